Background: an optimization exercise with open tools, aiming at a short achievable clock period and few clock cycles per item. Do not read the settings as production practice. At most, simulation tests tie the RTL to the original design; equivalence was not proved. Runs are listed by start time; runs that overlapped did not see each other's results, and the first one shown may already differ from the original design. Not every run is shown, and edits may drop behaviour that the tests do not exercise. No functional check of the RTL was part of run 1. Power figures rest on the tool's default switching activity, not on a simulated workload.

**flow/config.mk**
```make
export PLATFORM = sky130hd
export DESIGN_NAME = mul_share_arb
export DESIGN_NICKNAME = mul_share_arb
export VERILOG_FILES = /design/flow/design.v
export SDC_FILE = /design/flow/constraint.sdc
export NUM_CORES = 4
export LEC_CHECK = 0
export CAP_MARGIN = 20
export CORE_MARGIN = 2
export CORE_UTILIZATION = 40
export SLEW_MARGIN = 20
```
**flow/constraint.sdc**
```tcl
create_clock -name core_clock -period 8.0 [get_ports {clk}]
set_input_delay 1.6000 -clock core_clock [delete_from_list [all_inputs] [get_ports {clk}]]
set_output_delay 1.6000 -clock core_clock [all_outputs]
set_load 0.01 [all_outputs]
```
**flow/design.v**
```verilog
package fpu_pkg;
    localparam int WIDTH_DEFAULT = 24;
    localparam logic [1:0] S_IDLE = 2'd0;
    localparam logic [1:0] S_CALC = 2'd1;
    localparam logic [1:0] S_RESP = 2'd2;
endpackage
module mulx_front (
    input  logic [23:0] a,
    input  logic [23:0] b,
    output logic [252:0] rows
);
    wire w0 = a[0] & b[0];
    wire w1 = a[0] & b[1];
    wire w2 = a[0] & b[2];
    wire w3 = a[0] & b[3];
    wire w4 = a[0] & b[4];
    wire w5 = a[0] & b[5];
    wire w6 = a[0] & b[6];
    wire w7 = a[0] & b[7];
    wire w8 = a[0] & b[8];
    wire w9 = a[0] & b[9];
    wire w10 = a[0] & b[10];
    wire w11 = a[0] & b[11];
    wire w12 = a[0] & b[12];
    wire w13 = a[0] & b[13];
    wire w14 = a[0] & b[14];
    wire w15 = a[0] & b[15];
    wire w16 = a[0] & b[16];
    wire w17 = a[0] & b[17];
    wire w18 = a[0] & b[18];
    wire w19 = a[0] & b[19];
    wire w20 = a[0] & b[20];
    wire w21 = a[0] & b[21];
    wire w22 = a[0] & b[22];
    wire w23 = a[0] & b[23];
    wire w24 = a[1] & b[0];
    wire w25 = a[1] & b[1];
    wire w26 = a[1] & b[2];
    wire w27 = a[1] & b[3];
    wire w28 = a[1] & b[4];
    wire w29 = a[1] & b[5];
    wire w30 = a[1] & b[6];
    wire w31 = a[1] & b[7];
    wire w32 = a[1] & b[8];
    wire w33 = a[1] & b[9];
    wire w34 = a[1] & b[10];
    wire w35 = a[1] & b[11];
    wire w36 = a[1] & b[12];
    wire w37 = a[1] & b[13];
    wire w38 = a[1] & b[14];
    wire w39 = a[1] & b[15];
    wire w40 = a[1] & b[16];
    wire w41 = a[1] & b[17];
    wire w42 = a[1] & b[18];
    wire w43 = a[1] & b[19];
    wire w44 = a[1] & b[20];
    wire w45 = a[1] & b[21];
    wire w46 = a[1] & b[22];
    wire w47 = a[1] & b[23];
    wire w48 = a[2] & b[0];
    wire w49 = a[2] & b[1];
    wire w50 = a[2] & b[2];
    wire w51 = a[2] & b[3];
    wire w52 = a[2] & b[4];
    wire w53 = a[2] & b[5];
    wire w54 = a[2] & b[6];
    wire w55 = a[2] & b[7];
    wire w56 = a[2] & b[8];
    wire w57 = a[2] & b[9];
    wire w58 = a[2] & b[10];
    wire w59 = a[2] & b[11];
    wire w60 = a[2] & b[12];
    wire w61 = a[2] & b[13];
    wire w62 = a[2] & b[14];
    wire w63 = a[2] & b[15];
    wire w64 = a[2] & b[16];
    wire w65 = a[2] & b[17];
    wire w66 = a[2] & b[18];
    wire w67 = a[2] & b[19];
    wire w68 = a[2] & b[20];
    wire w69 = a[2] & b[21];
    wire w70 = a[2] & b[22];
    wire w71 = a[2] & b[23];
    wire w72 = a[3] & b[0];
    wire w73 = a[3] & b[1];
    wire w74 = a[3] & b[2];
    wire w75 = a[3] & b[3];
    wire w76 = a[3] & b[4];
    wire w77 = a[3] & b[5];
    wire w78 = a[3] & b[6];
    wire w79 = a[3] & b[7];
    wire w80 = a[3] & b[8];
    wire w81 = a[3] & b[9];
    wire w82 = a[3] & b[10];
    wire w83 = a[3] & b[11];
    wire w84 = a[3] & b[12];
    wire w85 = a[3] & b[13];
    wire w86 = a[3] & b[14];
    wire w87 = a[3] & b[15];
    wire w88 = a[3] & b[16];
    wire w89 = a[3] & b[17];
    wire w90 = a[3] & b[18];
    wire w91 = a[3] & b[19];
    wire w92 = a[3] & b[20];
    wire w93 = a[3] & b[21];
    wire w94 = a[3] & b[22];
    wire w95 = a[3] & b[23];
    wire w96 = a[4] & b[0];
    wire w97 = a[4] & b[1];
    wire w98 = a[4] & b[2];
    wire w99 = a[4] & b[3];
    wire w100 = a[4] & b[4];
    wire w101 = a[4] & b[5];
    wire w102 = a[4] & b[6];
    wire w103 = a[4] & b[7];
    wire w104 = a[4] & b[8];
    wire w105 = a[4] & b[9];
    wire w106 = a[4] & b[10];
    wire w107 = a[4] & b[11];
    wire w108 = a[4] & b[12];
    wire w109 = a[4] & b[13];
    wire w110 = a[4] & b[14];
    wire w111 = a[4] & b[15];
    wire w112 = a[4] & b[16];
    wire w113 = a[4] & b[17];
    wire w114 = a[4] & b[18];
    wire w115 = a[4] & b[19];
    wire w116 = a[4] & b[20];
    wire w117 = a[4] & b[21];
    wire w118 = a[4] & b[22];
    wire w119 = a[4] & b[23];
    wire w120 = a[5] & b[0];
    wire w121 = a[5] & b[1];
    wire w122 = a[5] & b[2];
    wire w123 = a[5] & b[3];
    wire w124 = a[5] & b[4];
    wire w125 = a[5] & b[5];
    wire w126 = a[5] & b[6];
    wire w127 = a[5] & b[7];
    wire w128 = a[5] & b[8];
    wire w129 = a[5] & b[9];
    wire w130 = a[5] & b[10];
    wire w131 = a[5] & b[11];
    wire w132 = a[5] & b[12];
    wire w133 = a[5] & b[13];
    wire w134 = a[5] & b[14];
    wire w135 = a[5] & b[15];
    wire w136 = a[5] & b[16];
    wire w137 = a[5] & b[17];
    wire w138 = a[5] & b[18];
    wire w139 = a[5] & b[19];
    wire w140 = a[5] & b[20];
    wire w141 = a[5] & b[21];
    wire w142 = a[5] & b[22];
    wire w143 = a[5] & b[23];
    wire w144 = a[6] & b[0];
    wire w145 = a[6] & b[1];
    wire w146 = a[6] & b[2];
    wire w147 = a[6] & b[3];
    wire w148 = a[6] & b[4];
    wire w149 = a[6] & b[5];
    wire w150 = a[6] & b[6];
    wire w151 = a[6] & b[7];
    wire w152 = a[6] & b[8];
    wire w153 = a[6] & b[9];
    wire w154 = a[6] & b[10];
    wire w155 = a[6] & b[11];
    wire w156 = a[6] & b[12];
    wire w157 = a[6] & b[13];
    wire w158 = a[6] & b[14];
    wire w159 = a[6] & b[15];
    wire w160 = a[6] & b[16];
    wire w161 = a[6] & b[17];
    wire w162 = a[6] & b[18];
    wire w163 = a[6] & b[19];
    wire w164 = a[6] & b[20];
    wire w165 = a[6] & b[21];
    wire w166 = a[6] & b[22];
    wire w167 = a[6] & b[23];
    wire w168 = a[7] & b[0];
    wire w169 = a[7] & b[1];
    wire w170 = a[7] & b[2];
    wire w171 = a[7] & b[3];
    wire w172 = a[7] & b[4];
    wire w173 = a[7] & b[5];
    wire w174 = a[7] & b[6];
    wire w175 = a[7] & b[7];
    wire w176 = a[7] & b[8];
    wire w177 = a[7] & b[9];
    wire w178 = a[7] & b[10];
    wire w179 = a[7] & b[11];
    wire w180 = a[7] & b[12];
    wire w181 = a[7] & b[13];
    wire w182 = a[7] & b[14];
    wire w183 = a[7] & b[15];
    wire w184 = a[7] & b[16];
    wire w185 = a[7] & b[17];
    wire w186 = a[7] & b[18];
    wire w187 = a[7] & b[19];
    wire w188 = a[7] & b[20];
    wire w189 = a[7] & b[21];
    wire w190 = a[7] & b[22];
    wire w191 = a[7] & b[23];
    wire w192 = a[8] & b[0];
    wire w193 = a[8] & b[1];
    wire w194 = a[8] & b[2];
    wire w195 = a[8] & b[3];
    wire w196 = a[8] & b[4];
    wire w197 = a[8] & b[5];
    wire w198 = a[8] & b[6];
    wire w199 = a[8] & b[7];
    wire w200 = a[8] & b[8];
    wire w201 = a[8] & b[9];
    wire w202 = a[8] & b[10];
    wire w203 = a[8] & b[11];
    wire w204 = a[8] & b[12];
    wire w205 = a[8] & b[13];
    wire w206 = a[8] & b[14];
    wire w207 = a[8] & b[15];
    wire w208 = a[8] & b[16];
    wire w209 = a[8] & b[17];
    wire w210 = a[8] & b[18];
    wire w211 = a[8] & b[19];
    wire w212 = a[8] & b[20];
    wire w213 = a[8] & b[21];
    wire w214 = a[8] & b[22];
    wire w215 = a[8] & b[23];
    wire w216 = a[9] & b[0];
    wire w217 = a[9] & b[1];
    wire w218 = a[9] & b[2];
    wire w219 = a[9] & b[3];
    wire w220 = a[9] & b[4];
    wire w221 = a[9] & b[5];
    wire w222 = a[9] & b[6];
    wire w223 = a[9] & b[7];
    wire w224 = a[9] & b[8];
    wire w225 = a[9] & b[9];
    wire w226 = a[9] & b[10];
    wire w227 = a[9] & b[11];
    wire w228 = a[9] & b[12];
    wire w229 = a[9] & b[13];
    wire w230 = a[9] & b[14];
    wire w231 = a[9] & b[15];
    wire w232 = a[9] & b[16];
    wire w233 = a[9] & b[17];
    wire w234 = a[9] & b[18];
    wire w235 = a[9] & b[19];
    wire w236 = a[9] & b[20];
    wire w237 = a[9] & b[21];
    wire w238 = a[9] & b[22];
    wire w239 = a[9] & b[23];
    wire w240 = a[10] & b[0];
    wire w241 = a[10] & b[1];
    wire w242 = a[10] & b[2];
    wire w243 = a[10] & b[3];
    wire w244 = a[10] & b[4];
    wire w245 = a[10] & b[5];
    wire w246 = a[10] & b[6];
    wire w247 = a[10] & b[7];
    wire w248 = a[10] & b[8];
    wire w249 = a[10] & b[9];
    wire w250 = a[10] & b[10];
    wire w251 = a[10] & b[11];
    wire w252 = a[10] & b[12];
    wire w253 = a[10] & b[13];
    wire w254 = a[10] & b[14];
    wire w255 = a[10] & b[15];
    wire w256 = a[10] & b[16];
    wire w257 = a[10] & b[17];
    wire w258 = a[10] & b[18];
    wire w259 = a[10] & b[19];
    wire w260 = a[10] & b[20];
    wire w261 = a[10] & b[21];
    wire w262 = a[10] & b[22];
    wire w263 = a[10] & b[23];
    wire w264 = a[11] & b[0];
    wire w265 = a[11] & b[1];
    wire w266 = a[11] & b[2];
    wire w267 = a[11] & b[3];
    wire w268 = a[11] & b[4];
    wire w269 = a[11] & b[5];
    wire w270 = a[11] & b[6];
    wire w271 = a[11] & b[7];
    wire w272 = a[11] & b[8];
    wire w273 = a[11] & b[9];
    wire w274 = a[11] & b[10];
    wire w275 = a[11] & b[11];
    wire w276 = a[11] & b[12];
    wire w277 = a[11] & b[13];
    wire w278 = a[11] & b[14];
    wire w279 = a[11] & b[15];
    wire w280 = a[11] & b[16];
    wire w281 = a[11] & b[17];
    wire w282 = a[11] & b[18];
    wire w283 = a[11] & b[19];
    wire w284 = a[11] & b[20];
    wire w285 = a[11] & b[21];
    wire w286 = a[11] & b[22];
    wire w287 = a[11] & b[23];
    wire w288 = a[12] & b[0];
    wire w289 = a[12] & b[1];
    wire w290 = a[12] & b[2];
    wire w291 = a[12] & b[3];
    wire w292 = a[12] & b[4];
    wire w293 = a[12] & b[5];
    wire w294 = a[12] & b[6];
    wire w295 = a[12] & b[7];
    wire w296 = a[12] & b[8];
    wire w297 = a[12] & b[9];
    wire w298 = a[12] & b[10];
    wire w299 = a[12] & b[11];
    wire w300 = a[12] & b[12];
    wire w301 = a[12] & b[13];
    wire w302 = a[12] & b[14];
    wire w303 = a[12] & b[15];
    wire w304 = a[12] & b[16];
    wire w305 = a[12] & b[17];
    wire w306 = a[12] & b[18];
    wire w307 = a[12] & b[19];
    wire w308 = a[12] & b[20];
    wire w309 = a[12] & b[21];
    wire w310 = a[12] & b[22];
    wire w311 = a[12] & b[23];
    wire w312 = a[13] & b[0];
    wire w313 = a[13] & b[1];
    wire w314 = a[13] & b[2];
    wire w315 = a[13] & b[3];
    wire w316 = a[13] & b[4];
    wire w317 = a[13] & b[5];
    wire w318 = a[13] & b[6];
    wire w319 = a[13] & b[7];
    wire w320 = a[13] & b[8];
    wire w321 = a[13] & b[9];
    wire w322 = a[13] & b[10];
    wire w323 = a[13] & b[11];
    wire w324 = a[13] & b[12];
    wire w325 = a[13] & b[13];
    wire w326 = a[13] & b[14];
    wire w327 = a[13] & b[15];
    wire w328 = a[13] & b[16];
    wire w329 = a[13] & b[17];
    wire w330 = a[13] & b[18];
    wire w331 = a[13] & b[19];
    wire w332 = a[13] & b[20];
    wire w333 = a[13] & b[21];
    wire w334 = a[13] & b[22];
    wire w335 = a[13] & b[23];
    wire w336 = a[14] & b[0];
    wire w337 = a[14] & b[1];
    wire w338 = a[14] & b[2];
    wire w339 = a[14] & b[3];
    wire w340 = a[14] & b[4];
    wire w341 = a[14] & b[5];
    wire w342 = a[14] & b[6];
    wire w343 = a[14] & b[7];
    wire w344 = a[14] & b[8];
    wire w345 = a[14] & b[9];
    wire w346 = a[14] & b[10];
    wire w347 = a[14] & b[11];
    wire w348 = a[14] & b[12];
    wire w349 = a[14] & b[13];
    wire w350 = a[14] & b[14];
    wire w351 = a[14] & b[15];
    wire w352 = a[14] & b[16];
    wire w353 = a[14] & b[17];
    wire w354 = a[14] & b[18];
    wire w355 = a[14] & b[19];
    wire w356 = a[14] & b[20];
    wire w357 = a[14] & b[21];
    wire w358 = a[14] & b[22];
    wire w359 = a[14] & b[23];
    wire w360 = a[15] & b[0];
    wire w361 = a[15] & b[1];
    wire w362 = a[15] & b[2];
    wire w363 = a[15] & b[3];
    wire w364 = a[15] & b[4];
    wire w365 = a[15] & b[5];
    wire w366 = a[15] & b[6];
    wire w367 = a[15] & b[7];
    wire w368 = a[15] & b[8];
    wire w369 = a[15] & b[9];
    wire w370 = a[15] & b[10];
    wire w371 = a[15] & b[11];
    wire w372 = a[15] & b[12];
    wire w373 = a[15] & b[13];
    wire w374 = a[15] & b[14];
    wire w375 = a[15] & b[15];
    wire w376 = a[15] & b[16];
    wire w377 = a[15] & b[17];
    wire w378 = a[15] & b[18];
    wire w379 = a[15] & b[19];
    wire w380 = a[15] & b[20];
    wire w381 = a[15] & b[21];
    wire w382 = a[15] & b[22];
    wire w383 = a[15] & b[23];
    wire w384 = a[16] & b[0];
    wire w385 = a[16] & b[1];
    wire w386 = a[16] & b[2];
    wire w387 = a[16] & b[3];
    wire w388 = a[16] & b[4];
    wire w389 = a[16] & b[5];
    wire w390 = a[16] & b[6];
    wire w391 = a[16] & b[7];
    wire w392 = a[16] & b[8];
    wire w393 = a[16] & b[9];
    wire w394 = a[16] & b[10];
    wire w395 = a[16] & b[11];
    wire w396 = a[16] & b[12];
    wire w397 = a[16] & b[13];
    wire w398 = a[16] & b[14];
    wire w399 = a[16] & b[15];
    wire w400 = a[16] & b[16];
    wire w401 = a[16] & b[17];
    wire w402 = a[16] & b[18];
    wire w403 = a[16] & b[19];
    wire w404 = a[16] & b[20];
    wire w405 = a[16] & b[21];
    wire w406 = a[16] & b[22];
    wire w407 = a[16] & b[23];
    wire w408 = a[17] & b[0];
    wire w409 = a[17] & b[1];
    wire w410 = a[17] & b[2];
    wire w411 = a[17] & b[3];
    wire w412 = a[17] & b[4];
    wire w413 = a[17] & b[5];
    wire w414 = a[17] & b[6];
    wire w415 = a[17] & b[7];
    wire w416 = a[17] & b[8];
    wire w417 = a[17] & b[9];
    wire w418 = a[17] & b[10];
    wire w419 = a[17] & b[11];
    wire w420 = a[17] & b[12];
    wire w421 = a[17] & b[13];
    wire w422 = a[17] & b[14];
    wire w423 = a[17] & b[15];
    wire w424 = a[17] & b[16];
    wire w425 = a[17] & b[17];
    wire w426 = a[17] & b[18];
    wire w427 = a[17] & b[19];
    wire w428 = a[17] & b[20];
    wire w429 = a[17] & b[21];
    wire w430 = a[17] & b[22];
    wire w431 = a[17] & b[23];
    wire w432 = a[18] & b[0];
    wire w433 = a[18] & b[1];
    wire w434 = a[18] & b[2];
    wire w435 = a[18] & b[3];
    wire w436 = a[18] & b[4];
    wire w437 = a[18] & b[5];
    wire w438 = a[18] & b[6];
    wire w439 = a[18] & b[7];
    wire w440 = a[18] & b[8];
    wire w441 = a[18] & b[9];
    wire w442 = a[18] & b[10];
    wire w443 = a[18] & b[11];
    wire w444 = a[18] & b[12];
    wire w445 = a[18] & b[13];
    wire w446 = a[18] & b[14];
    wire w447 = a[18] & b[15];
    wire w448 = a[18] & b[16];
    wire w449 = a[18] & b[17];
    wire w450 = a[18] & b[18];
    wire w451 = a[18] & b[19];
    wire w452 = a[18] & b[20];
    wire w453 = a[18] & b[21];
    wire w454 = a[18] & b[22];
    wire w455 = a[18] & b[23];
    wire w456 = a[19] & b[0];
    wire w457 = a[19] & b[1];
    wire w458 = a[19] & b[2];
    wire w459 = a[19] & b[3];
    wire w460 = a[19] & b[4];
    wire w461 = a[19] & b[5];
    wire w462 = a[19] & b[6];
    wire w463 = a[19] & b[7];
    wire w464 = a[19] & b[8];
    wire w465 = a[19] & b[9];
    wire w466 = a[19] & b[10];
    wire w467 = a[19] & b[11];
    wire w468 = a[19] & b[12];
    wire w469 = a[19] & b[13];
    wire w470 = a[19] & b[14];
    wire w471 = a[19] & b[15];
    wire w472 = a[19] & b[16];
    wire w473 = a[19] & b[17];
    wire w474 = a[19] & b[18];
    wire w475 = a[19] & b[19];
    wire w476 = a[19] & b[20];
    wire w477 = a[19] & b[21];
    wire w478 = a[19] & b[22];
    wire w479 = a[19] & b[23];
    wire w480 = a[20] & b[0];
    wire w481 = a[20] & b[1];
    wire w482 = a[20] & b[2];
    wire w483 = a[20] & b[3];
    wire w484 = a[20] & b[4];
    wire w485 = a[20] & b[5];
    wire w486 = a[20] & b[6];
    wire w487 = a[20] & b[7];
    wire w488 = a[20] & b[8];
    wire w489 = a[20] & b[9];
    wire w490 = a[20] & b[10];
    wire w491 = a[20] & b[11];
    wire w492 = a[20] & b[12];
    wire w493 = a[20] & b[13];
    wire w494 = a[20] & b[14];
    wire w495 = a[20] & b[15];
    wire w496 = a[20] & b[16];
    wire w497 = a[20] & b[17];
    wire w498 = a[20] & b[18];
    wire w499 = a[20] & b[19];
    wire w500 = a[20] & b[20];
    wire w501 = a[20] & b[21];
    wire w502 = a[20] & b[22];
    wire w503 = a[20] & b[23];
    wire w504 = a[21] & b[0];
    wire w505 = a[21] & b[1];
    wire w506 = a[21] & b[2];
    wire w507 = a[21] & b[3];
    wire w508 = a[21] & b[4];
    wire w509 = a[21] & b[5];
    wire w510 = a[21] & b[6];
    wire w511 = a[21] & b[7];
    wire w512 = a[21] & b[8];
    wire w513 = a[21] & b[9];
    wire w514 = a[21] & b[10];
    wire w515 = a[21] & b[11];
    wire w516 = a[21] & b[12];
    wire w517 = a[21] & b[13];
    wire w518 = a[21] & b[14];
    wire w519 = a[21] & b[15];
    wire w520 = a[21] & b[16];
    wire w521 = a[21] & b[17];
    wire w522 = a[21] & b[18];
    wire w523 = a[21] & b[19];
    wire w524 = a[21] & b[20];
    wire w525 = a[21] & b[21];
    wire w526 = a[21] & b[22];
    wire w527 = a[21] & b[23];
    wire w528 = a[22] & b[0];
    wire w529 = a[22] & b[1];
    wire w530 = a[22] & b[2];
    wire w531 = a[22] & b[3];
    wire w532 = a[22] & b[4];
    wire w533 = a[22] & b[5];
    wire w534 = a[22] & b[6];
    wire w535 = a[22] & b[7];
    wire w536 = a[22] & b[8];
    wire w537 = a[22] & b[9];
    wire w538 = a[22] & b[10];
    wire w539 = a[22] & b[11];
    wire w540 = a[22] & b[12];
    wire w541 = a[22] & b[13];
    wire w542 = a[22] & b[14];
    wire w543 = a[22] & b[15];
    wire w544 = a[22] & b[16];
    wire w545 = a[22] & b[17];
    wire w546 = a[22] & b[18];
    wire w547 = a[22] & b[19];
    wire w548 = a[22] & b[20];
    wire w549 = a[22] & b[21];
    wire w550 = a[22] & b[22];
    wire w551 = a[22] & b[23];
    wire w552 = a[23] & b[0];
    wire w553 = a[23] & b[1];
    wire w554 = a[23] & b[2];
    wire w555 = a[23] & b[3];
    wire w556 = a[23] & b[4];
    wire w557 = a[23] & b[5];
    wire w558 = a[23] & b[6];
    wire w559 = a[23] & b[7];
    wire w560 = a[23] & b[8];
    wire w561 = a[23] & b[9];
    wire w562 = a[23] & b[10];
    wire w563 = a[23] & b[11];
    wire w564 = a[23] & b[12];
    wire w565 = a[23] & b[13];
    wire w566 = a[23] & b[14];
    wire w567 = a[23] & b[15];
    wire w568 = a[23] & b[16];
    wire w569 = a[23] & b[17];
    wire w570 = a[23] & b[18];
    wire w571 = a[23] & b[19];
    wire w572 = a[23] & b[20];
    wire w573 = a[23] & b[21];
    wire w574 = a[23] & b[22];
    wire w575 = a[23] & b[23];
    wire w576 = w19 ^ w42;
    wire w577 = w19 & w42;
    wire w578 = w20 ^ w43 ^ w66;
    wire w579 = (w20 & w43) | (w20 & w66) | (w43 & w66);
    wire w580 = w89 ^ w112;
    wire w581 = w89 & w112;
    wire w582 = w21 ^ w44 ^ w67;
    wire w583 = (w21 & w44) | (w21 & w67) | (w44 & w67);
    wire w584 = w90 ^ w113 ^ w136;
    wire w585 = (w90 & w113) | (w90 & w136) | (w113 & w136);
    wire w586 = w159 ^ w182;
    wire w587 = w159 & w182;
    wire w588 = w22 ^ w45 ^ w68;
    wire w589 = (w22 & w45) | (w22 & w68) | (w45 & w68);
    wire w590 = w91 ^ w114 ^ w137;
    wire w591 = (w91 & w114) | (w91 & w137) | (w114 & w137);
    wire w592 = w160 ^ w183 ^ w206;
    wire w593 = (w160 & w183) | (w160 & w206) | (w183 & w206);
    wire w594 = w229 ^ w252;
    wire w595 = w229 & w252;
    wire w596 = w23 ^ w46 ^ w69;
    wire w597 = (w23 & w46) | (w23 & w69) | (w46 & w69);
    wire w598 = w92 ^ w115 ^ w138;
    wire w599 = (w92 & w115) | (w92 & w138) | (w115 & w138);
    wire w600 = w161 ^ w184 ^ w207;
    wire w601 = (w161 & w184) | (w161 & w207) | (w184 & w207);
    wire w602 = w230 ^ w253 ^ w276;
    wire w603 = (w230 & w253) | (w230 & w276) | (w253 & w276);
    wire w604 = w299 ^ w322;
    wire w605 = w299 & w322;
    wire w606 = w47 ^ w70 ^ w93;
    wire w607 = (w47 & w70) | (w47 & w93) | (w70 & w93);
    wire w608 = w116 ^ w139 ^ w162;
    wire w609 = (w116 & w139) | (w116 & w162) | (w139 & w162);
    wire w610 = w185 ^ w208 ^ w231;
    wire w611 = (w185 & w208) | (w185 & w231) | (w208 & w231);
    wire w612 = w254 ^ w277 ^ w300;
    wire w613 = (w254 & w277) | (w254 & w300) | (w277 & w300);
    wire w614 = w323 ^ w346;
    wire w615 = w323 & w346;
    wire w616 = w71 ^ w94 ^ w117;
    wire w617 = (w71 & w94) | (w71 & w117) | (w94 & w117);
    wire w618 = w140 ^ w163 ^ w186;
    wire w619 = (w140 & w163) | (w140 & w186) | (w163 & w186);
    wire w620 = w209 ^ w232 ^ w255;
    wire w621 = (w209 & w232) | (w209 & w255) | (w232 & w255);
    wire w622 = w278 ^ w301 ^ w324;
    wire w623 = (w278 & w301) | (w278 & w324) | (w301 & w324);
    wire w624 = w95 ^ w118 ^ w141;
    wire w625 = (w95 & w118) | (w95 & w141) | (w118 & w141);
    wire w626 = w164 ^ w187 ^ w210;
    wire w627 = (w164 & w187) | (w164 & w210) | (w187 & w210);
    wire w628 = w233 ^ w256 ^ w279;
    wire w629 = (w233 & w256) | (w233 & w279) | (w256 & w279);
    wire w630 = w119 ^ w142 ^ w165;
    wire w631 = (w119 & w142) | (w119 & w165) | (w142 & w165);
    wire w632 = w188 ^ w211 ^ w234;
    wire w633 = (w188 & w211) | (w188 & w234) | (w211 & w234);
    wire w634 = w143 ^ w166 ^ w189;
    wire w635 = (w143 & w166) | (w143 & w189) | (w166 & w189);
    wire w636 = w13 ^ w36;
    wire w637 = w13 & w36;
    wire w638 = w14 ^ w37 ^ w60;
    wire w639 = (w14 & w37) | (w14 & w60) | (w37 & w60);
    wire w640 = w83 ^ w106;
    wire w641 = w83 & w106;
    wire w642 = w15 ^ w38 ^ w61;
    wire w643 = (w15 & w38) | (w15 & w61) | (w38 & w61);
    wire w644 = w84 ^ w107 ^ w130;
    wire w645 = (w84 & w107) | (w84 & w130) | (w107 & w130);
    wire w646 = w153 ^ w176;
    wire w647 = w153 & w176;
    wire w648 = w16 ^ w39 ^ w62;
    wire w649 = (w16 & w39) | (w16 & w62) | (w39 & w62);
    wire w650 = w85 ^ w108 ^ w131;
    wire w651 = (w85 & w108) | (w85 & w131) | (w108 & w131);
    wire w652 = w154 ^ w177 ^ w200;
    wire w653 = (w154 & w177) | (w154 & w200) | (w177 & w200);
    wire w654 = w223 ^ w246;
    wire w655 = w223 & w246;
    wire w656 = w17 ^ w40 ^ w63;
    wire w657 = (w17 & w40) | (w17 & w63) | (w40 & w63);
    wire w658 = w86 ^ w109 ^ w132;
    wire w659 = (w86 & w109) | (w86 & w132) | (w109 & w132);
    wire w660 = w155 ^ w178 ^ w201;
    wire w661 = (w155 & w178) | (w155 & w201) | (w178 & w201);
    wire w662 = w224 ^ w247 ^ w270;
    wire w663 = (w224 & w247) | (w224 & w270) | (w247 & w270);
    wire w664 = w293 ^ w316;
    wire w665 = w293 & w316;
    wire w666 = w18 ^ w41 ^ w64;
    wire w667 = (w18 & w41) | (w18 & w64) | (w41 & w64);
    wire w668 = w87 ^ w110 ^ w133;
    wire w669 = (w87 & w110) | (w87 & w133) | (w110 & w133);
    wire w670 = w156 ^ w179 ^ w202;
    wire w671 = (w156 & w179) | (w156 & w202) | (w179 & w202);
    wire w672 = w225 ^ w248 ^ w271;
    wire w673 = (w225 & w248) | (w225 & w271) | (w248 & w271);
    wire w674 = w294 ^ w317 ^ w340;
    wire w675 = (w294 & w317) | (w294 & w340) | (w317 & w340);
    wire w676 = w363 ^ w386;
    wire w677 = w363 & w386;
    wire w678 = w576 ^ w65 ^ w88;
    wire w679 = (w576 & w65) | (w576 & w88) | (w65 & w88);
    wire w680 = w111 ^ w134 ^ w157;
    wire w681 = (w111 & w134) | (w111 & w157) | (w134 & w157);
    wire w682 = w180 ^ w203 ^ w226;
    wire w683 = (w180 & w203) | (w180 & w226) | (w203 & w226);
    wire w684 = w249 ^ w272 ^ w295;
    wire w685 = (w249 & w272) | (w249 & w295) | (w272 & w295);
    wire w686 = w318 ^ w341 ^ w364;
    wire w687 = (w318 & w341) | (w318 & w364) | (w341 & w364);
    wire w688 = w387 ^ w410 ^ w433;
    wire w689 = (w387 & w410) | (w387 & w433) | (w410 & w433);
    wire w690 = w577 ^ w578 ^ w580;
    wire w691 = (w577 & w578) | (w577 & w580) | (w578 & w580);
    wire w692 = w135 ^ w158 ^ w181;
    wire w693 = (w135 & w158) | (w135 & w181) | (w158 & w181);
    wire w694 = w204 ^ w227 ^ w250;
    wire w695 = (w204 & w227) | (w204 & w250) | (w227 & w250);
    wire w696 = w273 ^ w296 ^ w319;
    wire w697 = (w273 & w296) | (w273 & w319) | (w296 & w319);
    wire w698 = w342 ^ w365 ^ w388;
    wire w699 = (w342 & w365) | (w342 & w388) | (w365 & w388);
    wire w700 = w411 ^ w434 ^ w457;
    wire w701 = (w411 & w434) | (w411 & w457) | (w434 & w457);
    wire w702 = w579 ^ w581 ^ w582;
    wire w703 = (w579 & w581) | (w579 & w582) | (w581 & w582);
    wire w704 = w584 ^ w586 ^ w205;
    wire w705 = (w584 & w586) | (w584 & w205) | (w586 & w205);
    wire w706 = w228 ^ w251 ^ w274;
    wire w707 = (w228 & w251) | (w228 & w274) | (w251 & w274);
    wire w708 = w297 ^ w320 ^ w343;
    wire w709 = (w297 & w320) | (w297 & w343) | (w320 & w343);
    wire w710 = w366 ^ w389 ^ w412;
    wire w711 = (w366 & w389) | (w366 & w412) | (w389 & w412);
    wire w712 = w435 ^ w458 ^ w481;
    wire w713 = (w435 & w458) | (w435 & w481) | (w458 & w481);
    wire w714 = w583 ^ w585 ^ w587;
    wire w715 = (w583 & w585) | (w583 & w587) | (w585 & w587);
    wire w716 = w588 ^ w590 ^ w592;
    wire w717 = (w588 & w590) | (w588 & w592) | (w590 & w592);
    wire w718 = w594 ^ w275 ^ w298;
    wire w719 = (w594 & w275) | (w594 & w298) | (w275 & w298);
    wire w720 = w321 ^ w344 ^ w367;
    wire w721 = (w321 & w344) | (w321 & w367) | (w344 & w367);
    wire w722 = w390 ^ w413 ^ w436;
    wire w723 = (w390 & w413) | (w390 & w436) | (w413 & w436);
    wire w724 = w459 ^ w482 ^ w505;
    wire w725 = (w459 & w482) | (w459 & w505) | (w482 & w505);
    wire w726 = w589 ^ w591 ^ w593;
    wire w727 = (w589 & w591) | (w589 & w593) | (w591 & w593);
    wire w728 = w595 ^ w596 ^ w598;
    wire w729 = (w595 & w596) | (w595 & w598) | (w596 & w598);
    wire w730 = w600 ^ w602 ^ w604;
    wire w731 = (w600 & w602) | (w600 & w604) | (w602 & w604);
    wire w732 = w345 ^ w368 ^ w391;
    wire w733 = (w345 & w368) | (w345 & w391) | (w368 & w391);
    wire w734 = w414 ^ w437 ^ w460;
    wire w735 = (w414 & w437) | (w414 & w460) | (w437 & w460);
    wire w736 = w483 ^ w506 ^ w529;
    wire w737 = (w483 & w506) | (w483 & w529) | (w506 & w529);
    wire w738 = w597 ^ w599 ^ w601;
    wire w739 = (w597 & w599) | (w597 & w601) | (w599 & w601);
    wire w740 = w603 ^ w605 ^ w606;
    wire w741 = (w603 & w605) | (w603 & w606) | (w605 & w606);
    wire w742 = w608 ^ w610 ^ w612;
    wire w743 = (w608 & w610) | (w608 & w612) | (w610 & w612);
    wire w744 = w614 ^ w369 ^ w392;
    wire w745 = (w614 & w369) | (w614 & w392) | (w369 & w392);
    wire w746 = w415 ^ w438 ^ w461;
    wire w747 = (w415 & w438) | (w415 & w461) | (w438 & w461);
    wire w748 = w484 ^ w507 ^ w530;
    wire w749 = (w484 & w507) | (w484 & w530) | (w507 & w530);
    wire w750 = w607 ^ w609 ^ w611;
    wire w751 = (w607 & w609) | (w607 & w611) | (w609 & w611);
    wire w752 = w613 ^ w615 ^ w616;
    wire w753 = (w613 & w615) | (w613 & w616) | (w615 & w616);
    wire w754 = w618 ^ w620 ^ w622;
    wire w755 = (w618 & w620) | (w618 & w622) | (w620 & w622);
    wire w756 = w347 ^ w370 ^ w393;
    wire w757 = (w347 & w370) | (w347 & w393) | (w370 & w393);
    wire w758 = w416 ^ w439 ^ w462;
    wire w759 = (w416 & w439) | (w416 & w462) | (w439 & w462);
    wire w760 = w485 ^ w508 ^ w531;
    wire w761 = (w485 & w508) | (w485 & w531) | (w508 & w531);
    wire w762 = w617 ^ w619 ^ w621;
    wire w763 = (w617 & w619) | (w617 & w621) | (w619 & w621);
    wire w764 = w623 ^ w624 ^ w626;
    wire w765 = (w623 & w624) | (w623 & w626) | (w624 & w626);
    wire w766 = w628 ^ w302 ^ w325;
    wire w767 = (w628 & w302) | (w628 & w325) | (w302 & w325);
    wire w768 = w348 ^ w371 ^ w394;
    wire w769 = (w348 & w371) | (w348 & w394) | (w371 & w394);
    wire w770 = w417 ^ w440 ^ w463;
    wire w771 = (w417 & w440) | (w417 & w463) | (w440 & w463);
    wire w772 = w486 ^ w509 ^ w532;
    wire w773 = (w486 & w509) | (w486 & w532) | (w509 & w532);
    wire w774 = w625 ^ w627 ^ w629;
    wire w775 = (w625 & w627) | (w625 & w629) | (w627 & w629);
    wire w776 = w630 ^ w632 ^ w257;
    wire w777 = (w630 & w632) | (w630 & w257) | (w632 & w257);
    wire w778 = w280 ^ w303 ^ w326;
    wire w779 = (w280 & w303) | (w280 & w326) | (w303 & w326);
    wire w780 = w349 ^ w372 ^ w395;
    wire w781 = (w349 & w372) | (w349 & w395) | (w372 & w395);
    wire w782 = w418 ^ w441 ^ w464;
    wire w783 = (w418 & w441) | (w418 & w464) | (w441 & w464);
    wire w784 = w487 ^ w510 ^ w533;
    wire w785 = (w487 & w510) | (w487 & w533) | (w510 & w533);
    wire w786 = w631 ^ w633 ^ w634;
    wire w787 = (w631 & w633) | (w631 & w634) | (w633 & w634);
    wire w788 = w212 ^ w235 ^ w258;
    wire w789 = (w212 & w235) | (w212 & w258) | (w235 & w258);
    wire w790 = w281 ^ w304 ^ w327;
    wire w791 = (w281 & w304) | (w281 & w327) | (w304 & w327);
    wire w792 = w350 ^ w373 ^ w396;
    wire w793 = (w350 & w373) | (w350 & w396) | (w373 & w396);
    wire w794 = w419 ^ w442 ^ w465;
    wire w795 = (w419 & w442) | (w419 & w465) | (w442 & w465);
    wire w796 = w488 ^ w511 ^ w534;
    wire w797 = (w488 & w511) | (w488 & w534) | (w511 & w534);
    wire w798 = w635 ^ w167 ^ w190;
    wire w799 = (w635 & w167) | (w635 & w190) | (w167 & w190);
    wire w800 = w213 ^ w236 ^ w259;
    wire w801 = (w213 & w236) | (w213 & w259) | (w236 & w259);
    wire w802 = w282 ^ w305 ^ w328;
    wire w803 = (w282 & w305) | (w282 & w328) | (w305 & w328);
    wire w804 = w351 ^ w374 ^ w397;
    wire w805 = (w351 & w374) | (w351 & w397) | (w374 & w397);
    wire w806 = w420 ^ w443 ^ w466;
    wire w807 = (w420 & w443) | (w420 & w466) | (w443 & w466);
    wire w808 = w489 ^ w512 ^ w535;
    wire w809 = (w489 & w512) | (w489 & w535) | (w512 & w535);
    wire w810 = w191 ^ w214 ^ w237;
    wire w811 = (w191 & w214) | (w191 & w237) | (w214 & w237);
    wire w812 = w260 ^ w283 ^ w306;
    wire w813 = (w260 & w283) | (w260 & w306) | (w283 & w306);
    wire w814 = w329 ^ w352 ^ w375;
    wire w815 = (w329 & w352) | (w329 & w375) | (w352 & w375);
    wire w816 = w398 ^ w421 ^ w444;
    wire w817 = (w398 & w421) | (w398 & w444) | (w421 & w444);
    wire w818 = w467 ^ w490 ^ w513;
    wire w819 = (w467 & w490) | (w467 & w513) | (w490 & w513);
    wire w820 = w215 ^ w238 ^ w261;
    wire w821 = (w215 & w238) | (w215 & w261) | (w238 & w261);
    wire w822 = w284 ^ w307 ^ w330;
    wire w823 = (w284 & w307) | (w284 & w330) | (w307 & w330);
    wire w824 = w353 ^ w376 ^ w399;
    wire w825 = (w353 & w376) | (w353 & w399) | (w376 & w399);
    wire w826 = w422 ^ w445 ^ w468;
    wire w827 = (w422 & w445) | (w422 & w468) | (w445 & w468);
    wire w828 = w239 ^ w262 ^ w285;
    wire w829 = (w239 & w262) | (w239 & w285) | (w262 & w285);
    wire w830 = w308 ^ w331 ^ w354;
    wire w831 = (w308 & w331) | (w308 & w354) | (w331 & w354);
    wire w832 = w377 ^ w400 ^ w423;
    wire w833 = (w377 & w400) | (w377 & w423) | (w400 & w423);
    wire w834 = w263 ^ w286 ^ w309;
    wire w835 = (w263 & w286) | (w263 & w309) | (w286 & w309);
    wire w836 = w332 ^ w355 ^ w378;
    wire w837 = (w332 & w355) | (w332 & w378) | (w355 & w378);
    wire w838 = w287 ^ w310 ^ w333;
    wire w839 = (w287 & w310) | (w287 & w333) | (w310 & w333);
    wire w840 = w9 ^ w32;
    wire w841 = w9 & w32;
    wire w842 = w10 ^ w33 ^ w56;
    wire w843 = (w10 & w33) | (w10 & w56) | (w33 & w56);
    wire w844 = w79 ^ w102;
    wire w845 = w79 & w102;
    wire w846 = w11 ^ w34 ^ w57;
    wire w847 = (w11 & w34) | (w11 & w57) | (w34 & w57);
    wire w848 = w80 ^ w103 ^ w126;
    wire w849 = (w80 & w103) | (w80 & w126) | (w103 & w126);
    wire w850 = w149 ^ w172;
    wire w851 = w149 & w172;
    wire w852 = w12 ^ w35 ^ w58;
    wire w853 = (w12 & w35) | (w12 & w58) | (w35 & w58);
    wire w854 = w81 ^ w104 ^ w127;
    wire w855 = (w81 & w104) | (w81 & w127) | (w104 & w127);
    wire w856 = w150 ^ w173 ^ w196;
    wire w857 = (w150 & w173) | (w150 & w196) | (w173 & w196);
    wire w858 = w219 ^ w242;
    wire w859 = w219 & w242;
    wire w860 = w636 ^ w59 ^ w82;
    wire w861 = (w636 & w59) | (w636 & w82) | (w59 & w82);
    wire w862 = w105 ^ w128 ^ w151;
    wire w863 = (w105 & w128) | (w105 & w151) | (w128 & w151);
    wire w864 = w174 ^ w197 ^ w220;
    wire w865 = (w174 & w197) | (w174 & w220) | (w197 & w220);
    wire w866 = w243 ^ w266 ^ w289;
    wire w867 = (w243 & w266) | (w243 & w289) | (w266 & w289);
    wire w868 = w637 ^ w638 ^ w640;
    wire w869 = (w637 & w638) | (w637 & w640) | (w638 & w640);
    wire w870 = w129 ^ w152 ^ w175;
    wire w871 = (w129 & w152) | (w129 & w175) | (w152 & w175);
    wire w872 = w198 ^ w221 ^ w244;
    wire w873 = (w198 & w221) | (w198 & w244) | (w221 & w244);
    wire w874 = w267 ^ w290 ^ w313;
    wire w875 = (w267 & w290) | (w267 & w313) | (w290 & w313);
    wire w876 = w639 ^ w641 ^ w642;
    wire w877 = (w639 & w641) | (w639 & w642) | (w641 & w642);
    wire w878 = w644 ^ w646 ^ w199;
    wire w879 = (w644 & w646) | (w644 & w199) | (w646 & w199);
    wire w880 = w222 ^ w245 ^ w268;
    wire w881 = (w222 & w245) | (w222 & w268) | (w245 & w268);
    wire w882 = w291 ^ w314 ^ w337;
    wire w883 = (w291 & w314) | (w291 & w337) | (w314 & w337);
    wire w884 = w643 ^ w645 ^ w647;
    wire w885 = (w643 & w645) | (w643 & w647) | (w645 & w647);
    wire w886 = w648 ^ w650 ^ w652;
    wire w887 = (w648 & w650) | (w648 & w652) | (w650 & w652);
    wire w888 = w654 ^ w269 ^ w292;
    wire w889 = (w654 & w269) | (w654 & w292) | (w269 & w292);
    wire w890 = w315 ^ w338 ^ w361;
    wire w891 = (w315 & w338) | (w315 & w361) | (w338 & w361);
    wire w892 = w649 ^ w651 ^ w653;
    wire w893 = (w649 & w651) | (w649 & w653) | (w651 & w653);
    wire w894 = w655 ^ w656 ^ w658;
    wire w895 = (w655 & w656) | (w655 & w658) | (w656 & w658);
    wire w896 = w660 ^ w662 ^ w664;
    wire w897 = (w660 & w662) | (w660 & w664) | (w662 & w664);
    wire w898 = w339 ^ w362 ^ w385;
    wire w899 = (w339 & w362) | (w339 & w385) | (w362 & w385);
    wire w900 = w657 ^ w659 ^ w661;
    wire w901 = (w657 & w659) | (w657 & w661) | (w659 & w661);
    wire w902 = w663 ^ w665 ^ w666;
    wire w903 = (w663 & w665) | (w663 & w666) | (w665 & w666);
    wire w904 = w668 ^ w670 ^ w672;
    wire w905 = (w668 & w670) | (w668 & w672) | (w670 & w672);
    wire w906 = w674 ^ w676 ^ w409;
    wire w907 = (w674 & w676) | (w674 & w409) | (w676 & w409);
    wire w908 = w667 ^ w669 ^ w671;
    wire w909 = (w667 & w669) | (w667 & w671) | (w669 & w671);
    wire w910 = w673 ^ w675 ^ w677;
    wire w911 = (w673 & w675) | (w673 & w677) | (w675 & w677);
    wire w912 = w678 ^ w680 ^ w682;
    wire w913 = (w678 & w680) | (w678 & w682) | (w680 & w682);
    wire w914 = w684 ^ w686 ^ w688;
    wire w915 = (w684 & w686) | (w684 & w688) | (w686 & w688);
    wire w916 = w679 ^ w681 ^ w683;
    wire w917 = (w679 & w681) | (w679 & w683) | (w681 & w683);
    wire w918 = w685 ^ w687 ^ w689;
    wire w919 = (w685 & w687) | (w685 & w689) | (w687 & w689);
    wire w920 = w690 ^ w692 ^ w694;
    wire w921 = (w690 & w692) | (w690 & w694) | (w692 & w694);
    wire w922 = w696 ^ w698 ^ w700;
    wire w923 = (w696 & w698) | (w696 & w700) | (w698 & w700);
    wire w924 = w691 ^ w693 ^ w695;
    wire w925 = (w691 & w693) | (w691 & w695) | (w693 & w695);
    wire w926 = w697 ^ w699 ^ w701;
    wire w927 = (w697 & w699) | (w697 & w701) | (w699 & w701);
    wire w928 = w702 ^ w704 ^ w706;
    wire w929 = (w702 & w704) | (w702 & w706) | (w704 & w706);
    wire w930 = w708 ^ w710 ^ w712;
    wire w931 = (w708 & w710) | (w708 & w712) | (w710 & w712);
    wire w932 = w703 ^ w705 ^ w707;
    wire w933 = (w703 & w705) | (w703 & w707) | (w705 & w707);
    wire w934 = w709 ^ w711 ^ w713;
    wire w935 = (w709 & w711) | (w709 & w713) | (w711 & w713);
    wire w936 = w714 ^ w716 ^ w718;
    wire w937 = (w714 & w716) | (w714 & w718) | (w716 & w718);
    wire w938 = w720 ^ w722 ^ w724;
    wire w939 = (w720 & w722) | (w720 & w724) | (w722 & w724);
    wire w940 = w715 ^ w717 ^ w719;
    wire w941 = (w715 & w717) | (w715 & w719) | (w717 & w719);
    wire w942 = w721 ^ w723 ^ w725;
    wire w943 = (w721 & w723) | (w721 & w725) | (w723 & w725);
    wire w944 = w726 ^ w728 ^ w730;
    wire w945 = (w726 & w728) | (w726 & w730) | (w728 & w730);
    wire w946 = w732 ^ w734 ^ w736;
    wire w947 = (w732 & w734) | (w732 & w736) | (w734 & w736);
    wire w948 = w727 ^ w729 ^ w731;
    wire w949 = (w727 & w729) | (w727 & w731) | (w729 & w731);
    wire w950 = w733 ^ w735 ^ w737;
    wire w951 = (w733 & w735) | (w733 & w737) | (w735 & w737);
    wire w952 = w738 ^ w740 ^ w742;
    wire w953 = (w738 & w740) | (w738 & w742) | (w740 & w742);
    wire w954 = w744 ^ w746 ^ w748;
    wire w955 = (w744 & w746) | (w744 & w748) | (w746 & w748);
    wire w956 = w739 ^ w741 ^ w743;
    wire w957 = (w739 & w741) | (w739 & w743) | (w741 & w743);
    wire w958 = w745 ^ w747 ^ w749;
    wire w959 = (w745 & w747) | (w745 & w749) | (w747 & w749);
    wire w960 = w750 ^ w752 ^ w754;
    wire w961 = (w750 & w752) | (w750 & w754) | (w752 & w754);
    wire w962 = w756 ^ w758 ^ w760;
    wire w963 = (w756 & w758) | (w756 & w760) | (w758 & w760);
    wire w964 = w751 ^ w753 ^ w755;
    wire w965 = (w751 & w753) | (w751 & w755) | (w753 & w755);
    wire w966 = w757 ^ w759 ^ w761;
    wire w967 = (w757 & w759) | (w757 & w761) | (w759 & w761);
    wire w968 = w762 ^ w764 ^ w766;
    wire w969 = (w762 & w764) | (w762 & w766) | (w764 & w766);
    wire w970 = w768 ^ w770 ^ w772;
    wire w971 = (w768 & w770) | (w768 & w772) | (w770 & w772);
    wire w972 = w763 ^ w765 ^ w767;
    wire w973 = (w763 & w765) | (w763 & w767) | (w765 & w767);
    wire w974 = w769 ^ w771 ^ w773;
    wire w975 = (w769 & w771) | (w769 & w773) | (w771 & w773);
    wire w976 = w774 ^ w776 ^ w778;
    wire w977 = (w774 & w776) | (w774 & w778) | (w776 & w778);
    wire w978 = w780 ^ w782 ^ w784;
    wire w979 = (w780 & w782) | (w780 & w784) | (w782 & w784);
    wire w980 = w775 ^ w777 ^ w779;
    wire w981 = (w775 & w777) | (w775 & w779) | (w777 & w779);
    wire w982 = w781 ^ w783 ^ w785;
    wire w983 = (w781 & w783) | (w781 & w785) | (w783 & w785);
    wire w984 = w786 ^ w788 ^ w790;
    wire w985 = (w786 & w788) | (w786 & w790) | (w788 & w790);
    wire w986 = w792 ^ w794 ^ w796;
    wire w987 = (w792 & w794) | (w792 & w796) | (w794 & w796);
    wire w988 = w787 ^ w789 ^ w791;
    wire w989 = (w787 & w789) | (w787 & w791) | (w789 & w791);
    wire w990 = w793 ^ w795 ^ w797;
    wire w991 = (w793 & w795) | (w793 & w797) | (w795 & w797);
    wire w992 = w798 ^ w800 ^ w802;
    wire w993 = (w798 & w800) | (w798 & w802) | (w800 & w802);
    wire w994 = w804 ^ w806 ^ w808;
    wire w995 = (w804 & w806) | (w804 & w808) | (w806 & w808);
    wire w996 = w799 ^ w801 ^ w803;
    wire w997 = (w799 & w801) | (w799 & w803) | (w801 & w803);
    wire w998 = w805 ^ w807 ^ w809;
    wire w999 = (w805 & w807) | (w805 & w809) | (w807 & w809);
    wire w1000 = w810 ^ w812 ^ w814;
    wire w1001 = (w810 & w812) | (w810 & w814) | (w812 & w814);
    wire w1002 = w816 ^ w818 ^ w536;
    wire w1003 = (w816 & w818) | (w816 & w536) | (w818 & w536);
    wire w1004 = w811 ^ w813 ^ w815;
    wire w1005 = (w811 & w813) | (w811 & w815) | (w813 & w815);
    wire w1006 = w817 ^ w819 ^ w820;
    wire w1007 = (w817 & w819) | (w817 & w820) | (w819 & w820);
    wire w1008 = w822 ^ w824 ^ w826;
    wire w1009 = (w822 & w824) | (w822 & w826) | (w824 & w826);
    wire w1010 = w491 ^ w514 ^ w537;
    wire w1011 = (w491 & w514) | (w491 & w537) | (w514 & w537);
    wire w1012 = w821 ^ w823 ^ w825;
    wire w1013 = (w821 & w823) | (w821 & w825) | (w823 & w825);
    wire w1014 = w827 ^ w828 ^ w830;
    wire w1015 = (w827 & w828) | (w827 & w830) | (w828 & w830);
    wire w1016 = w832 ^ w446 ^ w469;
    wire w1017 = (w832 & w446) | (w832 & w469) | (w446 & w469);
    wire w1018 = w492 ^ w515 ^ w538;
    wire w1019 = (w492 & w515) | (w492 & w538) | (w515 & w538);
    wire w1020 = w829 ^ w831 ^ w833;
    wire w1021 = (w829 & w831) | (w829 & w833) | (w831 & w833);
    wire w1022 = w834 ^ w836 ^ w401;
    wire w1023 = (w834 & w836) | (w834 & w401) | (w836 & w401);
    wire w1024 = w424 ^ w447 ^ w470;
    wire w1025 = (w424 & w447) | (w424 & w470) | (w447 & w470);
    wire w1026 = w493 ^ w516 ^ w539;
    wire w1027 = (w493 & w516) | (w493 & w539) | (w516 & w539);
    wire w1028 = w835 ^ w837 ^ w838;
    wire w1029 = (w835 & w837) | (w835 & w838) | (w837 & w838);
    wire w1030 = w356 ^ w379 ^ w402;
    wire w1031 = (w356 & w379) | (w356 & w402) | (w379 & w402);
    wire w1032 = w425 ^ w448 ^ w471;
    wire w1033 = (w425 & w448) | (w425 & w471) | (w448 & w471);
    wire w1034 = w494 ^ w517 ^ w540;
    wire w1035 = (w494 & w517) | (w494 & w540) | (w517 & w540);
    wire w1036 = w839 ^ w311 ^ w334;
    wire w1037 = (w839 & w311) | (w839 & w334) | (w311 & w334);
    wire w1038 = w357 ^ w380 ^ w403;
    wire w1039 = (w357 & w380) | (w357 & w403) | (w380 & w403);
    wire w1040 = w426 ^ w449 ^ w472;
    wire w1041 = (w426 & w449) | (w426 & w472) | (w449 & w472);
    wire w1042 = w495 ^ w518 ^ w541;
    wire w1043 = (w495 & w518) | (w495 & w541) | (w518 & w541);
    wire w1044 = w335 ^ w358 ^ w381;
    wire w1045 = (w335 & w358) | (w335 & w381) | (w358 & w381);
    wire w1046 = w404 ^ w427 ^ w450;
    wire w1047 = (w404 & w427) | (w404 & w450) | (w427 & w450);
    wire w1048 = w473 ^ w496 ^ w519;
    wire w1049 = (w473 & w496) | (w473 & w519) | (w496 & w519);
    wire w1050 = w359 ^ w382 ^ w405;
    wire w1051 = (w359 & w382) | (w359 & w405) | (w382 & w405);
    wire w1052 = w428 ^ w451 ^ w474;
    wire w1053 = (w428 & w451) | (w428 & w474) | (w451 & w474);
    wire w1054 = w383 ^ w406 ^ w429;
    wire w1055 = (w383 & w406) | (w383 & w429) | (w406 & w429);
    wire w1056 = w6 ^ w29;
    wire w1057 = w6 & w29;
    wire w1058 = w7 ^ w30 ^ w53;
    wire w1059 = (w7 & w30) | (w7 & w53) | (w30 & w53);
    wire w1060 = w76 ^ w99;
    wire w1061 = w76 & w99;
    wire w1062 = w8 ^ w31 ^ w54;
    wire w1063 = (w8 & w31) | (w8 & w54) | (w31 & w54);
    wire w1064 = w77 ^ w100 ^ w123;
    wire w1065 = (w77 & w100) | (w77 & w123) | (w100 & w123);
    wire w1066 = w146 ^ w169;
    wire w1067 = w146 & w169;
    wire w1068 = w840 ^ w55 ^ w78;
    wire w1069 = (w840 & w55) | (w840 & w78) | (w55 & w78);
    wire w1070 = w101 ^ w124 ^ w147;
    wire w1071 = (w101 & w124) | (w101 & w147) | (w124 & w147);
    wire w1072 = w170 ^ w193 ^ w216;
    wire w1073 = (w170 & w193) | (w170 & w216) | (w193 & w216);
    wire w1074 = w841 ^ w842 ^ w844;
    wire w1075 = (w841 & w842) | (w841 & w844) | (w842 & w844);
    wire w1076 = w125 ^ w148 ^ w171;
    wire w1077 = (w125 & w148) | (w125 & w171) | (w148 & w171);
    wire w1078 = w194 ^ w217 ^ w240;
    wire w1079 = (w194 & w217) | (w194 & w240) | (w217 & w240);
    wire w1080 = w843 ^ w845 ^ w846;
    wire w1081 = (w843 & w845) | (w843 & w846) | (w845 & w846);
    wire w1082 = w848 ^ w850 ^ w195;
    wire w1083 = (w848 & w850) | (w848 & w195) | (w850 & w195);
    wire w1084 = w218 ^ w241 ^ w264;
    wire w1085 = (w218 & w241) | (w218 & w264) | (w241 & w264);
    wire w1086 = w847 ^ w849 ^ w851;
    wire w1087 = (w847 & w849) | (w847 & w851) | (w849 & w851);
    wire w1088 = w852 ^ w854 ^ w856;
    wire w1089 = (w852 & w854) | (w852 & w856) | (w854 & w856);
    wire w1090 = w858 ^ w265 ^ w288;
    wire w1091 = (w858 & w265) | (w858 & w288) | (w265 & w288);
    wire w1092 = w853 ^ w855 ^ w857;
    wire w1093 = (w853 & w855) | (w853 & w857) | (w855 & w857);
    wire w1094 = w859 ^ w860 ^ w862;
    wire w1095 = (w859 & w860) | (w859 & w862) | (w860 & w862);
    wire w1096 = w864 ^ w866 ^ w312;
    wire w1097 = (w864 & w866) | (w864 & w312) | (w866 & w312);
    wire w1098 = w861 ^ w863 ^ w865;
    wire w1099 = (w861 & w863) | (w861 & w865) | (w863 & w865);
    wire w1100 = w867 ^ w868 ^ w870;
    wire w1101 = (w867 & w868) | (w867 & w870) | (w868 & w870);
    wire w1102 = w872 ^ w874 ^ w336;
    wire w1103 = (w872 & w874) | (w872 & w336) | (w874 & w336);
    wire w1104 = w869 ^ w871 ^ w873;
    wire w1105 = (w869 & w871) | (w869 & w873) | (w871 & w873);
    wire w1106 = w875 ^ w876 ^ w878;
    wire w1107 = (w875 & w876) | (w875 & w878) | (w876 & w878);
    wire w1108 = w880 ^ w882 ^ w360;
    wire w1109 = (w880 & w882) | (w880 & w360) | (w882 & w360);
    wire w1110 = w877 ^ w879 ^ w881;
    wire w1111 = (w877 & w879) | (w877 & w881) | (w879 & w881);
    wire w1112 = w883 ^ w884 ^ w886;
    wire w1113 = (w883 & w884) | (w883 & w886) | (w884 & w886);
    wire w1114 = w888 ^ w890 ^ w384;
    wire w1115 = (w888 & w890) | (w888 & w384) | (w890 & w384);
    wire w1116 = w885 ^ w887 ^ w889;
    wire w1117 = (w885 & w887) | (w885 & w889) | (w887 & w889);
    wire w1118 = w891 ^ w892 ^ w894;
    wire w1119 = (w891 & w892) | (w891 & w894) | (w892 & w894);
    wire w1120 = w896 ^ w898 ^ w408;
    wire w1121 = (w896 & w898) | (w896 & w408) | (w898 & w408);
    wire w1122 = w893 ^ w895 ^ w897;
    wire w1123 = (w893 & w895) | (w893 & w897) | (w895 & w897);
    wire w1124 = w899 ^ w900 ^ w902;
    wire w1125 = (w899 & w900) | (w899 & w902) | (w900 & w902);
    wire w1126 = w904 ^ w906 ^ w432;
    wire w1127 = (w904 & w906) | (w904 & w432) | (w906 & w432);
    wire w1128 = w901 ^ w903 ^ w905;
    wire w1129 = (w901 & w903) | (w901 & w905) | (w903 & w905);
    wire w1130 = w907 ^ w908 ^ w910;
    wire w1131 = (w907 & w908) | (w907 & w910) | (w908 & w910);
    wire w1132 = w912 ^ w914 ^ w456;
    wire w1133 = (w912 & w914) | (w912 & w456) | (w914 & w456);
    wire w1134 = w909 ^ w911 ^ w913;
    wire w1135 = (w909 & w911) | (w909 & w913) | (w911 & w913);
    wire w1136 = w915 ^ w916 ^ w918;
    wire w1137 = (w915 & w916) | (w915 & w918) | (w916 & w918);
    wire w1138 = w920 ^ w922 ^ w480;
    wire w1139 = (w920 & w922) | (w920 & w480) | (w922 & w480);
    wire w1140 = w917 ^ w919 ^ w921;
    wire w1141 = (w917 & w919) | (w917 & w921) | (w919 & w921);
    wire w1142 = w923 ^ w924 ^ w926;
    wire w1143 = (w923 & w924) | (w923 & w926) | (w924 & w926);
    wire w1144 = w928 ^ w930 ^ w504;
    wire w1145 = (w928 & w930) | (w928 & w504) | (w930 & w504);
    wire w1146 = w925 ^ w927 ^ w929;
    wire w1147 = (w925 & w927) | (w925 & w929) | (w927 & w929);
    wire w1148 = w931 ^ w932 ^ w934;
    wire w1149 = (w931 & w932) | (w931 & w934) | (w932 & w934);
    wire w1150 = w936 ^ w938 ^ w528;
    wire w1151 = (w936 & w938) | (w936 & w528) | (w938 & w528);
    wire w1152 = w933 ^ w935 ^ w937;
    wire w1153 = (w933 & w935) | (w933 & w937) | (w935 & w937);
    wire w1154 = w939 ^ w940 ^ w942;
    wire w1155 = (w939 & w940) | (w939 & w942) | (w940 & w942);
    wire w1156 = w944 ^ w946 ^ w552;
    wire w1157 = (w944 & w946) | (w944 & w552) | (w946 & w552);
    wire w1158 = w941 ^ w943 ^ w945;
    wire w1159 = (w941 & w943) | (w941 & w945) | (w943 & w945);
    wire w1160 = w947 ^ w948 ^ w950;
    wire w1161 = (w947 & w948) | (w947 & w950) | (w948 & w950);
    wire w1162 = w952 ^ w954 ^ w553;
    wire w1163 = (w952 & w954) | (w952 & w553) | (w954 & w553);
    wire w1164 = w949 ^ w951 ^ w953;
    wire w1165 = (w949 & w951) | (w949 & w953) | (w951 & w953);
    wire w1166 = w955 ^ w956 ^ w958;
    wire w1167 = (w955 & w956) | (w955 & w958) | (w956 & w958);
    wire w1168 = w960 ^ w962 ^ w554;
    wire w1169 = (w960 & w962) | (w960 & w554) | (w962 & w554);
    wire w1170 = w957 ^ w959 ^ w961;
    wire w1171 = (w957 & w959) | (w957 & w961) | (w959 & w961);
    wire w1172 = w963 ^ w964 ^ w966;
    wire w1173 = (w963 & w964) | (w963 & w966) | (w964 & w966);
    wire w1174 = w968 ^ w970 ^ w555;
    wire w1175 = (w968 & w970) | (w968 & w555) | (w970 & w555);
    wire w1176 = w965 ^ w967 ^ w969;
    wire w1177 = (w965 & w967) | (w965 & w969) | (w967 & w969);
    wire w1178 = w971 ^ w972 ^ w974;
    wire w1179 = (w971 & w972) | (w971 & w974) | (w972 & w974);
    wire w1180 = w976 ^ w978 ^ w556;
    wire w1181 = (w976 & w978) | (w976 & w556) | (w978 & w556);
    wire w1182 = w973 ^ w975 ^ w977;
    wire w1183 = (w973 & w975) | (w973 & w977) | (w975 & w977);
    wire w1184 = w979 ^ w980 ^ w982;
    wire w1185 = (w979 & w980) | (w979 & w982) | (w980 & w982);
    wire w1186 = w984 ^ w986 ^ w557;
    wire w1187 = (w984 & w986) | (w984 & w557) | (w986 & w557);
    wire w1188 = w981 ^ w983 ^ w985;
    wire w1189 = (w981 & w983) | (w981 & w985) | (w983 & w985);
    wire w1190 = w987 ^ w988 ^ w990;
    wire w1191 = (w987 & w988) | (w987 & w990) | (w988 & w990);
    wire w1192 = w992 ^ w994 ^ w558;
    wire w1193 = (w992 & w994) | (w992 & w558) | (w994 & w558);
    wire w1194 = w989 ^ w991 ^ w993;
    wire w1195 = (w989 & w991) | (w989 & w993) | (w991 & w993);
    wire w1196 = w995 ^ w996 ^ w998;
    wire w1197 = (w995 & w996) | (w995 & w998) | (w996 & w998);
    wire w1198 = w1000 ^ w1002 ^ w559;
    wire w1199 = (w1000 & w1002) | (w1000 & w559) | (w1002 & w559);
    wire w1200 = w997 ^ w999 ^ w1001;
    wire w1201 = (w997 & w999) | (w997 & w1001) | (w999 & w1001);
    wire w1202 = w1003 ^ w1004 ^ w1006;
    wire w1203 = (w1003 & w1004) | (w1003 & w1006) | (w1004 & w1006);
    wire w1204 = w1008 ^ w1010 ^ w560;
    wire w1205 = (w1008 & w1010) | (w1008 & w560) | (w1010 & w560);
    wire w1206 = w1005 ^ w1007 ^ w1009;
    wire w1207 = (w1005 & w1007) | (w1005 & w1009) | (w1007 & w1009);
    wire w1208 = w1011 ^ w1012 ^ w1014;
    wire w1209 = (w1011 & w1012) | (w1011 & w1014) | (w1012 & w1014);
    wire w1210 = w1016 ^ w1018 ^ w561;
    wire w1211 = (w1016 & w1018) | (w1016 & w561) | (w1018 & w561);
    wire w1212 = w1013 ^ w1015 ^ w1017;
    wire w1213 = (w1013 & w1015) | (w1013 & w1017) | (w1015 & w1017);
    wire w1214 = w1019 ^ w1020 ^ w1022;
    wire w1215 = (w1019 & w1020) | (w1019 & w1022) | (w1020 & w1022);
    wire w1216 = w1024 ^ w1026 ^ w562;
    wire w1217 = (w1024 & w1026) | (w1024 & w562) | (w1026 & w562);
    wire w1218 = w1021 ^ w1023 ^ w1025;
    wire w1219 = (w1021 & w1023) | (w1021 & w1025) | (w1023 & w1025);
    wire w1220 = w1027 ^ w1028 ^ w1030;
    wire w1221 = (w1027 & w1028) | (w1027 & w1030) | (w1028 & w1030);
    wire w1222 = w1032 ^ w1034 ^ w563;
    wire w1223 = (w1032 & w1034) | (w1032 & w563) | (w1034 & w563);
    wire w1224 = w1029 ^ w1031 ^ w1033;
    wire w1225 = (w1029 & w1031) | (w1029 & w1033) | (w1031 & w1033);
    wire w1226 = w1035 ^ w1036 ^ w1038;
    wire w1227 = (w1035 & w1036) | (w1035 & w1038) | (w1036 & w1038);
    wire w1228 = w1040 ^ w1042 ^ w564;
    wire w1229 = (w1040 & w1042) | (w1040 & w564) | (w1042 & w564);
    wire w1230 = w1037 ^ w1039 ^ w1041;
    wire w1231 = (w1037 & w1039) | (w1037 & w1041) | (w1039 & w1041);
    wire w1232 = w1043 ^ w1044 ^ w1046;
    wire w1233 = (w1043 & w1044) | (w1043 & w1046) | (w1044 & w1046);
    wire w1234 = w1048 ^ w542 ^ w565;
    wire w1235 = (w1048 & w542) | (w1048 & w565) | (w542 & w565);
    wire w1236 = w1045 ^ w1047 ^ w1049;
    wire w1237 = (w1045 & w1047) | (w1045 & w1049) | (w1047 & w1049);
    wire w1238 = w1050 ^ w1052 ^ w497;
    wire w1239 = (w1050 & w1052) | (w1050 & w497) | (w1052 & w497);
    wire w1240 = w520 ^ w543 ^ w566;
    wire w1241 = (w520 & w543) | (w520 & w566) | (w543 & w566);
    wire w1242 = w1051 ^ w1053 ^ w1054;
    wire w1243 = (w1051 & w1053) | (w1051 & w1054) | (w1053 & w1054);
    wire w1244 = w452 ^ w475 ^ w498;
    wire w1245 = (w452 & w475) | (w452 & w498) | (w475 & w498);
    wire w1246 = w521 ^ w544 ^ w567;
    wire w1247 = (w521 & w544) | (w521 & w567) | (w544 & w567);
    wire w1248 = w1055 ^ w407 ^ w430;
    wire w1249 = (w1055 & w407) | (w1055 & w430) | (w407 & w430);
    wire w1250 = w453 ^ w476 ^ w499;
    wire w1251 = (w453 & w476) | (w453 & w499) | (w476 & w499);
    wire w1252 = w522 ^ w545 ^ w568;
    wire w1253 = (w522 & w545) | (w522 & w568) | (w545 & w568);
    wire w1254 = w431 ^ w454 ^ w477;
    wire w1255 = (w431 & w454) | (w431 & w477) | (w454 & w477);
    wire w1256 = w500 ^ w523 ^ w546;
    wire w1257 = (w500 & w523) | (w500 & w546) | (w523 & w546);
    wire w1258 = w455 ^ w478 ^ w501;
    wire w1259 = (w455 & w478) | (w455 & w501) | (w478 & w501);
    assign rows[0] = w0;
    assign rows[1] = w1;
    assign rows[2] = w24;
    assign rows[3] = w2;
    assign rows[4] = w25;
    assign rows[5] = w48;
    assign rows[6] = w3;
    assign rows[7] = w26;
    assign rows[8] = w49;
    assign rows[9] = w72;
    assign rows[10] = w4;
    assign rows[11] = w27;
    assign rows[12] = w50;
    assign rows[13] = w73;
    assign rows[14] = w96;
    assign rows[15] = w5;
    assign rows[16] = w28;
    assign rows[17] = w51;
    assign rows[18] = w74;
    assign rows[19] = w97;
    assign rows[20] = w120;
    assign rows[21] = w1056;
    assign rows[22] = w52;
    assign rows[23] = w75;
    assign rows[24] = w98;
    assign rows[25] = w121;
    assign rows[26] = w144;
    assign rows[27] = w1057;
    assign rows[28] = w1058;
    assign rows[29] = w1060;
    assign rows[30] = w122;
    assign rows[31] = w145;
    assign rows[32] = w168;
    assign rows[33] = w1059;
    assign rows[34] = w1061;
    assign rows[35] = w1062;
    assign rows[36] = w1064;
    assign rows[37] = w1066;
    assign rows[38] = w192;
    assign rows[39] = w1063;
    assign rows[40] = w1065;
    assign rows[41] = w1067;
    assign rows[42] = w1068;
    assign rows[43] = w1070;
    assign rows[44] = w1072;
    assign rows[45] = w1069;
    assign rows[46] = w1071;
    assign rows[47] = w1073;
    assign rows[48] = w1074;
    assign rows[49] = w1076;
    assign rows[50] = w1078;
    assign rows[51] = w1075;
    assign rows[52] = w1077;
    assign rows[53] = w1079;
    assign rows[54] = w1080;
    assign rows[55] = w1082;
    assign rows[56] = w1084;
    assign rows[57] = w1081;
    assign rows[58] = w1083;
    assign rows[59] = w1085;
    assign rows[60] = w1086;
    assign rows[61] = w1088;
    assign rows[62] = w1090;
    assign rows[63] = w1087;
    assign rows[64] = w1089;
    assign rows[65] = w1091;
    assign rows[66] = w1092;
    assign rows[67] = w1094;
    assign rows[68] = w1096;
    assign rows[69] = w1093;
    assign rows[70] = w1095;
    assign rows[71] = w1097;
    assign rows[72] = w1098;
    assign rows[73] = w1100;
    assign rows[74] = w1102;
    assign rows[75] = w1099;
    assign rows[76] = w1101;
    assign rows[77] = w1103;
    assign rows[78] = w1104;
    assign rows[79] = w1106;
    assign rows[80] = w1108;
    assign rows[81] = w1105;
    assign rows[82] = w1107;
    assign rows[83] = w1109;
    assign rows[84] = w1110;
    assign rows[85] = w1112;
    assign rows[86] = w1114;
    assign rows[87] = w1111;
    assign rows[88] = w1113;
    assign rows[89] = w1115;
    assign rows[90] = w1116;
    assign rows[91] = w1118;
    assign rows[92] = w1120;
    assign rows[93] = w1117;
    assign rows[94] = w1119;
    assign rows[95] = w1121;
    assign rows[96] = w1122;
    assign rows[97] = w1124;
    assign rows[98] = w1126;
    assign rows[99] = w1123;
    assign rows[100] = w1125;
    assign rows[101] = w1127;
    assign rows[102] = w1128;
    assign rows[103] = w1130;
    assign rows[104] = w1132;
    assign rows[105] = w1129;
    assign rows[106] = w1131;
    assign rows[107] = w1133;
    assign rows[108] = w1134;
    assign rows[109] = w1136;
    assign rows[110] = w1138;
    assign rows[111] = w1135;
    assign rows[112] = w1137;
    assign rows[113] = w1139;
    assign rows[114] = w1140;
    assign rows[115] = w1142;
    assign rows[116] = w1144;
    assign rows[117] = w1141;
    assign rows[118] = w1143;
    assign rows[119] = w1145;
    assign rows[120] = w1146;
    assign rows[121] = w1148;
    assign rows[122] = w1150;
    assign rows[123] = w1147;
    assign rows[124] = w1149;
    assign rows[125] = w1151;
    assign rows[126] = w1152;
    assign rows[127] = w1154;
    assign rows[128] = w1156;
    assign rows[129] = w1153;
    assign rows[130] = w1155;
    assign rows[131] = w1157;
    assign rows[132] = w1158;
    assign rows[133] = w1160;
    assign rows[134] = w1162;
    assign rows[135] = w1159;
    assign rows[136] = w1161;
    assign rows[137] = w1163;
    assign rows[138] = w1164;
    assign rows[139] = w1166;
    assign rows[140] = w1168;
    assign rows[141] = w1165;
    assign rows[142] = w1167;
    assign rows[143] = w1169;
    assign rows[144] = w1170;
    assign rows[145] = w1172;
    assign rows[146] = w1174;
    assign rows[147] = w1171;
    assign rows[148] = w1173;
    assign rows[149] = w1175;
    assign rows[150] = w1176;
    assign rows[151] = w1178;
    assign rows[152] = w1180;
    assign rows[153] = w1177;
    assign rows[154] = w1179;
    assign rows[155] = w1181;
    assign rows[156] = w1182;
    assign rows[157] = w1184;
    assign rows[158] = w1186;
    assign rows[159] = w1183;
    assign rows[160] = w1185;
    assign rows[161] = w1187;
    assign rows[162] = w1188;
    assign rows[163] = w1190;
    assign rows[164] = w1192;
    assign rows[165] = w1189;
    assign rows[166] = w1191;
    assign rows[167] = w1193;
    assign rows[168] = w1194;
    assign rows[169] = w1196;
    assign rows[170] = w1198;
    assign rows[171] = w1195;
    assign rows[172] = w1197;
    assign rows[173] = w1199;
    assign rows[174] = w1200;
    assign rows[175] = w1202;
    assign rows[176] = w1204;
    assign rows[177] = w1201;
    assign rows[178] = w1203;
    assign rows[179] = w1205;
    assign rows[180] = w1206;
    assign rows[181] = w1208;
    assign rows[182] = w1210;
    assign rows[183] = w1207;
    assign rows[184] = w1209;
    assign rows[185] = w1211;
    assign rows[186] = w1212;
    assign rows[187] = w1214;
    assign rows[188] = w1216;
    assign rows[189] = w1213;
    assign rows[190] = w1215;
    assign rows[191] = w1217;
    assign rows[192] = w1218;
    assign rows[193] = w1220;
    assign rows[194] = w1222;
    assign rows[195] = w1219;
    assign rows[196] = w1221;
    assign rows[197] = w1223;
    assign rows[198] = w1224;
    assign rows[199] = w1226;
    assign rows[200] = w1228;
    assign rows[201] = w1225;
    assign rows[202] = w1227;
    assign rows[203] = w1229;
    assign rows[204] = w1230;
    assign rows[205] = w1232;
    assign rows[206] = w1234;
    assign rows[207] = w1231;
    assign rows[208] = w1233;
    assign rows[209] = w1235;
    assign rows[210] = w1236;
    assign rows[211] = w1238;
    assign rows[212] = w1240;
    assign rows[213] = w1237;
    assign rows[214] = w1239;
    assign rows[215] = w1241;
    assign rows[216] = w1242;
    assign rows[217] = w1244;
    assign rows[218] = w1246;
    assign rows[219] = w1243;
    assign rows[220] = w1245;
    assign rows[221] = w1247;
    assign rows[222] = w1248;
    assign rows[223] = w1250;
    assign rows[224] = w1252;
    assign rows[225] = w1249;
    assign rows[226] = w1251;
    assign rows[227] = w1253;
    assign rows[228] = w1254;
    assign rows[229] = w1256;
    assign rows[230] = w569;
    assign rows[231] = w1255;
    assign rows[232] = w1257;
    assign rows[233] = w1258;
    assign rows[234] = w524;
    assign rows[235] = w547;
    assign rows[236] = w570;
    assign rows[237] = w1259;
    assign rows[238] = w479;
    assign rows[239] = w502;
    assign rows[240] = w525;
    assign rows[241] = w548;
    assign rows[242] = w571;
    assign rows[243] = w503;
    assign rows[244] = w526;
    assign rows[245] = w549;
    assign rows[246] = w572;
    assign rows[247] = w527;
    assign rows[248] = w550;
    assign rows[249] = w573;
    assign rows[250] = w551;
    assign rows[251] = w574;
    assign rows[252] = w575;
endmodule
module mulx_back (
    input  logic [252:0] rows,
    output logic [47:0] prod
);
    wire w0 = rows[10] ^ rows[11];
    wire w1 = rows[10] & rows[11];
    wire w2 = rows[15] ^ rows[16] ^ rows[17];
    wire w3 = (rows[15] & rows[16]) | (rows[15] & rows[17]) | (rows[16] & rows[17]);
    wire w4 = rows[18] ^ rows[19];
    wire w5 = rows[18] & rows[19];
    wire w6 = rows[21] ^ rows[22] ^ rows[23];
    wire w7 = (rows[21] & rows[22]) | (rows[21] & rows[23]) | (rows[22] & rows[23]);
    wire w8 = rows[24] ^ rows[25] ^ rows[26];
    wire w9 = (rows[24] & rows[25]) | (rows[24] & rows[26]) | (rows[25] & rows[26]);
    wire w10 = rows[27] ^ rows[28] ^ rows[29];
    wire w11 = (rows[27] & rows[28]) | (rows[27] & rows[29]) | (rows[28] & rows[29]);
    wire w12 = rows[30] ^ rows[31] ^ rows[32];
    wire w13 = (rows[30] & rows[31]) | (rows[30] & rows[32]) | (rows[31] & rows[32]);
    wire w14 = rows[33] ^ rows[34] ^ rows[35];
    wire w15 = (rows[33] & rows[34]) | (rows[33] & rows[35]) | (rows[34] & rows[35]);
    wire w16 = rows[36] ^ rows[37] ^ rows[38];
    wire w17 = (rows[36] & rows[37]) | (rows[36] & rows[38]) | (rows[37] & rows[38]);
    wire w18 = rows[39] ^ rows[40] ^ rows[41];
    wire w19 = (rows[39] & rows[40]) | (rows[39] & rows[41]) | (rows[40] & rows[41]);
    wire w20 = rows[42] ^ rows[43] ^ rows[44];
    wire w21 = (rows[42] & rows[43]) | (rows[42] & rows[44]) | (rows[43] & rows[44]);
    wire w22 = rows[45] ^ rows[46] ^ rows[47];
    wire w23 = (rows[45] & rows[46]) | (rows[45] & rows[47]) | (rows[46] & rows[47]);
    wire w24 = rows[48] ^ rows[49] ^ rows[50];
    wire w25 = (rows[48] & rows[49]) | (rows[48] & rows[50]) | (rows[49] & rows[50]);
    wire w26 = rows[51] ^ rows[52] ^ rows[53];
    wire w27 = (rows[51] & rows[52]) | (rows[51] & rows[53]) | (rows[52] & rows[53]);
    wire w28 = rows[54] ^ rows[55] ^ rows[56];
    wire w29 = (rows[54] & rows[55]) | (rows[54] & rows[56]) | (rows[55] & rows[56]);
    wire w30 = rows[57] ^ rows[58] ^ rows[59];
    wire w31 = (rows[57] & rows[58]) | (rows[57] & rows[59]) | (rows[58] & rows[59]);
    wire w32 = rows[60] ^ rows[61] ^ rows[62];
    wire w33 = (rows[60] & rows[61]) | (rows[60] & rows[62]) | (rows[61] & rows[62]);
    wire w34 = rows[63] ^ rows[64] ^ rows[65];
    wire w35 = (rows[63] & rows[64]) | (rows[63] & rows[65]) | (rows[64] & rows[65]);
    wire w36 = rows[66] ^ rows[67] ^ rows[68];
    wire w37 = (rows[66] & rows[67]) | (rows[66] & rows[68]) | (rows[67] & rows[68]);
    wire w38 = rows[69] ^ rows[70] ^ rows[71];
    wire w39 = (rows[69] & rows[70]) | (rows[69] & rows[71]) | (rows[70] & rows[71]);
    wire w40 = rows[72] ^ rows[73] ^ rows[74];
    wire w41 = (rows[72] & rows[73]) | (rows[72] & rows[74]) | (rows[73] & rows[74]);
    wire w42 = rows[75] ^ rows[76] ^ rows[77];
    wire w43 = (rows[75] & rows[76]) | (rows[75] & rows[77]) | (rows[76] & rows[77]);
    wire w44 = rows[78] ^ rows[79] ^ rows[80];
    wire w45 = (rows[78] & rows[79]) | (rows[78] & rows[80]) | (rows[79] & rows[80]);
    wire w46 = rows[81] ^ rows[82] ^ rows[83];
    wire w47 = (rows[81] & rows[82]) | (rows[81] & rows[83]) | (rows[82] & rows[83]);
    wire w48 = rows[84] ^ rows[85] ^ rows[86];
    wire w49 = (rows[84] & rows[85]) | (rows[84] & rows[86]) | (rows[85] & rows[86]);
    wire w50 = rows[87] ^ rows[88] ^ rows[89];
    wire w51 = (rows[87] & rows[88]) | (rows[87] & rows[89]) | (rows[88] & rows[89]);
    wire w52 = rows[90] ^ rows[91] ^ rows[92];
    wire w53 = (rows[90] & rows[91]) | (rows[90] & rows[92]) | (rows[91] & rows[92]);
    wire w54 = rows[93] ^ rows[94] ^ rows[95];
    wire w55 = (rows[93] & rows[94]) | (rows[93] & rows[95]) | (rows[94] & rows[95]);
    wire w56 = rows[96] ^ rows[97] ^ rows[98];
    wire w57 = (rows[96] & rows[97]) | (rows[96] & rows[98]) | (rows[97] & rows[98]);
    wire w58 = rows[99] ^ rows[100] ^ rows[101];
    wire w59 = (rows[99] & rows[100]) | (rows[99] & rows[101]) | (rows[100] & rows[101]);
    wire w60 = rows[102] ^ rows[103] ^ rows[104];
    wire w61 = (rows[102] & rows[103]) | (rows[102] & rows[104]) | (rows[103] & rows[104]);
    wire w62 = rows[105] ^ rows[106] ^ rows[107];
    wire w63 = (rows[105] & rows[106]) | (rows[105] & rows[107]) | (rows[106] & rows[107]);
    wire w64 = rows[108] ^ rows[109] ^ rows[110];
    wire w65 = (rows[108] & rows[109]) | (rows[108] & rows[110]) | (rows[109] & rows[110]);
    wire w66 = rows[111] ^ rows[112] ^ rows[113];
    wire w67 = (rows[111] & rows[112]) | (rows[111] & rows[113]) | (rows[112] & rows[113]);
    wire w68 = rows[114] ^ rows[115] ^ rows[116];
    wire w69 = (rows[114] & rows[115]) | (rows[114] & rows[116]) | (rows[115] & rows[116]);
    wire w70 = rows[117] ^ rows[118] ^ rows[119];
    wire w71 = (rows[117] & rows[118]) | (rows[117] & rows[119]) | (rows[118] & rows[119]);
    wire w72 = rows[120] ^ rows[121] ^ rows[122];
    wire w73 = (rows[120] & rows[121]) | (rows[120] & rows[122]) | (rows[121] & rows[122]);
    wire w74 = rows[123] ^ rows[124] ^ rows[125];
    wire w75 = (rows[123] & rows[124]) | (rows[123] & rows[125]) | (rows[124] & rows[125]);
    wire w76 = rows[126] ^ rows[127] ^ rows[128];
    wire w77 = (rows[126] & rows[127]) | (rows[126] & rows[128]) | (rows[127] & rows[128]);
    wire w78 = rows[129] ^ rows[130] ^ rows[131];
    wire w79 = (rows[129] & rows[130]) | (rows[129] & rows[131]) | (rows[130] & rows[131]);
    wire w80 = rows[132] ^ rows[133] ^ rows[134];
    wire w81 = (rows[132] & rows[133]) | (rows[132] & rows[134]) | (rows[133] & rows[134]);
    wire w82 = rows[135] ^ rows[136] ^ rows[137];
    wire w83 = (rows[135] & rows[136]) | (rows[135] & rows[137]) | (rows[136] & rows[137]);
    wire w84 = rows[138] ^ rows[139] ^ rows[140];
    wire w85 = (rows[138] & rows[139]) | (rows[138] & rows[140]) | (rows[139] & rows[140]);
    wire w86 = rows[141] ^ rows[142] ^ rows[143];
    wire w87 = (rows[141] & rows[142]) | (rows[141] & rows[143]) | (rows[142] & rows[143]);
    wire w88 = rows[144] ^ rows[145] ^ rows[146];
    wire w89 = (rows[144] & rows[145]) | (rows[144] & rows[146]) | (rows[145] & rows[146]);
    wire w90 = rows[147] ^ rows[148] ^ rows[149];
    wire w91 = (rows[147] & rows[148]) | (rows[147] & rows[149]) | (rows[148] & rows[149]);
    wire w92 = rows[150] ^ rows[151] ^ rows[152];
    wire w93 = (rows[150] & rows[151]) | (rows[150] & rows[152]) | (rows[151] & rows[152]);
    wire w94 = rows[153] ^ rows[154] ^ rows[155];
    wire w95 = (rows[153] & rows[154]) | (rows[153] & rows[155]) | (rows[154] & rows[155]);
    wire w96 = rows[156] ^ rows[157] ^ rows[158];
    wire w97 = (rows[156] & rows[157]) | (rows[156] & rows[158]) | (rows[157] & rows[158]);
    wire w98 = rows[159] ^ rows[160] ^ rows[161];
    wire w99 = (rows[159] & rows[160]) | (rows[159] & rows[161]) | (rows[160] & rows[161]);
    wire w100 = rows[162] ^ rows[163] ^ rows[164];
    wire w101 = (rows[162] & rows[163]) | (rows[162] & rows[164]) | (rows[163] & rows[164]);
    wire w102 = rows[165] ^ rows[166] ^ rows[167];
    wire w103 = (rows[165] & rows[166]) | (rows[165] & rows[167]) | (rows[166] & rows[167]);
    wire w104 = rows[168] ^ rows[169] ^ rows[170];
    wire w105 = (rows[168] & rows[169]) | (rows[168] & rows[170]) | (rows[169] & rows[170]);
    wire w106 = rows[171] ^ rows[172] ^ rows[173];
    wire w107 = (rows[171] & rows[172]) | (rows[171] & rows[173]) | (rows[172] & rows[173]);
    wire w108 = rows[174] ^ rows[175] ^ rows[176];
    wire w109 = (rows[174] & rows[175]) | (rows[174] & rows[176]) | (rows[175] & rows[176]);
    wire w110 = rows[177] ^ rows[178] ^ rows[179];
    wire w111 = (rows[177] & rows[178]) | (rows[177] & rows[179]) | (rows[178] & rows[179]);
    wire w112 = rows[180] ^ rows[181] ^ rows[182];
    wire w113 = (rows[180] & rows[181]) | (rows[180] & rows[182]) | (rows[181] & rows[182]);
    wire w114 = rows[183] ^ rows[184] ^ rows[185];
    wire w115 = (rows[183] & rows[184]) | (rows[183] & rows[185]) | (rows[184] & rows[185]);
    wire w116 = rows[186] ^ rows[187] ^ rows[188];
    wire w117 = (rows[186] & rows[187]) | (rows[186] & rows[188]) | (rows[187] & rows[188]);
    wire w118 = rows[189] ^ rows[190] ^ rows[191];
    wire w119 = (rows[189] & rows[190]) | (rows[189] & rows[191]) | (rows[190] & rows[191]);
    wire w120 = rows[192] ^ rows[193] ^ rows[194];
    wire w121 = (rows[192] & rows[193]) | (rows[192] & rows[194]) | (rows[193] & rows[194]);
    wire w122 = rows[195] ^ rows[196] ^ rows[197];
    wire w123 = (rows[195] & rows[196]) | (rows[195] & rows[197]) | (rows[196] & rows[197]);
    wire w124 = rows[198] ^ rows[199] ^ rows[200];
    wire w125 = (rows[198] & rows[199]) | (rows[198] & rows[200]) | (rows[199] & rows[200]);
    wire w126 = rows[201] ^ rows[202] ^ rows[203];
    wire w127 = (rows[201] & rows[202]) | (rows[201] & rows[203]) | (rows[202] & rows[203]);
    wire w128 = rows[204] ^ rows[205] ^ rows[206];
    wire w129 = (rows[204] & rows[205]) | (rows[204] & rows[206]) | (rows[205] & rows[206]);
    wire w130 = rows[207] ^ rows[208] ^ rows[209];
    wire w131 = (rows[207] & rows[208]) | (rows[207] & rows[209]) | (rows[208] & rows[209]);
    wire w132 = rows[210] ^ rows[211] ^ rows[212];
    wire w133 = (rows[210] & rows[211]) | (rows[210] & rows[212]) | (rows[211] & rows[212]);
    wire w134 = rows[213] ^ rows[214] ^ rows[215];
    wire w135 = (rows[213] & rows[214]) | (rows[213] & rows[215]) | (rows[214] & rows[215]);
    wire w136 = rows[216] ^ rows[217] ^ rows[218];
    wire w137 = (rows[216] & rows[217]) | (rows[216] & rows[218]) | (rows[217] & rows[218]);
    wire w138 = rows[219] ^ rows[220] ^ rows[221];
    wire w139 = (rows[219] & rows[220]) | (rows[219] & rows[221]) | (rows[220] & rows[221]);
    wire w140 = rows[222] ^ rows[223] ^ rows[224];
    wire w141 = (rows[222] & rows[223]) | (rows[222] & rows[224]) | (rows[223] & rows[224]);
    wire w142 = rows[225] ^ rows[226] ^ rows[227];
    wire w143 = (rows[225] & rows[226]) | (rows[225] & rows[227]) | (rows[226] & rows[227]);
    wire w144 = rows[228] ^ rows[229] ^ rows[230];
    wire w145 = (rows[228] & rows[229]) | (rows[228] & rows[230]) | (rows[229] & rows[230]);
    wire w146 = rows[231] ^ rows[232] ^ rows[233];
    wire w147 = (rows[231] & rows[232]) | (rows[231] & rows[233]) | (rows[232] & rows[233]);
    wire w148 = rows[234] ^ rows[235] ^ rows[236];
    wire w149 = (rows[234] & rows[235]) | (rows[234] & rows[236]) | (rows[235] & rows[236]);
    wire w150 = rows[237] ^ rows[238] ^ rows[239];
    wire w151 = (rows[237] & rows[238]) | (rows[237] & rows[239]) | (rows[238] & rows[239]);
    wire w152 = rows[240] ^ rows[241] ^ rows[242];
    wire w153 = (rows[240] & rows[241]) | (rows[240] & rows[242]) | (rows[241] & rows[242]);
    wire w154 = rows[243] ^ rows[244] ^ rows[245];
    wire w155 = (rows[243] & rows[244]) | (rows[243] & rows[245]) | (rows[244] & rows[245]);
    wire w156 = rows[6] ^ rows[7];
    wire w157 = rows[6] & rows[7];
    wire w158 = w0 ^ rows[12] ^ rows[13];
    wire w159 = (w0 & rows[12]) | (w0 & rows[13]) | (rows[12] & rows[13]);
    wire w160 = w1 ^ w2 ^ w4;
    wire w161 = (w1 & w2) | (w1 & w4) | (w2 & w4);
    wire w162 = w3 ^ w5 ^ w6;
    wire w163 = (w3 & w5) | (w3 & w6) | (w5 & w6);
    wire w164 = w7 ^ w9 ^ w10;
    wire w165 = (w7 & w9) | (w7 & w10) | (w9 & w10);
    wire w166 = w11 ^ w13 ^ w14;
    wire w167 = (w11 & w13) | (w11 & w14) | (w13 & w14);
    wire w168 = w15 ^ w17 ^ w18;
    wire w169 = (w15 & w17) | (w15 & w18) | (w17 & w18);
    wire w170 = w19 ^ w21 ^ w22;
    wire w171 = (w19 & w21) | (w19 & w22) | (w21 & w22);
    wire w172 = w23 ^ w25 ^ w26;
    wire w173 = (w23 & w25) | (w23 & w26) | (w25 & w26);
    wire w174 = w27 ^ w29 ^ w30;
    wire w175 = (w27 & w29) | (w27 & w30) | (w29 & w30);
    wire w176 = w31 ^ w33 ^ w34;
    wire w177 = (w31 & w33) | (w31 & w34) | (w33 & w34);
    wire w178 = w35 ^ w37 ^ w38;
    wire w179 = (w35 & w37) | (w35 & w38) | (w37 & w38);
    wire w180 = w39 ^ w41 ^ w42;
    wire w181 = (w39 & w41) | (w39 & w42) | (w41 & w42);
    wire w182 = w43 ^ w45 ^ w46;
    wire w183 = (w43 & w45) | (w43 & w46) | (w45 & w46);
    wire w184 = w47 ^ w49 ^ w50;
    wire w185 = (w47 & w49) | (w47 & w50) | (w49 & w50);
    wire w186 = w51 ^ w53 ^ w54;
    wire w187 = (w51 & w53) | (w51 & w54) | (w53 & w54);
    wire w188 = w55 ^ w57 ^ w58;
    wire w189 = (w55 & w57) | (w55 & w58) | (w57 & w58);
    wire w190 = w59 ^ w61 ^ w62;
    wire w191 = (w59 & w61) | (w59 & w62) | (w61 & w62);
    wire w192 = w63 ^ w65 ^ w66;
    wire w193 = (w63 & w65) | (w63 & w66) | (w65 & w66);
    wire w194 = w67 ^ w69 ^ w70;
    wire w195 = (w67 & w69) | (w67 & w70) | (w69 & w70);
    wire w196 = w71 ^ w73 ^ w74;
    wire w197 = (w71 & w73) | (w71 & w74) | (w73 & w74);
    wire w198 = w75 ^ w77 ^ w78;
    wire w199 = (w75 & w77) | (w75 & w78) | (w77 & w78);
    wire w200 = w79 ^ w81 ^ w82;
    wire w201 = (w79 & w81) | (w79 & w82) | (w81 & w82);
    wire w202 = w83 ^ w85 ^ w86;
    wire w203 = (w83 & w85) | (w83 & w86) | (w85 & w86);
    wire w204 = w87 ^ w89 ^ w90;
    wire w205 = (w87 & w89) | (w87 & w90) | (w89 & w90);
    wire w206 = w91 ^ w93 ^ w94;
    wire w207 = (w91 & w93) | (w91 & w94) | (w93 & w94);
    wire w208 = w95 ^ w97 ^ w98;
    wire w209 = (w95 & w97) | (w95 & w98) | (w97 & w98);
    wire w210 = w99 ^ w101 ^ w102;
    wire w211 = (w99 & w101) | (w99 & w102) | (w101 & w102);
    wire w212 = w103 ^ w105 ^ w106;
    wire w213 = (w103 & w105) | (w103 & w106) | (w105 & w106);
    wire w214 = w107 ^ w109 ^ w110;
    wire w215 = (w107 & w109) | (w107 & w110) | (w109 & w110);
    wire w216 = w111 ^ w113 ^ w114;
    wire w217 = (w111 & w113) | (w111 & w114) | (w113 & w114);
    wire w218 = w115 ^ w117 ^ w118;
    wire w219 = (w115 & w117) | (w115 & w118) | (w117 & w118);
    wire w220 = w119 ^ w121 ^ w122;
    wire w221 = (w119 & w121) | (w119 & w122) | (w121 & w122);
    wire w222 = w123 ^ w125 ^ w126;
    wire w223 = (w123 & w125) | (w123 & w126) | (w125 & w126);
    wire w224 = w127 ^ w129 ^ w130;
    wire w225 = (w127 & w129) | (w127 & w130) | (w129 & w130);
    wire w226 = w131 ^ w133 ^ w134;
    wire w227 = (w131 & w133) | (w131 & w134) | (w133 & w134);
    wire w228 = w135 ^ w137 ^ w138;
    wire w229 = (w135 & w137) | (w135 & w138) | (w137 & w138);
    wire w230 = w139 ^ w141 ^ w142;
    wire w231 = (w139 & w141) | (w139 & w142) | (w141 & w142);
    wire w232 = w143 ^ w145 ^ w146;
    wire w233 = (w143 & w145) | (w143 & w146) | (w145 & w146);
    wire w234 = w147 ^ w149 ^ w150;
    wire w235 = (w147 & w149) | (w147 & w150) | (w149 & w150);
    wire w236 = w151 ^ w153 ^ w154;
    wire w237 = (w151 & w153) | (w151 & w154) | (w153 & w154);
    wire w238 = w155 ^ rows[247] ^ rows[248];
    wire w239 = (w155 & rows[247]) | (w155 & rows[248]) | (rows[247] & rows[248]);
    wire w240 = rows[3] ^ rows[4];
    wire w241 = rows[3] & rows[4];
    wire w242 = w156 ^ rows[8] ^ rows[9];
    wire w243 = (w156 & rows[8]) | (w156 & rows[9]) | (rows[8] & rows[9]);
    wire w244 = w157 ^ w158 ^ rows[14];
    wire w245 = (w157 & w158) | (w157 & rows[14]) | (w158 & rows[14]);
    wire w246 = w159 ^ w160 ^ rows[20];
    wire w247 = (w159 & w160) | (w159 & rows[20]) | (w160 & rows[20]);
    wire w248 = w161 ^ w162 ^ w8;
    wire w249 = (w161 & w162) | (w161 & w8) | (w162 & w8);
    wire w250 = w163 ^ w164 ^ w12;
    wire w251 = (w163 & w164) | (w163 & w12) | (w164 & w12);
    wire w252 = w165 ^ w166 ^ w16;
    wire w253 = (w165 & w166) | (w165 & w16) | (w166 & w16);
    wire w254 = w167 ^ w168 ^ w20;
    wire w255 = (w167 & w168) | (w167 & w20) | (w168 & w20);
    wire w256 = w169 ^ w170 ^ w24;
    wire w257 = (w169 & w170) | (w169 & w24) | (w170 & w24);
    wire w258 = w171 ^ w172 ^ w28;
    wire w259 = (w171 & w172) | (w171 & w28) | (w172 & w28);
    wire w260 = w173 ^ w174 ^ w32;
    wire w261 = (w173 & w174) | (w173 & w32) | (w174 & w32);
    wire w262 = w175 ^ w176 ^ w36;
    wire w263 = (w175 & w176) | (w175 & w36) | (w176 & w36);
    wire w264 = w177 ^ w178 ^ w40;
    wire w265 = (w177 & w178) | (w177 & w40) | (w178 & w40);
    wire w266 = w179 ^ w180 ^ w44;
    wire w267 = (w179 & w180) | (w179 & w44) | (w180 & w44);
    wire w268 = w181 ^ w182 ^ w48;
    wire w269 = (w181 & w182) | (w181 & w48) | (w182 & w48);
    wire w270 = w183 ^ w184 ^ w52;
    wire w271 = (w183 & w184) | (w183 & w52) | (w184 & w52);
    wire w272 = w185 ^ w186 ^ w56;
    wire w273 = (w185 & w186) | (w185 & w56) | (w186 & w56);
    wire w274 = w187 ^ w188 ^ w60;
    wire w275 = (w187 & w188) | (w187 & w60) | (w188 & w60);
    wire w276 = w189 ^ w190 ^ w64;
    wire w277 = (w189 & w190) | (w189 & w64) | (w190 & w64);
    wire w278 = w191 ^ w192 ^ w68;
    wire w279 = (w191 & w192) | (w191 & w68) | (w192 & w68);
    wire w280 = w193 ^ w194 ^ w72;
    wire w281 = (w193 & w194) | (w193 & w72) | (w194 & w72);
    wire w282 = w195 ^ w196 ^ w76;
    wire w283 = (w195 & w196) | (w195 & w76) | (w196 & w76);
    wire w284 = w197 ^ w198 ^ w80;
    wire w285 = (w197 & w198) | (w197 & w80) | (w198 & w80);
    wire w286 = w199 ^ w200 ^ w84;
    wire w287 = (w199 & w200) | (w199 & w84) | (w200 & w84);
    wire w288 = w201 ^ w202 ^ w88;
    wire w289 = (w201 & w202) | (w201 & w88) | (w202 & w88);
    wire w290 = w203 ^ w204 ^ w92;
    wire w291 = (w203 & w204) | (w203 & w92) | (w204 & w92);
    wire w292 = w205 ^ w206 ^ w96;
    wire w293 = (w205 & w206) | (w205 & w96) | (w206 & w96);
    wire w294 = w207 ^ w208 ^ w100;
    wire w295 = (w207 & w208) | (w207 & w100) | (w208 & w100);
    wire w296 = w209 ^ w210 ^ w104;
    wire w297 = (w209 & w210) | (w209 & w104) | (w210 & w104);
    wire w298 = w211 ^ w212 ^ w108;
    wire w299 = (w211 & w212) | (w211 & w108) | (w212 & w108);
    wire w300 = w213 ^ w214 ^ w112;
    wire w301 = (w213 & w214) | (w213 & w112) | (w214 & w112);
    wire w302 = w215 ^ w216 ^ w116;
    wire w303 = (w215 & w216) | (w215 & w116) | (w216 & w116);
    wire w304 = w217 ^ w218 ^ w120;
    wire w305 = (w217 & w218) | (w217 & w120) | (w218 & w120);
    wire w306 = w219 ^ w220 ^ w124;
    wire w307 = (w219 & w220) | (w219 & w124) | (w220 & w124);
    wire w308 = w221 ^ w222 ^ w128;
    wire w309 = (w221 & w222) | (w221 & w128) | (w222 & w128);
    wire w310 = w223 ^ w224 ^ w132;
    wire w311 = (w223 & w224) | (w223 & w132) | (w224 & w132);
    wire w312 = w225 ^ w226 ^ w136;
    wire w313 = (w225 & w226) | (w225 & w136) | (w226 & w136);
    wire w314 = w227 ^ w228 ^ w140;
    wire w315 = (w227 & w228) | (w227 & w140) | (w228 & w140);
    wire w316 = w229 ^ w230 ^ w144;
    wire w317 = (w229 & w230) | (w229 & w144) | (w230 & w144);
    wire w318 = w231 ^ w232 ^ w148;
    wire w319 = (w231 & w232) | (w231 & w148) | (w232 & w148);
    wire w320 = w233 ^ w234 ^ w152;
    wire w321 = (w233 & w234) | (w233 & w152) | (w234 & w152);
    wire w322 = w235 ^ w236 ^ rows[246];
    wire w323 = (w235 & w236) | (w235 & rows[246]) | (w236 & rows[246]);
    wire w324 = w237 ^ w238 ^ rows[249];
    wire w325 = (w237 & w238) | (w237 & rows[249]) | (w238 & rows[249]);
    wire w326 = w239 ^ rows[250] ^ rows[251];
    wire w327 = (w239 & rows[250]) | (w239 & rows[251]) | (rows[250] & rows[251]);
    wire [47:0] x = {1'b0, w327, w325, w323, w321, w319, w317, w315, w313, w311, w309, w307, w305, w303, w301, w299, w297, w295, w293, w291, w289, w287, w285, w283, w281, w279, w277, w275, w273, w271, w269, w267, w265, w263, w261, w259, w257, w255, w253, w251, w249, w247, w245, w243, w241, w240, rows[1], rows[0]};
    wire [47:0] y = {1'b0, rows[252], w326, w324, w322, w320, w318, w316, w314, w312, w310, w308, w306, w304, w302, w300, w298, w296, w294, w292, w290, w288, w286, w284, w282, w280, w278, w276, w274, w272, w270, w268, w266, w264, w262, w260, w258, w256, w254, w252, w250, w248, w246, w244, w242, rows[5], rows[2], 1'b0};
    assign prod = x + y;
endmodule
module mulx_pipe (
    input  logic        clk,
    input  logic        en,
    input  logic [23:0] a,
    input  logic [23:0] b,
    output logic [47:0] prod
);
    logic [252:0] rows_d, rows_q;
    mulx_front u_front (.a(a), .b(b), .rows(rows_d));
    always_ff @(posedge clk) if (en) rows_q <= rows_d;
    mulx_back u_back (.rows(rows_q), .prod(prod));
endmodule
module mul_share_arb #(
    parameter int WIDTH = fpu_pkg::WIDTH_DEFAULT
) (
    input  logic               clk,
    input  logic               rst,
    input  logic               req0_valid,
    output logic               req0_ready,
    input  logic [WIDTH-1:0]   req0_a,
    input  logic [WIDTH-1:0]   req0_b,
    output logic               rsp0_valid,
    input  logic               rsp0_ready,
    output logic [2*WIDTH-1:0] rsp0_prod,
    input  logic               req1_valid,
    output logic               req1_ready,
    input  logic [WIDTH-1:0]   req1_a,
    input  logic [WIDTH-1:0]   req1_b,
    output logic               rsp1_valid,
    input  logic               rsp1_ready,
    output logic [2*WIDTH-1:0] rsp1_prod,
    output logic               busy
);
    logic          v0_q, v1_q;      
    logic          prio1_q;         
    logic          free0, free1;    
    logic          acc0, acc1;
    assign free0 = ~v0_q | rsp0_ready;
    assign free1 = ~v1_q | rsp1_ready;
    assign req0_ready = ~rst & free0 & (~req1_valid | ~prio1_q);
    assign req1_ready = ~rst & free1 & (~req0_valid |  prio1_q);
    assign acc0 = req0_valid & req0_ready;
    assign acc1 = req1_valid & req1_ready;
    assign rsp0_valid = v0_q;
    assign rsp1_valid = v1_q;
    assign busy       = v0_q | v1_q;
    mulx_pipe u_m0 (.clk(clk), .en(free0), .a(req0_a), .b(req0_b), .prod(rsp0_prod));
    mulx_pipe u_m1 (.clk(clk), .en(free1), .a(req1_a), .b(req1_b), .prod(rsp1_prod));
    always_ff @(posedge clk or posedge rst) begin
        if (rst) begin
            v0_q    <= 1'b0;
            v1_q    <= 1'b0;
            prio1_q <= 1'b0;
        end else begin
            v0_q <= acc0 | (v0_q & ~rsp0_ready);
            v1_q <= acc1 | (v1_q & ~rsp1_ready);
            if (acc0) prio1_q <= 1'b1;
            if (acc1) prio1_q <= 1'b0;
        end
    end
endmodule
```
**flow/run.sh**
```bash
#!/bin/bash
# synth_recipe.tcl (not shown) runs the flow's synth.tcl, then flattens the netlist and writes it again
# the make line also repeats each setting of config.mk as NAME=value (left out here)
make -C /OpenROAD-flow-scripts/flow DESIGN_CONFIG=/design/flow/config.mk WORK_HOME=/design/flow/orfs CLKGATE_MAP_FILE= SYNTH_SCRIPT=/design/flow/synth_recipe.tcl finish
```
==> results of run 1 <==
[critical path: cells and delay by family, from the launching register on]
family / cells / cell delay [ns]
flip-flops: 1 / 0.32
AND/OR/NAND/NOR: 3 / 0.42
AO/OA/AOI/OAI: 6 / 1.81
adder cells (fa/ha/maj): 4 / 1.86
buffers and inverters: 6 / 0.96
[how the worst max path moves through the flow]
| stage | from | to | depth (start not counted) |
|---|---|---|---|
| global placement | u_m0.rows_q[33]$_DFFE_PN_ | rsp0_prod[40] | 19 |
| global route | u_m0.rows_q[33]$_DFFE_PN_ | rsp0_prod[40] | 19 |
| CTS | u_m0.rows_q[33]$_DFFE_PN_ | rsp0_prod[44] | 19 |
| floorplan | rsp1_ready | req1_ready | 3 |
| detailed placement | u_m0.rows_q[33]$_DFFE_PN_ | rsp0_prod[44] | 19 |
| finish | u_m1.rows_q[33]$_DFFE_PN_ | rsp1_prod[43] | 19 |
[what timing repair did]
item / CTS / global route
gates resized for setup: 0 / 3
setup buffers: 0 / 0
setup endpoints to repair: 0 / 6
[state kept, by name, summed over array words and instances, names as in the netlist]
| register | count |
|---|---|
| u_m0.rows_q | 253 |
| u_m1.rows_q | 253 |
| prio1_q | 1 |
| v0_q | 1 |
| v1_q | 1 |
[synth_stat cells (3+ instances only)]
master / instances / area (um2)
a31o_2: 3 / 26.3
a21oi_1: 96 / 480
xor2_1: 26 / 228
a211oi_1: 13 / 97.6
nand2b_1: 12 / 75.1
nor2_1: 48 / 180
o21a_1: 11 / 82.6
a41oi_1: 3 / 26.3
or3_1: 4 / 25.0
ha_1: 138 / 1730
xnor2_1: 54 / 473
and2_1: 784 / 4900
a221oi_1: 3 / 26.3
nand2_1: 427 / 1600
a211o_1: 3 / 26.3
o21ai_0: 60 / 300
nor3_1: 9 / 45.0
dfrtp_1: 3 / 75.1
o21bai_1: 11 / 82.6
a31oi_1: 7 / 43.8
inv_1: 1346 / 5050
clkbuf_1: 214 / 803
o21ai_1: 4 / 20.0
o31ai_1: 6 / 45.0
nand3_1: 20 / 100
edfxtp_1: 506 / 15200
a21o_1: 57 / 428
fa_1: 968 / 19400
and3_1: 7 / 43.8
nor2b_1: 15 / 93.8
nand4_1: 16 / 100
[stage by stage]
| stage | setup slack [ns] | cells | area (um2) | utilization | hold WS, ns |
|---|---|---|---|---|---|
| floorplan | 0.807 | 4910 | 52100 | - | 0.507 |
| global placement | 0.932 | 6730 | 56200 | 0.434 | 0.532 |
| detailed placement | 1.00 | 6730 | 56200 | 0.434 | 0.558 |
| CTS | 0.238 | 6843 | 58200 | 0.450 | 0.573 |
| global route | 0.0177 | 6843 | 58200 | 0.450 | 0.611 |
| finish | 0.363 | 6843 | 58200 | 0.450 | 0.574 |
[cells in the final DEF, fill, tap and decap left out, types with 10 or more instances in the layout]
cell type and instances:
o21ai_0 60, nor2b_1 15, buf_4 91, a211oi_1 13, fa_1 968, clkinv_2 13, nand4_1 16, o21a_1 11
xor2_1 26, edfxtp_1 506, nor2_1 48, a21oi_1 96, inv_1 1346, ha_1 138, and2_1 784, a21o_1 57
clkbuf_16 62, nand2b_1 10, nand3_1 20, nand2_1 427, clkdlybuf4s50_1 189, xnor2_1 54, o21bai_1 11, buf_2 13
[area by class of cell]
| cell class | instances | area (um2) |
|---|---|---|
| timing repair buffer | 295 | 2680 |
| sequential | 509 | 15300 |
| fill | 12100 | 71100 |
| clock buffer | 70 | 1580 |
| multi-input combinational | 2838 | 31000 |
| tap | 1742 | 2180 |
| clock inverter | 43 | 469 |
| inverter | 1346 | 5050 |
[routing by layer]
metal | global-route usage | up-vias
met5 | 0 | -
met4 | 0.0567 | 4
met3 | 0.0292 | 215
met2 | 0.364 | 1097
met1 | 0.285 | 17400
li1 | - | 14700
[cells by family after synthesis]
| family | share of synthesized area |
|---|---|
| flip-flops | 0.293 |
| AND/OR/NAND/NOR | 0.139 |
| AO/OA/AOI/OAI | 0.0371 |
| adder cells (fa/ha/maj) | 0.405 |
| XOR/XNOR | 0.0134 |
| buffers and inverters | 0.113 |
==> summary.txt, run 1 <==
Detailed routing
  • Antenna Nets Post-Route: 0
  • Vias: 33.4k
  • Routed wl met2: 67.1 mm
  • Via density: 4.88
  • Drt first pass iters: 6
  • DR WL met3: 8.45 mm
  • Max Used Layer: met5
  • DR iter-0 viols: 2695
  • Metal1 wirelength: 58.3 mm
  • Final wirelength: 137 mm
  • DRC: 0
  • Routed len/inst: 20.1 um

Layout
  • Fin nets: 6259
  • Fraction of layout cells with a size suffix above 1: 0.0431
  • Area growth from synthesis to layout: 11.8%
  • # diodes: 0

Global routing
  • Largest net degree at the start of global routing: 161
  • Initial antenna violation count: 6
  • Gr usage total: 0.213
  • GRT overflow: 0
  • First-pass GRT wire length: 214 mm
  • Vias in the first global route: 36.2k

Timing
  • Final worst path period need: 7.64 ns
  • Setup TNS: 0 ns
  • RSZ-0062 raised after global routing: false
  • Worst-Margin Slew: 1.11 ns
  • Final Skew: 0.0211 ns
  • Setup violators final: 0
  • Final hold violation count: 0
  • Max Transition Viols Final: 0
  • Fmax: 0.131 GHz
  • Final worst path period share: 0.955
  • Slew HR: 0.258

Critical path
  • Reg2reg start: v1_q$_DFF_PP0_
  • Crit-path cells: inv_1, fa_1, inv_1, fa_1, inv_1, fa_1, inv_1, ha_1, and2_1, a221oi_1, o21a_1, o21ai_1, a211oi_1, nor3_1, buf_4, o21ai_0, nor3b_1, a211oi_1, clkdlybuf4s50_1
  • Data arrival, critical path: 6.04 ns
  • CP peak stage delay: 0.59 ns
  • Critical Path RT: 6.40 ns
  • RR Endpoint: u_m1.rows_q[196]$_DFFE_PN_
  • Critical path launch point type: flip-flop
  • CP Class: reg -> out
  • Top cell by count, worst path: inv_1
  • Worst R2R Path Depth: 3
  • Slowest cell on crit path: clkdlybuf4s50_1
  • CP Capture Type: primary output
  • R2r setup slk: 5.15 ns
  • Highest net fanout along the worst path: 5

Floorplanning
  • Die ar.: 0.133 mm2
  • Num rows: 132
  • # IOs: 203
  • Chip width: 365 um
  • Core box area: 0.129 mm2
  • Starting density of the core: 0.403
  • Chip height: 365 um

Clocking
  • Clock latency (worst-skew pair): 0.65 ns
  • Root Driver: clkbuf_16
  • Max Root-Sink Buffers: 3
  • TritonCTS Buffers: 61
  • Sink Count: 509
  • Worst-path clk slew: 0.06 ns
  • CTS tree: done
  • Number of H-tree levels: 2
  • Hold-fix buffers, CTS: 0

Hold path
  • Hold Crit Start: prio1_q$_DFFE_PP0P_
  • Endpoint, Worst Hold: prio1_q$_DFFE_PP0P_
  • Min-delay worst type: reg -> reg
  • Hold path cells: 2

Place
  • Final Wtd Congestion: 0.823
  • I/O Buffers: 202
  • DP Wirelength: 95.0 mm

Logic synthesis
  • Share of the yosys chip area belonging to registers: 0.293
  • Mapped Cells: 4910
  • Post-synth EDFFs: 506
  • Async set or reset register ratio after synthesis: 0.00589
  • Syn nets: 6118
  • Seq cells post-synth: 509
  • Cell Area, Synth: 0.0521 mm2
  • Yosys cell types: 59
  • Syn Area/Cell: 10.6 um2
  • Yosys warns: 2
  • Ys flop type: edfxtp_1

Run status
  • Status: complete, no violations

Flow run
  • Max-cap violations: 0
Power of run 1 is left out: the tool's default activity adds up to more than one toggle a clock period on the data nets, which glitch-free logic cannot reach.
==> run 2, diff against run 1 <==
--- a/flow/design.v
+++ b/flow/design.v
@@ -9,3 +9,3 @@
     input  logic [23:0] b,
-    output logic [252:0] rows
+    output logic [176:0] rows
 );
@@ -1271,2 +1271,158 @@
     wire w1259 = (w455 & w478) | (w455 & w501) | (w478 & w501);
+    wire w1260 = w4 ^ w27;
+    wire w1261 = w4 & w27;
+    wire w1262 = w5 ^ w28 ^ w51;
+    wire w1263 = (w5 & w28) | (w5 & w51) | (w28 & w51);
+    wire w1264 = w74 ^ w97;
+    wire w1265 = w74 & w97;
+    wire w1266 = w1056 ^ w52 ^ w75;
+    wire w1267 = (w1056 & w52) | (w1056 & w75) | (w52 & w75);
+    wire w1268 = w98 ^ w121 ^ w144;
+    wire w1269 = (w98 & w121) | (w98 & w144) | (w121 & w144);
+    wire w1270 = w1057 ^ w1058 ^ w1060;
+    wire w1271 = (w1057 & w1058) | (w1057 & w1060) | (w1058 & w1060);
+    wire w1272 = w122 ^ w145 ^ w168;
+    wire w1273 = (w122 & w145) | (w122 & w168) | (w145 & w168);
+    wire w1274 = w1059 ^ w1061 ^ w1062;
+    wire w1275 = (w1059 & w1061) | (w1059 & w1062) | (w1061 & w1062);
+    wire w1276 = w1064 ^ w1066 ^ w192;
+    wire w1277 = (w1064 & w1066) | (w1064 & w192) | (w1066 & w192);
+    wire w1278 = w1063 ^ w1065 ^ w1067;
+    wire w1279 = (w1063 & w1065) | (w1063 & w1067) | (w1065 & w1067);
+    wire w1280 = w1068 ^ w1070 ^ w1072;
+    wire w1281 = (w1068 & w1070) | (w1068 & w1072) | (w1070 & w1072);
+    wire w1282 = w1069 ^ w1071 ^ w1073;
+    wire w1283 = (w1069 & w1071) | (w1069 & w1073) | (w1071 & w1073);
+    wire w1284 = w1074 ^ w1076 ^ w1078;
+    wire w1285 = (w1074 & w1076) | (w1074 & w1078) | (w1076 & w1078);
+    wire w1286 = w1075 ^ w1077 ^ w1079;
+    wire w1287 = (w1075 & w1077) | (w1075 & w1079) | (w1077 & w1079);
+    wire w1288 = w1080 ^ w1082 ^ w1084;
+    wire w1289 = (w1080 & w1082) | (w1080 & w1084) | (w1082 & w1084);
+    wire w1290 = w1081 ^ w1083 ^ w1085;
+    wire w1291 = (w1081 & w1083) | (w1081 & w1085) | (w1083 & w1085);
+    wire w1292 = w1086 ^ w1088 ^ w1090;
+    wire w1293 = (w1086 & w1088) | (w1086 & w1090) | (w1088 & w1090);
+    wire w1294 = w1087 ^ w1089 ^ w1091;
+    wire w1295 = (w1087 & w1089) | (w1087 & w1091) | (w1089 & w1091);
+    wire w1296 = w1092 ^ w1094 ^ w1096;
+    wire w1297 = (w1092 & w1094) | (w1092 & w1096) | (w1094 & w1096);
+    wire w1298 = w1093 ^ w1095 ^ w1097;
+    wire w1299 = (w1093 & w1095) | (w1093 & w1097) | (w1095 & w1097);
+    wire w1300 = w1098 ^ w1100 ^ w1102;
+    wire w1301 = (w1098 & w1100) | (w1098 & w1102) | (w1100 & w1102);
+    wire w1302 = w1099 ^ w1101 ^ w1103;
+    wire w1303 = (w1099 & w1101) | (w1099 & w1103) | (w1101 & w1103);
+    wire w1304 = w1104 ^ w1106 ^ w1108;
+    wire w1305 = (w1104 & w1106) | (w1104 & w1108) | (w1106 & w1108);
+    wire w1306 = w1105 ^ w1107 ^ w1109;
+    wire w1307 = (w1105 & w1107) | (w1105 & w1109) | (w1107 & w1109);
+    wire w1308 = w1110 ^ w1112 ^ w1114;
+    wire w1309 = (w1110 & w1112) | (w1110 & w1114) | (w1112 & w1114);
+    wire w1310 = w1111 ^ w1113 ^ w1115;
+    wire w1311 = (w1111 & w1113) | (w1111 & w1115) | (w1113 & w1115);
+    wire w1312 = w1116 ^ w1118 ^ w1120;
+    wire w1313 = (w1116 & w1118) | (w1116 & w1120) | (w1118 & w1120);
+    wire w1314 = w1117 ^ w1119 ^ w1121;
+    wire w1315 = (w1117 & w1119) | (w1117 & w1121) | (w1119 & w1121);
+    wire w1316 = w1122 ^ w1124 ^ w1126;
+    wire w1317 = (w1122 & w1124) | (w1122 & w1126) | (w1124 & w1126);
+    wire w1318 = w1123 ^ w1125 ^ w1127;
+    wire w1319 = (w1123 & w1125) | (w1123 & w1127) | (w1125 & w1127);
+    wire w1320 = w1128 ^ w1130 ^ w1132;
+    wire w1321 = (w1128 & w1130) | (w1128 & w1132) | (w1130 & w1132);
+    wire w1322 = w1129 ^ w1131 ^ w1133;
+    wire w1323 = (w1129 & w1131) | (w1129 & w1133) | (w1131 & w1133);
+    wire w1324 = w1134 ^ w1136 ^ w1138;
+    wire w1325 = (w1134 & w1136) | (w1134 & w1138) | (w1136 & w1138);
+    wire w1326 = w1135 ^ w1137 ^ w1139;
+    wire w1327 = (w1135 & w1137) | (w1135 & w1139) | (w1137 & w1139);
+    wire w1328 = w1140 ^ w1142 ^ w1144;
+    wire w1329 = (w1140 & w1142) | (w1140 & w1144) | (w1142 & w1144);
+    wire w1330 = w1141 ^ w1143 ^ w1145;
+    wire w1331 = (w1141 & w1143) | (w1141 & w1145) | (w1143 & w1145);
+    wire w1332 = w1146 ^ w1148 ^ w1150;
+    wire w1333 = (w1146 & w1148) | (w1146 & w1150) | (w1148 & w1150);
+    wire w1334 = w1147 ^ w1149 ^ w1151;
+    wire w1335 = (w1147 & w1149) | (w1147 & w1151) | (w1149 & w1151);
+    wire w1336 = w1152 ^ w1154 ^ w1156;
+    wire w1337 = (w1152 & w1154) | (w1152 & w1156) | (w1154 & w1156);
+    wire w1338 = w1153 ^ w1155 ^ w1157;
+    wire w1339 = (w1153 & w1155) | (w1153 & w1157) | (w1155 & w1157);
+    wire w1340 = w1158 ^ w1160 ^ w1162;
+    wire w1341 = (w1158 & w1160) | (w1158 & w1162) | (w1160 & w1162);
+    wire w1342 = w1159 ^ w1161 ^ w1163;
+    wire w1343 = (w1159 & w1161) | (w1159 & w1163) | (w1161 & w1163);
+    wire w1344 = w1164 ^ w1166 ^ w1168;
+    wire w1345 = (w1164 & w1166) | (w1164 & w1168) | (w1166 & w1168);
+    wire w1346 = w1165 ^ w1167 ^ w1169;
+    wire w1347 = (w1165 & w1167) | (w1165 & w1169) | (w1167 & w1169);
+    wire w1348 = w1170 ^ w1172 ^ w1174;
+    wire w1349 = (w1170 & w1172) | (w1170 & w1174) | (w1172 & w1174);
+    wire w1350 = w1171 ^ w1173 ^ w1175;
+    wire w1351 = (w1171 & w1173) | (w1171 & w1175) | (w1173 & w1175);
+    wire w1352 = w1176 ^ w1178 ^ w1180;
+    wire w1353 = (w1176 & w1178) | (w1176 & w1180) | (w1178 & w1180);
+    wire w1354 = w1177 ^ w1179 ^ w1181;
+    wire w1355 = (w1177 & w1179) | (w1177 & w1181) | (w1179 & w1181);
+    wire w1356 = w1182 ^ w1184 ^ w1186;
+    wire w1357 = (w1182 & w1184) | (w1182 & w1186) | (w1184 & w1186);
+    wire w1358 = w1183 ^ w1185 ^ w1187;
+    wire w1359 = (w1183 & w1185) | (w1183 & w1187) | (w1185 & w1187);
+    wire w1360 = w1188 ^ w1190 ^ w1192;
+    wire w1361 = (w1188 & w1190) | (w1188 & w1192) | (w1190 & w1192);
+    wire w1362 = w1189 ^ w1191 ^ w1193;
+    wire w1363 = (w1189 & w1191) | (w1189 & w1193) | (w1191 & w1193);
+    wire w1364 = w1194 ^ w1196 ^ w1198;
+    wire w1365 = (w1194 & w1196) | (w1194 & w1198) | (w1196 & w1198);
+    wire w1366 = w1195 ^ w1197 ^ w1199;
+    wire w1367 = (w1195 & w1197) | (w1195 & w1199) | (w1197 & w1199);
+    wire w1368 = w1200 ^ w1202 ^ w1204;
+    wire w1369 = (w1200 & w1202) | (w1200 & w1204) | (w1202 & w1204);
+    wire w1370 = w1201 ^ w1203 ^ w1205;
+    wire w1371 = (w1201 & w1203) | (w1201 & w1205) | (w1203 & w1205);
+    wire w1372 = w1206 ^ w1208 ^ w1210;
+    wire w1373 = (w1206 & w1208) | (w1206 & w1210) | (w1208 & w1210);
+    wire w1374 = w1207 ^ w1209 ^ w1211;
+    wire w1375 = (w1207 & w1209) | (w1207 & w1211) | (w1209 & w1211);
+    wire w1376 = w1212 ^ w1214 ^ w1216;
+    wire w1377 = (w1212 & w1214) | (w1212 & w1216) | (w1214 & w1216);
+    wire w1378 = w1213 ^ w1215 ^ w1217;
+    wire w1379 = (w1213 & w1215) | (w1213 & w1217) | (w1215 & w1217);
+    wire w1380 = w1218 ^ w1220 ^ w1222;
+    wire w1381 = (w1218 & w1220) | (w1218 & w1222) | (w1220 & w1222);
+    wire w1382 = w1219 ^ w1221 ^ w1223;
+    wire w1383 = (w1219 & w1221) | (w1219 & w1223) | (w1221 & w1223);
+    wire w1384 = w1224 ^ w1226 ^ w1228;
+    wire w1385 = (w1224 & w1226) | (w1224 & w1228) | (w1226 & w1228);
+    wire w1386 = w1225 ^ w1227 ^ w1229;
+    wire w1387 = (w1225 & w1227) | (w1225 & w1229) | (w1227 & w1229);
+    wire w1388 = w1230 ^ w1232 ^ w1234;
+    wire w1389 = (w1230 & w1232) | (w1230 & w1234) | (w1232 & w1234);
+    wire w1390 = w1231 ^ w1233 ^ w1235;
+    wire w1391 = (w1231 & w1233) | (w1231 & w1235) | (w1233 & w1235);
+    wire w1392 = w1236 ^ w1238 ^ w1240;
+    wire w1393 = (w1236 & w1238) | (w1236 & w1240) | (w1238 & w1240);
+    wire w1394 = w1237 ^ w1239 ^ w1241;
+    wire w1395 = (w1237 & w1239) | (w1237 & w1241) | (w1239 & w1241);
+    wire w1396 = w1242 ^ w1244 ^ w1246;
+    wire w1397 = (w1242 & w1244) | (w1242 & w1246) | (w1244 & w1246);
+    wire w1398 = w1243 ^ w1245 ^ w1247;
+    wire w1399 = (w1243 & w1245) | (w1243 & w1247) | (w1245 & w1247);
+    wire w1400 = w1248 ^ w1250 ^ w1252;
+    wire w1401 = (w1248 & w1250) | (w1248 & w1252) | (w1250 & w1252);
+    wire w1402 = w1249 ^ w1251 ^ w1253;
+    wire w1403 = (w1249 & w1251) | (w1249 & w1253) | (w1251 & w1253);
+    wire w1404 = w1254 ^ w1256 ^ w569;
+    wire w1405 = (w1254 & w1256) | (w1254 & w569) | (w1256 & w569);
+    wire w1406 = w1255 ^ w1257 ^ w1258;
+    wire w1407 = (w1255 & w1257) | (w1255 & w1258) | (w1257 & w1258);
+    wire w1408 = w524 ^ w547 ^ w570;
+    wire w1409 = (w524 & w547) | (w524 & w570) | (w547 & w570);
+    wire w1410 = w1259 ^ w479 ^ w502;
+    wire w1411 = (w1259 & w479) | (w1259 & w502) | (w479 & w502);
+    wire w1412 = w525 ^ w548 ^ w571;
+    wire w1413 = (w525 & w548) | (w525 & w571) | (w548 & w571);
+    wire w1414 = w503 ^ w526 ^ w549;
+    wire w1415 = (w503 & w526) | (w503 & w549) | (w526 & w549);
     assign rows[0] = w0;
@@ -1281,580 +1437,348 @@
     assign rows[9] = w72;
-    assign rows[10] = w4;
-    assign rows[11] = w27;
-    assign rows[12] = w50;
-    assign rows[13] = w73;
-    assign rows[14] = w96;
-    assign rows[15] = w5;
-    assign rows[16] = w28;
-    assign rows[17] = w51;
-    assign rows[18] = w74;
-    assign rows[19] = w97;
-    assign rows[20] = w120;
-    assign rows[21] = w1056;
-    assign rows[22] = w52;
-    assign rows[23] = w75;
-    assign rows[24] = w98;
-    assign rows[25] = w121;
-    assign rows[26] = w144;
-    assign rows[27] = w1057;
-    assign rows[28] = w1058;
-    assign rows[29] = w1060;
-    assign rows[30] = w122;
-    assign rows[31] = w145;
-    assign rows[32] = w168;
-    assign rows[33] = w1059;
-    assign rows[34] = w1061;
-    assign rows[35] = w1062;
-    assign rows[36] = w1064;
-    assign rows[37] = w1066;
-    assign rows[38] = w192;
-    assign rows[39] = w1063;
-    assign rows[40] = w1065;
-    assign rows[41] = w1067;
-    assign rows[42] = w1068;
-    assign rows[43] = w1070;
-    assign rows[44] = w1072;
-    assign rows[45] = w1069;
-    assign rows[46] = w1071;
-    assign rows[47] = w1073;
-    assign rows[48] = w1074;
-    assign rows[49] = w1076;
-    assign rows[50] = w1078;
-    assign rows[51] = w1075;
-    assign rows[52] = w1077;
-    assign rows[53] = w1079;
-    assign rows[54] = w1080;
-    assign rows[55] = w1082;
-    assign rows[56] = w1084;
-    assign rows[57] = w1081;
-    assign rows[58] = w1083;
-    assign rows[59] = w1085;
-    assign rows[60] = w1086;
-    assign rows[61] = w1088;
-    assign rows[62] = w1090;
-    assign rows[63] = w1087;
-    assign rows[64] = w1089;
-    assign rows[65] = w1091;
-    assign rows[66] = w1092;
-    assign rows[67] = w1094;
-    assign rows[68] = w1096;
-    assign rows[69] = w1093;
-    assign rows[70] = w1095;
-    assign rows[71] = w1097;
-    assign rows[72] = w1098;
-    assign rows[73] = w1100;
-    assign rows[74] = w1102;
-    assign rows[75] = w1099;
-    assign rows[76] = w1101;
-    assign rows[77] = w1103;
-    assign rows[78] = w1104;
-    assign rows[79] = w1106;
-    assign rows[80] = w1108;
-    assign rows[81] = w1105;
-    assign rows[82] = w1107;
-    assign rows[83] = w1109;
-    assign rows[84] = w1110;
-    assign rows[85] = w1112;
-    assign rows[86] = w1114;
-    assign rows[87] = w1111;
-    assign rows[88] = w1113;
-    assign rows[89] = w1115;
-    assign rows[90] = w1116;
-    assign rows[91] = w1118;
-    assign rows[92] = w1120;
-    assign rows[93] = w1117;
-    assign rows[94] = w1119;
-    assign rows[95] = w1121;
-    assign rows[96] = w1122;
-    assign rows[97] = w1124;
-    assign rows[98] = w1126;
-    assign rows[99] = w1123;
-    assign rows[100] = w1125;
-    assign rows[101] = w1127;
-    assign rows[102] = w1128;
-    assign rows[103] = w1130;
-    assign rows[104] = w1132;
-    assign rows[105] = w1129;
-    assign rows[106] = w1131;
-    assign rows[107] = w1133;
-    assign rows[108] = w1134;
-    assign rows[109] = w1136;
-    assign rows[110] = w1138;
-    assign rows[111] = w1135;
-    assign rows[112] = w1137;
-    assign rows[113] = w1139;
-    assign rows[114] = w1140;
-    assign rows[115] = w1142;
-    assign rows[116] = w1144;
-    assign rows[117] = w1141;
-    assign rows[118] = w1143;
-    assign rows[119] = w1145;
-    assign rows[120] = w1146;
-    assign rows[121] = w1148;
-    assign rows[122] = w1150;
-    assign rows[123] = w1147;
-    assign rows[124] = w1149;
-    assign rows[125] = w1151;
-    assign rows[126] = w1152;
-    assign rows[127] = w1154;
-    assign rows[128] = w1156;
-    assign rows[129] = w1153;
-    assign rows[130] = w1155;
-    assign rows[131] = w1157;
-    assign rows[132] = w1158;
-    assign rows[133] = w1160;
-    assign rows[134] = w1162;
-    assign rows[135] = w1159;
-    assign rows[136] = w1161;
-    assign rows[137] = w1163;
-    assign rows[138] = w1164;
-    assign rows[139] = w1166;
-    assign rows[140] = w1168;
-    assign rows[141] = w1165;
-    assign rows[142] = w1167;
-    assign rows[143] = w1169;
-    assign rows[144] = w1170;
-    assign rows[145] = w1172;
-    assign rows[146] = w1174;
-    assign rows[147] = w1171;
-    assign rows[148] = w1173;
-    assign rows[149] = w1175;
-    assign rows[150] = w1176;
-    assign rows[151] = w1178;
-    assign rows[152] = w1180;
-    assign rows[153] = w1177;
-    assign rows[154] = w1179;
-    assign rows[155] = w1181;
-    assign rows[156] = w1182;
-    assign rows[157] = w1184;
-    assign rows[158] = w1186;
-    assign rows[159] = w1183;
-    assign rows[160] = w1185;
-    assign rows[161] = w1187;
-    assign rows[162] = w1188;
-    assign rows[163] = w1190;
-    assign rows[164] = w1192;
-    assign rows[165] = w1189;
-    assign rows[166] = w1191;
-    assign rows[167] = w1193;
-    assign rows[168] = w1194;
-    assign rows[169] = w1196;
-    assign rows[170] = w1198;
-    assign rows[171] = w1195;
-    assign rows[172] = w1197;
-    assign rows[173] = w1199;
-    assign rows[174] = w1200;
-    assign rows[175] = w1202;
-    assign rows[176] = w1204;
-    assign rows[177] = w1201;
-    assign rows[178] = w1203;
-    assign rows[179] = w1205;
-    assign rows[180] = w1206;
-    assign rows[181] = w1208;
-    assign rows[182] = w1210;
-    assign rows[183] = w1207;
-    assign rows[184] = w1209;
-    assign rows[185] = w1211;
-    assign rows[186] = w1212;
-    assign rows[187] = w1214;
-    assign rows[188] = w1216;
-    assign rows[189] = w1213;
-    assign rows[190] = w1215;
-    assign rows[191] = w1217;
-    assign rows[192] = w1218;
-    assign rows[193] = w1220;
-    assign rows[194] = w1222;
-    assign rows[195] = w1219;
-    assign rows[196] = w1221;
-    assign rows[197] = w1223;
-    assign rows[198] = w1224;
-    assign rows[199] = w1226;
-    assign rows[200] = w1228;
-    assign rows[201] = w1225;
-    assign rows[202] = w1227;
-    assign rows[203] = w1229;
-    assign rows[204] = w1230;
-    assign rows[205] = w1232;
-    assign rows[206] = w1234;
-    assign rows[207] = w1231;
-    assign rows[208] = w1233;
-    assign rows[209] = w1235;
-    assign rows[210] = w1236;
-    assign rows[211] = w1238;
-    assign rows[212] = w1240;
-    assign rows[213] = w1237;
-    assign rows[214] = w1239;
-    assign rows[215] = w1241;
-    assign rows[216] = w1242;
-    assign rows[217] = w1244;
-    assign rows[218] = w1246;
-    assign rows[219] = w1243;
-    assign rows[220] = w1245;
-    assign rows[221] = w1247;
-    assign rows[222] = w1248;
-    assign rows[223] = w1250;
-    assign rows[224] = w1252;
-    assign rows[225] = w1249;
-    assign rows[226] = w1251;
-    assign rows[227] = w1253;
-    assign rows[228] = w1254;
-    assign rows[229] = w1256;
-    assign rows[230] = w569;
-    assign rows[231] = w1255;
-    assign rows[232] = w1257;
-    assign rows[233] = w1258;
-    assign rows[234] = w524;
-    assign rows[235] = w547;
-    assign rows[236] = w570;
-    assign rows[237] = w1259;
-    assign rows[238] = w479;
-    assign rows[239] = w502;
-    assign rows[240] = w525;
-    assign rows[241] = w548;
-    assign rows[242] = w571;
-    assign rows[243] = w503;
-    assign rows[244] = w526;
-    assign rows[245] = w549;
-    assign rows[246] = w572;
-    assign rows[247] = w527;
-    assign rows[248] = w550;
-    assign rows[249] = w573;
-    assign rows[250] = w551;
-    assign rows[251] = w574;
-    assign rows[252] = w575;
+    assign rows[10] = w1260;
+    assign rows[11] = w50;
+    assign rows[12] = w73;
+    assign rows[13] = w96;
+    assign rows[14] = w1261;
+    assign rows[15] = w1262;
+    assign rows[16] = w1264;
+    assign rows[17] = w120;
+    assign rows[18] = w1263;
+    assign rows[19] = w1265;
+    assign rows[20] = w1266;
+    assign rows[21] = w1268;
+    assign rows[22] = w1267;
+    assign rows[23] = w1269;
+    assign rows[24] = w1270;
+    assign rows[25] = w1272;
+    assign rows[26] = w1271;
+    assign rows[27] = w1273;
+    assign rows[28] = w1274;
+    assign rows[29] = w1276;
+    assign rows[30] = w1275;
+    assign rows[31] = w1277;
+    assign rows[32] = w1278;
+    assign rows[33] = w1280;
+    assign rows[34] = w1279;
+    assign rows[35] = w1281;
+    assign rows[36] = w1282;
+    assign rows[37] = w1284;
+    assign rows[38] = w1283;
+    assign rows[39] = w1285;
+    assign rows[40] = w1286;
+    assign rows[41] = w1288;
+    assign rows[42] = w1287;
+    assign rows[43] = w1289;
+    assign rows[44] = w1290;
+    assign rows[45] = w1292;
+    assign rows[46] = w1291;
+    assign rows[47] = w1293;
+    assign rows[48] = w1294;
+    assign rows[49] = w1296;
+    assign rows[50] = w1295;
+    assign rows[51] = w1297;
+    assign rows[52] = w1298;
+    assign rows[53] = w1300;
+    assign rows[54] = w1299;
+    assign rows[55] = w1301;
+    assign rows[56] = w1302;
+    assign rows[57] = w1304;
+    assign rows[58] = w1303;
+    assign rows[59] = w1305;
+    assign rows[60] = w1306;
+    assign rows[61] = w1308;
+    assign rows[62] = w1307;
+    assign rows[63] = w1309;
+    assign rows[64] = w1310;
+    assign rows[65] = w1312;
+    assign rows[66] = w1311;
+    assign rows[67] = w1313;
+    assign rows[68] = w1314;
+    assign rows[69] = w1316;
+    assign rows[70] = w1315;
+    assign rows[71] = w1317;
+    assign rows[72] = w1318;
+    assign rows[73] = w1320;
+    assign rows[74] = w1319;
+    assign rows[75] = w1321;
+    assign rows[76] = w1322;
+    assign rows[77] = w1324;
+    assign rows[78] = w1323;
+    assign rows[79] = w1325;
+    assign rows[80] = w1326;
+    assign rows[81] = w1328;
+    assign rows[82] = w1327;
+    assign rows[83] = w1329;
+    assign rows[84] = w1330;
+    assign rows[85] = w1332;
+    assign rows[86] = w1331;
+    assign rows[87] = w1333;
+    assign rows[88] = w1334;
+    assign rows[89] = w1336;
+    assign rows[90] = w1335;
+    assign rows[91] = w1337;
+    assign rows[92] = w1338;
+    assign rows[93] = w1340;
+    assign rows[94] = w1339;
+    assign rows[95] = w1341;
+    assign rows[96] = w1342;
+    assign rows[97] = w1344;
+    assign rows[98] = w1343;
+    assign rows[99] = w1345;
+    assign rows[100] = w1346;
+    assign rows[101] = w1348;
+    assign rows[102] = w1347;
+    assign rows[103] = w1349;
+    assign rows[104] = w1350;
+    assign rows[105] = w1352;
+    assign rows[106] = w1351;
+    assign rows[107] = w1353;
+    assign rows[108] = w1354;
+    assign rows[109] = w1356;
+    assign rows[110] = w1355;
+    assign rows[111] = w1357;
+    assign rows[112] = w1358;
+    assign rows[113] = w1360;
+    assign rows[114] = w1359;
+    assign rows[115] = w1361;
+    assign rows[116] = w1362;
+    assign rows[117] = w1364;
+    assign rows[118] = w1363;
+    assign rows[119] = w1365;
+    assign rows[120] = w1366;
+    assign rows[121] = w1368;
+    assign rows[122] = w1367;
+    assign rows[123] = w1369;
+    assign rows[124] = w1370;
+    assign rows[125] = w1372;
+    assign rows[126] = w1371;
+    assign rows[127] = w1373;
+    assign rows[128] = w1374;
+    assign rows[129] = w1376;
+    assign rows[130] = w1375;
+    assign rows[131] = w1377;
+    assign rows[132] = w1378;
+    assign rows[133] = w1380;
+    assign rows[134] = w1379;
+    assign rows[135] = w1381;
+    assign rows[136] = w1382;
+    assign rows[137] = w1384;
+    assign rows[138] = w1383;
+    assign rows[139] = w1385;
+    assign rows[140] = w1386;
+    assign rows[141] = w1388;
+    assign rows[142] = w1387;
+    assign rows[143] = w1389;
+    assign rows[144] = w1390;
+    assign rows[145] = w1392;
+    assign rows[146] = w1391;
+    assign rows[147] = w1393;
+    assign rows[148] = w1394;
+    assign rows[149] = w1396;
+    assign rows[150] = w1395;
+    assign rows[151] = w1397;
+    assign rows[152] = w1398;
+    assign rows[153] = w1400;
+    assign rows[154] = w1399;
+    assign rows[155] = w1401;
+    assign rows[156] = w1402;
+    assign rows[157] = w1404;
+    assign rows[158] = w1403;
+    assign rows[159] = w1405;
+    assign rows[160] = w1406;
+    assign rows[161] = w1408;
+    assign rows[162] = w1407;
+    assign rows[163] = w1409;
+    assign rows[164] = w1410;
+    assign rows[165] = w1412;
+    assign rows[166] = w1411;
+    assign rows[167] = w1413;
+    assign rows[168] = w1414;
+    assign rows[169] = w572;
+    assign rows[170] = w1415;
+    assign rows[171] = w527;
+    assign rows[172] = w550;
+    assign rows[173] = w573;
+    assign rows[174] = w551;
+    assign rows[175] = w574;
+    assign rows[176] = w575;
 endmodule
 module mulx_back (
-    input  logic [252:0] rows,
+    input  logic [176:0] rows,
     output logic [47:0] prod
 );
-    wire w0 = rows[10] ^ rows[11];
-    wire w1 = rows[10] & rows[11];
-    wire w2 = rows[15] ^ rows[16] ^ rows[17];
-    wire w3 = (rows[15] & rows[16]) | (rows[15] & rows[17]) | (rows[16] & rows[17]);
-    wire w4 = rows[18] ^ rows[19];
-    wire w5 = rows[18] & rows[19];
-    wire w6 = rows[21] ^ rows[22] ^ rows[23];
-    wire w7 = (rows[21] & rows[22]) | (rows[21] & rows[23]) | (rows[22] & rows[23]);
-    wire w8 = rows[24] ^ rows[25] ^ rows[26];
-    wire w9 = (rows[24] & rows[25]) | (rows[24] & rows[26]) | (rows[25] & rows[26]);
-    wire w10 = rows[27] ^ rows[28] ^ rows[29];
-    wire w11 = (rows[27] & rows[28]) | (rows[27] & rows[29]) | (rows[28] & rows[29]);
+    wire w0 = rows[6] ^ rows[7];
+    wire w1 = rows[6] & rows[7];
+    wire w2 = rows[10] ^ rows[11] ^ rows[12];
+    wire w3 = (rows[10] & rows[11]) | (rows[10] & rows[12]) | (rows[11] & rows[12]);
+    wire w4 = rows[14] ^ rows[15] ^ rows[16];
+    wire w5 = (rows[14] & rows[15]) | (rows[14] & rows[16]) | (rows[15] & rows[16]);
+    wire w6 = rows[18] ^ rows[19] ^ rows[20];
+    wire w7 = (rows[18] & rows[19]) | (rows[18] & rows[20]) | (rows[19] & rows[20]);
+    wire w8 = rows[22] ^ rows[23] ^ rows[24];
+    wire w9 = (rows[22] & rows[23]) | (rows[22] & rows[24]) | (rows[23] & rows[24]);
+    wire w10 = rows[26] ^ rows[27] ^ rows[28];
+    wire w11 = (rows[26] & rows[27]) | (rows[26] & rows[28]) | (rows[27] & rows[28]);
     wire w12 = rows[30] ^ rows[31] ^ rows[32];
     wire w13 = (rows[30] & rows[31]) | (rows[30] & rows[32]) | (rows[31] & rows[32]);
-    wire w14 = rows[33] ^ rows[34] ^ rows[35];
-    wire w15 = (rows[33] & rows[34]) | (rows[33] & rows[35]) | (rows[34] & rows[35]);
-    wire w16 = rows[36] ^ rows[37] ^ rows[38];
-    wire w17 = (rows[36] & rows[37]) | (rows[36] & rows[38]) | (rows[37] & rows[38]);
-    wire w18 = rows[39] ^ rows[40] ^ rows[41];
-    wire w19 = (rows[39] & rows[40]) | (rows[39] & rows[41]) | (rows[40] & rows[41]);
-    wire w20 = rows[42] ^ rows[43] ^ rows[44];
-    wire w21 = (rows[42] & rows[43]) | (rows[42] & rows[44]) | (rows[43] & rows[44]);
-    wire w22 = rows[45] ^ rows[46] ^ rows[47];
-    wire w23 = (rows[45] & rows[46]) | (rows[45] & rows[47]) | (rows[46] & rows[47]);
-    wire w24 = rows[48] ^ rows[49] ^ rows[50];
-    wire w25 = (rows[48] & rows[49]) | (rows[48] & rows[50]) | (rows[49] & rows[50]);
-    wire w26 = rows[51] ^ rows[52] ^ rows[53];
-    wire w27 = (rows[51] & rows[52]) | (rows[51] & rows[53]) | (rows[52] & rows[53]);
-    wire w28 = rows[54] ^ rows[55] ^ rows[56];
-    wire w29 = (rows[54] & rows[55]) | (rows[54] & rows[56]) | (rows[55] & rows[56]);
-    wire w30 = rows[57] ^ rows[58] ^ rows[59];
-    wire w31 = (rows[57] & rows[58]) | (rows[57] & rows[59]) | (rows[58] & rows[59]);
-    wire w32 = rows[60] ^ rows[61] ^ rows[62];
-    wire w33 = (rows[60] & rows[61]) | (rows[60] & rows[62]) | (rows[61] & rows[62]);
-    wire w34 = rows[63] ^ rows[64] ^ rows[65];
-    wire w35 = (rows[63] & rows[64]) | (rows[63] & rows[65]) | (rows[64] & rows[65]);
-    wire w36 = rows[66] ^ rows[67] ^ rows[68];
-    wire w37 = (rows[66] & rows[67]) | (rows[66] & rows[68]) | (rows[67] & rows[68]);
-    wire w38 = rows[69] ^ rows[70] ^ rows[71];
-    wire w39 = (rows[69] & rows[70]) | (rows[69] & rows[71]) | (rows[70] & rows[71]);
-    wire w40 = rows[72] ^ rows[73] ^ rows[74];
-    wire w41 = (rows[72] & rows[73]) | (rows[72] & rows[74]) | (rows[73] & rows[74]);
-    wire w42 = rows[75] ^ rows[76] ^ rows[77];
-    wire w43 = (rows[75] & rows[76]) | (rows[75] & rows[77]) | (rows[76] & rows[77]);
-    wire w44 = rows[78] ^ rows[79] ^ rows[80];
-    wire w45 = (rows[78] & rows[79]) | (rows[78] & rows[80]) | (rows[79] & rows[80]);
-    wire w46 = rows[81] ^ rows[82] ^ rows[83];
-    wire w47 = (rows[81] & rows[82]) | (rows[81] & rows[83]) | (rows[82] & rows[83]);
-    wire w48 = rows[84] ^ rows[85] ^ rows[86];
-    wire w49 = (rows[84] & rows[85]) | (rows[84] & rows[86]) | (rows[85] & rows[86]);
-    wire w50 = rows[87] ^ rows[88] ^ rows[89];
-    wire w51 = (rows[87] & rows[88]) | (rows[87] & rows[89]) | (rows[88] & rows[89]);
-    wire w52 = rows[90] ^ rows[91] ^ rows[92];
-    wire w53 = (rows[90] & rows[91]) | (rows[90] & rows[92]) | (rows[91] & rows[92]);
-    wire w54 = rows[93] ^ rows[94] ^ rows[95];
-    wire w55 = (rows[93] & rows[94]) | (rows[93] & rows[95]) | (rows[94] & rows[95]);
-    wire w56 = rows[96] ^ rows[97] ^ rows[98];
-    wire w57 = (rows[96] & rows[97]) | (rows[96] & rows[98]) | (rows[97] & rows[98]);
-    wire w58 = rows[99] ^ rows[100] ^ rows[101];
-    wire w59 = (rows[99] & rows[100]) | (rows[99] & rows[101]) | (rows[100] & rows[101]);
-    wire w60 = rows[102] ^ rows[103] ^ rows[104];
-    wire w61 = (rows[102] & rows[103]) | (rows[102] & rows[104]) | (rows[103] & rows[104]);
-    wire w62 = rows[105] ^ rows[106] ^ rows[107];
-    wire w63 = (rows[105] & rows[106]) | (rows[105] & rows[107]) | (rows[106] & rows[107]);
-    wire w64 = rows[108] ^ rows[109] ^ rows[110];
-    wire w65 = (rows[108] & rows[109]) | (rows[108] & rows[110]) | (rows[109] & rows[110]);
-    wire w66 = rows[111] ^ rows[112] ^ rows[113];
-    wire w67 = (rows[111] & rows[112]) | (rows[111] & rows[113]) | (rows[112] & rows[113]);
-    wire w68 = rows[114] ^ rows[115] ^ rows[116];
-    wire w69 = (rows[114] & rows[115]) | (rows[114] & rows[116]) | (rows[115] & rows[116]);
-    wire w70 = rows[117] ^ rows[118] ^ rows[119];
-    wire w71 = (rows[117] & rows[118]) | (rows[117] & rows[119]) | (rows[118] & rows[119]);
-    wire w72 = rows[120] ^ rows[121] ^ rows[122];
-    wire w73 = (rows[120] & rows[121]) | (rows[120] & rows[122]) | (rows[121] & rows[122]);
-    wire w74 = rows[123] ^ rows[124] ^ rows[125];
-    wire w75 = (rows[123] & rows[124]) | (rows[123] & rows[125]) | (rows[124] & rows[125]);
-    wire w76 = rows[126] ^ rows[127] ^ rows[128];
-    wire w77 = (rows[126] & rows[127]) | (rows[126] & rows[128]) | (rows[127] & rows[128]);
-    wire w78 = rows[129] ^ rows[130] ^ rows[131];
-    wire w79 = (rows[129] & rows[130]) | (rows[129] & rows[131]) | (rows[130] & rows[131]);
-    wire w80 = rows[132] ^ rows[133] ^ rows[134];
-    wire w81 = (rows[132] & rows[133]) | (rows[132] & rows[134]) | (rows[133] & rows[134]);
-    wire w82 = rows[135] ^ rows[136] ^ rows[137];
-    wire w83 = (rows[135] & rows[136]) | (rows[135] & rows[137]) | (rows[136] & rows[137]);
-    wire w84 = rows[138] ^ rows[139] ^ rows[140];
-    wire w85 = (rows[138] & rows[139]) | (rows[138] & rows[140]) | (rows[139] & rows[140]);
-    wire w86 = rows[141] ^ rows[142] ^ rows[143];
-    wire w87 = (rows[141] & rows[142]) | (rows[141] & rows[143]) | (rows[142] & rows[143]);
-    wire w88 = rows[144] ^ rows[145] ^ rows[146];
-    wire w89 = (rows[144] & rows[145]) | (rows[144] & rows[146]) | (rows[145] & rows[146]);
-    wire w90 = rows[147] ^ rows[148] ^ rows[149];
-    wire w91 = (rows[147] & rows[148]) | (rows[147] & rows[149]) | (rows[148] & rows[149]);
-    wire w92 = rows[150] ^ rows[151] ^ rows[152];
-    wire w93 = (rows[150] & rows[151]) | (rows[150] & rows[152]) | (rows[151] & rows[152]);
-    wire w94 = rows[153] ^ rows[154] ^ rows[155];
-    wire w95 = (rows[153] & rows[154]) | (rows[153] & rows[155]) | (rows[154] & rows[155]);
-    wire w96 = rows[156] ^ rows[157] ^ rows[158];
-    wire w97 = (rows[156] & rows[157]) | (rows[156] & rows[158]) | (rows[157] & rows[158]);
-    wire w98 = rows[159] ^ rows[160] ^ rows[161];
-    wire w99 = (rows[159] & rows[160]) | (rows[159] & rows[161]) | (rows[160] & rows[161]);
-    wire w100 = rows[162] ^ rows[163] ^ rows[164];
-    wire w101 = (rows[162] & rows[163]) | (rows[162] & rows[164]) | (rows[163] & rows[164]);
-    wire w102 = rows[165] ^ rows[166] ^ rows[167];
-    wire w103 = (rows[165] & rows[166]) | (rows[165] & rows[167]) | (rows[166] & rows[167]);
-    wire w104 = rows[168] ^ rows[169] ^ rows[170];
-    wire w105 = (rows[168] & rows[169]) | (rows[168] & rows[170]) | (rows[169] & rows[170]);
-    wire w106 = rows[171] ^ rows[172] ^ rows[173];
-    wire w107 = (rows[171] & rows[172]) | (rows[171] & rows[173]) | (rows[172] & rows[173]);
-    wire w108 = rows[174] ^ rows[175] ^ rows[176];
-    wire w109 = (rows[174] & rows[175]) | (rows[174] & rows[176]) | (rows[175] & rows[176]);
-    wire w110 = rows[177] ^ rows[178] ^ rows[179];
-    wire w111 = (rows[177] & rows[178]) | (rows[177] & rows[179]) | (rows[178] & rows[179]);
-    wire w112 = rows[180] ^ rows[181] ^ rows[182];
-    wire w113 = (rows[180] & rows[181]) | (rows[180] & rows[182]) | (rows[181] & rows[182]);
-    wire w114 = rows[183] ^ rows[184] ^ rows[185];
-    wire w115 = (rows[183] & rows[184]) | (rows[183] & rows[185]) | (rows[184] & rows[185]);
-    wire w116 = rows[186] ^ rows[187] ^ rows[188];
-    wire w117 = (rows[186] & rows[187]) | (rows[186] & rows[188]) | (rows[187] & rows[188]);
-    wire w118 = rows[189] ^ rows[190] ^ rows[191];
-    wire w119 = (rows[189] & rows[190]) | (rows[189] & rows[191]) | (rows[190] & rows[191]);
-    wire w120 = rows[192] ^ rows[193] ^ rows[194];
-    wire w121 = (rows[192] & rows[193]) | (rows[192] & rows[194]) | (rows[193] & rows[194]);
-    wire w122 = rows[195] ^ rows[196] ^ rows[197];
-    wire w123 = (rows[195] & rows[196]) | (rows[195] & rows[197]) | (rows[196] & rows[197]);
-    wire w124 = rows[198] ^ rows[199] ^ rows[200];
-    wire w125 = (rows[198] & rows[199]) | (rows[198] & rows[200]) | (rows[199] & rows[200]);
-    wire w126 = rows[201] ^ rows[202] ^ rows[203];
-    wire w127 = (rows[201] & rows[202]) | (rows[201] & rows[203]) | (rows[202] & rows[203]);
-    wire w128 = rows[204] ^ rows[205] ^ rows[206];
-    wire w129 = (rows[204] & rows[205]) | (rows[204] & rows[206]) | (rows[205] & rows[206]);
-    wire w130 = rows[207] ^ rows[208] ^ rows[209];
-    wire w131 = (rows[207] & rows[208]) | (rows[207] & rows[209]) | (rows[208] & rows[209]);
-    wire w132 = rows[210] ^ rows[211] ^ rows[212];
-    wire w133 = (rows[210] & rows[211]) | (rows[210] & rows[212]) | (rows[211] & rows[212]);
-    wire w134 = rows[213] ^ rows[214] ^ rows[215];
-    wire w135 = (rows[213] & rows[214]) | (rows[213] & rows[215]) | (rows[214] & rows[215]);
-    wire w136 = rows[216] ^ rows[217] ^ rows[218];
-    wire w137 = (rows[216] & rows[217]) | (rows[216] & rows[218]) | (rows[217] & rows[218]);
-    wire w138 = rows[219] ^ rows[220] ^ rows[221];
-    wire w139 = (rows[219] & rows[220]) | (rows[219] & rows[221]) | (rows[220] & rows[221]);
-    wire w140 = rows[222] ^ rows[223] ^ rows[224];
-    wire w141 = (rows[222] & rows[223]) | (rows[222] & rows[224]) | (rows[223] & rows[224]);
-    wire w142 = rows[225] ^ rows[226] ^ rows[227];
-    wire w143 = (rows[225] & rows[226]) | (rows[225] & rows[227]) | (rows[226] & rows[227]);
-    wire w144 = rows[228] ^ rows[229] ^ rows[230];
-    wire w145 = (rows[228] & rows[229]) | (rows[228] & rows[230]) | (rows[229] & rows[230]);
-    wire w146 = rows[231] ^ rows[232] ^ rows[233];
-    wire w147 = (rows[231] & rows[232]) | (rows[231] & rows[233]) | (rows[232] & rows[233]);
-    wire w148 = rows[234] ^ rows[235] ^ rows[236];
-    wire w149 = (rows[234] & rows[235]) | (rows[234] & rows[236]) | (rows[235] & rows[236]);
-    wire w150 = rows[237] ^ rows[238] ^ rows[239];
-    wire w151 = (rows[237] & rows[238]) | (rows[237] & rows[239]) | (rows[238] & rows[239]);
-    wire w152 = rows[240] ^ rows[241] ^ rows[242];
-    wire w153 = (rows[240] & rows[241]) | (rows[240] & rows[242]) | (rows[241] & rows[242]);
-    wire w154 = rows[243] ^ rows[244] ^ rows[245];
-    wire w155 = (rows[243] & rows[244]) | (rows[243] & rows[245]) | (rows[244] & rows[245]);
-    wire w156 = rows[6] ^ rows[7];
-    wire w157 = rows[6] & rows[7];
-    wire w158 = w0 ^ rows[12] ^ rows[13];
-    wire w159 = (w0 & rows[12]) | (w0 & rows[13]) | (rows[12] & rows[13]);
-    wire w160 = w1 ^ w2 ^ w4;
-    wire w161 = (w1 & w2) | (w1 & w4) | (w2 & w4);
-    wire w162 = w3 ^ w5 ^ w6;
-    wire w163 = (w3 & w5) | (w3 & w6) | (w5 & w6);
-    wire w164 = w7 ^ w9 ^ w10;
-    wire w165 = (w7 & w9) | (w7 & w10) | (w9 & w10);
-    wire w166 = w11 ^ w13 ^ w14;
-    wire w167 = (w11 & w13) | (w11 & w14) | (w13 & w14);
-    wire w168 = w15 ^ w17 ^ w18;
-    wire w169 = (w15 & w17) | (w15 & w18) | (w17 & w18);
-    wire w170 = w19 ^ w21 ^ w22;
-    wire w171 = (w19 & w21) | (w19 & w22) | (w21 & w22);
-    wire w172 = w23 ^ w25 ^ w26;
-    wire w173 = (w23 & w25) | (w23 & w26) | (w25 & w26);
-    wire w174 = w27 ^ w29 ^ w30;
-    wire w175 = (w27 & w29) | (w27 & w30) | (w29 & w30);
-    wire w176 = w31 ^ w33 ^ w34;
-    wire w177 = (w31 & w33) | (w31 & w34) | (w33 & w34);
-    wire w178 = w35 ^ w37 ^ w38;
-    wire w179 = (w35 & w37) | (w35 & w38) | (w37 & w38);
-    wire w180 = w39 ^ w41 ^ w42;
-    wire w181 = (w39 & w41) | (w39 & w42) | (w41 & w42);
-    wire w182 = w43 ^ w45 ^ w46;
-    wire w183 = (w43 & w45) | (w43 & w46) | (w45 & w46);
-    wire w184 = w47 ^ w49 ^ w50;
-    wire w185 = (w47 & w49) | (w47 & w50) | (w49 & w50);
-    wire w186 = w51 ^ w53 ^ w54;
-    wire w187 = (w51 & w53) | (w51 & w54) | (w53 & w54);
-    wire w188 = w55 ^ w57 ^ w58;
-    wire w189 = (w55 & w57) | (w55 & w58) | (w57 & w58);
-    wire w190 = w59 ^ w61 ^ w62;
-    wire w191 = (w59 & w61) | (w59 & w62) | (w61 & w62);
-    wire w192 = w63 ^ w65 ^ w66;
-    wire w193 = (w63 & w65) | (w63 & w66) | (w65 & w66);
-    wire w194 = w67 ^ w69 ^ w70;
-    wire w195 = (w67 & w69) | (w67 & w70) | (w69 & w70);
-    wire w196 = w71 ^ w73 ^ w74;
-    wire w197 = (w71 & w73) | (w71 & w74) | (w73 & w74);
-    wire w198 = w75 ^ w77 ^ w78;
-    wire w199 = (w75 & w77) | (w75 & w78) | (w77 & w78);
-    wire w200 = w79 ^ w81 ^ w82;
-    wire w201 = (w79 & w81) | (w79 & w82) | (w81 & w82);
-    wire w202 = w83 ^ w85 ^ w86;
-    wire w203 = (w83 & w85) | (w83 & w86) | (w85 & w86);
-    wire w204 = w87 ^ w89 ^ w90;
-    wire w205 = (w87 & w89) | (w87 & w90) | (w89 & w90);
-    wire w206 = w91 ^ w93 ^ w94;
-    wire w207 = (w91 & w93) | (w91 & w94) | (w93 & w94);
-    wire w208 = w95 ^ w97 ^ w98;
-    wire w209 = (w95 & w97) | (w95 & w98) | (w97 & w98);
-    wire w210 = w99 ^ w101 ^ w102;
-    wire w211 = (w99 & w101) | (w99 & w102) | (w101 & w102);
-    wire w212 = w103 ^ w105 ^ w106;
-    wire w213 = (w103 & w105) | (w103 & w106) | (w105 & w106);
-    wire w214 = w107 ^ w109 ^ w110;
-    wire w215 = (w107 & w109) | (w107 & w110) | (w109 & w110);
-    wire w216 = w111 ^ w113 ^ w114;
-    wire w217 = (w111 & w113) | (w111 & w114) | (w113 & w114);
-    wire w218 = w115 ^ w117 ^ w118;
-    wire w219 = (w115 & w117) | (w115 & w118) | (w117 & w118);
-    wire w220 = w119 ^ w121 ^ w122;
-    wire w221 = (w119 & w121) | (w119 & w122) | (w121 & w122);
-    wire w222 = w123 ^ w125 ^ w126;
-    wire w223 = (w123 & w125) | (w123 & w126) | (w125 & w126);
-    wire w224 = w127 ^ w129 ^ w130;
-    wire w225 = (w127 & w129) | (w127 & w130) | (w129 & w130);
-    wire w226 = w131 ^ w133 ^ w134;
-    wire w227 = (w131 & w133) | (w131 & w134) | (w133 & w134);
-    wire w228 = w135 ^ w137 ^ w138;
-    wire w229 = (w135 & w137) | (w135 & w138) | (w137 & w138);
-    wire w230 = w139 ^ w141 ^ w142;
-    wire w231 = (w139 & w141) | (w139 & w142) | (w141 & w142);
-    wire w232 = w143 ^ w145 ^ w146;
-    wire w233 = (w143 & w145) | (w143 & w146) | (w145 & w146);
-    wire w234 = w147 ^ w149 ^ w150;
-    wire w235 = (w147 & w149) | (w147 & w150) | (w149 & w150);
-    wire w236 = w151 ^ w153 ^ w154;
-    wire w237 = (w151 & w153) | (w151 & w154) | (w153 & w154);
-    wire w238 = w155 ^ rows[247] ^ rows[248];
-    wire w239 = (w155 & rows[247]) | (w155 & rows[248]) | (rows[247] & rows[248]);
-    wire w240 = rows[3] ^ rows[4];
-    wire w241 = rows[3] & rows[4];
-    wire w242 = w156 ^ rows[8] ^ rows[9];
-    wire w243 = (w156 & rows[8]) | (w156 & rows[9]) | (rows[8] & rows[9]);
-    wire w244 = w157 ^ w158 ^ rows[14];
-    wire w245 = (w157 & w158) | (w157 & rows[14]) | (w158 & rows[14]);
-    wire w246 = w159 ^ w160 ^ rows[20];
-    wire w247 = (w159 & w160) | (w159 & rows[20]) | (w160 & rows[20]);
-    wire w248 = w161 ^ w162 ^ w8;
-    wire w249 = (w161 & w162) | (w161 & w8) | (w162 & w8);
-    wire w250 = w163 ^ w164 ^ w12;
-    wire w251 = (w163 & w164) | (w163 & w12) | (w164 & w12);
-    wire w252 = w165 ^ w166 ^ w16;
-    wire w253 = (w165 & w166) | (w165 & w16) | (w166 & w16);
-    wire w254 = w167 ^ w168 ^ w20;
-    wire w255 = (w167 & w168) | (w167 & w20) | (w168 & w20);
-    wire w256 = w169 ^ w170 ^ w24;
-    wire w257 = (w169 & w170) | (w169 & w24) | (w170 & w24);
-    wire w258 = w171 ^ w172 ^ w28;
-    wire w259 = (w171 & w172) | (w171 & w28) | (w172 & w28);
-    wire w260 = w173 ^ w174 ^ w32;
-    wire w261 = (w173 & w174) | (w173 & w32) | (w174 & w32);
-    wire w262 = w175 ^ w176 ^ w36;
-    wire w263 = (w175 & w176) | (w175 & w36) | (w176 & w36);
-    wire w264 = w177 ^ w178 ^ w40;
-    wire w265 = (w177 & w178) | (w177 & w40) | (w178 & w40);
-    wire w266 = w179 ^ w180 ^ w44;
-    wire w267 = (w179 & w180) | (w179 & w44) | (w180 & w44);
-    wire w268 = w181 ^ w182 ^ w48;
-    wire w269 = (w181 & w182) | (w181 & w48) | (w182 & w48);
-    wire w270 = w183 ^ w184 ^ w52;
-    wire w271 = (w183 & w184) | (w183 & w52) | (w184 & w52);
-    wire w272 = w185 ^ w186 ^ w56;
-    wire w273 = (w185 & w186) | (w185 & w56) | (w186 & w56);
-    wire w274 = w187 ^ w188 ^ w60;
-    wire w275 = (w187 & w188) | (w187 & w60) | (w188 & w60);
-    wire w276 = w189 ^ w190 ^ w64;
-    wire w277 = (w189 & w190) | (w189 & w64) | (w190 & w64);
-    wire w278 = w191 ^ w192 ^ w68;
-    wire w279 = (w191 & w192) | (w191 & w68) | (w192 & w68);
-    wire w280 = w193 ^ w194 ^ w72;
-    wire w281 = (w193 & w194) | (w193 & w72) | (w194 & w72);
-    wire w282 = w195 ^ w196 ^ w76;
-    wire w283 = (w195 & w196) | (w195 & w76) | (w196 & w76);
-    wire w284 = w197 ^ w198 ^ w80;
-    wire w285 = (w197 & w198) | (w197 & w80) | (w198 & w80);
-    wire w286 = w199 ^ w200 ^ w84;
-    wire w287 = (w199 & w200) | (w199 & w84) | (w200 & w84);
-    wire w288 = w201 ^ w202 ^ w88;
-    wire w289 = (w201 & w202) | (w201 & w88) | (w202 & w88);
-    wire w290 = w203 ^ w204 ^ w92;
-    wire w291 = (w203 & w204) | (w203 & w92) | (w204 & w92);
-    wire w292 = w205 ^ w206 ^ w96;
-    wire w293 = (w205 & w206) | (w205 & w96) | (w206 & w96);
-    wire w294 = w207 ^ w208 ^ w100;
-    wire w295 = (w207 & w208) | (w207 & w100) | (w208 & w100);
-    wire w296 = w209 ^ w210 ^ w104;
-    wire w297 = (w209 & w210) | (w209 & w104) | (w210 & w104);
-    wire w298 = w211 ^ w212 ^ w108;
-    wire w299 = (w211 & w212) | (w211 & w108) | (w212 & w108);
-    wire w300 = w213 ^ w214 ^ w112;
-    wire w301 = (w213 & w214) | (w213 & w112) | (w214 & w112);
-    wire w302 = w215 ^ w216 ^ w116;
-    wire w303 = (w215 & w216) | (w215 & w116) | (w216 & w116);
-    wire w304 = w217 ^ w218 ^ w120;
-    wire w305 = (w217 & w218) | (w217 & w120) | (w218 & w120);
-    wire w306 = w219 ^ w220 ^ w124;
-    wire w307 = (w219 & w220) | (w219 & w124) | (w220 & w124);
-    wire w308 = w221 ^ w222 ^ w128;
-    wire w309 = (w221 & w222) | (w221 & w128) | (w222 & w128);
-    wire w310 = w223 ^ w224 ^ w132;
-    wire w311 = (w223 & w224) | (w223 & w132) | (w224 & w132);
-    wire w312 = w225 ^ w226 ^ w136;
-    wire w313 = (w225 & w226) | (w225 & w136) | (w226 & w136);
-    wire w314 = w227 ^ w228 ^ w140;
-    wire w315 = (w227 & w228) | (w227 & w140) | (w228 & w140);
-    wire w316 = w229 ^ w230 ^ w144;
-    wire w317 = (w229 & w230) | (w229 & w144) | (w230 & w144);
-    wire w318 = w231 ^ w232 ^ w148;
-    wire w319 = (w231 & w232) | (w231 & w148) | (w232 & w148);
-    wire w320 = w233 ^ w234 ^ w152;
-    wire w321 = (w233 & w234) | (w233 & w152) | (w234 & w152);
-    wire w322 = w235 ^ w236 ^ rows[246];
-    wire w323 = (w235 & w236) | (w235 & rows[246]) | (w236 & rows[246]);
-    wire w324 = w237 ^ w238 ^ rows[249];
-    wire w325 = (w237 & w238) | (w237 & rows[249]) | (w238 & rows[249]);
-    wire w326 = w239 ^ rows[250] ^ rows[251];
-    wire w327 = (w239 & rows[250]) | (w239 & rows[251]) | (rows[250] & rows[251]);
-    wire [47:0] x = {1'b0, w327, w325, w323, w321, w319, w317, w315, w313, w311, w309, w307, w305, w303, w301, w299, w297, w295, w293, w291, w289, w287, w285, w283, w281, w279, w277, w275, w273, w271, w269, w267, w265, w263, w261, w259, w257, w255, w253, w251, w249, w247, w245, w243, w241, w240, rows[1], rows[0]};
-    wire [47:0] y = {1'b0, rows[252], w326, w324, w322, w320, w318, w316, w314, w312, w310, w308, w306, w304, w302, w300, w298, w296, w294, w292, w290, w288, w286, w284, w282, w280, w278, w276, w274, w272, w270, w268, w266, w264, w262, w260, w258, w256, w254, w252, w250, w248, w246, w244, w242, rows[5], rows[2], 1'b0};
+    wire w14 = rows[34] ^ rows[35] ^ rows[36];
+    wire w15 = (rows[34] & rows[35]) | (rows[34] & rows[36]) | (rows[35] & rows[36]);
+    wire w16 = rows[38] ^ rows[39] ^ rows[40];
+    wire w17 = (rows[38] & rows[39]) | (rows[38] & rows[40]) | (rows[39] & rows[40]);
+    wire w18 = rows[42] ^ rows[43] ^ rows[44];
+    wire w19 = (rows[42] & rows[43]) | (rows[42] & rows[44]) | (rows[43] & rows[44]);
+    wire w20 = rows[46] ^ rows[47] ^ rows[48];
+    wire w21 = (rows[46] & rows[47]) | (rows[46] & rows[48]) | (rows[47] & rows[48]);
+    wire w22 = rows[50] ^ rows[51] ^ rows[52];
+    wire w23 = (rows[50] & rows[51]) | (rows[50] & rows[52]) | (rows[51] & rows[52]);
+    wire w24 = rows[54] ^ rows[55] ^ rows[56];
+    wire w25 = (rows[54] & rows[55]) | (rows[54] & rows[56]) | (rows[55] & rows[56]);
+    wire w26 = rows[58] ^ rows[59] ^ rows[60];
+    wire w27 = (rows[58] & rows[59]) | (rows[58] & rows[60]) | (rows[59] & rows[60]);
+    wire w28 = rows[62] ^ rows[63] ^ rows[64];
+    wire w29 = (rows[62] & rows[63]) | (rows[62] & rows[64]) | (rows[63] & rows[64]);
+    wire w30 = rows[66] ^ rows[67] ^ rows[68];
+    wire w31 = (rows[66] & rows[67]) | (rows[66] & rows[68]) | (rows[67] & rows[68]);
+    wire w32 = rows[70] ^ rows[71] ^ rows[72];
+    wire w33 = (rows[70] & rows[71]) | (rows[70] & rows[72]) | (rows[71] & rows[72]);
+    wire w34 = rows[74] ^ rows[75] ^ rows[76];
+    wire w35 = (rows[74] & rows[75]) | (rows[74] & rows[76]) | (rows[75] & rows[76]);
+    wire w36 = rows[78] ^ rows[79] ^ rows[80];
+    wire w37 = (rows[78] & rows[79]) | (rows[78] & rows[80]) | (rows[79] & rows[80]);
+    wire w38 = rows[82] ^ rows[83] ^ rows[84];
+    wire w39 = (rows[82] & rows[83]) | (rows[82] & rows[84]) | (rows[83] & rows[84]);
+    wire w40 = rows[86] ^ rows[87] ^ rows[88];
+    wire w41 = (rows[86] & rows[87]) | (rows[86] & rows[88]) | (rows[87] & rows[88]);
+    wire w42 = rows[90] ^ rows[91] ^ rows[92];
+    wire w43 = (rows[90] & rows[91]) | (rows[90] & rows[92]) | (rows[91] & rows[92]);
+    wire w44 = rows[94] ^ rows[95] ^ rows[96];
+    wire w45 = (rows[94] & rows[95]) | (rows[94] & rows[96]) | (rows[95] & rows[96]);
+    wire w46 = rows[98] ^ rows[99] ^ rows[100];
+    wire w47 = (rows[98] & rows[99]) | (rows[98] & rows[100]) | (rows[99] & rows[100]);
+    wire w48 = rows[102] ^ rows[103] ^ rows[104];
+    wire w49 = (rows[102] & rows[103]) | (rows[102] & rows[104]) | (rows[103] & rows[104]);
+    wire w50 = rows[106] ^ rows[107] ^ rows[108];
+    wire w51 = (rows[106] & rows[107]) | (rows[106] & rows[108]) | (rows[107] & rows[108]);
+    wire w52 = rows[110] ^ rows[111] ^ rows[112];
+    wire w53 = (rows[110] & rows[111]) | (rows[110] & rows[112]) | (rows[111] & rows[112]);
+    wire w54 = rows[114] ^ rows[115] ^ rows[116];
+    wire w55 = (rows[114] & rows[115]) | (rows[114] & rows[116]) | (rows[115] & rows[116]);
+    wire w56 = rows[118] ^ rows[119] ^ rows[120];
+    wire w57 = (rows[118] & rows[119]) | (rows[118] & rows[120]) | (rows[119] & rows[120]);
+    wire w58 = rows[122] ^ rows[123] ^ rows[124];
+    wire w59 = (rows[122] & rows[123]) | (rows[122] & rows[124]) | (rows[123] & rows[124]);
+    wire w60 = rows[126] ^ rows[127] ^ rows[128];
+    wire w61 = (rows[126] & rows[127]) | (rows[126] & rows[128]) | (rows[127] & rows[128]);
+    wire w62 = rows[130] ^ rows[131] ^ rows[132];
+    wire w63 = (rows[130] & rows[131]) | (rows[130] & rows[132]) | (rows[131] & rows[132]);
+    wire w64 = rows[134] ^ rows[135] ^ rows[136];
+    wire w65 = (rows[134] & rows[135]) | (rows[134] & rows[136]) | (rows[135] & rows[136]);
+    wire w66 = rows[138] ^ rows[139] ^ rows[140];
+    wire w67 = (rows[138] & rows[139]) | (rows[138] & rows[140]) | (rows[139] & rows[140]);
+    wire w68 = rows[142] ^ rows[143] ^ rows[144];
+    wire w69 = (rows[142] & rows[143]) | (rows[142] & rows[144]) | (rows[143] & rows[144]);
+    wire w70 = rows[146] ^ rows[147] ^ rows[148];
+    wire w71 = (rows[146] & rows[147]) | (rows[146] & rows[148]) | (rows[147] & rows[148]);
+    wire w72 = rows[150] ^ rows[151] ^ rows[152];
+    wire w73 = (rows[150] & rows[151]) | (rows[150] & rows[152]) | (rows[151] & rows[152]);
+    wire w74 = rows[154] ^ rows[155] ^ rows[156];
+    wire w75 = (rows[154] & rows[155]) | (rows[154] & rows[156]) | (rows[155] & rows[156]);
+    wire w76 = rows[158] ^ rows[159] ^ rows[160];
+    wire w77 = (rows[158] & rows[159]) | (rows[158] & rows[160]) | (rows[159] & rows[160]);
+    wire w78 = rows[162] ^ rows[163] ^ rows[164];
+    wire w79 = (rows[162] & rows[163]) | (rows[162] & rows[164]) | (rows[163] & rows[164]);
+    wire w80 = rows[166] ^ rows[167] ^ rows[168];
+    wire w81 = (rows[166] & rows[167]) | (rows[166] & rows[168]) | (rows[167] & rows[168]);
+    wire w82 = rows[170] ^ rows[171] ^ rows[172];
+    wire w83 = (rows[170] & rows[171]) | (rows[170] & rows[172]) | (rows[171] & rows[172]);
+    wire w84 = rows[3] ^ rows[4];
+    wire w85 = rows[3] & rows[4];
+    wire w86 = w0 ^ rows[8] ^ rows[9];
+    wire w87 = (w0 & rows[8]) | (w0 & rows[9]) | (rows[8] & rows[9]);
+    wire w88 = w1 ^ w2 ^ rows[13];
+    wire w89 = (w1 & w2) | (w1 & rows[13]) | (w2 & rows[13]);
+    wire w90 = w3 ^ w4 ^ rows[17];
+    wire w91 = (w3 & w4) | (w3 & rows[17]) | (w4 & rows[17]);
+    wire w92 = w5 ^ w6 ^ rows[21];
+    wire w93 = (w5 & w6) | (w5 & rows[21]) | (w6 & rows[21]);
+    wire w94 = w7 ^ w8 ^ rows[25];
+    wire w95 = (w7 & w8) | (w7 & rows[25]) | (w8 & rows[25]);
+    wire w96 = w9 ^ w10 ^ rows[29];
+    wire w97 = (w9 & w10) | (w9 & rows[29]) | (w10 & rows[29]);
+    wire w98 = w11 ^ w12 ^ rows[33];
+    wire w99 = (w11 & w12) | (w11 & rows[33]) | (w12 & rows[33]);
+    wire w100 = w13 ^ w14 ^ rows[37];
+    wire w101 = (w13 & w14) | (w13 & rows[37]) | (w14 & rows[37]);
+    wire w102 = w15 ^ w16 ^ rows[41];
+    wire w103 = (w15 & w16) | (w15 & rows[41]) | (w16 & rows[41]);
+    wire w104 = w17 ^ w18 ^ rows[45];
+    wire w105 = (w17 & w18) | (w17 & rows[45]) | (w18 & rows[45]);
+    wire w106 = w19 ^ w20 ^ rows[49];
+    wire w107 = (w19 & w20) | (w19 & rows[49]) | (w20 & rows[49]);
+    wire w108 = w21 ^ w22 ^ rows[53];
+    wire w109 = (w21 & w22) | (w21 & rows[53]) | (w22 & rows[53]);
+    wire w110 = w23 ^ w24 ^ rows[57];
+    wire w111 = (w23 & w24) | (w23 & rows[57]) | (w24 & rows[57]);
+    wire w112 = w25 ^ w26 ^ rows[61];
+    wire w113 = (w25 & w26) | (w25 & rows[61]) | (w26 & rows[61]);
+    wire w114 = w27 ^ w28 ^ rows[65];
+    wire w115 = (w27 & w28) | (w27 & rows[65]) | (w28 & rows[65]);
+    wire w116 = w29 ^ w30 ^ rows[69];
+    wire w117 = (w29 & w30) | (w29 & rows[69]) | (w30 & rows[69]);
+    wire w118 = w31 ^ w32 ^ rows[73];
+    wire w119 = (w31 & w32) | (w31 & rows[73]) | (w32 & rows[73]);
+    wire w120 = w33 ^ w34 ^ rows[77];
+    wire w121 = (w33 & w34) | (w33 & rows[77]) | (w34 & rows[77]);
+    wire w122 = w35 ^ w36 ^ rows[81];
+    wire w123 = (w35 & w36) | (w35 & rows[81]) | (w36 & rows[81]);
+    wire w124 = w37 ^ w38 ^ rows[85];
+    wire w125 = (w37 & w38) | (w37 & rows[85]) | (w38 & rows[85]);
+    wire w126 = w39 ^ w40 ^ rows[89];
+    wire w127 = (w39 & w40) | (w39 & rows[89]) | (w40 & rows[89]);
+    wire w128 = w41 ^ w42 ^ rows[93];
+    wire w129 = (w41 & w42) | (w41 & rows[93]) | (w42 & rows[93]);
+    wire w130 = w43 ^ w44 ^ rows[97];
+    wire w131 = (w43 & w44) | (w43 & rows[97]) | (w44 & rows[97]);
+    wire w132 = w45 ^ w46 ^ rows[101];
+    wire w133 = (w45 & w46) | (w45 & rows[101]) | (w46 & rows[101]);
+    wire w134 = w47 ^ w48 ^ rows[105];
+    wire w135 = (w47 & w48) | (w47 & rows[105]) | (w48 & rows[105]);
+    wire w136 = w49 ^ w50 ^ rows[109];
+    wire w137 = (w49 & w50) | (w49 & rows[109]) | (w50 & rows[109]);
+    wire w138 = w51 ^ w52 ^ rows[113];
+    wire w139 = (w51 & w52) | (w51 & rows[113]) | (w52 & rows[113]);
+    wire w140 = w53 ^ w54 ^ rows[117];
+    wire w141 = (w53 & w54) | (w53 & rows[117]) | (w54 & rows[117]);
+    wire w142 = w55 ^ w56 ^ rows[121];
+    wire w143 = (w55 & w56) | (w55 & rows[121]) | (w56 & rows[121]);
+    wire w144 = w57 ^ w58 ^ rows[125];
+    wire w145 = (w57 & w58) | (w57 & rows[125]) | (w58 & rows[125]);
+    wire w146 = w59 ^ w60 ^ rows[129];
+    wire w147 = (w59 & w60) | (w59 & rows[129]) | (w60 & rows[129]);
+    wire w148 = w61 ^ w62 ^ rows[133];
+    wire w149 = (w61 & w62) | (w61 & rows[133]) | (w62 & rows[133]);
+    wire w150 = w63 ^ w64 ^ rows[137];
+    wire w151 = (w63 & w64) | (w63 & rows[137]) | (w64 & rows[137]);
+    wire w152 = w65 ^ w66 ^ rows[141];
+    wire w153 = (w65 & w66) | (w65 & rows[141]) | (w66 & rows[141]);
+    wire w154 = w67 ^ w68 ^ rows[145];
+    wire w155 = (w67 & w68) | (w67 & rows[145]) | (w68 & rows[145]);
+    wire w156 = w69 ^ w70 ^ rows[149];
+    wire w157 = (w69 & w70) | (w69 & rows[149]) | (w70 & rows[149]);
+    wire w158 = w71 ^ w72 ^ rows[153];
+    wire w159 = (w71 & w72) | (w71 & rows[153]) | (w72 & rows[153]);
+    wire w160 = w73 ^ w74 ^ rows[157];
+    wire w161 = (w73 & w74) | (w73 & rows[157]) | (w74 & rows[157]);
+    wire w162 = w75 ^ w76 ^ rows[161];
+    wire w163 = (w75 & w76) | (w75 & rows[161]) | (w76 & rows[161]);
+    wire w164 = w77 ^ w78 ^ rows[165];
+    wire w165 = (w77 & w78) | (w77 & rows[165]) | (w78 & rows[165]);
+    wire w166 = w79 ^ w80 ^ rows[169];
+    wire w167 = (w79 & w80) | (w79 & rows[169]) | (w80 & rows[169]);
+    wire w168 = w81 ^ w82 ^ rows[173];
+    wire w169 = (w81 & w82) | (w81 & rows[173]) | (w82 & rows[173]);
+    wire w170 = w83 ^ rows[174] ^ rows[175];
+    wire w171 = (w83 & rows[174]) | (w83 & rows[175]) | (rows[174] & rows[175]);
+    wire [47:0] x = {1'b0, w171, w169, w167, w165, w163, w161, w159, w157, w155, w153, w151, w149, w147, w145, w143, w141, w139, w137, w135, w133, w131, w129, w127, w125, w123, w121, w119, w117, w115, w113, w111, w109, w107, w105, w103, w101, w99, w97, w95, w93, w91, w89, w87, w85, w84, rows[1], rows[0]};
+    wire [47:0] y = {1'b0, rows[176], w170, w168, w166, w164, w162, w160, w158, w156, w154, w152, w150, w148, w146, w144, w142, w140, w138, w136, w134, w132, w130, w128, w126, w124, w122, w120, w118, w116, w114, w112, w110, w108, w106, w104, w102, w100, w98, w96, w94, w92, w90, w88, w86, rows[5], rows[2], 1'b0};
     assign prod = x + y;
@@ -1868,3 +1792,3 @@
 );
-    logic [252:0] rows_d, rows_q;
+    logic [176:0] rows_d, rows_q;
     mulx_front u_front (.a(a), .b(b), .rows(rows_d));
==> summary.txt, run 2 <==
Run status
  • Status: complete, no violations (unchanged)

Global routing
  • M1 GR Usage: 0.292 (was 0.285)
  • Met2 usage: 0.379 (was 0.364)
  • Gr usage total: 0.221 (was 0.213)
  • Initial antenna violation count: 8 (was 6)
  • Largest net degree at the start of global routing: 81 (was 161)
  • GRT overflow: 0 (unchanged)
  • First-pass GRT wire length: 194 mm (was 214 mm)
  • Met3 Use GR: 0.0278 (was 0.0292)
  • Most used routing layer: met2 (unchanged)
  • Vias in the first global route: 32.6k (was 36.2k)

Clocking
  • CTS tree: done (unchanged)
  • Post-CTS sizing: 0 (unchanged)
  • Number of H-tree levels: 2 (unchanged)
  • Max Root-Sink Buffers: 3 (unchanged)
  • Root Driver: clkbuf_16 (unchanged)
  • TritonCTS Buffers: 44 (was 61)
  • Setup bufs post-CTS: 0 (unchanged)
  • Clock latency (worst-skew pair): 0.59 ns (was 0.65 ns)
  • Sink Count: 357 (was 509)
  • Worst-path clk slew: 0.07 ns (was 0.06 ns)
  • Hold-fix buffers, CTS: 0 (unchanged)

Critical path
  • Highest net fanout along the worst path: 4 (was 5)
  • Reg2reg start: v1_q$_DFF_PP0_ (unchanged)
  • CP Class: reg -> out (unchanged)
  • CP Capture Type: primary output (unchanged)
  • Critical Path RT: 6.40 ns (about the same)
  • Critical path launch point type: flip-flop (unchanged)
  • R2r setup slk: 5.60 ns (was 5.15 ns)
  • RR Endpoint: u_m1.rows_q[156]$_DFFE_PN_ (was u_m1.rows_q[196]$_DFFE_PN_)
  • Worst R2R Path Depth: 2 (was 3)
  • Data arrival, critical path: 5.57 ns (was 6.04 ns)

Detailed routing
  • Vias: 29.5k (was 33.4k)
  • Drt first pass iters: 5 (was 6)
  • DRC: 0 (unchanged)
  • Final wirelength: 125 mm (was 137 mm)
  • DR iter-0 viols: 1846 (was 2695)
  • Via density: 5.18 (was 4.88)
  • Routed len/inst: 21.9 um (was 20.1 um)
  • Antenna Nets Post-Route: 0 (unchanged)

Timing
  • Final worst path period share: 0.896 (was 0.955)
  • Setup violators final: 0 (unchanged)
  • Max Transition Viols Final: 0 (unchanged)
  • Worst-Margin Slew: 1.12 ns (was 1.11 ns)
  • Final hold violation count: 0 (unchanged)
  • Fmax: 0.139 GHz (was 0.131 GHz)
  • Setup TNS: 0 ns (unchanged)
  • Final Skew: 0.0281 ns (was 0.0211 ns)
  • Final worst path period need: 7.17 ns (was 7.64 ns)
  • Slew HR: 0.250 (was 0.258)
  • RSZ-0062 raised after global routing: false (unchanged)

Layout
  • Filler cells: 10.5k (was 12.1k)
  • Fin nets: 5372 (was 6259)
  • Biggest regs: u_m0.rows_q x177, u_m1.rows_q x177 (was u_m0.rows_q x253, u_m1.rows_q x253)
  • Area growth from synthesis to layout: 11.5% (was 11.8%)
  • Commonest non-fill, non-tap cells in the layout: fa_1, and2_1, inv_1, edfxtp_1, nand2_1 (was inv_1, fa_1, and2_1, edfxtp_1, nand2_1)
  • Fraction of layout cells with a size suffix above 1: 0.0467 (was 0.0431)
  • Commonest non-fill, non-tap cell in the layout: fa_1 (was inv_1)

Logic synthesis
  • Post-synth EDFFs: 354 (was 506)
  • Async set or reset register ratio after synthesis: 0.00840 (was 0.00589)
  • Area leader, netlist: fa_1 (unchanged)
  • Post-synth top cells: fa_1, and2_1, inv_1 (was inv_1, fa_1, and2_1)
  • Seq cells post-synth: 357 (was 509)
  • Yosys cell types: 70 (was 59)
  • Yosys warns: 2 (unchanged)
  • Mapped Cells: 4041 (was 4910)
  • Most common cell in the synthesized netlist: fa_1 (was inv_1)
  • Cell Area, Synth: 0.0452 mm2 (was 0.0521 mm2)
  • Ys flop type: edfxtp_1 (unchanged)
  • Syn nets: 5249 (was 6118)
  • Syn Area/Cell: 11.2 um2 (was 10.6 um2)
  • Ranking of synthesized cells by area: fa_1, edfxtp_1, and2_1 (was fa_1, edfxtp_1, inv_1)
  • Synth top area share: 0.429 (was 0.372)
  • Share of the yosys chip area belonging to registers: 0.237 (was 0.293)

Floorplanning
  • Chip width: 340 um (was 365 um)
  • Core box area: 0.112 mm2 (was 0.129 mm2)
  • Die ar.: 0.116 mm2 (was 0.133 mm2)
  • Num rows: 123 (was 132)
  • Starting density of the core: 0.402 (was 0.403)
  • # IOs: 203 (unchanged)
  • Chip height: 340 um (was 365 um)

Place
  • DP Wirelength: 89.4 mm (was 95.0 mm)
  • Final Wtd Congestion: 0.857 (was 0.823)
  • I/O Buffers: 202 (unchanged)

Hold path
  • Endpoint, Worst Hold: prio1_q$_DFFE_PP0P_ (unchanged)
  • Hold Crit Start: prio1_q$_DFFE_PP0P_ (unchanged)
  • Hold path cells: 2 (unchanged)
  • Min-delay worst type: reg -> reg (unchanged)

Flow run
  • Max-cap violations: 0 (unchanged)
-- run 2: routing by layer --
layer	vias up	routed length, um
met5	-	0
met4	0	4200
met3	237	7720
met2	1090	61200
met1	15600	51900
li1	12600	-
-- run 2: cell type report --
| class | instances | area (um2) | share of cell area |
|---|---|---|---|
| multi-input cells | 2831 | 31300 | 0.621 |
| flip-flops and latches | 357 | 10700 | 0.212 |
| repair buffers | 298 | 2710 | 0.0538 |
| inverters | 632 | 2370 | 0.0471 |
| well taps | 1500 | 1880 | 0.0372 |
| clock buffers | 48 | 1120 | 0.0221 |
| clock inverters | 29 | 318 | 0.00630 |
| diodes | 3 | 7.51 | 0.000149 |
-- run 2: kinds of logic after synthesis --
kind of cell,synth area share
AND/OR/NAND/NOR,0.164
AO/OA/AOI/OAI,0.0443
adder cells (fa/ha/maj),0.467
XOR/XNOR,0.0163
multiplexers,0.000221
flip-flops,0.237
buffers and inverters,0.0711
-- run 2: critical path, cell delays in order, from the launching register on --
cell and delay, ns:
edfxtp_1 0.41, fa_1 0.56, inv_1 0.07, fa_1 0.50
inv_1 0.04, ha_1 0.31, o21ai_1 0.18, o21ai_1 0.12
a31oi_2 0.25, o2111ai_1 0.53, a211o_1 0.47, a211oi_2 0.37
a21oi_1 0.19, nor4b_1 0.28, a311o_1 0.17, clkdlybuf4s50_1 0.53
-- run 2: how the worst max path moves through the flow --
| stage | startpoint | endpoint | slack [ns] | depth (start not counted) |
|---|---|---|---|---|
| floorplan | rsp1_ready | req1_ready | 1.86 | 3 |
| global placement | u_m0.rows_q[14]$_DFFE_PN_ | rsp0_prod[43] | 1.50 | 15 |
| detailed placement | u_m0.rows_q[14]$_DFFE_PN_ | rsp0_prod[43] | 1.46 | 15 |
| CTS | u_m0.rows_q[14]$_DFFE_PN_ | rsp0_prod[43] | 0.81 | 15 |
| global route | u_m0.rows_q[66]$_DFFE_PN_ | rsp0_prod[45] | 0.50 | 13 |
| finish | u_m0.rows_q[14]$_DFFE_PN_ | rsp0_prod[43] | 0.83 | 15 |
-- run 2: per-stage QoR --
stage               worst slack [ns]   util  area (um2)  hold slack (ns)  instances
finish                         0.831  0.449       50400            0.575       5698
global route                   0.501  0.449       50400            0.612       5696
CTS                            0.814  0.449       50400            0.563       5695
detailed placement              1.46  0.436       49000            0.547       5618
global placement                1.50  0.436       49000            0.524       5618
floorplan                       1.86      -       45200            0.507       4041
Testbench counts for the RTL of run 2, summed over its fixed seeds: cycles 1,608, items 1,600.
Power of run 2 is left out for the same reason.
==> run 3, diff against run 2 <==
--- a/flow/config.mk
+++ b/flow/config.mk
@@ -7,2 +7,3 @@
 export LEC_CHECK = 0
+export ABC_CLOCK_PERIOD_IN_PS = 3000
 export CAP_MARGIN = 20
@@ -10,2 +11,3 @@
 export CORE_UTILIZATION = 40
+export SETUP_SLACK_MARGIN = 5
 export SLEW_MARGIN = 20
==> summary.txt, run 3 <==
Critical path
  • Critical path launch point type: flip-flop (unchanged)
  • Critical Path RT: 6.40 ns (about the same)
  • Reg2reg start: v0_q$_DFF_PP0_ (was v1_q$_DFF_PP0_)
  • Highest net fanout along the worst path: 4 (unchanged)
  • CP Class: reg -> out (unchanged)
  • CP Capture Type: primary output (unchanged)
  • Data arrival, critical path: 4.70 ns (was 5.57 ns)
  • Worst R2R Path Depth: 5 (was 2)
  • R2r setup slk: 5.63 ns (was 5.60 ns)
  • RR Endpoint: u_m0.rows_q[61]$_DFFE_PN_ (was u_m1.rows_q[156]$_DFFE_PN_)

Global routing
  • First-pass GRT wire length: 228 mm (was 194 mm)
  • GRT overflow: 0 (unchanged)
  • Gr usage total: 0.266 (was 0.221)
  • Largest net degree at the start of global routing: 79 (was 81)
  • Initial antenna violation count: 20 (was 8)
  • Vias in the first global route: 36.3k (was 32.6k)

Floorplanning
  • Chip width: 340 um (unchanged)
  • Core box area: 0.112 mm2 (unchanged)
  • Die ar.: 0.116 mm2 (unchanged)
  • Num rows: 123 (unchanged)
  • Chip height: 340 um (unchanged)
  • Starting density of the core: 0.402 (unchanged)
  • # IOs: 203 (unchanged)

Clocking
  • Hold-fix buffers, CTS: 0 (unchanged)
  • Root Driver: clkbuf_16 (unchanged)
  • Max Root-Sink Buffers: 3 (unchanged)
  • Sink Count: 357 (unchanged)
  • TritonCTS Buffers: 44 (unchanged)
  • Worst-path clk slew: 0.06 ns (was 0.07 ns)
  • Clock latency (worst-skew pair): 0.60 ns (was 0.59 ns)
  • Number of H-tree levels: 2 (unchanged)
  • CTS tree: done (unchanged)

Layout
  • Commonest non-fill, non-tap cell in the layout: and2_1 (was fa_1)
  • Area growth from synthesis to layout: 34.2% (was 11.5%)
  • Commonest non-fill, non-tap cells in the layout: and2_1, fa_1, inv_1, edfxtp_1, fa_2 (was fa_1, and2_1, inv_1, edfxtp_1, nand2_1)
  • Biggest regs: u_m0.rows_q x177, u_m1.rows_q x177 (unchanged)
  • Filler cells: 9309 (was 10.5k)
  • Final instance area: 0.0607 mm2 (was 0.0504 mm2)
  • Register area: 0.0107 mm2 (about the same)
  • Fin nets: 5826 (was 5372)
  • Multi-input gate area: 0.0346 mm2 (was 0.0313 mm2)
  • Fraction of layout cells with a size suffix above 1: 0.364 (was 0.0467)

Timing
  • Worst-Margin Slew: 0.898 ns (was 1.12 ns)
  • Final Skew: 0.0279 ns (was 0.0281 ns)
  • RSZ-0062 raised after global routing: true (was false)
  • Slew HR: 0.401 (was 0.250)
  • Hold WS: 0.583 ns (was 0.575 ns)
  • Setup TNS: 0 ns (unchanged)
  • Setup violators final: 0 (unchanged)
  • Max Transition Viols Final: 0 (unchanged)
  • Final hold violation count: 0 (unchanged)
  • Fmax: 0.159 GHz (was 0.139 GHz)
  • Final worst path period need: 6.30 ns (was 7.17 ns)
  • Final worst path period share: 0.788 (was 0.896)

Hold path
  • Endpoint, Worst Hold: prio1_q$_DFFE_PP0P_ (unchanged)
  • Min-delay worst type: reg -> reg (unchanged)
  • Hold Crit Start: prio1_q$_DFFE_PP0P_ (unchanged)
  • Hold path cells: 2 (unchanged)

Logic synthesis
  • Share of the yosys chip area belonging to registers: 0.237 (unchanged)
  • Seq cells post-synth: 357 (unchanged)
  • Syn Area/Cell: 11.2 um2 (unchanged)
  • Syn nets: 5249 (unchanged)
  • Ranking of synthesized cells by area: fa_1, edfxtp_1, and2_1 (unchanged)
  • Area leader, netlist: fa_1 (unchanged)
  • Post-synth EDFFs: 354 (unchanged)
  • Cell Area, Synth: 0.0452 mm2 (unchanged)
  • Post-synth top cells: fa_1, and2_1, inv_1 (unchanged)
  • Mapped Cells: 4041 (unchanged)
  • Ys flop type: edfxtp_1 (unchanged)
  • Most common cell in the synthesized netlist: fa_1 (unchanged)
  • Synth top area share: 0.429 (unchanged)
  • Yosys warns: 2 (unchanged)
  • Yosys cell types: 70 (unchanged)
  • Async set or reset register ratio after synthesis: 0.00840 (unchanged)

Detailed routing
  • Via density: 5.32 (was 5.18)
  • Final wirelength: 152 mm (was 125 mm)
  • DRC: 0 (unchanged)
  • Drt first pass iters: 5 (unchanged)
  • DR WL met3: 14.1 mm (was 7.72 mm)
  • Max Used Layer: met5 (was met4)
  • Antenna Nets Post-Route: 0 (unchanged)
  • Metal1 wirelength: 61.4 mm (was 51.9 mm)
  • Vias: 32.8k (was 29.5k)
  • DR iter-0 viols: 2788 (was 1846)
  • Routed len/inst: 24.6 um (was 21.9 um)
  • Routed wl met2: 70.3 mm (was 61.2 mm)

Run status
  • Status: complete, no violations (unchanged)

Place
  • Final Wtd Congestion: 0.857 (about the same)
  • DP Wirelength: 90.8 mm (was 89.4 mm)
  • Placed cell areas: 0.0497 mm2 (was 0.0490 mm2)
  • I/O Buffers: 202 (unchanged)

Flow run
  • Max-cap violations: 0 (unchanged)
[run 3: changes by cell type in the layout (fill, tap and decap cells not counted), sizes merged]
| cell | change |
|---|---|
| inv | +3 |
| clkinvlp | -2 |
| dlygate4sd2 | +4 |
| bufinv | -4 |
| buf | +607 |
| clkdlybuf4s15 | +6 |
| dlymetal6s2s | +2 |
| clkdlybuf4s50 | -195 |
| diode | +6 |
| clkbuf | +8 |
| bufbuf | +22 |
| nand2b | +4 |
| clkinv | +3 |
[run 3: worst max path at each step]
stage | startpoint | end | slack, ns | cells after the start
global placement | u_m1.rows_q[100]$_DFFE_PN_ | rsp1_prod[45] | 1.63 | 13
finish | u_m0.rows_q[10]$_DFFE_PN_ | rsp0_prod[42] | 1.70 | 14
CTS | u_m0.rows_q[10]$_DFFE_PN_ | rsp0_prod[42] | 1.70 | 14
floorplan | u_m0.rows_q[12]$_DFFE_PN_ | rsp0_prod[42] | 2.85 | 12
detailed placement | u_m1.rows_q[100]$_DFFE_PN_ | rsp1_prod[45] | 1.64 | 13
global route | u_m0.rows_q[10]$_DFFE_PN_ | rsp0_prod[42] | 1.58 | 14
[run 3: critical path, cell delays in order (launching register included)]
cell	delay (ns)
edfxtp_1	0.40
fa_1	0.58
fa_1	0.47
ha_4	0.21
or4_4	0.53
a211oi_4	0.26
o211ai_1	0.17
a211o_2	0.44
nand2_4	0.13
o31ai_4	0.10
a211oi_4	0.29
buf_4	0.16
o21bai_1	0.06
xor2_1	0.16
buf_2	0.15
[run 3: through the flow]
stage | util | setup WS, ns | std cells
3_3_place_gp | 0.442 | 1.63 | 5619
6_report | 0.540 | 1.70 | 6162
4_1_cts | 0.524 | 1.70 | 6066
3_5_place_dp | 0.442 | 1.64 | 5619
5_1_grt | 0.540 | 1.58 | 6154
2_1_floorplan | - | 2.85 | 4041
[run 3: metal layers]
metal | GRT usage | vias to the layer above
li1 | - | 13600
met1 | 0.360 | 17200
met2 | 0.419 | 1587
met3 | 0.0621 | 376
met4 | 0.0941 | 4
met5 | 0.00368 | -
[run 3: cells by family (layout without fill, tap and decap cells)]
group | Yosys count | after routing | share of synthesized area
adders and majority gates | 1106 | 1106 | 0.467
DFF | 357 | 357 | 0.237
buffers and inverters | 853 | 1461 | 0.0711
muxes | 1 | 1 | 0.000221
other | 0 | 9 | 0
AOI/OAI and AO/OA | 297 | 297 | 0.0443
xor gates and xnor gates | 84 | 84 | 0.0163
and+or+nand+nor | 1343 | 1347 | 0.164
[run 3: cell type report]
cell class                 count  share of cell area
tap                         1500              0.0309
clock buffer                  52              0.0190
inverter                     632              0.0391
multi-input combinational   2835               0.571
antenna                        9            0.000371
sequential                   357               0.176
clock inverter                29             0.00357
timing repair buffer         748               0.160
[run 3: repair_timing]
action,CTS,global route
setup endpoints to repair,641,481
pin swaps,456,276
resized for setup,2075,340
setup buffers,290,85
gates cloned,76,2
Power of run 3 is left out for the same reason.
--- run 4: outline of the changes from run 3 ---
flow/design.v: 1846 -> 7228 lines; modules unchanged: 1
  mulx_pp: new, 1157 lines, not shown
  mulx_csa0: new, 149 lines
  mulx_csa1: new, 509 lines, not shown
  mulx_csa2: new, 541 lines, not shown
  mulx_csa3: new, 512 lines, not shown
  mulx_csa4: new, 393 lines, not shown
  mulx_csa5: new, 214 lines, not shown
  mulx_csa6: new, 224 lines, not shown
  mulx_gp: new, 189 lines
  mulx_pb1: new, 187 lines, not shown
  mulx_pb2: new, 183 lines, not shown
  mulx_pb3: new, 175 lines, not shown
  mulx_pb4: new, 159 lines
  mulx_pb5: new, 127 lines
  mulx_pb6: new, 63 lines
  mulx_sum: new, 98 lines
  mulx_front: edited, 1599 -> 1695 lines, shown in part
  mulx_back: edited, 180 -> 586 lines, not shown
  mulx_pipe: edited, 12 -> 12 lines
==> module mulx_csa0 as of run 4 <==
module mulx_csa0 (
    input  logic [83:0] i,
    output logic [59:0] o
);
    wire w0 = i[0] ^ i[1];
    wire w1 = i[0] & i[1];
    wire w2 = i[2] ^ i[3];
    wire w3 = w2 ^ i[4];
    wire w4 = w2 ? i[4] : i[2];
    wire w5 = i[5] ^ i[6];
    wire w6 = i[5] & i[6];
    wire w7 = i[7] ^ i[8];
    wire w8 = w7 ^ i[9];
    wire w9 = w7 ? i[9] : i[7];
    wire w10 = i[10] ^ i[11];
    wire w11 = w10 ^ i[12];
    wire w12 = w10 ? i[12] : i[10];
    wire w13 = i[13] ^ i[14];
    wire w14 = i[13] & i[14];
    wire w15 = i[15] ^ i[16];
    wire w16 = w15 ^ i[17];
    wire w17 = w15 ? i[17] : i[15];
    wire w18 = i[18] ^ i[19];
    wire w19 = w18 ^ i[20];
    wire w20 = w18 ? i[20] : i[18];
    wire w21 = i[21] ^ i[22];
    wire w22 = w21 ^ i[23];
    wire w23 = w21 ? i[23] : i[21];
    wire w24 = i[24] ^ i[25];
    wire w25 = i[24] & i[25];
    wire w26 = i[26] ^ i[27];
    wire w27 = w26 ^ i[28];
    wire w28 = w26 ? i[28] : i[26];
    wire w29 = i[29] ^ i[30];
    wire w30 = w29 ^ i[31];
    wire w31 = w29 ? i[31] : i[29];
    wire w32 = i[32] ^ i[33];
    wire w33 = w32 ^ i[34];
    wire w34 = w32 ? i[34] : i[32];
    wire w35 = i[35] ^ i[36];
    wire w36 = w35 ^ i[37];
    wire w37 = w35 ? i[37] : i[35];
    wire w38 = i[38] ^ i[39];
    wire w39 = i[38] & i[39];
    wire w40 = i[40] ^ i[41];
    wire w41 = w40 ^ i[42];
    wire w42 = w40 ? i[42] : i[40];
    wire w43 = i[43] ^ i[44];
    wire w44 = w43 ^ i[45];
    wire w45 = w43 ? i[45] : i[43];
    wire w46 = i[46] ^ i[47];
    wire w47 = w46 ^ i[48];
    wire w48 = w46 ? i[48] : i[46];
    wire w49 = i[49] ^ i[50];
    wire w50 = w49 ^ i[51];
    wire w51 = w49 ? i[51] : i[49];
    wire w52 = i[52] ^ i[53];
    wire w53 = i[52] & i[53];
    wire w54 = i[54] ^ i[55];
    wire w55 = w54 ^ i[56];
    wire w56 = w54 ? i[56] : i[54];
    wire w57 = i[57] ^ i[58];
    wire w58 = w57 ^ i[59];
    wire w59 = w57 ? i[59] : i[57];
    wire w60 = i[60] ^ i[61];
    wire w61 = w60 ^ i[62];
    wire w62 = w60 ? i[62] : i[60];
    wire w63 = i[63] ^ i[64];
    wire w64 = w63 ^ i[65];
    wire w65 = w63 ? i[65] : i[63];
    wire w66 = i[66] ^ i[67];
    wire w67 = w66 ^ i[68];
    wire w68 = w66 ? i[68] : i[66];
    wire w69 = i[69] ^ i[70];
    wire w70 = w69 ^ i[71];
    wire w71 = w69 ? i[71] : i[69];
    wire w72 = i[72] ^ i[73];
    wire w73 = w72 ^ i[74];
    wire w74 = w72 ? i[74] : i[72];
    wire w75 = i[75] ^ i[76];
    wire w76 = w75 ^ i[77];
    wire w77 = w75 ? i[77] : i[75];
    wire w78 = i[78] ^ i[79];
    wire w79 = w78 ^ i[80];
    wire w80 = w78 ? i[80] : i[78];
    wire w81 = i[81] ^ i[82];
    wire w82 = w81 ^ i[83];
    wire w83 = w81 ? i[83] : i[81];
    assign o[0] = w0;
    assign o[1] = w1;
    assign o[2] = w3;
    assign o[3] = w4;
    assign o[4] = w5;
    assign o[5] = w6;
    assign o[6] = w8;
    assign o[7] = w9;
    assign o[8] = w11;
    assign o[9] = w12;
    assign o[10] = w13;
    assign o[11] = w14;
    assign o[12] = w16;
    assign o[13] = w17;
    assign o[14] = w19;
    assign o[15] = w20;
    assign o[16] = w22;
    assign o[17] = w23;
    assign o[18] = w24;
    assign o[19] = w25;
    assign o[20] = w27;
    assign o[21] = w28;
    assign o[22] = w30;
    assign o[23] = w31;
    assign o[24] = w33;
    assign o[25] = w34;
    assign o[26] = w36;
    assign o[27] = w37;
    assign o[28] = w38;
    assign o[29] = w39;
    assign o[30] = w41;
    assign o[31] = w42;
    assign o[32] = w44;
    assign o[33] = w45;
    assign o[34] = w47;
    assign o[35] = w48;
    assign o[36] = w50;
    assign o[37] = w51;
    assign o[38] = w52;
    assign o[39] = w53;
    assign o[40] = w55;
    assign o[41] = w56;
    assign o[42] = w58;
    assign o[43] = w59;
    assign o[44] = w61;
    assign o[45] = w62;
    assign o[46] = w64;
    assign o[47] = w65;
    assign o[48] = w67;
    assign o[49] = w68;
    assign o[50] = w70;
    assign o[51] = w71;
    assign o[52] = w73;
    assign o[53] = w74;
    assign o[54] = w76;
    assign o[55] = w77;
    assign o[56] = w79;
    assign o[57] = w80;
    assign o[58] = w82;
    assign o[59] = w83;
endmodule
==> module mulx_gp as of run 4 <==
module mulx_gp (
    input  logic [91:0] i,
    output logic [91:0] o
);
    wire w0 = i[0] ^ i[1];
    wire w1 = i[0] & i[1];
    wire w2 = i[2] ^ i[3];
    wire w3 = i[2] & i[3];
    wire w4 = i[4] ^ i[5];
    wire w5 = i[4] & i[5];
    wire w6 = i[6] ^ i[7];
    wire w7 = i[6] & i[7];
    wire w8 = i[8] ^ i[9];
    wire w9 = i[8] & i[9];
    wire w10 = i[10] ^ i[11];
    wire w11 = i[10] & i[11];
    wire w12 = i[12] ^ i[13];
    wire w13 = i[12] & i[13];
    wire w14 = i[14] ^ i[15];
    wire w15 = i[14] & i[15];
    wire w16 = i[16] ^ i[17];
    wire w17 = i[16] & i[17];
    wire w18 = i[18] ^ i[19];
    wire w19 = i[18] & i[19];
    wire w20 = i[20] ^ i[21];
    wire w21 = i[20] & i[21];
    wire w22 = i[22] ^ i[23];
    wire w23 = i[22] & i[23];
    wire w24 = i[24] ^ i[25];
    wire w25 = i[24] & i[25];
    wire w26 = i[26] ^ i[27];
    wire w27 = i[26] & i[27];
    wire w28 = i[28] ^ i[29];
    wire w29 = i[28] & i[29];
    wire w30 = i[30] ^ i[31];
    wire w31 = i[30] & i[31];
    wire w32 = i[32] ^ i[33];
    wire w33 = i[32] & i[33];
    wire w34 = i[34] ^ i[35];
    wire w35 = i[34] & i[35];
    wire w36 = i[36] ^ i[37];
    wire w37 = i[36] & i[37];
    wire w38 = i[38] ^ i[39];
    wire w39 = i[38] & i[39];
    wire w40 = i[40] ^ i[41];
    wire w41 = i[40] & i[41];
    wire w42 = i[42] ^ i[43];
    wire w43 = i[42] & i[43];
    wire w44 = i[44] ^ i[45];
    wire w45 = i[44] & i[45];
    wire w46 = i[46] ^ i[47];
    wire w47 = i[46] & i[47];
    wire w48 = i[48] ^ i[49];
    wire w49 = i[48] & i[49];
    wire w50 = i[50] ^ i[51];
    wire w51 = i[50] & i[51];
    wire w52 = i[52] ^ i[53];
    wire w53 = i[52] & i[53];
    wire w54 = i[54] ^ i[55];
    wire w55 = i[54] & i[55];
    wire w56 = i[56] ^ i[57];
    wire w57 = i[56] & i[57];
    wire w58 = i[58] ^ i[59];
    wire w59 = i[58] & i[59];
    wire w60 = i[60] ^ i[61];
    wire w61 = i[60] & i[61];
    wire w62 = i[62] ^ i[63];
    wire w63 = i[62] & i[63];
    wire w64 = i[64] ^ i[65];
    wire w65 = i[64] & i[65];
    wire w66 = i[66] ^ i[67];
    wire w67 = i[66] & i[67];
    wire w68 = i[68] ^ i[69];
    wire w69 = i[68] & i[69];
    wire w70 = i[70] ^ i[71];
    wire w71 = i[70] & i[71];
    wire w72 = i[72] ^ i[73];
    wire w73 = i[72] & i[73];
    wire w74 = i[74] ^ i[75];
    wire w75 = i[74] & i[75];
    wire w76 = i[76] ^ i[77];
    wire w77 = i[76] & i[77];
    wire w78 = i[78] ^ i[79];
    wire w79 = i[78] & i[79];
    wire w80 = i[80] ^ i[81];
    wire w81 = i[80] & i[81];
    wire w82 = i[82] ^ i[83];
    wire w83 = i[82] & i[83];
    wire w84 = i[84] ^ i[85];
    wire w85 = i[84] & i[85];
    wire w86 = i[86] ^ i[87];
    wire w87 = i[86] & i[87];
    wire w88 = i[88] ^ i[89];
    wire w89 = i[88] & i[89];
    wire w90 = i[90] ^ i[91];
    wire w91 = i[90] & i[91];
    assign o[0] = w0;
    assign o[1] = w1;
    assign o[2] = w2;
    assign o[3] = w3;
    assign o[4] = w4;
    assign o[5] = w5;
    assign o[6] = w6;
    assign o[7] = w7;
    assign o[8] = w8;
    assign o[9] = w9;
    assign o[10] = w10;
    assign o[11] = w11;
    assign o[12] = w12;
    assign o[13] = w13;
    assign o[14] = w14;
    assign o[15] = w15;
    assign o[16] = w16;
    assign o[17] = w17;
    assign o[18] = w18;
    assign o[19] = w19;
    assign o[20] = w20;
    assign o[21] = w21;
    assign o[22] = w22;
    assign o[23] = w23;
    assign o[24] = w24;
    assign o[25] = w25;
    assign o[26] = w26;
    assign o[27] = w27;
    assign o[28] = w28;
    assign o[29] = w29;
    assign o[30] = w30;
    assign o[31] = w31;
    assign o[32] = w32;
    assign o[33] = w33;
    assign o[34] = w34;
    assign o[35] = w35;
    assign o[36] = w36;
    assign o[37] = w37;
    assign o[38] = w38;
    assign o[39] = w39;
    assign o[40] = w40;
    assign o[41] = w41;
    assign o[42] = w42;
    assign o[43] = w43;
    assign o[44] = w44;
    assign o[45] = w45;
    assign o[46] = w46;
    assign o[47] = w47;
    assign o[48] = w48;
    assign o[49] = w49;
    assign o[50] = w50;
    assign o[51] = w51;
    assign o[52] = w52;
    assign o[53] = w53;
    assign o[54] = w54;
    assign o[55] = w55;
    assign o[56] = w56;
    assign o[57] = w57;
    assign o[58] = w58;
    assign o[59] = w59;
    assign o[60] = w60;
    assign o[61] = w61;
    assign o[62] = w62;
    assign o[63] = w63;
    assign o[64] = w64;
    assign o[65] = w65;
    assign o[66] = w66;
    assign o[67] = w67;
    assign o[68] = w68;
    assign o[69] = w69;
    assign o[70] = w70;
    assign o[71] = w71;
    assign o[72] = w72;
    assign o[73] = w73;
    assign o[74] = w74;
    assign o[75] = w75;
    assign o[76] = w76;
    assign o[77] = w77;
    assign o[78] = w78;
    assign o[79] = w79;
    assign o[80] = w80;
    assign o[81] = w81;
    assign o[82] = w82;
    assign o[83] = w83;
    assign o[84] = w84;
    assign o[85] = w85;
    assign o[86] = w86;
    assign o[87] = w87;
    assign o[88] = w88;
    assign o[89] = w89;
    assign o[90] = w90;
    assign o[91] = w91;
endmodule
==> module mulx_pb4 as of run 4 <==
module mulx_pb4 (
    input  logic [92:0] i,
    output logic [76:0] o
);
    wire w0 = i[0] & i[1];
    wire w1 = i[3] | (i[2] & i[4]);
    wire w2 = i[2] & i[5];
    wire w3 = i[7] | (i[6] & i[8]);
    wire w4 = i[6] & i[9];
    wire w5 = i[11] | (i[10] & i[12]);
    wire w6 = i[10] & i[13];
    wire w7 = i[15] | (i[14] & i[16]);
    wire w8 = i[14] & i[17];
    wire w9 = i[19] | (i[18] & i[20]);
    wire w10 = i[18] & i[21];
    wire w11 = i[23] | (i[22] & i[24]);
    wire w12 = i[22] & i[25];
    wire w13 = i[27] | (i[26] & i[28]);
    wire w14 = i[26] & i[29];
    wire w15 = i[31] | (i[30] & i[32]);
    wire w16 = i[30] & i[0];
    wire w17 = i[34] | (i[33] & i[3]);
    wire w18 = i[33] & i[2];
    wire w19 = i[36] | (i[35] & i[7]);
    wire w20 = i[35] & i[6];
    wire w21 = i[38] | (i[37] & i[11]);
    wire w22 = i[37] & i[10];
    wire w23 = i[40] | (i[39] & i[15]);
    wire w24 = i[39] & i[14];
    wire w25 = i[42] | (i[41] & i[19]);
    wire w26 = i[41] & i[18];
    wire w27 = i[44] | (i[43] & i[23]);
    wire w28 = i[43] & i[22];
    wire w29 = i[46] | (i[45] & i[27]);
    wire w30 = i[45] & i[26];
    wire w31 = i[48] | (i[47] & i[31]);
    wire w32 = i[47] & i[30];
    wire w33 = i[50] | (i[49] & i[34]);
    wire w34 = i[49] & i[33];
    wire w35 = i[52] | (i[51] & i[36]);
    wire w36 = i[51] & i[35];
    wire w37 = i[54] | (i[53] & i[38]);
    wire w38 = i[53] & i[37];
    wire w39 = i[56] | (i[55] & i[40]);
    wire w40 = i[55] & i[39];
    wire w41 = i[58] | (i[57] & i[42]);
    wire w42 = i[57] & i[41];
    wire w43 = i[60] | (i[59] & i[44]);
    wire w44 = i[59] & i[43];
    wire w45 = i[62] | (i[61] & i[46]);
    wire w46 = i[61] & i[45];
    wire w47 = i[64] | (i[63] & i[48]);
    wire w48 = i[63] & i[47];
    wire w49 = i[66] | (i[65] & i[50]);
    wire w50 = i[65] & i[49];
    wire w51 = i[68] | (i[67] & i[52]);
    wire w52 = i[67] & i[51];
    wire w53 = i[70] | (i[69] & i[54]);
    wire w54 = i[69] & i[53];
    wire w55 = i[72] | (i[71] & i[56]);
    wire w56 = i[71] & i[55];
    wire w57 = i[74] | (i[73] & i[58]);
    wire w58 = i[73] & i[57];
    wire w59 = i[76] | (i[75] & i[60]);
    wire w60 = i[75] & i[59];
    wire w61 = i[78] | (i[77] & i[62]);
    wire w62 = i[77] & i[61];
    wire w63 = i[80] | (i[79] & i[64]);
    wire w64 = i[79] & i[63];
    wire w65 = i[82] | (i[81] & i[66]);
    wire w66 = i[81] & i[65];
    wire w67 = i[84] | (i[83] & i[68]);
    wire w68 = i[83] & i[67];
    wire w69 = i[86] | (i[85] & i[70]);
    wire w70 = i[85] & i[69];
    wire w71 = i[88] | (i[87] & i[72]);
    wire w72 = i[87] & i[71];
    wire w73 = i[90] | (i[89] & i[74]);
    wire w74 = i[89] & i[73];
    wire w75 = i[92] | (i[91] & i[76]);
    wire w76 = i[91] & i[75];
    assign o[0] = w0;
    assign o[1] = w1;
    assign o[2] = w2;
    assign o[3] = w3;
    assign o[4] = w4;
    assign o[5] = w5;
    assign o[6] = w6;
    assign o[7] = w7;
    assign o[8] = w8;
    assign o[9] = w9;
    assign o[10] = w10;
    assign o[11] = w11;
    assign o[12] = w12;
    assign o[13] = w13;
    assign o[14] = w14;
    assign o[15] = w15;
    assign o[16] = w16;
    assign o[17] = w17;
    assign o[18] = w18;
    assign o[19] = w19;
    assign o[20] = w20;
    assign o[21] = w21;
    assign o[22] = w22;
    assign o[23] = w23;
    assign o[24] = w24;
    assign o[25] = w25;
    assign o[26] = w26;
    assign o[27] = w27;
    assign o[28] = w28;
    assign o[29] = w29;
    assign o[30] = w30;
    assign o[31] = w31;
    assign o[32] = w32;
    assign o[33] = w33;
    assign o[34] = w34;
    assign o[35] = w35;
    assign o[36] = w36;
    assign o[37] = w37;
    assign o[38] = w38;
    assign o[39] = w39;
    assign o[40] = w40;
    assign o[41] = w41;
    assign o[42] = w42;
    assign o[43] = w43;
    assign o[44] = w44;
    assign o[45] = w45;
    assign o[46] = w46;
    assign o[47] = w47;
    assign o[48] = w48;
    assign o[49] = w49;
    assign o[50] = w50;
    assign o[51] = w51;
    assign o[52] = w52;
    assign o[53] = w53;
    assign o[54] = w54;
    assign o[55] = w55;
    assign o[56] = w56;
    assign o[57] = w57;
    assign o[58] = w58;
    assign o[59] = w59;
    assign o[60] = w60;
    assign o[61] = w61;
    assign o[62] = w62;
    assign o[63] = w63;
    assign o[64] = w64;
    assign o[65] = w65;
    assign o[66] = w66;
    assign o[67] = w67;
    assign o[68] = w68;
    assign o[69] = w69;
    assign o[70] = w70;
    assign o[71] = w71;
    assign o[72] = w72;
    assign o[73] = w73;
    assign o[74] = w74;
    assign o[75] = w75;
    assign o[76] = w76;
endmodule
==> module mulx_pb5 as of run 4 <==
module mulx_pb5 (
    input  logic [92:0] i,
    output logic [60:0] o
);
    wire w0 = i[0] & i[1];
    wire w1 = i[3] | (i[2] & i[4]);
    wire w2 = i[2] & i[5];
    wire w3 = i[7] | (i[6] & i[8]);
    wire w4 = i[6] & i[9];
    wire w5 = i[11] | (i[10] & i[12]);
    wire w6 = i[10] & i[13];
    wire w7 = i[15] | (i[14] & i[16]);
    wire w8 = i[14] & i[17];
    wire w9 = i[19] | (i[18] & i[20]);
    wire w10 = i[18] & i[21];
    wire w11 = i[23] | (i[22] & i[24]);
    wire w12 = i[22] & i[25];
    wire w13 = i[27] | (i[26] & i[28]);
    wire w14 = i[26] & i[29];
    wire w15 = i[31] | (i[30] & i[32]);
    wire w16 = i[30] & i[33];
    wire w17 = i[35] | (i[34] & i[36]);
    wire w18 = i[34] & i[37];
    wire w19 = i[39] | (i[38] & i[40]);
    wire w20 = i[38] & i[41];
    wire w21 = i[43] | (i[42] & i[44]);
    wire w22 = i[42] & i[45];
    wire w23 = i[47] | (i[46] & i[48]);
    wire w24 = i[46] & i[49];
    wire w25 = i[51] | (i[50] & i[52]);
    wire w26 = i[50] & i[53];
    wire w27 = i[55] | (i[54] & i[56]);
    wire w28 = i[54] & i[57];
    wire w29 = i[59] | (i[58] & i[60]);
    wire w30 = i[58] & i[61];
    wire w31 = i[63] | (i[62] & i[64]);
    wire w32 = i[62] & i[0];
    wire w33 = i[66] | (i[65] & i[3]);
    wire w34 = i[65] & i[2];
    wire w35 = i[68] | (i[67] & i[7]);
    wire w36 = i[67] & i[6];
    wire w37 = i[70] | (i[69] & i[11]);
    wire w38 = i[69] & i[10];
    wire w39 = i[72] | (i[71] & i[15]);
    wire w40 = i[71] & i[14];
    wire w41 = i[74] | (i[73] & i[19]);
    wire w42 = i[73] & i[18];
    wire w43 = i[76] | (i[75] & i[23]);
    wire w44 = i[75] & i[22];
    wire w45 = i[78] | (i[77] & i[27]);
    wire w46 = i[77] & i[26];
    wire w47 = i[80] | (i[79] & i[31]);
    wire w48 = i[79] & i[30];
    wire w49 = i[82] | (i[81] & i[35]);
    wire w50 = i[81] & i[34];
    wire w51 = i[84] | (i[83] & i[39]);
    wire w52 = i[83] & i[38];
    wire w53 = i[86] | (i[85] & i[43]);
    wire w54 = i[85] & i[42];
    wire w55 = i[88] | (i[87] & i[47]);
    wire w56 = i[87] & i[46];
    wire w57 = i[90] | (i[89] & i[51]);
    wire w58 = i[89] & i[50];
    wire w59 = i[92] | (i[91] & i[55]);
    wire w60 = i[91] & i[54];
    assign o[0] = w0;
    assign o[1] = w1;
    assign o[2] = w2;
    assign o[3] = w3;
    assign o[4] = w4;
    assign o[5] = w5;
    assign o[6] = w6;
    assign o[7] = w7;
    assign o[8] = w8;
    assign o[9] = w9;
    assign o[10] = w10;
    assign o[11] = w11;
    assign o[12] = w12;
    assign o[13] = w13;
    assign o[14] = w14;
    assign o[15] = w15;
    assign o[16] = w16;
    assign o[17] = w17;
    assign o[18] = w18;
    assign o[19] = w19;
    assign o[20] = w20;
    assign o[21] = w21;
    assign o[22] = w22;
    assign o[23] = w23;
    assign o[24] = w24;
    assign o[25] = w25;
    assign o[26] = w26;
    assign o[27] = w27;
    assign o[28] = w28;
    assign o[29] = w29;
    assign o[30] = w30;
    assign o[31] = w31;
    assign o[32] = w32;
    assign o[33] = w33;
    assign o[34] = w34;
    assign o[35] = w35;
    assign o[36] = w36;
    assign o[37] = w37;
    assign o[38] = w38;
    assign o[39] = w39;
    assign o[40] = w40;
    assign o[41] = w41;
    assign o[42] = w42;
    assign o[43] = w43;
    assign o[44] = w44;
    assign o[45] = w45;
    assign o[46] = w46;
    assign o[47] = w47;
    assign o[48] = w48;
    assign o[49] = w49;
    assign o[50] = w50;
    assign o[51] = w51;
    assign o[52] = w52;
    assign o[53] = w53;
    assign o[54] = w54;
    assign o[55] = w55;
    assign o[56] = w56;
    assign o[57] = w57;
    assign o[58] = w58;
    assign o[59] = w59;
    assign o[60] = w60;
endmodule
==> module mulx_pb6 as of run 4 <==
module mulx_pb6 (
    input  logic [57:0] i,
    output logic [28:0] o
);
    wire w0 = i[0] & i[1];
    wire w1 = i[3] | (i[2] & i[4]);
    wire w2 = i[2] & i[5];
    wire w3 = i[7] | (i[6] & i[8]);
    wire w4 = i[6] & i[9];
    wire w5 = i[11] | (i[10] & i[12]);
    wire w6 = i[10] & i[13];
    wire w7 = i[15] | (i[14] & i[16]);
    wire w8 = i[14] & i[17];
    wire w9 = i[19] | (i[18] & i[20]);
    wire w10 = i[18] & i[21];
    wire w11 = i[23] | (i[22] & i[24]);
    wire w12 = i[22] & i[25];
    wire w13 = i[27] | (i[26] & i[28]);
    wire w14 = i[26] & i[29];
    wire w15 = i[31] | (i[30] & i[32]);
    wire w16 = i[30] & i[33];
    wire w17 = i[35] | (i[34] & i[36]);
    wire w18 = i[34] & i[37];
    wire w19 = i[39] | (i[38] & i[40]);
    wire w20 = i[38] & i[41];
    wire w21 = i[43] | (i[42] & i[44]);
    wire w22 = i[42] & i[45];
    wire w23 = i[47] | (i[46] & i[48]);
    wire w24 = i[46] & i[49];
    wire w25 = i[51] | (i[50] & i[52]);
    wire w26 = i[50] & i[53];
    wire w27 = i[55] | (i[54] & i[56]);
    wire w28 = i[54] & i[57];
    assign o[0] = w0;
    assign o[1] = w1;
    assign o[2] = w2;
    assign o[3] = w3;
    assign o[4] = w4;
    assign o[5] = w5;
    assign o[6] = w6;
    assign o[7] = w7;
    assign o[8] = w8;
    assign o[9] = w9;
    assign o[10] = w10;
    assign o[11] = w11;
    assign o[12] = w12;
    assign o[13] = w13;
    assign o[14] = w14;
    assign o[15] = w15;
    assign o[16] = w16;
    assign o[17] = w17;
    assign o[18] = w18;
    assign o[19] = w19;
    assign o[20] = w20;
    assign o[21] = w21;
    assign o[22] = w22;
    assign o[23] = w23;
    assign o[24] = w24;
    assign o[25] = w25;
    assign o[26] = w26;
    assign o[27] = w27;
    assign o[28] = w28;
endmodule
==> module mulx_sum as of run 4 <==
module mulx_sum (
    input  logic [92:0] i,
    output logic [47:0] o
);
    wire w0 = i[2] ^ i[3];
    wire w1 = i[4] ^ i[5];
    wire w2 = i[6] ^ i[7];
    wire w3 = i[8] ^ i[9];
    wire w4 = i[10] ^ i[11];
    wire w5 = i[12] ^ i[13];
    wire w6 = i[14] ^ i[15];
    wire w7 = i[16] ^ i[17];
    wire w8 = i[18] ^ i[19];
    wire w9 = i[20] ^ i[21];
    wire w10 = i[22] ^ i[23];
    wire w11 = i[24] ^ i[25];
    wire w12 = i[26] ^ i[27];
    wire w13 = i[28] ^ i[29];
    wire w14 = i[30] ^ i[31];
    wire w15 = i[32] ^ i[33];
    wire w16 = i[34] ^ i[35];
    wire w17 = i[36] ^ i[37];
    wire w18 = i[38] ^ i[39];
    wire w19 = i[40] ^ i[41];
    wire w20 = i[42] ^ i[43];
    wire w21 = i[44] ^ i[45];
    wire w22 = i[46] ^ i[47];
    wire w23 = i[48] ^ i[49];
    wire w24 = i[50] ^ i[51];
    wire w25 = i[52] ^ i[53];
    wire w26 = i[54] ^ i[55];
    wire w27 = i[56] ^ i[57];
    wire w28 = i[58] ^ i[59];
    wire w29 = i[60] ^ i[61];
    wire w30 = i[62] ^ i[63];
    wire w31 = i[64] ^ i[65];
    wire w32 = i[66] ^ i[67];
    wire w33 = i[68] ^ i[69];
    wire w34 = i[70] ^ i[71];
    wire w35 = i[72] ^ i[73];
    wire w36 = i[74] ^ i[75];
    wire w37 = i[76] ^ i[77];
    wire w38 = i[78] ^ i[79];
    wire w39 = i[80] ^ i[81];
    wire w40 = i[82] ^ i[83];
    wire w41 = i[84] ^ i[85];
    wire w42 = i[86] ^ i[87];
    wire w43 = i[88] ^ i[89];
    wire w44 = i[90] ^ i[91];
    assign o[0] = i[0];
    assign o[1] = i[1];
    assign o[2] = w0;
    assign o[3] = w1;
    assign o[4] = w2;
    assign o[5] = w3;
    assign o[6] = w4;
    assign o[7] = w5;
    assign o[8] = w6;
    assign o[9] = w7;
    assign o[10] = w8;
    assign o[11] = w9;
    assign o[12] = w10;
    assign o[13] = w11;
    assign o[14] = w12;
    assign o[15] = w13;
    assign o[16] = w14;
    assign o[17] = w15;
    assign o[18] = w16;
    assign o[19] = w17;
    assign o[20] = w18;
    assign o[21] = w19;
    assign o[22] = w20;
    assign o[23] = w21;
    assign o[24] = w22;
    assign o[25] = w23;
    assign o[26] = w24;
    assign o[27] = w25;
    assign o[28] = w26;
    assign o[29] = w27;
    assign o[30] = w28;
    assign o[31] = w29;
    assign o[32] = w30;
    assign o[33] = w31;
    assign o[34] = w32;
    assign o[35] = w33;
    assign o[36] = w34;
    assign o[37] = w35;
    assign o[38] = w36;
    assign o[39] = w37;
    assign o[40] = w38;
    assign o[41] = w39;
    assign o[42] = w40;
    assign o[43] = w41;
    assign o[44] = w42;
    assign o[45] = w43;
    assign o[46] = w44;
    assign o[47] = i[92];
endmodule
==> module mulx_front as of run 4, first 117 of 1695 lines <==
module mulx_front (
    input  logic [23:0] a,
    input  logic [23:0] b,
    output logic [92:0] rows
);
    logic f0;
    logic f1;
    logic f2;
    logic f3;
    logic f4;
    logic f5;
    logic f6;
    logic f7;
    logic f8;
    logic f9;
    logic f10;
    logic f11;
    logic f12;
    logic f13;
    logic f14;
    logic f15;
    logic f16;
    logic f17;
    logic f18;
    logic f19;
    logic f20;
    logic f21;
    logic f22;
    logic f23;
    logic f24;
    logic f25;
    logic f26;
    logic f27;
    logic f28;
    logic f29;
    logic f30;
    logic f31;
    logic f32;
    logic f33;
    logic f34;
    logic f35;
    logic f36;
    logic f37;
    logic f38;
    logic f39;
    logic f40;
    logic f41;
    logic f42;
    logic f43;
    logic f44;
    logic f45;
    logic f46;
    logic f47;
    logic f48;
    logic f49;
    logic f50;
    logic f51;
    logic f52;
    logic f53;
    logic f54;
    logic f55;
    logic f56;
    logic f57;
    logic f58;
    logic f59;
    logic f60;
    logic f61;
    logic f62;
    logic f63;
    logic f64;
    logic f65;
    logic f66;
    logic f67;
    logic f68;
    logic f69;
    logic f70;
    logic f71;
    logic f72;
    logic f73;
    logic f74;
    logic f75;
    logic f76;
    logic f77;
    logic f78;
    logic f79;
    logic f80;
    logic f81;
    logic f82;
    logic f83;
    logic f84;
    logic f85;
    logic f86;
    logic f87;
    logic f88;
    logic f89;
    logic f90;
    logic f91;
    logic f92;
    logic f93;
    logic f94;
    logic f95;
    logic f96;
    logic f97;
    logic f98;
    logic f99;
    logic f100;
    logic f101;
    logic f102;
    logic f103;
    logic f104;
    logic f105;
    logic f106;
    logic f107;
    logic f108;
    logic f109;
    logic f110;
    logic f111;
==> module mulx_pipe, changes in run 4 <==
@@ -7,3 +7,3 @@
 );
-    logic [176:0] rows_d, rows_q;
+    logic [92:0] rows_d, rows_q;
     mulx_front u_front (.a(a), .b(b), .rows(rows_d));
--- a/flow/config.mk
+++ b/flow/config.mk
@@ -7,3 +7,2 @@
 export LEC_CHECK = 0
-export ABC_CLOCK_PERIOD_IN_PS = 3000
 export CAP_MARGIN = 20
@@ -13 +12,2 @@
 export SLEW_MARGIN = 20
+export SYNTH_HIERARCHICAL = 1
==> summary.txt, run 4 <==
Layout
  • Biggest regs: u_m0.rows_q x93, u_m1.rows_q x93 (was u_m0.rows_q x177, u_m1.rows_q x177)
  • Fin nets: 5409 (was 5826)
  • Final Util: 0.335 (was 0.540)
  • Commonest non-fill, non-tap cells in the layout: and2_1, xor3_1, maj3_2, and2_4, buf_4 (was and2_1, fa_1, inv_1, edfxtp_1, fa_2)
  • Commonest non-fill, non-tap cell in the layout: and2_1 (unchanged)
  • Fraction of layout cells with a size suffix above 1: 0.450 (was 0.364)
  • Area growth from synthesis to layout: -16.9% (was 34.2%)

Timing
  • Worst-Margin Slew: 1.06 ns (was 0.898 ns)
  • Final worst path period share: 0.578 (was 0.788)
  • Final worst path period need: 4.62 ns (was 6.30 ns)
  • Final Skew: 0.0290 ns (was 0.0279 ns)
  • Final hold violation count: 0 (unchanged)
  • RSZ-0062 raised after global routing: true (unchanged)
  • Slew HR: 0.293 (was 0.401)
  • Fmax: 0.216 GHz (was 0.159 GHz)
  • Setup TNS: 0 ns (unchanged)
  • Setup violators final: 0 (unchanged)
  • Max Transition Viols Final: 0 (unchanged)

Clocking
  • CTS tree: done (unchanged)
  • Root Driver: clkbuf_16 (unchanged)
  • Sink Count: 189 (was 357)
  • Number of H-tree levels: 4 (was 2)
  • Max Root-Sink Buffers: 2 (was 3)
  • TritonCTS Buffers: 17 (was 44)
  • Worst-path clk slew: 0.10 ns (was 0.06 ns)
  • Clock latency (worst-skew pair): 0.55 ns (was 0.60 ns)

Flow run
  • Max-cap violations: 0 (unchanged)

Detailed routing
  • Via density: 4.91 (was 5.32)
  • Final wirelength: 197 mm (was 152 mm)
  • DR iter-0 viols: 3036 (was 2788)
  • DRC: 0 (unchanged)
  • Drt first pass iters: 6 (was 5)
  • Vias: 39.4k (was 32.8k)
  • Antenna Nets Post-Route: 0 (unchanged)
  • Routed len/inst: 24.5 um (was 24.6 um)

Critical path
  • Critical path launch point type: flip-flop (unchanged)
  • Top cell by count, worst path: a21o_1
  • RR Endpoint: u_m1.rows_q[39]$_DFFE_PP_ (was u_m0.rows_q[61]$_DFFE_PN_)
  • Crit. Startpoint: u_m1.rows_q[23]$_DFFE_PP_ (was u_m0.rows_q[10]$_DFFE_PN_)
  • Slowest cell on crit path: edfxtp_1 (was fa_1)
  • Highest net fanout along the worst path: 4 (unchanged)
  • CP endpoint: rsp1_prod[44] (was rsp0_prod[42])
  • Data arrival, critical path: 3.02 ns (was 4.70 ns)
  • Worst R2R Path Depth: 4 (was 5)
  • Reg2reg start: v1_q$_DFF_PP0_ (was v0_q$_DFF_PP0_)
  • CP peak stage delay: 0.58 ns (about the same)
  • CP Capture Type: primary output (unchanged)
  • R2r setup slk: 5.73 ns (was 5.63 ns)
  • Critical Path RT: 6.40 ns (about the same)
  • Crit-path cells: ha_4, a21o_1, a21o_1, a21o_1, a21o_1, a21o_1, a21o_1, xor2_4, buf_6 (was fa_1, fa_1, ha_4, or4_4, a211oi_4, o211ai_1, a211o_2, nand2_4, o31ai_4, a211oi_4, buf_4, o21bai_1, xor2_1, buf_2)
  • CP Class: reg -> out (unchanged)

Hold path
  • Hold path cells: 1 (was 2)
  • Min-delay worst type: reg -> reg (unchanged)
  • Hold Crit Start: prio1_q$_DFFE_PP0P_ (unchanged)

Floorplanning
  • Chip width: 469 um (was 340 um)
  • Num rows: 170 (was 123)
  • # IOs: 203 (unchanged)
  • Core box area: 0.215 mm2 (was 0.112 mm2)
  • Starting density of the core: 0.403 (was 0.402)
  • Chip height: 469 um (was 340 um)
  • Die ar.: 0.220 mm2 (was 0.116 mm2)

Power
  • Final Power: 26.8 mW
  • Static leakage: 34.3 nW
  • PwrDens: 372 mW/mm2
  • VDD IR max: 0.000192 V

Place
  • I/O Buffers: 202 (unchanged)
  • Final Wtd Congestion: 0.870 (was 0.857)
  • DP Wirelength: 133 mm (was 90.8 mm)

Global routing
  • First-pass GRT wire length: 280 mm (was 228 mm)
  • GRT overflow: 0 (unchanged)
  • Gr usage total: 0.171 (was 0.266)
  • Largest net degree at the start of global routing: 78 (was 79)
  • Vias in the first global route: 39.6k (was 36.3k)
  • Initial antenna violation count: 26 (was 20)

Run status
  • Status: complete, no violations (unchanged)

Logic synthesis
  • Syn nets: 8928 (was 5249)
  • Yosys warns: 8 (was 2)
  • Mapped Cells: 8688 (was 4041)
  • Syn Area/Cell: 9.98 um2 (was 11.2 um2)
  • Cell Area, Synth: 0.0867 mm2 (was 0.0452 mm2)
-- run 4: worst max-delay path, delay by kind of cell (launching register included) --
family | cells | cell delay, ns
buffers and inverters | 1 | 0.14
xor gates and xnor gates | 1 | 0.25
adders and majority gates | 1 | 0.31
DFF | 1 | 0.58
AOI/OAI and AO/OA | 6 | 1.18
-- run 4: what timing repair did --
| action | in CTS | in global routing |
|---|---|---|
| setup buffers | 377 | 152 |
| setup endpoints to repair | 427 | 247 |
| gates cloned | 48 | 5 |
| pin swaps | 728 | 394 |
| hold buffers | 0 | 0 |
| resized for setup | 2090 | 265 |
-- run 4: routing by layer --
layer	global-route usage	wire (um)
met1	0.253	94300
met2	0.265	87100
met3	0.0183	11100
met4	0.0425	4360
met5	0	0
-- run 4: where the power goes --
| part | switching (mW) | internal, mW | leakage (nW) |
|---|---|---|---|
| Combinational | 10.3 | 13.0 | 32.0 |
| Sequential | 0.431 | 2.16 | 2.01 |
| Clock | 0.492 | 0.465 | 0.284 |
| Total | 11.2 | 15.6 | 34.3 |
-- run 4: area by class of cell --
cell class | instances | area, um2
clock buffer | 17 | 425
fill | 21100 | 143000
multi-input combinational | 4089 | 52200
clock inverter | 14 | 159
inverter | 2 | 7.51
sequential | 189 | 5660
tap | 2838 | 3550
antenna | 14 | 35.0
timing repair buffer | 870 | 10000
-- run 4: how the worst min path moves through the flow --
stage	to	slack [ns]
6_report	prio1_q$_DFFE_PP0P_	0.67
3_3_place_gp	prio1_q$_DFFE_PP0P_	0.52
5_1_grt	prio1_q$_DFFE_PP0P_	0.69
3_5_place_dp	prio1_q$_DFFE_PP0P_	0.54
4_1_cts	prio1_q$_DFFE_PP0P_	0.63
2_1_floorplan	prio1_q$_DFFE_PP0P_	0.50
-- run 4: per-stage QoR --
stage | std cells | setup slack (ns) | instance area, um2 | hold WS [ns]
after detailed placement | 7406 | 1.84 | 61100 | 0.543
after floorplan | 8688 | 2.59 | 91800 | 0.504
after global placement | 7406 | 1.81 | 61100 | 0.522
final | 8033 | 3.38 | 72000 | 0.666
after CTS | 7862 | 3.32 | 69900 | 0.632
after global routing | 8023 | 3.28 | 72000 | 0.691
Testbench counts for the RTL of run 4, summed over its fixed seeds: cycles 1,608, items 1,600.
==> run 5, diff against run 4 <==
--- a/flow/config.mk
+++ b/flow/config.mk
@@ -9,3 +9,3 @@
 export CORE_MARGIN = 2
-export CORE_UTILIZATION = 40
+export CORE_UTILIZATION = 60
 export SETUP_SLACK_MARGIN = 5
==> summary.txt, run 5 <==
Power
  • VDD IR max: 0.000340 V (was 0.000192 V)
  • Static leakage: 34.3 nW (about the same)
  • Power share of the clock group: 0.039 (was 0.036)
  • Switching share of power: 0.400 (was 0.419)
  • PwrDens: 350 mW/mm2 (was 372 mW/mm2)
  • Final Power: 24.6 mW (was 26.8 mW)
  • Seq pwr share: 0.108 (was 0.097)
  • Int Pwr: 14.8 mW (was 15.6 mW)
  • Psw: 9.85 mW (was 11.2 mW)
  • Gate power share: 0.853 (was 0.868)

Critical path
  • Critical Path RT: 6.40 ns (about the same)
  • Worst R2R Path Depth: 5 (was 4)
  • CP Capture Type: primary output (unchanged)
  • CP Class: reg -> out (unchanged)
  • Critical path launch point type: flip-flop (unchanged)
  • Data arrival, critical path: 3.08 ns (was 3.02 ns)
  • Highest net fanout along the worst path: 4 (unchanged)

Detailed routing
  • DRC: 0 (unchanged)
  • Final wirelength: 189 mm (was 197 mm)
  • Vias: 39.4k (about the same)
  • Routed len/inst: 26.7 um (was 24.5 um)
  • Antenna Nets Post-Route: 0 (unchanged)
  • Drt first pass iters: 6 (unchanged)
  • Via density: 5.55 (was 4.91)
  • DR iter-0 viols: 2981 (was 3036)

Global routing
  • GRT overflow: 0 (unchanged)
  • Initial antenna violation count: 10 (was 26)
  • Largest net degree at the start of global routing: 68 (was 78)
  • Vias in the first global route: 39.3k (was 39.6k)
  • Gr usage total: 0.250 (was 0.171)
  • First-pass GRT wire length: 271 mm (was 280 mm)

Timing
  • Worst-Margin Slew: 0.980 ns (was 1.06 ns)
  • Slew HR: 0.347 (was 0.293)
  • Final worst path period need: 4.68 ns (was 4.62 ns)
  • RSZ-0062 raised after global routing: true (unchanged)
  • Fmax: 0.214 GHz (was 0.216 GHz)
  • Setup TNS: 0 ns (unchanged)
  • Max Transition Viols Final: 0 (unchanged)
  • Hold WS: 0.680 ns (was 0.666 ns)
  • Final worst path period share: 0.585 (was 0.578)
  • Setup violators final: 0 (unchanged)
  • Final Skew: 0.0150 ns (was 0.0290 ns)
  • Final hold violation count: 0 (unchanged)

Run status
  • Status: complete, no violations (unchanged)

Clocking
  • Sink Count: 189 (unchanged)
  • Root Driver: clkbuf_16 (unchanged)
  • Number of H-tree levels: 4 (unchanged)
  • Worst-path clk slew: 0.10 ns (about the same)
  • Max Root-Sink Buffers: 2 (unchanged)
  • Clock latency (worst-skew pair): 0.55 ns (about the same)
  • Hold-fix buffers, CTS: 0 (unchanged)
  • CTS tree: done (unchanged)
  • TritonCTS Buffers: 17 (unchanged)

Place
  • Inst Count DP: 6469 (was 7406)
  • Final Wtd Congestion: 0.882 (was 0.870)
  • I/O Buffers: 202 (unchanged)
  • DP Wirelength: 129 mm (was 133 mm)
  • Placed cell areas: 0.0599 mm2 (was 0.0611 mm2)

Layout
  • Filler cells: 12.7k (was 21.1k)
  • Fin nets: 5414 (was 5409)
  • Fraction of layout cells with a size suffix above 1: 0.448 (was 0.450)
  • Final instance area: 0.0702 mm2 (was 0.0720 mm2)
  • Register area: 0.00566 mm2 (unchanged)
  • Non-Filler Instances: 7092 (was 8033)
  • Commonest non-fill, non-tap cell in the layout: and2_1 (unchanged)
  • Commonest non-fill, non-tap cells in the layout: and2_1, xor3_1, maj3_2, and2_4, a21o_1 (was and2_1, xor3_1, maj3_2, and2_4, buf_4)
  • Area growth from synthesis to layout: -18.9% (was -16.9%)
  • Biggest regs: u_m0.rows_q x93, u_m1.rows_q x93 (unchanged)
  • Multi-input gate area: 0.0515 mm2 (was 0.0522 mm2)

Floorplanning
  • Die ar.: 0.148 mm2 (was 0.220 mm2)
  • Starting density of the core: 0.604 (was 0.403)
  • Core box area: 0.143 mm2 (was 0.215 mm2)
  • Num rows: 139 (was 170)
  • Chip width: 384 um (was 469 um)
  • # IOs: 203 (unchanged)
  • Chip height: 384 um (was 469 um)

Hold path
  • Min-delay worst type: reg -> reg (unchanged)
  • Hold path cells: 1 (unchanged)

Logic synthesis
  • Mapped Cells: 8688 (unchanged)
  • Yosys warns: 8 (unchanged)
  • Cell Area, Synth: 0.0867 mm2 (unchanged)
  • Syn nets: 8928 (unchanged)
  • Syn Area/Cell: 9.98 um2 (unchanged)

Flow run
  • Max-cap violations: 0 (unchanged)
-- run 5: final timing paths --
path                                      startpoint                         to  slack [ns]
setup / recovery           u_m1.rows_q[69]$_DFFE_PP_              rsp1_prod[40]        3.32
hold / removal                   prio1_q$_DFFE_PP0P_        prio1_q$_DFFE_PP0P_        0.68
setup reg to reg                      v1_q$_DFF_PP0_  u_m1.rows_q[70]$_DFFE_PP_        5.72
hold reg to reg                  prio1_q$_DFFE_PP0P_        prio1_q$_DFFE_PP0P_        0.68
max in group asynchronous                        rst             v0_q$_DFF_PP0_        6.95
min in group asynchronous                        rst             v1_q$_DFF_PP0_        0.92
-- run 5: metal layers --
layer  part of all wire  track usage  vias up
met5                  0            0        -
met4              0.018       0.0525        0
met3              0.065       0.0388      160
met2               0.44        0.385     1292
met1               0.47        0.370    20300
li1                   -            -    17600
-- run 5: layout make-up --
cell class / instances / area share
Inverter: 2 / 0.000107
Antenna cell: 2 / 0.0000712
Multi-Input combinational cell: 4089 / 0.732
Timing Repair Buffer: 875 / 0.144
Tap cell: 1903 / 0.0339
Sequential cell: 189 / 0.0806
Clock buffer: 17 / 0.00606
Clock inverter: 15 / 0.00273
-- run 5: metrics by stage --
stage          setup slack, ns  utilization
2_1_floorplan             2.59            -
4_1_cts                   3.34        0.472
3_3_place_gp              1.80        0.417
3_5_place_dp              1.85        0.417
6_report                  3.32        0.490
5_1_grt                   3.31        0.490
-- run 5: repair_timing --
item	CTS	global route
endpoints found under the hold margin	0	0
endpoints found under the setup margin	403	247
gates cloned	51	3
gates resized for setup	1952	335
setup buffers	343	192
pin swaps	662	451
-- run 5: power groups by stage --
stage | Clock (mW) | Sequential, mW | Combinational, mW
final | 0.949 | 2.67 | 21.0
after global routing | 1.00 | 2.69 | 22.1
after CTS | 0.974 | 2.64 | 20.1
after detailed placement | 0 | 2.52 | 19.1
after global placement | 0 | 2.52 | 19.1
after floorplan | 0 | 2.27 | 28.7
-- run 5: critical path, stage by stage, from the launching register on --
cell,delay (ns)
edfxtp_1,0.62
ha_4,0.36
a21o_1,0.22
a21o_1,0.23
a21o_1,0.20
a21o_1,0.18
a21o_1,0.16
a21o_1,0.22
xor2_2,0.17
buf_2,0.17
==> run 6, diff against run 5 <==
--- a/flow/design.v
+++ b/flow/design.v
@@ -3705,3 +3705,3 @@
 endmodule
-module mulx_gp (
+module mulx_b0 (
     input  logic [91:0] i,
@@ -3894,5 +3894,5 @@
 endmodule
-module mulx_pb1 (
+module mulx_b1 (
     input  logic [92:0] i,
-    output logic [90:0] o
+    output logic [179:0] o
 );
@@ -3989,2 +3989,91 @@
     wire w90 = i[91] & i[89];
+    wire w91 = w2 & i[1];
+    wire w92 = w3 | (w4 & i[4]);
+    wire w93 = w4 & w0;
+    wire w94 = w5 | (w6 & w1);
+    wire w95 = w6 & w2;
+    wire w96 = w7 | (w8 & w3);
+    wire w97 = w8 & w4;
+    wire w98 = w9 | (w10 & w5);
+    wire w99 = w10 & w6;
+    wire w100 = w11 | (w12 & w7);
+    wire w101 = w12 & w8;
+    wire w102 = w13 | (w14 & w9);
+    wire w103 = w14 & w10;
+    wire w104 = w15 | (w16 & w11);
+    wire w105 = w16 & w12;
+    wire w106 = w17 | (w18 & w13);
+    wire w107 = w18 & w14;
+    wire w108 = w19 | (w20 & w15);
+    wire w109 = w20 & w16;
+    wire w110 = w21 | (w22 & w17);
+    wire w111 = w22 & w18;
+    wire w112 = w23 | (w24 & w19);
+    wire w113 = w24 & w20;
+    wire w114 = w25 | (w26 & w21);
+    wire w115 = w26 & w22;
+    wire w116 = w27 | (w28 & w23);
+    wire w117 = w28 & w24;
+    wire w118 = w29 | (w30 & w25);
+    wire w119 = w30 & w26;
+    wire w120 = w31 | (w32 & w27);
+    wire w121 = w32 & w28;
+    wire w122 = w33 | (w34 & w29);
+    wire w123 = w34 & w30;
+    wire w124 = w35 | (w36 & w31);
+    wire w125 = w36 & w32;
+    wire w126 = w37 | (w38 & w33);
+    wire w127 = w38 & w34;
+    wire w128 = w39 | (w40 & w35);
+    wire w129 = w40 & w36;
+    wire w130 = w41 | (w42 & w37);
+    wire w131 = w42 & w38;
+    wire w132 = w43 | (w44 & w39);
+    wire w133 = w44 & w40;
+    wire w134 = w45 | (w46 & w41);
+    wire w135 = w46 & w42;
+    wire w136 = w47 | (w48 & w43);
+    wire w137 = w48 & w44;
+    wire w138 = w49 | (w50 & w45);
+    wire w139 = w50 & w46;
+    wire w140 = w51 | (w52 & w47);
+    wire w141 = w52 & w48;
+    wire w142 = w53 | (w54 & w49);
+    wire w143 = w54 & w50;
+    wire w144 = w55 | (w56 & w51);
+    wire w145 = w56 & w52;
+    wire w146 = w57 | (w58 & w53);
+    wire w147 = w58 & w54;
+    wire w148 = w59 | (w60 & w55);
+    wire w149 = w60 & w56;
+    wire w150 = w61 | (w62 & w57);
+    wire w151 = w62 & w58;
+    wire w152 = w63 | (w64 & w59);
+    wire w153 = w64 & w60;
+    wire w154 = w65 | (w66 & w61);
+    wire w155 = w66 & w62;
+    wire w156 = w67 | (w68 & w63);
+    wire w157 = w68 & w64;
+    wire w158 = w69 | (w70 & w65);
+    wire w159 = w70 & w66;
+    wire w160 = w71 | (w72 & w67);
+    wire w161 = w72 & w68;
+    wire w162 = w73 | (w74 & w69);
+    wire w163 = w74 & w70;
+    wire w164 = w75 | (w76 & w71);
+    wire w165 = w76 & w72;
+    wire w166 = w77 | (w78 & w73);
+    wire w167 = w78 & w74;
+    wire w168 = w79 | (w80 & w75);
+    wire w169 = w80 & w76;
+    wire w170 = w81 | (w82 & w77);
+    wire w171 = w82 & w78;
+    wire w172 = w83 | (w84 & w79);
+    wire w173 = w84 & w80;
+    wire w174 = w85 | (w86 & w81);
+    wire w175 = w86 & w82;
+    wire w176 = w87 | (w88 & w83);
+    wire w177 = w88 & w84;
+    wire w178 = w89 | (w90 & w85);
+    wire w179 = w90 & w86;
     assign o[0] = w0;
@@ -4080,189 +4169,95 @@
     assign o[90] = w90;
+    assign o[91] = w91;
+    assign o[92] = w92;
+    assign o[93] = w93;
+    assign o[94] = w94;
+    assign o[95] = w95;
+    assign o[96] = w96;
+    assign o[97] = w97;
+    assign o[98] = w98;
+    assign o[99] = w99;
+    assign o[100] = w100;
+    assign o[101] = w101;
+    assign o[102] = w102;
+    assign o[103] = w103;
+    assign o[104] = w104;
+    assign o[105] = w105;
+    assign o[106] = w106;
+    assign o[107] = w107;
+    assign o[108] = w108;
+    assign o[109] = w109;
+    assign o[110] = w110;
+    assign o[111] = w111;
+    assign o[112] = w112;
+    assign o[113] = w113;
+    assign o[114] = w114;
+    assign o[115] = w115;
+    assign o[116] = w116;
+    assign o[117] = w117;
+    assign o[118] = w118;
+    assign o[119] = w119;
+    assign o[120] = w120;
+    assign o[121] = w121;
+    assign o[122] = w122;
+    assign o[123] = w123;
+    assign o[124] = w124;
+    assign o[125] = w125;
+    assign o[126] = w126;
+    assign o[127] = w127;
+    assign o[128] = w128;
+    assign o[129] = w129;
+    assign o[130] = w130;
+    assign o[131] = w131;
+    assign o[132] = w132;
+    assign o[133] = w133;
+    assign o[134] = w134;
+    assign o[135] = w135;
+    assign o[136] = w136;
+    assign o[137] = w137;
+    assign o[138] = w138;
+    assign o[139] = w139;
+    assign o[140] = w140;
+    assign o[141] = w141;
+    assign o[142] = w142;
+    assign o[143] = w143;
+    assign o[144] = w144;
+    assign o[145] = w145;
+    assign o[146] = w146;
+    assign o[147] = w147;
+    assign o[148] = w148;
+    assign o[149] = w149;
+    assign o[150] = w150;
+    assign o[151] = w151;
+    assign o[152] = w152;
+    assign o[153] = w153;
+    assign o[154] = w154;
+    assign o[155] = w155;
+    assign o[156] = w156;
+    assign o[157] = w157;
+    assign o[158] = w158;
+    assign o[159] = w159;
+    assign o[160] = w160;
+    assign o[161] = w161;
+    assign o[162] = w162;
+    assign o[163] = w163;
+    assign o[164] = w164;
+    assign o[165] = w165;
+    assign o[166] = w166;
+    assign o[167] = w167;
+    assign o[168] = w168;
+    assign o[169] = w169;
+    assign o[170] = w170;
+    assign o[171] = w171;
+    assign o[172] = w172;
+    assign o[173] = w173;
+    assign o[174] = w174;
+    assign o[175] = w175;
+    assign o[176] = w176;
+    assign o[177] = w177;
+    assign o[178] = w178;
+    assign o[179] = w179;
 endmodule
-module mulx_pb2 (
-    input  logic [92:0] i,
-    output logic [88:0] o
-);
-    wire w0 = i[0] & i[1];
-    wire w1 = i[3] | (i[2] & i[4]);
-    wire w2 = i[2] & i[5];
-    wire w3 = i[7] | (i[6] & i[8]);
-    wire w4 = i[6] & i[0];
-    wire w5 = i[10] | (i[9] & i[3]);
-    wire w6 = i[9] & i[2];
-    wire w7 = i[12] | (i[11] & i[7]);
-    wire w8 = i[11] & i[6];
-    wire w9 = i[14] | (i[13] & i[10]);
-    wire w10 = i[13] & i[9];
-    wire w11 = i[16] | (i[15] & i[12]);
-    wire w12 = i[15] & i[11];
-    wire w13 = i[18] | (i[17] & i[14]);
-    wire w14 = i[17] & i[13];
-    wire w15 = i[20] | (i[19] & i[16]);
-    wire w16 = i[19] & i[15];
-    wire w17 = i[22] | (i[21] & i[18]);
-    wire w18 = i[21] & i[17];
-    wire w19 = i[24] | (i[23] & i[20]);
-    wire w20 = i[23] & i[19];
-    wire w21 = i[26] | (i[25] & i[22]);
-    wire w22 = i[25] & i[21];
-    wire w23 = i[28] | (i[27] & i[24]);
-    wire w24 = i[27] & i[23];
-    wire w25 = i[30] | (i[29] & i[26]);
-    wire w26 = i[29] & i[25];
-    wire w27 = i[32] | (i[31] & i[28]);
-    wire w28 = i[31] & i[27];
-    wire w29 = i[34] | (i[33] & i[30]);
-    wire w30 = i[33] & i[29];
-    wire w31 = i[36] | (i[35] & i[32]);
-    wire w32 = i[35] & i[31];
-    wire w33 = i[38] | (i[37] & i[34]);
-    wire w34 = i[37] & i[33];
-    wire w35 = i[40] | (i[39] & i[36]);
-    wire w36 = i[39] & i[35];
-    wire w37 = i[42] | (i[41] & i[38]);
-    wire w38 = i[41] & i[37];
-    wire w39 = i[44] | (i[43] & i[40]);
-    wire w40 = i[43] & i[39];
-    wire w41 = i[46] | (i[45] & i[42]);
-    wire w42 = i[45] & i[41];
-    wire w43 = i[48] | (i[47] & i[44]);
-    wire w44 = i[47] & i[43];
-    wire w45 = i[50] | (i[49] & i[46]);
-    wire w46 = i[49] & i[45];
-    wire w47 = i[52] | (i[51] & i[48]);
-    wire w48 = i[51] & i[47];
-    wire w49 = i[54] | (i[53] & i[50]);
-    wire w50 = i[53] & i[49];
-    wire w51 = i[56] | (i[55] & i[52]);
-    wire w52 = i[55] & i[51];
-    wire w53 = i[58] | (i[57] & i[54]);
-    wire w54 = i[57] & i[53];
-    wire w55 = i[60] | (i[59] & i[56]);
-    wire w56 = i[59] & i[55];
-    wire w57 = i[62] | (i[61] & i[58]);
-    wire w58 = i[61] & i[57];
-    wire w59 = i[64] | (i[63] & i[60]);
-    wire w60 = i[63] & i[59];
-    wire w61 = i[66] | (i[65] & i[62]);
-    wire w62 = i[65] & i[61];
-    wire w63 = i[68] | (i[67] & i[64]);
-    wire w64 = i[67] & i[63];
-    wire w65 = i[70] | (i[69] & i[66]);
-    wire w66 = i[69] & i[65];
-    wire w67 = i[72] | (i[71] & i[68]);
-    wire w68 = i[71] & i[67];
-    wire w69 = i[74] | (i[73] & i[70]);
-    wire w70 = i[73] & i[69];
-    wire w71 = i[76] | (i[75] & i[72]);
-    wire w72 = i[75] & i[71];
-    wire w73 = i[78] | (i[77] & i[74]);
-    wire w74 = i[77] & i[73];
-    wire w75 = i[80] | (i[79] & i[76]);
-    wire w76 = i[79] & i[75];
-    wire w77 = i[82] | (i[81] & i[78]);
-    wire w78 = i[81] & i[77];
-    wire w79 = i[84] | (i[83] & i[80]);
-    wire w80 = i[83] & i[79];
-    wire w81 = i[86] | (i[85] & i[82]);
-    wire w82 = i[85] & i[81];
-    wire w83 = i[88] | (i[87] & i[84]);
-    wire w84 = i[87] & i[83];
-    wire w85 = i[90] | (i[89] & i[86]);
-    wire w86 = i[89] & i[85];
-    wire w87 = i[92] | (i[91] & i[88]);
-    wire w88 = i[91] & i[87];
-    assign o[0] = w0;
-    assign o[1] = w1;
-    assign o[2] = w2;
-    assign o[3] = w3;
-    assign o[4] = w4;
-    assign o[5] = w5;
-    assign o[6] = w6;
-    assign o[7] = w7;
-    assign o[8] = w8;
-    assign o[9] = w9;
-    assign o[10] = w10;
-    assign o[11] = w11;
-    assign o[12] = w12;
-    assign o[13] = w13;
-    assign o[14] = w14;
-    assign o[15] = w15;
-    assign o[16] = w16;
-    assign o[17] = w17;
-    assign o[18] = w18;
-    assign o[19] = w19;
-    assign o[20] = w20;
-    assign o[21] = w21;
-    assign o[22] = w22;
-    assign o[23] = w23;
-    assign o[24] = w24;
-    assign o[25] = w25;
-    assign o[26] = w26;
-    assign o[27] = w27;
-    assign o[28] = w28;
-    assign o[29] = w29;
-    assign o[30] = w30;
-    assign o[31] = w31;
-    assign o[32] = w32;
-    assign o[33] = w33;
-    assign o[34] = w34;
-    assign o[35] = w35;
-    assign o[36] = w36;
-    assign o[37] = w37;
-    assign o[38] = w38;
-    assign o[39] = w39;
-    assign o[40] = w40;
-    assign o[41] = w41;
-    assign o[42] = w42;
-    assign o[43] = w43;
-    assign o[44] = w44;
-    assign o[45] = w45;
-    assign o[46] = w46;
-    assign o[47] = w47;
-    assign o[48] = w48;
-    assign o[49] = w49;
-    assign o[50] = w50;
-    assign o[51] = w51;
-    assign o[52] = w52;
-    assign o[53] = w53;
-    assign o[54] = w54;
-    assign o[55] = w55;
-    assign o[56] = w56;
-    assign o[57] = w57;
-    assign o[58] = w58;
-    assign o[59] = w59;
-    assign o[60] = w60;
-    assign o[61] = w61;
-    assign o[62] = w62;
-    assign o[63] = w63;
-    assign o[64] = w64;
-    assign o[65] = w65;
-    assign o[66] = w66;
-    assign o[67] = w67;
-    assign o[68] = w68;
-    assign o[69] = w69;
-    assign o[70] = w70;
-    assign o[71] = w71;
-    assign o[72] = w72;
-    assign o[73] = w73;
-    assign o[74] = w74;
-    assign o[75] = w75;
-    assign o[76] = w76;
-    assign o[77] = w77;
-    assign o[78] = w78;
-    assign o[79] = w79;
-    assign o[80] = w80;
-    assign o[81] = w81;
-    assign o[82] = w82;
-    assign o[83] = w83;
-    assign o[84] = w84;
-    assign o[85] = w85;
-    assign o[86] = w86;
-    assign o[87] = w87;
-    assign o[88] = w88;
-endmodule
-module mulx_pb3 (
+module mulx_b2 (
     input  logic [92:0] i,
-    output logic [84:0] o
+    output logic [161:0] o
 );
@@ -4353,2 +4348,79 @@
     wire w84 = i[91] & i[83];
+    wire w85 = w8 & i[1];
+    wire w86 = w9 | (w10 & i[4]);
+    wire w87 = w10 & i[5];
+    wire w88 = w11 | (w12 & i[8]);
+    wire w89 = w12 & i[9];
+    wire w90 = w13 | (w14 & i[12]);
+    wire w91 = w14 & i[13];
+    wire w92 = w15 | (w16 & i[16]);
+    wire w93 = w16 & w0;
+    wire w94 = w17 | (w18 & w1);
+    wire w95 = w18 & w2;
+    wire w96 = w19 | (w20 & w3);
+    wire w97 = w20 & w4;
+    wire w98 = w21 | (w22 & w5);
+    wire w99 = w22 & w6;
+    wire w100 = w23 | (w24 & w7);
+    wire w101 = w24 & w8;
+    wire w102 = w25 | (w26 & w9);
+    wire w103 = w26 & w10;
+    wire w104 = w27 | (w28 & w11);
+    wire w105 = w28 & w12;
+    wire w106 = w29 | (w30 & w13);
+    wire w107 = w30 & w14;
+    wire w108 = w31 | (w32 & w15);
+    wire w109 = w32 & w16;
+    wire w110 = w33 | (w34 & w17);
+    wire w111 = w34 & w18;
+    wire w112 = w35 | (w36 & w19);
+    wire w113 = w36 & w20;
+    wire w114 = w37 | (w38 & w21);
+    wire w115 = w38 & w22;
+    wire w116 = w39 | (w40 & w23);
+    wire w117 = w40 & w24;
+    wire w118 = w41 | (w42 & w25);
+    wire w119 = w42 & w26;
+    wire w120 = w43 | (w44 & w27);
+    wire w121 = w44 & w28;
+    wire w122 = w45 | (w46 & w29);
+    wire w123 = w46 & w30;
+    wire w124 = w47 | (w48 & w31);
+    wire w125 = w48 & w32;
+    wire w126 = w49 | (w50 & w33);
+    wire w127 = w50 & w34;
+    wire w128 = w51 | (w52 & w35);
+    wire w129 = w52 & w36;
+    wire w130 = w53 | (w54 & w37);
+    wire w131 = w54 & w38;
+    wire w132 = w55 | (w56 & w39);
+    wire w133 = w56 & w40;
+    wire w134 = w57 | (w58 & w41);
+    wire w135 = w58 & w42;
+    wire w136 = w59 | (w60 & w43);
+    wire w137 = w60 & w44;
+    wire w138 = w61 | (w62 & w45);
+    wire w139 = w62 & w46;
+    wire w140 = w63 | (w64 & w47);
+    wire w141 = w64 & w48;
+    wire w142 = w65 | (w66 & w49);
+    wire w143 = w66 & w50;
+    wire w144 = w67 | (w68 & w51);
+    wire w145 = w68 & w52;
+    wire w146 = w69 | (w70 & w53);
+    wire w147 = w70 & w54;
+    wire w148 = w71 | (w72 & w55);
+    wire w149 = w72 & w56;
+    wire w150 = w73 | (w74 & w57);
+    wire w151 = w74 & w58;
+    wire w152 = w75 | (w76 & w59);
+    wire w153 = w76 & w60;
+    wire w154 = w77 | (w78 & w61);
+    wire w155 = w78 & w62;
+    wire w156 = w79 | (w80 & w63);
+    wire w157 = w80 & w64;
+    wire w158 = w81 | (w82 & w65);
+    wire w159 = w82 & w66;
+    wire w160 = w83 | (w84 & w67);
+    wire w161 = w84 & w68;
     assign o[0] = w0;
@@ -4438,165 +4510,83 @@
     assign o[84] = w84;
+    assign o[85] = w85;
+    assign o[86] = w86;
+    assign o[87] = w87;
+    assign o[88] = w88;
+    assign o[89] = w89;
+    assign o[90] = w90;
+    assign o[91] = w91;
+    assign o[92] = w92;
+    assign o[93] = w93;
+    assign o[94] = w94;
+    assign o[95] = w95;
+    assign o[96] = w96;
+    assign o[97] = w97;
+    assign o[98] = w98;
+    assign o[99] = w99;
+    assign o[100] = w100;
+    assign o[101] = w101;
+    assign o[102] = w102;
+    assign o[103] = w103;
+    assign o[104] = w104;
+    assign o[105] = w105;
+    assign o[106] = w106;
+    assign o[107] = w107;
+    assign o[108] = w108;
+    assign o[109] = w109;
+    assign o[110] = w110;
+    assign o[111] = w111;
+    assign o[112] = w112;
+    assign o[113] = w113;
+    assign o[114] = w114;
+    assign o[115] = w115;
+    assign o[116] = w116;
+    assign o[117] = w117;
+    assign o[118] = w118;
+    assign o[119] = w119;
+    assign o[120] = w120;
+    assign o[121] = w121;
+    assign o[122] = w122;
+    assign o[123] = w123;
+    assign o[124] = w124;
+    assign o[125] = w125;
+    assign o[126] = w126;
+    assign o[127] = w127;
+    assign o[128] = w128;
+    assign o[129] = w129;
+    assign o[130] = w130;
+    assign o[131] = w131;
+    assign o[132] = w132;
+    assign o[133] = w133;
+    assign o[134] = w134;
+    assign o[135] = w135;
+    assign o[136] = w136;
+    assign o[137] = w137;
+    assign o[138] = w138;
+    assign o[139] = w139;
+    assign o[140] = w140;
+    assign o[141] = w141;
+    assign o[142] = w142;
+    assign o[143] = w143;
+    assign o[144] = w144;
+    assign o[145] = w145;
+    assign o[146] = w146;
+    assign o[147] = w147;
+    assign o[148] = w148;
+    assign o[149] = w149;
+    assign o[150] = w150;
+    assign o[151] = w151;
+    assign o[152] = w152;
+    assign o[153] = w153;
+    assign o[154] = w154;
+    assign o[155] = w155;
+    assign o[156] = w156;
+    assign o[157] = w157;
+    assign o[158] = w158;
+    assign o[159] = w159;
+    assign o[160] = w160;
+    assign o[161] = w161;
 endmodule
-module mulx_pb4 (
-    input  logic [92:0] i,
-    output logic [76:0] o
-);
-    wire w0 = i[0] & i[1];
-    wire w1 = i[3] | (i[2] & i[4]);
-    wire w2 = i[2] & i[5];
-    wire w3 = i[7] | (i[6] & i[8]);
-    wire w4 = i[6] & i[9];
-    wire w5 = i[11] | (i[10] & i[12]);
-    wire w6 = i[10] & i[13];
-    wire w7 = i[15] | (i[14] & i[16]);
-    wire w8 = i[14] & i[17];
-    wire w9 = i[19] | (i[18] & i[20]);
-    wire w10 = i[18] & i[21];
-    wire w11 = i[23] | (i[22] & i[24]);
-    wire w12 = i[22] & i[25];
-    wire w13 = i[27] | (i[26] & i[28]);
-    wire w14 = i[26] & i[29];
-    wire w15 = i[31] | (i[30] & i[32]);
-    wire w16 = i[30] & i[0];
-    wire w17 = i[34] | (i[33] & i[3]);
-    wire w18 = i[33] & i[2];
-    wire w19 = i[36] | (i[35] & i[7]);
-    wire w20 = i[35] & i[6];
-    wire w21 = i[38] | (i[37] & i[11]);
-    wire w22 = i[37] & i[10];
-    wire w23 = i[40] | (i[39] & i[15]);
-    wire w24 = i[39] & i[14];
-    wire w25 = i[42] | (i[41] & i[19]);
-    wire w26 = i[41] & i[18];
-    wire w27 = i[44] | (i[43] & i[23]);
-    wire w28 = i[43] & i[22];
-    wire w29 = i[46] | (i[45] & i[27]);
-    wire w30 = i[45] & i[26];
-    wire w31 = i[48] | (i[47] & i[31]);
-    wire w32 = i[47] & i[30];
-    wire w33 = i[50] | (i[49] & i[34]);
-    wire w34 = i[49] & i[33];
-    wire w35 = i[52] | (i[51] & i[36]);
-    wire w36 = i[51] & i[35];
-    wire w37 = i[54] | (i[53] & i[38]);
-    wire w38 = i[53] & i[37];
-    wire w39 = i[56] | (i[55] & i[40]);
-    wire w40 = i[55] & i[39];
-    wire w41 = i[58] | (i[57] & i[42]);
-    wire w42 = i[57] & i[41];
-    wire w43 = i[60] | (i[59] & i[44]);
-    wire w44 = i[59] & i[43];
-    wire w45 = i[62] | (i[61] & i[46]);
-    wire w46 = i[61] & i[45];
-    wire w47 = i[64] | (i[63] & i[48]);
-    wire w48 = i[63] & i[47];
-    wire w49 = i[66] | (i[65] & i[50]);
-    wire w50 = i[65] & i[49];
-    wire w51 = i[68] | (i[67] & i[52]);
-    wire w52 = i[67] & i[51];
-    wire w53 = i[70] | (i[69] & i[54]);
-    wire w54 = i[69] & i[53];
-    wire w55 = i[72] | (i[71] & i[56]);
-    wire w56 = i[71] & i[55];
-    wire w57 = i[74] | (i[73] & i[58]);
-    wire w58 = i[73] & i[57];
-    wire w59 = i[76] | (i[75] & i[60]);
-    wire w60 = i[75] & i[59];
-    wire w61 = i[78] | (i[77] & i[62]);
-    wire w62 = i[77] & i[61];
-    wire w63 = i[80] | (i[79] & i[64]);
-    wire w64 = i[79] & i[63];
-    wire w65 = i[82] | (i[81] & i[66]);
-    wire w66 = i[81] & i[65];
-    wire w67 = i[84] | (i[83] & i[68]);
-    wire w68 = i[83] & i[67];
-    wire w69 = i[86] | (i[85] & i[70]);
-    wire w70 = i[85] & i[69];
-    wire w71 = i[88] | (i[87] & i[72]);
-    wire w72 = i[87] & i[71];
-    wire w73 = i[90] | (i[89] & i[74]);
-    wire w74 = i[89] & i[73];
-    wire w75 = i[92] | (i[91] & i[76]);
-    wire w76 = i[91] & i[75];
-    assign o[0] = w0;
-    assign o[1] = w1;
-    assign o[2] = w2;
-    assign o[3] = w3;
-    assign o[4] = w4;
-    assign o[5] = w5;
-    assign o[6] = w6;
-    assign o[7] = w7;
-    assign o[8] = w8;
-    assign o[9] = w9;
-    assign o[10] = w10;
-    assign o[11] = w11;
-    assign o[12] = w12;
-    assign o[13] = w13;
-    assign o[14] = w14;
-    assign o[15] = w15;
-    assign o[16] = w16;
-    assign o[17] = w17;
-    assign o[18] = w18;
-    assign o[19] = w19;
-    assign o[20] = w20;
-    assign o[21] = w21;
-    assign o[22] = w22;
-    assign o[23] = w23;
-    assign o[24] = w24;
-    assign o[25] = w25;
-    assign o[26] = w26;
-    assign o[27] = w27;
-    assign o[28] = w28;
-    assign o[29] = w29;
-    assign o[30] = w30;
-    assign o[31] = w31;
-    assign o[32] = w32;
-    assign o[33] = w33;
-    assign o[34] = w34;
-    assign o[35] = w35;
-    assign o[36] = w36;
-    assign o[37] = w37;
-    assign o[38] = w38;
-    assign o[39] = w39;
-    assign o[40] = w40;
-    assign o[41] = w41;
-    assign o[42] = w42;
-    assign o[43] = w43;
-    assign o[44] = w44;
-    assign o[45] = w45;
-    assign o[46] = w46;
-    assign o[47] = w47;
-    assign o[48] = w48;
-    assign o[49] = w49;
-    assign o[50] = w50;
-    assign o[51] = w51;
-    assign o[52] = w52;
-    assign o[53] = w53;
-    assign o[54] = w54;
-    assign o[55] = w55;
-    assign o[56] = w56;
-    assign o[57] = w57;
-    assign o[58] = w58;
-    assign o[59] = w59;
-    assign o[60] = w60;
-    assign o[61] = w61;
-    assign o[62] = w62;
-    assign o[63] = w63;
-    assign o[64] = w64;
-    assign o[65] = w65;
-    assign o[66] = w66;
-    assign o[67] = w67;
-    assign o[68] = w68;
-    assign o[69] = w69;
-    assign o[70] = w70;
-    assign o[71] = w71;
-    assign o[72] = w72;
-    assign o[73] = w73;
-    assign o[74] = w74;
-    assign o[75] = w75;
-    assign o[76] = w76;
-endmodule
-module mulx_pb5 (
-    input  logic [92:0] i,
-    output logic [60:0] o
+module mulx_b3 (
+    input  logic [138:0] i,
+    output logic [137:0] o
 );
@@ -4663,2 +4653,76 @@
     wire w60 = i[91] & i[54];
+    wire w61 = w32 & i[1];
+    wire w62 = w33 | (w34 & i[4]);
+    wire w63 = w34 & i[5];
+    wire w64 = w35 | (w36 & i[8]);
+    wire w65 = w36 & i[9];
+    wire w66 = w37 | (w38 & i[12]);
+    wire w67 = w38 & i[13];
+    wire w68 = w39 | (w40 & i[16]);
+    wire w69 = w40 & i[17];
+    wire w70 = w41 | (w42 & i[20]);
+    wire w71 = w42 & i[21];
+    wire w72 = w43 | (w44 & i[24]);
+    wire w73 = w44 & i[25];
+    wire w74 = w45 | (w46 & i[28]);
+    wire w75 = w46 & i[29];
+    wire w76 = w47 | (w48 & i[32]);
+    wire w77 = w48 & i[33];
+    wire w78 = w49 | (w50 & i[36]);
+    wire w79 = w50 & i[37];
+    wire w80 = w51 | (w52 & i[40]);
+    wire w81 = w52 & i[41];
+    wire w82 = w53 | (w54 & i[44]);
+    wire w83 = w54 & i[45];
+    wire w84 = w55 | (w56 & i[48]);
+    wire w85 = w56 & i[49];
+    wire w86 = w57 | (w58 & i[52]);
+    wire w87 = w58 & i[53];
+    wire w88 = w59 | (w60 & i[56]);
+    wire w89 = w60 & i[57];
+    wire w90 = i[94] ^ i[4];
+    wire w91 = i[95] ^ i[8];
+    wire w92 = i[96] ^ i[12];
+    wire w93 = i[97] ^ i[16];
+    wire w94 = i[98] ^ i[20];
+    wire w95 = i[99] ^ i[24];
+    wire w96 = i[100] ^ i[28];
+    wire w97 = i[101] ^ i[32];
+    wire w98 = i[102] ^ i[36];
+    wire w99 = i[103] ^ i[40];
+    wire w100 = i[104] ^ i[44];
+    wire w101 = i[105] ^ i[48];
+    wire w102 = i[106] ^ i[52];
+    wire w103 = i[107] ^ i[56];
+    wire w104 = i[108] ^ i[60];
+    wire w105 = i[109] ^ i[64];
+    wire w106 = i[110] ^ w1;
+    wire w107 = i[111] ^ w3;
+    wire w108 = i[112] ^ w5;
+    wire w109 = i[113] ^ w7;
+    wire w110 = i[114] ^ w9;
+    wire w111 = i[115] ^ w11;
+    wire w112 = i[116] ^ w13;
+    wire w113 = i[117] ^ w15;
+    wire w114 = i[118] ^ w17;
+    wire w115 = i[119] ^ w19;
+    wire w116 = i[120] ^ w21;
+    wire w117 = i[121] ^ w23;
+    wire w118 = i[122] ^ w25;
+    wire w119 = i[123] ^ w27;
+    wire w120 = i[124] ^ w29;
+    wire w121 = i[125] ^ w31;
+    wire w122 = i[126] ^ w62;
+    wire w123 = i[127] ^ w64;
+    wire w124 = i[128] ^ w66;
+    wire w125 = i[129] ^ w68;
+    wire w126 = i[130] ^ w70;
+    wire w127 = i[131] ^ w72;
+    wire w128 = i[132] ^ w74;
+    wire w129 = i[133] ^ w76;
+    wire w130 = i[134] ^ w78;
+    wire w131 = i[135] ^ w80;
+    wire w132 = i[136] ^ w82;
+    wire w133 = i[137] ^ w84;
+    wire w134 = i[138] ^ w86;
     assign o[0] = w0;
@@ -4724,163 +4788,79 @@
     assign o[60] = w60;
-endmodule
-module mulx_pb6 (
-    input  logic [57:0] i,
-    output logic [28:0] o
-);
-    wire w0 = i[0] & i[1];
-    wire w1 = i[3] | (i[2] & i[4]);
-    wire w2 = i[2] & i[5];
-    wire w3 = i[7] | (i[6] & i[8]);
-    wire w4 = i[6] & i[9];
-    wire w5 = i[11] | (i[10] & i[12]);
-    wire w6 = i[10] & i[13];
-    wire w7 = i[15] | (i[14] & i[16]);
-    wire w8 = i[14] & i[17];
-    wire w9 = i[19] | (i[18] & i[20]);
-    wire w10 = i[18] & i[21];
-    wire w11 = i[23] | (i[22] & i[24]);
-    wire w12 = i[22] & i[25];
-    wire w13 = i[27] | (i[26] & i[28]);
-    wire w14 = i[26] & i[29];
-    wire w15 = i[31] | (i[30] & i[32]);
-    wire w16 = i[30] & i[33];
-    wire w17 = i[35] | (i[34] & i[36]);
-    wire w18 = i[34] & i[37];
-    wire w19 = i[39] | (i[38] & i[40]);
-    wire w20 = i[38] & i[41];
-    wire w21 = i[43] | (i[42] & i[44]);
-    wire w22 = i[42] & i[45];
-    wire w23 = i[47] | (i[46] & i[48]);
-    wire w24 = i[46] & i[49];
-    wire w25 = i[51] | (i[50] & i[52]);
-    wire w26 = i[50] & i[53];
-    wire w27 = i[55] | (i[54] & i[56]);
-    wire w28 = i[54] & i[57];
-    assign o[0] = w0;
-    assign o[1] = w1;
-    assign o[2] = w2;
-    assign o[3] = w3;
-    assign o[4] = w4;
-    assign o[5] = w5;
-    assign o[6] = w6;
-    assign o[7] = w7;
-    assign o[8] = w8;
-    assign o[9] = w9;
-    assign o[10] = w10;
-    assign o[11] = w11;
-    assign o[12] = w12;
-    assign o[13] = w13;
-    assign o[14] = w14;
-    assign o[15] = w15;
-    assign o[16] = w16;
-    assign o[17] = w17;
-    assign o[18] = w18;
-    assign o[19] = w19;
-    assign o[20] = w20;
-    assign o[21] = w21;
-    assign o[22] = w22;
-    assign o[23] = w23;
-    assign o[24] = w24;
-    assign o[25] = w25;
-    assign o[26] = w26;
-    assign o[27] = w27;
-    assign o[28] = w28;
-endmodule
-module mulx_sum (
-    input  logic [92:0] i,
-    output logic [47:0] o
-);
-    wire w0 = i[2] ^ i[3];
-    wire w1 = i[4] ^ i[5];
-    wire w2 = i[6] ^ i[7];
-    wire w3 = i[8] ^ i[9];
-    wire w4 = i[10] ^ i[11];
-    wire w5 = i[12] ^ i[13];
-    wire w6 = i[14] ^ i[15];
-    wire w7 = i[16] ^ i[17];
-    wire w8 = i[18] ^ i[19];
-    wire w9 = i[20] ^ i[21];
-    wire w10 = i[22] ^ i[23];
-    wire w11 = i[24] ^ i[25];
-    wire w12 = i[26] ^ i[27];
-    wire w13 = i[28] ^ i[29];
-    wire w14 = i[30] ^ i[31];
-    wire w15 = i[32] ^ i[33];
-    wire w16 = i[34] ^ i[35];
-    wire w17 = i[36] ^ i[37];
-    wire w18 = i[38] ^ i[39];
-    wire w19 = i[40] ^ i[41];
-    wire w20 = i[42] ^ i[43];
-    wire w21 = i[44] ^ i[45];
-    wire w22 = i[46] ^ i[47];
-    wire w23 = i[48] ^ i[49];
-    wire w24 = i[50] ^ i[51];
-    wire w25 = i[52] ^ i[53];
-    wire w26 = i[54] ^ i[55];
-    wire w27 = i[56] ^ i[57];
-    wire w28 = i[58] ^ i[59];
-    wire w29 = i[60] ^ i[61];
-    wire w30 = i[62] ^ i[63];
-    wire w31 = i[64] ^ i[65];
-    wire w32 = i[66] ^ i[67];
-    wire w33 = i[68] ^ i[69];
-    wire w34 = i[70] ^ i[71];
-    wire w35 = i[72] ^ i[73];
-    wire w36 = i[74] ^ i[75];
-    wire w37 = i[76] ^ i[77];
-    wire w38 = i[78] ^ i[79];
-    wire w39 = i[80] ^ i[81];
-    wire w40 = i[82] ^ i[83];
-    wire w41 = i[84] ^ i[85];
-    wire w42 = i[86] ^ i[87];
-    wire w43 = i[88] ^ i[89];
-    wire w44 = i[90] ^ i[91];
-    assign o[0] = i[0];
-    assign o[1] = i[1];
-    assign o[2] = w0;
-    assign o[3] = w1;
-    assign o[4] = w2;
-    assign o[5] = w3;
-    assign o[6] = w4;
-    assign o[7] = w5;
-    assign o[8] = w6;
-    assign o[9] = w7;
-    assign o[10] = w8;
-    assign o[11] = w9;
-    assign o[12] = w10;
-    assign o[13] = w11;
-    assign o[14] = w12;
-    assign o[15] = w13;
-    assign o[16] = w14;
-    assign o[17] = w15;
-    assign o[18] = w16;
-    assign o[19] = w17;
-    assign o[20] = w18;
-    assign o[21] = w19;
-    assign o[22] = w20;
-    assign o[23] = w21;
-    assign o[24] = w22;
-    assign o[25] = w23;
-    assign o[26] = w24;
-    assign o[27] = w25;
-    assign o[28] = w26;
-    assign o[29] = w27;
-    assign o[30] = w28;
-    assign o[31] = w29;
-    assign o[32] = w30;
-    assign o[33] = w31;
-    assign o[34] = w32;
-    assign o[35] = w33;
-    assign o[36] = w34;
-    assign o[37] = w35;
-    assign o[38] = w36;
-    assign o[39] = w37;
-    assign o[40] = w38;
-    assign o[41] = w39;
-    assign o[42] = w40;
-    assign o[43] = w41;
-    assign o[44] = w42;
-    assign o[45] = w43;
-    assign o[46] = w44;
-    assign o[47] = i[92];
+    assign o[61] = w61;
+    assign o[62] = w62;
+    assign o[63] = w63;
+    assign o[64] = w64;
+    assign o[65] = w65;
+    assign o[66] = w66;
+    assign o[67] = w67;
+    assign o[68] = w68;
+    assign o[69] = w69;
+    assign o[70] = w70;
+    assign o[71] = w71;
+    assign o[72] = w72;
+    assign o[73] = w73;
+    assign o[74] = w74;
+    assign o[75] = w75;
+    assign o[76] = w76;
+    assign o[77] = w77;
+    assign o[78] = w78;
+    assign o[79] = w79;
+    assign o[80] = w80;
+    assign o[81] = w81;
+    assign o[82] = w82;
+    assign o[83] = w83;
+    assign o[84] = w84;
+    assign o[85] = w85;
+    assign o[86] = w86;
+    assign o[87] = w87;
+    assign o[88] = w88;
+    assign o[89] = w89;
+    assign o[90] = i[1];
+    assign o[91] = i[93];
+    assign o[92] = w90;
+    assign o[93] = w91;
+    assign o[94] = w92;
+    assign o[95] = w93;
+    assign o[96] = w94;
+    assign o[97] = w95;
+    assign o[98] = w96;
+    assign o[99] = w97;
+    assign o[100] = w98;
+    assign o[101] = w99;
+    assign o[102] = w100;
+    assign o[103] = w101;
+    assign o[104] = w102;
+    assign o[105] = w103;
+    assign o[106] = w104;
+    assign o[107] = w105;
+    assign o[108] = w106;
+    assign o[109] = w107;
+    assign o[110] = w108;
+    assign o[111] = w109;
+    assign o[112] = w110;
+    assign o[113] = w111;
+    assign o[114] = w112;
+    assign o[115] = w113;
+    assign o[116] = w114;
+    assign o[117] = w115;
+    assign o[118] = w116;
+    assign o[119] = w117;
+    assign o[120] = w118;
+    assign o[121] = w119;
+    assign o[122] = w120;
+    assign o[123] = w121;
+    assign o[124] = w122;
+    assign o[125] = w123;
+    assign o[126] = w124;
+    assign o[127] = w125;
+    assign o[128] = w126;
+    assign o[129] = w127;
+    assign o[130] = w128;
+    assign o[131] = w129;
+    assign o[132] = w130;
+    assign o[133] = w131;
+    assign o[134] = w132;
+    assign o[135] = w133;
+    assign o[136] = w134;
+    assign o[137] = w88;
 endmodule
@@ -7157,10 +7137,6 @@
     logic k571;
-    mulx_gp u_mulx_gp (.i({rows[92], rows[46], rows[91], rows[45], rows[90], rows[44], rows[89], rows[43], rows[88], rows[42], rows[87], rows[41], rows[86], rows[40], rows[85], rows[39], rows[84], rows[38], rows[83], rows[37], rows[82], rows[36], rows[81], rows[35], rows[80], rows[34], rows[79], rows[33], rows[78], rows[32], rows[77], rows[31], rows[76], rows[30], rows[75], rows[29], rows[74], rows[28], rows[73], rows[27], rows[72], rows[26], rows[71], rows[25], rows[70], rows[24], rows[69], rows[23], rows[68], rows[22], rows[67], rows[21], rows[66], rows[20], rows[65], rows[19], rows[64], rows[18], rows[63], rows[17], rows[62], rows[16], rows[61], rows[15], rows[60], rows[14], rows[59], rows[13], rows[58], rows[12], rows[57], rows[11], rows[56], rows[10], rows[55], rows[9], rows[54], rows[8], rows[53], rows[7], rows[52], rows[6], rows[51], rows[5], rows[50], rows[4], rows[49], rows[3], rows[48], rows[2], rows[47], rows[1]}), .o({k91, k90, k89, k88, k87, k86, k85, k84, k83, k82, k81, k80, k79, k78, k77, k76, k75, k74, k73, k72, k71, k70, k69, k68, k67, k66, k65, k64, k63, k62, k61, k60, k59, k58, k57, k56, k55, k54, k53, k52, k51, k50, k49, k48, k47, k46, k45, k44, k43, k42, k41, k40, k39, k38, k37, k36, k35, k34, k33, k32, k31, k30, k29, k28, k27, k26, k25, k24, k23, k22, k21, k20, k19, k18, k17, k16, k15, k14, k13, k12, k11, k10, k9, k8, k7, k6, k5, k4, k3, k2, k1, k0}));
-    mulx_pb1 u_mulx_pb1 (.i({k91, k90, k89, k88, k87, k86, k85, k84, k83, k82, k81, k80, k79, k78, k77, k76, k75, k74, k73, k72, k71, k70, k69, k68, k67, k66, k65, k64, k63, k62, k61, k60, k59, k58, k57, k56, k55, k54, k53, k52, k51, k50, k49, k48, k47, k46, k45, k44, k43, k42, k41, k40, k39, k38, k37, k36, k35, k34, k33, k32, k31, k30, k29, k28, k27, k26, k25, k24, k23, k22, k21, k20, k19, k18, k17, k16, k15, k14, k13, k12, k11, k10, k9, k8, k7, k6, k5, k4, k1, k3, k2, rows[0], k0}), .o({k182, k181, k180, k179, k178, k177, k176, k175, k174, k173, k172, k171, k170, k169, k168, k167, k166, k165, k164, k163, k162, k161, k160, k159, k158, k157, k156, k155, k154, k153, k152, k151, k150, k149, k148, k147, k146, k145, k144, k143, k142, k141, k140, k139, k138, k137, k136, k135, k134, k133, k132, k131, k130, k129, k128, k127, k126, k125, k124, k123, k122, k121, k120, k119, k118, k117, k116, k115, k114, k113, k112, k111, k110, k109, k108, k107, k106, k105, k104, k103, k102, k101, k100, k99, k98, k97, k96, k95, k94, k93, k92}));
-    mulx_pb2 u_mulx_pb2 (.i({k181, k182, k179, k180, k177, k178, k175, k176, k173, k174, k171, k172, k169, k170, k167, k168, k165, k166, k163, k164, k161, k162, k159, k160, k157, k158, k155, k156, k153, k154, k151, k152, k149, k150, k147, k148, k145, k146, k143, k144, k141, k142, k139, k140, k137, k138, k135, k136, k133, k134, k131, k132, k129, k130, k127, k128, k125, k126, k123, k124, k121, k122, k119, k120, k117, k118, k115, k116, k113, k114, k111, k112, k109, k110, k107, k108, k105, k106, k103, k104, k101, k102, k99, k100, k93, k97, k98, k92, k1, k95, k96, rows[0], k94}), .o({k271, k270, k269, k268, k267, k266, k265, k264, k263, k262, k261, k260, k259, k258, k257, k256, k255, k254, k253, k252, k251, k250, k249, k248, k247, k246, k245, k244, k243, k242, k241, k240, k239, k238, k237, k236, k235, k234, k233, k232, k231, k230, k229, k228, k227, k226, k225, k224, k223, k222, k221, k220, k219, k218, k217, k216, k215, k214, k213, k212, k211, k210, k209, k208, k207, k206, k205, k204, k203, k202, k201, k200, k199, k198, k197, k196, k195, k194, k193, k192, k191, k190, k189, k188, k187, k186, k185, k184, k183}));
-    mulx_pb3 u_mulx_pb3 (.i({k270, k271, k268, k269, k266, k267, k264, k265, k262, k263, k260, k261, k258, k259, k256, k257, k254, k255, k252, k253, k250, k251, k248, k249, k246, k247, k244, k245, k242, k243, k240, k241, k238, k239, k236, k237, k234, k235, k232, k233, k230, k231, k228, k229, k226, k227, k224, k225, k222, k223, k220, k221, k218, k219, k216, k217, k214, k215, k212, k213, k210, k211, k208, k209, k206, k207, k204, k205, k202, k203, k200, k201, k198, k199, k196, k197, k186, k194, k195, k185, k184, k192, k193, k183, k93, k190, k191, k92, k1, k188, k189, rows[0], k187}), .o({k356, k355, k354, k353, k352, k351, k350, k349, k348, k347, k346, k345, k344, k343, k342, k341, k340, k339, k338, k337, k336, k335, k334, k333, k332, k331, k330, k329, k328, k327, k326, k325, k324, k323, k322, k321, k320, k319, k318, k317, k316, k315, k314, k313, k312, k311, k310, k309, k308, k307, k306, k305, k304, k303, k302, k301, k300, k299, k298, k297, k296, k295, k294, k293, k292, k291, k290, k289, k288, k287, k286, k285, k284, k283, k282, k281, k280, k279, k278, k277, k276, k275, k274, k273, k272}));
-    mulx_pb4 u_mulx_pb4 (.i({k355, k356, k353, k354, k351, k352, k349, k350, k347, k348, k345, k346, k343, k344, k341, k342, k339, k340, k337, k338, k335, k336, k333, k334, k331, k332, k329, k330, k327, k328, k325, k326, k323, k324, k321, k322, k319, k320, k317, k318, k315, k316, k313, k314, k311, k312, k309, k310, k307, k308, k305, k306, k303, k304, k301, k302, k299, k300, k297, k298, k279, k295, k296, k278, k277, k293, k294, k276, k275, k291, k292, k274, k273, k289, k290, k272, k186, k287, k288, k185, k184, k285, k286, k183, k93, k283, k284, k92, k1, k281, k282, rows[0], k280}), .o({k433, k432, k431, k430, k429, k428, k427, k426, k425, k424, k423, k422, k421, k420, k419, k418, k417, k416, k415, k414, k413, k412, k411, k410, k409, k408, k407, k406, k405, k404, k403, k402, k401, k400, k399, k398, k397, k396, k395, k394, k393, k392, k391, k390, k389, k388, k387, k386, k385, k384, k383, k382, k381, k380, k379, k378, k377, k376, k375, k374, k373, k372, k371, k370, k369, k368, k367, k366, k365, k364, k363, k362, k361, k360, k359, k358, k357}));
-    mulx_pb5 u_mulx_pb5 (.i({k432, k433, k430, k431, k428, k429, k426, k427, k424, k425, k422, k423, k420, k421, k418, k419, k416, k417, k414, k415, k412, k413, k410, k411, k408, k409, k406, k407, k372, k404, k405, k371, k370, k402, k403, k369, k368, k400, k401, k367, k366, k398, k399, k365, k364, k396, k397, k363, k362, k394, k395, k361, k360, k392, k393, k359, k358, k390, k391, k357, k279, k388, k389, k278, k277, k386, k387, k276, k275, k384, k385, k274, k273, k382, k383, k272, k186, k380, k381, k185, k184, k378, k379, k183, k93, k376, k377, k92, k1, k374, k375, rows[0], k373}), .o({k494, k493, k492, k491, k490, k489, k488, k487, k486, k485, k484, k483, k482, k481, k480, k479, k478, k477, k476, k475, k474, k473, k472, k471, k470, k469, k468, k467, k466, k465, k464, k463, k462, k461, k460, k459, k458, k457, k456, k455, k454, k453, k452, k451, k450, k449, k448, k447, k446, k445, k444, k443, k442, k441, k440, k439, k438, k437, k436, k435, k434}));
-    mulx_pb6 u_mulx_pb6 (.i({k369, k368, k493, k494, k367, k366, k491, k492, k365, k364, k489, k490, k363, k362, k487, k488, k361, k360, k485, k486, k359, k358, k483, k484, k357, k279, k481, k482, k278, k277, k479, k480, k276, k275, k477, k478, k274, k273, k475, k476, k272, k186, k473, k474, k185, k184, k471, k472, k183, k93, k469, k470, k92, k1, k467, k468, rows[0], k466}), .o({k523, k522, k521, k520, k519, k518, k517, k516, k515, k514, k513, k512, k511, k510, k509, k508, k507, k506, k505, k504, k503, k502, k501, k500, k499, k498, k497, k496, k495}));
-    mulx_sum u_mulx_sum (.i({k522, k520, k90, k518, k88, k516, k86, k514, k84, k512, k82, k510, k80, k508, k78, k506, k76, k504, k74, k502, k72, k500, k70, k498, k68, k496, k66, k465, k64, k463, k62, k461, k60, k459, k58, k457, k56, k455, k54, k453, k52, k451, k50, k449, k48, k447, k46, k445, k44, k443, k42, k441, k40, k439, k38, k437, k36, k435, k34, k372, k32, k370, k30, k368, k28, k366, k26, k364, k24, k362, k22, k360, k20, k358, k18, k279, k16, k277, k14, k275, k12, k273, k10, k186, k8, k184, k6, k93, k4, k1, k2, k0, rows[0]}), .o({k571, k570, k569, k568, k567, k566, k565, k564, k563, k562, k561, k560, k559, k558, k557, k556, k555, k554, k553, k552, k551, k550, k549, k548, k547, k546, k545, k544, k543, k542, k541, k540, k539, k538, k537, k536, k535, k534, k533, k532, k531, k530, k529, k528, k527, k526, k525, k524}));
+    mulx_b0 u_mulx_b0 (.i({rows[92], rows[46], rows[91], rows[45], rows[90], rows[44], rows[89], rows[43], rows[88], rows[42], rows[87], rows[41], rows[86], rows[40], rows[85], rows[39], rows[84], rows[38], rows[83], rows[37], rows[82], rows[36], rows[81], rows[35], rows[80], rows[34], rows[79], rows[33], rows[78], rows[32], rows[77], rows[31], rows[76], rows[30], rows[75], rows[29], rows[74], rows[28], rows[73], rows[27], rows[72], rows[26], rows[71], rows[25], rows[70], rows[24], rows[69], rows[23], rows[68], rows[22], rows[67], rows[21], rows[66], rows[20], rows[65], rows[19], rows[64], rows[18], rows[63], rows[17], rows[62], rows[16], rows[61], rows[15], rows[60], rows[14], rows[59], rows[13], rows[58], rows[12], rows[57], rows[11], rows[56], rows[10], rows[55], rows[9], rows[54], rows[8], rows[53], rows[7], rows[52], rows[6], rows[51], rows[5], rows[50], rows[4], rows[49], rows[3], rows[48], rows[2], rows[47], rows[1]}), .o({k91, k90, k89, k88, k87, k86, k85, k84, k83, k82, k81, k80, k79, k78, k77, k76, k75, k74, k73, k72, k71, k70, k69, k68, k67, k66, k65, k64, k63, k62, k61, k60, k59, k58, k57, k56, k55, k54, k53, k52, k51, k50, k49, k48, k47, k46, k45, k44, k43, k42, k41, k40, k39, k38, k37, k36, k35, k34, k33, k32, k31, k30, k29, k28, k27, k26, k25, k24, k23, k22, k21, k20, k19, k18, k17, k16, k15, k14, k13, k12, k11, k10, k9, k8, k7, k6, k5, k4, k3, k2, k1, k0}));
+    mulx_b1 u_mulx_b1 (.i({k91, k90, k89, k88, k87, k86, k85, k84, k83, k82, k81, k80, k79, k78, k77, k76, k75, k74, k73, k72, k71, k70, k69, k68, k67, k66, k65, k64, k63, k62, k61, k60, k59, k58, k57, k56, k55, k54, k53, k52, k51, k50, k49, k48, k47, k46, k45, k44, k43, k42, k41, k40, k39, k38, k37, k36, k35, k34, k33, k32, k31, k30, k29, k28, k27, k26, k25, k24, k23, k22, k21, k20, k19, k18, k17, k16, k15, k14, k13, k12, k11, k10, k9, k8, k7, k6, k5, k4, k1, k3, k2, rows[0], k0}), .o({k271, k270, k269, k268, k267, k266, k265, k264, k263, k262, k261, k260, k259, k258, k257, k256, k255, k254, k253, k252, k251, k250, k249, k248, k247, k246, k245, k244, k243, k242, k241, k240, k239, k238, k237, k236, k235, k234, k233, k232, k231, k230, k229, k228, k227, k226, k225, k224, k223, k222, k221, k220, k219, k218, k217, k216, k215, k214, k213, k212, k211, k210, k209, k208, k207, k206, k205, k204, k203, k202, k201, k200, k199, k198, k197, k196, k195, k194, k193, k192, k191, k190, k189, k188, k187, k186, k185, k184, k183, k182, k181, k180, k179, k178, k177, k176, k175, k174, k173, k172, k171, k170, k169, k168, k167, k166, k165, k164, k163, k162, k161, k160, k159, k158, k157, k156, k155, k154, k153, k152, k151, k150, k149, k148, k147, k146, k145, k144, k143, k142, k141, k140, k139, k138, k137, k136, k135, k134, k133, k132, k131, k130, k129, k128, k127, k126, k125, k124, k123, k122, k121, k120, k119, k118, k117, k116, k115, k114, k113, k112, k111, k110, k109, k108, k107, k106, k105, k104, k103, k102, k101, k100, k99, k98, k97, k96, k95, k94, k93, k92}));
+    mulx_b2 u_mulx_b2 (.i({k270, k271, k268, k269, k266, k267, k264, k265, k262, k263, k260, k261, k258, k259, k256, k257, k254, k255, k252, k253, k250, k251, k248, k249, k246, k247, k244, k245, k242, k243, k240, k241, k238, k239, k236, k237, k234, k235, k232, k233, k230, k231, k228, k229, k226, k227, k224, k225, k222, k223, k220, k221, k218, k219, k216, k217, k214, k215, k212, k213, k210, k211, k208, k209, k206, k207, k204, k205, k202, k203, k200, k201, k198, k199, k196, k197, k186, k194, k195, k185, k184, k192, k193, k183, k93, k190, k191, k92, k1, k188, k189, rows[0], k187}), .o({k433, k432, k431, k430, k429, k428, k427, k426, k425, k424, k423, k422, k421, k420, k419, k418, k417, k416, k415, k414, k413, k412, k411, k410, k409, k408, k407, k406, k405, k404, k403, k402, k401, k400, k399, k398, k397, k396, k395, k394, k393, k392, k391, k390, k389, k388, k387, k386, k385, k384, k383, k382, k381, k380, k379, k378, k377, k376, k375, k374, k373, k372, k371, k370, k369, k368, k367, k366, k365, k364, k363, k362, k361, k360, k359, k358, k357, k356, k355, k354, k353, k352, k351, k350, k349, k348, k347, k346, k345, k344, k343, k342, k341, k340, k339, k338, k337, k336, k335, k334, k333, k332, k331, k330, k329, k328, k327, k326, k325, k324, k323, k322, k321, k320, k319, k318, k317, k316, k315, k314, k313, k312, k311, k310, k309, k308, k307, k306, k305, k304, k303, k302, k301, k300, k299, k298, k297, k296, k295, k294, k293, k292, k291, k290, k289, k288, k287, k286, k285, k284, k283, k282, k281, k280, k279, k278, k277, k276, k275, k274, k273, k272}));
+    mulx_b3 u_mulx_b3 (.i({k90, k88, k86, k84, k82, k80, k78, k76, k74, k72, k70, k68, k66, k64, k62, k60, k58, k56, k54, k52, k50, k48, k46, k44, k42, k40, k38, k36, k34, k32, k30, k28, k26, k24, k22, k20, k18, k16, k14, k12, k10, k8, k6, k4, k2, k0, k432, k433, k430, k431, k428, k429, k426, k427, k424, k425, k422, k423, k420, k421, k418, k419, k416, k417, k414, k415, k412, k413, k410, k411, k408, k409, k406, k407, k372, k404, k405, k371, k370, k402, k403, k369, k368, k400, k401, k367, k366, k398, k399, k365, k364, k396, k397, k363, k362, k394, k395, k361, k360, k392, k393, k359, k358, k390, k391, k357, k279, k388, k389, k278, k277, k386, k387, k276, k275, k384, k385, k274, k273, k382, k383, k272, k186, k380, k381, k185, k184, k378, k379, k183, k93, k376, k377, k92, k1, k374, k375, rows[0], k373}), .o({k571, k570, k569, k568, k567, k566, k565, k564, k563, k562, k561, k560, k559, k558, k557, k556, k555, k554, k553, k552, k551, k550, k549, k548, k547, k546, k545, k544, k543, k542, k541, k540, k539, k538, k537, k536, k535, k534, k533, k532, k531, k530, k529, k528, k527, k526, k525, k524, k523, k522, k521, k520, k519, k518, k517, k516, k515, k514, k513, k512, k511, k510, k509, k508, k507, k506, k505, k504, k503, k502, k501, k500, k499, k498, k497, k496, k495, k494, k493, k492, k491, k490, k489, k488, k487, k486, k485, k484, k483, k482, k481, k480, k479, k478, k477, k476, k475, k474, k473, k472, k471, k470, k469, k468, k467, k466, k465, k464, k463, k462, k461, k460, k459, k458, k457, k456, k455, k454, k453, k452, k451, k450, k449, k448, k447, k446, k445, k444, k443, k442, k441, k440, k439, k438, k437, k436, k435, k434}));
     assign prod = {k571, k570, k569, k568, k567, k566, k565, k564, k563, k562, k561, k560, k559, k558, k557, k556, k555, k554, k553, k552, k551, k550, k549, k548, k547, k546, k545, k544, k543, k542, k541, k540, k539, k538, k537, k536, k535, k534, k533, k532, k531, k530, k529, k528, k527, k526, k525, k524};
--- a/flow/config.mk
+++ b/flow/config.mk
@@ -9,3 +9,3 @@
 export CORE_MARGIN = 2
-export CORE_UTILIZATION = 60
+export CORE_UTILIZATION = 40
 export SETUP_SLACK_MARGIN = 5
==> summary.txt, run 6 <==
Clocking
  • Root Driver: clkbuf_16 (unchanged)
  • Clock latency (worst-skew pair): 0.55 ns (about the same)
  • Number of H-tree levels: 4 (unchanged)
  • Sink Count: 189 (unchanged)
  • Max Root-Sink Buffers: 2 (unchanged)
  • Worst-path clk slew: 0.10 ns (about the same)
  • CTS tree: done (unchanged)
  • TritonCTS Buffers: 17 (unchanged)

Layout
  • Fraction of layout cells with a size suffix above 1: 0.510 (was 0.448)
  • Commonest non-fill, non-tap cell in the layout: xor3_1 (was and2_1)
  • Filler cells: 19.2k (was 12.7k)
  • Biggest regs: u_m0.rows_q x93, u_m1.rows_q x93 (unchanged)
  • Area growth from synthesis to layout: -9.07% (was -18.9%)
  • Fin nets: 5567 (was 5414)
  • Commonest non-fill, non-tap cells in the layout: xor3_1, and2_1, maj3_2, buf_4, and2_4 (was and2_1, xor3_1, maj3_2, and2_4, a21o_1)

Critical path
  • Slowest cell on crit path: xor3_1 (was edfxtp_1)
  • Crit-path cells: buf_12, buf_12, buf_6, and2_4, maj3_2, xor3_1, xor3_1, buf_4, maj3_2, maj3_2, maj3_2, xor3_1 (was ha_4, a21o_1, a21o_1, a21o_1, a21o_1, a21o_1, a21o_1, xor2_2, buf_2)
  • Top Family by Delay on Critical Path: XOR/XNOR gates (was compound AO/OA/AOI/OAI gates)
  • CP peak stage delay: 0.45 ns (was 0.62 ns)
  • Top cell by count, worst path: maj3_2 (was a21o_1)
  • CP Capture Type: flip-flop (was primary output)
  • Data arrival, critical path: 4.81 ns (was 3.08 ns)
  • WP buf/inv: 4 (was 1)
  • Critical path launch point type: input pin (was flip-flop)
  • CP Class: in -> reg (was reg -> out)
  • Critical Path RT: 8.29 ns (was 6.40 ns)
  • Highest net fanout along the worst path: 4 (unchanged)

Global routing
  • Vias in the first global route: 41.5k (was 39.3k)
  • First-pass GRT wire length: 291 mm (was 271 mm)
  • GRT overflow: 0 (unchanged)
  • Gr usage total: 0.190 (was 0.250)
  • Largest net degree at the start of global routing: 77 (was 68)
  • Initial antenna violation count: 23 (was 10)

Detailed routing
  • Antenna Nets Post-Route: 0 (unchanged)
  • Final wirelength: 205 mm (was 189 mm)
  • Vias: 40.9k (was 39.4k)
  • Routed len/inst: 25.6 um (was 26.7 um)
  • DR iter-0 viols: 3155 (was 2981)
  • DRC: 0 (unchanged)
  • Drt first pass iters: 5 (was 6)
  • Via density: 5.10 (was 5.55)

Floorplanning
  • Chip width: 456 um (was 384 um)
  • Starting density of the core: 0.403 (was 0.604)
  • Num rows: 165 (was 139)
  • Core box area: 0.202 mm2 (was 0.143 mm2)
  • Die ar.: 0.208 mm2 (was 0.148 mm2)
  • Chip height: 456 um (was 384 um)
  • # IOs: 203 (unchanged)

Logic synthesis
  • Yosys warns: 8 (unchanged)
  • Syn nets: 8448 (was 8928)
  • Syn Area/Cell: 9.94 um2 (was 9.98 um2)
  • Mapped Cells: 8208 (was 8688)
  • Cell Area, Synth: 0.0816 mm2 (was 0.0867 mm2)

Flow run
  • Max-cap violations: 0 (unchanged)

Timing
  • Final worst path period need: 4.52 ns (was 4.68 ns)
  • RSZ-0062 raised after global routing: true (unchanged)
  • Fmax: 0.221 GHz (was 0.214 GHz)
  • Final hold violation count: 0 (unchanged)
  • Worst-Margin Slew: 1.04 ns (was 0.980 ns)
  • Setup violators final: 0 (unchanged)
  • Final worst path period share: 0.565 (was 0.585)
  • Slew HR: 0.308 (was 0.347)
  • Final Skew: 0.0254 ns (was 0.0150 ns)
  • Setup TNS: 0 ns (unchanged)
  • Fin worst setup slack: 3.48 ns (was 3.32 ns)
  • Max Transition Viols Final: 0 (unchanged)

Place
  • Final Wtd Congestion: 0.907 (was 0.882)
  • Pre-CTS WS: 1.75 ns (was 1.85 ns)
  • DP Wirelength: 125 mm (was 129 mm)
  • I/O Buffers: 202 (unchanged)

Run status
  • Status: complete, no violations (unchanged)

Power
  • Static leakage: 32.9 nW (was 34.3 nW)
  • VDD IR max: 0.000349 V (was 0.000340 V)
  • PwrDens: 367 mW/mm2 (was 350 mW/mm2)

Hold path
  • Min-delay worst type: reg -> reg (unchanged)
-- run 6: cell types whose count changed in the layout (fill, tap and decap cells not counted), moves of 34 or more --
| cell | change |
|---|---|
| nor2_4 | +48 |
| o21ai_2 | +40 |
| buf_6 | +50 |
| and2_1 | -173 |
| buf_4 | +111 |
| nand2_2 | +47 |
| a21o_1 | -335 |
| a21oi_2 | +61 |
| nor2_1 | +77 |
| nand2_1 | +86 |
| a21oi_4 | +61 |
| and2_4 | -156 |
| o21ai_1 | +34 |
-- run 6: area by class of cell --
class	instances	area (um2)	share of cell area
clock buffers	17	425	0.00574
clock inverters	15	190	0.00256
multi-input cells	4043	51700	0.697
diodes	6	15.0	0.000202
flip-flops and latches	189	5670	0.0764
repair buffers	1064	12700	0.172
inverters	12	47.5	0.000641
well taps	2672	3340	0.0451
-- run 6: layer usage --
metal,track usage,vias to the layer above,wire [um]
li1,-,17800,-
met1,0.251,21000,87100
met2,0.308,1640,93300
met3,0.0344,395,15900
met4,0.0689,2,8710
met5,0,-,13
-- run 6: path summary, 6_finish.rpt --
| check | to | depth (start not counted) | slack, ns | startpoint |
|---|---|---|---|---|
| max | u_m0.rows_q[73]$_DFFE_PP_ | 12 | 3.48 | req0_b[13] |
| min | prio1_q$_DFFE_PP0P_ | 1 | 0.62 | prio1_q$_DFFE_PP0P_ |
| max reg2reg | u_m0.rows_q[18]$_DFFE_PP_ | 4 | 5.62 | v0_q$_DFF_PP0_ |
| min reg2reg | prio1_q$_DFFE_PP0P_ | 1 | 0.62 | prio1_q$_DFFE_PP0P_ |
| max in group asynchronous | v0_q$_DFF_PP0_ | 2 | 6.94 | rst |
| min in group asynchronous | v0_q$_DFF_PP0_ | 2 | 0.93 | rst |
-- run 6: metrics by stage --
| step | hold slack (ns) | std cells | area, um2 | util | power [mW] |
|---|---|---|---|---|---|
| after floorplan | 0.504 | 8208 | 85300 | - | 26.6 |
| after global placement | 0.519 | 7192 | 59000 | 0.292 | 21.1 |
| after detailed placement | 0.537 | 7192 | 59000 | 0.292 | 21.2 |
| after CTS | 0.621 | 7806 | 71100 | 0.352 | 25.4 |
| after global routing | 0.670 | 8014 | 74100 | 0.366 | 28.3 |
| final | 0.622 | 8018 | 74200 | 0.367 | 27.2 |
-- run 6: where the power goes --
group / internal (mW) / switching (mW)
Clock: 0.426 / 0.527
Combinational: 12.8 / 10.8
Sequential: 2.16 / 0.476
Total: 15.4 / 11.8
-- run 6: timing repair --
action / in CTS / in global routing
hold buffers: 0 / 0
pin swaps: 854 / 510
endpoints found under the setup margin: 424 / 248
resized for setup: 2432 / 408
cloned: 83 / 4
setup buffers: 499 / 201
Testbench counts for the RTL of run 6, summed over its fixed seeds: cycles 1,608, items 1,600.
==> run 7, diff against run 6 <==
--- a/flow/config.mk
+++ b/flow/config.mk
@@ -10,2 +10,3 @@
 export CORE_UTILIZATION = 40
+export PLACE_DENSITY = 0.8
 export SETUP_SLACK_MARGIN = 5
==> summary.txt, run 7 <==
Timing
  • Slew HR: 0.242 (was 0.308)
  • RSZ-0062 raised after global routing: true (unchanged)
  • Fmax: 0.210 GHz (was 0.221 GHz)
  • Final worst path period need: 4.76 ns (was 4.52 ns)
  • Setup violators final: 0 (unchanged)
  • Max Transition Viols Final: 0 (unchanged)
  • Setup TNS: 0 ns (unchanged)
  • Fin worst setup slack: 3.24 ns (was 3.48 ns)
  • Final hold violation count: 0 (unchanged)
  • Final worst path period share: 0.595 (was 0.565)
  • Final Skew: 0.0162 ns (was 0.0254 ns)
  • Worst-Margin Slew: 1.14 ns (was 1.04 ns)

Floorplanning
  • Chip width: 456 um (unchanged)
  • Core box area: 0.202 mm2 (unchanged)
  • Chip height: 456 um (unchanged)
  • Die ar.: 0.208 mm2 (unchanged)
  • Starting density of the core: 0.403 (unchanged)
  • # IOs: 203 (unchanged)
  • Num rows: 165 (unchanged)

Global routing
  • Gr usage total: 0.180 (was 0.190)
  • Largest net degree at the start of global routing: 81 (was 77)
  • Initial antenna violation count: 30 (was 23)
  • Vias in the first global route: 43.7k (was 41.5k)
  • First-pass GRT wire length: 285 mm (was 291 mm)
  • GRT overflow: 0 (unchanged)

Layout
  • Commonest non-fill, non-tap cell in the layout: xor3_1 (unchanged)
  • Fraction of layout cells with a size suffix above 1: 0.505 (was 0.510)
  • Filler cells: 18.0k (was 19.2k)
  • Fin nets: 5505 (was 5567)
  • Area growth from synthesis to layout: -9.75% (was -9.07%)
  • Biggest regs: u_m0.rows_q x93, u_m1.rows_q x93 (unchanged)
  • Commonest non-fill, non-tap cells in the layout: xor3_1, and2_1, maj3_2, buf_4, and2_4 (unchanged)

Clocking
  • Number of H-tree levels: 4 (unchanged)
  • Worst-path clk slew: 0.09 ns (was 0.10 ns)
  • Clock latency (worst-skew pair): 0.56 ns (was 0.55 ns)
  • Hold-fix buffers, CTS: 0 (unchanged)
  • Sink Count: 189 (unchanged)
  • TritonCTS Buffers: 17 (unchanged)
  • CTS tree: done (unchanged)
  • Root Driver: clkbuf_16 (unchanged)
  • Max Root-Sink Buffers: 2 (unchanged)

Power
  • Final Power: 28.0 mW (was 27.2 mW)
  • Gate power share: 0.872 (was 0.868)
  • Switching share of power: 0.449 (was 0.435)
  • Power share of the clock group: 0.033 (was 0.035)
  • Psw: 12.6 mW (was 11.8 mW)
  • VDD IR max: 0.000304 V (was 0.000349 V)
  • Int Pwr: 15.4 mW (about the same)
  • Seq pwr share: 0.095 (was 0.097)
  • Static leakage: 32.7 nW (was 32.9 nW)
  • PwrDens: 380 mW/mm2 (was 367 mW/mm2)

Place
  • Pre-CTS WS: 1.85 ns (was 1.75 ns)
  • I/O Buffers: 202 (unchanged)
  • Final Wtd Congestion: 0.923 (was 0.907)
  • DP Wirelength: 116 mm (was 125 mm)

Detailed routing
  • Final wirelength: 220 mm (was 205 mm)
  • Antenna Nets Post-Route: 0 (unchanged)
  • Vias: 44.9k (was 40.9k)
  • DR iter-0 viols: 5518 (was 3155)
  • Via density: 5.63 (was 5.10)
  • Drt first pass iters: 8 (was 5)
  • DRC: 0 (unchanged)
  • Routed len/inst: 27.6 um (was 25.6 um)

Critical path
  • Reg2reg start: v1_q$_DFF_PP0_ (was v0_q$_DFF_PP0_)
  • CP Class: in -> reg (unchanged)
  • Highest net fanout along the worst path: 7 (was 4)
  • Critical path launch point type: input pin (unchanged)
  • Critical Path RT: 8.31 ns (was 8.29 ns)
  • Data arrival, critical path: 5.06 ns (was 4.81 ns)
  • CP Capture Type: flip-flop (unchanged)
  • Crit. Startpoint: req0_a[23] (was req0_b[13])

Run status
  • Status: complete, no violations (unchanged)

Logic synthesis
  • Mapped Cells: 8208 (unchanged)
  • Yosys warns: 8 (unchanged)
  • Syn Area/Cell: 9.94 um2 (unchanged)
  • Syn nets: 8448 (unchanged)
  • Cell Area, Synth: 0.0816 mm2 (unchanged)

Hold path
  • Hold Crit Start: prio1_q$_DFFE_PP0P_ (unchanged)
  • Min-delay worst type: reg -> reg (unchanged)

Flow run
  • Max-cap violations: 0 (unchanged)
run 7: metal layers:
metal | wire length, um | global-route usage | vias to the layer above | part of all wire
met5 | 54 | 0 | - | 0.00025
met4 | 19900 | 0.120 | 8 | 0.090
met2 | 96000 | 0.288 | 3635 | 0.44
met1 | 76600 | 0.211 | 22100 | 0.35
li1 | - | - | 17800 | -
met3 | 27300 | 0.0481 | 1409 | 0.12
run 7: power by group through the flow:
stage / Sequential, mW / Clock (mW) / Combinational, mW
floorplan: 2.27 / 0 / 24.3
global placement: 2.45 / 0 / 18.3
detailed placement: 2.46 / 0 / 18.5
CTS: 2.58 / 0.929 / 21.7
global route: 2.66 / 0.965 / 25.1
finish: 2.65 / 0.929 / 24.4
run 7: through the flow:
step | instance area [um2] | hold slack (ns) | utilization | instances
after global placement | 59000 | 0.519 | 0.292 | 7182
after floorplan | 85300 | 0.504 | - | 8208
after CTS | 70200 | 0.661 | 0.347 | 7715
after detailed placement | 59000 | 0.574 | 0.292 | 7182
after global routing | 73600 | 0.697 | 0.364 | 7962
final | 73600 | 0.656 | 0.364 | 7974
run 7: path summary, 6_finish.rpt:
check / end / slack (ns) / cells after the start
setup / recovery: u_m0.rows_q[30]$_DFFE_PP_ / 3.24 / 10
max in group asynchronous: v1_q$_DFF_PP0_ / 6.98 / 2
hold reg to reg: prio1_q$_DFFE_PP0P_ / 0.66 / 1
min in group asynchronous: v1_q$_DFF_PP0_ / 0.89 / 2
setup reg to reg: u_m1.rows_q[5]$_DFFE_PP_ / 5.53 / 6
hold / removal: prio1_q$_DFFE_PP0P_ / 0.66 / 1
run 7: repair_timing:
item,in CTS,in global routing
gates resized for setup,2392,436
setup buffers,421,227
pin swaps,847,534
setup endpoints to repair,424,254
cloned,80,8
hold endpoints to repair,0,0
run 7: final cells by class:
cell class                      instances  area (um2)  area share
Tap cell                             2672        3340      0.0454
Clock buffer                           17         425     0.00578
Multi-Input combinational cell       4042       52000       0.706
Clock inverter                         15         156     0.00212
Timing Repair Buffer                 1003       11900       0.162
Sequential cell                       189        5660      0.0769
Inverter                               12        55.1    0.000748
Antenna cell                           24        60.1    0.000816
run 7: worst max-delay path, cell delays in order:
cell,delay [ns]
buf_2,0.18
buf_12,0.17
and2_1,0.38
xor3_1,0.67
maj3_2,0.39
maj3_2,0.33
xor3_1,0.44
xor3_1,0.43
buf_4,0.16
maj3_2,0.30
==> run 8: too many edits to list; what changed since run 7 <==
flow/design.v: 7204 -> 8264 lines; modules unchanged: 5
  mulx_csa0_x: new, 53 lines
  mulx_csa0: edited, 149 -> 125 lines
  mulx_csa1_x: new, 197 lines, not shown
  mulx_csa1: edited, 509 -> 413 lines, not shown
  mulx_csa2_x: new, 213 lines, not shown
  mulx_csa2: edited, 541 -> 437 lines, not shown
  mulx_csa3_x: new, 203 lines, not shown
  mulx_csa3: edited, 512 -> 413 lines, not shown
  mulx_csa4_x: new, 157 lines
  mulx_csa4: edited, 393 -> 317 lines, not shown
  mulx_csa5_x: new, 87 lines
  mulx_csa5: edited, 214 -> 173 lines, not shown
  mulx_csa6_x: new, 91 lines
  mulx_csa6: edited, 224 -> 181 lines, not shown
  mulx_p: new, 97 lines
  mulx_b0: edited, 189 -> 97 lines
  mulx_front: edited, 1695 -> 2278 lines, shown in part
  mulx_back: edited, 582 -> 536 lines, not shown
  mulx_pipe: edited, 12 -> 12 lines
==> module mulx_csa0_x as of run 8 <==
module mulx_csa0_x (
    input  logic [47:0] i,
    output logic [23:0] o
);
    wire w0 = i[0] ^ i[1];
    wire w1 = i[2] ^ i[3];
    wire w2 = i[4] ^ i[5];
    wire w3 = i[6] ^ i[7];
    wire w4 = i[8] ^ i[9];
    wire w5 = i[10] ^ i[11];
    wire w6 = i[12] ^ i[13];
    wire w7 = i[14] ^ i[15];
    wire w8 = i[16] ^ i[17];
    wire w9 = i[18] ^ i[19];
    wire w10 = i[20] ^ i[21];
    wire w11 = i[22] ^ i[23];
    wire w12 = i[24] ^ i[25];
    wire w13 = i[26] ^ i[27];
    wire w14 = i[28] ^ i[29];
    wire w15 = i[30] ^ i[31];
    wire w16 = i[32] ^ i[33];
    wire w17 = i[34] ^ i[35];
    wire w18 = i[36] ^ i[37];
    wire w19 = i[38] ^ i[39];
    wire w20 = i[40] ^ i[41];
    wire w21 = i[42] ^ i[43];
    wire w22 = i[44] ^ i[45];
    wire w23 = i[46] ^ i[47];
    assign o[0] = w0;
    assign o[1] = w1;
    assign o[2] = w2;
    assign o[3] = w3;
    assign o[4] = w4;
    assign o[5] = w5;
    assign o[6] = w6;
    assign o[7] = w7;
    assign o[8] = w8;
    assign o[9] = w9;
    assign o[10] = w10;
    assign o[11] = w11;
    assign o[12] = w12;
    assign o[13] = w13;
    assign o[14] = w14;
    assign o[15] = w15;
    assign o[16] = w16;
    assign o[17] = w17;
    assign o[18] = w18;
    assign o[19] = w19;
    assign o[20] = w20;
    assign o[21] = w21;
    assign o[22] = w22;
    assign o[23] = w23;
endmodule
==> module mulx_csa0 as of run 8 <==
module mulx_csa0 (
    input  logic [107:0] i,
    output logic [59:0] o
);
    wire w0 = i[0] ^ i[1];
    wire w1 = i[0] & i[1];
    wire w2 = i[5] ^ i[4];
    wire w3 = (i[2] & i[3]) | (i[2] & i[4]) | (i[3] & i[4]);
    wire w4 = i[6] ^ i[7];
    wire w5 = i[6] & i[7];
    wire w6 = i[11] ^ i[10];
    wire w7 = (i[8] & i[9]) | (i[8] & i[10]) | (i[9] & i[10]);
    wire w8 = i[15] ^ i[14];
    wire w9 = (i[12] & i[13]) | (i[12] & i[14]) | (i[13] & i[14]);
    wire w10 = i[16] ^ i[17];
    wire w11 = i[16] & i[17];
    wire w12 = i[21] ^ i[20];
    wire w13 = (i[18] & i[19]) | (i[18] & i[20]) | (i[19] & i[20]);
    wire w14 = i[25] ^ i[24];
    wire w15 = (i[22] & i[23]) | (i[22] & i[24]) | (i[23] & i[24]);
    wire w16 = i[29] ^ i[28];
    wire w17 = (i[26] & i[27]) | (i[26] & i[28]) | (i[27] & i[28]);
    wire w18 = i[30] ^ i[31];
    wire w19 = i[30] & i[31];
    wire w20 = i[35] ^ i[34];
    wire w21 = (i[32] & i[33]) | (i[32] & i[34]) | (i[33] & i[34]);
    wire w22 = i[39] ^ i[38];
    wire w23 = (i[36] & i[37]) | (i[36] & i[38]) | (i[37] & i[38]);
    wire w24 = i[43] ^ i[42];
    wire w25 = (i[40] & i[41]) | (i[40] & i[42]) | (i[41] & i[42]);
    wire w26 = i[47] ^ i[46];
    wire w27 = (i[44] & i[45]) | (i[44] & i[46]) | (i[45] & i[46]);
    wire w28 = i[48] ^ i[49];
    wire w29 = i[48] & i[49];
    wire w30 = i[53] ^ i[52];
    wire w31 = (i[50] & i[51]) | (i[50] & i[52]) | (i[51] & i[52]);
    wire w32 = i[57] ^ i[56];
    wire w33 = (i[54] & i[55]) | (i[54] & i[56]) | (i[55] & i[56]);
    wire w34 = i[61] ^ i[60];
    wire w35 = (i[58] & i[59]) | (i[58] & i[60]) | (i[59] & i[60]);
    wire w36 = i[65] ^ i[64];
    wire w37 = (i[62] & i[63]) | (i[62] & i[64]) | (i[63] & i[64]);
    wire w38 = i[66] ^ i[67];
    wire w39 = i[66] & i[67];
    wire w40 = i[71] ^ i[70];
    wire w41 = (i[68] & i[69]) | (i[68] & i[70]) | (i[69] & i[70]);
    wire w42 = i[75] ^ i[74];
    wire w43 = (i[72] & i[73]) | (i[72] & i[74]) | (i[73] & i[74]);
    wire w44 = i[79] ^ i[78];
    wire w45 = (i[76] & i[77]) | (i[76] & i[78]) | (i[77] & i[78]);
    wire w46 = i[83] ^ i[82];
    wire w47 = (i[80] & i[81]) | (i[80] & i[82]) | (i[81] & i[82]);
    wire w48 = i[87] ^ i[86];
    wire w49 = (i[84] & i[85]) | (i[84] & i[86]) | (i[85] & i[86]);
    wire w50 = i[91] ^ i[90];
    wire w51 = (i[88] & i[89]) | (i[88] & i[90]) | (i[89] & i[90]);
    wire w52 = i[95] ^ i[94];
    wire w53 = (i[92] & i[93]) | (i[92] & i[94]) | (i[93] & i[94]);
    wire w54 = i[99] ^ i[98];
    wire w55 = (i[96] & i[97]) | (i[96] & i[98]) | (i[97] & i[98]);
    wire w56 = i[103] ^ i[102];
    wire w57 = (i[100] & i[101]) | (i[100] & i[102]) | (i[101] & i[102]);
    wire w58 = i[107] ^ i[106];
    wire w59 = (i[104] & i[105]) | (i[104] & i[106]) | (i[105] & i[106]);
    assign o[0] = w0;
    assign o[1] = w1;
    assign o[2] = w2;
    assign o[3] = w3;
    assign o[4] = w4;
    assign o[5] = w5;
    assign o[6] = w6;
    assign o[7] = w7;
    assign o[8] = w8;
    assign o[9] = w9;
    assign o[10] = w10;
    assign o[11] = w11;
    assign o[12] = w12;
    assign o[13] = w13;
    assign o[14] = w14;
    assign o[15] = w15;
    assign o[16] = w16;
    assign o[17] = w17;
    assign o[18] = w18;
    assign o[19] = w19;
    assign o[20] = w20;
    assign o[21] = w21;
    assign o[22] = w22;
    assign o[23] = w23;
    assign o[24] = w24;
    assign o[25] = w25;
    assign o[26] = w26;
    assign o[27] = w27;
    assign o[28] = w28;
    assign o[29] = w29;
    assign o[30] = w30;
    assign o[31] = w31;
    assign o[32] = w32;
    assign o[33] = w33;
    assign o[34] = w34;
    assign o[35] = w35;
    assign o[36] = w36;
    assign o[37] = w37;
    assign o[38] = w38;
    assign o[39] = w39;
    assign o[40] = w40;
    assign o[41] = w41;
    assign o[42] = w42;
    assign o[43] = w43;
    assign o[44] = w44;
    assign o[45] = w45;
    assign o[46] = w46;
    assign o[47] = w47;
    assign o[48] = w48;
    assign o[49] = w49;
    assign o[50] = w50;
    assign o[51] = w51;
    assign o[52] = w52;
    assign o[53] = w53;
    assign o[54] = w54;
    assign o[55] = w55;
    assign o[56] = w56;
    assign o[57] = w57;
    assign o[58] = w58;
    assign o[59] = w59;
endmodule
==> module mulx_csa4_x as of run 8 <==
module mulx_csa4_x (
    input  logic [151:0] i,
    output logic [75:0] o
);
    wire w0 = i[0] ^ i[1];
    wire w1 = i[2] ^ i[3];
    wire w2 = i[4] ^ i[5];
    wire w3 = i[6] ^ i[7];
    wire w4 = i[8] ^ i[9];
    wire w5 = i[10] ^ i[11];
    wire w6 = i[12] ^ i[13];
    wire w7 = i[14] ^ i[15];
    wire w8 = i[16] ^ i[17];
    wire w9 = i[18] ^ i[19];
    wire w10 = i[20] ^ i[21];
    wire w11 = i[22] ^ i[23];
    wire w12 = i[24] ^ i[25];
    wire w13 = i[26] ^ i[27];
    wire w14 = i[28] ^ i[29];
    wire w15 = i[30] ^ i[31];
    wire w16 = i[32] ^ i[33];
    wire w17 = i[34] ^ i[35];
    wire w18 = i[36] ^ i[37];
    wire w19 = i[38] ^ i[39];
    wire w20 = i[40] ^ i[41];
    wire w21 = i[42] ^ i[43];
    wire w22 = i[44] ^ i[45];
    wire w23 = i[46] ^ i[47];
    wire w24 = i[48] ^ i[49];
    wire w25 = i[50] ^ i[51];
    wire w26 = i[52] ^ i[53];
    wire w27 = i[54] ^ i[55];
    wire w28 = i[56] ^ i[57];
    wire w29 = i[58] ^ i[59];
    wire w30 = i[60] ^ i[61];
    wire w31 = i[62] ^ i[63];
    wire w32 = i[64] ^ i[65];
    wire w33 = i[66] ^ i[67];
    wire w34 = i[68] ^ i[69];
    wire w35 = i[70] ^ i[71];
    wire w36 = i[72] ^ i[73];
    wire w37 = i[74] ^ i[75];
    wire w38 = i[76] ^ i[77];
    wire w39 = i[78] ^ i[79];
    wire w40 = i[80] ^ i[81];
    wire w41 = i[82] ^ i[83];
    wire w42 = i[84] ^ i[85];
    wire w43 = i[86] ^ i[87];
    wire w44 = i[88] ^ i[89];
    wire w45 = i[90] ^ i[91];
    wire w46 = i[92] ^ i[93];
    wire w47 = i[94] ^ i[95];
    wire w48 = i[96] ^ i[97];
    wire w49 = i[98] ^ i[99];
    wire w50 = i[100] ^ i[101];
    wire w51 = i[102] ^ i[103];
    wire w52 = i[104] ^ i[105];
    wire w53 = i[106] ^ i[107];
    wire w54 = i[108] ^ i[109];
    wire w55 = i[110] ^ i[111];
    wire w56 = i[112] ^ i[113];
    wire w57 = i[114] ^ i[115];
    wire w58 = i[116] ^ i[117];
    wire w59 = i[118] ^ i[119];
    wire w60 = i[120] ^ i[121];
    wire w61 = i[122] ^ i[123];
    wire w62 = i[124] ^ i[125];
    wire w63 = i[126] ^ i[127];
    wire w64 = i[128] ^ i[129];
    wire w65 = i[130] ^ i[131];
    wire w66 = i[132] ^ i[133];
    wire w67 = i[134] ^ i[135];
    wire w68 = i[136] ^ i[137];
    wire w69 = i[138] ^ i[139];
    wire w70 = i[140] ^ i[141];
    wire w71 = i[142] ^ i[143];
    wire w72 = i[144] ^ i[145];
    wire w73 = i[146] ^ i[147];
    wire w74 = i[148] ^ i[149];
    wire w75 = i[150] ^ i[151];
    assign o[0] = w0;
    assign o[1] = w1;
    assign o[2] = w2;
    assign o[3] = w3;
    assign o[4] = w4;
    assign o[5] = w5;
    assign o[6] = w6;
    assign o[7] = w7;
    assign o[8] = w8;
    assign o[9] = w9;
    assign o[10] = w10;
    assign o[11] = w11;
    assign o[12] = w12;
    assign o[13] = w13;
    assign o[14] = w14;
    assign o[15] = w15;
    assign o[16] = w16;
    assign o[17] = w17;
    assign o[18] = w18;
    assign o[19] = w19;
    assign o[20] = w20;
    assign o[21] = w21;
    assign o[22] = w22;
    assign o[23] = w23;
    assign o[24] = w24;
    assign o[25] = w25;
    assign o[26] = w26;
    assign o[27] = w27;
    assign o[28] = w28;
    assign o[29] = w29;
    assign o[30] = w30;
    assign o[31] = w31;
    assign o[32] = w32;
    assign o[33] = w33;
    assign o[34] = w34;
    assign o[35] = w35;
    assign o[36] = w36;
    assign o[37] = w37;
    assign o[38] = w38;
    assign o[39] = w39;
    assign o[40] = w40;
    assign o[41] = w41;
    assign o[42] = w42;
    assign o[43] = w43;
    assign o[44] = w44;
    assign o[45] = w45;
    assign o[46] = w46;
    assign o[47] = w47;
    assign o[48] = w48;
    assign o[49] = w49;
    assign o[50] = w50;
    assign o[51] = w51;
    assign o[52] = w52;
    assign o[53] = w53;
    assign o[54] = w54;
    assign o[55] = w55;
    assign o[56] = w56;
    assign o[57] = w57;
    assign o[58] = w58;
    assign o[59] = w59;
    assign o[60] = w60;
    assign o[61] = w61;
    assign o[62] = w62;
    assign o[63] = w63;
    assign o[64] = w64;
    assign o[65] = w65;
    assign o[66] = w66;
    assign o[67] = w67;
    assign o[68] = w68;
    assign o[69] = w69;
    assign o[70] = w70;
    assign o[71] = w71;
    assign o[72] = w72;
    assign o[73] = w73;
    assign o[74] = w74;
    assign o[75] = w75;
endmodule
==> module mulx_csa5_x as of run 8 <==
module mulx_csa5_x (
    input  logic [81:0] i,
    output logic [40:0] o
);
    wire w0 = i[0] ^ i[1];
    wire w1 = i[2] ^ i[3];
    wire w2 = i[4] ^ i[5];
    wire w3 = i[6] ^ i[7];
    wire w4 = i[8] ^ i[9];
    wire w5 = i[10] ^ i[11];
    wire w6 = i[12] ^ i[13];
    wire w7 = i[14] ^ i[15];
    wire w8 = i[16] ^ i[17];
    wire w9 = i[18] ^ i[19];
    wire w10 = i[20] ^ i[21];
    wire w11 = i[22] ^ i[23];
    wire w12 = i[24] ^ i[25];
    wire w13 = i[26] ^ i[27];
    wire w14 = i[28] ^ i[29];
    wire w15 = i[30] ^ i[31];
    wire w16 = i[32] ^ i[33];
    wire w17 = i[34] ^ i[35];
    wire w18 = i[36] ^ i[37];
    wire w19 = i[38] ^ i[39];
    wire w20 = i[40] ^ i[41];
    wire w21 = i[42] ^ i[43];
    wire w22 = i[44] ^ i[45];
    wire w23 = i[46] ^ i[47];
    wire w24 = i[48] ^ i[49];
    wire w25 = i[50] ^ i[51];
    wire w26 = i[52] ^ i[53];
    wire w27 = i[54] ^ i[55];
    wire w28 = i[56] ^ i[57];
    wire w29 = i[58] ^ i[59];
    wire w30 = i[60] ^ i[61];
    wire w31 = i[62] ^ i[63];
    wire w32 = i[64] ^ i[65];
    wire w33 = i[66] ^ i[67];
    wire w34 = i[68] ^ i[69];
    wire w35 = i[70] ^ i[71];
    wire w36 = i[72] ^ i[73];
    wire w37 = i[74] ^ i[75];
    wire w38 = i[76] ^ i[77];
    wire w39 = i[78] ^ i[79];
    wire w40 = i[80] ^ i[81];
    assign o[0] = w0;
    assign o[1] = w1;
    assign o[2] = w2;
    assign o[3] = w3;
    assign o[4] = w4;
    assign o[5] = w5;
    assign o[6] = w6;
    assign o[7] = w7;
    assign o[8] = w8;
    assign o[9] = w9;
    assign o[10] = w10;
    assign o[11] = w11;
    assign o[12] = w12;
    assign o[13] = w13;
    assign o[14] = w14;
    assign o[15] = w15;
    assign o[16] = w16;
    assign o[17] = w17;
    assign o[18] = w18;
    assign o[19] = w19;
    assign o[20] = w20;
    assign o[21] = w21;
    assign o[22] = w22;
    assign o[23] = w23;
    assign o[24] = w24;
    assign o[25] = w25;
    assign o[26] = w26;
    assign o[27] = w27;
    assign o[28] = w28;
    assign o[29] = w29;
    assign o[30] = w30;
    assign o[31] = w31;
    assign o[32] = w32;
    assign o[33] = w33;
    assign o[34] = w34;
    assign o[35] = w35;
    assign o[36] = w36;
    assign o[37] = w37;
    assign o[38] = w38;
    assign o[39] = w39;
    assign o[40] = w40;
endmodule
==> module mulx_csa6_x as of run 8 <==
module mulx_csa6_x (
    input  logic [85:0] i,
    output logic [42:0] o
);
    wire w0 = i[0] ^ i[1];
    wire w1 = i[2] ^ i[3];
    wire w2 = i[4] ^ i[5];
    wire w3 = i[6] ^ i[7];
    wire w4 = i[8] ^ i[9];
    wire w5 = i[10] ^ i[11];
    wire w6 = i[12] ^ i[13];
    wire w7 = i[14] ^ i[15];
    wire w8 = i[16] ^ i[17];
    wire w9 = i[18] ^ i[19];
    wire w10 = i[20] ^ i[21];
    wire w11 = i[22] ^ i[23];
    wire w12 = i[24] ^ i[25];
    wire w13 = i[26] ^ i[27];
    wire w14 = i[28] ^ i[29];
    wire w15 = i[30] ^ i[31];
    wire w16 = i[32] ^ i[33];
    wire w17 = i[34] ^ i[35];
    wire w18 = i[36] ^ i[37];
    wire w19 = i[38] ^ i[39];
    wire w20 = i[40] ^ i[41];
    wire w21 = i[42] ^ i[43];
    wire w22 = i[44] ^ i[45];
    wire w23 = i[46] ^ i[47];
    wire w24 = i[48] ^ i[49];
    wire w25 = i[50] ^ i[51];
    wire w26 = i[52] ^ i[53];
    wire w27 = i[54] ^ i[55];
    wire w28 = i[56] ^ i[57];
    wire w29 = i[58] ^ i[59];
    wire w30 = i[60] ^ i[61];
    wire w31 = i[62] ^ i[63];
    wire w32 = i[64] ^ i[65];
    wire w33 = i[66] ^ i[67];
    wire w34 = i[68] ^ i[69];
    wire w35 = i[70] ^ i[71];
    wire w36 = i[72] ^ i[73];
    wire w37 = i[74] ^ i[75];
    wire w38 = i[76] ^ i[77];
    wire w39 = i[78] ^ i[79];
    wire w40 = i[80] ^ i[81];
    wire w41 = i[82] ^ i[83];
    wire w42 = i[84] ^ i[85];
    assign o[0] = w0;
    assign o[1] = w1;
    assign o[2] = w2;
    assign o[3] = w3;
    assign o[4] = w4;
    assign o[5] = w5;
    assign o[6] = w6;
    assign o[7] = w7;
    assign o[8] = w8;
    assign o[9] = w9;
    assign o[10] = w10;
    assign o[11] = w11;
    assign o[12] = w12;
    assign o[13] = w13;
    assign o[14] = w14;
    assign o[15] = w15;
    assign o[16] = w16;
    assign o[17] = w17;
    assign o[18] = w18;
    assign o[19] = w19;
    assign o[20] = w20;
    assign o[21] = w21;
    assign o[22] = w22;
    assign o[23] = w23;
    assign o[24] = w24;
    assign o[25] = w25;
    assign o[26] = w26;
    assign o[27] = w27;
    assign o[28] = w28;
    assign o[29] = w29;
    assign o[30] = w30;
    assign o[31] = w31;
    assign o[32] = w32;
    assign o[33] = w33;
    assign o[34] = w34;
    assign o[35] = w35;
    assign o[36] = w36;
    assign o[37] = w37;
    assign o[38] = w38;
    assign o[39] = w39;
    assign o[40] = w40;
    assign o[41] = w41;
    assign o[42] = w42;
endmodule
==> module mulx_p as of run 8 <==
module mulx_p (
    input  logic [91:0] i,
    output logic [45:0] o
);
    wire w0 = i[0] ^ i[1];
    wire w1 = i[2] ^ i[3];
    wire w2 = i[4] ^ i[5];
    wire w3 = i[6] ^ i[7];
    wire w4 = i[8] ^ i[9];
    wire w5 = i[10] ^ i[11];
    wire w6 = i[12] ^ i[13];
    wire w7 = i[14] ^ i[15];
    wire w8 = i[16] ^ i[17];
    wire w9 = i[18] ^ i[19];
    wire w10 = i[20] ^ i[21];
    wire w11 = i[22] ^ i[23];
    wire w12 = i[24] ^ i[25];
    wire w13 = i[26] ^ i[27];
    wire w14 = i[28] ^ i[29];
    wire w15 = i[30] ^ i[31];
    wire w16 = i[32] ^ i[33];
    wire w17 = i[34] ^ i[35];
    wire w18 = i[36] ^ i[37];
    wire w19 = i[38] ^ i[39];
    wire w20 = i[40] ^ i[41];
    wire w21 = i[42] ^ i[43];
    wire w22 = i[44] ^ i[45];
    wire w23 = i[46] ^ i[47];
    wire w24 = i[48] ^ i[49];
    wire w25 = i[50] ^ i[51];
    wire w26 = i[52] ^ i[53];
    wire w27 = i[54] ^ i[55];
    wire w28 = i[56] ^ i[57];
    wire w29 = i[58] ^ i[59];
    wire w30 = i[60] ^ i[61];
    wire w31 = i[62] ^ i[63];
    wire w32 = i[64] ^ i[65];
    wire w33 = i[66] ^ i[67];
    wire w34 = i[68] ^ i[69];
    wire w35 = i[70] ^ i[71];
    wire w36 = i[72] ^ i[73];
    wire w37 = i[74] ^ i[75];
    wire w38 = i[76] ^ i[77];
    wire w39 = i[78] ^ i[79];
    wire w40 = i[80] ^ i[81];
    wire w41 = i[82] ^ i[83];
    wire w42 = i[84] ^ i[85];
    wire w43 = i[86] ^ i[87];
    wire w44 = i[88] ^ i[89];
    wire w45 = i[90] ^ i[91];
    assign o[0] = w0;
    assign o[1] = w1;
    assign o[2] = w2;
    assign o[3] = w3;
    assign o[4] = w4;
    assign o[5] = w5;
    assign o[6] = w6;
    assign o[7] = w7;
    assign o[8] = w8;
    assign o[9] = w9;
    assign o[10] = w10;
    assign o[11] = w11;
    assign o[12] = w12;
    assign o[13] = w13;
    assign o[14] = w14;
    assign o[15] = w15;
    assign o[16] = w16;
    assign o[17] = w17;
    assign o[18] = w18;
    assign o[19] = w19;
    assign o[20] = w20;
    assign o[21] = w21;
    assign o[22] = w22;
    assign o[23] = w23;
    assign o[24] = w24;
    assign o[25] = w25;
    assign o[26] = w26;
    assign o[27] = w27;
    assign o[28] = w28;
    assign o[29] = w29;
    assign o[30] = w30;
    assign o[31] = w31;
    assign o[32] = w32;
    assign o[33] = w33;
    assign o[34] = w34;
    assign o[35] = w35;
    assign o[36] = w36;
    assign o[37] = w37;
    assign o[38] = w38;
    assign o[39] = w39;
    assign o[40] = w40;
    assign o[41] = w41;
    assign o[42] = w42;
    assign o[43] = w43;
    assign o[44] = w44;
    assign o[45] = w45;
endmodule
==> module mulx_b0 as of run 8 <==
module mulx_b0 (
    input  logic [91:0] i,
    output logic [45:0] o
);
    wire w0 = i[0] & i[1];
    wire w1 = i[2] & i[3];
    wire w2 = i[4] & i[5];
    wire w3 = i[6] & i[7];
    wire w4 = i[8] & i[9];
    wire w5 = i[10] & i[11];
    wire w6 = i[12] & i[13];
    wire w7 = i[14] & i[15];
    wire w8 = i[16] & i[17];
    wire w9 = i[18] & i[19];
    wire w10 = i[20] & i[21];
    wire w11 = i[22] & i[23];
    wire w12 = i[24] & i[25];
    wire w13 = i[26] & i[27];
    wire w14 = i[28] & i[29];
    wire w15 = i[30] & i[31];
    wire w16 = i[32] & i[33];
    wire w17 = i[34] & i[35];
    wire w18 = i[36] & i[37];
    wire w19 = i[38] & i[39];
    wire w20 = i[40] & i[41];
    wire w21 = i[42] & i[43];
    wire w22 = i[44] & i[45];
    wire w23 = i[46] & i[47];
    wire w24 = i[48] & i[49];
    wire w25 = i[50] & i[51];
    wire w26 = i[52] & i[53];
    wire w27 = i[54] & i[55];
    wire w28 = i[56] & i[57];
    wire w29 = i[58] & i[59];
    wire w30 = i[60] & i[61];
    wire w31 = i[62] & i[63];
    wire w32 = i[64] & i[65];
    wire w33 = i[66] & i[67];
    wire w34 = i[68] & i[69];
    wire w35 = i[70] & i[71];
    wire w36 = i[72] & i[73];
    wire w37 = i[74] & i[75];
    wire w38 = i[76] & i[77];
    wire w39 = i[78] & i[79];
    wire w40 = i[80] & i[81];
    wire w41 = i[82] & i[83];
    wire w42 = i[84] & i[85];
    wire w43 = i[86] & i[87];
    wire w44 = i[88] & i[89];
    wire w45 = i[90] & i[91];
    assign o[0] = w0;
    assign o[1] = w1;
    assign o[2] = w2;
    assign o[3] = w3;
    assign o[4] = w4;
    assign o[5] = w5;
    assign o[6] = w6;
    assign o[7] = w7;
    assign o[8] = w8;
    assign o[9] = w9;
    assign o[10] = w10;
    assign o[11] = w11;
    assign o[12] = w12;
    assign o[13] = w13;
    assign o[14] = w14;
    assign o[15] = w15;
    assign o[16] = w16;
    assign o[17] = w17;
    assign o[18] = w18;
    assign o[19] = w19;
    assign o[20] = w20;
    assign o[21] = w21;
    assign o[22] = w22;
    assign o[23] = w23;
    assign o[24] = w24;
    assign o[25] = w25;
    assign o[26] = w26;
    assign o[27] = w27;
    assign o[28] = w28;
    assign o[29] = w29;
    assign o[30] = w30;
    assign o[31] = w31;
    assign o[32] = w32;
    assign o[33] = w33;
    assign o[34] = w34;
    assign o[35] = w35;
    assign o[36] = w36;
    assign o[37] = w37;
    assign o[38] = w38;
    assign o[39] = w39;
    assign o[40] = w40;
    assign o[41] = w41;
    assign o[42] = w42;
    assign o[43] = w43;
    assign o[44] = w44;
    assign o[45] = w45;
endmodule
==> module mulx_front, changes in run 8, first 103 of 2108 lines <==
@@ -3,3 +3,3 @@
     input  logic [23:0] b,
-    output logic [92:0] rows
+    output logic [138:0] rows
 );
@@ -581,5 +581,28 @@
     logic f575;
+    logic f578;
+    logic f583;
+    logic f586;
+    logic f591;
+    logic f594;
+    logic f597;
+    logic f602;
+    logic f605;
+    logic f608;
+    logic f611;
+    logic f616;
+    logic f619;
+    logic f622;
+    logic f625;
+    logic f630;
+    logic f633;
+    logic f636;
+    logic f639;
+    logic f642;
+    logic f645;
+    logic f648;
+    logic f651;
+    logic f654;
+    logic f657;
     logic f576;
     logic f577;
-    logic f578;
     logic f579;
@@ -588,6 +611,4 @@
     logic f582;
-    logic f583;
     logic f584;
     logic f585;
-    logic f586;
     logic f587;
@@ -596,9 +617,6 @@
     logic f590;
-    logic f591;
     logic f592;
     logic f593;
-    logic f594;
     logic f595;
     logic f596;
-    logic f597;
     logic f598;
@@ -607,12 +625,8 @@
     logic f601;
-    logic f602;
     logic f603;
     logic f604;
-    logic f605;
     logic f606;
     logic f607;
-    logic f608;
     logic f609;
     logic f610;
-    logic f611;
     logic f612;
@@ -621,12 +635,8 @@
     logic f615;
-    logic f616;
     logic f617;
     logic f618;
-    logic f619;
     logic f620;
     logic f621;
-    logic f622;
     logic f623;
     logic f624;
-    logic f625;
     logic f626;
@@ -635,35 +645,120 @@
     logic f629;
-    logic f630;
     logic f631;
     logic f632;
-    logic f633;
     logic f634;
     logic f635;
-    logic f636;
     logic f637;
     logic f638;
-    logic f639;
     logic f640;
     logic f641;
-    logic f642;
     logic f643;
     logic f644;
-    logic f645;
     logic f646;
     logic f647;
-    logic f648;
     logic f649;
     logic f650;
-    logic f651;
     logic f652;
==> module mulx_pipe, changes in run 8 <==
@@ -7,3 +7,3 @@
 );
-    logic [92:0] rows_d, rows_q;
+    logic [138:0] rows_d, rows_q;
     mulx_front u_front (.a(a), .b(b), .rows(rows_d));
--- a/flow/config.mk
+++ b/flow/config.mk
@@ -10,3 +10,2 @@
 export CORE_UTILIZATION = 40
-export PLACE_DENSITY = 0.8
 export SETUP_SLACK_MARGIN = 5
==> summary.txt, run 8 <==
Run status
  • Status: complete, no violations (unchanged)

Place
  • Pre-CTS WS: 1.81 ns (was 1.85 ns)
  • Final Wtd Congestion: 0.881 (was 0.923)
  • Inst Count DP: 8548 (was 7182)
  • Placed cell areas: 0.0582 mm2 (was 0.0590 mm2)
  • DP Wirelength: 129 mm (was 116 mm)
  • I/O Buffers: 202 (unchanged)

Clocking
  • Root Driver: clkbuf_16 (unchanged)
  • Worst-path clk slew: 0.06 ns (was 0.09 ns)
  • Max Root-Sink Buffers: 3 (was 2)
  • CTS tree: done (unchanged)
  • Clock latency (worst-skew pair): 0.56 ns (about the same)
  • Sink Count: 281 (was 189)
  • TritonCTS Buffers: 34 (was 17)
  • Number of H-tree levels: 2 (was 4)

Layout
  • Final instance area: 0.0778 mm2 (was 0.0736 mm2)
  • Commonest non-fill, non-tap cell in the layout: xor2_1 (was xor3_1)
  • Filler cells: 20.8k (was 18.0k)
  • Multi-input gate area: 0.0503 mm2 (was 0.0520 mm2)
  • Area growth from synthesis to layout: -10.6% (was -9.75%)
  • Fraction of layout cells with a size suffix above 1: 0.582 (was 0.505)
  • Biggest regs: u_m0.rows_q x139, u_m1.rows_q x139 (was u_m0.rows_q x93, u_m1.rows_q x93)
  • Non-Filler Instances: 9604 (was 7974)
  • Commonest non-fill, non-tap cells in the layout: xor2_1, maj3_2, buf_4, and2_4, and2_1 (was xor3_1, and2_1, maj3_2, buf_4, and2_4)
  • Fin nets: 6871 (was 5505)
  • Register area: 0.00842 mm2 (was 0.00566 mm2)

Detailed routing
  • Antenna Nets Post-Route: 0 (unchanged)
  • Via density: 4.66 (was 5.63)
  • DRC: 0 (unchanged)
  • Routed len/inst: 20.8 um (was 27.6 um)
  • Drt first pass iters: 7 (was 8)
  • Vias: 44.8k (was 44.9k)
  • DR iter-0 viols: 2688 (was 5518)
  • Final wirelength: 200 mm (was 220 mm)

Global routing
  • Largest net degree at the start of global routing: 82 (was 81)
  • First-pass GRT wire length: 281 mm (was 285 mm)
  • Initial antenna violation count: 16 (was 30)
  • Vias in the first global route: 44.6k (was 43.7k)
  • GRT overflow: 0 (unchanged)
  • Gr usage total: 0.166 (was 0.180)

Timing
  • Hold WS: 0.667 ns (was 0.656 ns)
  • RSZ-0062 raised after global routing: true (unchanged)
  • Fmax: 0.221 GHz (was 0.210 GHz)
  • Final worst path period need: 4.52 ns (was 4.76 ns)
  • Fin worst setup slack: 3.48 ns (was 3.24 ns)
  • Final hold violation count: 0 (unchanged)
  • Final worst path period share: 0.564 (was 0.595)
  • Setup violators final: 0 (unchanged)
  • Slew HR: 0.321 (was 0.242)
  • Max Transition Viols Final: 0 (unchanged)
  • Final Skew: 0.0313 ns (was 0.0162 ns)
  • Setup TNS: 0 ns (unchanged)
  • Worst-Margin Slew: 1.02 ns (was 1.14 ns)

Floorplanning
  • Core box area: 0.217 mm2 (was 0.202 mm2)
  • Die ar.: 0.221 mm2 (was 0.208 mm2)
  • Num rows: 171 (was 165)
  • Starting density of the core: 0.402 (was 0.403)
  • Chip height: 470 um (was 456 um)
  • Chip width: 470 um (was 456 um)
  • # IOs: 203 (unchanged)

Power
  • VDD IR max: 0.000362 V (was 0.000304 V)
  • PwrDens: 375 mW/mm2 (was 380 mW/mm2)
  • Static leakage: 35.0 nW (was 32.7 nW)

Logic synthesis
  • Cell Area, Synth: 0.0870 mm2 (was 0.0816 mm2)
  • Yosys warns: 8 (unchanged)
  • Syn nets: 10.5k (was 8448)
  • Syn Area/Cell: 8.42 um2 (was 9.94 um2)
  • Mapped Cells: 10.3k (was 8208)

Critical path
  • Data arrival, critical path: 4.82 ns (was 5.06 ns)
  • Slowest cell on crit path: maj3_2 (was xor3_1)
  • Critical Path RT: 8.30 ns (was 8.31 ns)
  • Top cell by count, worst path: maj3_2
  • WP buf/inv: 3 (unchanged)
  • Top Family by Delay on Critical Path: adder cells (was XOR/XNOR gates)
  • Crit-path cells: buf_12, buf_12, buf_12, and2_4, maj3_2, xor2_2, xor2_2, maj3_2, xor2_2, xor2_2, maj3_2, maj3_2, maj3_2, xor2_1 (was buf_2, buf_12, and2_1, xor3_1, maj3_2, maj3_2, xor3_1, xor3_1, buf_4, maj3_2)
  • Critical path launch point type: input pin (unchanged)
  • CP peak stage delay: 0.36 ns (was 0.67 ns)
  • Highest net fanout along the worst path: 4 (was 7)
  • CP Class: in -> reg (unchanged)
  • CP Capture Type: flip-flop (unchanged)

Hold path
  • Min-delay worst type: reg -> reg (unchanged)

Flow run
  • Max-cap violations: 0 (unchanged)
==> run 8: power by group <==
part           internal [mW]  total, mW  switching (mW)
clock                  0.894       1.57           0.677
combinational           11.1       23.5            12.4
sequential              3.56       4.08           0.516
==> run 8: area by class of cell <==
class,count,area share
timing repair buffer,1293,0.184
tap,2854,0.0459
sequential,281,0.108
clock inverter,20,0.00290
inverter,12,0.000708
antenna,3,0.0000966
multi-input combinational,5101,0.646
clock buffer,40,0.0112
==> run 8: through the flow <==
| step | util | total power [mW] |
|---|---|---|
| 6_report | 0.359 | 29.2 |
| 5_1_grt | 0.359 | 30.7 |
| 4_1_cts | 0.331 | 26.3 |
| 3_5_place_dp | 0.269 | 20.3 |
| 3_3_place_gp | 0.269 | 20.0 |
| 2_1_floorplan | - | 31.2 |
==> run 8: what timing repair did <==
item,in CTS,in global routing
hold buffers,0,0
setup endpoints to repair,521,407
pin swaps,1064,901
cloned,74,1
setup buffers,642,276
resized for setup,2242,672
==> run 8: layer usage <==
layer | part of all wire | GRT usage | up-vias
met2 | 0.45 | 0.267 | 1387
met4 | 0.043 | 0.0594 | 6
met5 | 0.00020 | 0 | -
met3 | 0.062 | 0.0282 | 362
met1 | 0.44 | 0.224 | 22600
li1 | - | - | 20400
==> run 8: worst reg2reg max path, cell delays in order (launching register included) <==
cell      delay (ns)
dfrtp_2         0.40
buf_4           0.13
buf_4           0.17
nand2b_4        0.08
buf_4           0.27
buf_4           0.82
==> run 8: path summary, 6_finish.rpt <==
check | startpoint | end | slack, ns | cells past startpoint
hold / removal | prio1_q$_DFFE_PP0P_ | prio1_q$_DFFE_PP0P_ | 0.67 | 1
setup / recovery | req0_b[18] | u_m0.rows_q[122]$_DFFE_PP_ | 3.48 | 14
hold reg to reg | prio1_q$_DFFE_PP0P_ | prio1_q$_DFFE_PP0P_ | 0.67 | 1
setup reg to reg | v0_q$_DFF_PP0_ | u_m0.rows_q[78]$_DFFE_PP_ | 5.66 | 5
min in group asynchronous | rst | v0_q$_DFF_PP0_ | 0.91 | 2
max in group asynchronous | rst | v0_q$_DFF_PP0_ | 6.95 | 2
Testbench counts for the RTL of run 8, summed over its fixed seeds: cycles 1,608, items 1,600.
## Run 9: large edit since run 8, in outline
flow/design.v: 8264 -> 5715 lines; modules unchanged: 1
  mulx_pp: edited, 1157 -> 714 lines, not shown
  mulx_csa0_x: edited, 53 -> 85 lines
  mulx_csa0: edited, 125 -> 213 lines, not shown
  mulx_csa1_x: edited, 197 -> 149 lines
  mulx_csa1: edited, 413 -> 329 lines, not shown
  mulx_csa2_x: edited, 213 -> 141 lines
  mulx_csa2: edited, 437 -> 301 lines, not shown
  mulx_csa3_x: edited, 203 -> 85 lines
  mulx_csa3: edited, 413 -> 177 lines
  mulx_csa4_x: edited, 157 -> 93 lines
  mulx_csa4: edited, 317 -> 189 lines, not shown
  mulx_p: edited, 97 -> 99 lines
  mulx_b0: edited, 97 -> 99 lines
  mulx_b1: edited, 365 -> 375 lines, not shown
  mulx_b2: edited, 329 -> 341 lines, not shown
  mulx_b3: edited, 278 -> 292 lines, not shown
  mulx_front: edited, 2278 -> 1412 lines, shown in part
  mulx_back: edited, 536 -> 554 lines, not shown
  mulx_pipe: edited, 12 -> 12 lines
  removed: mulx_csa5_x, mulx_csa5, mulx_csa6_x, mulx_csa6
==> module mulx_csa0_x, changes in run 9 <==
@@ -1,4 +1,4 @@
 module mulx_csa0_x (
-    input  logic [47:0] i,
-    output logic [23:0] o
+    input  logic [75:0] i,
+    output logic [39:0] o
 );
@@ -24,6 +24,22 @@
     wire w19 = i[38] ^ i[39];
-    wire w20 = i[40] ^ i[41];
-    wire w21 = i[42] ^ i[43];
-    wire w22 = i[44] ^ i[45];
-    wire w23 = i[46] ^ i[47];
+    wire w20 = i[32] ^ i[40];
+    wire w21 = i[41] ^ i[42];
+    wire w22 = i[43] ^ i[44];
+    wire w23 = i[45] ^ i[46];
+    wire w24 = i[47] ^ i[48];
+    wire w25 = i[49] ^ i[50];
+    wire w26 = i[51] ^ i[52];
+    wire w27 = i[53] ^ i[54];
+    wire w28 = 1'b1 ^ i[55];
+    wire w29 = i[56] ^ i[57];
+    wire w30 = i[58] ^ i[59];
+    wire w31 = i[60] ^ i[61];
+    wire w32 = i[62] ^ i[63];
+    wire w33 = i[64] ^ i[65];
+    wire w34 = 1'b1 ^ i[66];
+    wire w35 = i[67] ^ i[68];
+    wire w36 = i[69] ^ i[70];
+    wire w37 = i[71] ^ i[72];
+    wire w38 = 1'b1 ^ i[73];
+    wire w39 = i[74] ^ i[75];
     assign o[0] = w0;
@@ -52,2 +68,18 @@
     assign o[23] = w23;
+    assign o[24] = w24;
+    assign o[25] = w25;
+    assign o[26] = w26;
+    assign o[27] = w27;
+    assign o[28] = w28;
+    assign o[29] = w29;
+    assign o[30] = w30;
+    assign o[31] = w31;
+    assign o[32] = w32;
+    assign o[33] = w33;
+    assign o[34] = w34;
+    assign o[35] = w35;
+    assign o[36] = w36;
+    assign o[37] = w37;
+    assign o[38] = w38;
+    assign o[39] = w39;
 endmodule
==> module mulx_csa1_x, changes in run 9 <==
@@ -1,4 +1,4 @@
 module mulx_csa1_x (
-    input  logic [191:0] i,
-    output logic [95:0] o
+    input  logic [141:0] i,
+    output logic [71:0] o
 );
@@ -70,32 +70,8 @@
     wire w65 = i[130] ^ i[131];
-    wire w66 = i[132] ^ i[133];
-    wire w67 = i[134] ^ i[135];
-    wire w68 = i[136] ^ i[137];
-    wire w69 = i[138] ^ i[139];
-    wire w70 = i[140] ^ i[141];
-    wire w71 = i[142] ^ i[143];
-    wire w72 = i[144] ^ i[145];
-    wire w73 = i[146] ^ i[147];
-    wire w74 = i[148] ^ i[149];
-    wire w75 = i[150] ^ i[151];
-    wire w76 = i[152] ^ i[153];
-    wire w77 = i[154] ^ i[155];
-    wire w78 = i[156] ^ i[157];
-    wire w79 = i[158] ^ i[159];
-    wire w80 = i[160] ^ i[161];
-    wire w81 = i[162] ^ i[163];
-    wire w82 = i[164] ^ i[165];
-    wire w83 = i[166] ^ i[167];
-    wire w84 = i[168] ^ i[169];
-    wire w85 = i[170] ^ i[171];
-    wire w86 = i[172] ^ i[173];
-    wire w87 = i[174] ^ i[175];
-    wire w88 = i[176] ^ i[177];
-    wire w89 = i[178] ^ i[179];
-    wire w90 = i[180] ^ i[181];
-    wire w91 = i[182] ^ i[183];
-    wire w92 = i[184] ^ i[185];
-    wire w93 = i[186] ^ i[187];
-    wire w94 = i[188] ^ i[189];
-    wire w95 = i[190] ^ i[191];
+    wire w66 = 1'b1 ^ i[132];
+    wire w67 = i[133] ^ i[134];
+    wire w68 = i[135] ^ i[136];
+    wire w69 = i[137] ^ i[138];
+    wire w70 = 1'b1 ^ i[139];
+    wire w71 = i[140] ^ i[141];
     assign o[0] = w0;
@@ -172,26 +148,2 @@
     assign o[71] = w71;
-    assign o[72] = w72;
-    assign o[73] = w73;
-    assign o[74] = w74;
-    assign o[75] = w75;
-    assign o[76] = w76;
-    assign o[77] = w77;
-    assign o[78] = w78;
-    assign o[79] = w79;
-    assign o[80] = w80;
-    assign o[81] = w81;
-    assign o[82] = w82;
-    assign o[83] = w83;
-    assign o[84] = w84;
-    assign o[85] = w85;
-    assign o[86] = w86;
-    assign o[87] = w87;
-    assign o[88] = w88;
-    assign o[89] = w89;
-    assign o[90] = w90;
-    assign o[91] = w91;
-    assign o[92] = w92;
-    assign o[93] = w93;
-    assign o[94] = w94;
-    assign o[95] = w95;
 endmodule
==> module mulx_csa2_x, changes in run 9 <==
@@ -1,4 +1,4 @@
 module mulx_csa2_x (
-    input  logic [207:0] i,
-    output logic [103:0] o
+    input  logic [134:0] i,
+    output logic [67:0] o
 );
@@ -70,40 +70,4 @@
     wire w65 = i[130] ^ i[131];
-    wire w66 = i[132] ^ i[133];
-    wire w67 = i[134] ^ i[135];
-    wire w68 = i[136] ^ i[137];
-    wire w69 = i[138] ^ i[139];
-    wire w70 = i[140] ^ i[141];
-    wire w71 = i[142] ^ i[143];
-    wire w72 = i[144] ^ i[145];
-    wire w73 = i[146] ^ i[147];
-    wire w74 = i[148] ^ i[149];
-    wire w75 = i[150] ^ i[151];
-    wire w76 = i[152] ^ i[153];
-    wire w77 = i[154] ^ i[155];
-    wire w78 = i[156] ^ i[157];
-    wire w79 = i[158] ^ i[159];
-    wire w80 = i[160] ^ i[161];
-    wire w81 = i[162] ^ i[163];
-    wire w82 = i[164] ^ i[165];
-    wire w83 = i[166] ^ i[167];
-    wire w84 = i[168] ^ i[169];
-    wire w85 = i[170] ^ i[171];
-    wire w86 = i[172] ^ i[173];
-    wire w87 = i[174] ^ i[175];
-    wire w88 = i[176] ^ i[177];
-    wire w89 = i[178] ^ i[179];
-    wire w90 = i[180] ^ i[181];
-    wire w91 = i[182] ^ i[183];
-    wire w92 = i[184] ^ i[185];
-    wire w93 = i[186] ^ i[187];
-    wire w94 = i[188] ^ i[189];
-    wire w95 = i[190] ^ i[191];
-    wire w96 = i[192] ^ i[193];
-    wire w97 = i[194] ^ i[195];
-    wire w98 = i[196] ^ i[197];
-    wire w99 = i[198] ^ i[199];
-    wire w100 = i[200] ^ i[201];
-    wire w101 = i[202] ^ i[203];
-    wire w102 = i[204] ^ i[205];
-    wire w103 = i[206] ^ i[207];
+    wire w66 = 1'b1 ^ i[132];
+    wire w67 = i[133] ^ i[134];
     assign o[0] = w0;
@@ -176,38 +140,2 @@
     assign o[67] = w67;
-    assign o[68] = w68;
-    assign o[69] = w69;
-    assign o[70] = w70;
-    assign o[71] = w71;
-    assign o[72] = w72;
-    assign o[73] = w73;
-    assign o[74] = w74;
-    assign o[75] = w75;
-    assign o[76] = w76;
-    assign o[77] = w77;
-    assign o[78] = w78;
-    assign o[79] = w79;
-    assign o[80] = w80;
-    assign o[81] = w81;
-    assign o[82] = w82;
-    assign o[83] = w83;
-    assign o[84] = w84;
-    assign o[85] = w85;
-    assign o[86] = w86;
-    assign o[87] = w87;
-    assign o[88] = w88;
-    assign o[89] = w89;
-    assign o[90] = w90;
-    assign o[91] = w91;
-    assign o[92] = w92;
-    assign o[93] = w93;
-    assign o[94] = w94;
-    assign o[95] = w95;
-    assign o[96] = w96;
-    assign o[97] = w97;
-    assign o[98] = w98;
-    assign o[99] = w99;
-    assign o[100] = w100;
-    assign o[101] = w101;
-    assign o[102] = w102;
-    assign o[103] = w103;
 endmodule
==> module mulx_csa3_x as of run 9 <==
module mulx_csa3_x (
    input  logic [79:0] i,
    output logic [39:0] o
);
    wire w0 = i[0] ^ i[1];
    wire w1 = i[2] ^ i[3];
    wire w2 = i[4] ^ i[5];
    wire w3 = i[6] ^ i[7];
    wire w4 = i[8] ^ i[9];
    wire w5 = i[10] ^ i[11];
    wire w6 = i[12] ^ i[13];
    wire w7 = i[14] ^ i[15];
    wire w8 = i[16] ^ i[17];
    wire w9 = i[18] ^ i[19];
    wire w10 = i[20] ^ i[21];
    wire w11 = i[22] ^ i[23];
    wire w12 = i[24] ^ i[25];
    wire w13 = i[26] ^ i[27];
    wire w14 = i[28] ^ i[29];
    wire w15 = i[30] ^ i[31];
    wire w16 = i[32] ^ i[33];
    wire w17 = i[34] ^ i[35];
    wire w18 = i[36] ^ i[37];
    wire w19 = i[38] ^ i[39];
    wire w20 = i[40] ^ i[41];
    wire w21 = i[42] ^ i[43];
    wire w22 = i[44] ^ i[45];
    wire w23 = i[46] ^ i[47];
    wire w24 = i[48] ^ i[49];
    wire w25 = i[50] ^ i[51];
    wire w26 = i[52] ^ i[53];
    wire w27 = i[54] ^ i[55];
    wire w28 = i[56] ^ i[57];
    wire w29 = i[58] ^ i[59];
    wire w30 = i[60] ^ i[61];
    wire w31 = i[62] ^ i[63];
    wire w32 = i[64] ^ i[65];
    wire w33 = i[66] ^ i[67];
    wire w34 = i[68] ^ i[69];
    wire w35 = i[70] ^ i[71];
    wire w36 = i[72] ^ i[73];
    wire w37 = i[74] ^ i[75];
    wire w38 = i[76] ^ i[77];
    wire w39 = i[78] ^ i[79];
    assign o[0] = w0;
    assign o[1] = w1;
    assign o[2] = w2;
    assign o[3] = w3;
    assign o[4] = w4;
    assign o[5] = w5;
    assign o[6] = w6;
    assign o[7] = w7;
    assign o[8] = w8;
    assign o[9] = w9;
    assign o[10] = w10;
    assign o[11] = w11;
    assign o[12] = w12;
    assign o[13] = w13;
    assign o[14] = w14;
    assign o[15] = w15;
    assign o[16] = w16;
    assign o[17] = w17;
    assign o[18] = w18;
    assign o[19] = w19;
    assign o[20] = w20;
    assign o[21] = w21;
    assign o[22] = w22;
    assign o[23] = w23;
    assign o[24] = w24;
    assign o[25] = w25;
    assign o[26] = w26;
    assign o[27] = w27;
    assign o[28] = w28;
    assign o[29] = w29;
    assign o[30] = w30;
    assign o[31] = w31;
    assign o[32] = w32;
    assign o[33] = w33;
    assign o[34] = w34;
    assign o[35] = w35;
    assign o[36] = w36;
    assign o[37] = w37;
    assign o[38] = w38;
    assign o[39] = w39;
endmodule
==> module mulx_csa3 as of run 9 <==
module mulx_csa3 (
    input  logic [164:0] i,
    output logic [85:0] o
);
    wire w0 = i[0] ^ i[1];
    wire w1 = i[0] & i[1];
    wire w2 = i[2] ^ i[3];
    wire w3 = i[2] & i[3];
    wire w4 = i[7] ^ i[6];
    wire w5 = (i[4] & i[5]) | (i[4] & i[6]) | (i[5] & i[6]);
    wire w6 = i[11] ^ i[10];
    wire w7 = (i[8] & i[9]) | (i[8] & i[10]) | (i[9] & i[10]);
    wire w8 = i[15] ^ i[14];
    wire w9 = (i[12] & i[13]) | (i[12] & i[14]) | (i[13] & i[14]);
    wire w10 = i[19] ^ i[18];
    wire w11 = (i[16] & i[17]) | (i[16] & i[18]) | (i[17] & i[18]);
    wire w12 = i[23] ^ i[22];
    wire w13 = (i[20] & i[21]) | (i[20] & i[22]) | (i[21] & i[22]);
    wire w14 = i[27] ^ i[26];
    wire w15 = (i[24] & i[25]) | (i[24] & i[26]) | (i[25] & i[26]);
    wire w16 = i[31] ^ i[30];
    wire w17 = (i[28] & i[29]) | (i[28] & i[30]) | (i[29] & i[30]);
    wire w18 = i[35] ^ i[34];
    wire w19 = (i[32] & i[33]) | (i[32] & i[34]) | (i[33] & i[34]);
    wire w20 = i[39] ^ i[38];
    wire w21 = (i[36] & i[37]) | (i[36] & i[38]) | (i[37] & i[38]);
    wire w22 = i[43] ^ i[42];
    wire w23 = (i[40] & i[41]) | (i[40] & i[42]) | (i[41] & i[42]);
    wire w24 = i[47] ^ i[46];
    wire w25 = (i[44] & i[45]) | (i[44] & i[46]) | (i[45] & i[46]);
    wire w26 = i[51] ^ i[50];
    wire w27 = (i[48] & i[49]) | (i[48] & i[50]) | (i[49] & i[50]);
    wire w28 = i[55] ^ i[54];
    wire w29 = (i[52] & i[53]) | (i[52] & i[54]) | (i[53] & i[54]);
    wire w30 = i[59] ^ i[58];
    wire w31 = (i[56] & i[57]) | (i[56] & i[58]) | (i[57] & i[58]);
    wire w32 = i[63] ^ i[62];
    wire w33 = (i[60] & i[61]) | (i[60] & i[62]) | (i[61] & i[62]);
    wire w34 = i[67] ^ i[66];
    wire w35 = (i[64] & i[65]) | (i[64] & i[66]) | (i[65] & i[66]);
    wire w36 = i[71] ^ i[70];
    wire w37 = (i[68] & i[69]) | (i[68] & i[70]) | (i[69] & i[70]);
    wire w38 = i[75] ^ i[74];
    wire w39 = (i[72] & i[73]) | (i[72] & i[74]) | (i[73] & i[74]);
    wire w40 = i[79] ^ i[78];
    wire w41 = (i[76] & i[77]) | (i[76] & i[78]) | (i[77] & i[78]);
    wire w42 = i[83] ^ i[82];
    wire w43 = (i[80] & i[81]) | (i[80] & i[82]) | (i[81] & i[82]);
    wire w44 = i[87] ^ i[86];
    wire w45 = (i[84] & i[85]) | (i[84] & i[86]) | (i[85] & i[86]);
    wire w46 = i[91] ^ i[90];
    wire w47 = (i[88] & i[89]) | (i[88] & i[90]) | (i[89] & i[90]);
    wire w48 = i[95] ^ i[94];
    wire w49 = (i[92] & i[93]) | (i[92] & i[94]) | (i[93] & i[94]);
    wire w50 = i[99] ^ i[98];
    wire w51 = (i[96] & i[97]) | (i[96] & i[98]) | (i[97] & i[98]);
    wire w52 = i[103] ^ i[102];
    wire w53 = (i[100] & i[101]) | (i[100] & i[102]) | (i[101] & i[102]);
    wire w54 = i[107] ^ i[106];
    wire w55 = (i[104] & i[105]) | (i[104] & i[106]) | (i[105] & i[106]);
    wire w56 = i[111] ^ i[110];
    wire w57 = (i[108] & i[109]) | (i[108] & i[110]) | (i[109] & i[110]);
    wire w58 = i[115] ^ i[114];
    wire w59 = (i[112] & i[113]) | (i[112] & i[114]) | (i[113] & i[114]);
    wire w60 = i[119] ^ i[118];
    wire w61 = (i[116] & i[117]) | (i[116] & i[118]) | (i[117] & i[118]);
    wire w62 = i[123] ^ i[122];
    wire w63 = (i[120] & i[121]) | (i[120] & i[122]) | (i[121] & i[122]);
    wire w64 = i[127] ^ i[126];
    wire w65 = (i[124] & i[125]) | (i[124] & i[126]) | (i[125] & i[126]);
    wire w66 = i[131] ^ i[130];
    wire w67 = (i[128] & i[129]) | (i[128] & i[130]) | (i[129] & i[130]);
    wire w68 = i[135] ^ i[134];
    wire w69 = (i[132] & i[133]) | (i[132] & i[134]) | (i[133] & i[134]);
    wire w70 = i[139] ^ i[138];
    wire w71 = (i[136] & i[137]) | (i[136] & i[138]) | (i[137] & i[138]);
    wire w72 = i[143] ^ i[142];
    wire w73 = (i[140] & i[141]) | (i[140] & i[142]) | (i[141] & i[142]);
    wire w74 = i[147] ^ i[146];
    wire w75 = (i[144] & i[145]) | (i[144] & i[146]) | (i[145] & i[146]);
    wire w76 = i[151] ^ i[150];
    wire w77 = (i[148] & i[149]) | (i[148] & i[150]) | (i[149] & i[150]);
    wire w78 = i[155] ^ i[154];
    wire w79 = (i[152] & i[153]) | (i[152] & i[154]) | (i[153] & i[154]);
    wire w80 = i[159] ^ i[158];
    wire w81 = (i[156] & i[157]) | (i[156] & i[158]) | (i[157] & i[158]);
    wire w82 = i[163] ^ i[162];
    wire w83 = (i[160] & i[161]) | (i[160] & i[162]) | (i[161] & i[162]);
    wire w84 = 1'b1 ^ i[164];
    wire w85 = 1'b1 & i[164];
    assign o[0] = w0;
    assign o[1] = w1;
    assign o[2] = w2;
    assign o[3] = w3;
    assign o[4] = w4;
    assign o[5] = w5;
    assign o[6] = w6;
    assign o[7] = w7;
    assign o[8] = w8;
    assign o[9] = w9;
    assign o[10] = w10;
    assign o[11] = w11;
    assign o[12] = w12;
    assign o[13] = w13;
    assign o[14] = w14;
    assign o[15] = w15;
    assign o[16] = w16;
    assign o[17] = w17;
    assign o[18] = w18;
    assign o[19] = w19;
    assign o[20] = w20;
    assign o[21] = w21;
    assign o[22] = w22;
    assign o[23] = w23;
    assign o[24] = w24;
    assign o[25] = w25;
    assign o[26] = w26;
    assign o[27] = w27;
    assign o[28] = w28;
    assign o[29] = w29;
    assign o[30] = w30;
    assign o[31] = w31;
    assign o[32] = w32;
    assign o[33] = w33;
    assign o[34] = w34;
    assign o[35] = w35;
    assign o[36] = w36;
    assign o[37] = w37;
    assign o[38] = w38;
    assign o[39] = w39;
    assign o[40] = w40;
    assign o[41] = w41;
    assign o[42] = w42;
    assign o[43] = w43;
    assign o[44] = w44;
    assign o[45] = w45;
    assign o[46] = w46;
    assign o[47] = w47;
    assign o[48] = w48;
    assign o[49] = w49;
    assign o[50] = w50;
    assign o[51] = w51;
    assign o[52] = w52;
    assign o[53] = w53;
    assign o[54] = w54;
    assign o[55] = w55;
    assign o[56] = w56;
    assign o[57] = w57;
    assign o[58] = w58;
    assign o[59] = w59;
    assign o[60] = w60;
    assign o[61] = w61;
    assign o[62] = w62;
    assign o[63] = w63;
    assign o[64] = w64;
    assign o[65] = w65;
    assign o[66] = w66;
    assign o[67] = w67;
    assign o[68] = w68;
    assign o[69] = w69;
    assign o[70] = w70;
    assign o[71] = w71;
    assign o[72] = w72;
    assign o[73] = w73;
    assign o[74] = w74;
    assign o[75] = w75;
    assign o[76] = w76;
    assign o[77] = w77;
    assign o[78] = w78;
    assign o[79] = w79;
    assign o[80] = w80;
    assign o[81] = w81;
    assign o[82] = w82;
    assign o[83] = w83;
    assign o[84] = w84;
    assign o[85] = w85;
endmodule
==> module mulx_csa4_x as of run 9 <==
module mulx_csa4_x (
    input  logic [87:0] i,
    output logic [43:0] o
);
    wire w0 = i[0] ^ i[1];
    wire w1 = i[2] ^ i[3];
    wire w2 = i[4] ^ i[5];
    wire w3 = i[6] ^ i[7];
    wire w4 = i[8] ^ i[9];
    wire w5 = i[10] ^ i[11];
    wire w6 = i[12] ^ i[13];
    wire w7 = i[14] ^ i[15];
    wire w8 = i[16] ^ i[17];
    wire w9 = i[18] ^ i[19];
    wire w10 = i[20] ^ i[21];
    wire w11 = i[22] ^ i[23];
    wire w12 = i[24] ^ i[25];
    wire w13 = i[26] ^ i[27];
    wire w14 = i[28] ^ i[29];
    wire w15 = i[30] ^ i[31];
    wire w16 = i[32] ^ i[33];
    wire w17 = i[34] ^ i[35];
    wire w18 = i[36] ^ i[37];
    wire w19 = i[38] ^ i[39];
    wire w20 = i[40] ^ i[41];
    wire w21 = i[42] ^ i[43];
    wire w22 = i[44] ^ i[45];
    wire w23 = i[46] ^ i[47];
    wire w24 = i[48] ^ i[49];
    wire w25 = i[50] ^ i[51];
    wire w26 = i[52] ^ i[53];
    wire w27 = i[54] ^ i[55];
    wire w28 = i[56] ^ i[57];
    wire w29 = i[58] ^ i[59];
    wire w30 = i[60] ^ i[61];
    wire w31 = i[62] ^ i[63];
    wire w32 = i[64] ^ i[65];
    wire w33 = i[66] ^ i[67];
    wire w34 = i[68] ^ i[69];
    wire w35 = i[70] ^ i[71];
    wire w36 = i[72] ^ i[73];
    wire w37 = i[74] ^ i[75];
    wire w38 = i[76] ^ i[77];
    wire w39 = i[78] ^ i[79];
    wire w40 = i[80] ^ i[81];
    wire w41 = i[82] ^ i[83];
    wire w42 = i[84] ^ i[85];
    wire w43 = i[86] ^ i[87];
    assign o[0] = w0;
    assign o[1] = w1;
    assign o[2] = w2;
    assign o[3] = w3;
    assign o[4] = w4;
    assign o[5] = w5;
    assign o[6] = w6;
    assign o[7] = w7;
    assign o[8] = w8;
    assign o[9] = w9;
    assign o[10] = w10;
    assign o[11] = w11;
    assign o[12] = w12;
    assign o[13] = w13;
    assign o[14] = w14;
    assign o[15] = w15;
    assign o[16] = w16;
    assign o[17] = w17;
    assign o[18] = w18;
    assign o[19] = w19;
    assign o[20] = w20;
    assign o[21] = w21;
    assign o[22] = w22;
    assign o[23] = w23;
    assign o[24] = w24;
    assign o[25] = w25;
    assign o[26] = w26;
    assign o[27] = w27;
    assign o[28] = w28;
    assign o[29] = w29;
    assign o[30] = w30;
    assign o[31] = w31;
    assign o[32] = w32;
    assign o[33] = w33;
    assign o[34] = w34;
    assign o[35] = w35;
    assign o[36] = w36;
    assign o[37] = w37;
    assign o[38] = w38;
    assign o[39] = w39;
    assign o[40] = w40;
    assign o[41] = w41;
    assign o[42] = w42;
    assign o[43] = w43;
endmodule
==> module mulx_p, changes in run 9 <==
@@ -1,4 +1,4 @@
 module mulx_p (
-    input  logic [91:0] i,
-    output logic [45:0] o
+    input  logic [93:0] i,
+    output logic [46:0] o
 );
@@ -50,2 +50,3 @@
     wire w45 = i[90] ^ i[91];
+    wire w46 = i[92] ^ i[93];
     assign o[0] = w0;
@@ -96,2 +97,3 @@
     assign o[45] = w45;
+    assign o[46] = w46;
 endmodule
==> module mulx_b0, changes in run 9 <==
@@ -1,4 +1,4 @@
 module mulx_b0 (
-    input  logic [91:0] i,
-    output logic [45:0] o
+    input  logic [93:0] i,
+    output logic [46:0] o
 );
@@ -50,2 +50,3 @@
     wire w45 = i[90] & i[91];
+    wire w46 = i[92] & i[93];
     assign o[0] = w0;
@@ -96,2 +97,3 @@
     assign o[45] = w45;
+    assign o[46] = w46;
 endmodule
==> module mulx_front, changes in run 9, first 102 of 1962 lines <==
@@ -3,3 +3,3 @@
     input  logic [23:0] b,
-    output logic [138:0] rows
+    output logic [141:0] rows
 );
@@ -354,2 +354,42 @@
     logic f348;
+    logic f353;
+    logic f358;
+    logic f363;
+    logic f366;
+    logic f371;
+    logic f374;
+    logic f379;
+    logic f382;
+    logic f385;
+    logic f390;
+    logic f393;
+    logic f396;
+    logic f401;
+    logic f404;
+    logic f407;
+    logic f410;
+    logic f413;
+    logic f416;
+    logic f419;
+    logic f422;
+    logic f425;
+    logic f428;
+    logic f431;
+    logic f434;
+    logic f437;
+    logic f440;
+    logic f443;
+    logic f446;
+    logic f449;
+    logic f452;
+    logic f455;
+    logic f460;
+    logic f463;
+    logic f466;
+    logic f469;
+    logic f472;
+    logic f477;
+    logic f480;
+    logic f483;
+    logic f488;
     logic f349;
@@ -358,3 +398,2 @@
     logic f352;
-    logic f353;
     logic f354;
@@ -363,3 +402,2 @@
     logic f357;
-    logic f358;
     logic f359;
@@ -368,6 +406,4 @@
     logic f362;
-    logic f363;
     logic f364;
     logic f365;
-    logic f366;
     logic f367;
@@ -376,6 +412,4 @@
     logic f370;
-    logic f371;
     logic f372;
     logic f373;
-    logic f374;
     logic f375;
@@ -384,9 +418,6 @@
     logic f378;
-    logic f379;
     logic f380;
     logic f381;
-    logic f382;
     logic f383;
     logic f384;
-    logic f385;
     logic f386;
@@ -395,9 +426,6 @@
     logic f389;
-    logic f390;
     logic f391;
     logic f392;
-    logic f393;
     logic f394;
     logic f395;
-    logic f396;
     logic f397;
@@ -406,57 +434,38 @@
     logic f400;
-    logic f401;
     logic f402;
     logic f403;
-    logic f404;
     logic f405;
     logic f406;
-    logic f407;
     logic f408;
     logic f409;
-    logic f410;
==> module mulx_pipe, changes in run 9 <==
@@ -7,3 +7,3 @@
 );
-    logic [138:0] rows_d, rows_q;
+    logic [141:0] rows_d, rows_q;
     mulx_front u_front (.a(a), .b(b), .rows(rows_d));
==> summary.txt, run 9 <==
Timing
  • Setup violators final: 0 (unchanged)
  • Hold WS: 0.665 ns (was 0.667 ns)
  • Final hold violation count: 0 (unchanged)
  • Setup TNS: 0 ns (unchanged)
  • Fmax: 0.220 GHz (was 0.221 GHz)
  • Final Skew: 0.0218 ns (was 0.0313 ns)
  • Max Transition Viols Final: 0 (unchanged)
  • Worst-Margin Slew: 1.03 ns (was 1.02 ns)
  • RSZ-0062 raised after global routing: true (unchanged)
  • Fin worst setup slack: 3.45 ns (was 3.48 ns)
  • Slew HR: 0.316 (was 0.321)
  • Final worst path period need: 4.55 ns (was 4.52 ns)
  • Final worst path period share: 0.569 (was 0.564)

Layout
  • Register area: 0.00849 mm2 (was 0.00842 mm2)
  • Area growth from synthesis to layout: 5.74% (was -10.6%)
  • Commonest non-fill, non-tap cells in the layout: xor2_1, buf_4, maj3_2, nor2_1, xor2_2 (was xor2_1, maj3_2, buf_4, and2_4, and2_1)
  • Final instance area: 0.0843 mm2 (was 0.0778 mm2)
  • Filler cells: 18.0k (was 20.8k)
  • Commonest non-fill, non-tap cell in the layout: xor2_1 (unchanged)
  • Fin nets: 7836 (was 6871)
  • Multi-input gate area: 0.0524 mm2 (was 0.0503 mm2)
  • Fraction of layout cells with a size suffix above 1: 0.433 (was 0.582)
  • Final Util: 0.427 (was 0.359)
  • Non-Filler Instances: 10.3k (was 9604)
  • Biggest regs: u_m0.rows_q x140, u_m1.rows_q x140 (was u_m0.rows_q x139, u_m1.rows_q x139)

Place
  • Pre-CTS WS: 1.31 ns (was 1.81 ns)
  • DP Wirelength: 145 mm (was 129 mm)
  • Inst Count DP: 9099 (was 8548)
  • Placed cell areas: 0.0602 mm2 (was 0.0582 mm2)
  • Final Wtd Congestion: 0.924 (was 0.881)
  • I/O Buffers: 202 (unchanged)

Floorplanning
  • Core box area: 0.198 mm2 (was 0.217 mm2)
  • Die ar.: 0.203 mm2 (was 0.221 mm2)
  • Num rows: 163 (was 171)
  • Chip height: 450 um (was 470 um)
  • Chip width: 450 um (was 470 um)
  • Starting density of the core: 0.403 (was 0.402)
  • # IOs: 203 (unchanged)

Critical path
  • Highest net fanout along the worst path: 8 (was 4)
  • CP peak stage delay: 0.39 ns (was 0.36 ns)
  • Critical Path RT: 8.34 ns (was 8.30 ns)
  • Top cell by count, worst path: maj3_2 (unchanged)
  • CP Capture Type: flip-flop (unchanged)
  • WP buf/inv: 5 (was 3)
  • Critical path launch point type: input pin (unchanged)
  • Top Family by Delay on Critical Path: adder cells (unchanged)
  • Data arrival, critical path: 4.89 ns (was 4.82 ns)
  • Slowest cell on crit path: maj3_2 (unchanged)
  • Crit-path cells: buf_12, buf_12, xor2_4, and2_4, buf_8, buf_6, a222oi_1, buf_4, xor2_2, xor2_2, maj3_2, maj3_2, maj3_2, maj3_2, xor2_1 (was buf_12, buf_12, buf_12, and2_4, maj3_2, xor2_2, xor2_2, maj3_2, xor2_2, xor2_2, maj3_2, maj3_2, maj3_2, xor2_1)
  • CP Class: in -> reg (unchanged)

Global routing
  • Vias in the first global route: 59.8k (was 44.6k)
  • GRT overflow: 0 (unchanged)
  • First-pass GRT wire length: 387 mm (was 281 mm)
  • Largest net degree at the start of global routing: 84 (was 82)
  • Initial antenna violation count: 26 (was 16)
  • Gr usage total: 0.244 (was 0.166)

Clocking
  • Worst-path clk slew: 0.07 ns (was 0.06 ns)
  • Sink Count: 283 (was 281)
  • Number of H-tree levels: 1 (was 2)
  • Hold-fix buffers, CTS: 0 (unchanged)
  • Clock latency (worst-skew pair): 0.59 ns (was 0.56 ns)
  • Root Driver: clkbuf_16 (unchanged)
  • Max Root-Sink Buffers: 3 (unchanged)
  • CTS tree: done (unchanged)
  • TritonCTS Buffers: 27 (was 34)

Detailed routing
  • DRC: 0 (unchanged)
  • Final wirelength: 271 mm (was 200 mm)
  • Vias: 63.9k (was 44.8k)
  • Routed len/inst: 26.2 um (was 20.8 um)
  • Drt first pass iters: 14 (was 7)
  • Via density: 6.18 (was 4.66)
  • DR iter-0 viols: 10.1k (was 2688)
  • Antenna Nets Post-Route: 0 (unchanged)

Power
  • VDD IR max: 0.000258 V (was 0.000362 V)
  • Power share of the clock group: 0.049 (was 0.054)
  • Gate power share: 0.810 (was 0.806)
  • Final Power: 28.0 mW (was 29.2 mW)
  • Switching share of power: 0.471 (was 0.465)
  • PwrDens: 332 mW/mm2 (was 375 mW/mm2)
  • Psw: 13.2 mW (was 13.6 mW)
  • Int Pwr: 14.8 mW (was 15.6 mW)
  • Seq pwr share: 0.141 (was 0.140)
  • Static leakage: 33.8 nW (was 35.0 nW)

Logic synthesis
  • Syn Area/Cell: 7.97 um2 (was 8.42 um2)
  • Yosys warns: 8 (unchanged)
  • Cell Area, Synth: 0.0797 mm2 (was 0.0870 mm2)
  • Syn nets: 10.2k (was 10.5k)
  • Mapped Cells: 10.0k (was 10.3k)

Hold path
  • Min-delay worst type: reg -> reg (unchanged)

Flow run
  • Max-cap violations: 0 (unchanged)

Run status
  • Status: complete, no violations (unchanged)
==> run 9: final timing paths <==
| path | end | startpoint | cells past startpoint | slack, ns |
|---|---|---|---|---|
| setup / recovery | u_m1.rows_q[119]$_DFFE_PP_ | req1_b[5] | 15 | 3.45 |
| hold / removal | prio1_q$_DFFE_PP0P_ | prio1_q$_DFFE_PP0P_ | 1 | 0.67 |
| setup reg to reg | u_m1.rows_q[92]$_DFFE_PP_ | v1_q$_DFF_PP0_ | 6 | 5.60 |
| hold reg to reg | prio1_q$_DFFE_PP0P_ | prio1_q$_DFFE_PP0P_ | 1 | 0.67 |
| max in group asynchronous | v1_q$_DFF_PP0_ | rst | 2 | 6.99 |
| min in group asynchronous | v0_q$_DFF_PP0_ | rst | 2 | 0.87 |
==> run 9: repair_timing <==
item                       4_1_cts  5_1_grt
setup buffers                  737      247
pin swaps                      879      617
gates resized for setup       2266      496
gates cloned                   196       10
setup endpoints to repair      535      348
==> run 9: area by class of cell <==
class	instances	area share
timing repair buffer	1496	0.223
inverter	70	0.00448
clock inverter	21	0.00288
antenna	5	0.000148
clock buffer	29	0.00810
tap	2640	0.0392
sequential	283	0.101
multi-input combinational	5800	0.622
==> run 9: power by group through the flow <==
stage | registers, mW | clock network [mW] | logic (mW)
after floorplan | 3.79 | 0 | 24.3
after global placement | 4.02 | 0 | 14.9
after detailed placement | 4.04 | 0 | 15.2
after CTS | 3.96 | 1.42 | 19.6
after global routing | 4.01 | 1.46 | 24.0
final | 3.94 | 1.38 | 22.7
==> run 9: per-layer routing <==
layer	share of wire	global-route usage	up-vias
met3	0.13	0.0791	1188
met5	0.00095	0	-
met4	0.056	0.105	40
li1	-	-	27100
met1	0.39	0.318	31100
met2	0.42	0.367	4556
Testbench counts for the RTL of run 9, summed over its fixed seeds: cycles 1,608, items 1,600.
## Run 10: large edit since run 9, in outline
flow/design.v: 5715 -> 8212 lines; modules unchanged: 1
  mulx_pp: edited, 714 -> 1157 lines, not shown
  mulx_csa0_x: edited, 85 -> 53 lines
  mulx_csa0: edited, 213 -> 125 lines
  mulx_csa1_x: edited, 149 -> 197 lines
  mulx_csa1: edited, 329 -> 413 lines, not shown
  mulx_csa2_x: edited, 141 -> 213 lines
  mulx_csa2: edited, 301 -> 437 lines, not shown
  mulx_csa3_x: edited, 85 -> 203 lines
  mulx_csa3: edited, 177 -> 413 lines, not shown
  mulx_csa4_x: edited, 93 -> 157 lines
  mulx_csa4: edited, 189 -> 317 lines, not shown
  mulx_csa5_x: new, 87 lines
  mulx_csa5: new, 173 lines, not shown
  mulx_csa6_x: new, 91 lines
  mulx_csa6: new, 181 lines, not shown
  mulx_b0: edited, 99 -> 189 lines, not shown
  mulx_b1: edited, 375 -> 365 lines, not shown
  mulx_b2: edited, 341 -> 329 lines, not shown
  mulx_b3: edited, 292 -> 278 lines, not shown
  mulx_front: edited, 1412 -> 2185 lines, shown in part
  mulx_back: edited, 554 -> 582 lines, not shown
  mulx_pipe: edited, 12 -> 12 lines
  removed: mulx_p
==> module mulx_csa0_x as of run 10 <==
module mulx_csa0_x (
    input  logic [47:0] i,
    output logic [23:0] o
);
    wire w0 = i[0] ^ i[1];
    wire w1 = i[2] ^ i[3];
    wire w2 = i[4] ^ i[5];
    wire w3 = i[6] ^ i[7];
    wire w4 = i[8] ^ i[9];
    wire w5 = i[10] ^ i[11];
    wire w6 = i[12] ^ i[13];
    wire w7 = i[14] ^ i[15];
    wire w8 = i[16] ^ i[17];
    wire w9 = i[18] ^ i[19];
    wire w10 = i[20] ^ i[21];
    wire w11 = i[22] ^ i[23];
    wire w12 = i[24] ^ i[25];
    wire w13 = i[26] ^ i[27];
    wire w14 = i[28] ^ i[29];
    wire w15 = i[30] ^ i[31];
    wire w16 = i[32] ^ i[33];
    wire w17 = i[34] ^ i[35];
    wire w18 = i[36] ^ i[37];
    wire w19 = i[38] ^ i[39];
    wire w20 = i[40] ^ i[41];
    wire w21 = i[42] ^ i[43];
    wire w22 = i[44] ^ i[45];
    wire w23 = i[46] ^ i[47];
    assign o[0] = w0;
    assign o[1] = w1;
    assign o[2] = w2;
    assign o[3] = w3;
    assign o[4] = w4;
    assign o[5] = w5;
    assign o[6] = w6;
    assign o[7] = w7;
    assign o[8] = w8;
    assign o[9] = w9;
    assign o[10] = w10;
    assign o[11] = w11;
    assign o[12] = w12;
    assign o[13] = w13;
    assign o[14] = w14;
    assign o[15] = w15;
    assign o[16] = w16;
    assign o[17] = w17;
    assign o[18] = w18;
    assign o[19] = w19;
    assign o[20] = w20;
    assign o[21] = w21;
    assign o[22] = w22;
    assign o[23] = w23;
endmodule
==> module mulx_csa0 as of run 10 <==
module mulx_csa0 (
    input  logic [107:0] i,
    output logic [59:0] o
);
    wire w0 = i[0] ^ i[1];
    wire w1 = i[0] & i[1];
    wire w2 = i[5] ^ i[4];
    wire w3 = (i[2] & i[3]) | (i[2] & i[4]) | (i[3] & i[4]);
    wire w4 = i[6] ^ i[7];
    wire w5 = i[6] & i[7];
    wire w6 = i[11] ^ i[10];
    wire w7 = (i[8] & i[9]) | (i[8] & i[10]) | (i[9] & i[10]);
    wire w8 = i[15] ^ i[14];
    wire w9 = (i[12] & i[13]) | (i[12] & i[14]) | (i[13] & i[14]);
    wire w10 = i[16] ^ i[17];
    wire w11 = i[16] & i[17];
    wire w12 = i[21] ^ i[20];
    wire w13 = (i[18] & i[19]) | (i[18] & i[20]) | (i[19] & i[20]);
    wire w14 = i[25] ^ i[24];
    wire w15 = (i[22] & i[23]) | (i[22] & i[24]) | (i[23] & i[24]);
    wire w16 = i[29] ^ i[28];
    wire w17 = (i[26] & i[27]) | (i[26] & i[28]) | (i[27] & i[28]);
    wire w18 = i[30] ^ i[31];
    wire w19 = i[30] & i[31];
    wire w20 = i[35] ^ i[34];
    wire w21 = (i[32] & i[33]) | (i[32] & i[34]) | (i[33] & i[34]);
    wire w22 = i[39] ^ i[38];
    wire w23 = (i[36] & i[37]) | (i[36] & i[38]) | (i[37] & i[38]);
    wire w24 = i[43] ^ i[42];
    wire w25 = (i[40] & i[41]) | (i[40] & i[42]) | (i[41] & i[42]);
    wire w26 = i[47] ^ i[46];
    wire w27 = (i[44] & i[45]) | (i[44] & i[46]) | (i[45] & i[46]);
    wire w28 = i[48] ^ i[49];
    wire w29 = i[48] & i[49];
    wire w30 = i[53] ^ i[52];
    wire w31 = (i[50] & i[51]) | (i[50] & i[52]) | (i[51] & i[52]);
    wire w32 = i[57] ^ i[56];
    wire w33 = (i[54] & i[55]) | (i[54] & i[56]) | (i[55] & i[56]);
    wire w34 = i[61] ^ i[60];
    wire w35 = (i[58] & i[59]) | (i[58] & i[60]) | (i[59] & i[60]);
    wire w36 = i[65] ^ i[64];
    wire w37 = (i[62] & i[63]) | (i[62] & i[64]) | (i[63] & i[64]);
    wire w38 = i[66] ^ i[67];
    wire w39 = i[66] & i[67];
    wire w40 = i[71] ^ i[70];
    wire w41 = (i[68] & i[69]) | (i[68] & i[70]) | (i[69] & i[70]);
    wire w42 = i[75] ^ i[74];
    wire w43 = (i[72] & i[73]) | (i[72] & i[74]) | (i[73] & i[74]);
    wire w44 = i[79] ^ i[78];
    wire w45 = (i[76] & i[77]) | (i[76] & i[78]) | (i[77] & i[78]);
    wire w46 = i[83] ^ i[82];
    wire w47 = (i[80] & i[81]) | (i[80] & i[82]) | (i[81] & i[82]);
    wire w48 = i[87] ^ i[86];
    wire w49 = (i[84] & i[85]) | (i[84] & i[86]) | (i[85] & i[86]);
    wire w50 = i[91] ^ i[90];
    wire w51 = (i[88] & i[89]) | (i[88] & i[90]) | (i[89] & i[90]);
    wire w52 = i[95] ^ i[94];
    wire w53 = (i[92] & i[93]) | (i[92] & i[94]) | (i[93] & i[94]);
    wire w54 = i[99] ^ i[98];
    wire w55 = (i[96] & i[97]) | (i[96] & i[98]) | (i[97] & i[98]);
    wire w56 = i[103] ^ i[102];
    wire w57 = (i[100] & i[101]) | (i[100] & i[102]) | (i[101] & i[102]);
    wire w58 = i[107] ^ i[106];
    wire w59 = (i[104] & i[105]) | (i[104] & i[106]) | (i[105] & i[106]);
    assign o[0] = w0;
    assign o[1] = w1;
    assign o[2] = w2;
    assign o[3] = w3;
    assign o[4] = w4;
    assign o[5] = w5;
    assign o[6] = w6;
    assign o[7] = w7;
    assign o[8] = w8;
    assign o[9] = w9;
    assign o[10] = w10;
    assign o[11] = w11;
    assign o[12] = w12;
    assign o[13] = w13;
    assign o[14] = w14;
    assign o[15] = w15;
    assign o[16] = w16;
    assign o[17] = w17;
    assign o[18] = w18;
    assign o[19] = w19;
    assign o[20] = w20;
    assign o[21] = w21;
    assign o[22] = w22;
    assign o[23] = w23;
    assign o[24] = w24;
    assign o[25] = w25;
    assign o[26] = w26;
    assign o[27] = w27;
    assign o[28] = w28;
    assign o[29] = w29;
    assign o[30] = w30;
    assign o[31] = w31;
    assign o[32] = w32;
    assign o[33] = w33;
    assign o[34] = w34;
    assign o[35] = w35;
    assign o[36] = w36;
    assign o[37] = w37;
    assign o[38] = w38;
    assign o[39] = w39;
    assign o[40] = w40;
    assign o[41] = w41;
    assign o[42] = w42;
    assign o[43] = w43;
    assign o[44] = w44;
    assign o[45] = w45;
    assign o[46] = w46;
    assign o[47] = w47;
    assign o[48] = w48;
    assign o[49] = w49;
    assign o[50] = w50;
    assign o[51] = w51;
    assign o[52] = w52;
    assign o[53] = w53;
    assign o[54] = w54;
    assign o[55] = w55;
    assign o[56] = w56;
    assign o[57] = w57;
    assign o[58] = w58;
    assign o[59] = w59;
endmodule
==> module mulx_csa1_x, changes in run 10 <==
@@ -1,4 +1,4 @@
 module mulx_csa1_x (
-    input  logic [141:0] i,
-    output logic [71:0] o
+    input  logic [191:0] i,
+    output logic [95:0] o
 );
@@ -70,8 +70,32 @@
     wire w65 = i[130] ^ i[131];
-    wire w66 = 1'b1 ^ i[132];
-    wire w67 = i[133] ^ i[134];
-    wire w68 = i[135] ^ i[136];
-    wire w69 = i[137] ^ i[138];
-    wire w70 = 1'b1 ^ i[139];
-    wire w71 = i[140] ^ i[141];
+    wire w66 = i[132] ^ i[133];
+    wire w67 = i[134] ^ i[135];
+    wire w68 = i[136] ^ i[137];
+    wire w69 = i[138] ^ i[139];
+    wire w70 = i[140] ^ i[141];
+    wire w71 = i[142] ^ i[143];
+    wire w72 = i[144] ^ i[145];
+    wire w73 = i[146] ^ i[147];
+    wire w74 = i[148] ^ i[149];
+    wire w75 = i[150] ^ i[151];
+    wire w76 = i[152] ^ i[153];
+    wire w77 = i[154] ^ i[155];
+    wire w78 = i[156] ^ i[157];
+    wire w79 = i[158] ^ i[159];
+    wire w80 = i[160] ^ i[161];
+    wire w81 = i[162] ^ i[163];
+    wire w82 = i[164] ^ i[165];
+    wire w83 = i[166] ^ i[167];
+    wire w84 = i[168] ^ i[169];
+    wire w85 = i[170] ^ i[171];
+    wire w86 = i[172] ^ i[173];
+    wire w87 = i[174] ^ i[175];
+    wire w88 = i[176] ^ i[177];
+    wire w89 = i[178] ^ i[179];
+    wire w90 = i[180] ^ i[181];
+    wire w91 = i[182] ^ i[183];
+    wire w92 = i[184] ^ i[185];
+    wire w93 = i[186] ^ i[187];
+    wire w94 = i[188] ^ i[189];
+    wire w95 = i[190] ^ i[191];
     assign o[0] = w0;
@@ -148,2 +172,26 @@
     assign o[71] = w71;
+    assign o[72] = w72;
+    assign o[73] = w73;
+    assign o[74] = w74;
+    assign o[75] = w75;
+    assign o[76] = w76;
+    assign o[77] = w77;
+    assign o[78] = w78;
+    assign o[79] = w79;
+    assign o[80] = w80;
+    assign o[81] = w81;
+    assign o[82] = w82;
+    assign o[83] = w83;
+    assign o[84] = w84;
+    assign o[85] = w85;
+    assign o[86] = w86;
+    assign o[87] = w87;
+    assign o[88] = w88;
+    assign o[89] = w89;
+    assign o[90] = w90;
+    assign o[91] = w91;
+    assign o[92] = w92;
+    assign o[93] = w93;
+    assign o[94] = w94;
+    assign o[95] = w95;
 endmodule
==> module mulx_csa2_x, changes in run 10 <==
@@ -1,4 +1,4 @@
 module mulx_csa2_x (
-    input  logic [134:0] i,
-    output logic [67:0] o
+    input  logic [207:0] i,
+    output logic [103:0] o
 );
@@ -70,4 +70,40 @@
     wire w65 = i[130] ^ i[131];
-    wire w66 = 1'b1 ^ i[132];
-    wire w67 = i[133] ^ i[134];
+    wire w66 = i[132] ^ i[133];
+    wire w67 = i[134] ^ i[135];
+    wire w68 = i[136] ^ i[137];
+    wire w69 = i[138] ^ i[139];
+    wire w70 = i[140] ^ i[141];
+    wire w71 = i[142] ^ i[143];
+    wire w72 = i[144] ^ i[145];
+    wire w73 = i[146] ^ i[147];
+    wire w74 = i[148] ^ i[149];
+    wire w75 = i[150] ^ i[151];
+    wire w76 = i[152] ^ i[153];
+    wire w77 = i[154] ^ i[155];
+    wire w78 = i[156] ^ i[157];
+    wire w79 = i[158] ^ i[159];
+    wire w80 = i[160] ^ i[161];
+    wire w81 = i[162] ^ i[163];
+    wire w82 = i[164] ^ i[165];
+    wire w83 = i[166] ^ i[167];
+    wire w84 = i[168] ^ i[169];
+    wire w85 = i[170] ^ i[171];
+    wire w86 = i[172] ^ i[173];
+    wire w87 = i[174] ^ i[175];
+    wire w88 = i[176] ^ i[177];
+    wire w89 = i[178] ^ i[179];
+    wire w90 = i[180] ^ i[181];
+    wire w91 = i[182] ^ i[183];
+    wire w92 = i[184] ^ i[185];
+    wire w93 = i[186] ^ i[187];
+    wire w94 = i[188] ^ i[189];
+    wire w95 = i[190] ^ i[191];
+    wire w96 = i[192] ^ i[193];
+    wire w97 = i[194] ^ i[195];
+    wire w98 = i[196] ^ i[197];
+    wire w99 = i[198] ^ i[199];
+    wire w100 = i[200] ^ i[201];
+    wire w101 = i[202] ^ i[203];
+    wire w102 = i[204] ^ i[205];
+    wire w103 = i[206] ^ i[207];
     assign o[0] = w0;
@@ -140,2 +176,38 @@
     assign o[67] = w67;
+    assign o[68] = w68;
+    assign o[69] = w69;
+    assign o[70] = w70;
+    assign o[71] = w71;
+    assign o[72] = w72;
+    assign o[73] = w73;
+    assign o[74] = w74;
+    assign o[75] = w75;
+    assign o[76] = w76;
+    assign o[77] = w77;
+    assign o[78] = w78;
+    assign o[79] = w79;
+    assign o[80] = w80;
+    assign o[81] = w81;
+    assign o[82] = w82;
+    assign o[83] = w83;
+    assign o[84] = w84;
+    assign o[85] = w85;
+    assign o[86] = w86;
+    assign o[87] = w87;
+    assign o[88] = w88;
+    assign o[89] = w89;
+    assign o[90] = w90;
+    assign o[91] = w91;
+    assign o[92] = w92;
+    assign o[93] = w93;
+    assign o[94] = w94;
+    assign o[95] = w95;
+    assign o[96] = w96;
+    assign o[97] = w97;
+    assign o[98] = w98;
+    assign o[99] = w99;
+    assign o[100] = w100;
+    assign o[101] = w101;
+    assign o[102] = w102;
+    assign o[103] = w103;
 endmodule
==> module mulx_csa3_x, changes in run 10 <==
@@ -1,4 +1,4 @@
 module mulx_csa3_x (
-    input  logic [79:0] i,
-    output logic [39:0] o
+    input  logic [197:0] i,
+    output logic [98:0] o
 );
@@ -44,2 +44,61 @@
     wire w39 = i[78] ^ i[79];
+    wire w40 = i[80] ^ i[81];
+    wire w41 = i[82] ^ i[83];
+    wire w42 = i[84] ^ i[85];
+    wire w43 = i[86] ^ i[87];
+    wire w44 = i[88] ^ i[89];
+    wire w45 = i[90] ^ i[91];
+    wire w46 = i[92] ^ i[93];
+    wire w47 = i[94] ^ i[95];
+    wire w48 = i[96] ^ i[97];
+    wire w49 = i[98] ^ i[99];
+    wire w50 = i[100] ^ i[101];
+    wire w51 = i[102] ^ i[103];
+    wire w52 = i[104] ^ i[105];
+    wire w53 = i[106] ^ i[107];
+    wire w54 = i[108] ^ i[109];
+    wire w55 = i[110] ^ i[111];
+    wire w56 = i[112] ^ i[113];
+    wire w57 = i[114] ^ i[115];
+    wire w58 = i[116] ^ i[117];
+    wire w59 = i[118] ^ i[119];
+    wire w60 = i[120] ^ i[121];
+    wire w61 = i[122] ^ i[123];
+    wire w62 = i[124] ^ i[125];
+    wire w63 = i[126] ^ i[127];
+    wire w64 = i[128] ^ i[129];
+    wire w65 = i[130] ^ i[131];
+    wire w66 = i[132] ^ i[133];
+    wire w67 = i[134] ^ i[135];
+    wire w68 = i[136] ^ i[137];
+    wire w69 = i[138] ^ i[139];
+    wire w70 = i[140] ^ i[141];
+    wire w71 = i[142] ^ i[143];
+    wire w72 = i[144] ^ i[145];
+    wire w73 = i[146] ^ i[147];
+    wire w74 = i[148] ^ i[149];
+    wire w75 = i[150] ^ i[151];
+    wire w76 = i[152] ^ i[153];
+    wire w77 = i[154] ^ i[155];
+    wire w78 = i[156] ^ i[157];
+    wire w79 = i[158] ^ i[159];
+    wire w80 = i[160] ^ i[161];
+    wire w81 = i[162] ^ i[163];
+    wire w82 = i[164] ^ i[165];
+    wire w83 = i[166] ^ i[167];
+    wire w84 = i[168] ^ i[169];
+    wire w85 = i[170] ^ i[171];
+    wire w86 = i[172] ^ i[173];
+    wire w87 = i[174] ^ i[175];
+    wire w88 = i[176] ^ i[177];
+    wire w89 = i[178] ^ i[179];
+    wire w90 = i[180] ^ i[181];
+    wire w91 = i[182] ^ i[183];
+    wire w92 = i[184] ^ i[185];
+    wire w93 = i[186] ^ i[187];
+    wire w94 = i[188] ^ i[189];
+    wire w95 = i[190] ^ i[191];
+    wire w96 = i[192] ^ i[193];
+    wire w97 = i[194] ^ i[195];
+    wire w98 = i[196] ^ i[197];
     assign o[0] = w0;
@@ -84,2 +143,61 @@
     assign o[39] = w39;
+    assign o[40] = w40;
+    assign o[41] = w41;
+    assign o[42] = w42;
+    assign o[43] = w43;
+    assign o[44] = w44;
+    assign o[45] = w45;
+    assign o[46] = w46;
+    assign o[47] = w47;
+    assign o[48] = w48;
+    assign o[49] = w49;
+    assign o[50] = w50;
+    assign o[51] = w51;
+    assign o[52] = w52;
+    assign o[53] = w53;
+    assign o[54] = w54;
+    assign o[55] = w55;
+    assign o[56] = w56;
+    assign o[57] = w57;
+    assign o[58] = w58;
+    assign o[59] = w59;
+    assign o[60] = w60;
+    assign o[61] = w61;
+    assign o[62] = w62;
+    assign o[63] = w63;
+    assign o[64] = w64;
+    assign o[65] = w65;
+    assign o[66] = w66;
+    assign o[67] = w67;
+    assign o[68] = w68;
+    assign o[69] = w69;
+    assign o[70] = w70;
+    assign o[71] = w71;
+    assign o[72] = w72;
+    assign o[73] = w73;
+    assign o[74] = w74;
+    assign o[75] = w75;
+    assign o[76] = w76;
+    assign o[77] = w77;
+    assign o[78] = w78;
+    assign o[79] = w79;
+    assign o[80] = w80;
+    assign o[81] = w81;
+    assign o[82] = w82;
+    assign o[83] = w83;
+    assign o[84] = w84;
+    assign o[85] = w85;
+    assign o[86] = w86;
+    assign o[87] = w87;
+    assign o[88] = w88;
+    assign o[89] = w89;
+    assign o[90] = w90;
+    assign o[91] = w91;
+    assign o[92] = w92;
+    assign o[93] = w93;
+    assign o[94] = w94;
+    assign o[95] = w95;
+    assign o[96] = w96;
+    assign o[97] = w97;
+    assign o[98] = w98;
 endmodule
==> module mulx_csa4_x, changes in run 10 <==
@@ -1,4 +1,4 @@
 module mulx_csa4_x (
-    input  logic [87:0] i,
-    output logic [43:0] o
+    input  logic [151:0] i,
+    output logic [75:0] o
 );
@@ -48,2 +48,34 @@
     wire w43 = i[86] ^ i[87];
+    wire w44 = i[88] ^ i[89];
+    wire w45 = i[90] ^ i[91];
+    wire w46 = i[92] ^ i[93];
+    wire w47 = i[94] ^ i[95];
+    wire w48 = i[96] ^ i[97];
+    wire w49 = i[98] ^ i[99];
+    wire w50 = i[100] ^ i[101];
+    wire w51 = i[102] ^ i[103];
+    wire w52 = i[104] ^ i[105];
+    wire w53 = i[106] ^ i[107];
+    wire w54 = i[108] ^ i[109];
+    wire w55 = i[110] ^ i[111];
+    wire w56 = i[112] ^ i[113];
+    wire w57 = i[114] ^ i[115];
+    wire w58 = i[116] ^ i[117];
+    wire w59 = i[118] ^ i[119];
+    wire w60 = i[120] ^ i[121];
+    wire w61 = i[122] ^ i[123];
+    wire w62 = i[124] ^ i[125];
+    wire w63 = i[126] ^ i[127];
+    wire w64 = i[128] ^ i[129];
+    wire w65 = i[130] ^ i[131];
+    wire w66 = i[132] ^ i[133];
+    wire w67 = i[134] ^ i[135];
+    wire w68 = i[136] ^ i[137];
+    wire w69 = i[138] ^ i[139];
+    wire w70 = i[140] ^ i[141];
+    wire w71 = i[142] ^ i[143];
+    wire w72 = i[144] ^ i[145];
+    wire w73 = i[146] ^ i[147];
+    wire w74 = i[148] ^ i[149];
+    wire w75 = i[150] ^ i[151];
     assign o[0] = w0;
@@ -92,2 +124,34 @@
     assign o[43] = w43;
+    assign o[44] = w44;
+    assign o[45] = w45;
+    assign o[46] = w46;
+    assign o[47] = w47;
+    assign o[48] = w48;
+    assign o[49] = w49;
+    assign o[50] = w50;
+    assign o[51] = w51;
+    assign o[52] = w52;
+    assign o[53] = w53;
+    assign o[54] = w54;
+    assign o[55] = w55;
+    assign o[56] = w56;
+    assign o[57] = w57;
+    assign o[58] = w58;
+    assign o[59] = w59;
+    assign o[60] = w60;
+    assign o[61] = w61;
+    assign o[62] = w62;
+    assign o[63] = w63;
+    assign o[64] = w64;
+    assign o[65] = w65;
+    assign o[66] = w66;
+    assign o[67] = w67;
+    assign o[68] = w68;
+    assign o[69] = w69;
+    assign o[70] = w70;
+    assign o[71] = w71;
+    assign o[72] = w72;
+    assign o[73] = w73;
+    assign o[74] = w74;
+    assign o[75] = w75;
 endmodule
==> module mulx_csa5_x as of run 10 <==
module mulx_csa5_x (
    input  logic [81:0] i,
    output logic [40:0] o
);
    wire w0 = i[0] ^ i[1];
    wire w1 = i[2] ^ i[3];
    wire w2 = i[4] ^ i[5];
    wire w3 = i[6] ^ i[7];
    wire w4 = i[8] ^ i[9];
    wire w5 = i[10] ^ i[11];
    wire w6 = i[12] ^ i[13];
    wire w7 = i[14] ^ i[15];
    wire w8 = i[16] ^ i[17];
    wire w9 = i[18] ^ i[19];
    wire w10 = i[20] ^ i[21];
    wire w11 = i[22] ^ i[23];
    wire w12 = i[24] ^ i[25];
    wire w13 = i[26] ^ i[27];
    wire w14 = i[28] ^ i[29];
    wire w15 = i[30] ^ i[31];
    wire w16 = i[32] ^ i[33];
    wire w17 = i[34] ^ i[35];
    wire w18 = i[36] ^ i[37];
    wire w19 = i[38] ^ i[39];
    wire w20 = i[40] ^ i[41];
    wire w21 = i[42] ^ i[43];
    wire w22 = i[44] ^ i[45];
    wire w23 = i[46] ^ i[47];
    wire w24 = i[48] ^ i[49];
    wire w25 = i[50] ^ i[51];
    wire w26 = i[52] ^ i[53];
    wire w27 = i[54] ^ i[55];
    wire w28 = i[56] ^ i[57];
    wire w29 = i[58] ^ i[59];
    wire w30 = i[60] ^ i[61];
    wire w31 = i[62] ^ i[63];
    wire w32 = i[64] ^ i[65];
    wire w33 = i[66] ^ i[67];
    wire w34 = i[68] ^ i[69];
    wire w35 = i[70] ^ i[71];
    wire w36 = i[72] ^ i[73];
    wire w37 = i[74] ^ i[75];
    wire w38 = i[76] ^ i[77];
    wire w39 = i[78] ^ i[79];
    wire w40 = i[80] ^ i[81];
    assign o[0] = w0;
    assign o[1] = w1;
    assign o[2] = w2;
    assign o[3] = w3;
    assign o[4] = w4;
    assign o[5] = w5;
    assign o[6] = w6;
    assign o[7] = w7;
    assign o[8] = w8;
    assign o[9] = w9;
    assign o[10] = w10;
    assign o[11] = w11;
    assign o[12] = w12;
    assign o[13] = w13;
    assign o[14] = w14;
    assign o[15] = w15;
    assign o[16] = w16;
    assign o[17] = w17;
    assign o[18] = w18;
    assign o[19] = w19;
    assign o[20] = w20;
    assign o[21] = w21;
    assign o[22] = w22;
    assign o[23] = w23;
    assign o[24] = w24;
    assign o[25] = w25;
    assign o[26] = w26;
    assign o[27] = w27;
    assign o[28] = w28;
    assign o[29] = w29;
    assign o[30] = w30;
    assign o[31] = w31;
    assign o[32] = w32;
    assign o[33] = w33;
    assign o[34] = w34;
    assign o[35] = w35;
    assign o[36] = w36;
    assign o[37] = w37;
    assign o[38] = w38;
    assign o[39] = w39;
    assign o[40] = w40;
endmodule
==> module mulx_csa6_x as of run 10 <==
module mulx_csa6_x (
    input  logic [85:0] i,
    output logic [42:0] o
);
    wire w0 = i[0] ^ i[1];
    wire w1 = i[2] ^ i[3];
    wire w2 = i[4] ^ i[5];
    wire w3 = i[6] ^ i[7];
    wire w4 = i[8] ^ i[9];
    wire w5 = i[10] ^ i[11];
    wire w6 = i[12] ^ i[13];
    wire w7 = i[14] ^ i[15];
    wire w8 = i[16] ^ i[17];
    wire w9 = i[18] ^ i[19];
    wire w10 = i[20] ^ i[21];
    wire w11 = i[22] ^ i[23];
    wire w12 = i[24] ^ i[25];
    wire w13 = i[26] ^ i[27];
    wire w14 = i[28] ^ i[29];
    wire w15 = i[30] ^ i[31];
    wire w16 = i[32] ^ i[33];
    wire w17 = i[34] ^ i[35];
    wire w18 = i[36] ^ i[37];
    wire w19 = i[38] ^ i[39];
    wire w20 = i[40] ^ i[41];
    wire w21 = i[42] ^ i[43];
    wire w22 = i[44] ^ i[45];
    wire w23 = i[46] ^ i[47];
    wire w24 = i[48] ^ i[49];
    wire w25 = i[50] ^ i[51];
    wire w26 = i[52] ^ i[53];
    wire w27 = i[54] ^ i[55];
    wire w28 = i[56] ^ i[57];
    wire w29 = i[58] ^ i[59];
    wire w30 = i[60] ^ i[61];
    wire w31 = i[62] ^ i[63];
    wire w32 = i[64] ^ i[65];
    wire w33 = i[66] ^ i[67];
    wire w34 = i[68] ^ i[69];
    wire w35 = i[70] ^ i[71];
    wire w36 = i[72] ^ i[73];
    wire w37 = i[74] ^ i[75];
    wire w38 = i[76] ^ i[77];
    wire w39 = i[78] ^ i[79];
    wire w40 = i[80] ^ i[81];
    wire w41 = i[82] ^ i[83];
    wire w42 = i[84] ^ i[85];
    assign o[0] = w0;
    assign o[1] = w1;
    assign o[2] = w2;
    assign o[3] = w3;
    assign o[4] = w4;
    assign o[5] = w5;
    assign o[6] = w6;
    assign o[7] = w7;
    assign o[8] = w8;
    assign o[9] = w9;
    assign o[10] = w10;
    assign o[11] = w11;
    assign o[12] = w12;
    assign o[13] = w13;
    assign o[14] = w14;
    assign o[15] = w15;
    assign o[16] = w16;
    assign o[17] = w17;
    assign o[18] = w18;
    assign o[19] = w19;
    assign o[20] = w20;
    assign o[21] = w21;
    assign o[22] = w22;
    assign o[23] = w23;
    assign o[24] = w24;
    assign o[25] = w25;
    assign o[26] = w26;
    assign o[27] = w27;
    assign o[28] = w28;
    assign o[29] = w29;
    assign o[30] = w30;
    assign o[31] = w31;
    assign o[32] = w32;
    assign o[33] = w33;
    assign o[34] = w34;
    assign o[35] = w35;
    assign o[36] = w36;
    assign o[37] = w37;
    assign o[38] = w38;
    assign o[39] = w39;
    assign o[40] = w40;
    assign o[41] = w41;
    assign o[42] = w42;
endmodule
==> module mulx_front, changes in run 10, first 102 of 1869 lines <==
@@ -3,3 +3,3 @@
     input  logic [23:0] b,
-    output logic [141:0] rows
+    output logic [92:0] rows
 );
@@ -354,42 +354,2 @@
     logic f348;
-    logic f353;
-    logic f358;
-    logic f363;
-    logic f366;
-    logic f371;
-    logic f374;
-    logic f379;
-    logic f382;
-    logic f385;
-    logic f390;
-    logic f393;
-    logic f396;
-    logic f401;
-    logic f404;
-    logic f407;
-    logic f410;
-    logic f413;
-    logic f416;
-    logic f419;
-    logic f422;
-    logic f425;
-    logic f428;
-    logic f431;
-    logic f434;
-    logic f437;
-    logic f440;
-    logic f443;
-    logic f446;
-    logic f449;
-    logic f452;
-    logic f455;
-    logic f460;
-    logic f463;
-    logic f466;
-    logic f469;
-    logic f472;
-    logic f477;
-    logic f480;
-    logic f483;
-    logic f488;
     logic f349;
@@ -398,2 +358,3 @@
     logic f352;
+    logic f353;
     logic f354;
@@ -402,2 +363,3 @@
     logic f357;
+    logic f358;
     logic f359;
@@ -406,4 +368,6 @@
     logic f362;
+    logic f363;
     logic f364;
     logic f365;
+    logic f366;
     logic f367;
@@ -412,4 +376,6 @@
     logic f370;
+    logic f371;
     logic f372;
     logic f373;
+    logic f374;
     logic f375;
@@ -418,6 +384,9 @@
     logic f378;
+    logic f379;
     logic f380;
     logic f381;
+    logic f382;
     logic f383;
     logic f384;
+    logic f385;
     logic f386;
@@ -426,6 +395,9 @@
     logic f389;
+    logic f390;
     logic f391;
     logic f392;
+    logic f393;
     logic f394;
     logic f395;
+    logic f396;
     logic f397;
@@ -434,38 +406,57 @@
     logic f400;
+    logic f401;
     logic f402;
     logic f403;
+    logic f404;
     logic f405;
     logic f406;
+    logic f407;
     logic f408;
     logic f409;
+    logic f410;
==> module mulx_pipe, changes in run 10 <==
@@ -7,3 +7,3 @@
 );
-    logic [141:0] rows_d, rows_q;
+    logic [92:0] rows_d, rows_q;
     mulx_front u_front (.a(a), .b(b), .rows(rows_d));
==> summary.txt, run 10 <==
Run status
  • Status: complete, no violations (unchanged)

Power
  • Power share of the clock group: 0.034 (was 0.049)
  • Gate power share: 0.871 (was 0.810)
  • Int Pwr: 13.3 mW (was 14.8 mW)
  • VDD IR max: 0.000254 V (was 0.000258 V)
  • PwrDens: 366 mW/mm2 (was 332 mW/mm2)
  • Psw: 13.5 mW (was 13.2 mW)
  • Switching share of power: 0.505 (was 0.471)
  • Seq pwr share: 0.095 (was 0.141)
  • Static leakage: 32.9 nW (was 33.8 nW)
  • Final Power: 26.8 mW (was 28.0 mW)

Critical path
  • Data arrival, critical path: 2.87 ns (was 4.89 ns)
  • Highest net fanout along the worst path: 4 (was 8)
  • Critical Path RT: 6.40 ns (was 8.34 ns)
  • Critical path launch point type: flip-flop (was input pin)
  • CP Class: reg -> out (was in -> reg)
  • CP Capture Type: primary output (was flip-flop)

Place
  • DP Wirelength: 123 mm (was 145 mm)
  • I/O Buffers: 202 (unchanged)
  • Final Wtd Congestion: 0.894 (was 0.924)
  • Placed cell areas: 0.0551 mm2 (was 0.0602 mm2)

Floorplanning
  • Die ar.: 0.214 mm2 (was 0.203 mm2)
  • # IOs: 203 (unchanged)
  • Num rows: 168 (was 163)
  • Chip width: 462 um (was 450 um)
  • Core box area: 0.209 mm2 (was 0.198 mm2)
  • Chip height: 462 um (was 450 um)
  • Starting density of the core: 0.401 (was 0.403)

Global routing
  • First-pass GRT wire length: 274 mm (was 387 mm)
  • Initial antenna violation count: 13 (was 26)
  • Vias in the first global route: 42.7k (was 59.8k)
  • GRT overflow: 0 (unchanged)
  • Gr usage total: 0.171 (was 0.244)
  • Largest net degree at the start of global routing: 64 (was 84)

Layout
  • Commonest non-fill, non-tap cell in the layout: xor2_1 (unchanged)
  • Filler cells: 20.3k (was 18.0k)
  • Biggest regs: u_m0.rows_q x93, u_m1.rows_q x93 (was u_m0.rows_q x140, u_m1.rows_q x140)
  • Register area: 0.00566 mm2 (was 0.00849 mm2)
  • Final instance area: 0.0731 mm2 (was 0.0843 mm2)
  • Area growth from synthesis to layout: -12.9% (was 5.74%)
  • Commonest non-fill, non-tap cells in the layout: xor2_1, maj3_2, and2_4, buf_4, and2_1 (was xor2_1, buf_4, maj3_2, nor2_1, xor2_2)
  • Fraction of layout cells with a size suffix above 1: 0.576 (was 0.433)
  • Multi-input gate area: 0.0502 mm2 (was 0.0524 mm2)
  • Fin nets: 6596 (was 7836)

Detailed routing
  • Routed len/inst: 21.4 um (was 26.2 um)
  • Final wirelength: 197 mm (was 271 mm)
  • Via density: 4.73 (was 6.18)
  • Vias: 43.5k (was 63.9k)
  • Drt first pass iters: 6 (was 14)
  • DRC: 0 (unchanged)
  • Antenna Nets Post-Route: 0 (unchanged)
  • DR iter-0 viols: 3132 (was 10.1k)

Logic synthesis
  • Syn Area/Cell: 8.28 um2 (was 7.97 um2)
  • Syn nets: 10.4k (was 10.2k)
  • Cell Area, Synth: 0.0840 mm2 (was 0.0797 mm2)
  • Yosys warns: 8 (unchanged)
  • Mapped Cells: 10.1k (was 10.0k)

Clocking
  • Number of H-tree levels: 4 (was 1)
  • Sink Count: 189 (was 283)
  • Clock latency (worst-skew pair): 0.54 ns (was 0.59 ns)
  • CTS tree: done (unchanged)
  • TritonCTS Buffers: 17 (was 27)
  • Max Root-Sink Buffers: 2 (was 3)
  • Worst-path clk slew: 0.08 ns (was 0.07 ns)
  • Root Driver: clkbuf_16 (unchanged)

Timing
  • Max Transition Viols Final: 0 (unchanged)
  • Final hold violation count: 0 (unchanged)
  • Fmax: 0.224 GHz (was 0.220 GHz)
  • Final Skew: 0.0149 ns (was 0.0218 ns)
  • RSZ-0062 raised after global routing: true (unchanged)
  • Setup TNS: 0 ns (unchanged)
  • Final worst path period need: 4.47 ns (was 4.55 ns)
  • Final worst path period share: 0.559 (was 0.569)
  • Worst-Margin Slew: 0.900 ns (was 1.03 ns)
  • Setup violators final: 0 (unchanged)
  • Slew HR: 0.400 (was 0.316)

Flow run
  • Max-cap violations: 0 (unchanged)

Hold path
  • Min-delay worst type: reg -> reg (unchanged)
[run 10: cell count changes in the layout (fill, tap and decap cells not counted), moves of 184 or more]
cell,previous run,this run
nand3b_1,264,0
maj3_2,614,966
a21o_1,262,77
buf_4,785,576
a211o_1,288,0
maj3_1,220,0
o211ai_1,184,0
and2_1,79,536
nor2_1,394,76
a21oi_1,203,17
xor2_1,863,1588
a222oi_1,184,0
and3_1,253,4
and2_4,89,623
[run 10: path summary, 6_finish.rpt]
check / from / end / slack, ns / cells past startpoint
max: u_m0.rows_q[2]$_DFFE_PP_ / rsp0_prod[34] / 3.53 / 9
min: prio1_q$_DFFE_PP0P_ / prio1_q$_DFFE_PP0P_ / 0.66 / 1
max reg2reg: v1_q$_DFF_PP0_ / u_m1.rows_q[40]$_DFFE_PP_ / 5.64 / 6
min reg2reg: prio1_q$_DFFE_PP0P_ / prio1_q$_DFFE_PP0P_ / 0.66 / 1
max in group asynchronous: rst / v0_q$_DFF_PP0_ / 6.95 / 2
min in group asynchronous: rst / v1_q$_DFF_PP0_ / 0.92 / 2
[run 10: final cells by class]
type                    instances  share of cell area
well taps                    2805              0.0480
inverters                      12            0.000616
multi-input cells            5009               0.687
diodes                          7            0.000239
clock inverters                15             0.00204
repair buffers               1127               0.179
flip-flops and latches        189              0.0774
clock buffers                  17             0.00582
[run 10: per-layer routing]
| metal | GRT usage | share of wire |
|---|---|---|
| met1 | 0.228 | 0.43 |
| met4 | 0.0744 | 0.051 |
| met2 | 0.267 | 0.45 |
| met3 | 0.0313 | 0.070 |
| met5 | 0 | 0.00030 |
[run 10: metrics by stage]
| stage | instances | utilization | setup WS (ns) | hold slack, ns |
|---|---|---|---|---|
| 3_5_place_dp | 8300 | 0.263 | 2.06 | 0.554 |
| 6_report | 9181 | 0.350 | 3.53 | 0.661 |
| 4_1_cts | 8927 | 0.324 | 3.59 | 0.642 |
| 5_1_grt | 9174 | 0.350 | 3.43 | 0.685 |
| 2_1_floorplan | 10100 | - | 2.72 | 0.504 |
| 3_3_place_gp | 8300 | 0.263 | 1.94 | 0.522 |
[run 10: critical path, stage by stage, from the launching register on]
cell and delay (ns):
edfxtp_1 0.43, ha_4 0.34, nand2_1 0.09, nor2_2 0.24, and2_1 0.20, and3_1 0.19
a21o_1 0.23, a21o_1 0.22, xor2_2 0.19, buf_6 0.18
[run 10: power by group through the flow]
stage	logic [mW]	registers [mW]	clock network (mW)
2_1_floorplan	25.6	2.27	0
3_5_place_dp	16.6	2.41	0
4_1_cts	20.5	2.54	0.930
3_3_place_gp	16.4	2.40	0
5_1_grt	24.6	2.57	0.960
6_report	23.3	2.55	0.901
[run 10: repair_timing]
action                                  in CTS  in global routing
endpoints found under the setup margin     397                245
pin swaps                                 1037                872
hold buffers                                 0                  0
cloned                                      77                  2
gates resized for setup                   2273                601
setup buffers                              518                245
Testbench counts for the RTL of run 10, summed over its fixed seeds: cycles 1,608, items 1,600.

-- static timing again, ports no longer ideal --
In the flow no input, the clock included, has a driving cell. The finished layouts below were timed again as built, in two steps.
Step 1 sets driving cells, clkbuf_16 on the clock port and buf_2 on the other inputs (assumed; they add their load-dependent delay and slew).
Step 2 adds t to the input delays and takes it off the output delays; t is the mean of the earliest and latest rising clock arrival at the registers after step 1. Input paths then give back, and output paths get back, about the clock's delay inside the block.
Three values: ideal ports, drivers, drivers and shift; two values: the first two.
| run | shift t [ns] | setup WS [ns] | clock arrival spread, ns | cell pins on the clock port's net |
|---|---|---|---|---|
| run 1 | 0.715 | 0.363 / 0.293 / 1.008 | 0.035 / 0.034 | 1 |
| run 2 | 0.655 | 0.831 / 0.759 / 1.415 | 0.035 / 0.035 | 1 |
| run 3 | 0.649 | 1.698 / 1.639 / 2.289 | 0.043 / 0.043 | 1 |
| run 4 | 0.602 | 3.376 / 3.311 / 2.836 | 0.033 / 0.032 | 1 |
| run 5 | 0.613 | 3.320 / 3.249 / 2.872 | 0.026 / 0.026 | 1 |
| run 6 | 0.617 | 3.484 / 3.414 / 2.830 | 0.043 / 0.043 | 1 |
| run 7 | 0.631 | 3.243 / 3.288 / 2.657 | 0.030 / 0.030 | 1 |
| run 8 | 0.624 | 3.484 / 3.444 / 2.820 | 0.046 / 0.046 | 1 |
| run 9 | 0.665 | 3.450 / 3.341 / 2.676 | 0.032 / 0.032 | 1 |
| run 10 | 0.608 | 3.526 / 3.457 / 2.968 | 0.023 / 0.022 | 1 |
After both steps setup and hold are still met in every run listed. The setup slack of run 9, which loses most, moves by -0.109 ns with the drivers and by -0.774 ns with both steps.
